What follows belongs to an exercise in optimizing a design on an open flow for small area, a short achievable clock period and few clock cycles per item; a production flow would make more cautious choices.
At most, simulation tests tie the RTL to the original design; equivalence was not proved.
The runs stand in the order in which they began. Some may have run side by side, so a run need not build on the results above it, and the first need not be the original design.
Some runs may be left out. An edit can pass the tests and still lose a function that they never use.
Only the layout flow was run in runs 9 to 13, 15, 17, 23, 26, 28, 34 to 39 and 54 to 56; the RTL was not checked for function there.
Power figures rest on the tool's default switching activity, not on a simulated workload.

File: flow/run.sh
#!/bin/bash
# synth_recipe.tcl (not shown) runs the flow's synth.tcl, then flattens the netlist and writes it again
# the make line also repeats each setting of config.mk as NAME=value (left out here)
make -C /OpenROAD-flow-scripts/flow DESIGN_CONFIG=/design/flow/config.mk WORK_HOME=/design/flow/orfs CLKGATE_MAP_FILE= SYNTH_SCRIPT=/design/flow/synth_recipe.tcl finish
File: flow/config.mk
export PLATFORM = sky130hd
export DESIGN_NAME = mandel_engine
export DESIGN_NICKNAME = mandel_engine
export VERILOG_FILES = /design/flow/design.v
export SDC_FILE = /design/flow/constraint.sdc
export NUM_CORES = 4
export LEC_CHECK = 0
export CAP_MARGIN = 20
export CORE_MARGIN = 2
export CORE_UTILIZATION = 40
export SLEW_MARGIN = 20
File: flow/constraint.sdc
create_clock -name core_clock -period 14.0 [get_ports {clk}]
set_input_delay 2.8000 -clock core_clock [delete_from_list [all_inputs] [get_ports {clk}]]
set_output_delay 2.8000 -clock core_clock [all_outputs]
set_load 0.01 [all_outputs]
File: flow/design.v
module mandel_iter #(
    parameter int BITS = 16
) (
    input  logic                   clk,
    input  logic                   phase,
    input  logic signed [BITS-1:0] cx,
    input  logic signed [BITS-1:0] cy,
    input  logic signed [BITS-1:0] x,
    input  logic signed [BITS-1:0] y,
    output logic signed [BITS-1:0] x_out,
    output logic signed [BITS-1:0] y_out,
    output logic                   escape
);
    localparam int F = BITS - 3;
    localparam int W = BITS + 4;
    localparam logic signed [W-1:0] FOUR = W'(1) << (BITS - 1);
    logic signed [2*BITS-1:0] pxx, pyy, pxy;
    logic signed [W-1:0] xx_q, yy_q, xy2_q;
    logic signed [W-1:0] mag, xn, yn, cxw, cyw;
    logic ovf_x, ovf_y;
    assign pxx = x * x;
    assign pyy = y * y;
    assign pxy = x * y;
    always_ff @(posedge clk) begin
        if (!phase) begin
            xx_q  <= W'(pxx >>> F);
            yy_q  <= W'(pyy >>> F);
            xy2_q <= W'(pxy >>> (F - 1));
        end
    end
    assign cxw = {{(W-BITS){cx[BITS-1]}}, cx};
    assign cyw = {{(W-BITS){cy[BITS-1]}}, cy};
    assign mag = xx_q + yy_q;
    assign xn  = xx_q - yy_q + cxw;
    assign yn  = xy2_q + cyw;
    assign ovf_x = xn[W-1:BITS-1] != {(W-BITS+1){xn[BITS-1]}};
    assign ovf_y = yn[W-1:BITS-1] != {(W-BITS+1){yn[BITS-1]}};
    assign escape = (mag >= FOUR) || ovf_x || ovf_y;
    assign x_out  = xn[BITS-1:0];
    assign y_out  = yn[BITS-1:0];
endmodule
module mandel_engine #(
    parameter int BITS      = 16,
    parameter int ITER_BITS = 7
) (
    input  logic                   clk,
    input  logic                   rst_n,
    input  logic                   in_valid,
    output logic                   in_ready,
    input  logic signed [BITS-1:0] in_x,
    input  logic signed [BITS-1:0] in_y,
    input  logic                   julia_mode,
    input  logic signed [BITS-1:0] julia_cx,
    input  logic signed [BITS-1:0] julia_cy,
    input  logic [ITER_BITS-1:0]   max_iter,
    input  logic                   abort,
    output logic                   out_valid,
    input  logic                   out_ready,
    output logic [ITER_BITS-1:0]   out_iter,
    output logic                   out_escaped,
    output logic                   busy
);
    localparam logic [1:0] S_IDLE = 2'd0;
    localparam logic [1:0] S_RUN  = 2'd1;
    localparam logic [1:0] S_DONE = 2'd2;
    logic [1:0] state_q, state_d;
    logic phase_q, phase_d;
    logic [ITER_BITS-1:0] iter_q, iter_d, lim_q, lim_d;
    logic [ITER_BITS-1:0] oit_q, oit_d, iter_inc;
    logic oesc_q, oesc_d, ov_q, ov_d;
    logic signed [BITS-1:0] cx_q, cx_d, cy_q, cy_d;
    logic signed [BITS-1:0] zx_q, zx_d, zy_q, zy_d;
    logic signed [BITS-1:0] xo, yo;
    logic esc;
    mandel_iter #(.BITS(BITS)) u_iter (
        .clk   (clk),
        .phase (phase_q),
        .cx    (cx_q),
        .cy    (cy_q),
        .x     (zx_q),
        .y     (zy_q),
        .x_out (xo),
        .y_out (yo),
        .escape(esc)
    );
    assign iter_inc = iter_q + ITER_BITS'(1);
    always_comb begin
        state_d = state_q;
        phase_d = phase_q;
        iter_d  = iter_q;
        lim_d   = lim_q;
        oit_d   = oit_q;
        oesc_d  = oesc_q;
        ov_d    = ov_q;
        cx_d    = cx_q;
        cy_d    = cy_q;
        zx_d    = zx_q;
        zy_d    = zy_q;
        case (state_q)
            S_IDLE: begin
                if (in_valid) begin
                    cx_d    = julia_mode ? julia_cx : in_x;
                    cy_d    = julia_mode ? julia_cy : in_y;
                    zx_d    = in_x;
                    zy_d    = in_y;
                    lim_d   = max_iter;
                    iter_d  = '0;
                    phase_d = 1'b0;
                    state_d = S_RUN;
                end
            end
            S_RUN: begin
                phase_d = ~phase_q;
                if (phase_q) begin
                    if (esc) begin
                        state_d = S_DONE;
                        oesc_d  = 1'b1;
                        oit_d   = iter_q;
                    end else if (iter_q == lim_q) begin
                        state_d = S_DONE;
                        oesc_d  = 1'b0;
                        oit_d   = lim_q;
                    end else begin
                        zx_d   = xo;
                        zy_d   = yo;
                        iter_d = iter_inc;
                    end
                end
            end
            S_DONE: begin
                ov_d = 1'b1;
                if (ov_q && out_ready) begin
                    ov_d    = 1'b0;
                    state_d = S_IDLE;
                end
            end
            default: state_d = S_IDLE;
        endcase
        if (abort) begin
            state_d = S_IDLE;
            ov_d    = 1'b0;
            phase_d = 1'b0;
        end
    end
    always_ff @(posedge clk) begin
        if (!rst_n) begin
            state_q <= S_IDLE;
            phase_q <= 1'b0;
            iter_q  <= '0;
            lim_q   <= '0;
            oit_q   <= '0;
            oesc_q  <= 1'b0;
            ov_q    <= 1'b0;
            cx_q    <= '0;
            cy_q    <= '0;
            zx_q    <= '0;
            zy_q    <= '0;
        end else begin
            state_q <= state_d;
            phase_q <= phase_d;
            iter_q  <= iter_d;
            lim_q   <= lim_d;
            oit_q   <= oit_d;
            oesc_q  <= oesc_d;
            ov_q    <= ov_d;
            cx_q    <= cx_d;
            cy_q    <= cy_d;
            zx_q    <= zx_d;
            zy_q    <= zy_d;
        end
    end
    assign in_ready    = (state_q == S_IDLE) && rst_n;
    assign out_valid   = ov_q;
    assign out_iter    = oit_q;
    assign out_escaped = oesc_q;
    assign busy        = state_q != S_IDLE;
endmodule
==> results of run 1 <==
cells in the mapped netlist, drive strengths merged (6+ instances only):
| cell | instances |
|---|---|
| and3 | 12 |
| a21boi | 11 |
| o21a | 17 |
| a211oi | 36 |
| clkbuf | 143 |
| a31oi | 11 |
| o21ai | 59 |
| inv | 1026 |
| xnor2 | 97 |
| a41o | 7 |
| nor3b | 6 |
| a21o | 46 |
| nor2 | 165 |
| a31o | 10 |
| fa | 747 |
| dfxtp | 90 |
| nand2 | 411 |
| a21oi | 77 |
| and2 | 175 |
| o31ai | 8 |
| xor2 | 35 |
| o211ai | 9 |
| buf | 9 |
| a311oi | 9 |
| nand3 | 26 |
| nand4 | 16 |
| o21bai | 8 |
| mux2i | 67 |
| clkinv | 8 |
| nand2b | 23 |
| ha | 312 |
| nor3 | 32 |
| o211a | 33 |
| nor2b | 15 |
| edfxtp | 58 |
| or2 | 8 |
metrics by stage:
step / util / hold WS [ns]
3_3_place_gp: 0.4267 / 0.4477
5_1_grt: 0.4338 / 0.4893
4_1_cts: 0.4338 / 0.4655
2_1_floorplan: - / 0.4388
3_5_place_dp: 0.4267 / 0.4540
6_report: 0.4338 / 0.4627
metal layers:
layer,vias to the layer above,share of wire,global-route usage
li1,11758,-,-
met1,12770,0.45,0.2812
met2,474,0.49,0.3345
met3,64,0.039,0.01676
met4,0,0.021,0.04621
met5,-,0,0
registers in the layout (all words and copies together), names as in the netlist:
signal and flops:
state_q 2, zx_q 16, cx_q 16, ov_q 1, oit_q 7, u_iter.xx_q 19, u_iter.xy2_q 20, lim_q 7
cy_q 16, phase_q 1, zy_q 16, iter_q 7, u_iter.yy_q 19, oesc_q 1
worst paths after layout:
check,endpoint,slack (ns)
setup reg to reg,u_iter.yy_q[18],6.40
hold reg to reg,zy_q[7],0.46
setup / recovery,u_iter.yy_q[18],6.40
hold / removal,zy_q[7],0.46
critical path: cells and delay by family, from the launching register on:
family / cells / cell delay [ns]
buffers and inverters: 5 / 1.12
AND/OR/NAND/NOR: 2 / 0.54
adder cells (fa/ha/maj): 7 / 2.99
AO/OA/AOI/OAI: 8 / 2.24
flip-flops: 1 / 0.32
XOR/XNOR: 1 / 0.11
layout make-up:
cell class                 instances  area, um^2  share of cell area
timing repair buffer             128        1171             0.03050
multi-input combinational       2554       27710              0.7218
sequential                       148        3545             0.09232
clock buffer                      17       425.4             0.01108
clock inverter                    15       201.4            0.005247
tap                             1165        1458             0.03797
inverter                        1034        3881              0.1011
power by group through the flow:
stage	Combinational, W	Sequential (W)	Clock (W)
6_report	0.00339	0.000731	0.000500
3_5_place_dp	0.00338	0.000744	0
4_1_cts	0.00340	0.000735	0.000509
2_1_floorplan	0.00254	0.000679	0
3_3_place_gp	0.00332	0.000745	0
5_1_grt	0.00384	0.000740	0.000525
cells by family (layout without fill, tap and decap cells):
group | count (synthesis) | after routing | synth area share
buffers and inverters | 1189 | 1194 | 0.1260
adders and majority gates | 1059 | 1059 | 0.5276
and+or+nand+nor | 913 | 913 | 0.1190
AOI/OAI and AO/OA | 382 | 382 | 0.07691
DFF | 148 | 148 | 0.09914
xor gates and xnor gates | 132 | 132 | 0.03235
muxes | 68 | 68 | 0.01908
==> run notes, run 1 <==
Place WS: 6.483 ns
Status: complete, no violations
R2r startpoint: zy_q[3]
Max_slew headroom: 0.2200
Top cell type's share of synthesized area: 0.4184
CTS tree: done
Total Nets Final: 5,019
P per Cell Area: 120.2 nW/um^2
Number of antenna violations at the first check in global routing: 1
Post-cts resize count: 0
Most used cell, CP: fa_1
Async set or reset register ratio after synthesis: 0
Vias: 25,066
Clk buf depth: 2
Port-buffer cells: 87
Area Growth Syn to Fin: 7.421%
Fin Setup TNS: 0 ns
Clock slew at reported path FFs: 0.08 ns
Pint: 0.002242 W
CP cell instances: buf_4, clkinv_1, fa_1, fa_1, inv_1, ha_1, inv_1, fa_1, fa_1, inv_1, fa_1, ha_1, a21o_1, a21o_1, a21oi_1, o22ai_1, o21ai_0, a211oi_1, nor2_1, a21oi_1, and4_1, a2111oi_0, xnor2_1
CP Launch Type: flop
Post-CTS setup buffers: 0
Hold buffers post-CTS: 0
Worst VDD drop: 94.01 uV
Die Area: 91,760 um^2
DR WL/cell: 17.16 um
Layout Cells excl Fill: 5,061
Worst Setup SP: zy_q[3]
Flop and latch count out of synthesis: 148
Placed inst area: 37,770 um^2
Io pins: 88
First-pass GRT wire length: 141,800 um
Switch Pwr: 0.002375 W
Gr ovfl total: 0
Commonest cells after routing, fill and taps aside: 1,024 x inv_1, 747 x fa_1, 410 x nand2_1
Final period util: 0.5431
Pins Over Slew Limit: 0
Combinational share of power: 0.733
Worst reg-to-reg path cell count: 23
Mapped Area: 35,740 um^2
Total wire length: 86,850 um
DRC Markers: 0
Drt first pass iters: 6
Final Cell Area: 38,390 um^2
Post-route ant nets: 0
Critical Path AT: 7.81 ns
Number of global-route vias before repair: 26,019
Fillers: 8,672
Mapped Cells: 3,891
Synth Area per Inst: 9.186 um^2
Crit-path max cell delay: 0.72 ns
Yosys cell types: 82
Pin count of the biggest net entering global routing: 82
Placed cell count: 5,029
CP endpoint kind: flop
Min Tclk post-route: 7.604 ns
Slew @ Worst Pin: 1.155 ns
GR Util All Layers: 0.1995
Vias per std cell: 4.953
Sink Count: 148
Clock group share of total power: 0.108
Setup-failing EPs final: 0
Clock Latency Late Sink: 0.47 ns
Die Height: 302.9 um
Share of post-route cells with drive strength above 1: 0.02926
Hold Path Cell Cnt: 2
Total power: 0.004617 W
Commonest non-fill, non-tap cell in the layout: inv_1
Diodes inserted: 0
DP Wirelength: 68,080 um
Number of flops mapped to enable cells by yosys: 58
Unrepaired setup endpoints after global routing: no
Chip Width: 302.9 um
Top cells by area, synth: fa_1 42%, ha_1 11%, inv_1 11%
Syn. warnings: 2
Post-synth top area cell: fa_1
Max cap viols: 0
Crit-path slowest cell: o21ai_0
FP Rows: 109
Setup ws final: 6.396 ns
Static leakage: 20.26 nW
Seq/Total Area, Yosys: 0.09914
WP data required: 14.21 ns
Initial Utilization: 0.4038
Maximum clock rate: 131.5 MHz
CTS root buf: clkbuf_16
Tightest Hold Check Type: reg -> reg
Crit Path Max Fanout: 28
Core area: 88,510 um^2
Sw frac: 0.5143
Top FF cell, synth: dfxtp_1
Routability-driven placement congestion ratio: 0.8548
Sequential power share: 0.158
Hold path start: zy_q[7]
Final hold vios: 0
H-Tree Level Count: 4
CTS buffer count: 17
Iteration-0 DRC Markers: 1,234
Critical path class: reg -> reg
Worst clock skew: 0.01838 ns
Testbench counts, summed over its fixed seeds: cycles 199,926, points 2,048.
## Run 2: large edit since run 1, in outline
flow/design.v: 177 -> 1628 lines; modules unchanged: 0
  mandel_engine: edited, 136 -> 95 lines, not shown
  mandel_dp: new, 1533 lines, shown in part
  removed: mandel_iter
==> module mandel_dp as of run 2, first 54 of 1533 lines <==
module mandel_dp (
    input  logic signed [15:0] zx,
    input  logic signed [15:0] zy,
    input  logic signed [15:0] cx,
    input  logic signed [15:0] cy,
    output logic signed [15:0] xn,
    output logic signed [15:0] yn,
    output logic               esc
);
    wire big = (zx[15] ^ zx[14]) | (zy[15] ^ zy[14]);
    wire [14:0] x = zx[14:0];
    wire [14:0] y = zy[14:0];
    wire qxu0 = x[0] ^ x[14];
    wire qxu1 = x[1] ^ x[14];
    wire qxu2 = x[2] ^ x[14];
    wire qxu3 = x[3] ^ x[14];
    wire qxu4 = x[4] ^ x[14];
    wire qxu5 = x[5] ^ x[14];
    wire qxu6 = x[6] ^ x[14];
    wire qxu7 = x[7] ^ x[14];
    wire qxu8 = x[8] ^ x[14];
    wire qxu9 = x[9] ^ x[14];
    wire qxu10 = x[10] ^ x[14];
    wire qxu11 = x[11] ^ x[14];
    wire qxu12 = x[12] ^ x[14];
    wire qxu13 = x[13] ^ x[14];
    wire qxp14 = qxu0 & qxu1;
    wire qxp15 = qxu0 & qxu2;
    wire qxp16 = qxu0 & qxu3;
    wire qxp17 = qxu0 & qxu4;
    wire qxp18 = qxu0 & qxu5;
    wire qxp19 = qxu0 & qxu6;
    wire qxp20 = qxu0 & qxu7;
    wire qxp21 = qxu0 & qxu8;
    wire qxp22 = qxu0 & qxu9;
    wire qxp23 = qxu0 & qxu10;
    wire qxp24 = qxu0 & qxu11;
    wire qxp25 = qxu0 & qxu12;
    wire qxp26 = qxu0 & qxu13;
    wire qxp27 = qxu0 & x[14];
    wire qxp28 = qxu1 & qxu2;
    wire qxp29 = qxu1 & qxu3;
    wire qxp30 = qxu1 & qxu4;
    wire qxp31 = qxu1 & qxu5;
    wire qxp32 = qxu1 & qxu6;
    wire qxp33 = qxu1 & qxu7;
    wire qxp34 = qxu1 & qxu8;
    wire qxp35 = qxu1 & qxu9;
    wire qxp36 = qxu1 & qxu10;
    wire qxp37 = qxu1 & qxu11;
    wire qxp38 = qxu1 & qxu12;
    wire qxp39 = qxu1 & qxu13;
    wire qxp40 = qxu1 & x[14];
    wire qxp41 = qxu2 & qxu3;
==> run 2 against run 1 <==
Effect of this change:
- highest routed layer is now met5
- design area fell by 40%
- sequential share of layout area rose by 3.8 points
- global-route usage up 1.5 points
- flip-flop and latch count down 35
- first-iteration DRC count down 36%
- still clean on timing, DRC and antenna
- setup slack got worse by 1.2 ns
- critical path depth rose by 1
- routed wire length shrank 37%
- non-clock buffer count down 35
==> run notes, run 2 <==
Seq/Total Area, Yosys: 0.1428 (+0.04365)
Post-cts resize count: 0 (unchanged)
Commonest cells after routing, fill and taps aside: 572 x inv_1, 388 x fa_1, 268 x nor2_1
CTS tree: done
R2r startpoint: zx_q[6]
Worst reg-to-reg path cell count: 24 (+4.3%)
Count leader, synth: inv_1
Reg-to-reg endpoint: iter_q[4]
Async set or reset register ratio after synthesis: 0 (unchanged)
Status: complete, no violations
Final period util: 0.6319 (+0.08879)
Post-synthesis mux area share: 0.03408 (+0.01500)
Commonest non-fill, non-tap cell in the layout: inv_1
Hold endpoint: sx_q[15]
Pins Over Slew Limit: 0 (unchanged)
Io pins: 88 (unchanged)
Flop and latch count out of synthesis: 113 (-24%)
Unrepaired setup endpoints after global routing: no
Fraction of the mapped netlist area in compound gates: 0.05049 (-0.02642)
Clk buf depth: 2 (unchanged)
Clock slew at reported path FFs: 0.06 ns (-0.02 ns)
Initial Utilization: 0.4056 (+0.001747)
Worst clock skew: 0.01339 ns (-0.004993 ns)
Layout Cells excl Fill: 2,978 (-41%)
Adder-cell share of the synthesized area: 0.5066 (-0.02103)
Chip Width: 232.5 um (-23%)
CTS root buf: clkbuf_16
CP Launch Type: flop
Util after Layout: 0.4458 (+0.01200)
R2r setup slk: 5.15 ns (-1.24 ns)
Final hold vios: 0 (unchanged)
GR Util All Layers: 0.2144 (+0.01494)
Min Tclk post-route: 8.847 ns (+1.243 ns)
Top cell type's share of synthesized area: 0.3718 (-0.04657)
Sink Count: 113 (-24%)
Critical Path AT: 9.20 ns (+1.39 ns)
Yosys cell types: 60 (-27%)
Port-buffer cells: 87 (unchanged)
Pin count of the biggest net entering global routing: 44 (-46%)
Simple-gate share of the synthesized area: 0.1161 (-0.002817)
CP endpoint kind: flop
Die Height: 232.5 um (-23%)
Maximum clock rate: 113.0 MHz (-14%)
Hold path start: zx_q[15]
Iteration-0 DRC Markers: 792 (-36%)
Syn. warnings: 1 (-1)
DP Wirelength: 45,590 um (-33%)
Slew @ Worst Pin: 1.142 ns (-0.01348 ns)
Max cap viols: 0 (unchanged)
Diodes inserted: 0 (unchanged)
Hold Path Cell Cnt: 0 (-2)
Post-synth top area cell: fa_1
Number of flops mapped to enable cells by yosys: 72 (+24%)
Setup-failing EPs final: 0 (unchanged)
Routability-driven placement congestion ratio: 0.9351 (+9.4%)
XOR/XNOR Fraction of Synth Area: 0.03097 (-0.001381)
Hold slack: 0.5049 ns (+0.04221 ns)
Mapped Area: 20,890 um^2 (-42%)
Vias: 14,827 (-41%)
Area Growth Syn to Fin: 9.918%
Critical path class: reg -> reg
Drt first pass iters: 7 (+1)
WP data required: 14.35 ns (+0.14 ns)
Share of post-route cells with drive strength above 1: 0.05831 (+0.02905)
First-pass GRT wire length: 88,130 um (-38%)
Core area: 51,510 um^2 (-42%)
Max_slew headroom: 0.2318 (+0.01174)
DR WL/cell: 18.45 um (+7.5%)
Die Area: 54,070 um^2 (-41%)
Top FF cell, synth: edfxtp_1
Number of global-route vias before repair: 15,927 (-39%)
Fin Setup TNS: 0 ns (unchanged)
Synth cell count leaders: 573 x inv_1, 388 x fa_1, 268 x nor2_1
Placed cell count: 2,946 (-41%)
Post-CTS setup buffers: 0 (unchanged)
Mapped Cells: 2,247 (-42%)
DRC Markers: 0 (unchanged)
Crit Path Max Fanout: 11 (-61%)
CTS buffer count: 17 (unchanged)
FP Rows: 83 (-24%)
Synth Area per Inst: 9.297 um^2 (+1.2%)
Vias per std cell: 4.979 (+0.53%)
Gr ovfl total: 0 (unchanged)
Total wire length: 54,940 um (-37%)
Hold buffers post-CTS: 0 (unchanged)
Total Nets Final: 2,975 (-41%)
Top cells by area, synth: fa_1 37%, ha_1 13%, edfxtp_1 10%
Post-route ant nets: 0 (unchanged)
H-Tree Level Count: 4 (unchanged)
Clock Latency Late Sink: 0.45 ns (-0.02 ns)
Largest family of logic cells by synthesized area: adder cells
Tightest Hold Check Type: reg -> reg
Number of antenna violations at the first check in global routing: 3 (+2)
run 2: cell count changes after synthesis, sizes merged, moves of 56 or more:
cell,change
clkbuf,-69
nand2,-258
mux2,+56
ha,-87
xnor2,-56
inv,-446
fa,-359
and2,-152
nor2,+103
mux2i,-60
run 2: final cells by class:
| class | count | area, um^2 |
|---|---|---|
| clock inverters | 14 | 118.9 |
| repair buffers | 93 | 910.9 |
| clock buffers | 18 | 450.4 |
| fillers | 5087 | 28550 |
| inverters | 588 | 2207 |
| well taps | 680 | 850.8 |
| flip-flops and latches | 113 | 2984 |
| multi-input cells | 1472 | 15440 |
run 2: how the worst max path moves through the flow:
| stage | start | slack [ns] | end | cells after the start |
|---|---|---|---|---|
| floorplan | zx_q[6] | 6.67 | iter_q[4] | 23 |
| global placement | zx_q[6] | 5.33 | iter_q[4] | 22 |
| detailed placement | zx_q[6] | 5.28 | iter_q[4] | 22 |
| CTS | zx_q[6] | 5.22 | iter_q[4] | 24 |
| global route | zx_q[6] | 4.91 | iter_q[4] | 24 |
| finish | zx_q[6] | 5.15 | iter_q[4] | 24 |
run 2: cells by family after synthesis:
kind of cell | Yosys count
buffers and inverters | 662
xor gates and xnor gates | 73
adders and majority gates | 613
DFF | 113
AOI/OAI and AO/OA | 162
and+or+nand+nor | 560
muxes | 64
run 2: per-layer routing:
layer	wire length, um	GRT usage
met1	24290	0.2923
met2	26140	0.3503
met3	3258	0.04240
met4	1225	0.05334
met5	26	0
run 2: critical path: stages, from the launching register on:
cell	delay (ns)
dfxtp_1	0.82
clkinv_1	0.61
ha_1	0.74
inv_1	0.24
fa_1	0.53
fa_1	0.39
fa_1	0.48
fa_1	0.55
inv_1	0.07
fa_1	0.43
inv_1	0.07
ha_1	0.13
inv_1	0.05
fa_1	0.52
inv_1	0.06
ha_1	0.30
a21o_1	0.18
a21oi_1	0.13
nor2b_1	0.08
o21ai_0	0.14
a21oi_1	0.06
nor4_1	0.88
nand4_1	0.52
or4_1	0.60
a21oi_1	0.16
run 2: stage by stage:
| stage | worst slack (ns) | instance area, um^2 |
|---|---|---|
| CTS | 5.222 | 22960 |
| global route | 4.907 | 22960 |
| detailed placement | 5.276 | 22390 |
| finish | 5.153 | 22960 |
| floorplan | 6.670 | 20890 |
| global placement | 5.333 | 22390 |
Testbench counts for the RTL of run 2, summed over its fixed seeds: cycles 85,107, points 2,048.
Power of run 2 is left out: the tool's default activity adds up to more than one toggle a clock period on the data nets, which glitch-free logic cannot reach.
==> run 3: too many edits to list; what changed since run 2 <==
flow/design.v: 1628 -> 1584 lines; modules unchanged: 0
  mandel_engine: edited, 95 -> 104 lines, not shown
  mandel_dp: edited, 1533 -> 1480 lines, shown in part
==> module mandel_dp as of run 3, first 54 of 1480 lines <==
module mandel_dp (
    input  logic signed [15:0] zx,
    input  logic signed [15:0] zy,
    input  logic signed [15:0] cx,
    input  logic signed [15:0] cy,
    output logic        [16:0] xn,
    output logic        [16:0] yn,
    output logic               mesc
);
    wire big = (zx[15] ^ zx[14]) | (zy[15] ^ zy[14]);
    wire [14:0] x = zx[14:0];
    wire [14:0] y = zy[14:0];
    wire qxp0 = x[0] & x[1];
    wire qxp1 = x[0] & x[2];
    wire qxp2 = x[0] & x[3];
    wire qxp3 = x[0] & x[4];
    wire qxp4 = x[0] & x[5];
    wire qxp5 = x[0] & x[6];
    wire qxp6 = x[0] & x[7];
    wire qxp7 = x[0] & x[8];
    wire qxp8 = x[0] & x[9];
    wire qxp9 = x[0] & x[10];
    wire qxp10 = x[0] & x[11];
    wire qxp11 = x[0] & x[12];
    wire qxp12 = x[0] & x[13];
    wire qxp13 = ~(x[14] & x[0]);
    wire qxp14 = x[1] & x[2];
    wire qxp15 = x[1] & x[3];
    wire qxp16 = x[1] & x[4];
    wire qxp17 = x[1] & x[5];
    wire qxp18 = x[1] & x[6];
    wire qxp19 = x[1] & x[7];
    wire qxp20 = x[1] & x[8];
    wire qxp21 = x[1] & x[9];
    wire qxp22 = x[1] & x[10];
    wire qxp23 = x[1] & x[11];
    wire qxp24 = x[1] & x[12];
    wire qxp25 = x[1] & x[13];
    wire qxp26 = ~(x[14] & x[1]);
    wire qxp27 = x[2] & x[3];
    wire qxp28 = x[2] & x[4];
    wire qxp29 = x[2] & x[5];
    wire qxp30 = x[2] & x[6];
    wire qxp31 = x[2] & x[7];
    wire qxp32 = x[2] & x[8];
    wire qxp33 = x[2] & x[9];
    wire qxp34 = x[2] & x[10];
    wire qxp35 = x[2] & x[11];
    wire qxp36 = x[2] & x[12];
    wire qxp37 = x[2] & x[13];
    wire qxp38 = ~(x[14] & x[2]);
    wire qxp39 = x[3] & x[4];
    wire qxp40 = x[3] & x[5];
    wire qxp41 = x[3] & x[6];
==> run 3 against run 2 <==
Effect of this change:
- via count decreased by 2.5%
- routed wire length fell by 11%
- register-to-register slack better by 1.6 ns
- design area hardly changed
- non-clock buffer count increased by 28
- area after synthesis is 0.41% lower
- first-iteration DRC count decreased by 14%
- die area fell by 0.40%
- setup slack better by 1.6 ns
- synthesized cell count fell by 2.4%
- critical path type unchanged
- largest cell class unchanged
==> run notes, run 3 <==
Unrepaired setup endpoints after global routing: no
Clock slew at reported path FFs: 0.07 ns (about the same)
FP Rows: 83 (unchanged)
CTS buffer count: 17 (unchanged)
Share of post-route cells with drive strength above 1: 0.04728 (-0.01103)
Routability-driven placement congestion ratio: 0.8123 (-13%)
Max_slew headroom: 0.2687 (+0.03694)
Flop and latch count out of synthesis: 117 (+3.5%)
Placed inst area: 22,390 um^2 (about the same)
Tightest Hold Check Type: reg -> reg
CTS root buf: clkbuf_16
DRC Markers: 0 (unchanged)
Number of global-route vias before repair: 16,202 (+1.7%)
Chip Width: 232.1 um (-0.20%)
CP Launch Type: flop
Count leader, synth: inv_1
Top cells by area, synth: fa_1 38%, ha_1 11%, edfxtp_1 10%
Pins Over Slew Limit: 0 (unchanged)
Synth cell count leaders: 525 x inv_1, 392 x fa_1, 258 x and2_1
Diodes inserted: 0 (unchanged)
Critical Path AT: 7.57 ns (-1.63 ns)
Fillers: 4,938 (-2.9%)
Post-route ant nets: 0 (unchanged)
Hold slack: 0.5790 ns (+0.07414 ns)
Post-cts resize count: 0 (unchanged)
Pin count of the biggest net entering global routing: 33 (-25%)
Async set or reset register ratio after synthesis: 0 (unchanged)
Mapped Cells: 2,193 (-2.4%)
DR WL/cell: 16.75 um (-9.2%)
Placed cell count: 2,890 (-1.9%)
Sink Count: 117 (+3.5%)
Critical path class: reg -> reg
Clk buf depth: 2 (unchanged)
CTS tree: done
Min Tclk post-route: 7.248 ns (-1.599 ns)
Yosys cell types: 56 (-6.7%)
Total Nets Final: 2,885 (-3.0%)
Initial Utilization: 0.4047 (-0.0008358)
Status: complete, no violations
WP data required: 14.33 ns (-0.02 ns)
Slew @ Worst Pin: 1.095 ns (-0.04637 ns)
Area of the multi-input gates: 15,380 um^2 (-0.38%)
Total wire length: 48,950 um (-11%)
Drt first pass iters: 5 (-2)
Layout Cells excl Fill: 2,922 (-1.9%)
Io pins: 88 (unchanged)
Synth Area per Inst: 9.487 um^2 (+2.0%)
Worst clock skew: 0.01628 ns (+0.002890 ns)
Top cell type's share of synthesized area: 0.3772 (+0.005370)
Final Cell Area: 22,950 um^2 (about the same)
DP Wirelength: 36,030 um (-21%)
First-pass GRT wire length: 83,310 um (-5.5%)
Port-buffer cells: 87 (unchanged)
Maximum clock rate: 138.0 MHz (+22%)
Top FF cell, synth: edfxtp_1
Final period util: 0.5177 (-0.1142)
Vias per std cell: 4.946 (-0.67%)
Commonest cells after routing, fill and taps aside: 525 x inv_1, 392 x fa_1, 257 x and2_1
Syn. warnings: 1 (unchanged)
Post-CTS setup buffers: 0 (unchanged)
Max cap viols: 0 (unchanged)
Core area: 51,410 um^2 (-0.20%)
Mapped Area: 20,800 um^2 (-0.41%)
GR Util All Layers: 0.1976 (-0.01679)
Gr ovfl total: 0 (unchanged)
Final hold vios: 0 (unchanged)
Iteration-0 DRC Markers: 685 (-14%)
Number of antenna violations at the first check in global routing: 0 (-3)
Number of flops mapped to enable cells by yosys: 72 (unchanged)
Die Area: 53,850 um^2 (-0.40%)
Area Growth Syn to Fin: 10.30%
R2r setup slk: 6.75 ns (+1.60 ns)
Clock Latency Late Sink: 0.45 ns (about the same)
Crit Path Max Fanout: 25 (+14)
Setup-failing EPs final: 0 (unchanged)
Post-synth top area cell: fa_1
Commonest non-fill, non-tap cell in the layout: inv_1
Fin Setup TNS: 0 ns (unchanged)
H-Tree Level Count: 4 (unchanged)
Die Height: 232.1 um (-0.20%)
Seq/Total Area, Yosys: 0.1472 (+0.004433)
Vias: 14,451 (-2.5%)
CP endpoint kind: flop
Register area: 3063 um^2 (+2.6%)
Hold buffers post-CTS: 0 (unchanged)
run 3: final timing paths:
check / startpoint / endpoint / cells past startpoint
worst max register to register: zy_q[9] / zx_q[15] / 20
worst min register to register: stop_q / stop_q / 2
worst max-delay path: zy_q[9] / zx_q[15] / 20
worst min-delay path: stop_q / stop_q / 2
run 3: layer usage:
| metal | track usage | part of all wire | wire [um] | up-vias |
|---|---|---|---|---|
| met3 | 0.02173 | 0.037 | 1807 | 85 |
| li1 | - | - | - | 6630 |
| met4 | 0.06771 | 0.030 | 1476 | 0 |
| met1 | 0.2507 | 0.43 | 20810 | 7422 |
| met2 | 0.3496 | 0.51 | 24850 | 314 |
| met5 | 0 | 0 | 0 | - |
run 3: worst max-delay path: stages, from the launching register on:
cell,delay [ns]
dfxtp_1,1.05
clkinv_1,0.59
fa_1,0.52
inv_1,0.08
fa_1,0.43
fa_1,0.54
inv_1,0.06
fa_1,0.50
inv_1,0.08
ha_1,0.30
fa_1,0.46
fa_1,0.49
inv_1,0.04
ha_1,0.35
a2111oi_0,0.43
o21a_1,0.20
o21ai_0,0.22
a211o_1,0.38
a21oi_1,0.16
xor2_1,0.16
o21ai_0,0.08
run 3: area by class of cell:
type,count,area share
flip-flops and latches,117,0.1335
clock buffers,17,0.01854
repair buffers,121,0.04885
multi-input cells,1445,0.6702
well taps,680,0.03708
clock inverters,15,0.005616
inverters,527,0.08620
run 3: logic make-up after synthesis:
family,count (synthesis),synth area share
and+or+nand+nor,592,0.1490
DFF,117,0.1472
xor gates and xnor gates,81,0.03410
adders and majority gates,579,0.4897
AOI/OAI and AO/OA,157,0.04691
buffers and inverters,631,0.1139
muxes,36,0.01924
run 3: per-stage QoR:
| step | utilization | worst slack, ns |
|---|---|---|
| floorplan | - | 7.784 |
| global placement | 0.4356 | 7.206 |
| detailed placement | 0.4356 | 6.894 |
| CTS | 0.4464 | 6.854 |
| global route | 0.4464 | 6.459 |
| finish | 0.4464 | 6.752 |
Testbench counts for the RTL of run 3, summed over its fixed seeds: cycles 85,107, points 2,048.
Power of run 3 is left out for the same reason.
--- run 4: outline of the changes from run 3 ---
flow/design.v: 1584 -> 1594 lines; modules unchanged: 1
  mandel_dp: edited, 1480 -> 1480 lines, shown in part
  mandel_fa: new, 10 lines
==> module mandel_dp, changes in run 4, first 27 of 1755 lines <==
@@ -119,158 +119,158 @@
     wire c105 = x[6] & qxp10;
     wire s106 = qxp11 ^ qxp23;
     wire c106 = qxp11 & qxp23;
-    wire s107 = x[7] ^ qxp12 ^ qxp24;
-    wire c107 = (x[7] & qxp12) | (x[7] & qxp24) | (qxp12 & qxp24);
+    wire s107, c107;
+    mandel_fa us107 (.a(x[7]), .b(qxp12), .c(qxp24), .s(s107), .co(c107));
     wire s108 = qxp35 ^ qxp45;
     wire c108 = qxp35 & qxp45;
-    wire s109 = 1'b1 ^ qxp13 ^ qxp25;
-    wire c109 = (1'b1 & qxp13) | (1'b1 & qxp25) | (qxp13 & qxp25);
-    wire s110 = qxp36 ^ qxp46 ^ qxp55;
-    wire c110 = (qxp36 & qxp46) | (qxp36 & qxp55) | (qxp46 & qxp55);
-    wire s111 = x[8] ^ qxp26 ^ qxp37;
-    wire c111 = (x[8] & qxp26) | (x[8] & qxp37) | (qxp26 & qxp37);
-    wire s112 = qxp47 ^ qxp56 ^ qxp64;
-    wire c112 = (qxp47 & qxp56) | (qxp47 & qxp64) | (qxp56 & qxp64);
-    wire s113 = qxp38 ^ qxp48 ^ qxp57;
-    wire c113 = (qxp38 & qxp48) | (qxp38 & qxp57) | (qxp48 & qxp57);
-    wire s114 = x[9] ^ qxp49 ^ qxp58;
-    wire c114 = (x[9] & qxp49) | (x[9] & qxp58) | (qxp49 & qxp58);
+    wire s109, c109;
+    mandel_fa us109 (.a(1'b1), .b(qxp13), .c(qxp25), .s(s109), .co(c109));
+    wire s110, c110;
+    mandel_fa us110 (.a(qxp36), .b(qxp46), .c(qxp55), .s(s110), .co(c110));
+    wire s111, c111;
==> module mandel_fa as of run 4 <==
module mandel_fa (
    input  logic a,
    input  logic b,
    input  logic c,
    output logic s,
    output logic co
);
    assign s  = a ^ b ^ c;
    assign co = (a & b) | (a & c) | (b & c);
endmodule
--- a/flow/config.mk
+++ b/flow/config.mk
@@ -9,3 +9,5 @@
 export CORE_MARGIN = 2
 export CORE_UTILIZATION = 40
 export SLEW_MARGIN = 20
+export SYNTH_HIERARCHICAL = 1
+export SYNTH_MINIMUM_KEEP_SIZE = 0
==> run 4 against run 3 <==
Effect of this change:
- still clean on timing, DRC and antenna
- first-iteration DRC count fell by 26%
- via count fell by 15%
- non-clock buffer count shrank 2
- critical path depth decreased by 17
- flip-flop and latch count is the same
- synthesized cell count shrank 21%
- fmax grew 7.9%
- routed wire length down 11%
- sequential share of layout area rose by 0.98 points
- utilization rose by 0.26 points
==> run notes, run 4 <==
Status: complete, no violations
First-pass GRT wire length: 73,640 um (-12%)
Max_slew headroom: 0.3505 (+0.08174)
Top FF cell, synth: edfxtp_1
Synth Area per Inst: 11.14 um^2 (+17%)
Crit Path Max Fanout: 2 (-92%)
Fin Setup TNS: 0 ns (unchanged)
Async set or reset register ratio after synthesis: 0 (unchanged)
Routability-driven placement congestion ratio: 0.8156 (+0.41%)
DP Wirelength: 30,610 um (-15%)
Gr ovfl total: 0 (unchanged)
Placed inst area: 20,790 um^2 (-7.2%)
Syn. warnings: 7 (+6)
Port-buffer cells: 87 (unchanged)
CP Launch Type: primary input
Register area: 3065 um^2 (about the same)
Slew @ Worst Pin: 0.9678 ns (-0.1276 ns)
Mapped Cells: 1,729 (-21%)
CTS buffer count: 17 (unchanged)
H-Tree Level Count: 4 (unchanged)
FP Rows: 80 (-3.6%)
Top cells by area, synth: fa_1 42%, and2_1 12%, edfxtp_1 11%
Die Area: 49,930 um^2 (-7.3%)
Number of flops mapped to enable cells by yosys: 72 (unchanged)
Diodes inserted: 0 (unchanged)
Fillers: 4,458 (-9.7%)
Area of the multi-input gates: 15,640 um^2 (+1.7%)
Total wire length: 43,530 um (-11%)
Critical Path AT: 3.91 ns (-3.66 ns)
Flop and latch count out of synthesis: 117 (unchanged)
Post-cts resize count: 0 (unchanged)
CP endpoint kind: primary output
Count leader, synth: fa_1
Iteration-0 DRC Markers: 510 (-26%)
DR WL/cell: 18.14 um (+8.3%)
Io pins: 88 (unchanged)
Util after Layout: 0.4490 (+0.002586)
Post-CTS setup buffers: 0 (unchanged)
Clk buf depth: 2 (unchanged)
Pin count of the biggest net entering global routing: 37 (+12%)
Commonest non-fill, non-tap cell in the layout: fa_1
Clock slew at reported path FFs: 0.07 ns (about the same)
Area Growth Syn to Fin: 11.06%
GR Util All Layers: 0.1877 (-0.009931)
Top cell type's share of synthesized area: 0.4188 (+0.04164)
Tightest Hold Check Type: reg -> reg
Unrepaired setup endpoints after global routing: no
Pins Over Slew Limit: 0 (unchanged)
Worst clock skew: 0.008395 ns (-0.007884 ns)
Post-route ant nets: 0 (unchanged)
Final period util: 0.4796 (-0.03810)
Core area: 47,650 um^2 (-7.3%)
Final hold vios: 0 (unchanged)
Die Height: 223.4 um (-3.7%)
Setup-failing EPs final: 0 (unchanged)
Vias per std cell: 5.141 (+4.0%)
Initial Utilization: 0.4043 (-0.0004415)
Total Nets Final: 2,419 (-16%)
Vias: 12,334 (-15%)
Hold slack: 0.5446 ns (-0.03438 ns)
DRC Markers: 0 (unchanged)
CTS root buf: clkbuf_16
Post-synth top area cell: fa_1
Max cap viols: 0 (unchanged)
Clock Latency Late Sink: 0.44 ns (about the same)
Number of antenna violations at the first check in global routing: 0 (unchanged)
Number of global-route vias before repair: 14,051 (-13%)
Sink Count: 117 (unchanged)
Min Tclk post-route: 6.715 ns (-0.5335 ns)
CTS tree: done
Mapped Area: 19,260 um^2 (-7.4%)
Synth cell count leaders: 403 x fa_1, 377 x and2_1, 179 x nand2_1
Seq/Total Area, Yosys: 0.1590 (+0.01179)
Critical path class: in -> out
Commonest cells after routing, fill and taps aside: 403 x fa_1, 376 x and2_1, 179 x nand2_1
Hold buffers post-CTS: 0 (unchanged)
Drt first pass iters: 4 (-1)
Share of post-route cells with drive strength above 1: 0.06278 (+0.01550)
Maximum clock rate: 148.9 MHz (+7.9%)
Yosys cell types: 60 (+7.1%)
Chip Width: 223.4 um (-3.7%)
WP data required: 11.20 ns (-3.13 ns)
Final Cell Area: 21,390 um^2 (-6.8%)
[run 4: cell count changes after synthesis, moves of 13 or more]
cell     delta
nor2_1     -26
nand2_1    -22
o21ai_0    -31
inv_1     -473
and2_1    +119
o21ai_1    +13
ha_1       -19
[run 4: through the flow]
stage | worst slack [ns] | cells
finish | 7.285 | 2399
global route | 7.220 | 2399
CTS | 7.273 | 2399
detailed placement | 7.271 | 2367
global placement | 7.264 | 2367
floorplan | 8.254 | 1734
[run 4: worst max-delay path, cell delays in order]
cell and delay [ns]:
clkdlybuf4s50_1 0.47, and2_1 0.12, clkdlybuf4s50_1 0.53
[run 4: logic make-up (layout without fill, tap and decap cells)]
logic type                 count (synthesis)  after routing  synth area share
and+or+nand+nor                          655            655            0.1862
xor gates and xnor gates                  82             82           0.03767
buffers and inverters                    155            205           0.03034
adders and majority gates                571            571            0.5280
AOI/OAI and AO/OA                        114            114           0.03917
muxes                                     33             33           0.01923
other                                      2              7         0.0003899
DFF                                      117            117            0.1590
[run 4: worst paths after layout]
check	from	to	slack (ns)	depth (start not counted)
setup / recovery	rst_n	in_ready	7.29	3
setup reg to reg	zx_q[7]	yh_q	7.91	16
hold reg to reg	zx_q[15]	sx_q[15]	0.54	0
hold / removal	zx_q[15]	sx_q[15]	0.54	0
[run 4: per-layer routing]
| layer | GRT usage | routed length, um |
|---|---|---|
| met5 | 0 | 0 |
| met4 | 0.04688 | 745 |
| met3 | 0.02041 | 972 |
| met2 | 0.3384 | 22810 |
| met1 | 0.2409 | 19000 |
[run 4: Yosys stat by module, one instance, submodules excluded]
module | times used | flip-flops and latches
mandel_fa | 401 | 0
mandel_engine | 1 | 117
mandel_dp | 1 | 0
[run 4: layout make-up]
class,instances,share of cell area
clock inverters,15,0.008481
well taps,615,0.03597
flip-flops and latches,117,0.1433
multi-input cells,1462,0.7312
inverters,54,0.009475
repair buffers,119,0.05170
clock buffers,17,0.01989
Testbench counts for the RTL of run 4, summed over its fixed seeds: cycles 85,107, points 2,048.
Power of run 4 is left out for the same reason.
==> inputs of run 5 (changes only) <==
==> flow/flow/run.sh (new file) <==
#!/bin/bash
# The standard layout (standard.sh), with the port buffers made from
# sky130_fd_sc_hd__buf_2 cells instead of the default choice of a delay buffer.
set -euo pipefail
export BUFFER_PORTS_ARGS="-buffer_cell sky130_fd_sc_hd__buf_2"
bash standard.sh > standard.log 2>&1
==> flow/standard.sh (new file) <==
#!/bin/bash
# synth_recipe.tcl (not shown) runs the flow's synth.tcl, then flattens the netlist and writes it again
# the make line also repeats each setting of config.mk as NAME=value (left out here)
make -C /OpenROAD-flow-scripts/flow DESIGN_CONFIG=/design/flow/config.mk WORK_HOME=/design/flow/orfs CLKGATE_MAP_FILE= SYNTH_SCRIPT=/design/flow/synth_recipe.tcl "${@:-finish}"
removed: flow/run.sh
==> run 5 against run 4 <==
Effect of this change:
- still clean
- routed wire length grew 0.87%
- setup slack gained 0.43 ns
- first-iteration DRC count grew 3.3%
- non-clock buffer count grew 1
- global-route usage grew 0.26 points
- count of clock-buffer cells in the layout grew 1
- sequential share of layout area grew 0.26 points
- worst hold slack gained 0.038 ns
- register-to-register slack lost 0.19 ns
- utilization shrank 0.85 points
==> run notes, run 5 <==
Share of post-route cells with drive strength above 1: 0.1092 (+0.04646)
Area Growth Syn to Fin: 8.964%
Post-route ant nets: 0 (unchanged)
CTS tree: done
Crit-path max cell delay: 0.60 ns (+0.07 ns)
Routability-driven placement congestion ratio: 0.8276 (+1.5%)
Status: complete, no violations
Gr busiest metal: met2
Initial Utilization: 0.4043 (unchanged)
Post-CTS setup buffers: 0 (unchanged)
Setup-failing EPs final: 0 (unchanged)
H-Tree Level Count: 4 (unchanged)
Port-buffer cells: 87 (unchanged)
Largest family of logic cells by synthesized area: adder cells
Crit-path slowest cell: dfxtp_1
Seq/Total Area, Yosys: 0.1590 (unchanged)
DP Wirelength: 31,790 um (+3.9%)
Hold buffers post-CTS: 0 (unchanged)
Critical Path AT: 6.67 ns (+2.76 ns)
Simple-gate share of the synthesized area: 0.1862 (unchanged)
Clock slew at reported path FFs: 0.06 ns (about the same)
Drt first pass iters: 5 (+1)
Total wire length: 43,910 um (+0.87%)
DRC Markers: 0 (unchanged)
Final period util: 0.4488 (-0.03088)
Mapped Cells: 1,729 (unchanged)
Number of global-route vias before repair: 14,172 (+0.86%)
Critical path's top delay family: adder cells
CTS buffer count: 17 (unchanged)
Synth Area per Inst: 11.14 um^2 (unchanged)
Post-synth top area cell: fa_1
GRT met2 Usage: 0.3445 (+0.006130)
Clock Latency Late Sink: 0.44 ns (about the same)
Top cell type's share of synthesized area: 0.4188 (unchanged)
Critical path class: reg -> reg
CP cell instances: buf_4, and2_1, fa_1, fa_1, fa_1, fa_1, fa_1, fa_1, ha_1, fa_1, ha_1, nand3_1, o22a_1, o211ai_1, o21a_1, o21ai_0, nand2_1, xor2_1, nand2_1, nand2_1
Total Nets Final: 2,420 (+0.041%)
Syn. warnings: 7 (unchanged)
CP Launch Type: flop
Fin Setup TNS: 0 ns (unchanged)
Register area: 3063 um^2 (about the same)
Io pins: 88 (unchanged)
Sink Count: 117 (unchanged)
XOR/XNOR Fraction of Synth Area: 0.03767 (unchanged)
Max cap viols: 0 (unchanged)
Worst clock skew: 0.01123 ns (+0.002830 ns)
FP Rows: 80 (unchanged)
Count leader, synth: fa_1
Yosys cell types: 60 (unchanged)
Top FF cell, synth: edfxtp_1
Met3 Use GR: 0.02041 (unchanged)
Post-synthesis mux area share: 0.01923 (unchanged)
Most used cell, CP: fa_1
Vias per std cell: 5.149 (+0.14%)
Vias: 12,357 (+0.19%)
Min Tclk post-route: 6.283 ns (-0.4323 ns)
Unrepaired setup endpoints after global routing: no
Max_slew headroom: 0.3758 (+0.02534)
Commonest cells after routing, fill and taps aside: 403 x fa_1, 376 x and2_1, 179 x nand2_1
Synth cell count leaders: 403 x fa_1, 377 x and2_1, 179 x nand2_1
Clk buf depth: 2 (unchanged)
Maximum clock rate: 159.2 MHz (+6.9%)
CTS root buf: clkbuf_16
Slew @ Worst Pin: 0.9301 ns (-0.03776 ns)
Post-cts resize count: 0 (unchanged)
Fraction of the mapped netlist area in compound gates: 0.03917 (unchanged)
CP endpoint kind: flop
Flop and latch count out of synthesis: 117 (unchanged)
Mapped Area: 19,260 um^2 (unchanged)
Fillers: 4,544 (+1.9%)
Core area: 47,650 um^2 (unchanged)
Final hold vios: 0 (unchanged)
Area of the multi-input gates: 15,640 um^2 (unchanged)
GR Util All Layers: 0.1903 (+0.002584)
Chip Width: 223.4 um (unchanged)
Number of antenna violations at the first check in global routing: 0 (unchanged)
WP data required: 14.39 ns (+3.19 ns)
Pins Over Slew Limit: 0 (unchanged)
Async set or reset register ratio after synthesis: 0 (unchanged)
Diodes inserted: 0 (unchanged)
Pin count of the biggest net entering global routing: 37 (unchanged)
M1 GR Usage: 0.2396 (-0.001377)
Worst path bufs/invs: 1 (-1)
Gr ovfl total: 0 (unchanged)
DR WL/cell: 18.29 um (+0.83%)
Iteration-0 DRC Markers: 527 (+3.3%)
Top cells by area, synth: fa_1 42%, and2_1 12%, edfxtp_1 11%
First-pass GRT wire length: 74,470 um (+1.1%)
Die Area: 49,930 um^2 (unchanged)
Die Height: 223.4 um (unchanged)
Crit Path Max Fanout: 18 (+16)
Number of flops mapped to enable cells by yosys: 72 (unchanged)
Commonest non-fill, non-tap cell in the layout: fa_1
Tightest Hold Check Type: reg -> reg
Adder-cell share of the synthesized area: 0.5280 (unchanged)
-- run 5: layout make-up --
type | instances | share of cell area
tap | 615 | 0.03666
clock inverter | 14 | 0.009478
sequential | 117 | 0.1459
inverter | 54 | 0.009657
clock buffer | 18 | 0.02045
multi-input combinational | 1462 | 0.7453
timing repair buffer | 120 | 0.03255
-- run 5: per-stage QoR --
stage | util | instance area, um^2 | setup slack (ns) | hold slack, ns | cells
6_report | 0.4405 | 20990 | 7.717 | 0.5823 | 2400
3_5_place_dp | 0.4273 | 20360 | 7.781 | 0.5754 | 2368
2_1_floorplan | - | 19280 | 8.254 | 0.4957 | 1734
4_1_cts | 0.4405 | 20990 | 7.761 | 0.5942 | 2400
3_3_place_gp | 0.4273 | 20360 | 7.940 | 0.5497 | 2368
5_1_grt | 0.4405 | 20990 | 7.351 | 0.5999 | 2400
-- run 5: final timing paths --
kind / slack, ns / startpoint / depth (start not counted) / to
max: 7.72 / zx_q[2] / 20 / zy_q[14]
min: 0.58 / mesc_q / 1 / esc_h
max reg2reg: 7.72 / zx_q[2] / 20 / zy_q[14]
min reg2reg: 0.58 / mesc_q / 1 / esc_h
-- run 5: cell families (layout without fill, tap and decap cells) --
logic type / count (synthesis) / count (layout)
and+or+nand+nor: 655 / 655
adders and majority gates: 571 / 571
buffers and inverters: 155 / 206
DFF: 117 / 117
AOI/OAI and AO/OA: 114 / 114
xor gates and xnor gates: 82 / 82
muxes: 33 / 33
other: 2 / 7
-- run 5: routing by layer --
| layer | up-vias | wire [um] |
|---|---|---|
| met5 | - | 0 |
| met4 | 0 | 959 |
| met3 | 49 | 1049 |
| met2 | 179 | 23100 |
| met1 | 6491 | 18800 |
| li1 | 5638 | - |
-- run 5: modules after synthesis, one instance, submodules excluded --
module / copies in the design / cell area (um^2)
mandel_fa: 401 / 20.02
mandel_dp: 1 / 6427
mandel_engine: 1 / 4807
Power of run 5 is left out for the same reason.
==> inputs of run 6 (changes only) <==
==> flow/flow/run.sh (replaced) <==
#!/bin/bash
# The standard layout (standard.sh), with the port buffers made from
# sky130_fd_sc_hd__buf_1 cells instead of the default choice of a delay buffer.
set -euo pipefail
export BUFFER_PORTS_ARGS="-buffer_cell sky130_fd_sc_hd__buf_1"
bash standard.sh > standard.log 2>&1
==> run 6 against run 5 <==
Effect of this change:
- still clean on timing, DRC and antenna
- flip-flop and latch count unchanged
- synthesized cell count unchanged
- count of clock-buffer cells in the layout decreased by 1
- routed wire length increased by 0.10%
- critical path depth unchanged
- via count increased by 0.22%
- utilization decreased by 0.33 points
- non-clock buffer count unchanged
- design area decreased by 0.74%
- area after synthesis unchanged
==> run notes, run 6 <==
Status: complete, no violations
Mapped Cells: 1,729 (unchanged)
Metal1 wirelength: 18,690 um (-0.59%)
Met3 Use GR: 0.01725 (-0.003161)
Number of flops mapped to enable cells by yosys: 72 (unchanged)
Final Cell Area: 20,830 um^2 (-0.74%)
Tightest Hold Check Type: reg -> reg
Post-synthesis mux area share: 0.01923 (unchanged)
Share of post-route cells with drive strength above 1: 0.06218 (-0.04706)
Area Growth Syn to Fin: 8.158%
Total Nets Final: 2,420 (unchanged)
Top FF cell, synth: edfxtp_1
Unrepaired setup endpoints after global routing: no
Max_slew headroom: 0.3489 (-0.02688)
Drt first pass iters: 5 (unchanged)
Critical path class: reg -> reg
H-Tree Level Count: 4 (unchanged)
Diodes inserted: 0 (unchanged)
Crit Path Max Fanout: 20 (+2)
Worst clock skew: 0.007752 ns (-0.003473 ns)
Final period util: 0.4460 (-0.002774)
Async set or reset register ratio after synthesis: 0 (unchanged)
Placed inst area: 20,250 um^2 (-0.53%)
Most used cell, CP: fa_1
CTS buffer count: 17 (unchanged)
Post-CTS setup buffers: 0 (unchanged)
WP data required: 14.39 ns (about the same)
Iteration-0 DRC Markers: 556 (+5.5%)
XOR/XNOR Fraction of Synth Area: 0.03767 (unchanged)
Number of global-route vias before repair: 14,375 (+1.4%)
Synth cell count leaders: 403 x fa_1, 377 x and2_1, 179 x nand2_1
CP endpoint kind: flop
Place WS: 7.754 ns (-0.02716 ns)
CTS root buf: clkbuf_16
Commonest non-fill, non-tap cell in the layout: fa_1
Syn. warnings: 7 (unchanged)
Final hold vios: 0 (unchanged)
Count leader, synth: fa_1
Mapped Area: 19,260 um^2 (unchanged)
Seq/Total Area, Yosys: 0.1590 (unchanged)
Post-synth top area cell: fa_1
Top cell type's share of synthesized area: 0.4188 (unchanged)
Commonest cells after routing, fill and taps aside: 403 x fa_1, 376 x and2_1, 179 x nand2_1
Sink Count: 117 (unchanged)
Gr ovfl total: 0 (unchanged)
Critical Path AT: 6.64 ns (-0.03 ns)
Critical path's top delay family: adder cells
CP cell instances: buf_4, and2_1, fa_1, fa_1, fa_1, fa_1, fa_1, fa_1, ha_1, fa_1, ha_1, nand3_1, o22a_1, o211ai_1, o21a_1, o21ai_0, nand2_1, xor2_1, nand2_1, nand2_1
M1 GR Usage: 0.2407 (+0.001103)
Largest family of logic cells by synthesized area: adder cells
Vias: 12,384 (+0.22%)
Setup ws final: 7.756 ns (+0.03884 ns)
Crit-path slowest cell: dfxtp_1
Layout Cells excl Fill: 2,400 (unchanged)
Maximum clock rate: 160.2 MHz (+0.62%)
Top routing layer in use: met4
DRC Markers: 0 (unchanged)
Clock slew at reported path FFs: 0.07 ns (about the same)
Flop and latch count out of synthesis: 117 (unchanged)
Hold slack: 0.5767 ns (-0.005652 ns)
GRT met2 Usage: 0.3485 (+0.004020)
Io pins: 88 (unchanged)
DP Wirelength: 31,540 um (-0.80%)
Clk buf depth: 2 (unchanged)
Post-cts resize count: 0 (unchanged)
Simple-gate share of the synthesized area: 0.1862 (unchanged)
Core area: 47,650 um^2 (unchanged)
Util after Layout: 0.4373 (-0.003256)
Wire length on met2: 23,270 um (+0.74%)
GR Util All Layers: 0.1911 (+0.0008274)
Die Height: 223.4 um (unchanged)
-- run 6: changes by cell type in the layout (fill, tap and decap cells not counted) --
| cell | before | now |
|---|---|---|
| clkinv_1 | 1 | 0 |
| buf_1 | 0 | 86 |
| buf_2 | 87 | 0 |
| inv_8 | 0 | 3 |
| clkinv_4 | 1 | 2 |
| clkinvlp_4 | 3 | 1 |
| clkinv_2 | 0 | 1 |
| clkbuf_1 | 1 | 0 |
| clkbuf_2 | 0 | 1 |
| inv_6 | 5 | 7 |
| bufinv_16 | 4 | 1 |
-- run 6: cell type report --
cell class	instances	area (um^2)	share of cell area
multi-input cells	1462	15640	0.7508
flip-flops and latches	117	3063	0.1470
well taps	615	769.5	0.03693
repair buffers	120	575.6	0.02763
clock buffers	17	425.4	0.02042
inverters	54	202.7	0.009729
clock inverters	15	155.1	0.007447
-- run 6: worst register-to-register path: stages (launching register included) --
cell      delay, ns
dfxtp_1        0.69
buf_4          0.32
and2_1         0.17
fa_1           0.42
fa_1           0.52
fa_1           0.43
fa_1           0.41
fa_1           0.46
fa_1           0.37
ha_1           0.29
fa_1           0.43
ha_1           0.34
nand3_1        0.09
o22a_1         0.24
o211ai_1       0.27
o21a_1         0.25
o21ai_0        0.10
nand2_1        0.08
xor2_1         0.15
nand2_1        0.07
nand2_1        0.09
-- run 6: path summary, 6_finish.rpt --
path                              start       end  slack, ns  depth (start not counted)
worst min register to register   mesc_q     esc_h       0.58                          1
worst min-delay path             mesc_q     esc_h       0.58                          1
worst max register to register  zx_q[3]  zy_q[14]       7.76                         20
worst max-delay path            zx_q[3]  zy_q[14]       7.76                         20
-- run 6: modules after synthesis, one instance, submodules excluded --
| module | times used | cells inside |
|---|---|---|
| mandel_fa | 401 | 1 |
| mandel_engine | 1 | 395 |
| mandel_dp | 1 | 933 |
-- run 6: kinds of logic (layout without fill, tap and decap cells) --
| group | Yosys count | in the layout |
|---|---|---|
| compound gates | 114 | 114 |
| xor+xnor | 82 | 82 |
| fa+ha+maj | 571 | 571 |
| buf+inv | 155 | 206 |
| flops | 117 | 117 |
| mux | 33 | 33 |
| other cells | 2 | 7 |
| simple gates | 655 | 655 |
Power of run 6 is left out for the same reason.
==> inputs of run 7 (changes only) <==
==> flow/flow/run.sh (replaced) <==
#!/bin/bash
# The standard layout (standard.sh), with the port buffers made from
# sky130_fd_sc_hd__buf_2 cells instead of the default choice of a delay buffer.
set -euo pipefail
export BUFFER_PORTS_ARGS="-buffer_cell sky130_fd_sc_hd__buf_2"
bash standard.sh > standard.log 2>&1
--- a/flow/config.mk
+++ b/flow/config.mk
@@ -8,6 +8,6 @@
 export CAP_MARGIN = 20
 export CORE_MARGIN = 2
 export CORE_UTILIZATION = 40
-export SLEW_MARGIN = 20
+export SLEW_MARGIN = 50
 export SYNTH_HIERARCHICAL = 1
 export SYNTH_MINIMUM_KEEP_SIZE = 0
==> run 7 against run 6 <==
Effect of this change:
- clock skew is 0.0023 ns higher
- global-route usage about the same
- utilization rose by 0.24 points
- non-clock buffer count stayed put
- sequential share of layout area fell by 0.080 points
- first-iteration DRC count decreased by 2.0%
- design area increased by 0.55%
- via count fell by 0.52%
- critical path depth unchanged
- highest routed layer unchanged
- fmax shrank 0.35%
==> run notes, run 7 <==
Crit-path slowest cell: dfxtp_1
Post-CTS setup buffers: 0 (unchanged)
Gr ovfl total: 0 (unchanged)
Pin count of the biggest net entering global routing: 37
Number of antenna violations at the first check in global routing: 0
Setup-failing EPs final: 0
GR Util All Layers: 0.1916 (+0.0004668)
Clock slew at reported path FFs: 0.07 ns (about the same)
Min Tclk post-route: 6.266 ns
Commonest cells after routing, fill and taps aside: 403 x fa_1, 376 x and2_1, 179 x nand2_1
Diodes inserted: 0 (unchanged)
Sink Count: 117 (unchanged)
Place WS: 7.782 ns (+0.02814 ns)
Core area: 47,650 um^2 (unchanged)
Drt first pass iters: 5 (unchanged)
Hold buffers post-CTS: 0
Commonest non-fill, non-tap cell in the layout: fa_1
Critical path class: reg -> reg
Final hold vios: 0 (unchanged)
WP data required: 14.39 ns (about the same)
Die Height: 223.4 um (unchanged)
Final period util: 0.4475 (+0.001568)
Post-route ant nets: 0
Critical Path AT: 6.66 ns (+0.02 ns)
FP Rows: 80
Unrepaired setup endpoints after global routing: no
Number of global-route vias before repair: 14,239 (-0.95%)
Critical path's top delay family: adder cells
Flop and latch count out of synthesis: 117 (unchanged)
Port-buffer cells: 87
Area Growth Syn to Fin: 8.750%
Synth cell count leaders: 403 x fa_1, 377 x and2_1, 179 x nand2_1
Worst path bufs/invs: 1
Worst clock skew: 0.01006 ns (+0.002311 ns)
CTS tree: done
CP cell instances: buf_4, and2_1, fa_1, fa_1, fa_1, fa_1, fa_1, fa_1, ha_1, fa_1, ha_1, nand3_1, o22a_1, o211ai_1, o21a_1, o21ai_0, nand2_1, xor2_1, nand2_1, nand2_1
Initial Utilization: 0.4043
Seq/Total Area, Yosys: 0.1590 (unchanged)
CTS buffer count: 17 (unchanged)
Top FF cell, synth: edfxtp_1
Setup ws final: 7.734 ns (-0.02195 ns)
Tightest Hold Check Type: reg -> reg
Total wire length: 43,840 um
Clock Latency Late Sink: 0.45 ns
Top cells by area, synth: fa_1 42%, and2_1 12%, edfxtp_1 11%
Pins Over Slew Limit: 0
Max cap viols: 0
Total Nets Final: 2,420 (unchanged)
Crit Path Max Fanout: 18 (-10%)
DR WL/cell: 18.27 um
Io pins: 88 (unchanged)
Yosys cell types: 60
Mapped Cells: 1,729 (unchanged)
Most used cell, CP: fa_1
Iteration-0 DRC Markers: 545 (-2.0%)
Status: complete, no violations
Syn. warnings: 7 (unchanged)
CP Launch Type: flop
Slew @ Worst Pin: 0.6659 ns
First-pass GRT wire length: 74,980 um
CTS root buf: clkbuf_16
Chip Width: 223.4 um
Vias: 12,320 (-0.52%)
CP endpoint kind: flop
Post-synth top area cell: fa_1
Clk buf depth: 2 (unchanged)
Async set or reset register ratio after synthesis: 0 (unchanged)
Mapped Area: 19,260 um^2 (unchanged)
Number of flops mapped to enable cells by yosys: 72 (unchanged)
Die Area: 49,930 um^2
Top cell type's share of synthesized area: 0.4188 (unchanged)
Vias per std cell: 5.133
Maximum clock rate: 159.6 MHz (-0.35%)
Count leader, synth: fa_1
Crit-path max cell delay: 0.59 ns
Share of post-route cells with drive strength above 1: 0.1109 (+0.04874)
Fin Setup TNS: 0 ns
Util after Layout: 0.4397 (+0.002389)
Routability-driven placement congestion ratio: 0.8276
DP Wirelength: 31,780 um (+0.75%)
DRC Markers: 0 (unchanged)
Post-cts resize count: 0 (unchanged)
Max_slew headroom: 0.5555 (+0.2066)
Synth Area per Inst: 11.14 um^2
H-Tree Level Count: 4 (unchanged)
[run 7: per-module statistics from Yosys (local to each module, per instance)]
module         flops+latches  times used
mandel_dp                  0           1
mandel_engine            117           1
mandel_fa                  0         401
[run 7: stage by stage]
step	hold WS, ns	instance area (um^2)	instances
after global routing	0.5920	20950	2400
after floorplan	0.4957	19280	1734
after global placement	0.5497	20360	2368
final	0.5880	20950	2400
after CTS	0.5936	20940	2400
after detailed placement	0.5754	20370	2368
[run 7: metal layers]
layer,GRT usage,share of wire,vias up
met5,0,0,-
met4,0.05591,0.021,0
met3,0.02226,0.026,43
met2,0.3473,0.53,204
met1,0.2400,0.42,6428
li1,-,-,5645
[run 7: logic make-up after synthesis]
group                    synth area share
flip-flops                         0.1590
buffers and inverters             0.03034
multiplexers                      0.01923
other                           0.0003899
AND/OR/NAND/NOR                    0.1862
XOR/XNOR                          0.03767
AO/OA/AOI/OAI                     0.03917
adder cells (fa/ha/maj)            0.5280
[run 7: path summary, 6_finish.rpt]
| path | start | end | slack (ns) | cells past startpoint |
|---|---|---|---|---|
| worst max-delay path | zx_q[2] | zy_q[14] | 7.73 | 20 |
| worst min-delay path | zx_q[15] | sx_q[15] | 0.59 | 0 |
| worst max register to register | zx_q[2] | zy_q[14] | 7.73 | 20 |
| worst min register to register | zx_q[15] | sx_q[15] | 0.59 | 0 |
[run 7: layout make-up]
cell class,count,area [um^2]
fillers,4575,26700
multi-input cells,1462,15650
flip-flops and latches,117,3063
well taps,615,769.5
repair buffers,120,685.7
clock buffers,18,429.2
inverters,54,205.2
clock inverters,14,142.6
Power of run 7 is left out for the same reason.
==> inputs of run 8 (changes only) <==
--- a/flow/config.mk
+++ b/flow/config.mk
@@ -8,6 +8,6 @@
 export CAP_MARGIN = 20
 export CORE_MARGIN = 2
 export CORE_UTILIZATION = 40
-export SLEW_MARGIN = 50
+export SLEW_MARGIN = 75
 export SYNTH_HIERARCHICAL = 1
 export SYNTH_MINIMUM_KEEP_SIZE = 0
==> run 8 against run 7 <==
Effect of this change:
- design area increased by 1.1%
- routed wire length increased by 0.12%
- setup slack improved by 0.14 ns
- via count increased by 0.49%
- clock skew increased by 0.00068 ns
- fmax increased by 2.3%
- global-route usage decreased by 0.12 points
- count of clock-buffer cells in the layout unchanged
==> run notes, run 8 <==
CTS root buf: clkbuf_16
Top cells by area, synth: fa_1 42%, and2_1 12%, edfxtp_1 11%
Commonest non-fill, non-tap cell in the layout: fa_1
Worst clock skew: 0.01074 ns (+0.0006811 ns)
Post-synth top area cell: fa_1
Initial Utilization: 0.4043 (unchanged)
Post-cts resize count: 0 (unchanged)
Iteration-0 DRC Markers: 473 (-13%)
Async set or reset register ratio after synthesis: 0 (unchanged)
FP Rows: 80 (unchanged)
Synth cell count leaders: 403 x fa_1, 377 x and2_1, 179 x nand2_1
Placed cell count: 2,371 (+0.13%)
Maximum clock rate: 163.3 MHz (+2.3%)
CP cell instances: buf_4, and2_1, fa_1, fa_1, fa_1, fa_1, fa_1, fa_1, ha_1, fa_1, ha_1, nand3_1, o22a_1, o211ai_1, o21a_1, o21ai_0, nand2_1, xor2_1, nand2_1, nand2_1
Yosys cell types: 60 (unchanged)
Chip Width: 223.4 um (unchanged)
Fin Setup TNS: 0 ns (unchanged)
Mapped Cells: 1,729 (unchanged)
Seq/Total Area, Yosys: 0.1590 (unchanged)
Most used cell, CP: fa_1
CTS buffer count: 17 (unchanged)
CP endpoint kind: flop
Status: complete, no violations
Pins Over Slew Limit: 0 (unchanged)
Critical path class: reg -> reg
Share of post-route cells with drive strength above 1: 0.1185 (+0.007578)
Flop and latch count out of synthesis: 117 (unchanged)
Core area: 47,650 um^2 (unchanged)
Hold buffers post-CTS: 0 (unchanged)
Pin count of the biggest net entering global routing: 37 (unchanged)
Crit Path Max Fanout: 18 (unchanged)
DRC Markers: 0 (unchanged)
Hold path start: mesc_q
Mapped Area: 19,260 um^2 (unchanged)
Io pins: 88 (unchanged)
Critical Path AT: 6.52 ns (-0.14 ns)
Tightest Hold Check Type: reg -> reg
Crit-path max cell delay: 0.53 ns (-0.06 ns)
DP Wirelength: 31,780 um (about the same)
Drt first pass iters: 6 (+1)
WP data required: 14.39 ns (about the same)
Count leader, synth: fa_1
H-Tree Level Count: 4 (unchanged)
Die Area: 49,930 um^2 (unchanged)
Clock slew at reported path FFs: 0.07 ns (about the same)
Area Growth Syn to Fin: 9.906%
Total wire length: 43,890 um (+0.12%)
Commonest cells after routing, fill and taps aside: 403 x fa_1, 376 x and2_1, 179 x nand2_1
CP Launch Type: flop
Total Nets Final: 2,424 (+0.17%)
Number of global-route vias before repair: 14,243 (+0.028%)
Setup-failing EPs final: 0 (unchanged)
Crit-path slowest cell: fa_1
Routability-driven placement congestion ratio: 0.8276 (unchanged)
DR WL/cell: 18.26 um (about the same)
R2r startpoint: zx_q[2]
Vias: 12,380 (+0.49%)
Min Tclk post-route: 6.124 ns (-0.1419 ns)
Top FF cell, synth: edfxtp_1
Syn. warnings: 7 (unchanged)
Post-route ant nets: 0 (unchanged)
Vias per std cell: 5.150 (+0.32%)
Number of antenna violations at the first check in global routing: 0 (unchanged)
Synth Area per Inst: 11.14 um^2 (unchanged)
First-pass GRT wire length: 74,410 um (-0.76%)
Layout Cells excl Fill: 2,404 (+0.17%)
Top cell type's share of synthesized area: 0.4188 (unchanged)
Final period util: 0.4374 (-0.01014)
Sink Count: 117 (unchanged)
CTS tree: done
Clk buf depth: 2 (unchanged)
Die Height: 223.4 um (unchanged)
Post-CTS setup buffers: 0 (unchanged)
Number of flops mapped to enable cells by yosys: 72 (unchanged)
Diodes inserted: 0 (unchanged)
Gr ovfl total: 0 (unchanged)
Unrepaired setup endpoints after global routing: no
Max cap viols: 0 (unchanged)
GR Util All Layers: 0.1904 (-0.001158)
Worst Setup SP: zx_q[2]
Clock Latency Late Sink: 0.45 ns (about the same)
Final hold vios: 0 (unchanged)
Port-buffer cells: 87 (unchanged)
==> run 8: cell types whose count changed in the layout (fill, tap and decap cells not counted), sizes merged <==
cell / delta
clkinvlp: -1
bufinv: +2
clkbuf: +1
clkinv: -1
buf: +3
==> run 8: modules after synthesis (local to each module, per instance) <==
module         times used  cells inside  flops+latches  cell area [um^2]
mandel_dp               1           933              0              6427
mandel_fa             401             1              0             20.02
mandel_engine           1           395            117              4807
==> run 8: metrics by stage <==
stage | hold slack (ns) | utilization | cell area, um^2 | setup WS [ns]
after global placement | 0.5497 | 0.4273 | 20360 | 7.940
after CTS | 0.5886 | 0.4434 | 21120 | 7.918
after global routing | 0.5966 | 0.4443 | 21170 | 7.591
after detailed placement | 0.5754 | 0.4304 | 20510 | 7.943
after floorplan | 0.4957 | - | 19280 | 8.254
final | 0.5736 | 0.4443 | 21170 | 7.876
==> run 8: cells by family after synthesis <==
logic type                 after synthesis  share of synthesized area
AOI/OAI and AO/OA                      114                    0.03917
xor gates and xnor gates                82                    0.03767
adders and majority gates              571                     0.5280
buffers and inverters                  155                    0.03034
DFF                                    117                     0.1590
muxes                                   33                    0.01923
other                                    2                  0.0003899
and+or+nand+nor                        655                     0.1862
==> run 8: final cells by class <==
type / instances / area (um^2)
fill: 4512 / 26480
multi-input combinational: 1462 / 15690
sequential: 117 / 3070
timing repair buffer: 124 / 814.5
tap: 615 / 769.5
clock buffer: 18 / 429.2
inverter: 54 / 207.7
clock inverter: 14 / 187.7
==> run 8: metal layers <==
layer  share of wire  track usage  vias to the layer above
met5               0            0                        -
met4           0.022      0.06022                        0
met3           0.028      0.02081                       50
met2            0.52       0.3432                      213
met1            0.43       0.2394                     6467
li1                -            -                     5650
==> run 8: critical path: cells and delay by family (launching register included) <==
kind	cells	cell delay, ns
buf+inv	1	0.28
compound gates	4	0.90
xor+xnor	1	0.15
flops	1	0.48
simple gates	5	0.50
fa+ha+maj	9	3.77
==> run 8: worst paths after layout <==
check / depth (start not counted) / slack, ns / endpoint
min: 1 / 0.57 / esc_h
max: 20 / 7.88 / zy_q[14]
max reg2reg: 20 / 7.88 / zy_q[14]
min reg2reg: 1 / 0.57 / esc_h
Power of run 8 is left out for the same reason.
==> inputs of run 9 (changes only) <==
--- a/flow/design.v
+++ b/flow/design.v
@@ -21,13 +21,14 @@
 );
     logic run_q, done_q;
     logic [6:0] iter_q, lim_q;
-    logic signed [15:0] cx_q, cy_q, zx_q, zy_q, sx_q, sy_q;
+    logic signed [15:0] cx_q, cy_q;
+    logic [15:0] zxn_q, zyn_q, sxn_q, syn_q;
     logic [16:0] xn, yn;
     logic mesc;
     logic mesc_q, xh_q, yh_q, stop_q;
     mandel_dp u_dp (
-        .zx  (zx_q),
-        .zy  (zy_q),
+        .zxn (zxn_q),
+        .zyn (zyn_q),
         .cx  (cx_q),
         .cy  (cy_q),
         .xn  (xn),
@@ -35,10 +36,10 @@
         .mesc(mesc)
     );
     logic esc, fin, cyc, ckpt;
-    assign esc  = mesc_q || (xh_q != zx_q[15]) || (yh_q != zy_q[15]);
+    assign esc  = mesc_q || (xh_q == zxn_q[15]) || (yh_q == zyn_q[15]);
     assign fin  = run_q && (esc || stop_q);
-    assign cyc  = (zx_q == sx_q) && (zy_q == sy_q) && (iter_q != '0);
-    assign ckpt = (iter_q & (iter_q - 7'd1)) == '0;
+    assign cyc  = (zxn_q == sxn_q) && (zyn_q == syn_q) && (iter_q != '0);
+    assign ckpt = ((iter_q & (iter_q - 7'd1)) == '0) || (iter_q[3:0] == '0);
     logic idle, accept;
     assign idle   = !run_q && !done_q;
     assign accept = idle && in_valid;
@@ -57,14 +58,14 @@
     end
     always_ff @(posedge clk) begin
         if (idle) begin
-            zx_q   <= in_x;
-            zy_q   <= in_y;
+            zxn_q  <= ~in_x;
+            zyn_q  <= ~in_y;
             xh_q   <= in_x[15];
             yh_q   <= in_y[15];
             mesc_q <= 1'b0;
         end else begin
-            zx_q   <= xn[15:0];
-            zy_q   <= yn[15:0];
+            zxn_q  <= ~xn[15:0];
+            zyn_q  <= ~yn[15:0];
             xh_q   <= xn[16];
             yh_q   <= yn[16];
             mesc_q <= mesc;
@@ -79,8 +80,8 @@
     end
     always_ff @(posedge clk) begin
         if (run_q && ckpt) begin
-            sx_q <= zx_q;
-            sy_q <= zy_q;
+            sxn_q <= zxn_q;
+            syn_q <= zyn_q;
         end
     end
     always_ff @(posedge clk) begin
@@ -103,17 +104,17 @@
     assign out_iter    = out_escaped ? iter_q - 7'd1 : lim_q;
 endmodule
 module mandel_dp (
-    input  logic signed [15:0] zx,
-    input  logic signed [15:0] zy,
+    input  logic        [15:0] zxn,
+    input  logic        [15:0] zyn,
     input  logic signed [15:0] cx,
     input  logic signed [15:0] cy,
     output logic        [16:0] xn,
     output logic        [16:0] yn,
     output logic               mesc
 );
-    wire big = (zx[15] ^ zx[14]) | (zy[15] ^ zy[14]);
-    wire [14:0] x = zx[14:0];
-    wire [14:0] y = zy[14:0];
+    wire big = (zxn[15] ^ zxn[14]) | (zyn[15] ^ zyn[14]);
+    wire [14:0] x = ~zxn[14:0];
+    wire [14:0] y = ~zyn[14:0];
     wire qxp0 = x[0] & x[1];
     wire qxp1 = x[0] & x[2];
     wire qxp2 = x[0] & x[3];
==> flow/flow/run.sh (replaced) <==
#!/bin/bash
# The standard layout (standard.sh), with the port buffers made from
# sky130_fd_sc_hd__buf_1 cells instead of the default choice of a delay buffer.
set -euo pipefail
export BUFFER_PORTS_ARGS="-buffer_cell sky130_fd_sc_hd__buf_1"
bash standard.sh > standard.log 2>&1
--- a/flow/config.mk
+++ b/flow/config.mk
@@ -8,6 +8,6 @@
 export CAP_MARGIN = 20
 export CORE_MARGIN = 2
 export CORE_UTILIZATION = 40
-export SLEW_MARGIN = 75
+export SLEW_MARGIN = 20
 export SYNTH_HIERARCHICAL = 1
 export SYNTH_MINIMUM_KEEP_SIZE = 0
==> run 9 against run 8 <==
Effect of this change:
- still clean on timing, DRC and antenna
- worst hold slack worse by 0.086 ns
- design area is 6.0% lower
- first-iteration DRC count is 48% higher
- setup slack worse by 0.31 ns
- cell count is 2.4% lower
- via count is 1.9% higher
- critical path depth is 3 lower
- count of clock-buffer cells in the layout is 1 higher
- utilization is 0.58 points lower
- flip-flop and latch count stayed put
- routed wire length is 5.8% higher
- critical endpoint is now yh_q
- highest routed layer unchanged
==> run notes, run 9 <==
Layout Cells excl Fill: 2,346 (-2.4%)
DRC Markers: 0 (unchanged)
Sink Count: 117 (unchanged)
DP Wirelength: 34,420 um (+8.3%)
Yosys cell types: 57 (-5.0%)
Post-cts resize count: 0 (unchanged)
Util after Layout: 0.4385 (-0.005811)
Clock slew at reported path FFs: 0.06 ns (about the same)
Synth Area per Inst: 10.88 um^2 (-2.4%)
Max cap viols: 0 (unchanged)
Status: complete, no violations
Final Cell Area: 19,900 um^2 (-6.0%)
Vias: 12,619 (+1.9%)
Flop and latch count out of synthesis: 117 (unchanged)
Crit-path slowest cell: dfxtp_1
CP endpoint kind: flop
Area Growth Syn to Fin: 8.065%
FP Rows: 78 (-2.5%)
Commonest cells after routing, fill and taps aside: 403 x fa_1, 401 x nor2_1, 168 x ha_1
Hold slack: 0.4875 ns (-0.08613 ns)
Mapped Area: 18,420 um^2 (-4.4%)
Final hold vios: 0 (unchanged)
Min Tclk post-route: 6.433 ns (+0.3094 ns)
Post-route ant nets: 0 (unchanged)
Crit Path Max Fanout: 19 (+1)
Seq/Total Area, Yosys: 0.1663 (+0.007314)
Chip Width: 218.6 um (-2.2%)
Placed cell count: 2,314 (-2.4%)
Tightest Hold Check Type: reg -> reg
Core area: 45,380 um^2 (-4.8%)
WP data required: 14.33 ns (-0.06 ns)
Gr ovfl total: 0 (unchanged)
Top cells by area, synth: fa_1 44%, edfxtp_1 12%, ha_1 11%
Post-CTS setup buffers: 0 (unchanged)
Placed inst area: 19,340 um^2 (-5.7%)
Total wire length: 46,450 um (+5.8%)
Iteration-0 DRC Markers: 701 (+48%)
Commonest non-fill, non-tap cell in the layout: fa_1
Crit-path max cell delay: 0.80 ns (+0.27 ns)
Syn. warnings: 7 (unchanged)
Top FF cell, synth: edfxtp_1
CP Launch Type: flop
Setup-failing EPs final: 0 (unchanged)
Clock Latency Late Sink: 0.44 ns (about the same)
Io pins: 88 (unchanged)
Die Height: 218.6 um (-2.2%)
Number of antenna violations at the first check in global routing: 0 (unchanged)
DR WL/cell: 19.80 um (+8.4%)
Fin Setup TNS: 0 ns (unchanged)
H-Tree Level Count: 4 (unchanged)
Max_slew headroom: 0.3627
First-pass GRT wire length: 75,620 um (+1.6%)
Place WS: 7.577 ns (-0.3665 ns)
Port-buffer cells: 87 (unchanged)
Number of flops mapped to enable cells by yosys: 72 (unchanged)
Die Area: 47,770 um^2 (-4.3%)
Synth cell count leaders: 403 x fa_1, 401 x nor2_1, 168 x ha_1
Vias per std cell: 5.379 (+4.5%)
Maximum clock rate: 155.4 MHz (-4.8%)
Final period util: 0.4595 (+0.02210)
Hold buffers post-CTS: 0 (unchanged)
Clk buf depth: 2 (unchanged)
CTS root buf: clkbuf_16
Pins Over Slew Limit: 0 (unchanged)
Mapped Cells: 1,693 (-2.1%)
CTS buffer count: 17 (unchanged)
Initial Utilization: 0.4058 (+0.001509)
Share of post-route cells with drive strength above 1: 0.06701 (-0.05149)
Drt first pass iters: 5 (-1)
Pin count of the biggest net entering global routing: 47 (+27%)
Total Nets Final: 2,381 (-1.8%)
Most used cell, CP: fa_1
Critical Path AT: 6.76 ns (+0.24 ns)
Post-synth top area cell: fa_1
CTS tree: done
Async set or reset register ratio after synthesis: 0 (unchanged)
GR Util All Layers: 0.2073 (+0.01681)
CP cell instances: buf_4, nor2_1, fa_1, fa_1, fa_1, fa_1, fa_1, ha_1, fa_1, fa_1, a21oi_1, o22a_1, o211ai_1, o21a_1, a221oi_1, xnor2_1, mux2_2
Number of global-route vias before repair: 14,055 (-1.3%)
Slew @ Worst Pin: 0.9560 ns
Count leader, synth: fa_1
Routability-driven placement congestion ratio: 0.8571 (+3.6%)
Unrepaired setup endpoints after global routing: no
Worst clock skew: 0.01521 ns (+0.004462 ns)
Setup ws final: 7.567 ns (-0.3094 ns)
Top cell type's share of synthesized area: 0.4381 (+0.01927)
Critical path class: reg -> reg
Diodes inserted: 0 (unchanged)
==> run 9: cell count changes in the layout (fill, tap and decap cells not counted), sizes merged, moves of 29 or more <==
cell / previous run / this run
nand2: 179 / 74
mux2i: 1 / 34
inv: 60 / 89
nor2: 32 / 402
and2: 377 / 3
==> run 9: logic make-up after synthesis <==
kind of cell / synth area share
other: 0.0004078
buffers and inverters: 0.03778
adders and majority gates: 0.5522
AOI/OAI and AO/OA: 0.03846
and+or+nand+nor: 0.1275
muxes: 0.03927
xor gates and xnor gates: 0.03805
DFF: 0.1663
==> run 9: path summary, 6_finish.rpt <==
path | from | endpoint | slack, ns | depth (start not counted)
setup / recovery | zxn_q[5] | yh_q | 7.57 | 17
hold / removal | zyn_q[11] | syn_q[11] | 0.49 | 0
setup reg to reg | zxn_q[5] | yh_q | 7.57 | 17
hold reg to reg | zyn_q[11] | syn_q[11] | 0.49 | 0
==> run 9: per-module statistics from Yosys, one instance, submodules excluded <==
| module | copies in the design | cells | flip-flops and latches | cell area [um^2] |
|---|---|---|---|---|
| mandel_engine | 1 | 330 | 117 | 4787 |
| mandel_dp | 1 | 962 | 0 | 5600 |
| mandel_fa | 401 | 1 | 0 | 20.02 |
==> run 9: area by class of cell <==
class	instances	area (um^2)
fill	4309	25480
inverter	80	301.5
multi-input combinational	1401	14680
clock buffer	19	452.9
sequential	117	3064
clock inverter	13	107.6
timing repair buffer	116	545.5
tap	600	750.7
==> run 9: routing by layer <==
| layer | part of all wire | routed length, um | GRT usage |
|---|---|---|---|
| met1 | 0.40 | 18600 | 0.2581 |
| met2 | 0.51 | 23620 | 0.3628 |
| met3 | 0.057 | 2667 | 0.03396 |
| met4 | 0.034 | 1559 | 0.07370 |
| met5 | 0 | 0 | 0 |
==> run 9: critical path: cells and delay by family (launching register included) <==
| family | cells | cell delay (ns) |
|---|---|---|
| simple gates | 1 | 0.10 |
| xor+xnor | 1 | 0.10 |
| fa+ha+maj | 8 | 3.44 |
| buf+inv | 1 | 0.39 |
| compound gates | 5 | 1.22 |
| mux | 1 | 0.26 |
| flops | 1 | 0.80 |
Power of run 9 is left out for the same reason.
--- run 10: outline of the changes from run 9 ---
flow/design.v: 1595 -> 1816 lines; modules unchanged: 1
  mandel_engine: edited, 105 -> 105 lines
  mandel_dp: edited, 1480 -> 1701 lines, shown in part
==> module mandel_engine, changes in run 10 <==
@@ -37,7 +37,7 @@
     );
     logic esc, fin, cyc, ckpt;
     assign esc  = mesc_q || (xh_q == zxn_q[15]) || (yh_q == zyn_q[15]);
-    assign fin  = run_q && (esc || stop_q);
+    assign fin  = run_q && (esc || stop_q || cyc);
     assign cyc  = (zxn_q == sxn_q) && (zyn_q == syn_q) && (iter_q != '0);
     assign ckpt = ((iter_q & (iter_q - 7'd1)) == '0) || (iter_q[3:0] == '0);
     logic idle, accept;
@@ -90,7 +90,7 @@
             stop_q <= 1'b0;
         end else if (run_q && !fin) begin
             iter_q <= iter_q + 7'd1;
-            stop_q <= (iter_q == lim_q) || cyc;
+            stop_q <= iter_q == lim_q;
         end
     end
     logic esc_h;
==> module mandel_dp, changes in run 10, first 24 of 1459 lines <==
@@ -757,723 +757,944 @@
     wire mxyp588 = ~(y[14] & x[12]);
     wire mxyp589 = ~(x[14] & y[13]);
     wire mxyp590 = ~(y[14] & x[13]);
-    wire s591 = mxyp379 ^ mxyp392;
-    wire c591 = mxyp379 & mxyp392;
+    wire s591 = cy[0] ^ mxyp378;
+    wire c591 = cy[0] & mxyp378;
     wire s592, c592;
-    mandel_fa us592 (.a(mxyp393), .b(mxyp406), .c(mxyp419), .s(s592), .co(c592));
-    wire s593 = mxyp432 ^ mxyp445;
-    wire c593 = mxyp432 & mxyp445;
+    mandel_fa us592 (.a(cy[1]), .b(mxyp379), .c(mxyp392), .s(s592), .co(c592));
+    wire s593 = mxyp405 ^ mxyp418;
+    wire c593 = mxyp405 & mxyp418;
     wire s594, c594;
-    mandel_fa us594 (.a(1'b1), .b(mxyp407), .c(mxyp420), .s(s594), .co(c594));
+    mandel_fa us594 (.a(cy[2]), .b(mxyp393), .c(mxyp406), .s(s594), .co(c594));
     wire s595, c595;
-    mandel_fa us595 (.a(mxyp433), .b(mxyp446), .c(mxyp459), .s(s595), .co(c595));
-    wire s596, c596;
-    mandel_fa us596 (.a(mxyp421), .b(mxyp434), .c(mxyp447), .s(s596), .co(c596));
-    wire s597 = mxyp375 ^ mxyp388;
-    wire c597 = mxyp375 & mxyp388;
==> run 10 against run 9 <==
Effect of this change:
- still clean on timing, DRC and antenna
- design area grew 0.37%
- cell count grew 0.90%
- via count grew 2.1%
- count of clock-buffer cells in the layout grew 1
- fmax shrank 6.3%
- worst hold slack gained 0.059 ns
- register-to-register slack lost 0.43 ns
- critical path depth grew 2
- clock skew grew 0.0046 ns
- setup slack lost 0.43 ns
- first-iteration DRC count grew 3.3%
- die area grew 0.27%
- largest cell class unchanged
==> run notes, run 10 <==
Synth Area per Inst: 10.77 um^2 (-1.0%)
DRC Markers: 0 (unchanged)
Setup-failing EPs final: 0 (unchanged)
Status: complete, no violations
Total Nets Final: 2,386 (+0.21%)
Clk buf depth: 2 (unchanged)
Top cell type's share of synthesized area: 0.4347 (-0.003385)
Hold Path Cell Cnt: 1 (+1)
R2r startpoint: zxn_q[14]
Gr ovfl total: 0 (unchanged)
Min Tclk post-route: 6.865 ns (+0.4323 ns)
Top routing layer in use: met4
Sink Count: 117 (unchanged)
Slew @ Worst Pin: 0.9866 ns (+0.03059 ns)
Share of post-route cells with drive strength above 1: 0.07361 (+0.006602)
Hold path start: stop_q
FP Rows: 78 (unchanged)
Metal1 wirelength: 19,720 um (+6.0%)
WP data required: 14.32 ns (about the same)
Area Growth Syn to Fin: 8.165% (about the same)
Met3 WL: 2534 um (-5.0%)
Post-synth top area cell: fa_1
Die Area: 47,900 um^2 (+0.27%)
Crit Path Max Fanout: 27 (+8)
Clock slew at reported path FFs: 0.06 ns (about the same)
Final period util: 0.4904 (+0.03088)
CTS tree: done
Wire length on met2: 24,530 um (+3.8%)
Commonest non-fill, non-tap cell in the layout: fa_1
Worst reg-to-reg path cell count: 19 (+2)
Number of global-route vias before repair: 14,557 (+3.6%)
Place WS: 7.193 ns (-0.3843 ns)
Number of antenna violations at the first check in global routing: 0 (unchanged)
Post-cts resize count: 0 (unchanged)
GR Util All Layers: 0.2158 (+0.008555)
Die Height: 218.9 um (+0.14%)
Drt first pass iters: 5 (unchanged)
Placed cell count: 2,334 (+0.86%)
Number of flops mapped to enable cells by yosys: 72 (unchanged)
Chip Width: 218.9 um (+0.14%)
Crit-path max cell delay: 0.85 ns (+0.05 ns)
Top cells by area, synth: fa_1 43%, edfxtp_1 12%, ha_1 11%
GRT met2 Usage: 0.3741 (+0.01129)
Mapped Area: 18,470 um^2 (+0.28%)
Total wire length: 48,530 um (+4.5%)
Clock Latency Late Sink: 0.44 ns (about the same)
CTS root buf: clkbuf_16
Async set or reset register ratio after synthesis: 0 (unchanged)
Hold endpoint: stop_q
Tightest Hold Check Type: reg -> reg
Flop and latch count out of synthesis: 117 (unchanged)
Fin Setup TNS: 0 ns (unchanged)
CP cell instances: clkinv_1, nand2_1, fa_1, fa_1, fa_1, fa_1, ha_1, fa_1, fa_1, ha_1, a21o_1, a21o_1, a21o_1, a21oi_1, o21ai_1, a2111oi_2, or3_1, nand4_1, and2_1
Critical Path AT: 7.19 ns (+0.43 ns)
Io pins: 88 (unchanged)
Pin count of the biggest net entering global routing: 46 (-2.1%)
Vias: 12,879 (+2.1%)
Commonest cells after routing, fill and taps aside: 401 x fa_1, 398 x nor2_1, 155 x ha_1
Iteration-0 DRC Markers: 724 (+3.3%)
Mapped Cells: 1,715 (+1.3%)
DR WL/cell: 20.50 um (+3.5%)
Hold slack: 0.5464 ns (+0.05893 ns)
Critical path class: reg -> reg
CP endpoint kind: flop
Crit-path slowest cell: clkinv_1
Synth cell count leaders: 401 x fa_1, 399 x nor2_1, 155 x ha_1
CP Launch Type: flop
Max cap viols: 0 (unchanged)
R2r setup slk: 7.13 ns (-0.43 ns)
Gr busiest metal: met2
Layout Cells excl Fill: 2,367 (+0.90%)
==> run 10: changes by cell type after synthesis, moves of 8 or more <==
cell     change
ha_1        -13
buf_2        +8
o21ai_0     -18
xnor2_1     -29
a21o_1       +8
xor2_1      +18
inv_1        +9
==> run 10: metrics by stage <==
step                cell area [um^2]  utilization
global placement               19380       0.4262
CTS                            19970       0.4391
finish                         19970       0.4392
floorplan                      18480            -
detailed placement             19390       0.4263
global route                   19970       0.4391
==> run 10: kinds of logic (layout without fill, tap and decap cells) <==
logic type      Yosys count  count (layout)  synth area share
simple gates            576             576            0.1308
fa+ha+maj               556             556            0.5397
buf+inv                 191             238           0.04038
compound gates          135             135           0.05041
flops                   117             117            0.1659
xor+xnor                 69              69           0.03273
mux                      69              69           0.03970
other cells               2               7         0.0004067
==> run 10: how the worst max path moves through the flow <==
| stage | slack [ns] | end | startpoint | cells after the start |
|---|---|---|---|---|
| 6_report | 7.13 | mesc_q | zxn_q[14] | 19 |
| 3_5_place_dp | 7.19 | mesc_q | zxn_q[14] | 19 |
| 2_1_floorplan | 8.09 | xh_q | zxn_q[12] | 20 |
| 3_3_place_gp | 6.62 | mesc_q | zxn_q[14] | 19 |
| 4_1_cts | 7.14 | mesc_q | zxn_q[14] | 19 |
| 5_1_grt | 6.82 | xh_q | zxn_q[14] | 19 |
==> run 10: critical path, delay by kind of cell (launching register included) <==
family | cells | cell delay (ns)
and+or+nand+nor | 4 | 0.82
adders and majority gates | 8 | 3.06
buffers and inverters | 1 | 0.85
AOI/OAI and AO/OA | 6 | 1.52
DFF | 1 | 0.48
==> run 10: modules after synthesis (local to each module, per instance) <==
module         times used  flops+latches  cells inside  cell area, um^2
mandel_dp               1              0           983             5682
mandel_fa             399              0             1            20.02
mandel_engine           1            117           333             4797
==> run 10: final cells by class <==
| class | count | area [um^2] |
|---|---|---|
| Clock buffer | 20 | 479.2 |
| Fill cell | 4337 | 25500 |
| Multi-Input combinational cell | 1411 | 14680 |
| Inverter | 88 | 331.6 |
| Timing Repair Buffer | 118 | 560.5 |
| Antenna cell | 1 | 2.502 |
| Sequential cell | 117 | 3064 |
| Tap cell | 600 | 750.7 |
| Clock inverter | 12 | 103.9 |
Power of run 10 is left out for the same reason.
==> inputs of run 11 (changes only) <==
--- a/flow/config.mk
+++ b/flow/config.mk
@@ -7,7 +7,9 @@
 export LEC_CHECK = 0
 export CAP_MARGIN = 20
 export CORE_MARGIN = 2
-export CORE_UTILIZATION = 40
+export CORE_UTILIZATION = 65
+export CTS_BUF_LIST = sky130_fd_sc_hd__clkbuf_8
+export PLACE_DENSITY = 0.75
 export SLEW_MARGIN = 20
 export SYNTH_HIERARCHICAL = 1
 export SYNTH_MINIMUM_KEEP_SIZE = 0
==> run 11 against run 10 <==
Effect of this change:
- still clean
- flip-flop and latch count is the same
- die area fell by 38%
- register-to-register slack gained 0.07 ns
- non-clock buffer count stayed put
- via count increased by 2.1%
- fmax grew 0.99%
- setup slack better by 0.067 ns
- sequential share of layout area grew 0.36 points
- count of clock-buffer cells in the layout is 3 lower
- critical path type unchanged
- highest routed layer unchanged
==> run notes, run 11 <==
Status: complete, no violations
Share of post-route cells with drive strength above 1: 0.07305 (-0.0005663)
Top cell type's share of synthesized area: 0.4347 (unchanged)
Syn. warnings: 7
Sink Count: 117 (unchanged)
Post-cts resize count: 0 (unchanged)
Worst path bufs/invs: 1 (unchanged)
Mapped Cells: 1,715 (unchanged)
Slew @ Worst Pin: 1.034 ns (+0.04700 ns)
Synth cell count leaders: 401 x fa_1, 399 x nor2_1, 155 x ha_1
Io pins: 88 (unchanged)
Seq/Total Area, Yosys: 0.1659
Final hold vios: 0
Post-synthesis mux area share: 0.03970 (unchanged)
CP cell instances: clkinv_1, nand2_1, fa_1, fa_1, fa_1, ha_1, fa_1, fa_1, ha_1, a21o_1, a21o_1, a21o_1, a21oi_1, o21ai_1, a2111oi_1, or3_1, nand4_1, and2_1
Setup-failing EPs final: 0 (unchanged)
Simple-gate share of the synthesized area: 0.1308 (unchanged)
Fin Setup TNS: 0 ns (unchanged)
Worst reg-to-reg path cell count: 18 (-1)
Pin count of the biggest net entering global routing: 46 (unchanged)
Critical path class: reg -> reg
Fraction of the mapped netlist area in compound gates: 0.05041 (unchanged)
Die Area: 29,770 um^2 (-38%)
Number of global-route vias before repair: 14,396 (-1.1%)
DR WL/cell: 21.35 um (+4.2%)
Crit-path slowest cell: a2111oi_1
Top cells by area, synth: fa_1 43%, edfxtp_1 12%, ha_1 11%
Commonest non-fill, non-tap cell in the layout: fa_1
DRC Markers: 0 (unchanged)
Max cap viols: 0 (unchanged)
Critical path's top delay family: adder cells
Clk buf depth: 2 (unchanged)
Post-CTS setup buffers: 0
Vias: 13,145 (+2.1%)
Number of flops mapped to enable cells by yosys: 72 (unchanged)
Fillers: 2,061 (-52%)
WP data required: 14.38 ns (+0.06 ns)
Worst clock skew: 0.02044 ns
CTS root buf: clkbuf_8
Hold Path Cell Cnt: 1 (unchanged)
Post-synth top area cell: fa_1
CP endpoint kind: flop
Commonest cells after routing, fill and taps aside: 401 x fa_1, 398 x nor2_1, 155 x ha_1
Crit Path Max Fanout: 26 (-3.7%)
Core area: 27,860 um^2
Synth Area per Inst: 10.77 um^2 (unchanged)
Tightest Hold Check Type: reg -> reg
Clock slew at reported path FFs: 0.09 ns (+0.03 ns)
Total wire length: 45,780 um (-5.6%)
CTS buffer count: 17
Vias per std cell: 6.131
Unrepaired setup endpoints after global routing: no
Flop and latch count out of synthesis: 117 (unchanged)
Pins Over Slew Limit: 0
Async set or reset register ratio after synthesis: 0 (unchanged)
Critical Path AT: 7.18 ns (about the same)
Area Growth Syn to Fin: 5.651%
Largest family of logic cells by synthesized area: adder cells
Hold buffers post-CTS: 0
DP Wirelength: 33,610 um
Number of antenna violations at the first check in global routing: 0 (unchanged)
XOR/XNOR Fraction of Synth Area: 0.03273 (unchanged)
Final period util: 0.4856 (-0.004814)
Port-buffer cells: 87
GR Util All Layers: 0.3251 (+0.1093)
Routability-driven placement congestion ratio: 0.9221
Min Tclk post-route: 6.798 ns (-0.06740 ns)
Crit-path max cell delay: 0.74 ns (-0.11 ns)
Total Nets Final: 2,386 (unchanged)
Maximum clock rate: 147.1 MHz
Initial Utilization: 0.6629
Drt first pass iters: 6 (+1)
Gr ovfl total: 0 (unchanged)
Yosys cell types: 71
Post-route ant nets: 0
Diodes inserted: 0 (-1)
CTS tree: done
H-Tree Level Count: 4
Clock Latency Late Sink: 0.48 ns (+0.04 ns)
Iteration-0 DRC Markers: 1,196 (+65%)
Stages on worst setup path: 18 (-1)
Count leader, synth: fa_1
CP Launch Type: flop
Max_slew headroom: 0.3099
Adder-cell share of the synthesized area: 0.5397 (unchanged)
FP Rows: 61 (-22%)
First-pass GRT wire length: 75,240 um
Chip Width: 172.6 um (-21%)
Die Height: 172.6 um (-21%)
Top FF cell, synth: edfxtp_1
Mapped Area: 18,470 um^2 (unchanged)
Most used cell, CP: fa_1
-- run 11: cell counts after synthesis --
No cell type changed its count.
-- run 11: cell families (layout without fill, tap and decap cells) --
logic type / after synthesis / count (layout)
simple gates: 576 / 576
fa+ha+maj: 556 / 556
buf+inv: 191 / 238
compound gates: 135 / 135
flops: 117 / 117
xor+xnor: 69 / 69
mux: 69 / 69
other cells: 2 / 6
-- run 11: through the flow --
step | cell area (um^2) | hold slack, ns | std cells | setup WS [ns] | utilization
2_1_floorplan | 18480 | 0.4442 | 1719 | 8.090 | -
3_3_place_gp | 19100 | 0.5256 | 2112 | 7.231 | 0.6857
3_5_place_dp | 19100 | 0.5347 | 2112 | 6.984 | 0.6857
4_1_cts | 19510 | 0.5672 | 2144 | 6.966 | 0.7002
5_1_grt | 19510 | 0.5993 | 2144 | 6.849 | 0.7003
6_report | 19510 | 0.5649 | 2144 | 7.202 | 0.7003
-- run 11: worst reg2reg max path, stage by stage, from the launching register on --
cell,delay [ns]
dfxtp_1,0.55
clkinv_1,0.73
nand2_1,0.34
fa_1,0.49
fa_1,0.45
fa_1,0.48
ha_1,0.33
fa_1,0.53
fa_1,0.42
ha_1,0.33
a21o_1,0.17
a21o_1,0.17
a21o_1,0.17
a21oi_1,0.13
o21ai_1,0.16
a2111oi_1,0.74
or3_1,0.23
nand4_1,0.11
and2_1,0.16
-- run 11: area by class of cell --
cell class              instances  area [um^2]  area share
well taps                     378        473.0     0.02424
clock buffers                  17        234.0     0.01199
repair buffers                118        560.5     0.02873
inverters                      88        330.3     0.01693
multi-input cells            1411        14680      0.7525
clock inverters                15        168.9    0.008658
flip-flops and latches        117         3063      0.1570
-- run 11: routing by layer --
layer | share of wire | vias up | GRT usage
li1 | - | 5655 | -
met1 | 0.39 | 6726 | 0.4368
met2 | 0.49 | 651 | 0.5269
met3 | 0.082 | 113 | 0.06816
met4 | 0.035 | 0 | 0.1232
met5 | 0 | - | 0
-- run 11: path summary, 6_finish.rpt --
check                               start  endpoint  slack [ns]
worst max register to register  zyn_q[14]    mesc_q        7.20
worst min register to register     stop_q    stop_q        0.56
worst max-delay path            zyn_q[14]    mesc_q        7.20
worst min-delay path               stop_q    stop_q        0.56
Power of run 11 is left out for the same reason.
--- run 12: outline of the changes from run 11 ---
flow/design.v: 1816 -> 1942 lines; modules unchanged: 2
  mandel_dp: edited, 1701 -> 1827 lines, not shown
--- a/flow/config.mk
+++ b/flow/config.mk
@@ -7,9 +7,7 @@
 export LEC_CHECK = 0
 export CAP_MARGIN = 20
 export CORE_MARGIN = 2
-export CORE_UTILIZATION = 65
-export CTS_BUF_LIST = sky130_fd_sc_hd__clkbuf_8
-export PLACE_DENSITY = 0.75
+export CORE_UTILIZATION = 40
 export SLEW_MARGIN = 20
 export SYNTH_HIERARCHICAL = 1
 export SYNTH_MINIMUM_KEEP_SIZE = 0
==> run 12 against run 11 <==
Effect of this change:
- largest cell class unchanged
- clock skew down 0.0035 ns
- register-to-register slack better by 0.12 ns
- design area up 1.9%
- global-route usage down 12 points
- count of clock-buffer cells in the layout up 2
- utilization down 26 points
- critical endpoint is now xh_q
- still clean
- highest routed layer unchanged
- setup slack better by 0.12 ns
- die area up 60%
- critical path depth up 1
==> run notes, run 12 <==
Top cell type's share of synthesized area: 0.4370 (+0.002280)
DRC Markers: 0 (unchanged)
Iteration-0 DRC Markers: 718 (-40%)
Post-CTS setup buffers: 0 (unchanged)
Status: complete, no violations
Diodes inserted: 0 (unchanged)
CP Capture Point: xh_q
Min Tclk post-route: 6.681 ns (-0.1175 ns)
Routability-driven placement congestion ratio: 0.8650 (-6.2%)
Synth cell count leaders: 401 x fa_1, 396 x nor2_1, 155 x ha_1
Reg-to-reg endpoint: xh_q
Async set or reset register ratio after synthesis: 0 (unchanged)
Crit-path max cell delay: 0.73 ns (about the same)
Unrepaired setup endpoints after global routing: no
Hold buffers post-CTS: 0 (unchanged)
Max_slew headroom: 0.3261 (+0.01616)
Chip Width: 218.3 um (+27%)
CP endpoint kind: flop
Clock Latency Late Sink: 0.45 ns (-0.03 ns)
Pin count of the biggest net entering global routing: 46 (unchanged)
Place WS: 7.354 ns (+0.3706 ns)
Synth Area per Inst: 10.84 um^2 (+0.65%)
Crit-path slowest cell: a311oi_1
Mapped Cells: 1,695 (-1.2%)
Vias per std cell: 5.336 (-13%)
Post-synth top area cell: fa_1
Die Area: 47,650 um^2 (+60%)
Maximum clock rate: 149.7 MHz (+1.8%)
Crit Path Max Fanout: 29 (+12%)
DP Wirelength: 35,500 um (+5.6%)
WP data required: 14.34 ns (-0.04 ns)
Fin Setup TNS: 0 ns (unchanged)
Clk buf depth: 2 (unchanged)
Flop and latch count out of synthesis: 117 (unchanged)
R2r startpoint: zyn_q[0]
Top FF cell, synth: edfxtp_1
R2r setup slk: 7.32 ns (+0.12 ns)
Post-cts resize count: 0 (unchanged)
Seq/Total Area, Yosys: 0.1667 (+0.0008699)
CP cell instances: buf_4, or2_2, fa_1, fa_1, fa_1, fa_1, inv_1, ha_1, fa_1, fa_1, ha_1, a21o_1, a21o_1, a21o_1, and3_1, a311oi_1, o31ai_1, xnor2_1, mux2_2
Count leader, synth: fa_1
Share of post-route cells with drive strength above 1: 0.06975 (-0.003292)
Slew @ Worst Pin: 1.011 ns (-0.02273 ns)
CTS tree: done
Worst Setup SP: zyn_q[0]
H-Tree Level Count: 4 (unchanged)
Pins Over Slew Limit: 0 (unchanged)
Die Height: 218.3 um (+27%)
Yosys cell types: 60 (-15%)
Final Cell Area: 19,870 um^2 (+1.9%)
CTS root buf: clkbuf_16
Max cap viols: 0 (unchanged)
Number of global-route vias before repair: 13,858 (-3.7%)
Setup-failing EPs final: 0 (unchanged)
GR Util All Layers: 0.2100 (-0.1151)
Total wire length: 46,570 um (+1.7%)
Port-buffer cells: 87 (unchanged)
Syn. warnings: 7 (unchanged)
First-pass GRT wire length: 76,210 um (+1.3%)
Setup ws final: 7.319 ns (+0.1175 ns)
Final hold vios: 0 (unchanged)
Clock slew at reported path FFs: 0.06 ns (-0.03 ns)
Placed inst area: 19,300 um^2 (+1.1%)
Tightest Hold Check Type: reg -> reg
Hold slack: 0.5453 ns (-0.01965 ns)
Initial Utilization: 0.4048 (-0.2581)
Io pins: 88 (unchanged)
Worst reg-to-reg path cell count: 19 (+1)
Mapped Area: 18,370 um^2 (-0.52%)
Vias: 12,535 (-4.6%)
Commonest non-fill, non-tap cell in the layout: fa_1
Final period util: 0.4772 (-0.008392)
CP Launch Type: flop
DR WL/cell: 19.83 um (-7.2%)
CTS buffer count: 17 (unchanged)
Worst clock skew: 0.01693 ns (-0.003511 ns)
Critical path class: reg -> reg
Top cells by area, synth: fa_1 44%, edfxtp_1 12%, ha_1 11%
Core area: 45,380 um^2 (+63%)
Number of antenna violations at the first check in global routing: 0 (unchanged)
Total Nets Final: 2,369 (-0.71%)
Post-route ant nets: 0 (unchanged)
Area Growth Syn to Fin: 8.174%
Drt first pass iters: 5 (-1)
FP Rows: 78 (+28%)
Most used cell, CP: fa_1
Commonest cells after routing, fill and taps aside: 401 x fa_1, 395 x nor2_1, 155 x ha_1
Gr ovfl total: 0 (unchanged)
Sink Count: 117 (unchanged)
Critical Path AT: 7.02 ns (-0.16 ns)
Number of flops mapped to enable cells by yosys: 72 (unchanged)
[run 12: worst min-delay path by stage]
stage | start | to | slack [ns] | cells after the start
5_1_grt | stop_q | stop_q | 0.56 | 1
6_report | stop_q | stop_q | 0.55 | 1
3_5_place_dp | stop_q | stop_q | 0.54 | 1
3_3_place_gp | stop_q | stop_q | 0.52 | 1
2_1_floorplan | zxn_q[0] | sxn_q[0] | 0.44 | 0
4_1_cts | stop_q | stop_q | 0.55 | 1
[run 12: stage by stage]
| stage | util | std cells |
|---|---|---|
| 6_report | 0.4379 | 2349 |
| 5_1_grt | 0.4379 | 2349 |
| 4_1_cts | 0.4379 | 2349 |
| 3_5_place_dp | 0.4254 | 2317 |
| 3_3_place_gp | 0.4254 | 2317 |
| 2_1_floorplan | - | 1699 |
[run 12: logic make-up (layout without fill, tap and decap cells)]
logic type	count (synthesis)	after routing	share of synthesized area
flops	117	117	0.1667
buf+inv	176	226	0.03719
simple gates	564	564	0.1285
compound gates	137	137	0.04952
mux	67	67	0.03882
other cells	2	6	0.0004088
xor+xnor	76	76	0.03623
fa+ha+maj	556	556	0.5426
[run 12: layer usage]
metal  up-vias  track usage  wire length [um]
met3        68      0.03187              2523
met1      6475       0.2830             20050
met5         -            0                 0
met4         0      0.06531              1077
li1       5603            -                 -
met2       389       0.3492             22920
[run 12: area by class of cell]
type	instances	area, um^2
Clock buffer	19	432.9
Clock inverter	13	132.6
Fill cell	4280	25510
Inverter	75	282.8
Multi-Input combinational cell	1406	14640
Sequential cell	117	3063
Tap cell	600	750.7
Timing Repair Buffer	119	568.0
[run 12: worst max-delay path: cells and delay by family (launching register included)]
| kind | cells | cell delay (ns) |
|---|---|---|
| AOI/OAI and AO/OA | 5 | 1.54 |
| and+or+nand+nor | 2 | 0.52 |
| adders and majority gates | 8 | 3.49 |
| xor gates and xnor gates | 1 | 0.17 |
| DFF | 1 | 0.30 |
| buffers and inverters | 2 | 0.29 |
| muxes | 1 | 0.26 |
[run 12: Yosys stat by module, one instance, submodules excluded]
module,cells,times used,cell area (um^2)
mandel_dp,963,1,5585
mandel_engine,333,1,4797
mandel_fa,1,399,20.02
Power of run 12 is left out for the same reason.
==> run 13: too many edits to list; what changed since run 12 <==
flow/design.v: 1942 -> 1561 lines; modules unchanged: 2
  mandel_dp: edited, 1827 -> 1446 lines, shown in part
==> module mandel_dp, changes in run 13, first 31 of 403 lines <==
@@ -1266,134 +1266,7 @@
     mandel_fa us839 (.a(s822), .b(c805), .c(c821), .s(s839), .co(c839));
     wire [16:0] mg0 = {s839, s838, s837, c835, s835, c833, c832, s832, c830, c829, c828, c827, c826, c825, c824, c823, s823};
     wire [16:0] mg1 = {c838, c837, c836, s836, c834, s834, s833, c831, s831, s830, s829, s828, s827, s826, s825, s824, qxls[13]};
-    wire [16:0] mag_p = mg0 ^ mg1;
-    wire [16:0] mag_g = mg0 & mg1;
-    wire mag_G0_1 = mag_g[1] | (mag_p[1] & mag_g[0]);
-    wire mag_P0_1 = mag_p[1] & mag_p[0];
-    wire mag_G0_2 = mag_g[2] | (mag_p[2] & mag_g[1]);
-    wire mag_P0_2 = mag_p[2] & mag_p[1];
-    wire mag_G0_3 = mag_g[3] | (mag_p[3] & mag_g[2]);
-    wire mag_P0_3 = mag_p[3] & mag_p[2];
-    wire mag_G0_4 = mag_g[4] | (mag_p[4] & mag_g[3]);
-    wire mag_P0_4 = mag_p[4] & mag_p[3];
-    wire mag_G0_5 = mag_g[5] | (mag_p[5] & mag_g[4]);
-    wire mag_P0_5 = mag_p[5] & mag_p[4];
-    wire mag_G0_6 = mag_g[6] | (mag_p[6] & mag_g[5]);
-    wire mag_P0_6 = mag_p[6] & mag_p[5];
-    wire mag_G0_7 = mag_g[7] | (mag_p[7] & mag_g[6]);
-    wire mag_P0_7 = mag_p[7] & mag_p[6];
-    wire mag_G0_8 = mag_g[8] | (mag_p[8] & mag_g[7]);
-    wire mag_P0_8 = mag_p[8] & mag_p[7];
-    wire mag_G0_9 = mag_g[9] | (mag_p[9] & mag_g[8]);
-    wire mag_P0_9 = mag_p[9] & mag_p[8];
-    wire mag_G0_10 = mag_g[10] | (mag_p[10] & mag_g[9]);
-    wire mag_P0_10 = mag_p[10] & mag_p[9];
-    wire mag_G0_11 = mag_g[11] | (mag_p[11] & mag_g[10]);
-    wire mag_P0_11 = mag_p[11] & mag_p[10];
-    wire mag_G0_12 = mag_g[12] | (mag_p[12] & mag_g[11]);
-    wire mag_P0_12 = mag_p[12] & mag_p[11];
-    wire mag_G0_13 = mag_g[13] | (mag_p[13] & mag_g[12]);
==> run 13 against run 12 <==
Effect of this change:
- worst hold slack got worse by 0.0087 ns
- largest cell class unchanged
- first-iteration DRC count fell by 5.2%
- global-route usage fell by 0.12 points
- sequential share of layout area fell by 0.066 points
- die area rose by 0.60%
- count of clock-buffer cells in the layout rose by 2
- highest routed layer unchanged
- non-clock buffer count fell by 2
==> run notes, run 13 <==
Post-route ant nets: 0 (unchanged)
Seq/Total Area, Yosys: 0.1657 (-0.001016)
Synth Area per Inst: 10.81 um^2 (-0.21%)
Total wire length: 46,920 um (+0.75%)
M1 GR Usage: 0.2611 (-0.02190)
Number of global-route vias before repair: 14,030 (+1.2%)
Sink Count: 117 (unchanged)
Port-buffer cells: 87 (unchanged)
Iteration-0 DRC Markers: 681 (-5.2%)
GR Util All Layers: 0.2088 (-0.001158)
Top cells by area, synth: fa_1 44%, edfxtp_1 12%, ha_1 10%
Io pins: 88 (unchanged)
Routability-driven placement congestion ratio: 0.8720 (+0.81%)
DP Wirelength: 35,070 um (-1.2%)
Hold Path Cell Cnt: 1 (unchanged)
Initial Utilization: 0.4064 (+0.001607)
Gr busiest metal: met2
Largest family of logic cells by synthesized area: adder cells
Total Nets Final: 2,380 (+0.46%)
Syn. warnings: 7 (unchanged)
CTS buffer count: 17 (unchanged)
Core area: 45,480 um^2 (+0.22%)
Worst clock skew: 0.01117 ns (-0.005758 ns)
Post-synth top area cell: fa_1
Area Growth Syn to Fin: 7.974%
Fraction of the mapped netlist area in compound gates: 0.05686 (+0.007348)
Number of flops mapped to enable cells by yosys: 72 (unchanged)
Drt first pass iters: 5 (unchanged)
Top FF cell, synth: edfxtp_1
Util after Layout: 0.4388 (+0.0009310)
Vias per std cell: 5.438 (+1.9%)
Synth cell count leaders: 403 x fa_1, 396 x nor2_1, 153 x ha_1
Pin count of the biggest net entering global routing: 46 (unchanged)
Slew @ Worst Pin: 0.9795 ns (-0.03137 ns)
XOR/XNOR Fraction of Synth Area: 0.03222 (-0.004012)
GRT met2 Usage: 0.3709 (+0.02168)
Clock Latency Late Sink: 0.45 ns (about the same)
Critical Path AT: 6.88 ns (-0.14 ns)
Max cap viols: 0 (unchanged)
Flop and latch count out of synthesis: 117 (unchanged)
Hold path start: stop_q
Setup-failing EPs final: 0 (unchanged)
Max_slew headroom: 0.3283 (+0.002230)
Maximum clock rate: 153.7 MHz (+2.7%)
Hold buffers post-CTS: 0 (unchanged)
Count leader, synth: fa_1
WP data required: 14.37 ns (+0.03 ns)
Die Height: 219.0 um (+0.30%)
Final period util: 0.4646 (-0.01258)
Adder-cell share of the synthesized area: 0.5401 (-0.002493)
Post-CTS setup buffers: 0 (unchanged)
Met3 Use GR: 0.03049 (-0.001380)
DR WL/cell: 19.87 um (+0.24%)
Unrepaired setup endpoints after global routing: no
Status: complete, no violations
Layout Cells excl Fill: 2,361 (+0.51%)
Post-cts resize count: 0 (unchanged)
DRC Markers: 0 (unchanged)
Commonest cells after routing, fill and taps aside: 403 x fa_1, 395 x nor2_1, 153 x ha_1
Clk buf depth: 2 (unchanged)
Number of antenna violations at the first check in global routing: 1 (+1)
Top cell type's share of synthesized area: 0.4365 (-0.0004962)
Mapped Area: 18,480 um^2 (+0.61%)
CP endpoint kind: flop
Clock slew at reported path FFs: 0.06 ns (about the same)
Hold endpoint: stop_q
Tightest Hold Check Type: reg -> reg
CP Launch Type: flop
First-pass GRT wire length: 76,300 um (+0.12%)
Yosys cell types: 66 (+10%)
Fillers: 4,332 (+1.2%)
Reg-to-reg endpoint: zyn_q[12]
Gr ovfl total: 0 (unchanged)
Pins Over Slew Limit: 0 (unchanged)
Worst reg-to-reg path cell count: 20 (+1)
Share of post-route cells with drive strength above 1: 0.06761 (-0.002141)
R2r startpoint: zyn_q[10]
Commonest non-fill, non-tap cell in the layout: fa_1
Crit Path Max Fanout: 30 (+3.4%)
Async set or reset register ratio after synthesis: 0 (unchanged)
Fin Setup TNS: 0 ns (unchanged)
Min Tclk post-route: 6.504 ns (-0.1761 ns)
Mapped Cells: 1,709 (+0.83%)
H-Tree Level Count: 4 (unchanged)
Die Area: 47,940 um^2 (+0.60%)
Placed cell count: 2,328 (+0.47%)
R2r setup slk: 7.50 ns (+0.18 ns)
Simple-gate share of the synthesized area: 0.1266 (-0.001934)
Vias: 12,840 (+2.4%)
Post-synthesis mux area share: 0.03859 (-0.0002365)
FP Rows: 78 (unchanged)
Final hold vios: 0 (unchanged)
CTS root buf: clkbuf_16
Critical path class: reg -> reg
Chip Width: 219.0 um (+0.30%)
CTS tree: done
[run 13: per-layer routing]
layer  vias to the layer above  wire (um)
met5                         -          0
met4                         0       1215
met3                        70       2109
met2                       354      24500
met1                      6763      19100
li1                       5653          -
[run 13: worst max-delay path by stage]
stage / slack (ns) / endpoint / startpoint
finish: 7.50 / zyn_q[12] / zyn_q[10]
global route: 7.18 / zyn_q[12] / zyn_q[10]
CTS: 7.57 / zyn_q[12] / zyn_q[10]
detailed placement: 7.60 / yh_q / zyn_q[10]
global placement: 7.63 / yh_q / zyn_q[10]
floorplan: 8.00 / zyn_q[12] / zyn_q[10]
[run 13: cell type report]
| type | instances | area [um^2] | area share |
|---|---|---|---|
| Sequential cell | 117 | 3063 | 0.1535 |
| Clock inverter | 11 | 112.6 | 0.005643 |
| Antenna cell | 1 | 2.502 | 0.0001254 |
| Multi-Input combinational cell | 1407 | 14710 | 0.7369 |
| Inverter | 87 | 327.8 | 0.01643 |
| Tap cell | 600 | 750.7 | 0.03762 |
| Clock buffer | 21 | 440.4 | 0.02207 |
| Timing Repair Buffer | 117 | 553.0 | 0.02771 |
[run 13: worst max-delay path, cell delays in order (launching register included)]
cell and delay [ns]:
dfxtp_1 0.30, buf_4 0.34, nor2_1 0.11, fa_1 0.57
fa_1 0.43, fa_1 0.40, fa_1 0.51, fa_1 0.41
ha_1 0.31, o2111a_1 0.19, a221o_1 0.14, a31oi_1 0.06
fa_1 0.42, fa_1 0.42, nand2b_1 0.20, a211oi_1 0.66
o21ai_1 0.19, a21oi_2 0.23, nor4_1 0.06, a311o_1 0.32
mux2i_1 0.12
[run 13: metrics by stage]
step | hold slack [ns] | setup WS, ns | cell area (um^2)
global placement | 0.5197 | 7.633 | 19400
finish | 0.5366 | 7.496 | 19960
global route | 0.5711 | 7.181 | 19950
CTS | 0.5385 | 7.567 | 19950
detailed placement | 0.5256 | 7.605 | 19400
floorplan | 0.4442 | 7.998 | 18500
[run 13: Yosys stat by module (local to each module, per instance)]
module | cell area (um^2) | cells inside | times used
mandel_dp | 5698 | 977 | 1
mandel_engine | 4797 | 333 | 1
mandel_fa | 20.02 | 1 | 399
Power of run 13 is left out for the same reason.
## Run 14: large edit since run 13, in outline
flow/design.v: 1561 -> 1595 lines; modules unchanged: 2
  mandel_dp: edited, 1446 -> 1480 lines, shown in part
==> module mandel_dp, changes in run 14, first 30 of 1204 lines <==
@@ -757,689 +757,723 @@
     wire mxyp588 = ~(y[14] & x[12]);
     wire mxyp589 = ~(x[14] & y[13]);
     wire mxyp590 = ~(y[14] & x[13]);
-    wire s591 = cy[0] ^ mxyp378;
-    wire c591 = cy[0] & mxyp378;
+    wire s591 = mxyp379 ^ mxyp392;
+    wire c591 = mxyp379 & mxyp392;
     wire s592, c592;
-    mandel_fa us592 (.a(cy[1]), .b(mxyp379), .c(mxyp392), .s(s592), .co(c592));
-    wire s593 = mxyp405 ^ mxyp418;
-    wire c593 = mxyp405 & mxyp418;
+    mandel_fa us592 (.a(mxyp393), .b(mxyp406), .c(mxyp419), .s(s592), .co(c592));
+    wire s593 = mxyp432 ^ mxyp445;
+    wire c593 = mxyp432 & mxyp445;
     wire s594, c594;
-    mandel_fa us594 (.a(cy[2]), .b(mxyp393), .c(mxyp406), .s(s594), .co(c594));
+    mandel_fa us594 (.a(1'b1), .b(mxyp407), .c(mxyp420), .s(s594), .co(c594));
     wire s595, c595;
-    mandel_fa us595 (.a(mxyp419), .b(mxyp432), .c(mxyp445), .s(s595), .co(c595));
-    wire s596 = mxyp458 ^ mxyp471;
-    wire c596 = mxyp458 & mxyp471;
-    wire s597, c597;
-    mandel_fa us597 (.a(cy[3]), .b(1'b1), .c(mxyp407), .s(s597), .co(c597));
+    mandel_fa us595 (.a(mxyp433), .b(mxyp446), .c(mxyp459), .s(s595), .co(c595));
+    wire s596, c596;
+    mandel_fa us596 (.a(mxyp421), .b(mxyp434), .c(mxyp447), .s(s596), .co(c596));
+    wire s597 = mxyp375 ^ mxyp388;
+    wire c597 = mxyp375 & mxyp388;
     wire s598, c598;
--- a/flow/config.mk
+++ b/flow/config.mk
@@ -7,7 +7,9 @@
 export LEC_CHECK = 0
 export CAP_MARGIN = 20
 export CORE_MARGIN = 2
-export CORE_UTILIZATION = 40
+export CORE_UTILIZATION = 65
+export CTS_BUF_LIST = sky130_fd_sc_hd__clkbuf_8
+export PLACE_DENSITY = 0.75
 export SLEW_MARGIN = 20
 export SYNTH_HIERARCHICAL = 1
 export SYNTH_MINIMUM_KEEP_SIZE = 0
==> run 14 against run 13 <==
Effect of this change:
- global-route usage increased by 11 points
- design area decreased by 2.4%
- clock skew increased by 0.016 ns
- die area decreased by 38%
- count of clock-buffer cells in the layout decreased by 4
- area after synthesis decreased by 0.31%
- worst hold slack got worse by 0.0042 ns
- critical path depth decreased by 13
- still clean
- largest cell class unchanged
- non-clock buffer count increased by 1
- sequential share of layout area increased by 0.38 points
- setup slack improved by 0.26 ns
- cell count decreased by 9.8%
==> run notes, run 14 <==
Seq/Total Area, Yosys: 0.1662 (+0.0005177)
CTS root buf: clkbuf_8
Wire length on met2: 21,820 um (-11%)
DR WL/cell: 20.23 um (+1.8%)
Final period util: 0.4460 (-0.01862)
Top cells by area, synth: fa_1 44%, edfxtp_1 12%, ha_1 11%
Number of global-route vias before repair: 14,483 (+3.2%)
Post-cts resize count: 0 (unchanged)
Tightest Hold Check Type: reg -> reg
DRC Markers: 0 (unchanged)
Fin Setup TNS: 0 ns (unchanged)
Hold path start: stop_q
Hold buffers post-CTS: 0 (unchanged)
Post-CTS setup buffers: 0 (unchanged)
Fillers: 2,049 (-53%)
Io pins: 88 (unchanged)
WP data required: 11.20 ns (-3.17 ns)
Gr ovfl total: 0 (unchanged)
Final hold vios: 0 (unchanged)
Met3 WL: 2969 um (+41%)
Critical path class: reg -> out
Yosys cell types: 59 (-11%)
GR Util All Layers: 0.3173 (+0.1085)
Chip Width: 172.4 um (-21%)
Vias per std cell: 6.029 (+11%)
Post-route ant nets: 0 (unchanged)
Total Nets Final: 2,387 (+0.29%)
Unrepaired setup endpoints after global routing: no
H-Tree Level Count: 4 (unchanged)
Max_slew headroom: 0.2926 (-0.03571)
Area Growth Syn to Fin: 5.711%
CP Launch Type: flop
Setup-failing EPs final: 0 (unchanged)
Synth cell count leaders: 403 x fa_1, 399 x nor2_1, 169 x ha_1
Die Area: 29,710 um^2 (-38%)
FP Rows: 61 (-22%)
Worst Setup SP: zyn_q[14]
Syn. warnings: 7 (unchanged)
Critical Path AT: 3.44 ns (-3.44 ns)
First-pass GRT wire length: 71,420 um (-6.4%)
Max cap viols: 0 (unchanged)
Total wire length: 43,070 um (-8.2%)
Clock Latency Late Sink: 0.49 ns (+0.04 ns)
Share of post-route cells with drive strength above 1: 0.06739 (-0.0002236)
Maximum clock rate: 160.2 MHz (+4.2%)
Drt first pass iters: 5 (unchanged)
Routability-driven placement congestion ratio: 0.8878 (+1.8%)
Core area: 27,860 um^2 (-39%)
Min Tclk post-route: 6.244 ns (-0.2607 ns)
Post-synth top area cell: fa_1
CTS tree: done
Commonest non-fill, non-tap cell in the layout: fa_1
Clk buf depth: 2 (unchanged)
R2r startpoint: zxn_q[6]
Mapped Area: 18,430 um^2 (-0.31%)
Clock slew at reported path FFs: 0.11 ns (+0.05 ns)
Slew @ Worst Pin: 1.060 ns (+0.08004 ns)
Mapped Cells: 1,696 (-0.76%)
Worst clock skew: 0.02747 ns (+0.01631 ns)
Count leader, synth: fa_1
Iteration-0 DRC Markers: 928 (+36%)
Pins Over Slew Limit: 0 (unchanged)
Diodes inserted: 0 (-1)
Metal1 wirelength: 16,640 um (-13%)
DP Wirelength: 31,540 um (-10%)
Flop and latch count out of synthesis: 117 (unchanged)
Status: complete, no violations
Die Height: 172.4 um (-21%)
Crit Path Max Fanout: 12 (-60%)
CTS buffer count: 17 (unchanged)
Top cell type's share of synthesized area: 0.4379 (+0.001364)
Pin count of the biggest net entering global routing: 46 (unchanged)
Synth Area per Inst: 10.86 um^2 (+0.45%)
Initial Utilization: 0.6614 (+0.2550)
Async set or reset register ratio after synthesis: 0 (unchanged)
Port-buffer cells: 87 (unchanged)
Vias: 12,835 (-0.039%)
Number of antenna violations at the first check in global routing: 0 (-1)
Top routing layer in use: met4
Sink Count: 117 (unchanged)
Top FF cell, synth: edfxtp_1
Commonest cells after routing, fill and taps aside: 403 x fa_1, 398 x nor2_1, 169 x ha_1
CP endpoint kind: primary output
Number of flops mapped to enable cells by yosys: 72 (unchanged)
run 14: cell families after synthesis:
logic type | synth area share
adders and majority gates | 0.5526
and+or+nand+nor | 0.1241
buffers and inverters | 0.03850
AOI/OAI and AO/OA | 0.04332
DFF | 0.1662
xor gates and xnor gates | 0.03613
muxes | 0.03871
other | 0.0004076
run 14: per-module statistics from Yosys (local to each module, per instance):
module,cell area (um^2),times used,cells inside,flip-flops and latches
mandel_engine,4797,1,333,117
mandel_dp,5600,1,962,0
mandel_fa,20.02,401,1,0
run 14: cell type report:
type / instances / area (um^2) / share of cell area
inverters: 81 / 304.0 / 0.01561
repair buffers: 118 / 560.5 / 0.02878
multi-input cells: 1403 / 14670 / 0.7534
well taps: 378 / 473.0 / 0.02428
clock inverters: 15 / 168.9 / 0.008672
clock buffers: 17 / 234.0 / 0.01201
flip-flops and latches: 117 / 3063 / 0.1573
run 14: worst max-delay path: stages (launching register included):
cell and delay (ns):
dfxtp_1 0.69, xor2_1 0.21, nor4_1 0.54, nand4_1 0.35
o31ai_2 0.74, nor2_1 0.13, nor2_1 0.12, buf_1 0.16
run 14: layer usage:
metal | up-vias | global-route usage
met1 | 6576 | 0.3996
met3 | 137 | 0.05196
met2 | 555 | 0.5442
met5 | - | 0
met4 | 0 | 0.1399
li1 | 5567 | -
run 14: path summary, 6_finish.rpt:
check	endpoint	slack, ns	depth (start not counted)
max	out_valid	7.76	7
min	stop_q	0.53	1
max reg2reg	xh_q	7.76	19
min reg2reg	stop_q	0.53	1
run 14: per-stage QoR:
stage | utilization | instances | worst slack, ns | cell area, um^2 | hold WS, ns
after floorplan | - | 1701 | 7.988 | 18440 | 0.4477
after global placement | 0.6847 | 2097 | 7.957 | 19070 | 0.5154
after detailed placement | 0.6847 | 2097 | 7.835 | 19070 | 0.5189
after CTS | 0.6992 | 2129 | 7.824 | 19480 | 0.5369
after global routing | 0.6992 | 2129 | 7.497 | 19480 | 0.5431
final | 0.6992 | 2129 | 7.756 | 19480 | 0.5324
Testbench counts for the RTL of run 14, summed over its fixed seeds: cycles 84,151, points 2,048.
Power of run 14 is left out for the same reason.
## Run 15: large edit since run 14, in outline
flow/design.v: 1595 -> 1611 lines; modules unchanged: 1
  mandel_engine: edited, 105 -> 117 lines
  mandel_dp: edited, 1480 -> 1484 lines, shown in part
==> module mandel_engine, changes in run 15 <==
@@ -23,12 +23,15 @@
     logic [6:0] iter_q, lim_q;
     logic signed [15:0] cx_q, cy_q;
     logic [15:0] zxn_q, zyn_q, sxn_q, syn_q;
+    logic [14:0] zxmn_q, zymn_q;
     logic [16:0] xn, yn;
     logic mesc;
     logic mesc_q, xh_q, yh_q, stop_q;
     mandel_dp u_dp (
         .zxn (zxn_q),
         .zyn (zyn_q),
+        .zxmn(zxmn_q),
+        .zymn(zymn_q),
         .cx  (cx_q),
         .cy  (cy_q),
         .xn  (xn),
@@ -86,6 +89,15 @@
     end
     always_ff @(posedge clk) begin
         if (accept) begin
+            zxmn_q <= ~in_x[14:0];
+            zymn_q <= ~in_y[14:0];
+        end else begin
+            zxmn_q <= ~xn[14:0];
+            zymn_q <= ~yn[14:0];
+        end
+    end
+    always_ff @(posedge clk) begin
+        if (accept) begin
             iter_q <= '0;
             stop_q <= 1'b0;
         end else if (run_q && !fin) begin
==> module mandel_dp, changes in run 15, first 26 of 475 lines <==
@@ -1,6 +1,8 @@
 module mandel_dp (
     input  logic        [15:0] zxn,
     input  logic        [15:0] zyn,
+    input  logic        [14:0] zxmn,
+    input  logic        [14:0] zymn,
     input  logic signed [15:0] cx,
     input  logic signed [15:0] cy,
     output logic        [16:0] xn,
@@ -10,6 +12,8 @@
     wire big = (zxn[15] ^ zxn[14]) | (zyn[15] ^ zyn[14]);
     wire [14:0] x = ~zxn[14:0];
     wire [14:0] y = ~zyn[14:0];
+    wire [14:0] xm = ~zxmn;
+    wire [14:0] ym = ~zymn;
     wire qxp0 = x[0] & x[1];
     wire qxp1 = x[0] & x[2];
     wire qxp2 = x[0] & x[3];
@@ -532,231 +536,231 @@
     mandel_fa us364 (.a(qyp281), .b(qyp283), .c(c342), .s(s364), .co(c364));
     wire s365, c365;
     mandel_fa us365 (.a(y[13]), .b(qyp284), .c(qyp285), .s(s365), .co(c365));
-    wire mxyp366 = x[0] & y[0];
-    wire mxyp367 = x[0] & y[1];
-    wire mxyp368 = x[0] & y[2];
-    wire mxyp369 = x[0] & y[3];
==> run 15 against run 14 <==
Effect of this change:
- worst hold slack lost 0.012 ns
- synthesized cell count is 3.3% higher
- global-route usage is 0.74 points higher
==> run notes, run 15 <==
Status: complete, no violations
Number of flops mapped to enable cells by yosys: 72 (unchanged)
DRC Markers: 0 (unchanged)
Commonest non-fill, non-tap cell in the layout: fa_1
Top FF cell, synth: dfxtp_1
Critical path class: reg -> reg
Worst clock skew: 0.01791 ns (-0.009562 ns)
Placed cell count: 2,158 (+2.9%)
Setup ws final: 7.530 ns (-0.2259 ns)
Register area: 3664 um^2 (+20%)
Setup-failing EPs final: 0 (unchanged)
Drt first pass iters: 7 (+2)
Number of antenna violations at the first check in global routing: 0 (unchanged)
Max cap viols: 0 (unchanged)
Port-buffer cells: 87 (unchanged)
CP Launch Type: flop
CP endpoint kind: flop
Top cell type's share of synthesized area: 0.4138 (-0.02408)
Crit Path Max Fanout: 15 (+3)
DP Wirelength: 36,970 um (+17%)
Initial Utilization: 0.6596 (-0.001799)
Tightest Hold Check Type: reg -> reg
Area Growth Syn to Fin: 4.967%
Vias: 13,370 (+4.2%)
Maximum clock rate: 154.6 MHz (-3.5%)
Slew @ Worst Pin: 1.049 ns (-0.01092 ns)
Final Cell Area: 20,470 um^2 (+5.1%)
Max_slew headroom: 0.2994 (+0.006824)
Fillers: 2,197 (+7.2%)
FP Rows: 63 (+3.3%)
Die Height: 177.2 um (+2.8%)
Min Tclk post-route: 6.470 ns (+0.2259 ns)
Post-CTS setup buffers: 0 (unchanged)
Met3 Use GR: 0.05885 (+0.006892)
Total Nets Final: 2,436 (+2.1%)
Pin count of the biggest net entering global routing: 38 (-17%)
Vias per std cell: 6.105 (+1.3%)
Number of global-route vias before repair: 14,507 (+0.17%)
Share of post-route cells with drive strength above 1: 0.06389 (-0.003501)
Hold buffers post-CTS: 0 (unchanged)
Clk buf depth: 2 (unchanged)
Post-synth top area cell: fa_1
Synth Area per Inst: 11.13 um^2 (+2.4%)
Hold slack: 0.5203 ns (-0.01204 ns)
Chip Width: 177.2 um (+2.8%)
Die Area: 31,400 um^2 (+5.7%)
M1 GR Usage: 0.4578 (+0.05820)
Yosys cell types: 59 (unchanged)
Fin Setup TNS: 0 ns (unchanged)
Diodes inserted: 0 (unchanged)
H-Tree Level Count: 4 (unchanged)
Post-cts resize count: 0 (unchanged)
Iteration-0 DRC Markers: 1,201 (+29%)
Syn. warnings: 7 (unchanged)
Mapped Area: 19,500 um^2 (+5.8%)
Synth cell count leaders: 403 x fa_1, 390 x nor2_1, 169 x ha_1
Routability-driven placement congestion ratio: 0.9258 (+4.3%)
Final period util: 0.4621 (+0.01614)
CTS buffer count: 17 (unchanged)
Flop and latch count out of synthesis: 147 (+26%)
Area of the multi-input gates: 15,250 um^2 (+3.9%)
Io pins: 88 (unchanged)
Top cells by area, synth: fa_1 41%, edfxtp_1 11%, ha_1 11%
Gr ovfl total: 0 (unchanged)
Async set or reset register ratio after synthesis: 0 (unchanged)
First-pass GRT wire length: 76,910 um (+7.7%)
Place WS: 7.641 ns (-0.1943 ns)
Clock Latency Late Sink: 0.47 ns (-0.02 ns)
WP data required: 14.31 ns (+3.11 ns)
Sink Count: 147 (+26%)
Seq/Total Area, Yosys: 0.1879 (+0.02166)
Critical Path AT: 6.78 ns (+3.34 ns)
Commonest cells after routing, fill and taps aside: 403 x fa_1, 389 x nor2_1, 169 x ha_1
Post-route ant nets: 0 (unchanged)
Placed inst area: 20,060 um^2 (+5.2%)
DR WL/cell: 21.41 um (+5.8%)
Mapped Cells: 1,752 (+3.3%)
Layout Cells excl Fill: 2,190 (+2.9%)
Util after Layout: 0.6924 (-0.006809)
Unrepaired setup endpoints after global routing: no
Final hold vios: 0 (unchanged)
CTS tree: done
Gr busiest metal: met2
Clock slew at reported path FFs: 0.09 ns (-0.02 ns)
Total wire length: 46,880 um (+8.8%)
GR Util All Layers: 0.3247 (+0.007414)
Core area: 29,560 um^2 (+6.1%)
Pins Over Slew Limit: 0 (unchanged)
GRT met2 Usage: 0.5159 (-0.02829)
Count leader, synth: fa_1
CTS root buf: clkbuf_8
-- run 15: cell types whose count changed in the layout (fill, tap and decap cells not counted), sizes merged, moves of 9 or more --
cell,before,now
buf,117,90
dfxtp,45,75
mux2i,33,70
nand2,72,55
nand4,7,16
nor2,400,390
nor4,13,3
o21ai,32,21
or2,8,32
xnor2,33,53
xor2,43,20
-- run 15: logic make-up (layout without fill, tap and decap cells) --
logic type	after synthesis	count (layout)	share of synthesized area
compound gates	138	138	0.04871
xor+xnor	73	73	0.03279
fa+ha+maj	572	572	0.5222
buf+inv	161	204	0.03176
flops	147	147	0.1879
mux	105	105	0.05615
other cells	2	7	0.0003852
simple gates	554	554	0.1201
-- run 15: area by class of cell --
cell class	instances	area share
multi-input cells	1449	0.7451
flip-flops and latches	147	0.1790
well taps	390	0.02384
repair buffers	91	0.01748
inverters	81	0.01492
clock buffers	17	0.01143
clock inverters	15	0.008253
-- run 15: worst max-delay path, stage by stage (launching register included) --
cell	delay, ns
dfxtp_1	0.78
nor2_1	0.14
fa_1	0.53
fa_1	0.43
fa_1	0.47
fa_1	0.41
fa_1	0.46
fa_1	0.37
ha_1	0.29
fa_1	0.44
ha_1	0.37
and3_1	0.21
a221oi_2	0.45
o211ai_2	0.18
a21o_2	0.22
a21oi_1	0.19
xnor2_1	0.20
mux2i_1	0.16
-- run 15: metal layers --
layer | wire length, um | vias to the layer above
met4 | 1574 | 0
met2 | 22140 | 695
met5 | 0 | -
met3 | 3728 | 115
li1 | - | 5824
met1 | 19430 | 6736
-- run 15: final timing paths --
| kind | from | depth (start not counted) | slack [ns] | to |
|---|---|---|---|---|
| max | zxmn_q[3] | 17 | 7.53 | zyn_q[12] |
| min | stop_q | 1 | 0.52 | stop_q |
| max reg2reg | zxmn_q[3] | 17 | 7.53 | zyn_q[12] |
| min reg2reg | stop_q | 1 | 0.52 | stop_q |
-- run 15: modules after synthesis (local to each module, per instance) --
module / area [um^2] / copies in the design
mandel_dp: 5694 / 1
mandel_engine: 5776 / 1
mandel_fa: 20.02 / 401
Power of run 15 is left out for the same reason.
==> inputs of run 16 (changes only) <==
==> flow/design.v: back to that of run 14 <==
--- a/flow/config.mk
+++ b/flow/config.mk
@@ -7,9 +7,9 @@
 export LEC_CHECK = 0
 export CAP_MARGIN = 20
 export CORE_MARGIN = 2
-export CORE_UTILIZATION = 65
+export CORE_UTILIZATION = 55
 export CTS_BUF_LIST = sky130_fd_sc_hd__clkbuf_8
-export PLACE_DENSITY = 0.75
+export PLACE_DENSITY = 0.65
 export SLEW_MARGIN = 20
 export SYNTH_HIERARCHICAL = 1
 export SYNTH_MINIMUM_KEEP_SIZE = 0
==> run 16 against run 15 <==
Effect of this change:
- synthesized cell count is 3.2% lower
- area after synthesis is 5.5% lower
- routed wire length is 5.8% lower
- critical endpoint is now yh_q
==> run notes, run 16 <==
GR Util All Layers: 0.2695 (-0.05527)
Seq/Total Area, Yosys: 0.1662 (-0.02166)
Mapped Cells: 1,696 (-3.2%)
Crit Path Max Fanout: 24 (+9)
Max cap viols: 0 (unchanged)
Reg-to-reg endpoint: yh_q
CTS root buf: clkbuf_8
Vias per std cell: 5.732 (-6.1%)
Clk buf depth: 2 (unchanged)
Async set or reset register ratio after synthesis: 0 (unchanged)
Max_slew headroom: 0.3095 (+0.01009)
Chip Width: 187.0 um (+5.6%)
Post-route ant nets: 0 (unchanged)
Setup ws final: 7.767 ns (+0.2366 ns)
FP Rows: 67 (+6.3%)
Yosys cell types: 59 (unchanged)
Hold slack: 0.5518 ns (+0.03148 ns)
Critical Path AT: 6.57 ns (-0.21 ns)
Area Growth Syn to Fin: 5.989%
WP data required: 14.34 ns (+0.03 ns)
CP Launch Type: flop
Total Nets Final: 2,387 (-2.0%)
Number of global-route vias before repair: 14,179 (-2.3%)
Share of post-route cells with drive strength above 1: 0.06625 (+0.002359)
Port-buffer cells: 87 (unchanged)
Iteration-0 DRC Markers: 763 (-36%)
Routability-driven placement congestion ratio: 0.8535 (-7.8%)
Core area: 33,280 um^2 (+13%)
Commonest non-fill, non-tap cell in the layout: fa_1
CP endpoint kind: flop
Util after Layout: 0.5868 (-0.1056)
Tightest Hold Check Type: reg -> reg
Post-CTS setup buffers: 0 (unchanged)
Number of antenna violations at the first check in global routing: 0 (unchanged)
Final Cell Area: 19,530 um^2 (-4.6%)
DR WL/cell: 20.09 um (-6.2%)
Min Tclk post-route: 6.233 ns (-0.2366 ns)
Clock Latency Late Sink: 0.46 ns (about the same)
CTS buffer count: 17 (unchanged)
Placed inst area: 19,160 um^2 (-4.5%)
Synth cell count leaders: 403 x fa_1, 399 x nor2_1, 169 x ha_1
DP Wirelength: 32,610 um (-12%)
Slew @ Worst Pin: 1.034 ns (-0.01442 ns)
Sink Count: 117 (-20%)
Fin Setup TNS: 0 ns (unchanged)
Synth Area per Inst: 10.86 um^2 (-2.4%)
Drt first pass iters: 5 (-2)
Critical path class: reg -> reg
Setup-failing EPs final: 0 (unchanged)
Status: complete, no violations
R2r setup slk: 7.77 ns (+0.24 ns)
Die Area: 34,980 um^2 (+11%)
Io pins: 88 (unchanged)
Worst clock skew: 0.02053 ns (+0.002617 ns)
Total wire length: 44,170 um (-5.8%)
Top FF cell, synth: edfxtp_1
Clock slew at reported path FFs: 0.08 ns (about the same)
Top cell type's share of synthesized area: 0.4379 (+0.02408)
CP Capture Point: yh_q
Number of flops mapped to enable cells by yosys: 72 (unchanged)
H-Tree Level Count: 4 (unchanged)
R2r startpoint: zxn_q[0]
Gr ovfl total: 0 (unchanged)
Layout Cells excl Fill: 2,199 (+0.41%)
Die Height: 187.0 um (+5.6%)
Hold buffers post-CTS: 0 (unchanged)
Diodes inserted: 0 (unchanged)
Syn. warnings: 7 (unchanged)
Pins Over Slew Limit: 0 (unchanged)
Vias: 12,604 (-5.7%)
Final period util: 0.4452 (-0.01690)
Worst reg-to-reg path cell count: 19 (+2)
Final hold vios: 0 (unchanged)
Mapped Area: 18,430 um^2 (-5.5%)
Maximum clock rate: 160.4 MHz (+3.8%)
Top cells by area, synth: fa_1 44%, edfxtp_1 12%, ha_1 11%
Commonest cells after routing, fill and taps aside: 403 x fa_1, 398 x nor2_1, 169 x ha_1
Count leader, synth: fa_1
Flop and latch count out of synthesis: 117 (-20%)
First-pass GRT wire length: 73,330 um (-4.7%)
Post-cts resize count: 0 (unchanged)
Unrepaired setup endpoints after global routing: no
DRC Markers: 0 (unchanged)
Placed cell count: 2,167 (+0.42%)
Post-synth top area cell: fa_1
Worst Setup SP: zxn_q[0]
Pin count of the biggest net entering global routing: 46 (+21%)
CTS tree: done
Place WS: 7.814 ns (+0.1731 ns)
Initial Utilization: 0.5536 (-0.1060)
run 16: layout make-up:
cell class | instances | area (um^2)
Inverter | 81 | 304.0
Multi-Input combinational cell | 1403 | 14670
Timing Repair Buffer | 118 | 560.5
Clock buffer | 17 | 234.0
Sequential cell | 117 | 3063
Clock inverter | 15 | 132.6
Fill cell | 2880 | 13750
Tap cell | 448 | 560.5
run 16: worst min-delay path by stage:
stage / start / to / slack, ns / cells after the start
2_1_floorplan: zxn_q[0] / sxn_q[0] / 0.45 / 0
3_3_place_gp: stop_q / stop_q / 0.52 / 1
3_5_place_dp: stop_q / stop_q / 0.54 / 1
4_1_cts: stop_q / stop_q / 0.56 / 1
5_1_grt: stop_q / stop_q / 0.60 / 1
6_report: stop_q / stop_q / 0.55 / 1
run 16: critical path, stage by stage (launching register included):
cell and delay [ns]:
dfxtp_1 0.44, buf_4 0.33, nor2_1 0.12, fa_1 0.58, fa_1 0.44, fa_1 0.40, fa_1 0.51, fa_1 0.41
ha_1 0.21, nor4_1 0.26, a21oi_1 0.13, ha_1 0.26, fa_1 0.41, a21oi_1 0.26, o22a_1 0.24, o211ai_1 0.15
o21a_1 0.26, a221oi_1 0.33, xnor2_1 0.10, mux2_2 0.26
run 16: cell families (layout without fill, tap and decap cells):
| family | after synthesis | in the layout | synth area share |
|---|---|---|---|
| simple gates | 554 | 554 | 0.1241 |
| compound gates | 127 | 127 | 0.04332 |
| other cells | 2 | 7 | 0.0004076 |
| buf+inv | 181 | 231 | 0.03850 |
| mux | 67 | 67 | 0.03871 |
| fa+ha+maj | 572 | 572 | 0.5526 |
| flops | 117 | 117 | 0.1662 |
| xor+xnor | 76 | 76 | 0.03613 |
run 16: metal layers:
layer  global-route usage  vias up  wire (um)
met2               0.4724      377      22780
met4              0.08913        0       1286
li1                     -     5572          -
met3              0.03752       80       2027
met1               0.3464     6575      18070
met5                    0        -          0
run 16: modules after synthesis, one instance, submodules excluded:
module         times used  area [um^2]  cells  flops+latches
mandel_dp               1         5600    962              0
mandel_engine           1         4797    333            117
mandel_fa             401        20.02      1              0
Testbench counts for the RTL of run 16, summed over its fixed seeds: cycles 84,151, points 2,048.
Power of run 16 is left out for the same reason.
==> run 17: too many edits to list; what changed since run 16 <==
flow/design.v: 1595 -> 1561 lines; modules unchanged: 2
  mandel_dp: edited, 1480 -> 1446 lines, shown in part
==> module mandel_dp, changes in run 17, first 29 of 1201 lines <==
@@ -757,723 +757,689 @@
     wire mxyp588 = ~(y[14] & x[12]);
     wire mxyp589 = ~(x[14] & y[13]);
     wire mxyp590 = ~(y[14] & x[13]);
-    wire s591 = mxyp379 ^ mxyp392;
-    wire c591 = mxyp379 & mxyp392;
+    wire s591 = cy[0] ^ mxyp378;
+    wire c591 = cy[0] & mxyp378;
     wire s592, c592;
-    mandel_fa us592 (.a(mxyp393), .b(mxyp406), .c(mxyp419), .s(s592), .co(c592));
-    wire s593 = mxyp432 ^ mxyp445;
-    wire c593 = mxyp432 & mxyp445;
+    mandel_fa us592 (.a(cy[1]), .b(mxyp379), .c(mxyp392), .s(s592), .co(c592));
+    wire s593 = mxyp405 ^ mxyp418;
+    wire c593 = mxyp405 & mxyp418;
     wire s594, c594;
-    mandel_fa us594 (.a(1'b1), .b(mxyp407), .c(mxyp420), .s(s594), .co(c594));
+    mandel_fa us594 (.a(cy[2]), .b(mxyp393), .c(mxyp406), .s(s594), .co(c594));
     wire s595, c595;
-    mandel_fa us595 (.a(mxyp433), .b(mxyp446), .c(mxyp459), .s(s595), .co(c595));
-    wire s596, c596;
-    mandel_fa us596 (.a(mxyp421), .b(mxyp434), .c(mxyp447), .s(s596), .co(c596));
-    wire s597 = mxyp375 ^ mxyp388;
-    wire c597 = mxyp375 & mxyp388;
+    mandel_fa us595 (.a(mxyp419), .b(mxyp432), .c(mxyp445), .s(s595), .co(c595));
+    wire s596 = mxyp458 ^ mxyp471;
+    wire c596 = mxyp458 & mxyp471;
+    wire s597, c597;
+    mandel_fa us597 (.a(cy[3]), .b(1'b1), .c(mxyp407), .s(s597), .co(c597));
--- a/flow/config.mk
+++ b/flow/config.mk
@@ -7,9 +7,9 @@
 export LEC_CHECK = 0
 export CAP_MARGIN = 20
 export CORE_MARGIN = 2
-export CORE_UTILIZATION = 55
+export CORE_UTILIZATION = 65
 export CTS_BUF_LIST = sky130_fd_sc_hd__clkbuf_8
-export PLACE_DENSITY = 0.65
+export PLACE_DENSITY = 0.75
 export SLEW_MARGIN = 20
 export SYNTH_HIERARCHICAL = 1
 export SYNTH_MINIMUM_KEEP_SIZE = 0
==> run 17 against run 16 <==
Effect of this change:
- count of clock-buffer cells in the layout unchanged
- non-clock buffer count down 1
- flip-flop and latch count unchanged
- worst hold slack worse by 0.021 ns
- critical path depth down 11
- sequential share of layout area up 0.17 points
- still clean
- fmax down 2.5%
- utilization up 11 points
- design area down 1.1%
- critical endpoint is now out_valid
- setup slack worse by 0.16 ns
==> run notes, run 17 <==
Clock Latency Late Sink: 0.46 ns (about the same)
Synth Area per Inst: 10.89 um^2 (+0.20%)
Core area: 27,780 um^2 (-17%)
Fin Setup TNS: 0 ns (unchanged)
CP Launch Type: flop
Diodes inserted: 0 (unchanged)
Placed cell count: 2,077 (-4.2%)
Top FF cell, synth: edfxtp_1
FP Rows: 61 (-9.0%)
CP endpoint kind: primary output
Syn. warnings: 7 (unchanged)
Setup-failing EPs final: 0 (unchanged)
Gr ovfl total: 0 (unchanged)
Commonest non-fill, non-tap cell in the layout: fa_1
Number of flops mapped to enable cells by yosys: 72 (unchanged)
Clk buf depth: 2 (unchanged)
CTS buffer count: 17 (unchanged)
Pin count of the biggest net entering global routing: 46 (unchanged)
Mapped Cells: 1,681 (-0.88%)
H-Tree Level Count: 4 (unchanged)
Mapped Area: 18,300 um^2 (-0.69%)
Area of the multi-input gates: 14,530 um^2 (-1.0%)
Count leader, synth: fa_1
Post-CTS setup buffers: 0 (unchanged)
R2r setup slk: 7.66 ns (-0.11 ns)
Critical path class: reg -> out
CTS tree: done
Fillers: 2,114 (-27%)
Seq/Total Area, Yosys: 0.1674 (+0.001148)
Critical Path AT: 3.59 ns (-2.98 ns)
Worst clock skew: 0.01645 ns (-0.004085 ns)
Clock slew at reported path FFs: 0.07 ns (about the same)
Crit-path max cell delay: 0.79 ns (+0.21 ns)
Number of global-route vias before repair: 14,266 (+0.61%)
WP data required: 11.20 ns (-3.14 ns)
Async set or reset register ratio after synthesis: 0 (unchanged)
Commonest cells after routing, fill and taps aside: 404 x fa_1, 392 x nor2_1, 152 x ha_1
Post-synth top area cell: fa_1
Flop and latch count out of synthesis: 117 (unchanged)
Sink Count: 117 (unchanged)
Iteration-0 DRC Markers: 859 (+13%)
Min Tclk post-route: 6.392 ns (+0.1593 ns)
Area Growth Syn to Fin: 5.559%
Total Nets Final: 2,351 (-1.5%)
Unrepaired setup endpoints after global routing: no
Vias: 12,777 (+1.4%)
Register area: 3063 um^2 (unchanged)
Layout Cells excl Fill: 2,109 (-4.1%)
Synth cell count leaders: 404 x fa_1, 393 x nor2_1, 152 x ha_1
Slew @ Worst Pin: 1.016 ns (-0.01853 ns)
Pins Over Slew Limit: 0 (unchanged)
Crit Path Max Fanout: 30 (+25%)
Post-route ant nets: 0 (unchanged)
M1 GR Usage: 0.3978 (+0.05147)
Maximum clock rate: 156.4 MHz (-2.5%)
Critical path's top delay family: simple AND/OR/NAND/NOR gates
Max_slew headroom: 0.3219 (+0.01237)
Final Cell Area: 19,320 um^2 (-1.1%)
Gr busiest metal: met2
Io pins: 88 (unchanged)
Chip Width: 171.8 um (-8.2%)
Drt first pass iters: 5 (unchanged)
Top cells by area, synth: fa_1 44%, edfxtp_1 12%, ha_1 10%
DRC Markers: 0 (unchanged)
Yosys cell types: 62 (+5.1%)
Top cell type's share of synthesized area: 0.4420 (+0.004118)
GRT met2 Usage: 0.5458 (+0.07343)
Total wire length: 43,240 um (-2.1%)
DR WL/cell: 20.50 um (+2.1%)
GR Util All Layers: 0.3205 (+0.05101)
DP Wirelength: 31,760 um (-2.6%)
Port-buffer cells: 87 (unchanged)
Tightest Hold Check Type: reg -> reg
Status: complete, no violations
CTS root buf: clkbuf_8
Share of post-route cells with drive strength above 1: 0.06644 (+0.0001877)
Routability-driven placement congestion ratio: 0.8714 (+2.1%)
Final period util: 0.4566 (+0.01138)
CP cell instances: buf_4, xor2_1, nor4_1, nand4_1, o31ai_2, nor2_1, nor2_1, buf_1
Hold buffers post-CTS: 0 (unchanged)
Final hold vios: 0 (unchanged)
Met3 Use GR: 0.06696 (+0.02943)
First-pass GRT wire length: 71,500 um (-2.5%)
Max cap viols: 0 (unchanged)
Most used cell, CP: nor2_1
Die Height: 171.8 um (-8.2%)
Number of antenna violations at the first check in global routing: 0 (unchanged)
Die Area: 29,510 um^2 (-16%)
Crit-path slowest cell: o31ai_2
Initial Utilization: 0.6587 (+0.1050)
Vias per std cell: 6.058 (+5.7%)
Worst path bufs/invs: 2 (+1)
Post-cts resize count: 0 (unchanged)
Placed inst area: 18,920 um^2 (-1.3%)
run 17: cell types whose count changed after synthesis, moves of 4 or more:
cell       change
a31oi_1        +4
o21ai_1        +7
nor2_1         -6
clkbuf_1       +6
o21ai_0       -16
o2111ai_1      +7
ha_1          -17
a211o_1        +4
run 17: worst paths after layout:
check / startpoint / endpoint / depth (start not counted)
max: zxn_q[10] / out_valid / 8
min: stop_q / stop_q / 1
max reg2reg: zxn_q[14] / xh_q / 17
min reg2reg: stop_q / stop_q / 1
run 17: per-module statistics from Yosys (local to each module, per instance):
module | cells inside | copies in the design | flops+latches
mandel_engine | 333 | 1 | 117
mandel_fa | 1 | 401 | 0
mandel_dp | 947 | 1 | 0
run 17: cell families after synthesis:
kind of cell               count (synthesis)  share of synthesized area
buffers and inverters                    185                    0.03993
DFF                                      117                     0.1674
and+or+nand+nor                          544                     0.1222
adders and majority gates                556                     0.5459
muxes                                     67                    0.03897
xor gates and xnor gates                  77                    0.03685
other                                      2                  0.0004104
AOI/OAI and AO/OA                        133                    0.04834
run 17: area by class of cell:
| type | instances | share of cell area |
|---|---|---|
| Clock buffer | 17 | 0.01211 |
| Clock inverter | 15 | 0.008421 |
| Inverter | 81 | 0.01574 |
| Multi-Input combinational cell | 1384 | 0.7520 |
| Sequential cell | 117 | 0.1586 |
| Tap cell | 378 | 0.02449 |
| Timing Repair Buffer | 117 | 0.02863 |
run 17: worst reg2reg max path, stage by stage, from the launching register on:
cell and delay (ns):
dfxtp_1 0.68, inv_2 0.36, nand2_1 0.21, fa_1 0.42, fa_1 0.40, fa_1 0.46
fa_1 0.43, fa_1 0.42, fa_1 0.51, fa_1 0.42, ha_1 0.35, a21o_1 0.20
a211o_1 0.29, a41oi_1 0.36, o2111ai_1 0.19, a21oi_1 0.20, xnor2_1 0.07, mux2_2 0.26
run 17: metal layers:
layer	routed length (um)	part of all wire
met5	0	0
met3	3202	0.074
met1	16580	0.38
met2	21680	0.50
met4	1776	0.041
run 17: through the flow:
step | worst slack [ns] | hold WS, ns | util
CTS | 7.604 | 0.5352 | 0.6953
floorplan | 8.201 | 0.4442 | -
global route | 7.327 | 0.5457 | 0.6953
finish | 7.608 | 0.5312 | 0.6953
global placement | 7.853 | 0.5139 | 0.6810
detailed placement | 7.788 | 0.5188 | 0.6810
Power of run 17 is left out for the same reason.
==> inputs of run 18 (changes only) <==
--- a/flow/design.v
+++ b/flow/design.v
@@ -84,24 +84,22 @@
             syn_q <= zyn_q;
         end
     end
+    logic esc_h;
     always_ff @(posedge clk) begin
         if (accept) begin
             iter_q <= '0;
             stop_q <= 1'b0;
-        end else if (run_q && !fin) begin
+        end else if (run_q) begin
             iter_q <= iter_q + 7'd1;
             stop_q <= iter_q == lim_q;
+            esc_h  <= esc;
         end
     end
-    logic esc_h;
-    always_ff @(posedge clk) begin
-        if (fin) esc_h <= esc;
-    end
     assign in_ready    = rst_n && idle;
     assign busy        = !idle;
     assign out_valid   = done_q || fin;
     assign out_escaped = run_q ? esc : esc_h;
-    assign out_iter    = out_escaped ? iter_q - 7'd1 : lim_q;
+    assign out_iter    = out_escaped ? iter_q + {6'b111111, !done_q} : lim_q;
 endmodule
 module mandel_dp (
     input  logic        [15:0] zxn,
@@ -1406,142 +1404,140 @@
     wire ny871 = ~qyp287;
     wire ny872 = ~qyls[13];
     wire s873, c873;
-    mandel_fa us873 (.a(cx[0]), .b(1'b1), .c(c168), .s(s873), .co(c873));
+    mandel_fa us873 (.a(cx[0]), .b(c168), .c(ny840), .s(s873), .co(c873));
     wire s874, c874;
-    mandel_fa us874 (.a(ny840), .b(s169), .c(ny841), .s(s874), .co(c874));
-    wire s875, c875;
-    mandel_fa us875 (.a(cx[1]), .b(c169), .c(ny842), .s(s875), .co(c875));
-    wire s876 = s170 ^ ny843;
-    wire c876 = s170 & ny843;
-    wire s877, c877;
-    mandel_fa us877 (.a(cx[2]), .b(c170), .c(ny844), .s(s877), .co(c877));
-    wire s878 = s171 ^ ny845;
-    wire c878 = s171 & ny845;
-    wire s879, c879;
-    mandel_fa us879 (.a(cx[3]), .b(c171), .c(ny846), .s(s879), .co(c879));
-    wire s880 = s172 ^ ny847;
-    wire c880 = s172 & ny847;
-    wire s881, c881;
-    mandel_fa us881 (.a(cx[4]), .b(c172), .c(ny848), .s(s881), .co(c881));
-    wire s882 = s173 ^ ny849;
-    wire c882 = s173 & ny849;
-    wire s883, c883;
-    mandel_fa us883 (.a(cx[5]), .b(c173), .c(ny850), .s(s883), .co(c883));
-    wire s884 = s174 ^ ny851;
-    wire c884 = s174 & ny851;
-    wire s885, c885;
-    mandel_fa us885 (.a(cx[6]), .b(c174), .c(ny852), .s(s885), .co(c885));
-    wire s886 = s175 ^ ny853;
-    wire c886 = s175 & ny853;
-    wire s887, c887;
-    mandel_fa us887 (.a(cx[7]), .b(c175), .c(s176), .s(s887), .co(c887));
-    wire s888 = ny854 ^ ny855;
-    wire c888 = ny854 & ny855;
-    wire s889, c889;
-    mandel_fa us889 (.a(cx[8]), .b(s177), .c(ny856), .s(s889), .co(c889));
-    wire s890 = c176 ^ ny857;
-    wire c890 = c176 & ny857;
-    wire s891, c891;
-    mandel_fa us891 (.a(cx[9]), .b(c177), .c(ny858), .s(s891), .co(c891));
-    wire s892 = s178 ^ ny859;
-    wire c892 = s178 & ny859;
-    wire s893, c893;
-    mandel_fa us893 (.a(cx[10]), .b(c178), .c(s179), .s(s893), .co(c893));
-    wire s894 = ny860 ^ ny861;
-    wire c894 = ny860 & ny861;
-    wire s895, c895;
-    mandel_fa us895 (.a(cx[11]), .b(s180), .c(ny862), .s(s895), .co(c895));
-    wire s896 = c179 ^ ny863;
-    wire c896 = c179 & ny863;
-    wire s897, c897;
-    mandel_fa us897 (.a(cx[12]), .b(s181), .c(c180), .s(s897), .co(c897));
-    wire s898 = ny864 ^ ny865;
-    wire c898 = ny864 & ny865;
-    wire s899, c899;
-    mandel_fa us899 (.a(cx[13]), .b(s182), .c(ny866), .s(s899), .co(c899));
-    wire s900 = c181 ^ ny867;
-    wire c900 = c181 & ny867;
-    wire s901, c901;
-    mandel_fa us901 (.a(cx[14]), .b(qxp103), .c(ny868), .s(s901), .co(c901));
-    wire s902 = c182 ^ ny869;
-    wire c902 = c182 & ny869;
-    wire s903, c903;
-    mandel_fa us903 (.a(x[14]), .b(cx[15]), .c(ny870), .s(s903), .co(c903));
-    wire s904 = qxp104 ^ ny871;
-    wire c904 = qxp104 & ny871;
-    wire s905 = 1'b1 ^ cx[15];
-    wire c905 = 1'b1 & cx[15];
-    wire s906 = s873 ^ s874;
-    wire c906 = s873 & s874;
+    mandel_fa us874 (.a(cx[1]), .b(c169), .c(ny842), .s(s874), .co(c874));
+    wire s875 = s170 ^ ny843;
+    wire c875 = s170 & ny843;
+    wire s876, c876;
+    mandel_fa us876 (.a(cx[2]), .b(c170), .c(ny844), .s(s876), .co(c876));
+    wire s877 = s171 ^ ny845;
+    wire c877 = s171 & ny845;
+    wire s878, c878;
+    mandel_fa us878 (.a(cx[3]), .b(c171), .c(ny846), .s(s878), .co(c878));
+    wire s879 = s172 ^ ny847;
+    wire c879 = s172 & ny847;
+    wire s880, c880;
+    mandel_fa us880 (.a(cx[4]), .b(c172), .c(ny848), .s(s880), .co(c880));
+    wire s881 = s173 ^ ny849;
+    wire c881 = s173 & ny849;
+    wire s882, c882;
+    mandel_fa us882 (.a(cx[5]), .b(c173), .c(ny850), .s(s882), .co(c882));
+    wire s883 = s174 ^ ny851;
+    wire c883 = s174 & ny851;
+    wire s884, c884;
+    mandel_fa us884 (.a(cx[6]), .b(c174), .c(ny852), .s(s884), .co(c884));
+    wire s885 = s175 ^ ny853;
+    wire c885 = s175 & ny853;
+    wire s886, c886;
+    mandel_fa us886 (.a(cx[7]), .b(c175), .c(s176), .s(s886), .co(c886));
+    wire s887 = ny854 ^ ny855;
+    wire c887 = ny854 & ny855;
+    wire s888, c888;
+    mandel_fa us888 (.a(cx[8]), .b(s177), .c(ny856), .s(s888), .co(c888));
+    wire s889 = c176 ^ ny857;
+    wire c889 = c176 & ny857;
+    wire s890, c890;
+    mandel_fa us890 (.a(cx[9]), .b(c177), .c(ny858), .s(s890), .co(c890));
+    wire s891 = s178 ^ ny859;
+    wire c891 = s178 & ny859;
+    wire s892, c892;
+    mandel_fa us892 (.a(cx[10]), .b(c178), .c(s179), .s(s892), .co(c892));
+    wire s893 = ny860 ^ ny861;
+    wire c893 = ny860 & ny861;
+    wire s894, c894;
+    mandel_fa us894 (.a(cx[11]), .b(s180), .c(ny862), .s(s894), .co(c894));
+    wire s895 = c179 ^ ny863;
+    wire c895 = c179 & ny863;
+    wire s896, c896;
+    mandel_fa us896 (.a(cx[12]), .b(s181), .c(c180), .s(s896), .co(c896));
+    wire s897 = ny864 ^ ny865;
+    wire c897 = ny864 & ny865;
+    wire s898, c898;
+    mandel_fa us898 (.a(cx[13]), .b(s182), .c(ny866), .s(s898), .co(c898));
+    wire s899 = c181 ^ ny867;
+    wire c899 = c181 & ny867;
+    wire s900, c900;
+    mandel_fa us900 (.a(cx[14]), .b(qxp103), .c(ny868), .s(s900), .co(c900));
+    wire s901 = c182 ^ ny869;
+    wire c901 = c182 & ny869;
+    wire s902, c902;
+    mandel_fa us902 (.a(x[14]), .b(cx[15]), .c(ny870), .s(s902), .co(c902));
+    wire s903 = qxp104 ^ ny871;
+    wire c903 = qxp104 & ny871;
+    wire s904 = 1'b1 ^ cx[15];
+    wire c904 = 1'b1 & cx[15];
+    wire s905 = s169 ^ ny841;
+    wire c905 = s169 & ny841;
+    wire s906, c906;
+    mandel_fa us906 (.a(c873), .b(s875), .c(s874), .s(s906), .co(c906));
     wire s907, c907;
-    mandel_fa us907 (.a(c873), .b(s876), .c(c874), .s(s907), .co(c907));
+    mandel_fa us907 (.a(c875), .b(c874), .c(s876), .s(s907), .co(c907));
     wire s908, c908;
-    mandel_fa us908 (.a(c876), .b(c875), .c(s877), .s(s908), .co(c908));
+    mandel_fa us908 (.a(c876), .b(c877), .c(s879), .s(s908), .co(c908));
     wire s909, c909;
-    mandel_fa us909 (.a(c877), .b(c878), .c(s880), .s(s909), .co(c909));
+    mandel_fa us909 (.a(c879), .b(c878), .c(s881), .s(s909), .co(c909));
     wire s910, c910;
-    mandel_fa us910 (.a(c880), .b(c879), .c(s882), .s(s910), .co(c910));
+    mandel_fa us910 (.a(c881), .b(c880), .c(s883), .s(s910), .co(c910));
     wire s911, c911;
-    mandel_fa us911 (.a(c882), .b(c881), .c(s884), .s(s911), .co(c911));
+    mandel_fa us911 (.a(c883), .b(c882), .c(s885), .s(s911), .co(c911));
     wire s912, c912;
-    mandel_fa us912 (.a(c884), .b(c883), .c(s886), .s(s912), .co(c912));
+    mandel_fa us912 (.a(s887), .b(c885), .c(c884), .s(s912), .co(c912));
     wire s913, c913;
-    mandel_fa us913 (.a(s888), .b(c886), .c(c885), .s(s913), .co(c913));
+    mandel_fa us913 (.a(s888), .b(s889), .c(c887), .s(s913), .co(c913));
     wire s914, c914;
-    mandel_fa us914 (.a(s889), .b(s890), .c(c888), .s(s914), .co(c914));
+    mandel_fa us914 (.a(s891), .b(c888), .c(s890), .s(s914), .co(c914));
     wire s915, c915;
-    mandel_fa us915 (.a(s892), .b(c889), .c(s891), .s(s915), .co(c915));
+    mandel_fa us915 (.a(c891), .b(s893), .c(c890), .s(s915), .co(c915));
     wire s916, c916;
-    mandel_fa us916 (.a(c892), .b(s894), .c(c891), .s(s916), .co(c916));
+    mandel_fa us916 (.a(c893), .b(s894), .c(s895), .s(s916), .co(c916));
     wire s917, c917;
-    mandel_fa us917 (.a(c894), .b(s895), .c(s896), .s(s917), .co(c917));
+    mandel_fa us917 (.a(s897), .b(s896), .c(c894), .s(s917), .co(c917));
     wire s918, c918;
-    mandel_fa us918 (.a(s898), .b(s897), .c(c895), .s(s918), .co(c918));
+    mandel_fa us918 (.a(s898), .b(c897), .c(s899), .s(s918), .co(c918));
     wire s919, c919;
-    mandel_fa us919 (.a(s899), .b(c898), .c(s900), .s(s919), .co(c919));
+    mandel_fa us919 (.a(s900), .b(s901), .c(c898), .s(s919), .co(c919));
     wire s920, c920;
-    mandel_fa us920 (.a(s901), .b(s902), .c(c899), .s(s920), .co(c920));
+    mandel_fa us920 (.a(s902), .b(s903), .c(c900), .s(s920), .co(c920));
     wire s921, c921;
-    mandel_fa us921 (.a(s903), .b(s904), .c(c901), .s(s921), .co(c921));
-    wire s922, c922;
-    mandel_fa us922 (.a(1'b1), .b(s905), .c(c903), .s(s922), .co(c922));
-    wire s923 = qxls[13] ^ s906;
-    wire c923 = qxls[13] & s906;
+    mandel_fa us921 (.a(1'b1), .b(s904), .c(c902), .s(s921), .co(c921));
+    wire s922 = s873 ^ s905;
+    wire c922 = s873 & s905;
+    wire s923, c923;
+    mandel_fa us923 (.a(c905), .b(ny872), .c(s906), .s(s923), .co(c923));
     wire s924, c924;
-    mandel_fa us924 (.a(s875), .b(c906), .c(s907), .s(s924), .co(c924));
+    mandel_fa us924 (.a(s877), .b(c906), .c(s907), .s(s924), .co(c924));
     wire s925, c925;
     mandel_fa us925 (.a(s878), .b(c907), .c(s908), .s(s925), .co(c925));
     wire s926, c926;
-    mandel_fa us926 (.a(s879), .b(c908), .c(s909), .s(s926), .co(c926));
+    mandel_fa us926 (.a(s880), .b(c908), .c(s909), .s(s926), .co(c926));
     wire s927, c927;
-    mandel_fa us927 (.a(s881), .b(c909), .c(s910), .s(s927), .co(c927));
+    mandel_fa us927 (.a(s882), .b(c909), .c(s910), .s(s927), .co(c927));
     wire s928, c928;
-    mandel_fa us928 (.a(s883), .b(c910), .c(s911), .s(s928), .co(c928));
+    mandel_fa us928 (.a(s884), .b(c910), .c(s911), .s(s928), .co(c928));
     wire s929, c929;
-    mandel_fa us929 (.a(s885), .b(c911), .c(s912), .s(s929), .co(c929));
+    mandel_fa us929 (.a(s886), .b(c911), .c(s912), .s(s929), .co(c929));
     wire s930, c930;
-    mandel_fa us930 (.a(s887), .b(c912), .c(s913), .s(s930), .co(c930));
+    mandel_fa us930 (.a(c886), .b(s913), .c(c912), .s(s930), .co(c930));
     wire s931, c931;
-    mandel_fa us931 (.a(c887), .b(s914), .c(c913), .s(s931), .co(c931));
+    mandel_fa us931 (.a(c889), .b(s914), .c(c913), .s(s931), .co(c931));
     wire s932, c932;
-    mandel_fa us932 (.a(c890), .b(s915), .c(c914), .s(s932), .co(c932));
+    mandel_fa us932 (.a(s892), .b(c914), .c(s915), .s(s932), .co(c932));
     wire s933, c933;
-    mandel_fa us933 (.a(s893), .b(c915), .c(s916), .s(s933), .co(c933));
+    mandel_fa us933 (.a(c892), .b(s916), .c(c915), .s(s933), .co(c933));
     wire s934, c934;
-    mandel_fa us934 (.a(c893), .b(s917), .c(c916), .s(s934), .co(c934));
+    mandel_fa us934 (.a(c895), .b(c916), .c(s917), .s(s934), .co(c934));
     wire s935, c935;
-    mandel_fa us935 (.a(c896), .b(c917), .c(s918), .s(s935), .co(c935));
+    mandel_fa us935 (.a(c896), .b(s918), .c(c917), .s(s935), .co(c935));
     wire s936, c936;
-    mandel_fa us936 (.a(c897), .b(s919), .c(c918), .s(s936), .co(c936));
+    mandel_fa us936 (.a(c899), .b(s919), .c(c918), .s(s936), .co(c936));
     wire s937, c937;
-    mandel_fa us937 (.a(c900), .b(s920), .c(c919), .s(s937), .co(c937));
+    mandel_fa us937 (.a(c901), .b(s920), .c(c919), .s(s937), .co(c937));
     wire s938, c938;
-    mandel_fa us938 (.a(c902), .b(s921), .c(c920), .s(s938), .co(c938));
-    wire s939, c939;
-    mandel_fa us939 (.a(c904), .b(s922), .c(c921), .s(s939), .co(c939));
-    wire [16:0] xs0 = {s939, s938, s937, c935, s935, c933, s933, s932, c930, c929, c928, c927, c926, c925, c924, c923, ny872};
-    wire [16:0] xs1 = {c938, c937, c936, s936, c934, s934, c932, c931, s931, s930, s929, s928, s927, s926, s925, s924, s923};
-    wire [16:0] xn17 = xs0 + xs1;
+    mandel_fa us938 (.a(c903), .b(s921), .c(c920), .s(s938), .co(c938));
+    wire [16:0] xs0 = {s938, s937, s936, c934, s934, c932, s932, s931, c929, c928, c927, c926, c925, c924, c923, c922, s922};
+    wire [16:0] xs1 = {c937, c936, c935, s935, c933, s933, c931, c930, s930, s929, s928, s927, s926, s925, s924, s923, qyls[13]};
+    wire [16:0] xn17 = xs0 + xs1 + qxls[13];
     wire [16:0] ys0 = {s789, s788, c786, s786, c784, c783, c782, s782, c780, c779, c778, c777, c776, c775, c774, c773, c772};
     wire [16:0] ys1 = {c788, c787, s787, c785, s785, s784, s783, c781, s781, s780, s779, s778, s777, s776, s775, s774, s773};
     wire [16:0] yn17 = ys0 + ys1 + mxyls[12];
==> run 18 against run 17 <==
Effect of this change:
- die area rose by 0.23%
- global-route usage rose by 0.10 points
- first-iteration DRC count rose by 8.8%
- sequential share of layout area fell by 0.10 points
- critical path depth rose by 14
- worst hold slack got worse by 0.016 ns
- clock skew rose by 0.0034 ns
==> run notes, run 18 <==
Status: complete, no violations
Share of post-route cells with drive strength above 1: 0.06754 (+0.001109)
Fraction of the mapped netlist area in compound gates: 0.04584 (-0.002500)
Worst clock skew: 0.01980 ns (+0.003350 ns)
Flop and latch count out of synthesis: 117 (unchanged)
Pins Over Slew Limit: 0 (unchanged)
Final hold vios: 0 (unchanged)
Clock slew at reported path FFs: 0.10 ns (+0.03 ns)
Fin Setup TNS: 0 ns (unchanged)
Top cells by area, synth: fa_1 44%, edfxtp_1 12%, ha_1 10%
Async set or reset register ratio after synthesis: 0 (unchanged)
Register area: 3063 um^2 (unchanged)
CTS tree: done
Vias per std cell: 6.007 (-0.85%)
Gr ovfl total: 0 (unchanged)
Top cell type's share of synthesized area: 0.4410 (-0.001025)
CTS buffer count: 17 (unchanged)
Min Tclk post-route: 6.199 ns (-0.1930 ns)
H-Tree Level Count: 4 (unchanged)
Critical path class: reg -> reg
Critical Path AT: 6.56 ns (+2.97 ns)
DP Wirelength: 32,060 um (+0.93%)
Vias: 12,764 (-0.10%)
Drt first pass iters: 5 (unchanged)
Largest family of logic cells by synthesized area: adder cells
Initial Utilization: 0.6602 (+0.001531)
Number of antenna violations at the first check in global routing: 0 (unchanged)
GR Util All Layers: 0.3215 (+0.001016)
Post-cts resize count: 0 (unchanged)
Count leader, synth: nor2_1
Number of flops mapped to enable cells by yosys: 72 (unchanged)
Max_slew headroom: 0.3530 (+0.03111)
Routability-driven placement congestion ratio: 0.8730 (+0.18%)
Diodes inserted: 0 (unchanged)
FP Rows: 61 (unchanged)
WP data required: 14.36 ns (+3.16 ns)
Yosys cell types: 56 (-9.7%)
CP Launch Type: flop
Post-synth top area cell: fa_1
Post-synthesis mux area share: 0.04004 (+0.001069)
Met3 Use GR: 0.05951 (-0.007448)
CTS root buf: clkbuf_8
CP endpoint kind: flop
Hold slack: 0.5154 ns (-0.01583 ns)
Synth cell count leaders: 409 x nor2_1, 404 x fa_1, 148 x ha_1
Place WS: 7.862 ns (+0.07375 ns)
First-pass GRT wire length: 71,460 um (about the same)
Seq/Total Area, Yosys: 0.1670 (-0.0003882)
Iteration-0 DRC Markers: 935 (+8.8%)
Number of global-route vias before repair: 13,989 (-1.9%)
Final period util: 0.4428 (-0.01378)
Max cap viols: 0 (unchanged)
Tightest Hold Check Type: reg -> reg
Fillers: 2,102 (-0.57%)
Die Height: 172.0 um (+0.11%)
Setup ws final: 7.801 ns (+0.1930 ns)
Sink Count: 117 (unchanged)
Mapped Cells: 1,700 (+1.1%)
Simple-gate share of the synthesized area: 0.1223 (+0.0001259)
Unrepaired setup endpoints after global routing: no
Most used cell, CP: fa_1
Chip Width: 172.0 um (+0.11%)
Mapped Area: 18,340 um^2 (+0.23%)
Post-CTS setup buffers: 0 (unchanged)
Maximum clock rate: 161.3 MHz (+3.1%)
Top FF cell, synth: edfxtp_1
Die Area: 29,580 um^2 (+0.23%)
Post-route ant nets: 0 (unchanged)
M1 GR Usage: 0.4040 (+0.006149)
Total Nets Final: 2,363 (+0.51%)
DR WL/cell: 20.37 um (-0.63%)
XOR/XNOR Fraction of Synth Area: 0.04107 (+0.004212)
Io pins: 88 (unchanged)
Hold buffers post-CTS: 0 (unchanged)
Syn. warnings: 7 (unchanged)
Core area: 27,780 um^2 (unchanged)
Clock Latency Late Sink: 0.48 ns (+0.02 ns)
DRC Markers: 0 (unchanged)
Port-buffer cells: 87 (unchanged)
Commonest non-fill, non-tap cell in the layout: nor2_1
Crit-path slowest cell: dfxtp_1
Adder-cell share of the synthesized area: 0.5419 (-0.003995)
Area of the multi-input gates: 14,550 um^2 (+0.13%)
Clk buf depth: 2 (unchanged)
Slew @ Worst Pin: 0.9705 ns (-0.04519 ns)
Total wire length: 43,290 um (+0.12%)
Pin count of the biggest net entering global routing: 36 (-22%)
Crit-path max cell delay: 0.57 ns (-0.22 ns)
CP cell instances: buf_4, nor2_1, fa_1, fa_1, fa_1, fa_1, ha_1, nand4_1, a21oi_1, a211o_1, a21o_1, a21oi_2, fa_1, fa_1, nor2b_1, o2111ai_1, nand2_1, a41oi_1, o2111ai_1, a21oi_1, xnor2_1, mux2_2
R2r setup slk: 7.80 ns (+0.14 ns)
Gr busiest metal: met2
Setup-failing EPs final: 0 (unchanged)
Crit Path Max Fanout: 20 (-33%)
Commonest cells after routing, fill and taps aside: 408 x nor2_1, 404 x fa_1, 148 x ha_1
GRT met2 Usage: 0.5546 (+0.008731)
Area Growth Syn to Fin: 5.990%
Synth Area per Inst: 10.79 um^2 (-0.89%)
## run 18: per-layer routing
| metal | up-vias | part of all wire | wire, um |
|---|---|---|---|
| met2 | 508 | 0.51 | 22080 |
| li1 | 5540 | - | - |
| met3 | 113 | 0.062 | 2695 |
| met4 | 0 | 0.038 | 1631 |
| met5 | - | 0 | 0 |
| met1 | 6603 | 0.39 | 16880 |
## run 18: final cells by class
cell class | instances | share of cell area
multi-input cells | 1393 | 0.7482
inverters | 87 | 0.01680
repair buffers | 118 | 0.02883
flip-flops and latches | 117 | 0.1576
clock inverters | 14 | 0.01152
clock buffers | 18 | 0.01274
well taps | 378 | 0.02433
## run 18: path summary, 6_finish.rpt
kind | startpoint | to | cells past startpoint
min reg2reg | stop_q | stop_q | 2
min | stop_q | stop_q | 2
max reg2reg | zxn_q[0] | yh_q | 22
max | zxn_q[0] | yh_q | 22
## run 18: cells by family after synthesis
family	after synthesis
buffers and inverters	194
AOI/OAI and AO/OA	128
DFF	117
adders and majority gates	552
and+or+nand+nor	552
muxes	69
xor gates and xnor gates	86
other	2
## run 18: worst max-delay path, delay by kind of cell, from the launching register on
| family | cells | cell delay [ns] |
|---|---|---|
| AOI/OAI and AO/OA | 8 | 1.14 |
| xor gates and xnor gates | 1 | 0.12 |
| adders and majority gates | 7 | 3.08 |
| buffers and inverters | 1 | 0.32 |
| DFF | 1 | 0.57 |
| muxes | 1 | 0.25 |
| and+or+nand+nor | 4 | 0.58 |
## run 18: through the flow
stage | area, um^2 | std cells | util
after floorplan | 18360 | 1704 | -
after global placement | 18970 | 2093 | 0.6828
after detailed placement | 18970 | 2093 | 0.6828
after CTS | 19440 | 2125 | 0.6997
after global routing | 19440 | 2125 | 0.6997
final | 19440 | 2125 | 0.6997
## run 18: per-module statistics from Yosys (local to each module, per instance)
module | flops+latches | cells | copies in the design | area, um^2
mandel_dp | 0 | 951 | 1 | 5492
mandel_engine | 117 | 349 | 1 | 4842
mandel_fa | 0 | 1 | 400 | 20.02
Testbench counts for the RTL of run 18, summed over its fixed seeds: cycles 84,151, points 2,048.
Power of run 18 is left out for the same reason.
==> inputs of run 19 (changes only) <==
--- a/flow/config.mk
+++ b/flow/config.mk
@@ -7,9 +7,9 @@
 export LEC_CHECK = 0
 export CAP_MARGIN = 20
 export CORE_MARGIN = 2
-export CORE_UTILIZATION = 65
+export CORE_UTILIZATION = 55
 export CTS_BUF_LIST = sky130_fd_sc_hd__clkbuf_8
-export PLACE_DENSITY = 0.75
+export PLACE_DENSITY = 0.65
 export SLEW_MARGIN = 20
 export SYNTH_HIERARCHICAL = 1
 export SYNTH_MINIMUM_KEEP_SIZE = 0
==> run 19 against run 18 <==
Effect of this change:
- die area grew 18%
- register-to-register slack lost 0.18 ns
- fmax shrank 2.8%
- design area grew 0.35%
- area after synthesis is the same
- count of clock-buffer cells in the layout grew 1
- critical endpoint unchanged
==> run notes, run 19 <==
Status: complete, no violations
GRT met2 Usage: 0.4684 (-0.08616)
Seq/Total Area, Yosys: 0.1670 (unchanged)
Synth Area per Inst: 10.79 um^2 (unchanged)
Clk buf depth: 2 (unchanged)
H-Tree Level Count: 4 (unchanged)
Synth cell count leaders: 409 x nor2_1, 404 x fa_1, 148 x ha_1
Met3 Use GR: 0.04570 (-0.01381)
Chip Width: 186.6 um (+8.5%)
Hold path start: stop_q
Sink Count: 117 (unchanged)
CP endpoint kind: flop
Final period util: 0.4558 (+0.01296)
DR WL/cell: 20.17 um (-1.0%)
Vias per std cell: 5.766 (-4.0%)
Hold Path Cell Cnt: 2 (unchanged)
Number of global-route vias before repair: 14,444 (+3.3%)
Max_slew headroom: 0.3674 (+0.01444)
Routability-driven placement congestion ratio: 0.8574 (-1.8%)
Maximum clock rate: 156.7 MHz (-2.8%)
Flop and latch count out of synthesis: 117 (unchanged)
Area Growth Syn to Fin: 6.365%
Gr ovfl total: 0 (unchanged)
R2r setup slk: 7.62 ns (-0.18 ns)
Worst clock skew: 0.01855 ns (-0.001241 ns)
Top FF cell, synth: edfxtp_1
WP data required: 14.37 ns (about the same)
Adder-cell share of the synthesized area: 0.5419 (unchanged)
Critical path class: reg -> reg
Commonest cells after routing, fill and taps aside: 408 x nor2_1, 404 x fa_1, 148 x ha_1
Iteration-0 DRC Markers: 719 (-23%)
Port-buffer cells: 87 (unchanged)
Io pins: 88 (unchanged)
Total wire length: 44,130 um (+1.9%)
Gr busiest metal: met2
Fraction of the mapped netlist area in compound gates: 0.04584 (unchanged)
CTS root buf: clkbuf_8
CP Launch Type: flop
DRC Markers: 0 (unchanged)
XOR/XNOR Fraction of Synth Area: 0.04107 (unchanged)
Die Area: 34,830 um^2 (+18%)
Top cell type's share of synthesized area: 0.4410 (unchanged)
Post-synth top area cell: fa_1
R2r startpoint: zxn_q[4]
Pin count of the biggest net entering global routing: 48 (+33%)
Top cells by area, synth: fa_1 44%, edfxtp_1 12%, ha_1 10%
Hold endpoint: stop_q
Post-route ant nets: 0 (unchanged)
Final hold vios: 0 (unchanged)
Vias: 12,616 (-1.2%)
Fin Setup TNS: 0 ns (unchanged)
Post-cts resize count: 0 (unchanged)
Total Nets Final: 2,362 (-0.042%)
Mapped Cells: 1,700 (unchanged)
DP Wirelength: 32,940 um (+2.7%)
Diodes inserted: 0 (unchanged)
Pins Over Slew Limit: 0 (unchanged)
Initial Utilization: 0.5609 (-0.09932)
Largest family of logic cells by synthesized area: adder cells
Clock Latency Late Sink: 0.49 ns (about the same)
Count leader, synth: nor2_1
CTS buffer count: 17 (unchanged)
M1 GR Usage: 0.3441 (-0.05992)
Max cap viols: 0 (unchanged)
Simple-gate share of the synthesized area: 0.1223 (unchanged)
Syn. warnings: 7 (unchanged)
Commonest non-fill, non-tap cell in the layout: nor2_1
Die Height: 186.6 um (+8.5%)
Setup ws final: 7.619 ns (-0.1815 ns)
Post-synthesis mux area share: 0.04004 (unchanged)
Async set or reset register ratio after synthesis: 0 (unchanged)
Tightest Hold Check Type: reg -> reg
Place WS: 7.636 ns (-0.2256 ns)
Unrepaired setup endpoints after global routing: no
FP Rows: 66 (+8.2%)
Min Tclk post-route: 6.381 ns (+0.1815 ns)
Number of antenna violations at the first check in global routing: 1 (+1)
Mapped Area: 18,340 um^2 (unchanged)
Worst reg-to-reg path cell count: 22 (unchanged)
CTS tree: done
Slew @ Worst Pin: 0.9488 ns (-0.02167 ns)
Crit Path Max Fanout: 18 (-10%)
Core area: 32,700 um^2 (+18%)
GR Util All Layers: 0.2729 (-0.04859)
Util after Layout: 0.5966 (-0.1032)
Clock slew at reported path FFs: 0.08 ns (-0.02 ns)
Drt first pass iters: 7 (+2)
Hold buffers post-CTS: 0 (unchanged)
Number of flops mapped to enable cells by yosys: 72 (unchanged)
Reg-to-reg endpoint: yh_q
Critical Path AT: 6.75 ns (+0.19 ns)
Setup-failing EPs final: 0 (unchanged)
First-pass GRT wire length: 74,410 um (+4.1%)
Yosys cell types: 56 (unchanged)
Post-CTS setup buffers: 0 (unchanged)
Share of post-route cells with drive strength above 1: 0.06701 (-0.0005341)
Fillers: 2,789 (+33%)
## run 19: area by class of cell
class	instances	area [um^2]	area share
multi-input cells	1393	14550	0.7460
flip-flops and latches	117	3063	0.1570
inverters	87	327.8	0.01680
clock buffers	19	261.5	0.01340
clock inverters	13	177.7	0.009107
well taps	442	553.0	0.02835
repair buffers	117	573.1	0.02937
## run 19: worst max-delay path by stage
| stage | slack, ns | end | start |
|---|---|---|---|
| after floorplan | 8.19 | xh_q | zyn_q[12] |
| after global placement | 7.80 | yh_q | zxn_q[4] |
| after detailed placement | 7.64 | yh_q | zxn_q[4] |
| after CTS | 7.61 | yh_q | zxn_q[4] |
| after global routing | 7.32 | yh_q | zxn_q[4] |
| final | 7.62 | yh_q | zxn_q[4] |
## run 19: cells by family after synthesis
group / after synthesis
AO/OA/AOI/OAI: 128
multiplexers: 69
other: 2
buffers and inverters: 194
XOR/XNOR: 86
adder cells (fa/ha/maj): 552
AND/OR/NAND/NOR: 552
flip-flops: 117
## run 19: stage by stage
stage          hold WS [ns]  instance area, um^2  cells
2_1_floorplan        0.4442                18360   1704
3_3_place_gp         0.4743                19040   2155
3_5_place_dp         0.4889                19040   2155
4_1_cts              0.5057                19480   2187
5_1_grt              0.5338                19510   2188
6_report             0.5022                19510   2188
## run 19: modules after synthesis (local to each module, per instance)
module / flip-flops and latches / times used / cells / cell area [um^2]
mandel_dp: 0 / 1 / 951 / 5492
mandel_engine: 117 / 1 / 349 / 4842
mandel_fa: 0 / 400 / 1 / 20.02
## run 19: critical path, stage by stage (launching register included)
cell	delay, ns
dfxtp_1	0.79
buf_4	0.34
nor2_1	0.08
fa_1	0.50
fa_1	0.42
fa_1	0.51
fa_1	0.41
ha_1	0.31
nand4_1	0.08
a21oi_1	0.14
a211o_1	0.14
a21o_1	0.13
a21oi_2	0.06
fa_1	0.42
fa_1	0.43
nor2b_1	0.18
o2111ai_1	0.12
nand2_1	0.17
a41oi_1	0.24
o2111ai_1	0.27
a21oi_1	0.12
xnor2_1	0.13
mux2_2	0.25
## run 19: per-layer routing
layer	vias up	wire length, um
li1	5529	-
met1	6609	17550
met2	377	22390
met3	99	2487
met4	2	1681
met5	-	13
Power of run 19 is left out for the same reason.
==> inputs of run 20 (changes only) <==
==> flow/flow/run.sh (replaced) <==
#!/bin/bash
# The standard layout (standard.sh), with the port buffers made from
# sky130_fd_sc_hd__buf_1 cells instead of the default choice of a delay
# buffer, and clock tree synthesis without dummy loads.
set -euo pipefail
export BUFFER_PORTS_ARGS="-buffer_cell sky130_fd_sc_hd__buf_1"
export CTS_ARGS="-sink_clustering_enable -repair_clock_nets -buf_list sky130_fd_sc_hd__clkbuf_8 -dont_use_dummy_load -sink_clustering_size 30 -sink_clustering_max_diameter 100"
bash standard.sh > standard.log 2>&1
--- a/flow/config.mk
+++ b/flow/config.mk
@@ -7,9 +7,9 @@
 export LEC_CHECK = 0
 export CAP_MARGIN = 20
 export CORE_MARGIN = 2
-export CORE_UTILIZATION = 55
+export CORE_UTILIZATION = 65
 export CTS_BUF_LIST = sky130_fd_sc_hd__clkbuf_8
-export PLACE_DENSITY = 0.65
+export PLACE_DENSITY = 0.75
 export SLEW_MARGIN = 20
 export SYNTH_HIERARCHICAL = 1
 export SYNTH_MINIMUM_KEEP_SIZE = 0
==> run 20 against run 19 <==
Effect of this change:
- still clean on timing, DRC and antenna
- sequential share of layout area increased by 0.25 points
- setup slack improved by 0.20 ns
- utilization increased by 9.5 points
- largest cell class unchanged
- highest routed layer is now met4
==> run notes, run 20 <==
Status: complete, no violations
Share of post-route cells with drive strength above 1: 0.05947 (-0.007541)
Commonest cells after routing, fill and taps aside: 408 x nor2_1, 404 x fa_1, 148 x ha_1
DRC Markers: 0 (unchanged)
Hold Path Cell Cnt: 2 (unchanged)
Maximum clock rate: 161.7 MHz (+3.2%)
Die Area: 29,580 um^2 (-15%)
Unrepaired setup endpoints after global routing: no
Seq/Total Area, Yosys: 0.1670 (unchanged)
Worst reg-to-reg path cell count: 22 (unchanged)
CP Launch Type: flop
Io pins: 88 (unchanged)
CTS buffer count: 17 (unchanged)
Critical path class: reg -> reg
Post-route ant nets: 0 (unchanged)
First-pass GRT wire length: 70,670 um (-5.0%)
Number of antenna violations at the first check in global routing: 0 (-1)
R2r startpoint: zxn_q[0]
Top cells by area, synth: fa_1 44%, edfxtp_1 12%, ha_1 10%
Clock slew at reported path FFs: 0.08 ns (about the same)
Critical Path AT: 6.51 ns (-0.24 ns)
Fillers: 2,135 (-23%)
Tightest Hold Check Type: reg -> reg
Area Growth Syn to Fin: 4.694%
CTS tree: done
Mapped Cells: 1,700 (unchanged)
Max_slew headroom: 0.3409 (-0.02655)
CTS root buf: clkbuf_8
DP Wirelength: 32,060 um (-2.7%)
Pins Over Slew Limit: 0 (unchanged)
Iteration-0 DRC Markers: 870 (+21%)
Vias: 12,673 (+0.45%)
Initial Utilization: 0.6602 (+0.09932)
Core area: 27,780 um^2 (-15%)
Util after Layout: 0.6912 (+0.09461)
Hold path start: stop_q
Final period util: 0.4417 (-0.01406)
Synth Area per Inst: 10.79 um^2 (unchanged)
R2r setup slk: 7.82 ns (+0.20 ns)
Total Nets Final: 2,363 (+0.042%)
Min Tclk post-route: 6.184 ns (-0.1969 ns)
Clk buf depth: 2 (unchanged)
Yosys cell types: 56 (unchanged)
Top FF cell, synth: edfxtp_1
Vias per std cell: 6.006 (+4.2%)
Routability-driven placement congestion ratio: 0.8730 (+1.8%)
Hold endpoint: stop_q
CP endpoint kind: flop
Final hold vios: 0 (unchanged)
Crit Path Max Fanout: 20 (+2)
Async set or reset register ratio after synthesis: 0 (unchanged)
FP Rows: 61 (-7.6%)
Post-CTS setup buffers: 0 (unchanged)
Number of flops mapped to enable cells by yosys: 72 (unchanged)
Reg-to-reg endpoint: yh_q
Diodes inserted: 0 (unchanged)
Top cell type's share of synthesized area: 0.4410 (unchanged)
Flop and latch count out of synthesis: 117 (unchanged)
WP data required: 14.33 ns (-0.04 ns)
H-Tree Level Count: 4 (unchanged)
Layout Cells excl Fill: 2,110 (-3.6%)
Post-cts resize count: 0 (unchanged)
Post-synth top area cell: fa_1
Die Height: 172.0 um (-7.8%)
Drt first pass iters: 5 (-2)
Hold buffers post-CTS: 0 (unchanged)
Mapped Area: 18,340 um^2 (unchanged)
Placed cell count: 2,093 (-2.9%)
Commonest non-fill, non-tap cell in the layout: nor2_1
Slew @ Worst Pin: 0.9887 ns (+0.03983 ns)
GR Util All Layers: 0.3173 (+0.04437)
Number of global-route vias before repair: 13,890 (-3.8%)
DR WL/cell: 20.25 um (+0.42%)
Worst clock skew: 0.02783 ns (+0.009272 ns)
Setup-failing EPs final: 0 (unchanged)
Total wire length: 42,730 um (-3.2%)
Gr ovfl total: 0 (unchanged)
Clock Latency Late Sink: 0.45 ns (-0.04 ns)
Syn. warnings: 7 (unchanged)
Port-buffer cells: 87 (unchanged)
Max cap viols: 0 (unchanged)
Synth cell count leaders: 409 x nor2_1, 404 x fa_1, 148 x ha_1
Fin Setup TNS: 0 ns (unchanged)
Sink Count: 117 (unchanged)
Count leader, synth: nor2_1
Chip Width: 172.0 um (-7.8%)
Area of the multi-input gates: 14,550 um^2 (about the same)
Register area: 3063 um^2 (unchanged)
Pin count of the biggest net entering global routing: 36 (-25%)
## run 20: worst max-delay path by stage
| stage | start | endpoint | depth (start not counted) |
|---|---|---|---|
| after global placement | zyn_q[1] | xh_q | 19 |
| after global routing | zxn_q[0] | zyn_q[14] | 22 |
| after CTS | zxn_q[0] | yh_q | 22 |
| after detailed placement | zxn_q[0] | yh_q | 22 |
| after floorplan | zyn_q[12] | xh_q | 20 |
| final | zxn_q[0] | yh_q | 22 |
## run 20: layer usage
layer | part of all wire | track usage
met1 | 0.39 | 0.3976
met2 | 0.51 | 0.5436
met3 | 0.062 | 0.06065
met4 | 0.040 | 0.1345
met5 | 0 | 0
## run 20: layout make-up
class	instances	share of cell area
multi-input combinational	1393	0.7575
sequential	117	0.1595
timing repair buffer	118	0.02919
tap	378	0.02463
inverter	87	0.01701
clock buffer	17	0.01218
## run 20: critical path, stage by stage (launching register included)
cell	delay (ns)
dfxtp_1	0.57
buf_4	0.32
nor2_1	0.11
fa_1	0.51
fa_1	0.40
fa_1	0.54
fa_1	0.44
ha_1	0.33
nand4_1	0.09
a21oi_1	0.14
a211o_1	0.12
a21o_1	0.13
a21oi_2	0.06
fa_1	0.41
fa_1	0.42
nor2b_1	0.19
o2111ai_1	0.12
nand2_1	0.21
a41oi_1	0.20
o2111ai_1	0.24
a21oi_1	0.10
xnor2_1	0.12
mux2_2	0.25
## run 20: metrics by stage
step | cell area [um^2] | hold slack (ns) | worst slack (ns)
3_5_place_dp | 18970 | 0.4931 | 7.862
3_3_place_gp | 18970 | 0.4800 | 7.967
2_1_floorplan | 18360 | 0.4442 | 8.188
6_report | 19200 | 0.5086 | 7.816
4_1_cts | 19200 | 0.5076 | 7.807
5_1_grt | 19200 | 0.5546 | 7.472
## run 20: logic make-up (layout without fill, tap and decap cells)
group / count (synthesis) / in the layout / synth area share
adders and majority gates: 552 / 552 / 0.5419
and+or+nand+nor: 552 / 552 / 0.1223
buffers and inverters: 194 / 222 / 0.04141
AOI/OAI and AO/OA: 128 / 128 / 0.04584
DFF: 117 / 117 / 0.1670
xor gates and xnor gates: 86 / 86 / 0.04107
muxes: 69 / 69 / 0.04004
other: 2 / 6 / 0.0004095
Power of run 20 is left out for the same reason.
==> inputs of run 21 (changes only) <==
==> flow/flow/run.sh (replaced) <==
#!/bin/bash
# The standard layout (standard.sh), with the port buffers made from
# sky130_fd_sc_hd__buf_1 cells instead of the default choice of a delay
# buffer, and clock tree synthesis without dummy loads.
set -euo pipefail
export BUFFER_PORTS_ARGS="-buffer_cell sky130_fd_sc_hd__buf_1"
export CTS_ARGS="-sink_clustering_enable -repair_clock_nets -buf_list sky130_fd_sc_hd__clkbuf_8 -dont_use_dummy_load"
bash standard.sh > standard.log 2>&1
==> run 21 against run 20 <==
Effect of this change:
- count of clock-buffer cells in the layout unchanged
- routed wire length did not move
- global-route usage is the same
- setup slack stayed put
- clock skew is the same
- via count unchanged
- first-iteration DRC count unchanged
- synthesized cell count is the same
- fmax stayed put
- design area unchanged
- area after synthesis stayed put
==> run notes, run 21 <==
Status: complete, no violations
FP Rows: 61 (unchanged)
Mapped Cells: 1,700 (unchanged)
Pins Over Slew Limit: 0 (unchanged)
Top cells by area, synth: fa_1 44%, edfxtp_1 12%, ha_1 10%
Worst Setup SP: zxn_q[0]
Maximum clock rate: 161.7 MHz (unchanged)
Layout Cells excl Fill: 2,110 (unchanged)
CTS tree: done
R2r setup slk: 7.82 ns (about the same)
Max_slew headroom: 0.3409 (unchanged)
Commonest non-fill, non-tap cell in the layout: nor2_1
Area of the multi-input gates: 14,550 um^2 (unchanged)
Place WS: 7.862 ns (unchanged)
Setup-failing EPs final: 0 (unchanged)
Min Tclk post-route: 6.184 ns (unchanged)
Diodes inserted: 0 (unchanged)
Syn. warnings: 7 (unchanged)
Total Nets Final: 2,363 (unchanged)
Number of flops mapped to enable cells by yosys: 72 (unchanged)
Commonest cells after routing, fill and taps aside: 408 x nor2_1, 404 x fa_1, 148 x ha_1
WP data required: 14.33 ns (about the same)
Die Area: 29,580 um^2 (unchanged)
Critical Path AT: 6.51 ns (about the same)
Seq/Total Area, Yosys: 0.1670 (unchanged)
Initial Utilization: 0.6602 (unchanged)
Crit Path Max Fanout: 20 (unchanged)
Placed cell count: 2,093 (unchanged)
Hold buffers post-CTS: 0 (unchanged)
Post-cts resize count: 0 (unchanged)
Die Height: 172.0 um (unchanged)
Mapped Area: 18,340 um^2 (unchanged)
Post-route ant nets: 0 (unchanged)
Port-buffer cells: 87 (unchanged)
Synth Area per Inst: 10.79 um^2 (unchanged)
Fin Setup TNS: 0 ns (unchanged)
Share of post-route cells with drive strength above 1: 0.05947 (unchanged)
Synth cell count leaders: 409 x nor2_1, 404 x fa_1, 148 x ha_1
Clk buf depth: 2 (unchanged)
CP endpoint kind: flop
CP Launch Type: flop
Top FF cell, synth: edfxtp_1
Final period util: 0.4417 (unchanged)
Number of global-route vias before repair: 13,890 (unchanged)
Number of antenna violations at the first check in global routing: 0 (unchanged)
Vias: 12,673 (unchanged)
Vias per std cell: 6.006 (unchanged)
R2r startpoint: zxn_q[0]
H-Tree Level Count: 4 (unchanged)
Flop and latch count out of synthesis: 117 (unchanged)
Fillers: 2,135 (unchanged)
Io pins: 88 (unchanged)
Async set or reset register ratio after synthesis: 0 (unchanged)
Drt first pass iters: 5 (unchanged)
Post-CTS setup buffers: 0 (unchanged)
Core area: 27,780 um^2 (unchanged)
DR WL/cell: 20.25 um (unchanged)
Top cell type's share of synthesized area: 0.4410 (unchanged)
CTS root buf: clkbuf_8
Register area: 3063 um^2 (unchanged)
Routability-driven placement congestion ratio: 0.8730 (unchanged)
CTS buffer count: 17 (unchanged)
Max cap viols: 0 (unchanged)
Final hold vios: 0 (unchanged)
GR Util All Layers: 0.3173 (unchanged)
Yosys cell types: 56 (unchanged)
Iteration-0 DRC Markers: 870 (unchanged)
Chip Width: 172.0 um (unchanged)
DRC Markers: 0 (unchanged)
Total wire length: 42,730 um (unchanged)
DP Wirelength: 32,060 um (unchanged)
Tightest Hold Check Type: reg -> reg
Gr ovfl total: 0 (unchanged)
First-pass GRT wire length: 70,670 um (unchanged)
Count leader, synth: nor2_1
Worst clock skew: 0.02783 ns (unchanged)
Post-synth top area cell: fa_1
Clock Latency Late Sink: 0.45 ns (about the same)
Unrepaired setup endpoints after global routing: no
Clock slew at reported path FFs: 0.08 ns (about the same)
Area Growth Syn to Fin: 4.694% (unchanged)
Pin count of the biggest net entering global routing: 36 (unchanged)
Sink Count: 117 (unchanged)
Slew @ Worst Pin: 0.9887 ns (unchanged)
Critical path class: reg -> reg
Hold path start: stop_q
Setup ws final: 7.816 ns (unchanged)
run 21: cell counts in the layout (fill, tap and decap cells not counted):
Identical to the previous run, type by type.
run 21: metrics by stage:
stage,hold WS (ns),util,instance area [um^2]
final,0.5086,0.6912,19200
after global routing,0.5546,0.6912,19200
after CTS,0.5076,0.6912,19200
after detailed placement,0.4931,0.6828,18970
after global placement,0.4800,0.6828,18970
after floorplan,0.4442,-,18360
run 21: path summary, 6_finish.rpt:
path                  to  depth (start not counted)
setup / recovery    yh_q                         22
hold / removal    stop_q                          2
setup reg to reg    yh_q                         22
hold reg to reg   stop_q                          2
run 21: modules after synthesis, one instance, submodules excluded:
module	cell area, um^2	cells	flops+latches	copies in the design
mandel_fa	20.02	1	0	400
mandel_dp	5492	951	0	1
mandel_engine	4842	349	117	1
run 21: worst max-delay path, cell delays in order, from the launching register on:
cell,delay (ns)
dfxtp_1,0.57
buf_4,0.32
nor2_1,0.11
fa_1,0.51
fa_1,0.40
fa_1,0.54
fa_1,0.44
ha_1,0.33
nand4_1,0.09
a21oi_1,0.14
a211o_1,0.12
a21o_1,0.13
a21oi_2,0.06
fa_1,0.41
fa_1,0.42
nor2b_1,0.19
o2111ai_1,0.12
nand2_1,0.21
a41oi_1,0.20
o2111ai_1,0.24
a21oi_1,0.10
xnor2_1,0.12
mux2_2,0.25
run 21: kinds of logic (layout without fill, tap and decap cells):
kind of cell | after synthesis | count (layout) | synth area share
muxes | 69 | 69 | 0.04004
adders and majority gates | 552 | 552 | 0.5419
other | 2 | 6 | 0.0004095
xor gates and xnor gates | 86 | 86 | 0.04107
and+or+nand+nor | 552 | 552 | 0.1223
buffers and inverters | 194 | 222 | 0.04141
DFF | 117 | 117 | 0.1670
AOI/OAI and AO/OA | 128 | 128 | 0.04584
run 21: routing by layer:
layer,wire (um),GRT usage
met5,0,0
met4,1698,0.1345
met2,21700,0.5436
met3,2657,0.06065
met1,16680,0.3976
run 21: cell type report:
type,instances,area share
Multi-Input combinational cell,1393,0.7575
Timing Repair Buffer,118,0.02919
Clock buffer,17,0.01218
Sequential cell,117,0.1595
Inverter,87,0.01701
Tap cell,378,0.02463
Power of run 21 is left out for the same reason.
==> inputs of run 22 (changes only) <==
==> flow/flow/run.sh (replaced) <==
#!/bin/bash
# The standard layout (standard.sh), with the port buffers made from
# sky130_fd_sc_hd__buf_1 cells instead of the default choice of a delay
# buffer, and clock tree synthesis without dummy loads.
set -euo pipefail
export BUFFER_PORTS_ARGS="-buffer_cell sky130_fd_sc_hd__buf_1"
export CTS_ARGS="-sink_clustering_enable -repair_clock_nets -buf_list \"sky130_fd_sc_hd__clkbuf_2 sky130_fd_sc_hd__clkbuf_4 sky130_fd_sc_hd__clkbuf_8\" -dont_use_dummy_load"
bash standard.sh > standard.log 2>&1
==> run 22 against run 21 <==
Effect of this change:
- clock skew unchanged
- worst hold slack unchanged
- critical endpoint unchanged
- flip-flop and latch count unchanged
- routed wire length unchanged
- setup slack unchanged
- via count unchanged
- fmax unchanged
- global-route usage unchanged
- synthesized cell count unchanged
- first-iteration DRC count unchanged
- non-clock buffer count unchanged
- still clean on timing, DRC and antenna
==> run notes, run 22 <==
Status: complete, no violations
Hold buffers post-CTS: 0 (unchanged)
Max_slew headroom: 0.3409 (unchanged)
Die Area: 29,580 um^2 (unchanged)
Vias per std cell: 6.006 (unchanged)
DRC Markers: 0 (unchanged)
Hold slack: 0.5086 ns (unchanged)
CTS root buf: clkbuf_8
Port-buffer cells: 87 (unchanged)
Fin Setup TNS: 0 ns (unchanged)
Area Growth Syn to Fin: 4.694% (unchanged)
Synth cell count leaders: 409 x nor2_1, 404 x fa_1, 148 x ha_1
Die Height: 172.0 um (unchanged)
Chip Width: 172.0 um (unchanged)
First-pass GRT wire length: 70,670 um (unchanged)
Commonest cells after routing, fill and taps aside: 408 x nor2_1, 404 x fa_1, 148 x ha_1
Place WS: 7.862 ns (unchanged)
CP endpoint kind: flop
Count leader, synth: nor2_1
CP Launch Type: flop
Critical Path AT: 6.51 ns (about the same)
Vias: 12,673 (unchanged)
GR Util All Layers: 0.3173 (unchanged)
Top cell type's share of synthesized area: 0.4410 (unchanged)
Flop and latch count out of synthesis: 117 (unchanged)
Diodes inserted: 0 (unchanged)
Pins Over Slew Limit: 0 (unchanged)
Clk buf depth: 2 (unchanged)
Critical path class: reg -> reg
Maximum clock rate: 161.7 MHz (unchanged)
Initial Utilization: 0.6602 (unchanged)
Io pins: 88 (unchanged)
Pin count of the biggest net entering global routing: 36 (unchanged)
FP Rows: 61 (unchanged)
CP cell instances: buf_4, nor2_1, fa_1, fa_1, fa_1, fa_1, ha_1, nand4_1, a21oi_1, a211o_1, a21o_1, a21oi_2, fa_1, fa_1, nor2b_1, o2111ai_1, nand2_1, a41oi_1, o2111ai_1, a21oi_1, xnor2_1, mux2_2
Post-cts resize count: 0 (unchanged)
Slew @ Worst Pin: 0.9887 ns (unchanged)
Post-synth top area cell: fa_1
DR WL/cell: 20.25 um (unchanged)
Crit-path slowest cell: dfxtp_1
Crit Path Max Fanout: 20 (unchanged)
Worst path bufs/invs: 1 (unchanged)
Final period util: 0.4417 (unchanged)
Synth Area per Inst: 10.79 um^2 (unchanged)
Gr ovfl total: 0 (unchanged)
Setup-failing EPs final: 0 (unchanged)
Sink Count: 117 (unchanged)
Drt first pass iters: 5 (unchanged)
Number of global-route vias before repair: 13,890 (unchanged)
Max cap viols: 0 (unchanged)
Seq/Total Area, Yosys: 0.1670 (unchanged)
Tightest Hold Check Type: reg -> reg
Clock slew at reported path FFs: 0.08 ns (about the same)
Total Nets Final: 2,363 (unchanged)
CTS tree: done
Worst clock skew: 0.02783 ns (unchanged)
Number of antenna violations at the first check in global routing: 0 (unchanged)
Commonest non-fill, non-tap cell in the layout: nor2_1
DP Wirelength: 32,060 um (unchanged)
Iteration-0 DRC Markers: 870 (unchanged)
Core area: 27,780 um^2 (unchanged)
Top FF cell, synth: edfxtp_1
CTS buffer count: 17 (unchanged)
Routability-driven placement congestion ratio: 0.8730 (unchanged)
Yosys cell types: 56 (unchanged)
Post-route ant nets: 0 (unchanged)
Final hold vios: 0 (unchanged)
WP data required: 14.33 ns (about the same)
Most used cell, CP: fa_1
Mapped Area: 18,340 um^2 (unchanged)
Post-CTS setup buffers: 0 (unchanged)
Critical path's top delay family: adder cells
Syn. warnings: 7 (unchanged)
H-Tree Level Count: 4 (unchanged)
Unrepaired setup endpoints after global routing: no
Total wire length: 42,730 um (unchanged)
Share of post-route cells with drive strength above 1: 0.05947 (unchanged)
Clock Latency Late Sink: 0.45 ns (about the same)
Min Tclk post-route: 6.184 ns (unchanged)
Top cells by area, synth: fa_1 44%, edfxtp_1 12%, ha_1 10%
Crit-path max cell delay: 0.57 ns (about the same)
Setup ws final: 7.816 ns (unchanged)
Mapped Cells: 1,700 (unchanged)
Async set or reset register ratio after synthesis: 0 (unchanged)
Number of flops mapped to enable cells by yosys: 72 (unchanged)
==> run 22: cell counts in the layout (fill, tap and decap cells not counted) <==
No cell type changed its count.
==> run 22: worst reg2reg max path, delay by kind of cell, from the launching register on <==
kind / cells / cell delay, ns
adders and majority gates: 7 / 3.06
AOI/OAI and AO/OA: 8 / 1.11
DFF: 1 / 0.57
buffers and inverters: 1 / 0.32
and+or+nand+nor: 4 / 0.61
xor gates and xnor gates: 1 / 0.12
muxes: 1 / 0.25
==> run 22: per-stage QoR <==
step             util  area, um^2  std cells
2_1_floorplan       -       18360       1704
3_3_place_gp   0.6828       18970       2093
3_5_place_dp   0.6828       18970       2093
4_1_cts        0.6912       19200       2110
5_1_grt        0.6912       19200       2110
6_report       0.6912       19200       2110
==> run 22: final cells by class <==
type                    instances  area [um^2]
well taps                     378        473.0
clock buffers                  17        234.0
flip-flops and latches        117         3063
fillers                      2135         8579
inverters                      87        326.6
repair buffers                118        560.5
multi-input cells            1393        14550
==> run 22: worst paths after layout <==
| kind | from | end | slack, ns | depth (start not counted) |
|---|---|---|---|---|
| worst max register to register | zxn_q[0] | yh_q | 7.82 | 22 |
| worst min-delay path | stop_q | stop_q | 0.51 | 2 |
| worst min register to register | stop_q | stop_q | 0.51 | 2 |
| worst max-delay path | zxn_q[0] | yh_q | 7.82 | 22 |
==> run 22: layer usage <==
metal | up-vias | share of wire | wire [um] | GRT usage
li1 | 5530 | - | - | -
met1 | 6566 | 0.39 | 16680 | 0.3976
met2 | 466 | 0.51 | 21700 | 0.5436
met3 | 111 | 0.062 | 2657 | 0.06065
met4 | 0 | 0.040 | 1698 | 0.1345
met5 | - | 0 | 0 | 0
==> run 22: kinds of logic after synthesis <==
group                    count (synthesis)  synth area share
buffers and inverters                  194           0.04141
multiplexers                            69           0.04004
AND/OR/NAND/NOR                        552            0.1223
adder cells (fa/ha/maj)                552            0.5419
XOR/XNOR                                86           0.04107
AO/OA/AOI/OAI                          128           0.04584
other                                    2         0.0004095
flip-flops                             117            0.1670
==> run 22: Yosys stat by module (local to each module, per instance) <==
module / cell area, um^2 / cells inside
mandel_dp: 5492 / 951
mandel_engine: 4842 / 349
mandel_fa: 20.02 / 1
Power of run 22 is left out for the same reason.
==> inputs of run 23 (changes only) <==
--- a/flow/design.v
+++ b/flow/design.v
@@ -1540,7 +1540,134 @@
     wire [16:0] xn17 = xs0 + xs1 + qxls[13];
     wire [16:0] ys0 = {s789, s788, c786, s786, c784, c783, c782, s782, c780, c779, c778, c777, c776, c775, c774, c773, c772};
     wire [16:0] ys1 = {c788, c787, s787, c785, s785, s784, s783, c781, s781, s780, s779, s778, s777, s776, s775, s774, s773};
-    wire [16:0] yn17 = ys0 + ys1 + mxyls[12];
+    wire [16:0] yn17_p = ys0 ^ ys1;
+    wire [16:0] yn17_g = ys0 & ys1;
+    wire yn17_G0_1 = yn17_g[1] | (yn17_p[1] & yn17_g[0]);
+    wire yn17_P0_1 = yn17_p[1] & yn17_p[0];
+    wire yn17_G0_2 = yn17_g[2] | (yn17_p[2] & yn17_g[1]);
+    wire yn17_P0_2 = yn17_p[2] & yn17_p[1];
+    wire yn17_G0_3 = yn17_g[3] | (yn17_p[3] & yn17_g[2]);
+    wire yn17_P0_3 = yn17_p[3] & yn17_p[2];
+    wire yn17_G0_4 = yn17_g[4] | (yn17_p[4] & yn17_g[3]);
+    wire yn17_P0_4 = yn17_p[4] & yn17_p[3];
+    wire yn17_G0_5 = yn17_g[5] | (yn17_p[5] & yn17_g[4]);
+    wire yn17_P0_5 = yn17_p[5] & yn17_p[4];
+    wire yn17_G0_6 = yn17_g[6] | (yn17_p[6] & yn17_g[5]);
+    wire yn17_P0_6 = yn17_p[6] & yn17_p[5];
+    wire yn17_G0_7 = yn17_g[7] | (yn17_p[7] & yn17_g[6]);
+    wire yn17_P0_7 = yn17_p[7] & yn17_p[6];
+    wire yn17_G0_8 = yn17_g[8] | (yn17_p[8] & yn17_g[7]);
+    wire yn17_P0_8 = yn17_p[8] & yn17_p[7];
+    wire yn17_G0_9 = yn17_g[9] | (yn17_p[9] & yn17_g[8]);
+    wire yn17_P0_9 = yn17_p[9] & yn17_p[8];
+    wire yn17_G0_10 = yn17_g[10] | (yn17_p[10] & yn17_g[9]);
+    wire yn17_P0_10 = yn17_p[10] & yn17_p[9];
+    wire yn17_G0_11 = yn17_g[11] | (yn17_p[11] & yn17_g[10]);
+    wire yn17_P0_11 = yn17_p[11] & yn17_p[10];
+    wire yn17_G0_12 = yn17_g[12] | (yn17_p[12] & yn17_g[11]);
+    wire yn17_P0_12 = yn17_p[12] & yn17_p[11];
+    wire yn17_G0_13 = yn17_g[13] | (yn17_p[13] & yn17_g[12]);
+    wire yn17_P0_13 = yn17_p[13] & yn17_p[12];
+    wire yn17_G0_14 = yn17_g[14] | (yn17_p[14] & yn17_g[13]);
+    wire yn17_P0_14 = yn17_p[14] & yn17_p[13];
+    wire yn17_G0_15 = yn17_g[15] | (yn17_p[15] & yn17_g[14]);
+    wire yn17_P0_15 = yn17_p[15] & yn17_p[14];
+    wire yn17_G0_16 = yn17_g[16] | (yn17_p[16] & yn17_g[15]);
+    wire yn17_P0_16 = yn17_p[16] & yn17_p[15];
+    wire yn17_G1_2 = yn17_G0_2 | (yn17_P0_2 & yn17_g[0]);
+    wire yn17_P1_2 = yn17_P0_2 & yn17_p[0];
+    wire yn17_G1_3 = yn17_G0_3 | (yn17_P0_3 & yn17_G0_1);
+    wire yn17_P1_3 = yn17_P0_3 & yn17_P0_1;
+    wire yn17_G1_4 = yn17_G0_4 | (yn17_P0_4 & yn17_G0_2);
+    wire yn17_P1_4 = yn17_P0_4 & yn17_P0_2;
+    wire yn17_G1_5 = yn17_G0_5 | (yn17_P0_5 & yn17_G0_3);
+    wire yn17_P1_5 = yn17_P0_5 & yn17_P0_3;
+    wire yn17_G1_6 = yn17_G0_6 | (yn17_P0_6 & yn17_G0_4);
+    wire yn17_P1_6 = yn17_P0_6 & yn17_P0_4;
+    wire yn17_G1_7 = yn17_G0_7 | (yn17_P0_7 & yn17_G0_5);
+    wire yn17_P1_7 = yn17_P0_7 & yn17_P0_5;
+    wire yn17_G1_8 = yn17_G0_8 | (yn17_P0_8 & yn17_G0_6);
+    wire yn17_P1_8 = yn17_P0_8 & yn17_P0_6;
+    wire yn17_G1_9 = yn17_G0_9 | (yn17_P0_9 & yn17_G0_7);
+    wire yn17_P1_9 = yn17_P0_9 & yn17_P0_7;
+    wire yn17_G1_10 = yn17_G0_10 | (yn17_P0_10 & yn17_G0_8);
+    wire yn17_P1_10 = yn17_P0_10 & yn17_P0_8;
+    wire yn17_G1_11 = yn17_G0_11 | (yn17_P0_11 & yn17_G0_9);
+    wire yn17_P1_11 = yn17_P0_11 & yn17_P0_9;
+    wire yn17_G1_12 = yn17_G0_12 | (yn17_P0_12 & yn17_G0_10);
+    wire yn17_P1_12 = yn17_P0_12 & yn17_P0_10;
+    wire yn17_G1_13 = yn17_G0_13 | (yn17_P0_13 & yn17_G0_11);
+    wire yn17_P1_13 = yn17_P0_13 & yn17_P0_11;
+    wire yn17_G1_14 = yn17_G0_14 | (yn17_P0_14 & yn17_G0_12);
+    wire yn17_P1_14 = yn17_P0_14 & yn17_P0_12;
+    wire yn17_G1_15 = yn17_G0_15 | (yn17_P0_15 & yn17_G0_13);
+    wire yn17_P1_15 = yn17_P0_15 & yn17_P0_13;
+    wire yn17_G1_16 = yn17_G0_16 | (yn17_P0_16 & yn17_G0_14);
+    wire yn17_P1_16 = yn17_P0_16 & yn17_P0_14;
+    wire yn17_G2_4 = yn17_G1_4 | (yn17_P1_4 & yn17_g[0]);
+    wire yn17_P2_4 = yn17_P1_4 & yn17_p[0];
+    wire yn17_G2_5 = yn17_G1_5 | (yn17_P1_5 & yn17_G0_1);
+    wire yn17_P2_5 = yn17_P1_5 & yn17_P0_1;
+    wire yn17_G2_6 = yn17_G1_6 | (yn17_P1_6 & yn17_G1_2);
+    wire yn17_P2_6 = yn17_P1_6 & yn17_P1_2;
+    wire yn17_G2_7 = yn17_G1_7 | (yn17_P1_7 & yn17_G1_3);
+    wire yn17_P2_7 = yn17_P1_7 & yn17_P1_3;
+    wire yn17_G2_8 = yn17_G1_8 | (yn17_P1_8 & yn17_G1_4);
+    wire yn17_P2_8 = yn17_P1_8 & yn17_P1_4;
+    wire yn17_G2_9 = yn17_G1_9 | (yn17_P1_9 & yn17_G1_5);
+    wire yn17_P2_9 = yn17_P1_9 & yn17_P1_5;
+    wire yn17_G2_10 = yn17_G1_10 | (yn17_P1_10 & yn17_G1_6);
+    wire yn17_P2_10 = yn17_P1_10 & yn17_P1_6;
+    wire yn17_G2_11 = yn17_G1_11 | (yn17_P1_11 & yn17_G1_7);
+    wire yn17_P2_11 = yn17_P1_11 & yn17_P1_7;
+    wire yn17_G2_12 = yn17_G1_12 | (yn17_P1_12 & yn17_G1_8);
+    wire yn17_P2_12 = yn17_P1_12 & yn17_P1_8;
+    wire yn17_G2_13 = yn17_G1_13 | (yn17_P1_13 & yn17_G1_9);
+    wire yn17_P2_13 = yn17_P1_13 & yn17_P1_9;
+    wire yn17_G2_14 = yn17_G1_14 | (yn17_P1_14 & yn17_G1_10);
+    wire yn17_P2_14 = yn17_P1_14 & yn17_P1_10;
+    wire yn17_G2_15 = yn17_G1_15 | (yn17_P1_15 & yn17_G1_11);
+    wire yn17_P2_15 = yn17_P1_15 & yn17_P1_11;
+    wire yn17_G2_16 = yn17_G1_16 | (yn17_P1_16 & yn17_G1_12);
+    wire yn17_P2_16 = yn17_P1_16 & yn17_P1_12;
+    wire yn17_G3_8 = yn17_G2_8 | (yn17_P2_8 & yn17_g[0]);
+    wire yn17_P3_8 = yn17_P2_8 & yn17_p[0];
+    wire yn17_G3_9 = yn17_G2_9 | (yn17_P2_9 & yn17_G0_1);
+    wire yn17_P3_9 = yn17_P2_9 & yn17_P0_1;
+    wire yn17_G3_10 = yn17_G2_10 | (yn17_P2_10 & yn17_G1_2);
+    wire yn17_P3_10 = yn17_P2_10 & yn17_P1_2;
+    wire yn17_G3_11 = yn17_G2_11 | (yn17_P2_11 & yn17_G1_3);
+    wire yn17_P3_11 = yn17_P2_11 & yn17_P1_3;
+    wire yn17_G3_12 = yn17_G2_12 | (yn17_P2_12 & yn17_G2_4);
+    wire yn17_P3_12 = yn17_P2_12 & yn17_P2_4;
+    wire yn17_G3_13 = yn17_G2_13 | (yn17_P2_13 & yn17_G2_5);
+    wire yn17_P3_13 = yn17_P2_13 & yn17_P2_5;
+    wire yn17_G3_14 = yn17_G2_14 | (yn17_P2_14 & yn17_G2_6);
+    wire yn17_P3_14 = yn17_P2_14 & yn17_P2_6;
+    wire yn17_G3_15 = yn17_G2_15 | (yn17_P2_15 & yn17_G2_7);
+    wire yn17_P3_15 = yn17_P2_15 & yn17_P2_7;
+    wire yn17_G3_16 = yn17_G2_16 | (yn17_P2_16 & yn17_G2_8);
+    wire yn17_P3_16 = yn17_P2_16 & yn17_P2_8;
+    wire yn17_G4_16 = yn17_G3_16 | (yn17_P3_16 & yn17_g[0]);
+    wire yn17_P4_16 = yn17_P3_16 & yn17_p[0];
+    wire [16:0] yn17;
+    assign yn17[0] = yn17_p[0] ^ mxyls[12];
+    assign yn17[1] = yn17_p[1] ^ (yn17_g[0] | (yn17_p[0] & mxyls[12]));
+    assign yn17[2] = yn17_p[2] ^ (yn17_G0_1 | (yn17_P0_1 & mxyls[12]));
+    assign yn17[3] = yn17_p[3] ^ (yn17_G1_2 | (yn17_P1_2 & mxyls[12]));
+    assign yn17[4] = yn17_p[4] ^ (yn17_G1_3 | (yn17_P1_3 & mxyls[12]));
+    assign yn17[5] = yn17_p[5] ^ (yn17_G2_4 | (yn17_P2_4 & mxyls[12]));
+    assign yn17[6] = yn17_p[6] ^ (yn17_G2_5 | (yn17_P2_5 & mxyls[12]));
+    assign yn17[7] = yn17_p[7] ^ (yn17_G2_6 | (yn17_P2_6 & mxyls[12]));
+    assign yn17[8] = yn17_p[8] ^ (yn17_G2_7 | (yn17_P2_7 & mxyls[12]));
+    assign yn17[9] = yn17_p[9] ^ (yn17_G3_8 | (yn17_P3_8 & mxyls[12]));
+    assign yn17[10] = yn17_p[10] ^ (yn17_G3_9 | (yn17_P3_9 & mxyls[12]));
+    assign yn17[11] = yn17_p[11] ^ (yn17_G3_10 | (yn17_P3_10 & mxyls[12]));
+    assign yn17[12] = yn17_p[12] ^ (yn17_G3_11 | (yn17_P3_11 & mxyls[12]));
+    assign yn17[13] = yn17_p[13] ^ (yn17_G3_12 | (yn17_P3_12 & mxyls[12]));
+    assign yn17[14] = yn17_p[14] ^ (yn17_G3_13 | (yn17_P3_13 & mxyls[12]));
+    assign yn17[15] = yn17_p[15] ^ (yn17_G3_14 | (yn17_P3_14 & mxyls[12]));
+    assign yn17[16] = yn17_p[16] ^ (yn17_G3_15 | (yn17_P3_15 & mxyls[12]));
     assign xn   = xn17;
     assign yn   = yn17;
     assign mesc = big | mag[16];
==> flow/flow/run.sh (replaced) <==
#!/bin/bash
# The standard layout (standard.sh), with the port buffers made from
# sky130_fd_sc_hd__buf_1 cells instead of the default choice of a delay
# buffer, and clock tree synthesis without dummy loads.
set -euo pipefail
export BUFFER_PORTS_ARGS="-buffer_cell sky130_fd_sc_hd__buf_1"
export CTS_ARGS="-sink_clustering_enable -repair_clock_nets -buf_list sky130_fd_sc_hd__clkbuf_8 -dont_use_dummy_load"
bash standard.sh > standard.log 2>&1
==> run 23 against run 22 <==
Effect of this change:
- register-to-register slack lost 0.40 ns
- fmax down 6.0%
- setup slack lost 0.40 ns
- critical path depth unchanged
- worst hold slack improved by 0.033 ns
- die area decreased by 0.12%
- global-route usage barely moved
- design area about the same
- cell count up 0.24%
- synthesized cell count grew 0.24%
- critical endpoint is now xh_q
==> run notes, run 23 <==
Status: complete, no violations
Clock slew at reported path FFs: 0.06 ns (-0.02 ns)
Io pins: 88 (unchanged)
Initial Utilization: 0.6594 (-0.0008107)
Hold path start: stop_q
Final hold vios: 0 (unchanged)
Post-cts resize count: 0 (unchanged)
First-pass GRT wire length: 71,000 um (+0.47%)
Hold slack: 0.5417 ns (+0.03302 ns)
Clk buf depth: 2 (unchanged)
Util after Layout: 0.6909 (about the same)
Syn. warnings: 7 (unchanged)
Total Nets Final: 2,368 (+0.21%)
Fin Setup TNS: 0 ns (unchanged)
Area Growth Syn to Fin: 4.781% (about the same)
Iteration-0 DRC Markers: 760 (-13%)
R2r startpoint: zyn_q[6]
Pins Over Slew Limit: 0 (unchanged)
Mapped Area: 18,320 um^2 (-0.12%)
Mapped Cells: 1,704 (+0.24%)
DRC Markers: 0 (unchanged)
Worst reg-to-reg path cell count: 22 (unchanged)
Synth cell count leaders: 424 x nor2_1, 403 x fa_1, 149 x ha_1
Max cap viols: 0 (unchanged)
Worst clock skew: 0.02845 ns (+0.0006223 ns)
Vias: 12,679 (+0.047%)
R2r setup slk: 7.42 ns (-0.40 ns)
Critical path class: reg -> reg
Number of flops mapped to enable cells by yosys: 72 (unchanged)
FP Rows: 61 (unchanged)
Setup-failing EPs final: 0 (unchanged)
Commonest cells after routing, fill and taps aside: 423 x nor2_1, 403 x fa_1, 149 x ha_1
Layout Cells excl Fill: 2,115 (+0.24%)
Unrepaired setup endpoints after global routing: no
DP Wirelength: 32,330 um (+0.85%)
Final period util: 0.4701 (+0.02840)
Maximum clock rate: 151.9 MHz (-6.0%)
Die Area: 29,540 um^2 (-0.12%)
Post-synth top area cell: fa_1
Number of global-route vias before repair: 14,158 (+1.9%)
Diodes inserted: 0 (unchanged)
Number of antenna violations at the first check in global routing: 0 (unchanged)
Sink Count: 117 (unchanged)
DR WL/cell: 20.44 um (+0.92%)
Chip Width: 171.9 um (about the same)
Routability-driven placement congestion ratio: 0.8609 (-1.4%)
Drt first pass iters: 5 (unchanged)
Share of post-route cells with drive strength above 1: 0.05872 (-0.0007469)
Gr ovfl total: 0 (unchanged)
H-Tree Level Count: 4 (unchanged)
Post-CTS setup buffers: 0 (unchanged)
CTS tree: done
Core area: 27,780 um^2 (unchanged)
Setup ws final: 7.418 ns (-0.3976 ns)
CTS buffer count: 17 (unchanged)
Commonest non-fill, non-tap cell in the layout: nor2_1
Top cells by area, synth: fa_1 44%, edfxtp_1 12%, ha_1 10%
Pin count of the biggest net entering global routing: 36 (unchanged)
GR Util All Layers: 0.3172 (about the same)
Reg-to-reg endpoint: xh_q
Critical Path AT: 6.91 ns (+0.40 ns)
Yosys cell types: 56 (unchanged)
Hold endpoint: stop_q
Flop and latch count out of synthesis: 117 (unchanged)
Clock Latency Late Sink: 0.46 ns (about the same)
Seq/Total Area, Yosys: 0.1672 (+0.0002053)
Async set or reset register ratio after synthesis: 0 (unchanged)
Vias per std cell: 5.995 (-0.19%)
CP endpoint kind: flop
Min Tclk post-route: 6.582 ns (+0.3976 ns)
Top cell type's share of synthesized area: 0.4404 (-0.0005507)
Synth Area per Inst: 10.75 um^2 (-0.36%)
Total wire length: 43,230 um (+1.2%)
Max_slew headroom: 0.2960 (-0.04492)
CP Launch Type: flop
Hold Path Cell Cnt: 2 (unchanged)
CTS root buf: clkbuf_8
Tightest Hold Check Type: reg -> reg
Hold buffers post-CTS: 0 (unchanged)
Crit Path Max Fanout: 30 (+50%)
Slew @ Worst Pin: 1.054 ns (+0.06503 ns)
Top FF cell, synth: edfxtp_1
Die Height: 171.9 um (about the same)
Post-route ant nets: 0 (unchanged)
Port-buffer cells: 87 (unchanged)
Count leader, synth: nor2_1
Final Cell Area: 19,190 um^2 (about the same)
Place WS: 7.174 ns (-0.6875 ns)
Placed cell count: 2,098 (+0.24%)
Placed inst area: 18,960 um^2 (about the same)
WP data required: 14.33 ns (about the same)
## run 23: cell count changes after synthesis, moves of 4 or more
cell / previous run / this run
nor3_1: 7 / 12
nand3_1: 15 / 10
o21ai_1: 1 / 9
inv_1: 84 / 78
clkbuf_1: 48 / 44
a21oi_1: 46 / 35
nand4_1: 11 / 18
nor2_1: 409 / 424
o2111ai_1: 9 / 2
## run 23: worst max-delay path by stage
stage,to,start,cells past startpoint
2_1_floorplan,xh_q,zxn_q[11],22
3_3_place_gp,xh_q,zyn_q[2],19
3_5_place_dp,xh_q,zyn_q[2],19
4_1_cts,xh_q,zyn_q[2],19
5_1_grt,xh_q,zyn_q[6],22
6_report,xh_q,zyn_q[6],22
## run 23: worst max-delay path, cell delays in order, from the launching register on
cell and delay, ns:
dfxtp_1 0.30, buf_4 0.36, inv_1 0.23, ha_1 0.37
fa_1 0.40, fa_1 0.46, fa_1 0.43, inv_1 0.09
fa_1 0.43, fa_1 0.47, fa_1 0.53, inv_1 0.07
fa_1 0.45, nor2b_1 0.13, o21ai_1 0.09, a21boi_1 0.26
o41ai_1 0.15, o21ai_1 0.29, o21ai_1 0.16, o2111ai_1 0.25
a21oi_1 0.12, xnor2_1 0.13, mux2_2 0.26
## run 23: cell type report
cell class / instances / area (um^2)
fill: 2141 / 8587
clock buffer: 17 / 234.0
timing repair buffer: 116 / 545.5
sequential: 117 / 3064
multi-input combinational: 1406 / 14570
inverter: 81 / 304.0
tap: 378 / 473.0
## run 23: routing by layer
layer	vias to the layer above	wire [um]	global-route usage
li1	5520	-	-
met1	6490	16590	0.4013
met2	559	22300	0.5474
met3	110	2795	0.05196
met4	0	1546	0.1315
met5	-	0	0
## run 23: logic make-up (layout without fill, tap and decap cells)
family | Yosys count | after routing | share of synthesized area
buf+inv | 185 | 214 | 0.03907
flops | 117 | 117 | 0.1672
fa+ha+maj | 552 | 552 | 0.5422
xor+xnor | 84 | 84 | 0.04016
mux | 69 | 69 | 0.04009
other cells | 2 | 6 | 0.0004100
compound gates | 113 | 113 | 0.04084
simple gates | 582 | 582 | 0.1300
## run 23: modules after synthesis (local to each module, per instance)
module         cells inside  flops+latches  area, um^2  copies in the design
mandel_dp               955              0        5469                     1
mandel_engine           349            117        4842                     1
mandel_fa                 1              0       20.02                   400
Power of run 23 is left out for the same reason.
==> inputs of run 24 (changes only) <==
==> flow/design.v: back to that of run 18 <==
--- a/flow/config.mk
+++ b/flow/config.mk
@@ -10,6 +10,6 @@
 export CORE_UTILIZATION = 65
 export CTS_BUF_LIST = sky130_fd_sc_hd__clkbuf_8
 export PLACE_DENSITY = 0.75
-export SLEW_MARGIN = 20
+export SLEW_MARGIN = 65
 export SYNTH_HIERARCHICAL = 1
 export SYNTH_MINIMUM_KEEP_SIZE = 0
==> run 24 against run 23 <==
Effect of this change:
- largest cell class unchanged
- setup slack gained 0.42 ns
- utilization grew 0.26 points
- critical endpoint unchanged
- register-to-register slack gained 0.42 ns
- area after synthesis grew 0.12%
- count of clock-buffer cells in the layout is the same
- synthesized cell count shrank 0.23%
- still clean
- routed wire length shrank 1.2%
==> run notes, run 24 <==
Status: complete, no violations
Vias: 12,673 (-0.047%)
Mapped Cells: 1,700 (-0.23%)
WP data required: 14.33 ns (about the same)
Clock Latency Late Sink: 0.46 ns (about the same)
Gr busiest metal: met2
Share of post-route cells with drive strength above 1: 0.06405 (+0.005329)
Pin count of the biggest net entering global routing: 36 (unchanged)
Register area: 3064 um^2 (unchanged)
Crit Path Max Fanout: 26 (-13%)
Critical Path AT: 6.50 ns (-0.41 ns)
Clock slew at reported path FFs: 0.08 ns (+0.02 ns)
Pins Over Slew Limit: 0 (unchanged)
Commonest cells after routing, fill and taps aside: 408 x nor2_1, 404 x fa_1, 148 x ha_1
Hold slack: 0.5078 ns (-0.03385 ns)
H-Tree Level Count: 4 (unchanged)
Commonest non-fill, non-tap cell in the layout: nor2_1
CTS root buf: clkbuf_8
Drt first pass iters: 6 (+1)
Crit-path slowest cell: dfxtp_1
Tightest Hold Check Type: reg -> reg
Post-synth top area cell: fa_1
Most used cell, CP: fa_1
Critical path class: reg -> reg
Hold buffers post-CTS: 0 (unchanged)
Final hold vios: 0 (unchanged)
Post-route ant nets: 0 (unchanged)
Core area: 27,780 um^2 (unchanged)
GR Util All Layers: 0.3181 (+0.0008667)
Top cell type's share of synthesized area: 0.4410 (+0.0005507)
GRT met2 Usage: 0.5432 (-0.004191)
Fin Setup TNS: 0 ns (unchanged)
Max cap viols: 0 (unchanged)
CP cell instances: clkinv_2, nand2_1, fa_1, fa_1, fa_1, fa_1, ha_1, fa_1, fa_1, ha_1, o2111ai_1, nand2_1, a41oi_1, o2111ai_1, a21oi_1, xnor2_1, mux2_2
Die Area: 29,580 um^2 (+0.12%)
Placed inst area: 19,000 um^2 (+0.22%)
Chip Width: 172.0 um (about the same)
Crit-path max cell delay: 0.57 ns (+0.04 ns)
CTS tree: done
Top FF cell, synth: edfxtp_1
Total wire length: 42,710 um (-1.2%)
Sink Count: 117 (unchanged)
Total Nets Final: 2,364 (-0.17%)
FP Rows: 61 (unchanged)
Gr ovfl total: 0 (unchanged)
Die Height: 172.0 um (about the same)
Seq/Total Area, Yosys: 0.1670 (-0.0002053)
Iteration-0 DRC Markers: 1,031 (+36%)
Post-cts resize count: 0 (unchanged)
Synth Area per Inst: 10.79 um^2 (+0.36%)
CP Launch Type: flop
Met3 Use GR: 0.05814 (+0.006180)
Final period util: 0.4405 (-0.02966)
Diodes inserted: 0 (unchanged)
Number of global-route vias before repair: 13,951 (-1.5%)
Syn. warnings: 7 (unchanged)
CP endpoint kind: flop
First-pass GRT wire length: 70,620 um (-0.54%)
Async set or reset register ratio after synthesis: 0 (unchanged)
Setup-failing EPs final: 0 (unchanged)
Port-buffer cells: 87 (unchanged)
Io pins: 88 (unchanged)
Number of antenna violations at the first check in global routing: 0 (unchanged)
Post-CTS setup buffers: 0 (unchanged)
Number of flops mapped to enable cells by yosys: 72 (unchanged)
Min Tclk post-route: 6.166 ns (-0.4152 ns)
DRC Markers: 0 (unchanged)
Clk buf depth: 2 (unchanged)
Routability-driven placement congestion ratio: 0.8730 (+1.4%)
DP Wirelength: 32,180 um (-0.47%)
Unrepaired setup endpoints after global routing: no
Maximum clock rate: 162.2 MHz (+6.7%)
Yosys cell types: 56 (unchanged)
Initial Utilization: 0.6602 (+0.0008107)
Vias per std cell: 6.003 (+0.14%)
CTS buffer count: 17 (unchanged)
Area of the multi-input gates: 14,590 um^2 (+0.11%)
M1 GR Usage: 0.3973 (-0.004021)
Area Growth Syn to Fin: 5.041%
Top cells by area, synth: fa_1 44%, edfxtp_1 12%, ha_1 10%
Mapped Area: 18,340 um^2 (+0.12%)
DR WL/cell: 20.23 um (-1.0%)
Fillers: 2,162 (+0.98%)
R2r setup slk: 7.83 ns (+0.42 ns)
Final Cell Area: 19,270 um^2 (+0.37%)
Synth cell count leaders: 409 x nor2_1, 404 x fa_1, 148 x ha_1
Worst clock skew: 0.03319 ns (+0.004738 ns)
Flop and latch count out of synthesis: 117 (unchanged)
Count leader, synth: nor2_1
-- run 24: changes by cell type in the layout (fill, tap and decap cells not counted), sizes merged, moves of 7 or more --
| cell | previous run | this run |
|---|---|---|
| a21oi | 35 | 47 |
| nand4 | 18 | 11 |
| nor2 | 424 | 409 |
| o2111ai | 2 | 9 |
| o21ai | 23 | 13 |
-- run 24: final timing paths --
check                                from     end  cells past startpoint
worst max-delay path            zxn_q[14]    xh_q                     17
worst min-delay path               stop_q  stop_q                      2
worst max register to register  zxn_q[14]    xh_q                     17
worst min register to register     stop_q  stop_q                      2
-- run 24: critical path, delay by kind of cell, from the launching register on --
family,cells,cell delay (ns)
muxes,1,0.26
and+or+nand+nor,2,0.36
adders and majority gates,8,3.39
DFF,1,0.57
buffers and inverters,1,0.44
xor gates and xnor gates,1,0.10
AOI/OAI and AO/OA,4,0.89
-- run 24: layout make-up --
cell class | instances | area share
inverter | 87 | 0.01708
multi-input combinational | 1393 | 0.7573
clock buffer | 17 | 0.01214
timing repair buffer | 119 | 0.02987
sequential | 117 | 0.1590
tap | 378 | 0.02455
-- run 24: logic make-up after synthesis --
kind of cell               share of synthesized area
muxes                                        0.04004
adders and majority gates                     0.5419
AOI/OAI and AO/OA                            0.04584
xor gates and xnor gates                     0.04107
DFF                                           0.1670
and+or+nand+nor                               0.1223
other                                      0.0004095
buffers and inverters                        0.04141
-- run 24: per-layer routing --
layer,wire length (um),vias to the layer above
li1,-,5522
met1,16340,6541
met2,21690,489
met3,2921,121
met4,1764,0
met5,0,-
-- run 24: Yosys stat by module, one instance, submodules excluded --
| module | flip-flops and latches | times used |
|---|---|---|
| mandel_engine | 117 | 1 |
| mandel_dp | 0 | 1 |
| mandel_fa | 0 | 400 |
-- run 24: stage by stage --
step | worst slack, ns | instances | util
after floorplan | 8.188 | 1704 | -
after global placement | 7.967 | 2093 | 0.6828
after detailed placement | 7.879 | 2093 | 0.6839
after CTS | 7.824 | 2110 | 0.6924
after global routing | 7.491 | 2111 | 0.6935
final | 7.834 | 2111 | 0.6935
Testbench counts for the RTL of run 24, summed over its fixed seeds: cycles 84,151, points 2,048.
Power of run 24 is left out for the same reason.
==> inputs of run 25 (changes only) <==
--- a/flow/config.mk
+++ b/flow/config.mk
@@ -7,9 +7,9 @@
 export LEC_CHECK = 0
 export CAP_MARGIN = 20
 export CORE_MARGIN = 2
-export CORE_UTILIZATION = 65
+export CORE_UTILIZATION = 70
 export CTS_BUF_LIST = sky130_fd_sc_hd__clkbuf_8
-export PLACE_DENSITY = 0.75
-export SLEW_MARGIN = 65
+export PLACE_DENSITY = 0.85
+export SLEW_MARGIN = 20
 export SYNTH_HIERARCHICAL = 1
 export SYNTH_MINIMUM_KEEP_SIZE = 0
==> run 25 against run 24 <==
Effect of this change:
- flip-flop and latch count unchanged
- design area is 0.61% lower
- first-iteration DRC count is 8.2% higher
- utilization grew 4.6 points
- non-clock buffer count decreased by 1
- die area is 7.0% lower
- count of clock-buffer cells in the layout unchanged
- worst hold slack better by 0.010 ns
- global-route usage up 1.7 points
- via count up 4.0%
- largest cell class unchanged
==> run notes, run 25 <==
First-pass GRT wire length: 72,440 um (+2.6%)
Post-synth top area cell: fa_1
Worst reg-to-reg path cell count: 22 (+5)
Clock Latency Late Sink: 0.45 ns (about the same)
Diodes inserted: 0 (unchanged)
Area Growth Syn to Fin: 4.400%
Io pins: 88 (unchanged)
Critical Path AT: 6.62 ns (+0.12 ns)
Drt first pass iters: 6 (unchanged)
Async set or reset register ratio after synthesis: 0 (unchanged)
Largest family of logic cells by synthesized area: adder cells
Final hold vios: 0 (unchanged)
Clk buf depth: 2 (unchanged)
Flop and latch count out of synthesis: 117 (unchanged)
Sink Count: 117 (unchanged)
Place WS: 7.780 ns (-0.09972 ns)
Number of flops mapped to enable cells by yosys: 72 (unchanged)
CP Launch Type: flop
Post-CTS setup buffers: 0 (unchanged)
Count leader, synth: nor2_1
Max_slew headroom: 0.3313
Clock slew at reported path FFs: 0.07 ns (about the same)
Die Height: 165.9 um (-3.6%)
Adder-cell share of the synthesized area: 0.5419 (unchanged)
Gr ovfl total: 0 (unchanged)
Seq/Total Area, Yosys: 0.1670 (unchanged)
Synth Area per Inst: 10.79 um^2 (unchanged)
Core area: 25,910 um^2 (-6.7%)
Number of global-route vias before repair: 14,619 (+4.8%)
Total wire length: 43,860 um (+2.7%)
R2r startpoint: zxn_q[4]
Post-route ant nets: 0 (unchanged)
Number of antenna violations at the first check in global routing: 0 (unchanged)
Worst Setup SP: zxn_q[4]
Mapped Area: 18,340 um^2 (unchanged)
DRC Markers: 0 (unchanged)
Setup ws final: 7.722 ns (-0.1114 ns)
Vias: 13,177 (+4.0%)
Mapped Cells: 1,700 (unchanged)
Max cap viols: 0 (unchanged)
Initial Utilization: 0.7079 (+0.04766)
XOR/XNOR Fraction of Synth Area: 0.04107 (unchanged)
DP Wirelength: 32,500 um (+0.98%)
Top FF cell, synth: edfxtp_1
Port-buffer cells: 87 (unchanged)
Routability-driven placement congestion ratio: 0.9043 (+3.6%)
Hold buffers post-CTS: 0 (unchanged)
Unrepaired setup endpoints after global routing: no
FP Rows: 59 (-3.3%)
Maximum clock rate: 159.3 MHz (-1.8%)
Pin count of the biggest net entering global routing: 36 (unchanged)
CTS tree: done
Syn. warnings: 7 (unchanged)
DR WL/cell: 21.22 um (+4.9%)
Top cell type's share of synthesized area: 0.4410 (unchanged)
CTS buffer count: 17 (unchanged)
Fin Setup TNS: 0 ns (unchanged)
Hold endpoint: stop_q
Status: complete, no violations
Synth cell count leaders: 409 x nor2_1, 404 x fa_1, 148 x ha_1
Reg-to-reg endpoint: yh_q
Setup-failing EPs final: 0 (unchanged)
Share of post-route cells with drive strength above 1: 0.05947 (-0.004582)
Yosys cell types: 56 (unchanged)
CTS root buf: clkbuf_8
Simple-gate share of the synthesized area: 0.1223 (unchanged)
Crit Path Max Fanout: 16 (-38%)
Tightest Hold Check Type: reg -> reg
Total Nets Final: 2,363 (-0.042%)
Chip Width: 165.9 um (-3.6%)
Fraction of the mapped netlist area in compound gates: 0.04584 (unchanged)
Die Area: 27,510 um^2 (-7.0%)
CP endpoint kind: flop
Slew @ Worst Pin: 1.003 ns
Iteration-0 DRC Markers: 1,116 (+8.2%)
H-Tree Level Count: 4 (unchanged)
Hold path start: stop_q
Post-cts resize count: 0 (unchanged)
Hold Path Cell Cnt: 2 (unchanged)
Final period util: 0.4484 (+0.007956)
WP data required: 14.34 ns (about the same)
Critical path class: reg -> reg
Commonest non-fill, non-tap cell in the layout: nor2_1
Worst clock skew: 0.02430 ns (-0.008886 ns)
Top cells by area, synth: fa_1 44%, edfxtp_1 12%, ha_1 10%
Min Tclk post-route: 6.278 ns (+0.1114 ns)
Pins Over Slew Limit: 0 (unchanged)
Commonest cells after routing, fill and taps aside: 408 x nor2_1, 404 x fa_1, 148 x ha_1
R2r setup slk: 7.72 ns (-0.11 ns)
Vias per std cell: 6.375 (+6.2%)
Post-synthesis mux area share: 0.04004 (unchanged)
GR Util All Layers: 0.3353 (+0.01725)
## run 25: cell families after synthesis
family | after synthesis
fa+ha+maj | 552
simple gates | 552
buf+inv | 194
compound gates | 128
flops | 117
xor+xnor | 86
mux | 69
other cells | 2
## run 25: per-layer routing
layer | part of all wire | global-route usage | vias up
met5 | 0 | 0 | -
met4 | 0.048 | 0.1607 | 0
met3 | 0.085 | 0.06530 | 190
met2 | 0.51 | 0.5798 | 758
met1 | 0.35 | 0.4078 | 6703
li1 | - | - | 5526
## run 25: critical path, cell delays in order (launching register included)
cell and delay [ns]:
dfxtp_1 0.68, buf_4 0.35, nor2_1 0.09, fa_1 0.42
fa_1 0.47, fa_1 0.55, fa_1 0.43, ha_1 0.32
nand4_1 0.08, a21oi_1 0.13, a211o_1 0.13, a21o_1 0.13
a21oi_2 0.07, fa_1 0.40, fa_1 0.42, nor2b_1 0.19
o2111ai_1 0.13, nand2_1 0.19, a41oi_1 0.24, o2111ai_1 0.25
a21oi_1 0.11, xnor2_1 0.13, mux2_2 0.26
## run 25: cell type report
type	count	area, um^2
clock buffers	17	234.0
fillers	1686	6763
inverters	87	326.6
multi-input cells	1393	14550
flip-flops and latches	117	3063
well taps	335	419.2
repair buffers	118	560.5
## run 25: worst max-delay path by stage
stage,to,depth (start not counted)
final,yh_q,22
after floorplan,xh_q,20
after global placement,xh_q,19
after global routing,yh_q,22
after CTS,yh_q,22
after detailed placement,yh_q,22
## run 25: Yosys stat by module (local to each module, per instance)
module	cell area (um^2)	times used	cells	flops+latches
mandel_dp	5492	1	951	0
mandel_engine	4842	1	349	117
mandel_fa	20.02	400	1	0
## run 25: metrics by stage
step                      cells  utilization  hold WS (ns)  instance area (um^2)
final                      2067       0.7390        0.5181                 19150
after global routing       2067       0.7390        0.5807                 19150
after CTS                  2067       0.7390        0.5158                 19150
after detailed placement   2050       0.7300        0.4986                 18910
after global placement     2050       0.7300        0.4811                 18910
after floorplan            1704            -        0.4442                 18360
Power of run 25 is left out for the same reason.
==> inputs of run 26 (changes only) <==
--- a/flow/design.v
+++ b/flow/design.v
@@ -1538,9 +1538,10 @@
     wire [16:0] xs0 = {s938, s937, s936, c934, s934, c932, s932, s931, c929, c928, c927, c926, c925, c924, c923, c922, s922};
     wire [16:0] xs1 = {c937, c936, c935, s935, c933, s933, c931, c930, s930, s929, s928, s927, s926, s925, s924, s923, qyls[13]};
     wire [16:0] xn17 = xs0 + xs1 + qxls[13];
-    wire [16:0] ys0 = {s789, s788, c786, s786, c784, c783, c782, s782, c780, c779, c778, c777, c776, c775, c774, c773, c772};
-    wire [16:0] ys1 = {c788, c787, s787, c785, s785, s784, s783, c781, s781, s780, s779, s778, s777, s776, s775, s774, s773};
-    wire [16:0] yn17 = ys0 + ys1 + mxyls[12];
+    wire [28:0] ys0 = {s789, s788, c786, s786, c784, c783, c782, s782, c780, c779, c778, c777, c776, c775, c774, c773, c772, c771, c770, c769, c768, c767, c766, c765, c764, c763, mxyp394, mxyp367, mxyp366};
+    wire [28:0] ys1 = {c788, c787, s787, c785, s785, s784, s783, c781, s781, s780, s779, s778, s777, s776, s775, s774, s773, s772, s771, s770, s769, s768, s767, s766, s765, s764, s763, mxyp380, 1'b0};
+    wire [28:0] yn_s = ys0 + ys1;
+    wire [16:0] yn17 = yn_s[28:12];
     assign xn   = xn17;
     assign yn   = yn17;
     assign mesc = big | mag[16];
--- a/flow/config.mk
+++ b/flow/config.mk
@@ -7,9 +7,9 @@
 export LEC_CHECK = 0
 export CAP_MARGIN = 20
 export CORE_MARGIN = 2
-export CORE_UTILIZATION = 70
+export CORE_UTILIZATION = 65
 export CTS_BUF_LIST = sky130_fd_sc_hd__clkbuf_8
-export PLACE_DENSITY = 0.85
+export PLACE_DENSITY = 0.75
 export SLEW_MARGIN = 20
 export SYNTH_HIERARCHICAL = 1
 export SYNTH_MINIMUM_KEEP_SIZE = 0
==> run 26 against run 25 <==
Effect of this change:
- design area up 2.2%
- register-to-register slack got worse by 0.20 ns
- highest routed layer unchanged
- setup slack got worse by 0.20 ns
- via count grew 2.1%
- utilization is 5.3 points lower
- count of clock-buffer cells in the layout did not move
- first-iteration DRC count decreased by 3.9%
- cell count rose by 4.8%
- non-clock buffer count did not move
- routed wire length is 6.3% higher
- sequential share of layout area shrank 0.35 points
- critical endpoint is now xh_q
==> run notes, run 26 <==
Reg-to-reg endpoint: xh_q
Io pins: 88 (unchanged)
Post-cts resize count: 0 (unchanged)
CP cell instances: inv_2, nand2_1, fa_1, fa_1, fa_1, fa_1, inv_1, ha_1, fa_1, fa_1, ha_1, o21ai_1, a211oi_1, o31ai_1, a221oi_1, nor4_1, a311oi_1, mux2_2
Top cell type's share of synthesized area: 0.4305 (-0.01049)
Worst clock skew: 0.02882 ns (+0.004524 ns)
Async set or reset register ratio after synthesis: 0 (unchanged)
CTS tree: done
Max cap viols: 0 (unchanged)
Min Tclk post-route: 6.480 ns (+0.2027 ns)
Flop and latch count out of synthesis: 117 (unchanged)
Fillers: 2,222 (+32%)
Number of flops mapped to enable cells by yosys: 72 (unchanged)
Crit-path max cell delay: 0.66 ns (-0.02 ns)
CP endpoint kind: flop
DRC Markers: 0 (unchanged)
Hold buffers post-CTS: 0 (unchanged)
Top routing layer in use: met4
Register area: 3063 um^2 (unchanged)
Critical Path AT: 6.86 ns (+0.24 ns)
WP data required: 14.38 ns (+0.04 ns)
Tightest Hold Check Type: reg -> reg
CTS root buf: clkbuf_8
Vias: 13,448 (+2.1%)
Post-route ant nets: 0 (unchanged)
R2r startpoint: zyn_q[14]
Chip Width: 173.6 um (+4.7%)
Initial Utilization: 0.6549 (-0.05297)
Synth cell count leaders: 414 x nor2_1, 402 x fa_1, 149 x ha_1
CTS buffer count: 17 (unchanged)
Die Area: 30,140 um^2 (+9.5%)
H-Tree Level Count: 4 (unchanged)
R2r setup slk: 7.52 ns (-0.20 ns)
Setup-failing EPs final: 0 (unchanged)
Hold Path Cell Cnt: 2 (unchanged)
Wire length on met2: 23,340 um (+3.8%)
Count leader, synth: nor2_1
DP Wirelength: 34,860 um (+7.3%)
Area Growth Syn to Fin: 4.725%
GR Util All Layers: 0.3293 (-0.005985)
Post-CTS setup buffers: 0 (unchanged)
Commonest cells after routing, fill and taps aside: 413 x nor2_1, 402 x fa_1, 149 x ha_1
Worst reg-to-reg path cell count: 18 (-18%)
Core area: 28,550 um^2 (+10%)
Top FF cell, synth: edfxtp_1
Commonest non-fill, non-tap cell in the layout: nor2_1
Routability-driven placement congestion ratio: 0.9237 (+2.1%)
Total wire length: 46,630 um (+6.3%)
Unrepaired setup endpoints after global routing: no
Pin count of the biggest net entering global routing: 35 (-2.8%)
Mapped Cells: 1,755 (+3.2%)
Sink Count: 117 (unchanged)
First-pass GRT wire length: 76,360 um (+5.4%)
Share of post-route cells with drive strength above 1: 0.06506 (+0.005590)
Final period util: 0.4629 (+0.01448)
Number of global-route vias before repair: 14,856 (+1.6%)
Clock slew at reported path FFs: 0.08 ns (about the same)
Area of the multi-input gates: 14,930 um^2 (+2.6%)
Crit Path Max Fanout: 25 (+9)
Total Nets Final: 2,413 (+2.1%)
Max_slew headroom: 0.2627 (-0.06859)
Top cells by area, synth: fa_1 43%, edfxtp_1 12%, ha_1 10%
Seq/Total Area, Yosys: 0.1638 (-0.003163)
Post-synth top area cell: fa_1
Gr ovfl total: 0 (unchanged)
Synth Area per Inst: 10.65 um^2 (-1.3%)
Drt first pass iters: 5 (-1)
Iteration-0 DRC Markers: 1,073 (-3.9%)
Mapped Area: 18,700 um^2 (+1.9%)
Status: complete, no violations
Crit-path slowest cell: dfxtp_1
==> run 26: cell count changes after synthesis, sizes merged, moves of 9 or more <==
| cell | change |
|---|---|
| nand2 | +17 |
| a211oi | +9 |
| a21oi | +11 |
| inv | -9 |
| o21ai | +15 |
==> run 26: worst max-delay path: cells and delay by family, from the launching register on <==
family,cells,cell delay [ns]
AO/OA/AOI/OAI,5,1.41
adder cells (fa/ha/maj),8,3.45
buffers and inverters,2,0.38
flip-flops,1,0.66
multiplexers,1,0.20
AND/OR/NAND/NOR,2,0.29
==> run 26: how the worst max path moves through the flow <==
stage               startpoint    to  slack [ns]  cells after the start
finish               zyn_q[14]  xh_q        7.52                     18
global route         zyn_q[14]  xh_q        7.32                     18
CTS                   zxn_q[7]  xh_q        7.68                     17
detailed placement    zxn_q[7]  xh_q        7.73                     17
global placement      zxn_q[7]  xh_q        7.82                     17
floorplan             zxn_q[2]  xh_q        8.12                     18
==> run 26: per-layer routing <==
layer / up-vias / GRT usage
li1: 5761 / -
met1: 6848 / 0.4181
met2: 685 / 0.5575
met3: 154 / 0.06689
met4: 0 / 0.1369
met5: - / 0
==> run 26: area by class of cell <==
type | count | area share
tap | 384 | 0.02454
clock buffer | 17 | 0.01195
multi-input combinational | 1453 | 0.7625
timing repair buffer | 118 | 0.02965
inverter | 78 | 0.01495
sequential | 117 | 0.1564
==> run 26: cells by family (layout without fill, tap and decap cells) <==
group,Yosys count,in the layout,share of synthesized area
DFF,117,117,0.1638
muxes,71,71,0.04036
adders and majority gates,551,551,0.5302
AOI/OAI and AO/OA,155,155,0.05742
xor gates and xnor gates,80,80,0.03748
other,2,6,0.0004017
buffers and inverters,189,213,0.03949
and+or+nand+nor,590,590,0.1308
==> run 26: stage by stage <==
| step | cells | setup WS (ns) | hold WS, ns | utilization | cell area, um^2 |
|---|---|---|---|---|---|
| 6_report | 2167 | 7.520 | 0.5216 | 0.6858 | 19580 |
| 5_1_grt | 2167 | 7.323 | 0.5692 | 0.6858 | 19580 |
| 3_5_place_dp | 2149 | 7.731 | 0.4949 | 0.6767 | 19320 |
| 2_1_floorplan | 1759 | 8.120 | 0.4477 | - | 18710 |
| 4_1_cts | 2166 | 7.683 | 0.5152 | 0.6849 | 19550 |
| 3_3_place_gp | 2149 | 7.820 | 0.4809 | 0.6767 | 19320 |
Power of run 26 is left out for the same reason.
==> inputs of run 27 (changes only) <==
--- a/flow/design.v
+++ b/flow/design.v
@@ -1538,10 +1538,9 @@
     wire [16:0] xs0 = {s938, s937, s936, c934, s934, c932, s932, s931, c929, c928, c927, c926, c925, c924, c923, c922, s922};
     wire [16:0] xs1 = {c937, c936, c935, s935, c933, s933, c931, c930, s930, s929, s928, s927, s926, s925, s924, s923, qyls[13]};
     wire [16:0] xn17 = xs0 + xs1 + qxls[13];
-    wire [28:0] ys0 = {s789, s788, c786, s786, c784, c783, c782, s782, c780, c779, c778, c777, c776, c775, c774, c773, c772, c771, c770, c769, c768, c767, c766, c765, c764, c763, mxyp394, mxyp367, mxyp366};
-    wire [28:0] ys1 = {c788, c787, s787, c785, s785, s784, s783, c781, s781, s780, s779, s778, s777, s776, s775, s774, s773, s772, s771, s770, s769, s768, s767, s766, s765, s764, s763, mxyp380, 1'b0};
-    wire [28:0] yn_s = ys0 + ys1;
-    wire [16:0] yn17 = yn_s[28:12];
+    wire [16:0] ys0 = {s789, s788, c786, s786, c784, c783, c782, s782, c780, c779, c778, c777, c776, c775, c774, c773, c772};
+    wire [16:0] ys1 = {c788, c787, s787, c785, s785, s784, s783, c781, s781, s780, s779, s778, s777, s776, s775, s774, s773};
+    wire [16:0] yn17 = ys0 + ys1 + mxyls[12];
     assign xn   = xn17;
     assign yn   = yn17;
     assign mesc = big | mag[16];
--- a/flow/config.mk
+++ b/flow/config.mk
@@ -9,6 +9,7 @@
 export CORE_MARGIN = 2
 export CORE_UTILIZATION = 65
 export CTS_BUF_LIST = sky130_fd_sc_hd__clkbuf_8
+export GPL_ROUTABILITY_DRIVEN = 0
 export PLACE_DENSITY = 0.75
 export SLEW_MARGIN = 20
 export SYNTH_HIERARCHICAL = 1
==> run 27 against run 26 <==
Effect of this change:
- still clean
- flip-flop and latch count stayed put
- synthesized cell count shrank 3.1%
- area after synthesis down 1.9%
- fmax rose by 4.8%
- cell count down 2.6%
- die area down 1.9%
- non-clock buffer count stayed put
- register-to-register slack improved by 0.30 ns
- critical path depth increased by 4
- sequential share of layout area is 0.31 points higher
- via count down 5.8%
- clock skew shrank 0.0010 ns
==> run notes, run 27 <==
Top cell type's share of synthesized area: 0.4410 (+0.01049)
Hold Path Cell Cnt: 2 (unchanged)
Number of global-route vias before repair: 13,890 (-6.5%)
Diodes inserted: 0
Count leader, synth: nor2_1
Top cells by area, synth: fa_1 44%, edfxtp_1 12%, ha_1 10%
CTS root buf: clkbuf_8
Syn. warnings: 7
Yosys cell types: 56
Pin count of the biggest net entering global routing: 36 (+2.9%)
Gr ovfl total: 0 (unchanged)
Hold slack: 0.5086 ns (-0.01291 ns)
Die Height: 172.0 um
Slew @ Worst Pin: 0.9887 ns
Critical path class: reg -> reg
Max cap viols: 0 (unchanged)
Unrepaired setup endpoints after global routing: no
Final hold vios: 0
DRC Markers: 0 (unchanged)
Min Tclk post-route: 6.184 ns (-0.2965 ns)
R2r startpoint: zxn_q[0]
Post-synth top area cell: fa_1
Pins Over Slew Limit: 0
Mapped Area: 18,340 um^2 (-1.9%)
Drt first pass iters: 5 (unchanged)
FP Rows: 61
Port-buffer cells: 87
Crit-path slowest cell: dfxtp_1
Maximum clock rate: 161.7 MHz
Commonest non-fill, non-tap cell in the layout: nor2_1
Final period util: 0.4417 (-0.02118)
Vias: 12,673 (-5.8%)
Post-route ant nets: 0 (unchanged)
Status: complete, no violations
CP Launch Type: flop
Critical Path AT: 6.51 ns (-0.35 ns)
Iteration-0 DRC Markers: 870 (-19%)
Vias per std cell: 6.006
Clk buf depth: 2
Seq/Total Area, Yosys: 0.1670 (+0.003163)
Initial Utilization: 0.6602 (+0.005305)
R2r setup slk: 7.82 ns (+0.30 ns)
Tightest Hold Check Type: reg -> reg
CTS buffer count: 17 (unchanged)
Total wire length: 42,730 um (-8.4%)
Crit Path Max Fanout: 20 (-20%)
Number of antenna violations at the first check in global routing: 0
Commonest cells after routing, fill and taps aside: 408 x nor2_1, 404 x fa_1, 148 x ha_1
Clock slew at reported path FFs: 0.08 ns (about the same)
Max_slew headroom: 0.3409 (+0.07815)
Fin Setup TNS: 0 ns
Chip Width: 172.0 um (-0.93%)
Share of post-route cells with drive strength above 1: 0.05947 (-0.005590)
CP cell instances: buf_4, nor2_1, fa_1, fa_1, fa_1, fa_1, ha_1, nand4_1, a21oi_1, a211o_1, a21o_1, a21oi_2, fa_1, fa_1, nor2b_1, o2111ai_1, nand2_1, a41oi_1, o2111ai_1, a21oi_1, xnor2_1, mux2_2
Setup-failing EPs final: 0 (unchanged)
GR Util All Layers: 0.3173 (-0.01206)
Io pins: 88 (unchanged)
Hold buffers post-CTS: 0 (unchanged)
Worst reg-to-reg path cell count: 22 (+4)
Post-cts resize count: 0 (unchanged)
Synth Area per Inst: 10.79 um^2 (+1.3%)
Most used cell, CP: fa_1
Post-CTS setup buffers: 0 (unchanged)
CTS tree: done
Sink Count: 117 (unchanged)
Top FF cell, synth: edfxtp_1
Worst clock skew: 0.02783 ns (-0.0009986 ns)
Hold endpoint: stop_q
H-Tree Level Count: 4 (unchanged)
Total Nets Final: 2,363 (-2.1%)
Clock Latency Late Sink: 0.45 ns
Core area: 27,780 um^2 (-2.7%)
Flop and latch count out of synthesis: 117 (unchanged)
Synth cell count leaders: 409 x nor2_1, 404 x fa_1, 148 x ha_1
Async set or reset register ratio after synthesis: 0 (unchanged)
Area Growth Syn to Fin: 4.694% (about the same)
CP endpoint kind: flop
DR WL/cell: 20.25 um
WP data required: 14.33 ns (-0.05 ns)
Mapped Cells: 1,700 (-3.1%)
Hold path start: stop_q
Die Area: 29,580 um^2 (-1.9%)
DP Wirelength: 32,060 um (-8.0%)
Crit-path max cell delay: 0.57 ns (-0.09 ns)
Number of flops mapped to enable cells by yosys: 72 (unchanged)
Reg-to-reg endpoint: yh_q
First-pass GRT wire length: 70,670 um (-7.4%)
-- run 27: cells by family (layout without fill, tap and decap cells) --
group,Yosys count,in the layout,share of synthesized area
mux,69,69,0.04004
fa+ha+maj,552,552,0.5419
compound gates,128,128,0.04584
simple gates,552,552,0.1223
flops,117,117,0.1670
other cells,2,6,0.0004095
xor+xnor,86,86,0.04107
buf+inv,194,222,0.04141
-- run 27: final cells by class --
class                      count  area, um^2
fill                        2135        8579
clock buffer                  17       234.0
timing repair buffer         118       560.5
sequential                   117        3063
multi-input combinational   1393       14550
inverter                      87       326.6
tap                          378       473.0
-- run 27: per-module statistics from Yosys (local to each module, per instance) --
module / cells inside / area (um^2)
mandel_fa: 1 / 20.02
mandel_engine: 349 / 4842
mandel_dp: 951 / 5492
-- run 27: metal layers --
layer,up-vias,routed length [um],global-route usage,share of wire
met5,-,0,0,0
met4,0,1698,0.1345,0.040
met3,111,2657,0.06065,0.062
met2,466,21700,0.5436,0.51
met1,6566,16680,0.3976,0.39
li1,5530,-,-,-
-- run 27: worst max path at each step --
stage,depth (start not counted),from,to
5_1_grt,22,zxn_q[0],zyn_q[14]
3_3_place_gp,19,zyn_q[1],xh_q
2_1_floorplan,20,zyn_q[12],xh_q
4_1_cts,22,zxn_q[0],yh_q
6_report,22,zxn_q[0],yh_q
3_5_place_dp,22,zxn_q[0],yh_q
-- run 27: worst max-delay path: cells and delay by family, from the launching register on --
kind                     cells  cell delay (ns)
flip-flops                   1             0.57
AND/OR/NAND/NOR              4             0.60
buffers and inverters        1             0.32
XOR/XNOR                     1             0.12
adder cells (fa/ha/maj)      7             3.05
AO/OA/AOI/OAI                8             1.11
multiplexers                 1             0.25
-- run 27: stage by stage --
step | cells | setup slack [ns] | utilization | area (um^2)
finish | 2110 | 7.816 | 0.6912 | 19200
global route | 2110 | 7.472 | 0.6912 | 19200
CTS | 2110 | 7.807 | 0.6912 | 19200
detailed placement | 2093 | 7.862 | 0.6828 | 18970
global placement | 2093 | 7.967 | 0.6828 | 18970
floorplan | 1704 | 8.188 | - | 18360
Testbench counts for the RTL of run 27, summed over its fixed seeds: cycles 84,151, points 2,048.
Power of run 27 is left out for the same reason.
==> inputs of run 28 (changes only) <==
--- a/flow/design.v
+++ b/flow/design.v
@@ -1537,10 +1537,12 @@
     mandel_fa us938 (.a(c903), .b(s921), .c(c920), .s(s938), .co(c938));
     wire [16:0] xs0 = {s938, s937, s936, c934, s934, c932, s932, s931, c929, c928, c927, c926, c925, c924, c923, c922, s922};
     wire [16:0] xs1 = {c937, c936, c935, s935, c933, s933, c931, c930, s930, s929, s928, s927, s926, s925, s924, s923, qyls[13]};
-    wire [16:0] xn17 = xs0 + xs1 + qxls[13];
+    wire [17:0] xn_s = {xs0, 1'b1} + {xs1, qxls[13]};
+    wire [16:0] xn17 = xn_s[17:1];
     wire [16:0] ys0 = {s789, s788, c786, s786, c784, c783, c782, s782, c780, c779, c778, c777, c776, c775, c774, c773, c772};
     wire [16:0] ys1 = {c788, c787, s787, c785, s785, s784, s783, c781, s781, s780, s779, s778, s777, s776, s775, s774, s773};
-    wire [16:0] yn17 = ys0 + ys1 + mxyls[12];
+    wire [17:0] yn_s = {ys0, 1'b1} + {ys1, mxyls[12]};
+    wire [16:0] yn17 = yn_s[17:1];
     assign xn   = xn17;
     assign yn   = yn17;
     assign mesc = big | mag[16];
--- a/flow/config.mk
+++ b/flow/config.mk
@@ -9,7 +9,6 @@
 export CORE_MARGIN = 2
 export CORE_UTILIZATION = 65
 export CTS_BUF_LIST = sky130_fd_sc_hd__clkbuf_8
-export GPL_ROUTABILITY_DRIVEN = 0
 export PLACE_DENSITY = 0.75
 export SLEW_MARGIN = 20
 export SYNTH_HIERARCHICAL = 1
==> run 28 against run 27 <==
Effect of this change:
- still clean
- design area is 1.3% higher
- sequential share of layout area is 0.21 points lower
- synthesized cell count is 2.2% higher
- utilization is 0.55 points higher
- first-iteration DRC count is 18% higher
- setup slack worse by 0.45 ns
- critical path depth is 1 lower
- non-clock buffer count is 1 lower
- highest routed layer unchanged
==> run notes, run 28 <==
Placed cell count: 2,132 (+1.9%)
Critical Path AT: 6.95 ns (+0.44 ns)
Die Height: 173.0 um (+0.57%)
Synth cell count leaders: 417 x nor2_1, 402 x fa_1, 150 x ha_1
Io pins: 88 (unchanged)
Async set or reset register ratio after synthesis: 0 (unchanged)
CP cell instances: buf_4, nor2_1, fa_1, fa_1, fa_1, fa_1, fa_1, ha_1, a21oi_1, o21ai_0, a21oi_1, nand2_1, fa_1, a211oi_2, o21ai_1, a2111oi_2, o21bai_1, o31ai_4, nand3_1, o311ai_1, mux2i_1
Hold buffers post-CTS: 0 (unchanged)
Top cells by area, synth: fa_1 43%, edfxtp_1 12%, ha_1 10%
Max_slew headroom: 0.3081 (-0.03276)
Die Area: 29,910 um^2 (+1.1%)
Post-synth top area cell: fa_1
Initial Utilization: 0.6642 (+0.004052)
CTS buffer count: 17 (unchanged)
Setup ws final: 7.365 ns (-0.4508 ns)
Top FF cell, synth: edfxtp_1
Number of antenna violations at the first check in global routing: 0 (unchanged)
Count leader, synth: nor2_1
Status: complete, no violations
Number of flops mapped to enable cells by yosys: 72 (unchanged)
H-Tree Level Count: 4 (unchanged)
Unrepaired setup endpoints after global routing: no
Clock slew at reported path FFs: 0.07 ns (about the same)
Maximum clock rate: 150.7 MHz (-6.8%)
Iteration-0 DRC Markers: 1,026 (+18%)
Port-buffer cells: 87 (unchanged)
Vias per std cell: 6.091 (+1.4%)
Chip Width: 173.0 um (+0.57%)
WP data required: 14.31 ns (-0.02 ns)
Crit-path slowest cell: dfxtp_1
CP Launch Type: flop
Pins Over Slew Limit: 0 (unchanged)
Clock Latency Late Sink: 0.47 ns (+0.02 ns)
Yosys cell types: 64 (+14%)
Post-cts resize count: 0 (unchanged)
Slew @ Worst Pin: 1.038 ns (+0.04914 ns)
Min Tclk post-route: 6.635 ns (+0.4508 ns)
Layout Cells excl Fill: 2,150 (+1.9%)
Critical path's top delay family: adder cells
Mapped Area: 18,560 um^2 (+1.2%)
Post-CTS setup buffers: 0 (unchanged)
GR Util All Layers: 0.3166 (-0.0006467)
Number of global-route vias before repair: 14,405 (+3.7%)
Flop and latch count out of synthesis: 117 (unchanged)
Simple-gate share of the synthesized area: 0.1295 (+0.007221)
Synth Area per Inst: 10.68 um^2 (-0.99%)
FP Rows: 61 (unchanged)
Gr ovfl total: 0 (unchanged)
Fraction of the mapped netlist area in compound gates: 0.05502 (+0.009181)
DR WL/cell: 20.68 um (+2.1%)
Total Nets Final: 2,403 (+1.7%)
Routability-driven placement congestion ratio: 0.8825
Place WS: 7.441 ns (-0.4213 ns)
Post-route ant nets: 0 (unchanged)
CTS tree: done
CTS root buf: clkbuf_8
Total wire length: 44,460 um (+4.0%)
Commonest cells after routing, fill and taps aside: 416 x nor2_1, 402 x fa_1, 150 x ha_1
Most used cell, CP: fa_1
Clk buf depth: 2 (unchanged)
Vias: 13,095 (+3.3%)
Crit Path Max Fanout: 20 (unchanged)
Final period util: 0.4739 (+0.03220)
Final hold vios: 0 (unchanged)
Critical path class: reg -> reg
Commonest non-fill, non-tap cell in the layout: nor2_1
XOR/XNOR Fraction of Synth Area: 0.03635 (-0.004722)
DRC Markers: 0 (unchanged)
Setup-failing EPs final: 0 (unchanged)
Seq/Total Area, Yosys: 0.1651 (-0.001926)
DP Wirelength: 32,880 um (+2.5%)
Top cell type's share of synthesized area: 0.4337 (-0.007242)
Share of post-route cells with drive strength above 1: 0.06038 (+0.0009149)
Largest family of logic cells by synthesized area: adder cells
Tightest Hold Check Type: reg -> reg
Fin Setup TNS: 0 ns (unchanged)
Max cap viols: 0 (unchanged)
Sink Count: 117 (unchanged)
Post-synthesis mux area share: 0.04066 (+0.0006172)
Syn. warnings: 7 (unchanged)
Adder-cell share of the synthesized area: 0.5349 (-0.007058)
Worst clock skew: 0.02956 ns (+0.001732 ns)
Worst path bufs/invs: 1 (unchanged)
CP endpoint kind: flop
Core area: 27,930 um^2 (+0.55%)
Drt first pass iters: 8 (+3)
Area Growth Syn to Fin: 4.875%
Mapped Cells: 1,737 (+2.2%)
Crit-path max cell delay: 0.56 ns (about the same)
Diodes inserted: 0 (unchanged)
First-pass GRT wire length: 73,440 um (+3.9%)
Pin count of the biggest net entering global routing: 48 (+33%)
## run 28: changes by cell type after synthesis, sizes merged, moves of 5 or more
cell,previous run,this run
xnor2,61,52
nor3,7,16
a211oi,1,6
o21ai,13,29
clkbuf,48,42
nand2,72,84
inv,86,78
nand3,15,6
o2111ai,9,1
nor2,409,417
## run 28: worst reg2reg max path, cell delays in order (launching register included)
cell and delay, ns:
dfxtp_1 0.56, buf_4 0.34, nor2_1 0.11, fa_1 0.51
fa_1 0.44, fa_1 0.40, fa_1 0.52, fa_1 0.41
ha_1 0.30, a21oi_1 0.14, o21ai_0 0.09, a21oi_1 0.35
nand2_1 0.16, fa_1 0.46, a211oi_2 0.23, o21ai_1 0.18
a2111oi_2 0.43, o21bai_1 0.24, o31ai_4 0.28, nand3_1 0.12
o311ai_1 0.10, mux2i_1 0.12
## run 28: final cells by class
cell class / instances / area [um^2]
Inverter: 79 / 297.8
Sequential cell: 117 / 3063
Timing Repair Buffer: 117 / 573.1
Clock buffer: 17 / 234.0
Fill cell: 2152 / 8474
Multi-Input combinational cell: 1442 / 14820
Tap cell: 378 / 473.0
## run 28: final timing paths
kind	start	to	slack [ns]	depth (start not counted)
hold / removal	stop_q	stop_q	0.53	2
hold reg to reg	stop_q	stop_q	0.53	2
setup reg to reg	zxn_q[2]	zyn_q[15]	7.37	21
setup / recovery	zxn_q[2]	zyn_q[15]	7.37	21
## run 28: logic make-up after synthesis
family                     after synthesis
adders and majority gates              552
DFF                                    117
buffers and inverters                  182
and+or+nand+nor                        584
muxes                                   71
AOI/OAI and AO/OA                      152
xor gates and xnor gates                77
other                                    2
## run 28: metal layers
metal	vias up	global-route usage	share of wire
met1	6701	0.4057	0.39
met3	106	0.06750	0.080
li1	5698	-	-
met5	-	0	0
met2	590	0.5368	0.50
met4	0	0.1130	0.030
## run 28: stage by stage
stage | utilization | hold slack (ns) | area, um^2
after floorplan | - | 0.4442 | 18570
after global placement | 0.6872 | 0.4950 | 19200
after detailed placement | 0.6872 | 0.5127 | 19200
after CTS | 0.6956 | 0.5310 | 19430
after global routing | 0.6966 | 0.5579 | 19460
final | 0.6966 | 0.5259 | 19460
Power of run 28 is left out for the same reason.
==> inputs of run 29 (changes only) <==
--- a/flow/design.v
+++ b/flow/design.v
@@ -1537,12 +1537,10 @@
     mandel_fa us938 (.a(c903), .b(s921), .c(c920), .s(s938), .co(c938));
     wire [16:0] xs0 = {s938, s937, s936, c934, s934, c932, s932, s931, c929, c928, c927, c926, c925, c924, c923, c922, s922};
     wire [16:0] xs1 = {c937, c936, c935, s935, c933, s933, c931, c930, s930, s929, s928, s927, s926, s925, s924, s923, qyls[13]};
-    wire [17:0] xn_s = {xs0, 1'b1} + {xs1, qxls[13]};
-    wire [16:0] xn17 = xn_s[17:1];
+    wire [16:0] xn17 = xs0 + xs1 + qxls[13];
     wire [16:0] ys0 = {s789, s788, c786, s786, c784, c783, c782, s782, c780, c779, c778, c777, c776, c775, c774, c773, c772};
     wire [16:0] ys1 = {c788, c787, s787, c785, s785, s784, s783, c781, s781, s780, s779, s778, s777, s776, s775, s774, s773};
-    wire [17:0] yn_s = {ys0, 1'b1} + {ys1, mxyls[12]};
-    wire [16:0] yn17 = yn_s[17:1];
+    wire [16:0] yn17 = ys0 + ys1 + mxyls[12];
     assign xn   = xn17;
     assign yn   = yn17;
     assign mesc = big | mag[16];
--- a/flow/config.mk
+++ b/flow/config.mk
@@ -9,7 +9,7 @@
 export CORE_MARGIN = 2
 export CORE_UTILIZATION = 65
 export CTS_BUF_LIST = sky130_fd_sc_hd__clkbuf_8
-export PLACE_DENSITY = 0.75
+export PLACE_DENSITY = 0.74
 export SLEW_MARGIN = 20
 export SYNTH_HIERARCHICAL = 1
 export SYNTH_MINIMUM_KEEP_SIZE = 0
==> run 29 against run 28 <==
Effect of this change:
- flip-flop and latch count did not move
- cell count down 1.9%
- still clean on timing, DRC and antenna
- register-to-register slack gained 0.26 ns
==> run notes, run 29 <==
DR WL/cell: 20.65 um (-0.14%)
GR Util All Layers: 0.3215 (+0.004879)
Slew @ Worst Pin: 1.047 ns (+0.008905 ns)
Synth cell count leaders: 409 x nor2_1, 404 x fa_1, 148 x ha_1
Number of flops mapped to enable cells by yosys: 72 (unchanged)
Critical Path AT: 6.72 ns (-0.23 ns)
Post-cts resize count: 0 (unchanged)
Initial Utilization: 0.6602 (-0.004052)
Total Nets Final: 2,363 (-1.7%)
Number of global-route vias before repair: 13,993 (-2.9%)
Chip Width: 172.0 um (-0.56%)
DRC Markers: 0 (unchanged)
Iteration-0 DRC Markers: 1,008 (-1.8%)
Commonest non-fill, non-tap cell in the layout: nor2_1
Drt first pass iters: 5 (-3)
Post-CTS setup buffers: 0 (unchanged)
Max_slew headroom: 0.3022 (-0.005937)
Min Tclk post-route: 6.380 ns (-0.2551 ns)
DP Wirelength: 33,210 um (+1.0%)
Worst clock skew: 0.02224 ns (-0.007322 ns)
Clock slew at reported path FFs: 0.08 ns (about the same)
Count leader, synth: nor2_1
Final period util: 0.4557 (-0.01822)
Die Height: 172.0 um (-0.56%)
Tightest Hold Check Type: reg -> reg
Synth Area per Inst: 10.79 um^2 (+1.0%)
Unrepaired setup endpoints after global routing: no
WP data required: 14.34 ns (+0.03 ns)
Top cells by area, synth: fa_1 44%, edfxtp_1 12%, ha_1 10%
H-Tree Level Count: 4 (unchanged)
Final hold vios: 0 (unchanged)
Vias per std cell: 6.017 (-1.2%)
Post-route ant nets: 0 (unchanged)
Status: complete, no violations
Top FF cell, synth: edfxtp_1
Clk buf depth: 2 (unchanged)
Syn. warnings: 7 (unchanged)
Gr ovfl total: 0 (unchanged)
Crit Path Max Fanout: 17 (-15%)
Critical path class: reg -> reg
Maximum clock rate: 156.7 MHz (+4.0%)
Flop and latch count out of synthesis: 117 (unchanged)
CTS root buf: clkbuf_8
Vias: 12,695 (-3.1%)
Sink Count: 117 (unchanged)
CP Launch Type: flop
Port-buffer cells: 87 (unchanged)
Commonest cells after routing, fill and taps aside: 408 x nor2_1, 404 x fa_1, 148 x ha_1
Setup-failing EPs final: 0 (unchanged)
Async set or reset register ratio after synthesis: 0 (unchanged)
FP Rows: 61 (unchanged)
Top cell type's share of synthesized area: 0.4410 (+0.007242)
CTS tree: done
CTS buffer count: 17 (unchanged)
Io pins: 88 (unchanged)
CP endpoint kind: flop
Seq/Total Area, Yosys: 0.1670 (+0.001926)
Mapped Cells: 1,700 (-2.1%)
Pin count of the biggest net entering global routing: 37 (-23%)
Share of post-route cells with drive strength above 1: 0.05947 (-0.0009149)
Diodes inserted: 0 (unchanged)
Yosys cell types: 56 (-13%)
Max cap viols: 0 (unchanged)
Core area: 27,780 um^2 (-0.55%)
Die Area: 29,580 um^2 (-1.1%)
Post-synth top area cell: fa_1
First-pass GRT wire length: 71,500 um (-2.6%)
Mapped Area: 18,340 um^2 (-1.2%)
Hold buffers post-CTS: 0 (unchanged)
Pins Over Slew Limit: 0 (unchanged)
Fin Setup TNS: 0 ns (unchanged)
Number of antenna violations at the first check in global routing: 1 (+1)
Routability-driven placement congestion ratio: 0.8812 (-0.15%)
Total wire length: 43,570 um (-2.0%)
Clock Latency Late Sink: 0.46 ns (about the same)
Area Growth Syn to Fin: 4.843% (about the same)
run 29: per-module statistics from Yosys (local to each module, per instance):
module,area [um^2],copies in the design,flip-flops and latches,cells
mandel_engine,4842,1,117,349
mandel_fa,20.02,400,0,1
mandel_dp,5492,1,0,951
run 29: layout make-up:
cell class | instances | area [um^2]
Clock buffer | 17 | 234.0
Fill cell | 2171 | 8552
Inverter | 87 | 326.6
Multi-Input combinational cell | 1393 | 14550
Sequential cell | 117 | 3063
Tap cell | 378 | 473.0
Timing Repair Buffer | 118 | 580.6
run 29: cell families after synthesis:
family / count (synthesis) / share of synthesized area
adders and majority gates: 552 / 0.5419
and+or+nand+nor: 552 / 0.1223
buffers and inverters: 194 / 0.04141
AOI/OAI and AO/OA: 128 / 0.04584
DFF: 117 / 0.1670
xor gates and xnor gates: 86 / 0.04107
muxes: 69 / 0.04004
other: 2 / 0.0004095
run 29: worst paths after layout:
kind	start	slack [ns]	endpoint	cells after the start
min	stop_q	0.50	stop_q	2
max reg2reg	zyn_q[3]	7.62	xh_q	19
max	zyn_q[3]	7.62	xh_q	19
min reg2reg	stop_q	0.50	stop_q	2
run 29: through the flow:
stage | std cells | hold WS, ns | setup WS, ns | instance area [um^2] | util
floorplan | 1704 | 0.4442 | 8.188 | 18360 | -
global placement | 2092 | 0.4805 | 7.854 | 18970 | 0.6828
detailed placement | 2092 | 0.4864 | 7.717 | 18970 | 0.6828
CTS | 2109 | 0.5046 | 7.685 | 19200 | 0.6912
global route | 2110 | 0.5529 | 7.320 | 19230 | 0.6922
finish | 2110 | 0.5046 | 7.620 | 19230 | 0.6922
run 29: metal layers:
layer  track usage  part of all wire  vias to the layer above
met3       0.06134             0.064                      111
met4        0.1330             0.037                        2
met2        0.5526              0.51                      523
met5             0           0.00025                        -
li1              -                 -                     5519
met1        0.4029              0.38                     6540
run 29: worst max-delay path, cell delays in order (launching register included):
cell       delay (ns)
dfxtp_1          0.68
buf_4            0.34
nor2_1           0.10
fa_1             0.45
fa_1             0.45
fa_1             0.46
fa_1             0.58
inv_1            0.06
ha_1             0.29
fa_1             0.50
fa_1             0.41
ha_1             0.36
a21o_1           0.19
a21oi_1          0.14
nand2_1          0.13
a41oi_1          0.39
o2111ai_1        0.17
a21oi_1          0.20
xnor2_1          0.08
mux2_2           0.26
Testbench counts for the RTL of run 29, summed over its fixed seeds: cycles 84,151, points 2,048.
Power of run 29 is left out for the same reason.
==> inputs of run 30 (changes only) <==
--- a/flow/design.v
+++ b/flow/design.v
@@ -22,7 +22,8 @@
     logic run_q, done_q;
     logic [6:0] iter_q, lim_q;
     logic signed [15:0] cx_q, cy_q;
-    logic [15:0] zxn_q, zyn_q, sxn_q, syn_q;
+    logic [15:0] zxn_q, zyn_q;
+    logic [14:0] sxn_q, syn_q;
     logic [16:0] xn, yn;
     logic mesc;
     logic mesc_q, xh_q, yh_q, stop_q;
@@ -38,7 +39,9 @@
     logic esc, fin, cyc, ckpt;
     assign esc  = mesc_q || (xh_q == zxn_q[15]) || (yh_q == zyn_q[15]);
     assign fin  = run_q && (esc || stop_q || cyc);
-    assign cyc  = (zxn_q == sxn_q) && (zyn_q == syn_q) && (iter_q != '0);
+    assign cyc  = (zxn_q[14:0] == sxn_q) && (zyn_q[14:0] == syn_q) &&
+                  (zxn_q[15] == zxn_q[14]) && (zyn_q[15] == zyn_q[14]) &&
+                  (iter_q != '0);
     assign ckpt = ((iter_q & (iter_q - 7'd1)) == '0) || (iter_q[3:0] == '0);
     logic idle, accept;
     assign idle   = !run_q && !done_q;
@@ -80,8 +83,8 @@
     end
     always_ff @(posedge clk) begin
         if (run_q && ckpt) begin
-            sxn_q <= zxn_q;
-            syn_q <= zyn_q;
+            sxn_q <= zxn_q[14:0];
+            syn_q <= zyn_q[14:0];
         end
     end
     logic esc_h;
--- a/flow/config.mk
+++ b/flow/config.mk
@@ -9,7 +9,7 @@
 export CORE_MARGIN = 2
 export CORE_UTILIZATION = 65
 export CTS_BUF_LIST = sky130_fd_sc_hd__clkbuf_8
-export PLACE_DENSITY = 0.74
+export PLACE_DENSITY = 0.75
 export SLEW_MARGIN = 20
 export SYNTH_HIERARCHICAL = 1
 export SYNTH_MINIMUM_KEEP_SIZE = 0
==> run 30 against run 29 <==
Effect of this change:
- count of clock-buffer cells in the layout stayed put
- design area shrank 0.55%
- non-clock buffer count unchanged
- worst hold slack improved by 0.065 ns
- flip-flop and latch count is 2 lower
- die area down 0.42%
- setup slack better by 0.18 ns
- area after synthesis is 0.43% lower
- critical path depth unchanged
- first-iteration DRC count is 14% lower
- critical path type unchanged
- critical endpoint unchanged
- largest cell class unchanged
- highest routed layer is now met4
==> run notes, run 30 <==
Status: complete, no violations
Port-buffer cells: 87 (unchanged)
Max cap viols: 0 (unchanged)
Mapped Area: 18,260 um^2 (-0.43%)
Chip Width: 171.6 um (-0.21%)
Clk buf depth: 2 (unchanged)
Post-synth top area cell: fa_1
Initial Utilization: 0.6592 (-0.001026)
Top cells by area, synth: fa_1 44%, edfxtp_1 12%, ha_1 10%
Hold Path Cell Cnt: 2 (unchanged)
Max_slew headroom: 0.3010 (-0.001183)
DR WL/cell: 20.44 um (-1.0%)
Io pins: 88 (unchanged)
Unrepaired setup endpoints after global routing: no
Number of flops mapped to enable cells by yosys: 70 (-2.8%)
Fillers: 2,108 (-2.9%)
Crit Path Max Fanout: 30 (+13)
Iteration-0 DRC Markers: 865 (-14%)
Crit-path max cell delay: 0.54 ns (-0.14 ns)
Final period util: 0.4430 (-0.01273)
Pin count of the biggest net entering global routing: 48 (+30%)
Seq/Total Area, Yosys: 0.1644 (-0.002568)
Syn. warnings: 7 (unchanged)
Flop and latch count out of synthesis: 115 (-1.7%)
R2r startpoint: zxn_q[6]
WP data required: 14.33 ns (about the same)
Die Height: 171.6 um (-0.21%)
R2r setup slk: 7.80 ns (+0.18 ns)
Placed cell count: 2,082 (-0.48%)
First-pass GRT wire length: 70,660 um (-1.2%)
Setup-failing EPs final: 0 (unchanged)
Number of global-route vias before repair: 14,220 (+1.6%)
CTS root buf: clkbuf_8
FP Rows: 61 (unchanged)
Area Growth Syn to Fin: 4.713%
Vias per std cell: 6.002 (-0.24%)
Core area: 27,710 um^2 (-0.27%)
Layout Cells excl Fill: 2,099 (-0.52%)
Most used cell, CP: fa_1
Slew @ Worst Pin: 1.047 ns (+0.0002488 ns)
Count leader, synth: nor2_1
Synth cell count leaders: 407 x nor2_1, 404 x fa_1, 148 x ha_1
Crit-path slowest cell: fa_1
Total Nets Final: 2,352 (-0.47%)
Top FF cell, synth: edfxtp_1
Commonest cells after routing, fill and taps aside: 407 x nor2_1, 404 x fa_1, 148 x ha_1
Min Tclk post-route: 6.201 ns (-0.1782 ns)
Sink Count: 115 (-1.7%)
CP Launch Type: flop
Mapped Cells: 1,688 (-0.71%)
Synth Area per Inst: 10.82 um^2 (+0.28%)
Final hold vios: 0 (unchanged)
Util after Layout: 0.6902 (-0.001932)
Diodes inserted: 0 (unchanged)
Post-route ant nets: 0 (unchanged)
Worst clock skew: 0.02445 ns (+0.002216 ns)
Maximum clock rate: 161.3 MHz (+2.9%)
Clock Latency Late Sink: 0.46 ns (about the same)
Tightest Hold Check Type: reg -> reg
Hold path start: stop_q
Number of antenna violations at the first check in global routing: 0 (-1)
Gr ovfl total: 0 (unchanged)
Hold endpoint: stop_q
H-Tree Level Count: 4 (unchanged)
DRC Markers: 0 (unchanged)
Pins Over Slew Limit: 0 (unchanged)
Hold buffers post-CTS: 0 (unchanged)
Worst reg-to-reg path cell count: 19 (unchanged)
DP Wirelength: 32,360 um (-2.6%)
Fin Setup TNS: 0 ns (unchanged)
Clock slew at reported path FFs: 0.06 ns (-0.02 ns)
Share of post-route cells with drive strength above 1: 0.05927 (-0.0002010)
Top cell type's share of synthesized area: 0.4429 (+0.001903)
Yosys cell types: 61 (+8.9%)
Critical path class: reg -> reg
Critical Path AT: 6.54 ns (-0.18 ns)
CP endpoint kind: flop
GR Util All Layers: 0.3162 (-0.005320)
Commonest non-fill, non-tap cell in the layout: nor2_1
Total wire length: 42,900 um (-1.5%)
Vias: 12,599 (-0.76%)
Post-CTS setup buffers: 0 (unchanged)
Drt first pass iters: 5 (unchanged)
Reg-to-reg endpoint: xh_q
Post-cts resize count: 0 (unchanged)
Die Area: 29,450 um^2 (-0.42%)
CTS buffer count: 17 (unchanged)
Async set or reset register ratio after synthesis: 0 (unchanged)
Routability-driven placement congestion ratio: 0.8817 (about the same)
CP cell instances: buf_4, inv_1, ha_1, fa_1, fa_1, fa_1, fa_1, fa_1, fa_1, inv_1, fa_1, nor2b_1, o2111ai_1, nand2_1, a41oi_1, o2111ai_1, a21oi_1, xnor2_1, mux2_2
CTS tree: done
-- run 30: routing by layer --
layer,track usage,wire (um),up-vias,share of wire
li1,-,-,5484,-
met1,0.3849,16000,6461,0.37
met2,0.5485,22170,523,0.52
met3,0.06305,2876,131,0.067
met4,0.1389,1852,0,0.043
met5,0,0,-,0
-- run 30: final cells by class --
| cell class | instances | area, um^2 | area share |
|---|---|---|---|
| multi-input cells | 1385 | 14530 | 0.7598 |
| flip-flops and latches | 115 | 3003 | 0.1570 |
| repair buffers | 118 | 560.5 | 0.02931 |
| well taps | 378 | 473.0 | 0.02473 |
| inverters | 86 | 322.8 | 0.01688 |
| clock buffers | 17 | 234.0 | 0.01224 |
-- run 30: Yosys stat by module, one instance, submodules excluded --
module | cell area [um^2] | cells | times used
mandel_dp | 5492 | 951 | 1
mandel_engine | 4763 | 337 | 1
mandel_fa | 20.02 | 1 | 400
-- run 30: worst max-delay path: cells and delay by family (launching register included) --
family	cells	cell delay (ns)
compound gates	4	0.69
fa+ha+maj	8	3.58
mux	1	0.27
xor+xnor	1	0.12
simple gates	2	0.35
buf+inv	3	0.74
flops	1	0.34
-- run 30: how the worst max path moves through the flow --
stage	from	to	slack, ns	cells past startpoint
floorplan	zyn_q[12]	xh_q	8.19	20
global placement	zxn_q[6]	xh_q	7.86	19
detailed placement	zxn_q[0]	yh_q	7.85	22
CTS	zxn_q[0]	yh_q	7.84	22
global route	zxn_q[0]	yh_q	7.51	22
finish	zxn_q[6]	xh_q	7.80	19
-- run 30: through the flow --
stage	hold WS, ns	setup slack (ns)	cell area (um^2)
after floorplan	0.4442	8.188	18280
after global placement	0.5086	7.865	18890
after detailed placement	0.5396	7.847	18890
after CTS	0.5523	7.844	19120
after global routing	0.6103	7.506	19120
final	0.5691	7.799	19120
-- run 30: cell families (layout without fill, tap and decap cells) --
| group | count (synthesis) | after routing | share of synthesized area |
|---|---|---|---|
| xor gates and xnor gates | 86 | 86 | 0.04124 |
| AOI/OAI and AO/OA | 123 | 123 | 0.04474 |
| buffers and inverters | 192 | 221 | 0.04097 |
| adders and majority gates | 552 | 552 | 0.5443 |
| other | 2 | 6 | 0.0004112 |
| muxes | 71 | 71 | 0.04159 |
| DFF | 115 | 115 | 0.1644 |
| and+or+nand+nor | 547 | 547 | 0.1224 |
Testbench counts for the RTL of run 30, summed over its fixed seeds: cycles 84,151, points 2,048.
Power of run 30 is left out for the same reason.
==> inputs of run 31 (changes only) <==
--- a/flow/design.v
+++ b/flow/design.v
@@ -22,8 +22,7 @@
     logic run_q, done_q;
     logic [6:0] iter_q, lim_q;
     logic signed [15:0] cx_q, cy_q;
-    logic [15:0] zxn_q, zyn_q;
-    logic [14:0] sxn_q, syn_q;
+    logic [15:0] zxn_q, zyn_q, sxn_q, syn_q;
     logic [16:0] xn, yn;
     logic mesc;
     logic mesc_q, xh_q, yh_q, stop_q;
@@ -39,9 +38,7 @@
     logic esc, fin, cyc, ckpt;
     assign esc  = mesc_q || (xh_q == zxn_q[15]) || (yh_q == zyn_q[15]);
     assign fin  = run_q && (esc || stop_q || cyc);
-    assign cyc  = (zxn_q[14:0] == sxn_q) && (zyn_q[14:0] == syn_q) &&
-                  (zxn_q[15] == zxn_q[14]) && (zyn_q[15] == zyn_q[14]) &&
-                  (iter_q != '0);
+    assign cyc  = (zxn_q == sxn_q) && (zyn_q == syn_q) && (iter_q != '0);
     assign ckpt = ((iter_q & (iter_q - 7'd1)) == '0) || (iter_q[3:0] == '0);
     logic idle, accept;
     assign idle   = !run_q && !done_q;
@@ -83,8 +80,8 @@
     end
     always_ff @(posedge clk) begin
         if (run_q && ckpt) begin
-            sxn_q <= zxn_q[14:0];
-            syn_q <= zyn_q[14:0];
+            sxn_q <= zxn_q;
+            syn_q <= zyn_q;
         end
     end
     logic esc_h;
==> flow/flow/run.sh (replaced) <==
#!/bin/bash
# The standard layout (standard.sh), with the port buffers made from
# sky130_fd_sc_hd__buf_1 cells instead of the default choice of a delay
# buffer, clock tree synthesis without dummy loads, and gain-based buffering
# of high-fanout nets after global placement (flow/gain.tcl).
set -euo pipefail
export BUFFER_PORTS_ARGS="-buffer_cell sky130_fd_sc_hd__buf_1"
export CTS_ARGS="-sink_clustering_enable -repair_clock_nets -buf_list sky130_fd_sc_hd__clkbuf_8 -dont_use_dummy_load"
export POST_GLOBAL_PLACE_TCL="$(pwd)/flow/gain.tcl"
bash standard.sh > standard.log 2>&1
==> flow/flow/gain.tcl (new file) <==
# After global placement: gain-based buffering of high-fanout nets.
estimate_parasitics -placement
repair_design -buffer_gain 4.0 -verbose
==> run 31 against run 30 <==
Effect of this change:
- synthesized cell count up 0.71%
- area after synthesis up 0.43%
- the flow now stops in 3_3_place_gp
==> run notes, run 31 <==
Chip Width: 172.0 um (+0.21%)
Top FF cell, synth: edfxtp_1
Top cell type's share of synthesized area: 0.4410 (-0.001903)
Die Height: 172.0 um (+0.21%)
First Err: [ERROR EST-0104] inconsistent parasitics state
Syn. warnings: 7 (unchanged)
Synth Area per Inst: 10.79 um^2 (-0.28%)
Synth cell count leaders: 409 x nor2_1, 404 x fa_1, 148 x ha_1
Failed at: 3_3_place_gp
FP Rows: 61 (unchanged)
Yosys cell types: 56 (-8.2%)
Seq/Total Area, Yosys: 0.1670 (+0.002568)
Async set or reset register ratio after synthesis: 0 (unchanged)
Top cells by area, synth: fa_1 44%, edfxtp_1 12%, ha_1 10%
Port-buffer cells: 87 (unchanged)
Mapped Area: 18,340 um^2 (+0.43%)
Io pins: 88 (unchanged)
Mapped Cells: 1,700 (+0.71%)
Status: did not finish
Number of flops mapped to enable cells by yosys: 72 (+2.9%)
Count leader, synth: nor2_1
Flop and latch count out of synthesis: 117 (+1.7%)
Initial Utilization: 0.6602 (+0.001026)
Post-synth top area cell: fa_1
==> run 31: changes by cell type after synthesis, sizes merged, moves of 2 or more <==
cell	previous run	this run
xnor2	45	61
xor2	41	25
nor4	10	5
a21oi	43	47
buf	56	59
nor3	4	7
clkbuf	50	48
edfxtp	70	72
nand4	9	11
nor2	407	409
nor2b	5	7
o31ai	1	3
==> run 31: modules after synthesis, one instance, submodules excluded <==
module | cells | flops+latches | area (um^2) | times used
mandel_engine | 349 | 117 | 4842 | 1
mandel_fa | 1 | 0 | 20.02 | 400
mandel_dp | 951 | 0 | 5492 | 1
==> run 31: kinds of logic after synthesis <==
kind of cell	Yosys count	synth area share
flops	117	0.1670
fa+ha+maj	552	0.5419
buf+inv	194	0.04141
simple gates	552	0.1223
compound gates	128	0.04584
xor+xnor	86	0.04107
mux	69	0.04004
other cells	2	0.0004095
Testbench counts for the RTL of run 31, summed over its fixed seeds: cycles 84,151, points 2,048.
==> inputs of run 32 (changes only) <==
==> flow/flow/gain.tcl (replaced) <==
# After global placement: registers that drive many loads get the
# strongest drive of their own cell type (dfxtp_1 -> dfxtp_4).
set n 0
foreach inst [get_cells *] {
  if {[get_property $inst ref_name] ne "sky130_fd_sc_hd__dfxtp_1"} { continue }
  set q [get_pins -of_objects $inst -filter "direction == output"]
  set loads [llength [get_pins -of_objects [get_nets -of_objects $q] -filter "direction == input"]]
  if {$loads >= 8} {
    replace_cell $inst sky130_fd_sc_hd__dfxtp_4
    incr n
  }
}
puts "gain.tcl: upsized $n registers"
==> run 32 against run 31 <==
Effect of this change:
- now clean on timing, DRC and antenna
- synthesized cell count unchanged
- area after synthesis did not move
==> run notes, run 32 <==
Drt first pass iters: 5
FP Rows: 61 (unchanged)
Clock slew at reported path FFs: 0.07 ns
Worst Setup SP: zyn_q[8]
Synth Area per Inst: 10.79 um^2 (unchanged)
Top cells by area, synth: fa_1 44%, edfxtp_1 12%, ha_1 10%
Commonest non-fill, non-tap cell in the layout: nor2_1
Yosys cell types: 56 (unchanged)
CTS tree: done
Setup ws final: 7.855 ns
R2r startpoint: zyn_q[8]
Mapped Cells: 1,700 (unchanged)
Unrepaired setup endpoints after global routing: no
Top cell type's share of synthesized area: 0.4410 (unchanged)
Pin count of the biggest net entering global routing: 36
R2r setup slk: 7.86 ns
Post-cts resize count: 0
Final Cell Area: 19,240 um^2
Place WS: 7.939 ns
Port-buffer cells: 87 (unchanged)
Vias: 12,650
Vias per std cell: 5.992
Initial Utilization: 0.6602 (unchanged)
Seq/Total Area, Yosys: 0.1670 (unchanged)
Core area: 27,780 um^2
Setup-failing EPs final: 0
Total Nets Final: 2,363
Hold Path Cell Cnt: 2
Max cap viols: 0
Post-CTS setup buffers: 0
Critical Path AT: 6.47 ns
Share of post-route cells with drive strength above 1: 0.06467
DRC Markers: 0
CTS root buf: clkbuf_8
Flop and latch count out of synthesis: 117 (unchanged)
Commonest cells after routing, fill and taps aside: 408 x nor2_1, 404 x fa_1, 148 x ha_1
DR WL/cell: 20.30 um
Placed cell count: 2,093
Sink Count: 117
Hold slack: 0.5116 ns
Post-synth top area cell: fa_1
Maximum clock rate: 162.7 MHz
Mapped Area: 18,340 um^2 (unchanged)
Fin Setup TNS: 0 ns
Total wire length: 42,850 um
Count leader, synth: nor2_1
Die Area: 29,580 um^2
Critical path class: reg -> reg
Post-route ant nets: 0
Final period util: 0.4389
Number of global-route vias before repair: 13,837
Number of flops mapped to enable cells by yosys: 72 (unchanged)
WP data required: 14.33 ns
Placed inst area: 19,000 um^2
Reg-to-reg endpoint: xh_q
Area Growth Syn to Fin: 4.891%
CP Launch Type: flop
Min Tclk post-route: 6.145 ns
Hold buffers post-CTS: 0
Max_slew headroom: 0.3450
Iteration-0 DRC Markers: 929
Syn. warnings: 7 (unchanged)
Tightest Hold Check Type: reg -> reg
Worst clock skew: 0.02656 ns
Io pins: 88 (unchanged)
Top FF cell, synth: edfxtp_1
Hold endpoint: stop_q
CP endpoint kind: flop
Worst reg-to-reg path cell count: 19
Gr ovfl total: 0
Clock Latency Late Sink: 0.46 ns
Pins Over Slew Limit: 0
Hold path start: stop_q
Layout Cells excl Fill: 2,111
CTS buffer count: 17
Synth cell count leaders: 409 x nor2_1, 404 x fa_1, 148 x ha_1
Status: complete, no violations
Util after Layout: 0.6925
Number of antenna violations at the first check in global routing: 1
Clk buf depth: 2
Final hold vios: 0
Crit Path Max Fanout: 30
H-Tree Level Count: 4
DP Wirelength: 32,180 um
GR Util All Layers: 0.3190
Chip Width: 172.0 um (unchanged)
Async set or reset register ratio after synthesis: 0 (unchanged)
Die Height: 172.0 um (unchanged)
First-pass GRT wire length: 70,910 um
Slew @ Worst Pin: 0.9825 ns
-- run 32: cell counts after synthesis --
Identical to the previous run, type by type.
-- run 32: how the worst max path moves through the flow --
stage                            to  slack [ns]  cells after the start
after floorplan                xh_q        8.19                     20
after global placement         xh_q        7.97                     19
after detailed placement       xh_q        7.94                     19
after CTS                      xh_q        7.91                     20
after global routing      zxn_q[14]        7.56                     20
final                          xh_q        7.86                     19
-- run 32: worst max-delay path: stages, from the launching register on --
cell and delay [ns]:
dfxtp_1 0.31, buf_4 0.36, inv_1 0.20, fa_1 0.53, fa_1 0.42, fa_1 0.46
fa_1 0.57, inv_1 0.06, ha_1 0.29, fa_1 0.50, fa_1 0.41, ha_1 0.35
a21o_1 0.19, a21oi_1 0.13, nand2_1 0.12, a41oi_1 0.39, o2111ai_1 0.18, a21oi_1 0.20
xnor2_1 0.08, mux2_2 0.26
-- run 32: modules after synthesis, one instance, submodules excluded --
module / times used / flops+latches
mandel_dp: 1 / 0
mandel_engine: 1 / 117
mandel_fa: 400 / 0
-- run 32: cell type report --
type                       count  area, um^2
antenna                        1       2.502
clock buffer                  17       234.0
fill                        2167        8543
inverter                      87       326.6
multi-input combinational   1393       14550
sequential                   117        3097
tap                          378       473.0
timing repair buffer         118       560.5
-- run 32: kinds of logic (layout without fill, tap and decap cells) --
| kind of cell | count (synthesis) | in the layout | synth area share |
|---|---|---|---|
| AOI/OAI and AO/OA | 128 | 128 | 0.04584 |
| xor gates and xnor gates | 86 | 86 | 0.04107 |
| adders and majority gates | 552 | 552 | 0.5419 |
| buffers and inverters | 194 | 222 | 0.04141 |
| DFF | 117 | 117 | 0.1670 |
| muxes | 69 | 69 | 0.04004 |
| other | 2 | 7 | 0.0004095 |
| and+or+nand+nor | 552 | 552 | 0.1223 |
-- run 32: routing by layer --
metal  vias to the layer above  global-route usage  wire length, um
li1                       5520                   -                -
met1                      6484              0.3996            16170
met2                       539              0.5430            21960
met3                       107             0.06363             3175
met4                         0              0.1388             1542
met5                         -                   0                0
Power of run 32 is left out for the same reason.
==> inputs of run 33 (changes only) <==
--- a/flow/design.v
+++ b/flow/design.v
@@ -22,7 +22,8 @@
     logic run_q, done_q;
     logic [6:0] iter_q, lim_q;
     logic signed [15:0] cx_q, cy_q;
-    logic [15:0] zxn_q, zyn_q, sxn_q, syn_q;
+    logic [15:0] zxn_q, zyn_q;
+    logic [14:0] sxn_q, syn_q;
     logic [16:0] xn, yn;
     logic mesc;
     logic mesc_q, xh_q, yh_q, stop_q;
@@ -38,7 +39,9 @@
     logic esc, fin, cyc, ckpt;
     assign esc  = mesc_q || (xh_q == zxn_q[15]) || (yh_q == zyn_q[15]);
     assign fin  = run_q && (esc || stop_q || cyc);
-    assign cyc  = (zxn_q == sxn_q) && (zyn_q == syn_q) && (iter_q != '0);
+    assign cyc  = (zxn_q[14:0] == sxn_q) && (zyn_q[14:0] == syn_q) &&
+                  (zxn_q[15] == zxn_q[14]) && (zyn_q[15] == zyn_q[14]) &&
+                  (iter_q != '0);
     assign ckpt = ((iter_q & (iter_q - 7'd1)) == '0) || (iter_q[3:0] == '0);
     logic idle, accept;
     assign idle   = !run_q && !done_q;
@@ -80,8 +83,8 @@
     end
     always_ff @(posedge clk) begin
         if (run_q && ckpt) begin
-            sxn_q <= zxn_q;
-            syn_q <= zyn_q;
+            sxn_q <= zxn_q[14:0];
+            syn_q <= zyn_q[14:0];
         end
     end
     logic esc_h;
==> run 33 against run 32 <==
Effect of this change:
- still clean
- synthesized cell count fell by 0.71%
- fmax fell by 1.6%
- die area fell by 0.42%
- cell count fell by 0.57%
- area after synthesis fell by 0.43%
- critical endpoint is now zxn_q[14]
==> run notes, run 33 <==
Flop and latch count out of synthesis: 115 (-1.7%)
FP Rows: 61 (unchanged)
Critical path's top delay family: adder cells
Top cells by area, synth: fa_1 44%, edfxtp_1 12%, ha_1 10%
CTS tree: done
Status: complete, no violations
Total wire length: 42,700 um (-0.34%)
R2r startpoint: zxn_q[6]
Max_slew headroom: 0.2996 (-0.04537)
Synth Area per Inst: 10.82 um^2 (+0.28%)
Clk buf depth: 2 (unchanged)
Post-cts resize count: 0 (unchanged)
Count leader, synth: nor2_1
Clock Latency Late Sink: 0.46 ns (about the same)
Number of antenna violations at the first check in global routing: 0 (-1)
Hold Path Cell Cnt: 0 (-2)
Number of global-route vias before repair: 14,164 (+2.4%)
First-pass GRT wire length: 70,400 um (-0.72%)
Crit Path Max Fanout: 30 (unchanged)
Port-buffer cells: 87 (unchanged)
Share of post-route cells with drive strength above 1: 0.06450 (-0.0001677)
Synth cell count leaders: 407 x nor2_1, 404 x fa_1, 148 x ha_1
DR WL/cell: 20.34 um (+0.23%)
Worst path bufs/invs: 3 (unchanged)
Mapped Cells: 1,688 (-0.71%)
Initial Utilization: 0.6592 (-0.001026)
CTS root buf: clkbuf_8
Syn. warnings: 7 (unchanged)
Worst Setup SP: zxn_q[6]
CTS buffer count: 17 (unchanged)
Fillers: 2,057 (-5.1%)
R2r setup slk: 7.75 ns (-0.10 ns)
Crit-path max cell delay: 0.54 ns (-0.03 ns)
GR Util All Layers: 0.3142 (-0.004842)
Max cap viols: 0 (unchanged)
Commonest cells after routing, fill and taps aside: 407 x nor2_1, 404 x fa_1, 148 x ha_1
Layout Cells excl Fill: 2,099 (-0.57%)
Yosys cell types: 61 (+8.9%)
Simple-gate share of the synthesized area: 0.1224 (about the same)
Top cell type's share of synthesized area: 0.4429 (+0.001903)
Pins Over Slew Limit: 0 (unchanged)
CP endpoint kind: flop
Iteration-0 DRC Markers: 852 (-8.3%)
Min Tclk post-route: 6.247 ns (+0.1023 ns)
WP data required: 14.29 ns (-0.04 ns)
Fin Setup TNS: 0 ns (unchanged)
Final hold vios: 0 (unchanged)
Reg-to-reg endpoint: zxn_q[14]
Clock slew at reported path FFs: 0.06 ns (about the same)
Setup-failing EPs final: 0 (unchanged)
Tightest Hold Check Type: reg -> reg
Commonest non-fill, non-tap cell in the layout: nor2_1
Critical path class: reg -> reg
Post-route ant nets: 0 (unchanged)
Total Nets Final: 2,352 (-0.47%)
Drt first pass iters: 7 (+2)
DP Wirelength: 32,240 um (+0.19%)
Mapped Area: 18,260 um^2 (-0.43%)
Pin count of the biggest net entering global routing: 48 (+33%)
Diodes inserted: 0 (-1)
Vias per std cell: 6.016 (+0.40%)
Largest family of logic cells by synthesized area: adder cells
Crit-path slowest cell: fa_1
Slew @ Worst Pin: 1.049 ns (+0.06652 ns)
Register area: 3037 um^2 (-1.9%)
CP Launch Type: flop
Area of the multi-input gates: 14,530 um^2 (-0.10%)
Worst reg-to-reg path cell count: 19 (unchanged)
Vias: 12,628 (-0.17%)
Chip Width: 171.6 um (-0.21%)
Hold endpoint: sxn_q[0]
XOR/XNOR Fraction of Synth Area: 0.04124 (+0.0001773)
Maximum clock rate: 160.1 MHz (-1.6%)
Most used cell, CP: fa_1
Critical Path AT: 6.54 ns (+0.07 ns)
Adder-cell share of the synthesized area: 0.5443 (+0.002339)
Sink Count: 115 (-1.7%)
Worst clock skew: 0.02804 ns (+0.001473 ns)
Unrepaired setup endpoints after global routing: no
Seq/Total Area, Yosys: 0.1644 (-0.002568)
Io pins: 88 (unchanged)
Post-synthesis mux area share: 0.04159 (+0.001543)
Hold path start: zxn_q[0]
Fraction of the mapped netlist area in compound gates: 0.04474 (-0.001104)
Die Height: 171.6 um (-0.21%)
Hold buffers post-CTS: 0 (unchanged)
Area Growth Syn to Fin: 4.898% (about the same)
Number of flops mapped to enable cells by yosys: 70 (-2.8%)
DRC Markers: 0 (unchanged)
CP cell instances: buf_4, inv_1, ha_1, fa_1, fa_1, fa_1, fa_1, fa_1, fa_1, inv_1, fa_1, nor2b_1, o2111ai_1, nand2_1, a41oi_1, o21bai_1, a21boi_1, xnor2_1, mux2i_1
Async set or reset register ratio after synthesis: 0 (unchanged)
Placed cell count: 2,082 (-0.53%)
Post-synth top area cell: fa_1
H-Tree Level Count: 4 (unchanged)
Gr ovfl total: 0 (unchanged)
Core area: 27,710 um^2 (-0.27%)
Die Area: 29,450 um^2 (-0.42%)
Post-CTS setup buffers: 0 (unchanged)
Top FF cell, synth: edfxtp_1
Final period util: 0.4462 (+0.007306)
run 33: final cells by class:
| class | instances | share of cell area |
|---|---|---|
| clock buffer | 17 | 0.01221 |
| inverter | 86 | 0.01685 |
| sequential | 115 | 0.1585 |
| multi-input combinational | 1385 | 0.7585 |
| timing repair buffer | 118 | 0.02926 |
| tap | 378 | 0.02469 |
run 33: metrics by stage:
stage	utilization	worst slack, ns	cell area [um^2]	hold slack [ns]
floorplan	-	8.188	18280	0.4442
global placement	0.6818	7.865	18890	0.5086
detailed placement	0.6830	7.854	18920	0.4950
CTS	0.6915	7.831	19160	0.5090
global route	0.6915	7.528	19160	0.5190
finish	0.6915	7.753	19160	0.5088
run 33: how the worst max path moves through the flow:
| stage | depth (start not counted) | slack (ns) | to |
|---|---|---|---|
| 2_1_floorplan | 20 | 8.19 | xh_q |
| 3_3_place_gp | 19 | 7.86 | xh_q |
| 3_5_place_dp | 19 | 7.85 | xh_q |
| 4_1_cts | 19 | 7.83 | xh_q |
| 5_1_grt | 19 | 7.53 | xh_q |
| 6_report | 19 | 7.75 | zxn_q[14] |
run 33: worst reg2reg max path, cell delays in order, from the launching register on:
cell,delay (ns)
dfxtp_1,0.33
buf_4,0.42
inv_1,0.27
ha_1,0.36
fa_1,0.38
fa_1,0.46
fa_1,0.43
fa_1,0.54
fa_1,0.42
fa_1,0.53
inv_1,0.07
fa_1,0.45
nor2b_1,0.19
o2111ai_1,0.12
nand2_1,0.16
a41oi_1,0.21
o21bai_1,0.25
a21boi_1,0.14
xnor2_1,0.24
mux2i_1,0.12
run 33: per-layer routing:
layer	vias to the layer above	wire length [um]	global-route usage
li1	5492	-	-
met5	-	0	0
met3	119	2993	0.05476
met4	0	1883	0.1444
met1	6459	16010	0.3935
met2	558	21820	0.5357
run 33: Yosys stat by module (local to each module, per instance):
module	area [um^2]	cells	flip-flops and latches	times used
mandel_dp	5492	951	0	1
mandel_engine	4763	337	115	1
mandel_fa	20.02	1	0	400
Testbench counts for the RTL of run 33, summed over its fixed seeds: cycles 84,151, points 2,048.
Power of run 33 is left out for the same reason.
==> inputs of run 34 (changes only) <==
--- a/flow/design.v
+++ b/flow/design.v
@@ -36,9 +36,10 @@
         .yn  (yn),
         .mesc(mesc)
     );
-    logic esc, fin, cyc, ckpt;
+    logic esc, big, fin, cyc, ckpt;
     assign esc  = mesc_q || (xh_q == zxn_q[15]) || (yh_q == zyn_q[15]);
-    assign fin  = run_q && (esc || stop_q || cyc);
+    assign big  = (zxn_q[15] != zxn_q[14]) || (zyn_q[15] != zyn_q[14]);
+    assign fin  = run_q && (esc || stop_q || big || cyc);
     assign cyc  = (zxn_q[14:0] == sxn_q) && (zyn_q[14:0] == syn_q) &&
                   (zxn_q[15] == zxn_q[14]) && (zyn_q[15] == zyn_q[14]) &&
                   (iter_q != '0);
@@ -87,7 +88,9 @@
             syn_q <= zyn_q[14:0];
         end
     end
-    logic esc_h;
+    logic oesc, esc_h, e1_h;
+    logic [1:0] back;
+    assign oesc = esc || (!stop_q && big);
     always_ff @(posedge clk) begin
         if (accept) begin
             iter_q <= '0;
@@ -95,14 +98,16 @@
         end else if (run_q) begin
             iter_q <= iter_q + 7'd1;
             stop_q <= iter_q == lim_q;
-            esc_h  <= esc;
+            esc_h  <= oesc;
+            e1_h   <= esc;
         end
     end
+    assign back        = run_q ? {1'b0, esc} : {e1_h, !e1_h};
     assign in_ready    = rst_n && idle;
     assign busy        = !idle;
     assign out_valid   = done_q || fin;
-    assign out_escaped = run_q ? esc : esc_h;
-    assign out_iter    = out_escaped ? iter_q + {6'b111111, !done_q} : lim_q;
+    assign out_escaped = run_q ? oesc : esc_h;
+    assign out_iter    = out_escaped ? iter_q - {5'd0, back} : lim_q;
 endmodule
 module mandel_dp (
     input  logic        [15:0] zxn,
@@ -113,7 +118,6 @@
     output logic        [16:0] yn,
     output logic               mesc
 );
-    wire big = (zxn[15] ^ zxn[14]) | (zyn[15] ^ zyn[14]);
     wire [14:0] x = ~zxn[14:0];
     wire [14:0] y = ~zyn[14:0];
     wire qxp0 = x[0] & x[1];
@@ -1546,7 +1550,7 @@
     wire [16:0] yn17 = ys0 + ys1 + mxyls[12];
     assign xn   = xn17;
     assign yn   = yn17;
-    assign mesc = big | mag[16];
+    assign mesc = mag[16];
 endmodule
 module mandel_fa (
     input  logic a,
==> flow/flow/run.sh (replaced) <==
#!/bin/bash
# The standard layout (standard.sh), with the port buffers made from
# sky130_fd_sc_hd__buf_1 cells instead of the default choice of a delay
# buffer, and clock tree synthesis without dummy loads.
set -euo pipefail
export BUFFER_PORTS_ARGS="-buffer_cell sky130_fd_sc_hd__buf_1"
export CTS_ARGS="-sink_clustering_enable -repair_clock_nets -buf_list sky130_fd_sc_hd__clkbuf_8 -dont_use_dummy_load"
bash standard.sh > standard.log 2>&1
removed: flow/flow/gain.tcl
==> run 34 against run 33 <==
Effect of this change:
- area after synthesis grew 1.1%
- critical path depth is the same
- critical endpoint is now yh_q
- still clean on timing, DRC and antenna
- sequential share of layout area shrank 0.14 points
- die area grew 1.1%
- synthesized cell count grew 0.89%
- routed wire length grew 1.9%
==> run notes, run 34 <==
Gr busiest metal: met2
Chip Width: 172.5 um (+0.53%)
CP Launch Type: flop
Drt first pass iters: 5 (-2)
Placed inst area: 19,070 um^2 (+0.77%)
Clock slew at reported path FFs: 0.06 ns (about the same)
Worst reg-to-reg path cell count: 19 (unchanged)
Hold endpoint: stop_q
Post-route ant nets: 0 (unchanged)
Core area: 27,860 um^2 (+0.55%)
Die Area: 29,760 um^2 (+1.1%)
Number of global-route vias before repair: 14,599 (+3.1%)
Pin count of the biggest net entering global routing: 49 (+2.1%)
Post-cts resize count: 0 (unchanged)
GRT met2 Usage: 0.5387 (+0.002947)
Top cell type's share of synthesized area: 0.4392 (-0.003658)
Slew @ Worst Pin: 0.9550 ns (-0.09403 ns)
Hold slack: 0.5435 ns (+0.03463 ns)
Max_slew headroom: 0.3633 (+0.06370)
Total Nets Final: 2,370 (+0.77%)
FP Rows: 61 (unchanged)
Mapped Area: 18,460 um^2 (+1.1%)
Seq/Total Area, Yosys: 0.1643 (about the same)
Async set or reset register ratio after synthesis: 0 (unchanged)
Reg-to-reg endpoint: yh_q
CTS root buf: clkbuf_8
Port-buffer cells: 87 (unchanged)
Hold path start: stop_q
Critical Path AT: 6.69 ns (+0.15 ns)
Critical path class: reg -> reg
Hold Path Cell Cnt: 2 (+2)
Number of antenna violations at the first check in global routing: 0 (unchanged)
DP Wirelength: 32,080 um (-0.49%)
Count leader, synth: nor2_1
H-Tree Level Count: 4 (unchanged)
Maximum clock rate: 157.2 MHz (-1.8%)
Hold buffers post-CTS: 0 (unchanged)
Die Height: 172.5 um (+0.53%)
Iteration-0 DRC Markers: 880 (+3.3%)
DR WL/cell: 20.56 um (+1.1%)
Mapped Cells: 1,703 (+0.89%)
Final Cell Area: 19,300 um^2 (+0.76%)
Final hold vios: 0 (unchanged)
CTS buffer count: 17 (unchanged)
Number of flops mapped to enable cells by yosys: 71 (+1.4%)
CP endpoint kind: flop
Flop and latch count out of synthesis: 116 (+0.87%)
Synth cell count leaders: 415 x nor2_1, 405 x fa_1, 148 x ha_1
Min Tclk post-route: 6.360 ns (+0.1130 ns)
Diodes inserted: 0 (unchanged)
Status: complete, no violations
Worst clock skew: 0.02128 ns (-0.006758 ns)
CTS tree: done
Synth Area per Inst: 10.84 um^2 (+0.19%)
R2r startpoint: zxn_q[3]
Initial Utilization: 0.6627 (+0.003484)
Routability-driven placement congestion ratio: 0.8714
Clk buf depth: 2 (unchanged)
Fin Setup TNS: 0 ns (unchanged)
Met3 Use GR: 0.05504 (+0.0002768)
M1 GR Usage: 0.3885 (-0.004915)
Commonest non-fill, non-tap cell in the layout: nor2_1
Area Growth Syn to Fin: 4.568%
Worst Setup SP: zxn_q[3]
Crit Path Max Fanout: 17 (-43%)
Setup ws final: 7.640 ns (-0.1130 ns)
Pins Over Slew Limit: 0 (unchanged)
GR Util All Layers: 0.3105 (-0.003666)
Setup-failing EPs final: 0 (unchanged)
First-pass GRT wire length: 72,420 um (+2.9%)
Top FF cell, synth: edfxtp_1
Top cells by area, synth: fa_1 44%, edfxtp_1 12%, ha_1 10%
Commonest cells after routing, fill and taps aside: 415 x nor2_1, 405 x fa_1, 148 x ha_1
Vias: 12,869 (+1.9%)
Io pins: 88 (unchanged)
Post-CTS setup buffers: 0 (unchanged)
Final period util: 0.4543 (+0.008073)
WP data required: 14.33 ns (+0.04 ns)
Sink Count: 116 (+0.87%)
Total wire length: 43,500 um (+1.9%)
Vias per std cell: 6.082 (+1.1%)
Place WS: 7.671 ns (-0.1825 ns)
Tightest Hold Check Type: reg -> reg
Gr ovfl total: 0 (unchanged)
DRC Markers: 0 (unchanged)
Max cap viols: 0 (unchanged)
Unrepaired setup endpoints after global routing: no
Share of post-route cells with drive strength above 1: 0.06559 (+0.001095)
Yosys cell types: 63 (+3.3%)
R2r setup slk: 7.64 ns (-0.11 ns)
Clock Latency Late Sink: 0.46 ns (about the same)
Post-synth top area cell: fa_1
Syn. warnings: 7 (unchanged)
Fillers: 2,081 (+1.2%)
-- run 34: area by class of cell --
cell class              count  area, um^2  area share
clock buffers              17       234.0     0.01212
flip-flops and latches    116        3033      0.1571
inverters                  85       320.3     0.01659
repair buffers            117       553.0     0.02865
well taps                 378       473.0     0.02450
multi-input cells        1403       14690      0.7610
-- run 34: logic make-up after synthesis --
family,count (synthesis),synth area share
xor gates and xnor gates,78,0.03701
adders and majority gates,553,0.5395
DFF,116,0.1643
muxes,69,0.03972
buffers and inverters,188,0.04087
other,2,0.0004068
and+or+nand+nor,570,0.1288
AOI/OAI and AO/OA,127,0.04934
-- run 34: Yosys stat by module, one instance, submodules excluded --
module / copies in the design / flops+latches
mandel_dp: 1 / 0
mandel_engine: 1 / 116
mandel_fa: 400 / 0
-- run 34: worst max-delay path by stage --
| stage | end |
|---|---|
| 2_1_floorplan | yh_q |
| 3_3_place_gp | yh_q |
| 3_5_place_dp | yh_q |
| 4_1_cts | yh_q |
| 5_1_grt | yh_q |
| 6_report | yh_q |
-- run 34: layer usage --
layer  routed length [um]  part of all wire  vias up
li1                     -                 -     5557
met1                16700              0.38     6654
met2                22370              0.51      544
met3                 2928             0.067      114
met4                 1500             0.034        0
met5                    0                 0        -
-- run 34: worst max-delay path: stages (launching register included) --
cell	delay (ns)
dfxtp_1	0.72
buf_4	0.36
nor2_1	0.10
fa_1	0.43
fa_1	0.52
fa_1	0.54
fa_1	0.41
ha_1	0.31
o22ai_1	0.09
nor4_1	0.25
a211oi_1	0.12
fa_1	0.43
fa_1	0.43
nand2b_1	0.20
a211oi_2	0.31
o221ai_2	0.20
a31oi_2	0.27
nand4_1	0.12
and3_1	0.17
mux2_2	0.25
-- run 34: metrics by stage --
step,std cells,util
floorplan,1707,-
global placement,2099,0.6845
detailed placement,2099,0.6845
CTS,2116,0.6929
global route,2116,0.6929
finish,2116,0.6929
Power of run 34 is left out for the same reason.
==> inputs of run 35 (changes only) <==
==> flow/flow/run.sh (replaced) <==
#!/bin/bash
# The standard layout (standard.sh), with the port buffers made from
# sky130_fd_sc_hd__buf_1 cells instead of the default choice of a delay
# buffer, clock tree synthesis without dummy loads, and gain-based buffering
# of high-fanout nets after global placement (flow/gain.tcl) and after
# detailed placement (flow/bufs.tcl).
set -euo pipefail
export BUFFER_PORTS_ARGS="-buffer_cell sky130_fd_sc_hd__buf_1"
export CTS_ARGS="-sink_clustering_enable -repair_clock_nets -buf_list sky130_fd_sc_hd__clkbuf_8 -dont_use_dummy_load"
export POST_GLOBAL_PLACE_TCL="$(pwd)/flow/gain.tcl"
export POST_DETAIL_PLACE_TCL="$(pwd)/flow/bufs.tcl"
bash standard.sh > standard.log 2>&1
==> flow/flow/bufs.tcl (new file) <==
# After detailed placement: buffers that drive many loads get a stronger
# drive of their own kind (buf_4 -> buf_8).
set n 0
foreach inst [get_cells *] {
  if {[get_property $inst ref_name] ne "sky130_fd_sc_hd__buf_4"} { continue }
  set o [get_pins -of_objects $inst -filter "direction == output"]
  set loads [llength [get_pins -of_objects [get_nets -of_objects $o] -filter "direction == input"]]
  if {$loads >= 16} {
    replace_cell $inst sky130_fd_sc_hd__buf_8
    incr n
  }
}
puts "bufs.tcl: upsized $n buffers"
==> flow/flow/gain.tcl (new file) <==
# After global placement: registers that drive many loads get the
# strongest drive of their own cell type (dfxtp_1 -> dfxtp_4).
set n 0
foreach inst [get_cells *] {
  if {[get_property $inst ref_name] ne "sky130_fd_sc_hd__dfxtp_1"} { continue }
  set q [get_pins -of_objects $inst -filter "direction == output"]
  set loads [llength [get_pins -of_objects [get_nets -of_objects $q] -filter "direction == input"]]
  if {$loads >= 8} {
    replace_cell $inst sky130_fd_sc_hd__dfxtp_4
    incr n
  }
}
puts "gain.tcl: upsized $n registers"
==> run 35 against run 34 <==
Effect of this change:
- still clean on timing, DRC and antenna
- worst hold slack lost 0.0029 ns
- global-route usage increased by 0.26 points
- flip-flop and latch count did not move
- area after synthesis unchanged
- synthesized cell count stayed put
- via count fell by 0.51%
- setup slack better by 0.13 ns
- first-iteration DRC count up 11%
- routed wire length rose by 0.44%
- count of clock-buffer cells in the layout unchanged
- critical path type unchanged
- largest cell class unchanged
- highest routed layer unchanged
==> run notes, run 35 <==
Synth cell count leaders: 415 x nor2_1, 405 x fa_1, 148 x ha_1
Mapped Area: 18,460 um^2 (unchanged)
Seq/Total Area, Yosys: 0.1643 (unchanged)
Clk buf depth: 2 (unchanged)
Post-synth top area cell: fa_1
DP Wirelength: 32,090 um (about the same)
Fin Setup TNS: 0 ns (unchanged)
Top cell type's share of synthesized area: 0.4392 (unchanged)
Commonest cells after routing, fill and taps aside: 415 x nor2_1, 405 x fa_1, 148 x ha_1
Synth Area per Inst: 10.84 um^2 (unchanged)
Yosys cell types: 63 (unchanged)
Crit-path max cell delay: 0.56 ns (-0.16 ns)
Io pins: 88 (unchanged)
Post-cts resize count: 0 (unchanged)
Tightest Hold Check Type: reg -> reg
Mapped Cells: 1,703 (unchanged)
Number of global-route vias before repair: 14,482 (-0.80%)
CP cell instances: buf_8, nor2_1, fa_1, fa_1, fa_1, fa_1, fa_1, ha_1, nand3_1, nor4_1, a211oi_1, fa_1, fa_1, nand2b_1, a211oi_2, o221ai_2, a31oi_2, nand4_1, and3_1, mux2_2
Clock slew at reported path FFs: 0.07 ns (about the same)
WP data required: 14.35 ns (+0.02 ns)
Flop and latch count out of synthesis: 116 (unchanged)
Number of flops mapped to enable cells by yosys: 71 (unchanged)
CTS tree: done
Clock Latency Late Sink: 0.46 ns (about the same)
DRC Markers: 0 (unchanged)
Count leader, synth: nor2_1
GR Util All Layers: 0.3131 (+0.002575)
Critical path's top delay family: adder cells
Syn. warnings: 7 (unchanged)
Iteration-0 DRC Markers: 977 (+11%)
Final period util: 0.4451 (-0.009239)
Share of post-route cells with drive strength above 1: 0.07135 (+0.005754)
Crit-path slowest cell: fa_1
Crit Path Max Fanout: 30 (+13)
CP Launch Type: flop
Worst path bufs/invs: 1 (unchanged)
H-Tree Level Count: 4 (unchanged)
Initial Utilization: 0.6627 (unchanged)
Critical Path AT: 6.59 ns (-0.10 ns)
Total wire length: 43,690 um (+0.44%)
Sink Count: 116 (unchanged)
Async set or reset register ratio after synthesis: 0 (unchanged)
Min Tclk post-route: 6.231 ns (-0.1294 ns)
CTS buffer count: 17 (unchanged)
Pin count of the biggest net entering global routing: 49 (unchanged)
Most used cell, CP: fa_1
Maximum clock rate: 160.5 MHz (+2.1%)
Status: complete, no violations
DR WL/cell: 20.65 um (+0.44%)
Chip Width: 172.5 um (unchanged)
Core area: 27,860 um^2 (unchanged)
CP endpoint kind: flop
Diodes inserted: 0 (unchanged)
Max_slew headroom: 0.3526 (-0.01075)
Number of antenna violations at the first check in global routing: 0 (unchanged)
Setup-failing EPs final: 0 (unchanged)
Die Area: 29,760 um^2 (unchanged)
Critical path class: reg -> reg
Slew @ Worst Pin: 0.9712 ns (+0.01612 ns)
Worst clock skew: 0.01850 ns (-0.002780 ns)
First-pass GRT wire length: 72,680 um (+0.37%)
Top FF cell, synth: edfxtp_1
FP Rows: 61 (unchanged)
Post-route ant nets: 0 (unchanged)
Area Growth Syn to Fin: 5.992%
Commonest non-fill, non-tap cell in the layout: nor2_1
Vias per std cell: 6.051 (-0.51%)
Die Height: 172.5 um (unchanged)
Hold buffers post-CTS: 0 (unchanged)
Vias: 12,803 (-0.51%)
Post-CTS setup buffers: 0 (unchanged)
Pins Over Slew Limit: 0 (unchanged)
Top cells by area, synth: fa_1 44%, edfxtp_1 12%, ha_1 10%
CTS root buf: clkbuf_8
Gr ovfl total: 0 (unchanged)
Max cap viols: 0 (unchanged)
Final hold vios: 0 (unchanged)
Port-buffer cells: 87 (unchanged)
Total Nets Final: 2,370 (unchanged)
Drt first pass iters: 5 (unchanged)
Unrepaired setup endpoints after global routing: no
## run 35: worst register-to-register path, stage by stage (launching register included)
cell	delay, ns
dfxtp_1	0.35
buf_8	0.24
nor2_1	0.12
fa_1	0.56
fa_1	0.46
fa_1	0.41
fa_1	0.51
fa_1	0.41
ha_1	0.32
nand3_1	0.07
nor4_1	0.18
a211oi_1	0.12
fa_1	0.43
fa_1	0.43
nand2b_1	0.20
a211oi_2	0.31
o221ai_2	0.20
a31oi_2	0.26
nand4_1	0.13
and3_1	0.17
mux2_2	0.25
## run 35: layer usage
metal	up-vias	global-route usage	wire length (um)
met5	-	0	0
met1	6564	0.4023	16810
li1	5567	-	-
met4	0	0.1382	1750
met3	121	0.05305	2976
met2	551	0.5273	22160
## run 35: layout make-up
class	count	area [um^2]
multi-input combinational	1403	14690
fill	2027	8292
sequential	116	3070
timing repair buffer	117	778.2
tap	378	473.0
inverter	85	320.3
clock buffer	17	234.0
## run 35: logic make-up after synthesis
family                   Yosys count  synth area share
adder cells (fa/ha/maj)          553            0.5395
AND/OR/NAND/NOR                  570            0.1288
buffers and inverters            188           0.04087
AO/OA/AOI/OAI                    127           0.04934
flip-flops                       116            0.1643
other                              2         0.0004068
XOR/XNOR                          78           0.03701
multiplexers                      69           0.03972
## run 35: through the flow
step	hold slack, ns	setup slack, ns	cell area, um^2	instances	utilization
after global routing	0.5429	7.557	19570	2116	0.7024
after floorplan	0.4442	8.032	18480	1707	-
after CTS	0.5420	7.770	19570	2116	0.7023
after detailed placement	0.5210	7.693	19110	2099	0.6858
after global placement	0.5096	7.815	19070	2099	0.6845
final	0.5405	7.769	19570	2116	0.7024
## run 35: modules after synthesis, one instance, submodules excluded
module / flip-flops and latches / area (um^2) / times used / cells
mandel_dp: 0 / 5568 / 1 / 958
mandel_engine: 116 / 4885 / 1 / 345
mandel_fa: 0 / 20.02 / 400 / 1
## run 35: final timing paths
kind	from	to	slack, ns	depth (start not counted)
min	iter_q[5]	iter_q[5]	0.54	2
max reg2reg	zyn_q[10]	yh_q	7.77	20
min reg2reg	iter_q[5]	iter_q[5]	0.54	2
max	zyn_q[10]	yh_q	7.77	20
Power of run 35 is left out for the same reason.
==> inputs of run 36 (changes only) <==
==> flow/flow/run.sh (replaced) <==
#!/bin/bash
# The standard layout (standard.sh), with the port buffers made from
# sky130_fd_sc_hd__buf_1 cells instead of the default choice of a delay
# buffer, clock tree synthesis without dummy loads, and gain-based buffering
# of high-fanout nets after global placement (flow/gain.tcl).
set -euo pipefail
export BUFFER_PORTS_ARGS="-buffer_cell sky130_fd_sc_hd__buf_1"
export CTS_ARGS="-sink_clustering_enable -repair_clock_nets -buf_list sky130_fd_sc_hd__clkbuf_8 -dont_use_dummy_load"
export POST_GLOBAL_PLACE_TCL="$(pwd)/flow/gain.tcl"
bash standard.sh > standard.log 2>&1
removed: flow/flow/bufs.tcl
==> run 36 against run 35 <==
Effect of this change:
- via count is essentially flat
- clock skew grew 0.0047 ns
- flip-flop and latch count is the same
- largest cell class unchanged
- critical path depth is the same
- utilization shrank 0.71 points
==> run notes, run 36 <==
Status: complete, no violations
Worst reg-to-reg path cell count: 20 (unchanged)
FP Rows: 61 (unchanged)
Clk buf depth: 2 (unchanged)
Total wire length: 43,600 um (-0.20%)
Commonest non-fill, non-tap cell in the layout: nor2_1
DRC Markers: 0 (unchanged)
R2r setup slk: 7.65 ns (-0.12 ns)
Seq/Total Area, Yosys: 0.1643 (unchanged)
Mapped Cells: 1,703 (unchanged)
R2r startpoint: zyn_q[10]
Die Height: 172.5 um (unchanged)
Die Area: 29,760 um^2 (unchanged)
CTS buffer count: 17 (unchanged)
Count leader, synth: nor2_1
Max cap viols: 0 (unchanged)
WP data required: 14.35 ns (about the same)
Fin Setup TNS: 0 ns (unchanged)
Top cells by area, synth: fa_1 44%, edfxtp_1 12%, ha_1 10%
CP endpoint kind: flop
DR WL/cell: 20.60 um (-0.25%)
Flop and latch count out of synthesis: 116 (unchanged)
Post-CTS setup buffers: 0 (unchanged)
CP Capture Point: yh_q
Port-buffer cells: 87 (unchanged)
Maximum clock rate: 157.5 MHz (-1.9%)
CTS tree: done
Critical Path AT: 6.70 ns (+0.11 ns)
Number of antenna violations at the first check in global routing: 0 (unchanged)
Max_slew headroom: 0.3478 (-0.004774)
Crit Path Max Fanout: 30 (unchanged)
Gr ovfl total: 0 (unchanged)
Worst clock skew: 0.02322 ns (+0.004722 ns)
Min Tclk post-route: 6.350 ns (+0.1191 ns)
First-pass GRT wire length: 72,470 um (-0.29%)
Worst Setup SP: zyn_q[10]
Yosys cell types: 63 (unchanged)
Async set or reset register ratio after synthesis: 0 (unchanged)
Vias: 12,805 (+0.016%)
Mapped Area: 18,460 um^2 (unchanged)
Hold endpoint: iter_q[5]
Tightest Hold Check Type: reg -> reg
Slew @ Worst Pin: 0.9783 ns (+0.007160 ns)
Iteration-0 DRC Markers: 929 (-4.9%)
Hold buffers post-CTS: 0 (unchanged)
Synth cell count leaders: 415 x nor2_1, 405 x fa_1, 148 x ha_1
Clock slew at reported path FFs: 0.07 ns (about the same)
Diodes inserted: 0 (unchanged)
Initial Utilization: 0.6627 (unchanged)
Number of global-route vias before repair: 14,515 (+0.23%)
Pin count of the biggest net entering global routing: 49 (unchanged)
Share of post-route cells with drive strength above 1: 0.07188 (+0.0005340)
Unrepaired setup endpoints after global routing: no
Synth Area per Inst: 10.84 um^2 (unchanged)
Top FF cell, synth: edfxtp_1
Drt first pass iters: 5 (unchanged)
Final hold vios: 0 (unchanged)
Hold Path Cell Cnt: 2 (unchanged)
Number of flops mapped to enable cells by yosys: 71 (unchanged)
Core area: 27,860 um^2 (unchanged)
Area Growth Syn to Fin: 4.914%
Pins Over Slew Limit: 0 (unchanged)
Setup-failing EPs final: 0 (unchanged)
Total Nets Final: 2,371 (+0.042%)
Post-synth top area cell: fa_1
Vias per std cell: 6.049 (about the same)
DP Wirelength: 32,090 um (unchanged)
Commonest cells after routing, fill and taps aside: 415 x nor2_1, 405 x fa_1, 148 x ha_1
Post-cts resize count: 0 (unchanged)
CP Launch Type: flop
Chip Width: 172.5 um (unchanged)
Sink Count: 116 (unchanged)
Clock Latency Late Sink: 0.46 ns (about the same)
Io pins: 88 (unchanged)
Top cell type's share of synthesized area: 0.4392 (unchanged)
Hold path start: iter_q[5]
Syn. warnings: 7 (unchanged)
GR Util All Layers: 0.3126 (-0.0004551)
Post-route ant nets: 0 (unchanged)
Critical path class: reg -> reg
Final period util: 0.4536 (+0.008506)
Reg-to-reg endpoint: yh_q
CTS root buf: clkbuf_8
H-Tree Level Count: 4 (unchanged)
[run 36: cell types whose count changed in the layout (fill, tap and decap cells not counted)]
cell      delta
buf_16       +1
buf_4       +30
clkinv_2     -1
inv_2        +1
buf_8       -30
[run 36: metrics by stage]
stage / setup slack (ns) / cell area [um^2] / std cells / hold slack, ns / util
floorplan: 8.032 / 18480 / 1707 / 0.4442 / -
global placement: 7.815 / 19070 / 2099 / 0.5096 / 0.6845
detailed placement: 7.693 / 19110 / 2099 / 0.5210 / 0.6858
CTS: 7.662 / 19340 / 2116 / 0.5388 / 0.6942
global route: 7.417 / 19370 / 2117 / 0.5403 / 0.6952
finish: 7.650 / 19370 / 2117 / 0.5377 / 0.6952
[run 36: kinds of logic after synthesis]
| kind of cell | count (synthesis) | share of synthesized area |
|---|---|---|
| simple gates | 570 | 0.1288 |
| fa+ha+maj | 553 | 0.5395 |
| buf+inv | 188 | 0.04087 |
| compound gates | 127 | 0.04934 |
| flops | 116 | 0.1643 |
| xor+xnor | 78 | 0.03701 |
| mux | 69 | 0.03972 |
| other cells | 2 | 0.0004068 |
[run 36: layout make-up]
class / count / area, um^2
tap: 378 / 473.0
inverter: 85 / 319.1
multi-input combinational: 1403 / 14690
clock buffer: 17 / 234.0
sequential: 116 / 3070
fill: 2052 / 8491
timing repair buffer: 118 / 580.6
[run 36: modules after synthesis, one instance, submodules excluded]
module / times used / cell area [um^2] / cells inside / flops+latches
mandel_dp: 1 / 5568 / 958 / 0
mandel_engine: 1 / 4885 / 345 / 116
mandel_fa: 400 / 20.02 / 1 / 0
[run 36: worst max-delay path, stage by stage, from the launching register on]
cell and delay, ns:
dfxtp_1 0.31, buf_4 0.34, nor2_1 0.12, fa_1 0.56, fa_1 0.45, fa_1 0.40, fa_1 0.51, fa_1 0.41
ha_1 0.32, nand3_1 0.07, nor4_1 0.19, a211oi_1 0.12, fa_1 0.43, fa_1 0.43, nand2b_1 0.20, a211oi_2 0.32
o221ai_2 0.20, a31oi_2 0.28, nand4_1 0.13, and3_1 0.17, mux2_2 0.25
[run 36: per-layer routing]
layer,routed length [um],global-route usage,vias to the layer above
li1,-,-,5570
met1,16820,0.3972,6573
met2,22050,0.5228,534
met3,2857,0.05703,128
met4,1876,0.1499,0
met5,0,0,-
Power of run 36 is left out for the same reason.
==> inputs of run 37 (changes only) <==
==> flow/flow/run.sh (replaced) <==
#!/bin/bash
# The standard layout (standard.sh), with the port buffers made from
# sky130_fd_sc_hd__buf_1 cells instead of the default choice of a delay
# buffer, and clock tree synthesis without dummy loads.
set -euo pipefail
export BUFFER_PORTS_ARGS="-buffer_cell sky130_fd_sc_hd__buf_1"
export CTS_ARGS="-sink_clustering_enable -repair_clock_nets -buf_list sky130_fd_sc_hd__clkbuf_8 -dont_use_dummy_load"
bash standard.sh > standard.log 2>&1
--- a/flow/config.mk
+++ b/flow/config.mk
@@ -9,7 +9,7 @@
 export CORE_MARGIN = 2
 export CORE_UTILIZATION = 65
 export CTS_BUF_LIST = sky130_fd_sc_hd__clkbuf_8
-export PLACE_DENSITY = 0.75
+export PLACE_DENSITY = 0.74
 export SLEW_MARGIN = 20
 export SYNTH_HIERARCHICAL = 1
 export SYNTH_MINIMUM_KEEP_SIZE = 0
removed: flow/flow/gain.tcl
==> run 37 against run 36 <==
Effect of this change:
- cell count is essentially flat
- global-route usage shrank 0.28 points
- sequential share of layout area shrank 0.14 points
- utilization shrank 0.23 points
- area after synthesis is the same
- register-to-register slack lost 0.24 ns
- routed wire length shrank 0.86%
- setup slack lost 0.24 ns
==> run notes, run 37 <==
Seq/Total Area, Yosys: 0.1643 (unchanged)
Slew @ Worst Pin: 0.9481 ns (-0.03024 ns)
Chip Width: 172.5 um (unchanged)
Unrepaired setup endpoints after global routing: no
CP cell instances: buf_4, nor2_1, fa_1, fa_1, fa_1, fa_1, ha_1, fa_1, fa_1, ha_1, nor2_1, nor4_1, o311ai_0, o211ai_1, o21bai_1, xnor2_1, and2_1
Critical Path AT: 6.99 ns (+0.29 ns)
Final period util: 0.4709 (+0.01737)
Area Growth Syn to Fin: 4.568%
Post-synth top area cell: fa_1
Final hold vios: 0 (unchanged)
Most used cell, CP: fa_1
Max cap viols: 0 (unchanged)
Crit-path slowest cell: dfxtp_1
Drt first pass iters: 5 (unchanged)
DRC Markers: 0 (unchanged)
Place WS: 7.602 ns (-0.09094 ns)
Core area: 27,860 um^2 (unchanged)
Die Area: 29,760 um^2 (unchanged)
Top cell type's share of synthesized area: 0.4392 (unchanged)
Critical path's top delay family: adder cells
Vias: 12,731 (-0.58%)
Layout Cells excl Fill: 2,116 (-0.047%)
Placed cell count: 2,099 (unchanged)
Share of post-route cells with drive strength above 1: 0.06559 (-0.006288)
Synth cell count leaders: 415 x nor2_1, 405 x fa_1, 148 x ha_1
Port-buffer cells: 87 (unchanged)
DP Wirelength: 32,010 um (-0.26%)
Flop and latch count out of synthesis: 116 (unchanged)
Number of global-route vias before repair: 14,176 (-2.3%)
CTS buffer count: 17 (unchanged)
Worst clock skew: 0.02494 ns (+0.001723 ns)
Mapped Area: 18,460 um^2 (unchanged)
Routability-driven placement congestion ratio: 0.8559
Setup ws final: 7.407 ns (-0.2432 ns)
Vias per std cell: 6.017 (-0.53%)
Count leader, synth: nor2_1
Pin count of the biggest net entering global routing: 49 (unchanged)
Total Nets Final: 2,370 (-0.042%)
CTS root buf: clkbuf_8
DR WL/cell: 20.43 um (-0.82%)
Tightest Hold Check Type: reg -> reg
Clock Latency Late Sink: 0.45 ns (about the same)
WP data required: 14.40 ns (+0.05 ns)
Status: complete, no violations
Commonest non-fill, non-tap cell in the layout: nor2_1
Top FF cell, synth: edfxtp_1
Number of flops mapped to enable cells by yosys: 71 (unchanged)
H-Tree Level Count: 4 (unchanged)
Diodes inserted: 0 (unchanged)
Total wire length: 43,230 um (-0.86%)
Post-route ant nets: 0 (unchanged)
Io pins: 88 (unchanged)
Worst path bufs/invs: 1 (unchanged)
Mapped Cells: 1,703 (unchanged)
Clk buf depth: 2 (unchanged)
Crit Path Max Fanout: 18 (-40%)
CP endpoint kind: flop
Iteration-0 DRC Markers: 954 (+2.7%)
Number of antenna violations at the first check in global routing: 0 (unchanged)
Clock slew at reported path FFs: 0.07 ns (about the same)
Die Height: 172.5 um (unchanged)
GR Util All Layers: 0.3099 (-0.002753)
Pins Over Slew Limit: 0 (unchanged)
Gr ovfl total: 0 (unchanged)
Syn. warnings: 7 (unchanged)
Initial Utilization: 0.6627 (unchanged)
R2r setup slk: 7.41 ns (-0.24 ns)
Async set or reset register ratio after synthesis: 0 (unchanged)
CTS tree: done
Hold slack: 0.5497 ns (+0.01208 ns)
Critical path class: reg -> reg
Hold buffers post-CTS: 0 (unchanged)
Commonest cells after routing, fill and taps aside: 415 x nor2_1, 405 x fa_1, 148 x ha_1
Synth Area per Inst: 10.84 um^2 (unchanged)
CP Launch Type: flop
Fin Setup TNS: 0 ns (unchanged)
First-pass GRT wire length: 72,000 um (-0.65%)
Crit-path max cell delay: 0.68 ns (+0.12 ns)
FP Rows: 61 (unchanged)
Sink Count: 116 (unchanged)
Max_slew headroom: 0.3680 (+0.02016)
Yosys cell types: 63 (unchanged)
Setup-failing EPs final: 0 (unchanged)
Maximum clock rate: 151.7 MHz (-3.7%)
Post-cts resize count: 0 (unchanged)
Min Tclk post-route: 6.593 ns (+0.2432 ns)
Top cells by area, synth: fa_1 44%, edfxtp_1 12%, ha_1 10%
Post-CTS setup buffers: 0 (unchanged)
## run 37: cell counts after synthesis
Identical to the previous run, type by type.
## run 37: final cells by class
cell class                 count  area, um^2
inverter                      85       320.3
multi-input combinational   1403       14690
tap                          378       473.0
timing repair buffer         117       553.0
fill                        2141        8554
clock buffer                  17       234.0
sequential                   116        3033
## run 37: tightest hold or removal path: stages, from the launching register on
cell	delay (ns)
dfxtp_1	0.33
mux2i_1	0.13
nor2_1	0.05
## run 37: Yosys stat by module (local to each module, per instance)
module | cells | area (um^2) | flops+latches | copies in the design
mandel_fa | 1 | 20.02 | 0 | 400
mandel_engine | 345 | 4885 | 116 | 1
mandel_dp | 958 | 5568 | 0 | 1
## run 37: kinds of logic (layout without fill, tap and decap cells)
| logic type | after synthesis | count (layout) | synth area share |
|---|---|---|---|
| AND/OR/NAND/NOR | 570 | 570 | 0.1288 |
| adder cells (fa/ha/maj) | 553 | 553 | 0.5395 |
| buffers and inverters | 188 | 219 | 0.04087 |
| AO/OA/AOI/OAI | 127 | 127 | 0.04934 |
| flip-flops | 116 | 116 | 0.1643 |
| XOR/XNOR | 78 | 78 | 0.03701 |
| multiplexers | 69 | 69 | 0.03972 |
| other | 2 | 6 | 0.0004068 |
## run 37: layer usage
layer,GRT usage,part of all wire
met2,0.5279,0.51
met1,0.4018,0.39
met5,0,0
met4,0.1140,0.032
met3,0.05305,0.069
## run 37: worst paths after layout
| check | from | endpoint | cells past startpoint |
|---|---|---|---|
| worst max-delay path | zyn_q[12] | mesc_q | 17 |
| worst min-delay path | stop_q | stop_q | 2 |
| worst max register to register | zyn_q[12] | mesc_q | 17 |
| worst min register to register | stop_q | stop_q | 2 |
## run 37: metrics by stage
step	instance area, um^2	util
global route	19300	0.6929
detailed placement	19070	0.6845
global placement	19070	0.6845
CTS	19300	0.6929
floorplan	18480	-
finish	19300	0.6929
Power of run 37 is left out for the same reason.
==> inputs of run 38 (changes only) <==
--- a/flow/config.mk
+++ b/flow/config.mk
@@ -9,7 +9,7 @@
 export CORE_MARGIN = 2
 export CORE_UTILIZATION = 65
 export CTS_BUF_LIST = sky130_fd_sc_hd__clkbuf_8
-export PLACE_DENSITY = 0.74
-export SLEW_MARGIN = 20
+export PLACE_DENSITY = 0.75
+export SLEW_MARGIN = 80
 export SYNTH_HIERARCHICAL = 1
 export SYNTH_MINIMUM_KEEP_SIZE = 0
==> run 38 against run 37 <==
Effect of this change:
- still clean
- die area unchanged
- worst hold slack about the same
- fmax down 1.7%
- global-route usage increased by 0.45 points
- sequential share of layout area shrank 0.49 points
- critical path depth grew 6
- flip-flop and latch count stayed put
- utilization grew 2.7 points
- design area is 4.0% higher
- cell count rose by 1.0%
- first-iteration DRC count up 0.94%
- critical path type unchanged
==> run notes, run 38 <==
Top FF cell, synth: edfxtp_1
Clock slew at reported path FFs: 0.07 ns (about the same)
Top cells by area, synth: fa_1 44%, edfxtp_1 12%, ha_1 10%
Crit Path Max Fanout: 30 (+12)
Post-synth top area cell: fa_1
Area Growth Syn to Fin: 8.716%
Post-route ant nets: 0 (unchanged)
Max cap viols: 0 (unchanged)
Fraction of the mapped netlist area in compound gates: 0.04934 (unchanged)
H-Tree Level Count: 4 (unchanged)
Unrepaired setup endpoints after global routing: no
Post-CTS setup buffers: 0 (unchanged)
First-pass GRT wire length: 73,300 um (+1.8%)
Port-buffer cells: 87 (unchanged)
DR WL/cell: 20.68 um (+1.2%)
Pins Over Slew Limit: 0 (unchanged)
Hold Path Cell Cnt: 2 (unchanged)
Chip Width: 172.5 um (unchanged)
Worst clock skew: 0.02275 ns (-0.002189 ns)
Crit-path max cell delay: 0.54 ns (-0.14 ns)
CP Launch Type: flop
R2r setup slk: 7.29 ns (-0.11 ns)
Yosys cell types: 63 (unchanged)
Critical path class: reg -> reg
Iteration-0 DRC Markers: 963 (+0.94%)
Total wire length: 44,210 um (+2.3%)
Synth Area per Inst: 10.84 um^2 (unchanged)
Final period util: 0.4791 (+0.008201)
XOR/XNOR Fraction of Synth Area: 0.03701 (unchanged)
Number of flops mapped to enable cells by yosys: 71 (unchanged)
Number of global-route vias before repair: 14,685 (+3.6%)
Share of post-route cells with drive strength above 1: 0.1006 (+0.03498)
Seq/Total Area, Yosys: 0.1643 (unchanged)
Worst reg-to-reg path cell count: 23 (+6)
Syn. warnings: 7 (unchanged)
Maximum clock rate: 149.1 MHz (-1.7%)
Clk buf depth: 2 (unchanged)
Pin count of the biggest net entering global routing: 31 (-37%)
Async set or reset register ratio after synthesis: 0 (unchanged)
Total Nets Final: 2,392 (+0.93%)
Count leader, synth: nor2_1
FP Rows: 61 (unchanged)
Initial Utilization: 0.6627 (unchanged)
Stages on worst setup path: 23 (+6)
Sink Count: 116 (unchanged)
Vias per std cell: 6.018 (about the same)
DP Wirelength: 32,940 um (+2.9%)
WP data required: 14.39 ns (about the same)
Adder-cell share of the synthesized area: 0.5395 (unchanged)
CTS tree: done
Top cell type's share of synthesized area: 0.4392 (unchanged)
Crit-path slowest cell: clkdlybuf4s50_1
Fillers: 1,946 (-9.1%)
Worst path bufs/invs: 7 (+6)
Diodes inserted: 0 (unchanged)
Routability-driven placement congestion ratio: 0.8714 (+1.8%)
Core area: 27,860 um^2 (unchanged)
CP cell instances: clkbuf_8, inv_1, nand2_1, fa_1, fa_1, fa_1, fa_1, ha_1, fa_1, fa_1, ha_1, nor2_1, nor4_2, clkdlybuf4s50_1, buf_1, clkdlybuf4s50_1, o311ai_2, buf_1, o211ai_1, buf_1, o21bai_4, xnor2_1, and2_1
Fin Setup TNS: 0 ns (unchanged)
Critical Path AT: 7.10 ns (+0.11 ns)
Most used cell, CP: fa_1
Largest family of logic cells by synthesized area: adder cells
Simple-gate share of the synthesized area: 0.1288 (unchanged)
Synth cell count leaders: 415 x nor2_1, 405 x fa_1, 148 x ha_1
Flop and latch count out of synthesis: 116 (unchanged)
Io pins: 88 (unchanged)
Post-cts resize count: 0 (unchanged)
Gr ovfl total: 0 (unchanged)
DRC Markers: 0 (unchanged)
Status: complete, no violations
Hold buffers post-CTS: 0 (unchanged)
Post-synthesis mux area share: 0.03972 (unchanged)
Vias: 12,867 (+1.1%)
Commonest non-fill, non-tap cell in the layout: nor2_1
Critical path's top delay family: adder cells
CTS root buf: clkbuf_8
Die Height: 172.5 um (unchanged)
Commonest cells after routing, fill and taps aside: 412 x nor2_1, 405 x fa_1, 147 x ha_1
Drt first pass iters: 5 (unchanged)
Min Tclk post-route: 6.708 ns (+0.1148 ns)
Clock Latency Late Sink: 0.45 ns (about the same)
CP endpoint kind: flop
GR Util All Layers: 0.3143 (+0.004475)
Die Area: 29,760 um^2 (unchanged)
CTS buffer count: 17 (unchanged)
Final hold vios: 0 (unchanged)
Mapped Area: 18,460 um^2 (unchanged)
Tightest Hold Check Type: reg -> reg
Number of antenna violations at the first check in global routing: 0 (unchanged)
Setup-failing EPs final: 0 (unchanged)
Util after Layout: 0.7204 (+0.02749)
Mapped Cells: 1,703 (unchanged)
-- run 38: cell counts after synthesis --
No cell type changed its count.
-- run 38: cell type report --
| class | instances | area (um^2) | share of cell area |
|---|---|---|---|
| multi-input combinational | 1403 | 14980 | 0.7463 |
| sequential | 116 | 3055 | 0.1522 |
| tap | 378 | 473.0 | 0.02357 |
| inverter | 85 | 334.1 | 0.01665 |
| timing repair buffer | 139 | 996.0 | 0.04963 |
| clock buffer | 17 | 234.0 | 0.01166 |
-- run 38: final timing paths --
path,to,startpoint
max,mesc_q,zxn_q[2]
min,iter_q[6],iter_q[6]
max reg2reg,mesc_q,zxn_q[2]
min reg2reg,iter_q[6],iter_q[6]
-- run 38: cells by family (layout without fill, tap and decap cells) --
| group | Yosys count | in the layout |
|---|---|---|
| adders and majority gates | 553 | 553 |
| xor gates and xnor gates | 78 | 78 |
| buffers and inverters | 188 | 241 |
| muxes | 69 | 69 |
| AOI/OAI and AO/OA | 127 | 127 |
| DFF | 116 | 116 |
| and+or+nand+nor | 570 | 570 |
| other | 2 | 6 |
-- run 38: worst min-delay path: stages, from the launching register on --
cell,delay [ns]
dfxtp_2,0.37
o21ai_0,0.09
a21oi_1,0.06
-- run 38: layer usage --
layer | part of all wire | vias to the layer above | wire (um) | global-route usage
li1 | - | 5606 | - | -
met1 | 0.39 | 6602 | 17060 | 0.3916
met2 | 0.51 | 533 | 22640 | 0.5447
met3 | 0.065 | 126 | 2884 | 0.05592
met4 | 0.037 | 0 | 1629 | 0.1307
met5 | 0 | - | 0 | 0
-- run 38: metrics by stage --
| stage | area, um^2 | cells | hold slack, ns | setup WS, ns |
|---|---|---|---|---|
| floorplan | 18480 | 1707 | 0.4442 | 8.032 |
| global placement | 19070 | 2099 | 0.5096 | 7.815 |
| detailed placement | 19630 | 2116 | 0.5385 | 7.419 |
| CTS | 19870 | 2133 | 0.5889 | 7.384 |
| global route | 20070 | 2138 | 0.5732 | 6.898 |
| finish | 20070 | 2138 | 0.5493 | 7.292 |
-- run 38: Yosys stat by module (local to each module, per instance) --
module | times used | area [um^2]
mandel_fa | 400 | 20.02
mandel_dp | 1 | 5568
mandel_engine | 1 | 4885
Power of run 38 is left out for the same reason.
==> inputs of run 39 (changes only) <==
--- a/flow/config.mk
+++ b/flow/config.mk
@@ -10,6 +10,6 @@
 export CORE_UTILIZATION = 65
 export CTS_BUF_LIST = sky130_fd_sc_hd__clkbuf_8
 export PLACE_DENSITY = 0.75
-export SLEW_MARGIN = 80
+export SLEW_MARGIN = 90
 export SYNTH_HIERARCHICAL = 1
 export SYNTH_MINIMUM_KEEP_SIZE = 0
==> run 39 against run 38 <==
Effect of this change:
- the run now fails in 5_1_grt
- synthesized cell count is the same
- area after synthesis is the same
==> run notes, run 39 <==
Chip Width: 172.5 um (unchanged)
Failed at: 5_1_grt
Flop and latch count out of synthesis: 116 (unchanged)
Fraction of the mapped netlist area in compound gates: 0.04934 (unchanged)
Syn. warnings: 7 (unchanged)
Top cells by area, synth: fa_1 44%, edfxtp_1 12%, ha_1 10%
Die Height: 172.5 um (unchanged)
Top FF cell, synth: edfxtp_1
Synth Area per Inst: 10.84 um^2 (unchanged)
Status: did not finish
Seq/Total Area, Yosys: 0.1643 (unchanged)
FP Rows: 61 (unchanged)
Sink Count: 116 (unchanged)
Async set or reset register ratio after synthesis: 0 (unchanged)
Initial Utilization: 0.6627 (unchanged)
Mapped Area: 18,460 um^2 (unchanged)
First Err: [ERROR DPL-0038] Utilization greater than 100%, impossible to legalize
Synth cell count leaders: 415 x nor2_1, 405 x fa_1, 148 x ha_1
CTS buffer count: 17 (unchanged)
Mapped Cells: 1,703 (unchanged)
XOR/XNOR Fraction of Synth Area: 0.03701 (unchanged)
Count leader, synth: nor2_1
Yosys cell types: 63 (unchanged)
Adder-cell share of the synthesized area: 0.5395 (unchanged)
Largest family of logic cells by synthesized area: adder cells
Post-synthesis mux area share: 0.03972 (unchanged)
Number of flops mapped to enable cells by yosys: 71 (unchanged)
DP Wirelength: 52,370 um (+59%)
Clk buf depth: 2 (unchanged)
Simple-gate share of the synthesized area: 0.1288 (unchanged)
Top cell type's share of synthesized area: 0.4392 (unchanged)
Routability-driven placement congestion ratio: 0.8714 (unchanged)
Io pins: 88 (unchanged)
Post-synth top area cell: fa_1
Pin count of the biggest net entering global routing: 22
Port-buffer cells: 87 (unchanged)
H-Tree Level Count: 4 (unchanged)
CTS root buf: clkbuf_8
[run 39: cell counts after synthesis]
No cell type changed its count.
[run 39: modules after synthesis, one instance, submodules excluded]
module / area, um^2 / flops+latches / cells inside
mandel_dp: 5568 / 0 / 958
mandel_engine: 4885 / 116 / 345
mandel_fa: 20.02 / 0 / 1
[run 39: worst max path at each step]
stage                     startpoint         to  slack [ns]  depth (start not counted)
after detailed placement    zyn_q[2]  zyn_q[15]      -11.31                         68
after global placement      zxn_q[3]       yh_q        7.82                         19
after floorplan            zyn_q[10]       yh_q        8.03                         21
after CTS                   zxn_q[2]       yh_q        0.26                         41
[run 39: kinds of logic after synthesis]
group	Yosys count
simple gates	570
flops	116
compound gates	127
fa+ha+maj	553
buf+inv	188
mux	69
xor+xnor	78
other cells	2
[run 39: through the flow]
stage	instance area [um^2]	std cells	setup slack, ns
2_1_floorplan	18480	1707	8.032
3_3_place_gp	19070	2099	7.815
3_5_place_dp	24470	2446	-11.31
4_1_cts	24460	2427	0.2579
[run 39: what timing repair did]
item	4_1_cts
endpoints found under the hold margin	0
gates resized for setup	38
hold buffers	0
setup buffers	9
pin swaps	18
cloned	0
endpoints found under the setup margin	18
==> inputs of run 40 (changes only) <==
--- a/flow/design.v
+++ b/flow/design.v
@@ -118,6 +118,7 @@
     output logic        [16:0] yn,
     output logic               mesc
 );
+    wire big = (zxn[15] ^ zxn[14]) | (zyn[15] ^ zyn[14]);
     wire [14:0] x = ~zxn[14:0];
     wire [14:0] y = ~zyn[14:0];
     wire qxp0 = x[0] & x[1];
@@ -1550,7 +1551,7 @@
     wire [16:0] yn17 = ys0 + ys1 + mxyls[12];
     assign xn   = xn17;
     assign yn   = yn17;
-    assign mesc = mag[16];
+    assign mesc = big | mag[16];
 endmodule
 module mandel_fa (
     input  logic a,
--- a/flow/config.mk
+++ b/flow/config.mk
@@ -10,6 +10,6 @@
 export CORE_UTILIZATION = 65
 export CTS_BUF_LIST = sky130_fd_sc_hd__clkbuf_8
 export PLACE_DENSITY = 0.75
-export SLEW_MARGIN = 90
+export SLEW_MARGIN = 20
 export SYNTH_HIERARCHICAL = 1
 export SYNTH_MINIMUM_KEEP_SIZE = 0
==> run 40 against run 39 <==
Effect of this change:
- the run now finishes clean
- synthesized cell count down 0.41%
- area after synthesis down 0.41%
==> run notes, run 40 <==
GR Util All Layers: 0.3124
DR WL/cell: 20.09 um
Status: complete, no violations
FP Rows: 61 (unchanged)
Initial Utilization: 0.6617 (-0.0009268)
Critical path class: reg -> reg
CP cell instances: buf_4, inv_1, fa_1, fa_1, fa_1, fa_1, inv_1, ha_1, fa_1, fa_1, ha_1, a21o_1, a21oi_1, nand2_1, a41oi_1, o2111ai_1, a21oi_1, xnor2_1, mux2_2
Clock slew at reported path FFs: 0.09 ns
Post-synth top area cell: fa_1
Syn. warnings: 7 (unchanged)
Register area: 3033 um^2
Mapped Area: 18,380 um^2 (-0.41%)
Iteration-0 DRC Markers: 858
DP Wirelength: 31,380 um (-40%)
Slew @ Worst Pin: 0.9576 ns
Simple-gate share of the synthesized area: 0.1232 (-0.005659)
Synth cell count leaders: 408 x nor2_1, 405 x fa_1, 148 x ha_1
Max cap viols: 0
Diodes inserted: 0
Pin count of the biggest net entering global routing: 49
Vias: 12,641
Async set or reset register ratio after synthesis: 0 (unchanged)
CTS tree: done
CTS root buf: clkbuf_8
Synth Area per Inst: 10.84 um^2 (about the same)
WP data required: 14.34 ns
Setup-failing EPs final: 0
Area Growth Syn to Fin: 4.567%
Io pins: 88 (unchanged)
Maximum clock rate: 158.8 MHz
Number of antenna violations at the first check in global routing: 0
Gr ovfl total: 0
Number of flops mapped to enable cells by yosys: 71 (unchanged)
Fillers: 2,102
Port-buffer cells: 87 (unchanged)
Post-route ant nets: 0
Crit-path max cell delay: 0.59 ns
Worst path bufs/invs: 3
Min Tclk post-route: 6.297 ns
Post-synthesis mux area share: 0.03988 (+0.0001649)
Most used cell, CP: fa_1
Total Nets Final: 2,360
CP Launch Type: flop
Hold buffers post-CTS: 0 (unchanged)
Final period util: 0.4498
Max_slew headroom: 0.3616
Core area: 27,780 um^2
Critical Path AT: 6.63 ns
Largest family of logic cells by synthesized area: adder cells
Post-CTS setup buffers: 0 (-9)
Unrepaired setup endpoints after global routing: no
Sink Count: 116 (unchanged)
Seq/Total Area, Yosys: 0.1650 (+0.0006821)
Crit Path Max Fanout: 30
Fraction of the mapped netlist area in compound gates: 0.04635 (-0.002994)
First-pass GRT wire length: 70,100 um
Clk buf depth: 2 (unchanged)
Critical path's top delay family: adder cells
Die Height: 172.2 um (-0.20%)
Number of global-route vias before repair: 13,902
Flop and latch count out of synthesis: 116 (unchanged)
Yosys cell types: 63 (unchanged)
Mapped Cells: 1,696 (-0.41%)
Chip Width: 172.2 um (-0.20%)
Top cell type's share of synthesized area: 0.4410 (+0.001823)
Adder-cell share of the synthesized area: 0.5418 (+0.002240)
Fin Setup TNS: 0 ns
Drt first pass iters: 5
Area of the multi-input gates: 14,590 um^2
Top FF cell, synth: edfxtp_1
Die Area: 29,640 um^2
Post-cts resize count: 0 (-100%)
Clock Latency Late Sink: 0.47 ns
Vias per std cell: 6.002
Commonest cells after routing, fill and taps aside: 408 x nor2_1, 405 x fa_1, 148 x ha_1
Total wire length: 42,310 um
DRC Markers: 0
Final hold vios: 0
Share of post-route cells with drive strength above 1: 0.06076
Tightest Hold Check Type: reg -> reg
Commonest non-fill, non-tap cell in the layout: nor2_1
Top cells by area, synth: fa_1 44%, edfxtp_1 12%, ha_1 10%
H-Tree Level Count: 4 (unchanged)
CTS buffer count: 17 (unchanged)
Crit-path slowest cell: fa_1
CP endpoint kind: flop
Pins Over Slew Limit: 0
XOR/XNOR Fraction of Synth Area: 0.04097 (+0.003965)
Worst clock skew: 0.02874 ns
Count leader, synth: nor2_1
Routability-driven placement congestion ratio: 0.8812 (+1.1%)
## run 40: final timing paths
check / from / endpoint / cells after the start / slack [ns]
worst max-delay path: zyn_q[8] / xh_q / 19 / 7.70
worst min-delay path: stop_q / stop_q / 2 / 0.57
worst max register to register: zyn_q[8] / xh_q / 19 / 7.70
worst min register to register: stop_q / stop_q / 2 / 0.57
## run 40: Yosys stat by module, one instance, submodules excluded
module	flops+latches	cells inside	times used
mandel_engine	116	345	1
mandel_dp	0	951	1
mandel_fa	0	1	400
## run 40: area by class of cell
cell class                 count  share of cell area
clock buffer                  17             0.01217
inverter                      86             0.01679
multi-input combinational   1391              0.7589
sequential                   116              0.1578
tap                          378             0.02460
timing repair buffer         118             0.02981
## run 40: worst min-delay path: cells and delay by family, from the launching register on
kind | cells | cell delay [ns]
simple gates | 1 | 0.05
mux | 1 | 0.14
flops | 1 | 0.34
## run 40: layer usage
metal / vias to the layer above / global-route usage / routed length, um
li1: 5509 / - / -
met1: 6455 / 0.4048 / 16380
met2: 545 / 0.5252 / 21470
met3: 132 / 0.05859 / 2877
met4: 0 / 0.1253 / 1591
met5: - / 0 / 0
## run 40: stage by stage
stage	setup slack, ns	instance area [um^2]	std cells	utilization	hold slack (ns)
floorplan	8.187	18400	1700	-	0.4442
global placement	7.912	18970	2088	0.6828	0.5113
detailed placement	7.835	18970	2088	0.6828	0.5330
CTS	7.795	19200	2105	0.6912	0.5686
global route	7.472	19220	2106	0.6919	0.6145
finish	7.703	19220	2106	0.6919	0.5691
## run 40: kinds of logic after synthesis
family | count (synthesis)
flops | 116
other cells | 2
compound gates | 128
xor+xnor | 86
buf+inv | 193
mux | 69
simple gates | 549
fa+ha+maj | 553
Testbench counts for the RTL of run 40, summed over its fixed seeds: cycles 83,179, points 2,048.
Power of run 40 is left out for the same reason.
==> inputs of run 41 (changes only) <==
==> flow/flow/run.sh (replaced) <==
#!/bin/bash
# The standard layout (standard.sh), with the port buffers made from
# sky130_fd_sc_hd__buf_1 cells instead of the default choice of a delay
# buffer, clock tree synthesis without dummy loads, and gain-based buffering
# of high-fanout nets after global placement (flow/gain.tcl) and after
# detailed placement (flow/bufs.tcl).
set -euo pipefail
export BUFFER_PORTS_ARGS="-buffer_cell sky130_fd_sc_hd__buf_1"
export CTS_ARGS="-sink_clustering_enable -repair_clock_nets -buf_list sky130_fd_sc_hd__clkbuf_8 -dont_use_dummy_load"
export POST_GLOBAL_PLACE_TCL="$(pwd)/flow/gain.tcl"
export POST_DETAIL_PLACE_TCL="$(pwd)/flow/bufs.tcl"
bash standard.sh > standard.log 2>&1
==> flow/flow/bufs.tcl (new file) <==
# After detailed placement: buffers that drive many loads get a stronger
# drive of their own kind (buf_4 -> buf_8).
set n 0
foreach inst [get_cells *] {
  if {[get_property $inst ref_name] ne "sky130_fd_sc_hd__buf_4"} { continue }
  set o [get_pins -of_objects $inst -filter "direction == output"]
  set loads [llength [get_pins -of_objects [get_nets -of_objects $o] -filter "direction == input"]]
  if {$loads >= 16} {
    replace_cell $inst sky130_fd_sc_hd__buf_8
    incr n
  }
}
puts "bufs.tcl: upsized $n buffers"
==> flow/flow/gain.tcl (new file) <==
# After global placement: registers that drive many loads get the
# strongest drive of their own cell type (dfxtp_1 -> dfxtp_4).
set n 0
foreach inst [get_cells *] {
  if {[get_property $inst ref_name] ne "sky130_fd_sc_hd__dfxtp_1"} { continue }
  set q [get_pins -of_objects $inst -filter "direction == output"]
  set loads [llength [get_pins -of_objects [get_nets -of_objects $q] -filter "direction == input"]]
  if {$loads >= 8} {
    replace_cell $inst sky130_fd_sc_hd__dfxtp_4
    incr n
  }
}
puts "gain.tcl: upsized $n registers"
==> run 41 against run 40 <==
Effect of this change:
- still clean
- first-iteration DRC count increased by 2.1%
- fmax increased by 1.8%
- via count decreased by 0.16%
- clock skew about the same
==> run notes, run 41 <==
Core area: 27,780 um^2 (unchanged)
Count leader, synth: nor2_1
Die Area: 29,640 um^2 (unchanged)
Crit-path max cell delay: 0.58 ns (about the same)
Final period util: 0.4417 (-0.008046)
Tightest Hold Check Type: reg -> reg
Commonest cells after routing, fill and taps aside: 408 x nor2_1, 405 x fa_1, 148 x ha_1
Iteration-0 DRC Markers: 876 (+2.1%)
Fillers: 2,065 (-1.8%)
M1 GR Usage: 0.4132 (+0.008478)
Total wire length: 42,600 um (+0.68%)
R2r setup slk: 7.82 ns (+0.11 ns)
Critical path's top delay family: adder cells
Port-buffer cells: 87 (unchanged)
DR WL/cell: 20.24 um (+0.72%)
Setup-failing EPs final: 0 (unchanged)
Min Tclk post-route: 6.184 ns (-0.1126 ns)
Async set or reset register ratio after synthesis: 0 (unchanged)
Initial Utilization: 0.6617 (unchanged)
CP endpoint kind: flop
Status: complete, no violations
First-pass GRT wire length: 70,850 um (+1.1%)
Post-cts resize count: 0 (unchanged)
Post-synth top area cell: fa_1
Reg-to-reg endpoint: xh_q
Sink Count: 116 (unchanged)
Top cells by area, synth: fa_1 44%, edfxtp_1 12%, ha_1 10%
CP cell instances: buf_8, inv_1, fa_1, fa_1, fa_1, fa_1, inv_1, ha_1, fa_1, fa_1, ha_1, a21o_1, a21oi_1, nand2_1, a41oi_1, o2111ai_1, a21oi_1, xnor2_1, mux2_2
Yosys cell types: 63 (unchanged)
Final hold vios: 0 (unchanged)
GRT met2 Usage: 0.5364 (+0.01118)
Gr busiest metal: met2
Chip Width: 172.2 um (unchanged)
Vias: 12,621 (-0.16%)
FP Rows: 61 (unchanged)
Diodes inserted: 0 (unchanged)
Number of global-route vias before repair: 13,886 (-0.12%)
CP Launch Type: flop
Post-route ant nets: 0 (unchanged)
Clk buf depth: 2 (unchanged)
Worst clock skew: 0.02872 ns (-0.00001550 ns)
Vias per std cell: 5.996 (-0.11%)
Unrepaired setup endpoints after global routing: no
H-Tree Level Count: 4 (unchanged)
Die Height: 172.2 um (unchanged)
Fin Setup TNS: 0 ns (unchanged)
Synth Area per Inst: 10.84 um^2 (unchanged)
Slew @ Worst Pin: 0.9299 ns (-0.02774 ns)
GR Util All Layers: 0.3165 (+0.004075)
Crit-path slowest cell: fa_1
Synth cell count leaders: 408 x nor2_1, 405 x fa_1, 148 x ha_1
Maximum clock rate: 161.7 MHz (+1.8%)
Total Nets Final: 2,359 (-0.042%)
Share of post-route cells with drive strength above 1: 0.06659 (+0.005826)
Crit Path Max Fanout: 30 (unchanged)
Stages on worst setup path: 19 (unchanged)
Clock slew at reported path FFs: 0.08 ns (about the same)
Critical path class: reg -> reg
Drt first pass iters: 5 (unchanged)
CTS buffer count: 17 (unchanged)
Seq/Total Area, Yosys: 0.1650 (unchanged)
Flop and latch count out of synthesis: 116 (unchanged)
DRC Markers: 0 (unchanged)
Top FF cell, synth: edfxtp_1
Commonest non-fill, non-tap cell in the layout: nor2_1
WP data required: 14.34 ns (about the same)
Critical Path AT: 6.53 ns (-0.10 ns)
Worst reg-to-reg path cell count: 19 (unchanged)
Most used cell, CP: fa_1
CTS tree: done
Worst Setup SP: zyn_q[8]
Worst path bufs/invs: 3 (unchanged)
R2r startpoint: zyn_q[8]
Max_slew headroom: 0.3801 (+0.01849)
Mapped Area: 18,380 um^2 (unchanged)
Gr ovfl total: 0 (unchanged)
Mapped Cells: 1,696 (unchanged)
CP Capture Point: xh_q
Pin count of the biggest net entering global routing: 49 (unchanged)
Pins Over Slew Limit: 0 (unchanged)
Number of antenna violations at the first check in global routing: 0 (unchanged)
Hold buffers post-CTS: 0 (unchanged)
Clock Latency Late Sink: 0.47 ns (about the same)
Met3 Use GR: 0.05013 (-0.008469)
Number of flops mapped to enable cells by yosys: 71 (unchanged)
Syn. warnings: 7 (unchanged)
Top cell type's share of synthesized area: 0.4410 (unchanged)
CTS root buf: clkbuf_8
Area Growth Syn to Fin: 5.915%
Max cap viols: 0 (unchanged)
Io pins: 88 (unchanged)
DP Wirelength: 31,610 um (+0.73%)
Post-CTS setup buffers: 0 (unchanged)
## run 41: worst min-delay path by stage
| stage | to | start | depth (start not counted) |
|---|---|---|---|
| finish | stop_q | stop_q | 2 |
| global route | sxn_q[14] | zxn_q[14] | 0 |
| CTS | iter_q[6] | iter_q[6] | 2 |
| detailed placement | iter_q[6] | iter_q[6] | 2 |
| global placement | stop_q | stop_q | 2 |
| floorplan | syn_q[0] | zyn_q[0] | 0 |
## run 41: Yosys stat by module (local to each module, per instance)
module,cells,flip-flops and latches
mandel_dp,951,0
mandel_fa,1,0
mandel_engine,345,116
## run 41: logic make-up (layout without fill, tap and decap cells)
logic type,after synthesis,count (layout),synth area share
buf+inv,193,220,0.04247
other cells,2,6,0.0004085
mux,69,69,0.03988
simple gates,549,549,0.1232
fa+ha+maj,553,553,0.5418
flops,116,116,0.1650
compound gates,128,128,0.04635
xor+xnor,86,86,0.04097
## run 41: cell type report
| type | count | area, um^2 | area share |
|---|---|---|---|
| Multi-Input combinational cell | 1391 | 14590 | 0.7492 |
| Sequential cell | 116 | 3074 | 0.1579 |
| Timing Repair Buffer | 117 | 778.2 | 0.03997 |
| Tap cell | 378 | 473.0 | 0.02429 |
| Inverter | 86 | 324.1 | 0.01664 |
| Clock buffer | 17 | 234.0 | 0.01202 |
## run 41: per-layer routing
layer	share of wire	up-vias	wire length [um]
met5	0	-	0
met4	0.038	0	1625
met3	0.064	123	2715
met2	0.51	535	21830
met1	0.39	6450	16430
li1	-	5513	-
## run 41: per-stage QoR
step	hold WS (ns)	setup slack, ns	instances	utilization	area, um^2
global placement	0.5113	7.912	2088	0.6828	18970
CTS	0.5483	7.935	2105	0.7008	19470
finish	0.5504	7.816	2105	0.7009	19470
detailed placement	0.5303	7.863	2088	0.6843	19010
global route	0.5826	7.593	2105	0.7009	19470
floorplan	0.4442	8.187	1700	-	18400
## run 41: tightest hold or removal path: stages, from the launching register on
cell     delay (ns)
dfxtp_1        0.36
mux2i_1        0.08
nor2_1         0.08
Power of run 41 is left out for the same reason.
==> inputs of run 42 (changes only) <==
==> flow/flow/run.sh (replaced) <==
#!/bin/bash
# The standard layout (standard.sh), with the port buffers made from
# sky130_fd_sc_hd__buf_1 cells instead of the default choice of a delay
# buffer, clock tree synthesis without dummy loads, and gain-based buffering
# of high-fanout nets after global placement (flow/gain.tcl).
set -euo pipefail
export BUFFER_PORTS_ARGS="-buffer_cell sky130_fd_sc_hd__buf_1"
export CTS_ARGS="-sink_clustering_enable -repair_clock_nets -buf_list sky130_fd_sc_hd__clkbuf_8 -dont_use_dummy_load"
export POST_GLOBAL_PLACE_TCL="$(pwd)/flow/gain.tcl"
bash standard.sh > standard.log 2>&1
removed: flow/flow/bufs.tcl
==> run 42 against run 41 <==
Effect of this change:
- still clean on timing, DRC and antenna
- setup slack worse by 0.11 ns
- area after synthesis stayed put
- worst hold slack worse by 0.0076 ns
- first-iteration DRC count is 1.9% lower
- critical path depth stayed put
- die area stayed put
- count of clock-buffer cells in the layout stayed put
- fmax is 1.7% lower
- via count is 0.19% lower
- sequential share of layout area is 0.17 points higher
- critical path type unchanged
- highest routed layer unchanged
==> run notes, run 42 <==
Drt first pass iters: 5 (unchanged)
First-pass GRT wire length: 70,370 um (-0.67%)
Diodes inserted: 0 (unchanged)
Synth Area per Inst: 10.84 um^2 (unchanged)
R2r setup slk: 7.71 ns (-0.11 ns)
Top cell type's share of synthesized area: 0.4410 (unchanged)
Top cells by area, synth: fa_1 44%, edfxtp_1 12%, ha_1 10%
Initial Utilization: 0.6617 (unchanged)
Iteration-0 DRC Markers: 859 (-1.9%)
R2r startpoint: zyn_q[8]
CTS tree: done
CTS buffer count: 17 (unchanged)
WP data required: 14.34 ns (about the same)
Reg-to-reg endpoint: xh_q
Commonest cells after routing, fill and taps aside: 408 x nor2_1, 405 x fa_1, 148 x ha_1
Max_slew headroom: 0.3859 (+0.005842)
Yosys cell types: 63 (unchanged)
H-Tree Level Count: 4 (unchanged)
Count leader, synth: nor2_1
Maximum clock rate: 158.9 MHz (-1.7%)
CP endpoint kind: flop
Syn. warnings: 7 (unchanged)
Post-synth top area cell: fa_1
Clk buf depth: 2 (unchanged)
Clock slew at reported path FFs: 0.09 ns (about the same)
Max cap viols: 0 (unchanged)
Crit Path Max Fanout: 30 (unchanged)
Fin Setup TNS: 0 ns (unchanged)
Synth cell count leaders: 408 x nor2_1, 405 x fa_1, 148 x ha_1
Total wire length: 42,330 um (-0.63%)
Most used cell, CP: fa_1
DRC Markers: 0 (unchanged)
Gr ovfl total: 0 (unchanged)
Sink Count: 116 (unchanged)
CP Capture Point: xh_q
Share of post-route cells with drive strength above 1: 0.06713 (+0.0005402)
Commonest non-fill, non-tap cell in the layout: nor2_1
Number of antenna violations at the first check in global routing: 0 (unchanged)
Async set or reset register ratio after synthesis: 0 (unchanged)
Die Height: 172.2 um (unchanged)
Mapped Cells: 1,696 (unchanged)
FP Rows: 61 (unchanged)
Place WS: 7.863 ns (unchanged)
Clock Latency Late Sink: 0.47 ns (about the same)
Chip Width: 172.2 um (unchanged)
Tightest Hold Check Type: reg -> reg
Number of flops mapped to enable cells by yosys: 71 (unchanged)
DR WL/cell: 20.10 um (-0.68%)
Seq/Total Area, Yosys: 0.1650 (unchanged)
Worst clock skew: 0.02770 ns (-0.001024 ns)
GR Util All Layers: 0.3144 (-0.002115)
Post-CTS setup buffers: 0 (unchanged)
Final period util: 0.4494 (+0.007701)
CP cell instances: buf_4, inv_1, fa_1, fa_1, fa_1, fa_1, inv_1, ha_1, fa_1, fa_1, ha_1, a21o_1, a21oi_1, nand2_1, a41oi_1, o2111ai_1, a21oi_1, xnor2_1, mux2_2
Area Growth Syn to Fin: 4.791%
Crit-path slowest cell: fa_1
DP Wirelength: 31,610 um (unchanged)
Critical Path AT: 6.63 ns (+0.10 ns)
Flop and latch count out of synthesis: 116 (unchanged)
Crit-path max cell delay: 0.57 ns (about the same)
Io pins: 88 (unchanged)
Critical path class: reg -> reg
Top FF cell, synth: edfxtp_1
Post-route ant nets: 0 (unchanged)
Worst reg-to-reg path cell count: 19 (unchanged)
Setup-failing EPs final: 0 (unchanged)
Min Tclk post-route: 6.292 ns (+0.1078 ns)
Mapped Area: 18,380 um^2 (unchanged)
Pin count of the biggest net entering global routing: 49 (unchanged)
Slew @ Worst Pin: 0.9211 ns (-0.008763 ns)
Post-cts resize count: 0 (unchanged)
Die Area: 29,640 um^2 (unchanged)
Unrepaired setup endpoints after global routing: no
Worst Setup SP: zyn_q[8]
Hold slack: 0.5429 ns (-0.007552 ns)
Status: complete, no violations
Vias per std cell: 5.981 (-0.24%)
Setup ws final: 7.708 ns (-0.1078 ns)
Core area: 27,780 um^2 (unchanged)
Final hold vios: 0 (unchanged)
CTS root buf: clkbuf_8
CP Launch Type: flop
Pins Over Slew Limit: 0 (unchanged)
Hold Path Cell Cnt: 2 (unchanged)
Number of global-route vias before repair: 13,822 (-0.46%)
Vias: 12,597 (-0.19%)
Total Nets Final: 2,360 (+0.042%)
Hold buffers post-CTS: 0 (unchanged)
Port-buffer cells: 87 (unchanged)
-- run 42: logic make-up (layout without fill, tap and decap cells) --
logic type,Yosys count,count (layout),share of synthesized area
adder cells (fa/ha/maj),553,553,0.5418
AND/OR/NAND/NOR,549,549,0.1232
buffers and inverters,193,221,0.04247
AO/OA/AOI/OAI,128,128,0.04635
flip-flops,116,116,0.1650
XOR/XNOR,86,86,0.04097
multiplexers,69,69,0.03988
other,2,6,0.0004085
-- run 42: modules after synthesis (local to each module, per instance) --
module,flops+latches,cell area [um^2],copies in the design
mandel_dp,0,5492,1
mandel_engine,116,4885,1
mandel_fa,0,20.02,400
-- run 42: critical path: cells and delay by family (launching register included) --
kind | cells | cell delay (ns)
XOR/XNOR | 1 | 0.08
multiplexers | 1 | 0.26
adder cells (fa/ha/maj) | 8 | 3.55
AO/OA/AOI/OAI | 5 | 1.16
buffers and inverters | 3 | 0.67
flip-flops | 1 | 0.31
AND/OR/NAND/NOR | 1 | 0.12
-- run 42: cell type report --
cell class	count	area (um^2)
clock buffers	17	234.0
fillers	2083	8517
inverters	86	322.8
multi-input cells	1391	14590
flip-flops and latches	116	3074
well taps	378	473.0
repair buffers	118	573.1
-- run 42: how the worst min path moves through the flow --
stage / start / end / slack, ns
floorplan: zyn_q[0] / syn_q[0] / 0.44
global placement: stop_q / stop_q / 0.51
detailed placement: iter_q[6] / iter_q[6] / 0.53
CTS: iter_q[6] / iter_q[6] / 0.55
global route: zxn_q[14] / sxn_q[14] / 0.58
finish: stop_q / stop_q / 0.54
-- run 42: stage by stage --
step                      instances  area [um^2]  utilization
final                          2106        19260       0.6934
after global placement         2088        18970       0.6828
after floorplan                1700        18400            -
after global routing           2106        19260       0.6934
after detailed placement       2088        19010       0.6843
after CTS                      2105        19240       0.6927
-- run 42: per-layer routing --
layer / GRT usage / vias to the layer above / routed length (um)
li1: - / 5519 / -
met1: 0.4122 / 6432 / 16060
met2: 0.5315 / 542 / 21740
met3: 0.05150 / 104 / 3061
met4: 0.1206 / 0 / 1475
met5: 0 / - / 0
Power of run 42 is left out for the same reason.
==> inputs of run 43 (changes only) <==
==> flow/flow/run.sh (replaced) <==
#!/bin/bash
# The standard layout (standard.sh), with the port buffers made from
# sky130_fd_sc_hd__buf_1 cells instead of the default choice of a delay
# buffer, clock tree synthesis without dummy loads, and gain-based buffering
# of high-fanout nets after global placement (flow/gain.tcl) and after
# detailed placement (flow/bufs.tcl).
set -euo pipefail
export BUFFER_PORTS_ARGS="-buffer_cell sky130_fd_sc_hd__buf_1"
export CTS_ARGS="-sink_clustering_enable -repair_clock_nets -buf_list sky130_fd_sc_hd__clkbuf_8 -dont_use_dummy_load"
export POST_GLOBAL_PLACE_TCL="$(pwd)/flow/gain.tcl"
export POST_DETAIL_PLACE_TCL="$(pwd)/flow/bufs.tcl"
bash standard.sh > standard.log 2>&1
==> flow/flow/bufs.tcl (new file) <==
# After detailed placement: buffers that drive many loads get a stronger
# drive of their own kind (buf_4 -> buf_8).
set n 0
foreach inst [get_cells *] {
  if {[get_property $inst ref_name] ne "sky130_fd_sc_hd__buf_4"} { continue }
  set o [get_pins -of_objects $inst -filter "direction == output"]
  set loads [llength [get_pins -of_objects [get_nets -of_objects $o] -filter "direction == input"]]
  if {$loads >= 16} {
    replace_cell $inst sky130_fd_sc_hd__buf_8
    incr n
  }
}
puts "bufs.tcl: upsized $n buffers"
--- a/flow/config.mk
+++ b/flow/config.mk
@@ -7,9 +7,9 @@
 export LEC_CHECK = 0
 export CAP_MARGIN = 20
 export CORE_MARGIN = 2
-export CORE_UTILIZATION = 65
+export CORE_UTILIZATION = 60
 export CTS_BUF_LIST = sky130_fd_sc_hd__clkbuf_8
-export PLACE_DENSITY = 0.75
+export PLACE_DENSITY = 0.7
 export SLEW_MARGIN = 20
 export SYNTH_HIERARCHICAL = 1
 export SYNTH_MINIMUM_KEEP_SIZE = 0
==> run 43 against run 42 <==
Effect of this change:
- clock skew fell by 0.0069 ns
- routed wire length is 1.5% higher
- setup slack better by 0.13 ns
- synthesized cell count stayed put
- design area grew 1.3%
- worst hold slack better by 0.0028 ns
- flip-flop and latch count unchanged
- die area up 8.1%
- sequential share of layout area decreased by 0.24 points
- highest routed layer unchanged
- first-iteration DRC count shrank 12%
==> run notes, run 43 <==
Critical Path AT: 6.51 ns (-0.12 ns)
Initial Utilization: 0.6057 (-0.05598)
Tightest Hold Check Type: reg -> reg
Drt first pass iters: 7 (+2)
Unrepaired setup endpoints after global routing: no
CP cell instances: buf_8, nor2_1, fa_1, fa_1, fa_1, fa_1, ha_1, nand4_1, a21oi_1, a211o_1, a21o_1, a21oi_2, fa_1, fa_1, nor2b_1, o2111ai_1, nand2_1, a41oi_1, o2111ai_1, a21oi_1, xnor2_1, mux2_2
Yosys cell types: 63 (unchanged)
Post-CTS setup buffers: 0 (unchanged)
Commonest non-fill, non-tap cell in the layout: nor2_1
GR Util All Layers: 0.2931 (-0.02127)
Fin Setup TNS: 0 ns (unchanged)
Vias: 12,595 (-0.016%)
Final hold vios: 0 (unchanged)
Chip Width: 179.0 um (+4.0%)
Synth Area per Inst: 10.84 um^2 (unchanged)
Fraction of the mapped netlist area in compound gates: 0.04635 (unchanged)
First-pass GRT wire length: 71,220 um (+1.2%)
Syn. warnings: 7 (unchanged)
CP Capture Point: yh_q
Core area: 30,350 um^2 (+9.2%)
Maximum clock rate: 162.2 MHz (+2.1%)
Hold slack: 0.5456 ns (+0.002776 ns)
Mapped Cells: 1,696 (unchanged)
Vias per std cell: 5.930 (-0.86%)
Sink Count: 116 (unchanged)
R2r startpoint: zxn_q[0]
Final period util: 0.4403 (-0.009154)
Slew @ Worst Pin: 0.9803 ns (+0.05910 ns)
Post-synth top area cell: fa_1
Flop and latch count out of synthesis: 116 (unchanged)
Top cell type's share of synthesized area: 0.4410 (unchanged)
Clock Latency Late Sink: 0.46 ns (about the same)
Area Growth Syn to Fin: 6.139%
CP Launch Type: flop
Clock slew at reported path FFs: 0.07 ns (-0.02 ns)
Worst reg-to-reg path cell count: 22 (+3)
CTS root buf: clkbuf_8
XOR/XNOR Fraction of Synth Area: 0.04097 (unchanged)
DRC Markers: 0 (unchanged)
Post-route ant nets: 0 (unchanged)
Setup ws final: 7.836 ns (+0.1282 ns)
Max cap viols: 0 (unchanged)
Hold buffers post-CTS: 0 (unchanged)
Min Tclk post-route: 6.164 ns (-0.1282 ns)
Largest family of logic cells by synthesized area: adder cells
H-Tree Level Count: 4 (unchanged)
Top FF cell, synth: edfxtp_1
R2r setup slk: 7.84 ns (+0.13 ns)
Share of post-route cells with drive strength above 1: 0.06597 (-0.001157)
CP endpoint kind: flop
Seq/Total Area, Yosys: 0.1650 (unchanged)
Io pins: 88 (unchanged)
Max_slew headroom: 0.3465 (-0.03940)
Crit Path Max Fanout: 24 (-20%)
Reg-to-reg endpoint: yh_q
Pin count of the biggest net entering global routing: 49 (unchanged)
Diodes inserted: 0 (unchanged)
Clk buf depth: 2 (unchanged)
CTS buffer count: 17 (unchanged)
FP Rows: 64 (+4.9%)
Simple-gate share of the synthesized area: 0.1232 (unchanged)
Mapped Area: 18,380 um^2 (unchanged)
Number of flops mapped to enable cells by yosys: 71 (unchanged)
Place WS: 7.726 ns (-0.1369 ns)
Post-synthesis mux area share: 0.03988 (unchanged)
Top cells by area, synth: fa_1 44%, edfxtp_1 12%, ha_1 10%
Count leader, synth: nor2_1
Crit-path max cell delay: 0.55 ns (-0.02 ns)
Die Area: 32,060 um^2 (+8.1%)
Iteration-0 DRC Markers: 752 (-12%)
Gr ovfl total: 0 (unchanged)
Status: complete, no violations
Worst Setup SP: zxn_q[0]
Crit-path slowest cell: fa_1
Commonest cells after routing, fill and taps aside: 408 x nor2_1, 405 x fa_1, 148 x ha_1
Setup-failing EPs final: 0 (unchanged)
Total Nets Final: 2,360 (unchanged)
Async set or reset register ratio after synthesis: 0 (unchanged)
CTS tree: done
Pins Over Slew Limit: 0 (unchanged)
Die Height: 179.0 um (+4.0%)
Number of antenna violations at the first check in global routing: 0 (unchanged)
Critical path class: reg -> reg
Post-cts resize count: 0 (unchanged)
Most used cell, CP: fa_1
DR WL/cell: 20.22 um (+0.60%)
Worst clock skew: 0.02085 ns (-0.006851 ns)
Synth cell count leaders: 408 x nor2_1, 405 x fa_1, 148 x ha_1
Port-buffer cells: 87 (unchanged)
Total wire length: 42,950 um (+1.5%)
WP data required: 14.35 ns (about the same)
Adder-cell share of the synthesized area: 0.5418 (unchanged)
Number of global-route vias before repair: 14,117 (+2.1%)
DP Wirelength: 31,980 um (+1.2%)
run 43: cell counts after synthesis:
Identical to the previous run, type by type.
run 43: cells by family after synthesis:
family                   after synthesis
flip-flops                           116
multiplexers                          69
adder cells (fa/ha/maj)              553
AND/OR/NAND/NOR                      549
AO/OA/AOI/OAI                        128
buffers and inverters                193
other                                  2
XOR/XNOR                              86
run 43: layer usage:
metal | GRT usage | wire (um) | vias up
met3 | 0.05874 | 2921 | 87
met1 | 0.3614 | 16370 | 6523
met2 | 0.5149 | 22380 | 479
li1 | - | - | 5506
met4 | 0.1009 | 1278 | 0
met5 | 0 | 0 | -
run 43: per-module statistics from Yosys, one instance, submodules excluded:
module | cell area (um^2) | flops+latches | copies in the design
mandel_engine | 4885 | 116 | 1
mandel_dp | 5492 | 0 | 1
mandel_fa | 20.02 | 0 | 400
run 43: stage by stage:
stage	cell area, um^2	util	cells
after floorplan	18400	-	1700
after global placement	18990	0.6258	2106
after detailed placement	19030	0.6269	2106
after CTS	19480	0.6420	2123
after global routing	19510	0.6429	2124
final	19510	0.6429	2124
run 43: area by class of cell:
| type | instances | area (um^2) |
|---|---|---|
| Timing Repair Buffer | 118 | 805.8 |
| Sequential cell | 116 | 3067 |
| Multi-Input combinational cell | 1391 | 14590 |
| Clock buffer | 17 | 234.0 |
| Inverter | 86 | 322.8 |
| Tap cell | 396 | 495.5 |
| Fill cell | 2408 | 10840 |
run 43: how the worst min path moves through the flow:
stage,slack (ns),from,depth (start not counted),end
finish,0.55,iter_q[5],2,iter_q[5]
global route,0.58,iter_q[6],2,iter_q[6]
CTS,0.54,stop_q,2,stop_q
global placement,0.52,stop_q,2,stop_q
floorplan,0.44,zyn_q[0],0,syn_q[0]
detailed placement,0.53,stop_q,2,stop_q
run 43: critical path: cells and delay by family (launching register included):
family                   cells  cell delay [ns]
AO/OA/AOI/OAI                8             1.28
XOR/XNOR                     1             0.13
adder cells (fa/ha/maj)      7             3.09
buffers and inverters        1             0.25
flip-flops                   1             0.47
multiplexers                 1             0.26
AND/OR/NAND/NOR              4             0.56
Power of run 43 is left out for the same reason.
==> inputs of run 44 (changes only) <==
--- a/flow/design.v
+++ b/flow/design.v
@@ -36,10 +36,9 @@
         .yn  (yn),
         .mesc(mesc)
     );
-    logic esc, big, fin, cyc, ckpt;
+    logic esc, fin, cyc, ckpt;
     assign esc  = mesc_q || (xh_q == zxn_q[15]) || (yh_q == zyn_q[15]);
-    assign big  = (zxn_q[15] != zxn_q[14]) || (zyn_q[15] != zyn_q[14]);
-    assign fin  = run_q && (esc || stop_q || big || cyc);
+    assign fin  = run_q && (esc || stop_q || cyc);
     assign cyc  = (zxn_q[14:0] == sxn_q) && (zyn_q[14:0] == syn_q) &&
                   (zxn_q[15] == zxn_q[14]) && (zyn_q[15] == zyn_q[14]) &&
                   (iter_q != '0);
@@ -88,9 +87,7 @@
             syn_q <= zyn_q[14:0];
         end
     end
-    logic oesc, esc_h, e1_h;
-    logic [1:0] back;
-    assign oesc = esc || (!stop_q && big);
+    logic esc_h;
     always_ff @(posedge clk) begin
         if (accept) begin
             iter_q <= '0;
@@ -98,16 +95,14 @@
         end else if (run_q) begin
             iter_q <= iter_q + 7'd1;
             stop_q <= iter_q == lim_q;
-            esc_h  <= oesc;
-            e1_h   <= esc;
+            esc_h  <= esc;
         end
     end
-    assign back        = run_q ? {1'b0, esc} : {e1_h, !e1_h};
     assign in_ready    = rst_n && idle;
     assign busy        = !idle;
     assign out_valid   = done_q || fin;
-    assign out_escaped = run_q ? oesc : esc_h;
-    assign out_iter    = out_escaped ? iter_q - {5'd0, back} : lim_q;
+    assign out_escaped = run_q ? esc : esc_h;
+    assign out_iter    = out_escaped ? iter_q + {6'b111111, !done_q} : lim_q;
 endmodule
 module mandel_dp (
     input  logic        [15:0] zxn,
--- a/flow/config.mk
+++ b/flow/config.mk
@@ -7,9 +7,9 @@
 export LEC_CHECK = 0
 export CAP_MARGIN = 20
 export CORE_MARGIN = 2
-export CORE_UTILIZATION = 60
+export CORE_UTILIZATION = 65
 export CTS_BUF_LIST = sky130_fd_sc_hd__clkbuf_8
-export PLACE_DENSITY = 0.7
+export PLACE_DENSITY = 0.75
 export SLEW_MARGIN = 20
 export SYNTH_HIERARCHICAL = 1
 export SYNTH_MINIMUM_KEEP_SIZE = 0
==> run 44 against run 43 <==
Effect of this change:
- synthesized cell count shrank 0.47%
- utilization grew 5.7 points
- routed wire length is 0.32% higher
- fmax rose by 1.4%
- first-iteration DRC count grew 11%
- critical path type unchanged
==> run notes, run 44 <==
Final hold vios: 0 (unchanged)
Top FF cell, synth: edfxtp_1
Hold buffers post-CTS: 0 (unchanged)
CP Capture Point: zxn_q[14]
Post-cts resize count: 0 (unchanged)
Crit-path slowest cell: fa_1
Area Growth Syn to Fin: 6.132% (about the same)
First-pass GRT wire length: 70,840 um (-0.54%)
Core area: 27,710 um^2 (-8.7%)
Critical path class: reg -> reg
Maximum clock rate: 164.5 MHz (+1.4%)
Number of antenna violations at the first check in global routing: 0 (unchanged)
Worst clock skew: 0.02541 ns (+0.004557 ns)
Number of global-route vias before repair: 14,235 (+0.84%)
Status: complete, no violations
Final Cell Area: 19,380 um^2 (-0.67%)
Setup-failing EPs final: 0 (unchanged)
Seq/Total Area, Yosys: 0.1644 (-0.0005479)
Diodes inserted: 0 (unchanged)
Syn. warnings: 7 (unchanged)
Tightest Hold Check Type: reg -> reg
Die Area: 29,450 um^2 (-8.1%)
Share of post-route cells with drive strength above 1: 0.06450 (-0.001475)
Count leader, synth: nor2_1
Number of flops mapped to enable cells by yosys: 70 (-1.4%)
Clock Latency Late Sink: 0.46 ns (about the same)
Initial Utilization: 0.6592 (+0.05342)
Min Tclk post-route: 6.079 ns (-0.08492 ns)
Synth cell count leaders: 407 x nor2_1, 404 x fa_1, 148 x ha_1
R2r setup slk: 7.92 ns (+0.08 ns)
Async set or reset register ratio after synthesis: 0 (unchanged)
Critical Path AT: 6.38 ns (-0.13 ns)
Post-route ant nets: 0 (unchanged)
Crit-path max cell delay: 0.58 ns (+0.03 ns)
Die Height: 171.6 um (-4.1%)
Top cell type's share of synthesized area: 0.4429 (+0.001835)
Chip Width: 171.6 um (-4.1%)
Flop and latch count out of synthesis: 115 (-0.86%)
Post-CTS setup buffers: 0 (unchanged)
Max_slew headroom: 0.2897 (-0.05675)
FP Rows: 61 (-4.7%)
CTS root buf: clkbuf_8
Unrepaired setup endpoints after global routing: no
Vias per std cell: 6.023 (+1.6%)
Most used cell, CP: fa_1
CTS buffer count: 17 (unchanged)
R2r startpoint: zyn_q[14]
Mapped Area: 18,260 um^2 (-0.66%)
GR Util All Layers: 0.3160 (+0.02294)
Yosys cell types: 61 (-3.2%)
Port-buffer cells: 87 (unchanged)
Vias: 12,642 (+0.37%)
Final period util: 0.4342 (-0.006066)
Mapped Cells: 1,688 (-0.47%)
CP Launch Type: flop
Iteration-0 DRC Markers: 835 (+11%)
Synth Area per Inst: 10.82 um^2 (-0.19%)
Reg-to-reg endpoint: zxn_q[14]
CTS tree: done
Gr ovfl total: 0 (unchanged)
Io pins: 88 (unchanged)
Worst reg-to-reg path cell count: 19 (-14%)
Sink Count: 115 (-0.86%)
Top cells by area, synth: fa_1 44%, edfxtp_1 12%, ha_1 10%
Total wire length: 43,090 um (+0.32%)
DR WL/cell: 20.53 um (+1.5%)
Crit Path Max Fanout: 25 (+4.2%)
Commonest cells after routing, fill and taps aside: 407 x nor2_1, 404 x fa_1, 148 x ha_1
DP Wirelength: 32,240 um (+0.81%)
Drt first pass iters: 5 (-2)
Pins Over Slew Limit: 0 (unchanged)
Slew @ Worst Pin: 1.064 ns (+0.08358 ns)
Hold slack: 0.5212 ns (-0.02447 ns)
Placed inst area: 18,920 um^2 (-0.54%)
Place WS: 7.854 ns (+0.1276 ns)
Clk buf depth: 2 (unchanged)
Clock slew at reported path FFs: 0.07 ns (about the same)
DRC Markers: 0 (unchanged)
Max cap viols: 0 (unchanged)
CP cell instances: buf_4, inv_2, nand2_1, fa_1, fa_1, fa_1, fa_1, inv_1, ha_1, fa_1, fa_1, ha_1, o2111ai_1, nand2_1, a41oi_1, o21bai_1, a21boi_1, xnor2_1, mux2i_1
CP endpoint kind: flop
Setup ws final: 7.921 ns (+0.08492 ns)
WP data required: 14.31 ns (-0.04 ns)
Total Nets Final: 2,352 (-0.34%)
H-Tree Level Count: 4 (unchanged)
Fin Setup TNS: 0 ns (unchanged)
Post-synth top area cell: fa_1
Worst Setup SP: zyn_q[14]
Commonest non-fill, non-tap cell in the layout: nor2_1
Pin count of the biggest net entering global routing: 48 (-2.0%)
-- run 44: logic make-up after synthesis --
| kind of cell | count (synthesis) | share of synthesized area |
|---|---|---|
| compound gates | 123 | 0.04474 |
| xor+xnor | 86 | 0.04124 |
| fa+ha+maj | 552 | 0.5443 |
| buf+inv | 192 | 0.04097 |
| flops | 115 | 0.1644 |
| mux | 71 | 0.04159 |
| other cells | 2 | 0.0004112 |
| simple gates | 547 | 0.1224 |
-- run 44: through the flow --
stage / util / cells
3_3_place_gp: 0.6818 / 2082
4_1_cts: 0.6996 / 2099
3_5_place_dp: 0.6830 / 2082
2_1_floorplan: - / 1692
6_report: 0.6996 / 2099
5_1_grt: 0.6996 / 2099
-- run 44: modules after synthesis (local to each module, per instance) --
module         area, um^2  flip-flops and latches
mandel_dp            5492                       0
mandel_engine        4763                     115
mandel_fa           20.02                       0
-- run 44: cell type report --
class,count,area [um^2]
clock buffers,17,234.0
fillers,2009,8323
flip-flops and latches,115,3037
multi-input cells,1385,14530
inverters,86,322.8
repair buffers,118,785.8
well taps,378,473.0
-- run 44: how the worst min path moves through the flow --
stage / startpoint / to / slack (ns) / depth (start not counted)
6_report: zxn_q[0] / sxn_q[0] / 0.52 / 0
5_1_grt: zxn_q[0] / sxn_q[0] / 0.53 / 0
4_1_cts: zxn_q[0] / sxn_q[0] / 0.52 / 0
3_5_place_dp: zxn_q[0] / sxn_q[0] / 0.50 / 0
3_3_place_gp: stop_q / stop_q / 0.51 / 2
2_1_floorplan: zxn_q[0] / sxn_q[0] / 0.44 / 0
-- run 44: worst max-delay path: cells and delay by family (launching register included) --
family | cells | cell delay, ns
flip-flops | 1 | 0.30
AND/OR/NAND/NOR | 2 | 0.29
XOR/XNOR | 1 | 0.20
multiplexers | 1 | 0.12
AO/OA/AOI/OAI | 4 | 0.90
buffers and inverters | 3 | 0.63
adder cells (fa/ha/maj) | 8 | 3.50
-- run 44: per-layer routing --
layer	global-route usage	up-vias	wire [um]
met5	0	-	0
met4	0.1485	0	1906
met3	0.05660	119	2933
met2	0.5408	528	21970
met1	0.3917	6511	16270
li1	-	5484	-
Testbench counts for the RTL of run 44, summed over its fixed seeds: cycles 84,151, points 2,048.
Power of run 44 is left out for the same reason.
==> inputs of run 45 (changes only) <==
--- a/flow/design.v
+++ b/flow/design.v
@@ -36,9 +36,10 @@
         .yn  (yn),
         .mesc(mesc)
     );
-    logic esc, fin, cyc, ckpt;
+    logic esc, big, fin, cyc, ckpt;
     assign esc  = mesc_q || (xh_q == zxn_q[15]) || (yh_q == zyn_q[15]);
-    assign fin  = run_q && (esc || stop_q || cyc);
+    assign big  = (zxn_q[15] != zxn_q[14]) || (zyn_q[15] != zyn_q[14]);
+    assign fin  = run_q && (esc || stop_q || big || cyc);
     assign cyc  = (zxn_q[14:0] == sxn_q) && (zyn_q[14:0] == syn_q) &&
                   (zxn_q[15] == zxn_q[14]) && (zyn_q[15] == zyn_q[14]) &&
                   (iter_q != '0);
@@ -87,7 +88,9 @@
             syn_q <= zyn_q[14:0];
         end
     end
-    logic esc_h;
+    logic oesc, esc_h, e1_h;
+    logic [1:0] back;
+    assign oesc = esc || (!stop_q && big);
     always_ff @(posedge clk) begin
         if (accept) begin
             iter_q <= '0;
@@ -95,14 +98,16 @@
         end else if (run_q) begin
             iter_q <= iter_q + 7'd1;
             stop_q <= iter_q == lim_q;
-            esc_h  <= esc;
+            esc_h  <= oesc;
+            e1_h   <= esc;
         end
     end
+    assign back        = run_q ? {1'b0, esc} : {e1_h, !e1_h};
     assign in_ready    = rst_n && idle;
     assign busy        = !idle;
     assign out_valid   = done_q || fin;
-    assign out_escaped = run_q ? esc : esc_h;
-    assign out_iter    = out_escaped ? iter_q + {6'b111111, !done_q} : lim_q;
+    assign out_escaped = run_q ? oesc : esc_h;
+    assign out_iter    = out_escaped ? iter_q - {5'd0, back} : lim_q;
 endmodule
 module mandel_dp (
     input  logic        [15:0] zxn,
--- a/flow/config.mk
+++ b/flow/config.mk
@@ -7,9 +7,9 @@
 export LEC_CHECK = 0
 export CAP_MARGIN = 20
 export CORE_MARGIN = 2
-export CORE_UTILIZATION = 65
+export CORE_UTILIZATION = 70
 export CTS_BUF_LIST = sky130_fd_sc_hd__clkbuf_8
-export PLACE_DENSITY = 0.75
+export PLACE_DENSITY = 0.8
 export SLEW_MARGIN = 20
 export SYNTH_HIERARCHICAL = 1
 export SYNTH_MINIMUM_KEEP_SIZE = 0
==> run 45 against run 44 <==
Effect of this change:
- global-route usage is 0.81 points higher
- design area rose by 0.18%
- register-to-register slack got worse by 0.19 ns
- first-iteration DRC count increased by 15%
- cell count shrank 1.8%
- count of clock-buffer cells in the layout unchanged
- die area fell by 6.4%
- setup slack got worse by 0.19 ns
- critical path type unchanged
- largest cell class unchanged
- highest routed layer unchanged
==> run notes, run 45 <==
XOR/XNOR Fraction of Synth Area: 0.04097 (-0.0002723)
Top cells by area, synth: fa_1 44%, edfxtp_1 12%, ha_1 10%
Port-buffer cells: 87 (unchanged)
Hold buffers post-CTS: 0 (unchanged)
Hold slack: 0.5480 ns (+0.02686 ns)
CP endpoint kind: flop
Async set or reset register ratio after synthesis: 0 (unchanged)
Area Growth Syn to Fin: 5.622%
Slew @ Worst Pin: 0.9286 ns (-0.1352 ns)
Post-cts resize count: 0 (unchanged)
Simple-gate share of the synthesized area: 0.1232 (+0.0008256)
Number of antenna violations at the first check in global routing: 0 (unchanged)
Gr ovfl total: 0 (unchanged)
WP data required: 14.32 ns (about the same)
R2r startpoint: zyn_q[1]
Syn. warnings: 7 (unchanged)
Post-synth top area cell: fa_1
Mapped Cells: 1,696 (+0.47%)
Placed cell count: 2,045 (-1.8%)
Post-CTS setup buffers: 0 (unchanged)
Reg-to-reg endpoint: xh_q
Total Nets Final: 2,359 (+0.30%)
Final period util: 0.4478 (+0.01362)
Hold path start: stop_q
Core area: 25,910 um^2 (-6.5%)
DRC Markers: 0 (unchanged)
Vias: 12,860 (+1.7%)
GR Util All Layers: 0.3241 (+0.008088)
R2r setup slk: 7.73 ns (-0.19 ns)
Final Cell Area: 19,420 um^2 (+0.18%)
CTS tree: done
Clk buf depth: 2 (unchanged)
Top FF cell, synth: edfxtp_1
Worst reg-to-reg path cell count: 19 (unchanged)
Tightest Hold Check Type: reg -> reg
Layout Cells excl Fill: 2,062 (-1.8%)
Commonest cells after routing, fill and taps aside: 408 x nor2_1, 405 x fa_1, 148 x ha_1
Crit Path Max Fanout: 18 (-28%)
Setup ws final: 7.731 ns (-0.1907 ns)
CTS buffer count: 17 (unchanged)
Mapped Area: 18,380 um^2 (+0.66%)
Critical path class: reg -> reg
Drt first pass iters: 5 (unchanged)
Die Height: 166.1 um (-3.2%)
Hold endpoint: stop_q
DP Wirelength: 31,740 um (-1.6%)
Flop and latch count out of synthesis: 116 (+0.87%)
Largest family of logic cells by synthesized area: adder cells
Final hold vios: 0 (unchanged)
Synth cell count leaders: 408 x nor2_1, 405 x fa_1, 148 x ha_1
FP Rows: 59 (-3.3%)
Diodes inserted: 0 (unchanged)
Critical Path AT: 6.59 ns (+0.21 ns)
Top cell type's share of synthesized area: 0.4410 (-0.001835)
Fraction of the mapped netlist area in compound gates: 0.04635 (+0.001610)
Placed inst area: 18,960 um^2 (+0.22%)
Yosys cell types: 63 (+3.3%)
First-pass GRT wire length: 70,300 um (-0.76%)
Unrepaired setup endpoints after global routing: no
Post-synthesis mux area share: 0.03988 (-0.001704)
Vias per std cell: 6.237 (+3.5%)
Synth Area per Inst: 10.84 um^2 (+0.19%)
Max_slew headroom: 0.3809 (+0.09118)
Count leader, synth: nor2_1
Setup-failing EPs final: 0 (unchanged)
Total wire length: 42,270 um (-1.9%)
Clock Latency Late Sink: 0.46 ns (about the same)
Max cap viols: 0 (unchanged)
Status: complete, no violations
CTS root buf: clkbuf_8
Hold Path Cell Cnt: 2 (+2)
Worst clock skew: 0.03138 ns (+0.005974 ns)
Sink Count: 116 (+0.87%)
Pin count of the biggest net entering global routing: 49 (+2.1%)
DR WL/cell: 20.50 um (-0.13%)
Pins Over Slew Limit: 0 (unchanged)
Util after Layout: 0.7494 (+0.04980)
Adder-cell share of the synthesized area: 0.5418 (-0.002504)
Seq/Total Area, Yosys: 0.1650 (+0.0005479)
Maximum clock rate: 159.5 MHz (-3.0%)
Iteration-0 DRC Markers: 957 (+15%)
Place WS: 7.730 ns (-0.1235 ns)
Clock slew at reported path FFs: 0.07 ns (about the same)
CP Launch Type: flop
Number of flops mapped to enable cells by yosys: 71 (+1.4%)
Io pins: 88 (unchanged)
Fin Setup TNS: 0 ns (unchanged)
H-Tree Level Count: 4 (unchanged)
Chip Width: 166.1 um (-3.2%)
Commonest non-fill, non-tap cell in the layout: nor2_1
Die Area: 27,570 um^2 (-6.4%)
Share of post-route cells with drive strength above 1: 0.06775 (+0.003250)
Number of global-route vias before repair: 14,213 (-0.15%)
Initial Utilization: 0.7095 (+0.05033)
Post-route ant nets: 0 (unchanged)
Min Tclk post-route: 6.269 ns (+0.1907 ns)
==> run 45: cell count changes after synthesis, moves of 3 or more <==
cell / previous run / this run
xnor2_1: 45 / 56
buf_4: 0 / 3
nor2b_1: 5 / 8
nor4_1: 9 / 5
buf_1: 44 / 41
clkbuf_1: 50 / 47
xor2_1: 41 / 30
o21ai_0: 11 / 14
mux2_1: 5 / 2
==> run 45: worst max path at each step <==
| stage | startpoint | endpoint | cells past startpoint |
|---|---|---|---|
| 2_1_floorplan | zyn_q[12] | xh_q | 20 |
| 3_3_place_gp | zyn_q[1] | xh_q | 19 |
| 3_5_place_dp | zxn_q[7] | xh_q | 18 |
| 4_1_cts | zyn_q[1] | xh_q | 19 |
| 5_1_grt | zyn_q[1] | xh_q | 19 |
| 6_report | zyn_q[1] | xh_q | 19 |
==> run 45: layer usage <==
| metal | part of all wire | GRT usage | up-vias |
|---|---|---|---|
| met4 | 0.043 | 0.1395 | 0 |
| met5 | 0 | 0 | - |
| met1 | 0.37 | 0.4158 | 6536 |
| met2 | 0.51 | 0.5430 | 640 |
| li1 | - | - | 5522 |
| met3 | 0.078 | 0.06578 | 162 |
==> run 45: kinds of logic (layout without fill, tap and decap cells) <==
group | count (synthesis) | in the layout
simple gates | 549 | 549
buf+inv | 193 | 220
other cells | 2 | 6
compound gates | 128 | 128
xor+xnor | 86 | 86
flops | 116 | 116
fa+ha+maj | 553 | 553
mux | 69 | 69
==> run 45: layout make-up <==
class	count	area (um^2)
multi-input cells	1391	14590
clock buffers	17	234.0
flip-flops and latches	116	3082
inverters	86	324.1
repair buffers	117	770.7
well taps	335	419.2
fillers	1749	6494
==> run 45: per-module statistics from Yosys (local to each module, per instance) <==
module	flops+latches	copies in the design	cells
mandel_dp	0	1	951
mandel_engine	116	1	345
mandel_fa	0	400	1
==> run 45: critical path, stage by stage, from the launching register on <==
cell       delay, ns
dfxtp_4         0.42
buf_4           0.21
or2_2           0.32
fa_1            0.50
fa_1            0.42
fa_1            0.46
fa_1            0.57
inv_1           0.06
ha_1            0.28
fa_1            0.50
fa_1            0.42
ha_1            0.35
a21o_1          0.18
a21oi_1         0.15
nand2_1         0.14
a41oi_1         0.41
o2111ai_1       0.18
a21oi_1         0.21
xnor2_1         0.08
mux2_2          0.26
Testbench counts for the RTL of run 45, summed over its fixed seeds: cycles 83,179, points 2,048.
Power of run 45 is left out for the same reason.
==> inputs of run 46 (changes only) <==
--- a/flow/config.mk
+++ b/flow/config.mk
@@ -7,7 +7,7 @@
 export LEC_CHECK = 0
 export CAP_MARGIN = 20
 export CORE_MARGIN = 2
-export CORE_UTILIZATION = 70
+export CORE_UTILIZATION = 65
 export CTS_BUF_LIST = sky130_fd_sc_hd__clkbuf_8
 export PLACE_DENSITY = 0.8
 export SLEW_MARGIN = 20
==> run 46 against run 45 <==
Effect of this change:
- still clean on timing, DRC and antenna
- setup slack gained 0.16 ns
- die area up 7.5%
- routed wire length grew 2.5%
- non-clock buffer count unchanged
- first-iteration DRC count is 7.0% higher
- design area is 0.23% higher
- synthesized cell count did not move
- global-route usage shrank 0.23 points
- critical path depth is 3 higher
- register-to-register slack better by 0.16 ns
- critical endpoint is now yh_q
==> run notes, run 46 <==
Sink Count: 116 (unchanged)
Clk buf depth: 2 (unchanged)
Max cap viols: 0 (unchanged)
Critical path class: reg -> reg
Fin Setup TNS: 0 ns (unchanged)
Min Tclk post-route: 6.106 ns (-0.1633 ns)
Layout Cells excl Fill: 2,105 (+2.1%)
Hold buffers post-CTS: 0 (unchanged)
Maximum clock rate: 163.8 MHz (+2.7%)
Async set or reset register ratio after synthesis: 0 (unchanged)
Tightest Hold Check Type: reg -> reg
Hold Path Cell Cnt: 2 (unchanged)
Post-route ant nets: 0 (unchanged)
Number of global-route vias before repair: 14,566 (+2.5%)
Number of antenna violations at the first check in global routing: 0 (unchanged)
Port-buffer cells: 87 (unchanged)
Post-CTS setup buffers: 0 (unchanged)
Vias: 12,915 (+0.43%)
Pin count of the biggest net entering global routing: 49 (unchanged)
Gr ovfl total: 0 (unchanged)
Placed inst area: 19,000 um^2 (+0.20%)
H-Tree Level Count: 4 (unchanged)
First-pass GRT wire length: 72,060 um (+2.5%)
Seq/Total Area, Yosys: 0.1650 (unchanged)
Initial Utilization: 0.6617 (-0.04777)
Worst clock skew: 0.03785 ns (+0.006466 ns)
Setup-failing EPs final: 0 (unchanged)
Number of flops mapped to enable cells by yosys: 71 (unchanged)
Yosys cell types: 63 (unchanged)
Critical Path AT: 6.47 ns (-0.12 ns)
Iteration-0 DRC Markers: 1,024 (+7.0%)
DP Wirelength: 31,500 um (-0.75%)
Total wire length: 43,330 um (+2.5%)
Drt first pass iters: 5 (unchanged)
Die Area: 29,640 um^2 (+7.5%)
Post-cts resize count: 0 (unchanged)
Crit Path Max Fanout: 30 (+12)
Diodes inserted: 0 (unchanged)
Max_slew headroom: 0.2834 (-0.09751)
Worst reg-to-reg path cell count: 22 (+3)
Placed cell count: 2,088 (+2.1%)
FP Rows: 61 (+3.4%)
Flop and latch count out of synthesis: 116 (unchanged)
Synth Area per Inst: 10.84 um^2 (unchanged)
Synth cell count leaders: 408 x nor2_1, 405 x fa_1, 148 x ha_1
Top cells by area, synth: fa_1 44%, edfxtp_1 12%, ha_1 10%
Io pins: 88 (unchanged)
Clock Latency Late Sink: 0.48 ns (+0.02 ns)
Commonest cells after routing, fill and taps aside: 408 x nor2_1, 405 x fa_1, 148 x ha_1
Post-synth top area cell: fa_1
Clock slew at reported path FFs: 0.08 ns (about the same)
GR Util All Layers: 0.3219 (-0.002260)
CP Launch Type: flop
Core area: 27,780 um^2 (+7.2%)
CTS root buf: clkbuf_8
Syn. warnings: 7 (unchanged)
Vias per std cell: 6.135 (-1.6%)
Area Growth Syn to Fin: 5.867%
WP data required: 14.37 ns (+0.05 ns)
Final hold vios: 0 (unchanged)
Top cell type's share of synthesized area: 0.4410 (unchanged)
Count leader, synth: nor2_1
Total Nets Final: 2,359 (unchanged)
Chip Width: 172.2 um (+3.7%)
Status: complete, no violations
CP endpoint kind: flop
Die Height: 172.2 um (+3.7%)
Share of post-route cells with drive strength above 1: 0.06543 (-0.002316)
Final Cell Area: 19,460 um^2 (+0.23%)
Top FF cell, synth: edfxtp_1
Mapped Area: 18,380 um^2 (unchanged)
DRC Markers: 0 (unchanged)
Slew @ Worst Pin: 1.073 ns (+0.1447 ns)
CTS buffer count: 17 (unchanged)
Commonest non-fill, non-tap cell in the layout: nor2_1
CTS tree: done
Final period util: 0.4361 (-0.01167)
Pins Over Slew Limit: 0 (unchanged)
Mapped Cells: 1,696 (unchanged)
DR WL/cell: 20.59 um (+0.41%)
Util after Layout: 0.7005 (-0.04884)
Unrepaired setup endpoints after global routing: no
run 46: changes by cell type in the layout (fill, tap and decap cells not counted):
cell / before / now
buf_4: 1 / 0
buf_8: 29 / 30
clkinv_2: 1 / 0
dfxtp_1: 32 / 36
dfxtp_4: 13 / 9
inv_2: 3 / 4
run 46: final cells by class:
| cell class | count | area (um^2) |
|---|---|---|
| Clock buffer | 17 | 234.0 |
| Fill cell | 2059 | 8319 |
| Inverter | 86 | 322.8 |
| Multi-Input combinational cell | 1391 | 14590 |
| Sequential cell | 116 | 3067 |
| Tap cell | 378 | 473.0 |
| Timing Repair Buffer | 117 | 778.2 |
run 46: critical path, cell delays in order, from the launching register on:
cell       delay, ns
dfxtp_1         0.35
buf_8           0.25
nor2_1          0.10
fa_1            0.46
fa_1            0.51
fa_1            0.55
fa_1            0.41
ha_1            0.31
nand4_1         0.08
a21oi_1         0.14
a211o_1         0.13
a21o_1          0.14
a21oi_2         0.07
fa_1            0.41
fa_1            0.42
nor2b_1         0.20
o2111ai_1       0.13
nand2_1         0.18
a41oi_1         0.25
o2111ai_1       0.36
a21oi_1         0.13
xnor2_1         0.13
mux2_2          0.25
run 46: through the flow:
step                hold slack (ns)  setup WS, ns
floorplan                    0.4442         8.187
global placement             0.5175         7.963
detailed placement           0.5320         7.861
CTS                          0.5414         7.903
global route                 0.5713         7.632
finish                       0.5402         7.894
run 46: cells by family after synthesis:
logic type | count (synthesis) | share of synthesized area
adder cells (fa/ha/maj) | 553 | 0.5418
AND/OR/NAND/NOR | 549 | 0.1232
buffers and inverters | 193 | 0.04247
AO/OA/AOI/OAI | 128 | 0.04635
flip-flops | 116 | 0.1650
XOR/XNOR | 86 | 0.04097
multiplexers | 69 | 0.03988
other | 2 | 0.0004085
run 46: worst paths after layout:
path                                start        end  slack, ns
worst max-delay path             zyn_q[8]       yh_q       7.89
worst min-delay path            iter_q[5]  iter_q[5]       0.54
worst max register to register   zyn_q[8]       yh_q       7.89
worst min register to register  iter_q[5]  iter_q[5]       0.54
run 46: per-layer routing:
metal	global-route usage	up-vias	routed length (um)
met1	0.3893	6567	15880
met3	0.06889	172	3363
met2	0.5502	659	22020
li1	-	5517	-
met4	0.1608	0	2075
met5	0	-	0
Power of run 46 is left out for the same reason.
==> inputs of run 47 (changes only) <==
==> flow/flow/run.sh (replaced) <==
#!/bin/bash
# The standard layout (standard.sh), with: the port buffers made from
# sky130_fd_sc_hd__buf_1 cells instead of the default choice of a delay
# buffer; clock tree synthesis without dummy loads; after global placement,
# registers with many loads upsized (flow/gain.tcl); after detailed
# placement, buffers with many loads upsized (flow/bufs.tcl).
set -euo pipefail
export BUFFER_PORTS_ARGS="-buffer_cell sky130_fd_sc_hd__buf_1"
export CTS_ARGS="-sink_clustering_enable -repair_clock_nets -buf_list sky130_fd_sc_hd__clkbuf_8 -dont_use_dummy_load"
export POST_GLOBAL_PLACE_TCL="$(pwd)/flow/gain.tcl"
export POST_DETAIL_PLACE_TCL="$(pwd)/flow/bufs.tcl"
bash standard.sh > standard.log 2>&1
==> run 47 against run 46 <==
Effect of this change:
- cell count did not move
- area after synthesis unchanged
- register-to-register slack is essentially flat
- die area unchanged
- count of clock-buffer cells in the layout stayed put
- clock skew unchanged
- design area did not move
- synthesized cell count unchanged
- flip-flop and latch count unchanged
- sequential share of layout area did not move
- critical path depth unchanged
- utilization did not move
- critical endpoint unchanged
- largest cell class unchanged
==> run notes, run 47 <==
Setup-failing EPs final: 0 (unchanged)
Vias per std cell: 6.135 (unchanged)
Commonest non-fill, non-tap cell in the layout: nor2_1
Iteration-0 DRC Markers: 1,024 (unchanged)
Synth cell count leaders: 408 x nor2_1, 405 x fa_1, 148 x ha_1
Share of post-route cells with drive strength above 1: 0.06543 (unchanged)
CP cell instances: buf_8, nor2_1, fa_1, fa_1, fa_1, fa_1, ha_1, nand4_1, a21oi_1, a211o_1, a21o_1, a21oi_2, fa_1, fa_1, nor2b_1, o2111ai_1, nand2_1, a41oi_1, o2111ai_1, a21oi_1, xnor2_1, mux2_2
Flop and latch count out of synthesis: 116 (unchanged)
Syn. warnings: 7 (unchanged)
Max cap viols: 0 (unchanged)
Hold endpoint: iter_q[5]
Total wire length: 43,330 um (unchanged)
Fillers: 2,059 (unchanged)
Hold Path Cell Cnt: 2 (unchanged)
Top FF cell, synth: edfxtp_1
Gr ovfl total: 0 (unchanged)
Hold buffers post-CTS: 0 (unchanged)
Initial Utilization: 0.6617 (unchanged)
Final period util: 0.4361 (unchanged)
Post-route ant nets: 0 (unchanged)
Hold slack: 0.5402 ns (unchanged)
DRC Markers: 0 (unchanged)
Crit Path Max Fanout: 30 (unchanged)
Count leader, synth: nor2_1
Vias: 12,915 (unchanged)
Maximum clock rate: 163.8 MHz (unchanged)
Critical Path AT: 6.47 ns (about the same)
Diodes inserted: 0 (unchanged)
Port-buffer cells: 87 (unchanged)
R2r setup slk: 7.89 ns (about the same)
Worst Setup SP: zyn_q[8]
R2r startpoint: zyn_q[8]
Worst reg-to-reg path cell count: 22 (unchanged)
Min Tclk post-route: 6.106 ns (unchanged)
Final hold vios: 0 (unchanged)
Most used cell, CP: fa_1
Chip Width: 172.2 um (unchanged)
Top cell type's share of synthesized area: 0.4410 (unchanged)
Total Nets Final: 2,359 (unchanged)
Commonest cells after routing, fill and taps aside: 408 x nor2_1, 405 x fa_1, 148 x ha_1
DR WL/cell: 20.59 um (unchanged)
Clock Latency Late Sink: 0.48 ns (about the same)
CTS root buf: clkbuf_8
Layout Cells excl Fill: 2,105 (unchanged)
Clk buf depth: 2 (unchanged)
Status: complete, no violations
Critical path class: reg -> reg
Post-synth top area cell: fa_1
Core area: 27,780 um^2 (unchanged)
First-pass GRT wire length: 72,060 um (unchanged)
Io pins: 88 (unchanged)
Clock slew at reported path FFs: 0.08 ns (about the same)
Worst clock skew: 0.03785 ns (unchanged)
DP Wirelength: 31,500 um (unchanged)
WP data required: 14.37 ns (about the same)
Async set or reset register ratio after synthesis: 0 (unchanged)
Synth Area per Inst: 10.84 um^2 (unchanged)
CTS buffer count: 17 (unchanged)
Mapped Area: 18,380 um^2 (unchanged)
Tightest Hold Check Type: reg -> reg
Post-CTS setup buffers: 0 (unchanged)
Number of antenna violations at the first check in global routing: 0 (unchanged)
Placed cell count: 2,088 (unchanged)
Seq/Total Area, Yosys: 0.1650 (unchanged)
Pin count of the biggest net entering global routing: 49 (unchanged)
GR Util All Layers: 0.3219 (unchanged)
Hold path start: iter_q[5]
Reg-to-reg endpoint: yh_q
Post-cts resize count: 0 (unchanged)
Die Height: 172.2 um (unchanged)
Yosys cell types: 63 (unchanged)
Die Area: 29,640 um^2 (unchanged)
Drt first pass iters: 5 (unchanged)
H-Tree Level Count: 4 (unchanged)
Mapped Cells: 1,696 (unchanged)
Sink Count: 116 (unchanged)
Slew @ Worst Pin: 1.073 ns (unchanged)
Number of flops mapped to enable cells by yosys: 71 (unchanged)
CP endpoint kind: flop
CTS tree: done
Crit-path slowest cell: fa_1
Area Growth Syn to Fin: 5.867% (unchanged)
Crit-path max cell delay: 0.55 ns (about the same)
CP Launch Type: flop
Number of global-route vias before repair: 14,566 (unchanged)
FP Rows: 61 (unchanged)
Max_slew headroom: 0.2834 (unchanged)
Top cells by area, synth: fa_1 44%, edfxtp_1 12%, ha_1 10%
Unrepaired setup endpoints after global routing: no
Pins Over Slew Limit: 0 (unchanged)
Fin Setup TNS: 0 ns (unchanged)
run 47: Yosys stat by module, one instance, submodules excluded:
module	copies in the design	flops+latches	area, um^2	cells
mandel_dp	1	0	5492	951
mandel_fa	400	0	20.02	1
mandel_engine	1	116	4885	345
run 47: area by class of cell:
class                           count  area (um^2)  area share
Multi-Input combinational cell   1391        14590      0.7495
Sequential cell                   116         3067      0.1576
Timing Repair Buffer              117        778.2     0.03999
Tap cell                          378        473.0     0.02430
Inverter                           86        322.8     0.01659
Clock buffer                       17        234.0     0.01202
run 47: per-layer routing:
metal / share of wire / vias up / track usage
li1: - / 5517 / -
met1: 0.37 / 6567 / 0.3893
met2: 0.51 / 659 / 0.5502
met3: 0.078 / 172 / 0.06889
met4: 0.048 / 0 / 0.1608
met5: 0 / - / 0
run 47: logic make-up (layout without fill, tap and decap cells):
| logic type | Yosys count | in the layout | share of synthesized area |
|---|---|---|---|
| and+or+nand+nor | 549 | 549 | 0.1232 |
| DFF | 116 | 116 | 0.1650 |
| AOI/OAI and AO/OA | 128 | 128 | 0.04635 |
| buffers and inverters | 193 | 220 | 0.04247 |
| other | 2 | 6 | 0.0004085 |
| muxes | 69 | 69 | 0.03988 |
| xor gates and xnor gates | 86 | 86 | 0.04097 |
| adders and majority gates | 553 | 553 | 0.5418 |
run 47: worst max-delay path, delay by kind of cell (launching register included):
kind,cells,cell delay [ns]
AO/OA/AOI/OAI,8,1.35
XOR/XNOR,1,0.13
adder cells (fa/ha/maj),7,3.07
buffers and inverters,1,0.25
flip-flops,1,0.35
multiplexers,1,0.25
AND/OR/NAND/NOR,4,0.56
run 47: worst max path at each step:
stage                     slack, ns    to
final                          7.89  yh_q
after global routing           7.63  yh_q
after CTS                      7.90  yh_q
after detailed placement       7.86  yh_q
after global placement         7.96  xh_q
after floorplan                8.19  xh_q
run 47: through the flow:
stage | util | cell area (um^2) | worst slack, ns
after floorplan | - | 18400 | 8.187
after global placement | 0.6828 | 18970 | 7.963
after detailed placement | 0.6840 | 19000 | 7.861
after CTS | 0.7005 | 19460 | 7.903
after global routing | 0.7005 | 19460 | 7.632
final | 0.7005 | 19460 | 7.894
Power of run 47 is left out for the same reason.
==> inputs of run 48 (changes only) <==
--- a/flow/config.mk
+++ b/flow/config.mk
@@ -9,7 +9,7 @@
 export CORE_MARGIN = 2
 export CORE_UTILIZATION = 65
 export CTS_BUF_LIST = sky130_fd_sc_hd__clkbuf_8
-export PLACE_DENSITY = 0.8
+export PLACE_DENSITY = 0.85
 export SLEW_MARGIN = 20
 export SYNTH_HIERARCHICAL = 1
 export SYNTH_MINIMUM_KEEP_SIZE = 0
==> run 48 against run 47 <==
Effect of this change:
- setup slack got worse by 0.043 ns
- still clean on timing, DRC and antenna
- via count rose by 2.2%
- largest cell class unchanged
- global-route usage rose by 0.40 points
- clock skew fell by 0.016 ns
==> run notes, run 48 <==
Area Growth Syn to Fin: 5.894% (about the same)
Hold buffers post-CTS: 0 (unchanged)
Synth cell count leaders: 408 x nor2_1, 405 x fa_1, 148 x ha_1
Crit-path max cell delay: 0.54 ns (about the same)
H-Tree Level Count: 4 (unchanged)
DR WL/cell: 21.01 um (+2.0%)
DP Wirelength: 32,670 um (+3.7%)
Count leader, synth: nor2_1
Status: complete, no violations
Share of post-route cells with drive strength above 1: 0.06601 (+0.0005790)
Number of antenna violations at the first check in global routing: 0 (unchanged)
Post-route ant nets: 0 (unchanged)
Pins Over Slew Limit: 0 (unchanged)
Clk buf depth: 2 (unchanged)
Critical path class: reg -> reg
Critical Path AT: 6.51 ns (+0.04 ns)
Mapped Area: 18,380 um^2 (unchanged)
Unrepaired setup endpoints after global routing: no
Worst path bufs/invs: 1 (unchanged)
Seq/Total Area, Yosys: 0.1650 (unchanged)
Yosys cell types: 63 (unchanged)
Most used cell, CP: fa_1
Hold path start: iter_q[5]
Number of global-route vias before repair: 14,673 (+0.73%)
Sink Count: 116 (unchanged)
Chip Width: 172.2 um (unchanged)
Iteration-0 DRC Markers: 1,135 (+11%)
Port-buffer cells: 87 (unchanged)
Initial Utilization: 0.6617 (unchanged)
FP Rows: 61 (unchanged)
Die Area: 29,640 um^2 (unchanged)
Max_slew headroom: 0.3572 (+0.07381)
Vias: 13,194 (+2.2%)
Commonest non-fill, non-tap cell in the layout: nor2_1
Top cells by area, synth: fa_1 44%, edfxtp_1 12%, ha_1 10%
CTS buffer count: 17 (unchanged)
Drt first pass iters: 5 (unchanged)
Critical path's top delay family: adder cells
Clock slew at reported path FFs: 0.08 ns (about the same)
Tightest Hold Check Type: reg -> reg
Clock Latency Late Sink: 0.47 ns (about the same)
DRC Markers: 0 (unchanged)
Commonest cells after routing, fill and taps aside: 408 x nor2_1, 405 x fa_1, 148 x ha_1
CP cell instances: buf_8, nor2_1, fa_1, fa_1, fa_1, fa_1, ha_1, nand4_1, a21oi_1, a211o_1, a21o_1, a21oi_2, fa_1, fa_1, nor2b_1, o2111ai_1, nand2_1, a41oi_1, o2111ai_1, a21oi_1, xnor2_1, mux2_2
CP Launch Type: flop
Io pins: 88 (unchanged)
Final period util: 0.4392 (+0.003088)
Post-synth top area cell: fa_1
Syn. warnings: 7 (unchanged)
Synth Area per Inst: 10.84 um^2 (unchanged)
Die Height: 172.2 um (unchanged)
Worst Setup SP: zxn_q[0]
Min Tclk post-route: 6.149 ns (+0.04323 ns)
CP endpoint kind: flop
Number of flops mapped to enable cells by yosys: 71 (unchanged)
Maximum clock rate: 162.6 MHz (-0.70%)
Total Nets Final: 2,359 (unchanged)
Vias per std cell: 6.268 (+2.2%)
Mapped Cells: 1,696 (unchanged)
Setup-failing EPs final: 0 (unchanged)
Final hold vios: 0 (unchanged)
Top FF cell, synth: edfxtp_1
Gr ovfl total: 0 (unchanged)
R2r startpoint: zxn_q[0]
Total wire length: 44,220 um (+2.0%)
CTS root buf: clkbuf_8
Async set or reset register ratio after synthesis: 0 (unchanged)
Worst clock skew: 0.02199 ns (-0.01585 ns)
Post-CTS setup buffers: 0 (unchanged)
Register area: 3070 um^2 (+0.12%)
Flop and latch count out of synthesis: 116 (unchanged)
Fillers: 1,941 (-5.7%)
Area of the multi-input gates: 14,590 um^2 (unchanged)
Pin count of the biggest net entering global routing: 49 (unchanged)
Max cap viols: 0 (unchanged)
Diodes inserted: 0 (unchanged)
First-pass GRT wire length: 73,040 um (+1.4%)
Fin Setup TNS: 0 ns (unchanged)
Crit-path slowest cell: fa_1
Post-cts resize count: 0 (unchanged)
Crit Path Max Fanout: 25 (-17%)
WP data required: 14.36 ns (about the same)
Slew @ Worst Pin: 0.9642 ns (-0.1092 ns)
Top cell type's share of synthesized area: 0.4410 (unchanged)
Core area: 27,780 um^2 (unchanged)
CTS tree: done
GR Util All Layers: 0.3259 (+0.004011)
run 48: logic make-up after synthesis:
kind of cell | after synthesis | share of synthesized area
AOI/OAI and AO/OA | 128 | 0.04635
xor gates and xnor gates | 86 | 0.04097
adders and majority gates | 553 | 0.5418
buffers and inverters | 193 | 0.04247
DFF | 116 | 0.1650
muxes | 69 | 0.03988
other | 2 | 0.0004085
and+or+nand+nor | 549 | 0.1232
run 48: final timing paths:
| kind | end | slack (ns) | cells after the start |
|---|---|---|---|
| max | yh_q | 7.85 | 22 |
| max reg2reg | yh_q | 7.85 | 22 |
| min | iter_q[5] | 0.54 | 2 |
| min reg2reg | iter_q[5] | 0.54 | 2 |
run 48: worst register-to-register path, cell delays in order, from the launching register on:
cell and delay (ns):
dfxtp_1 0.49, buf_8 0.25, nor2_1 0.12, fa_1 0.45, fa_1 0.50, fa_1 0.54, fa_1 0.42, ha_1 0.30
nand4_1 0.08, a21oi_1 0.15, a211o_1 0.13, a21o_1 0.13, a21oi_2 0.06, fa_1 0.41, fa_1 0.43, nor2b_1 0.22
o2111ai_1 0.14, nand2_1 0.20, a41oi_1 0.24, o2111ai_1 0.27, a21oi_1 0.12, xnor2_1 0.14, mux2_2 0.26
run 48: final cells by class:
cell class                      instances  area share
Multi-Input combinational cell       1391      0.7493
Sequential cell                       116      0.1577
Timing Repair Buffer                  117     0.03998
Tap cell                              378     0.02429
Inverter                               86     0.01665
Clock buffer                           17     0.01202
run 48: Yosys stat by module, one instance, submodules excluded:
module         flip-flops and latches  times used
mandel_dp                           0           1
mandel_engine                     116           1
mandel_fa                           0         400
run 48: routing by layer:
metal | global-route usage | vias up | share of wire
met5 | 0 | - | 0
met4 | 0.1725 | 0 | 0.051
met2 | 0.5591 | 774 | 0.52
li1 | - | 5509 | -
met1 | 0.3954 | 6704 | 0.35
met3 | 0.05928 | 207 | 0.083
run 48: through the flow:
stage          hold slack, ns  cell area [um^2]  std cells    util  worst slack, ns
6_report               0.5374             19470       2105  0.7007            7.851
2_1_floorplan          0.4442             18400       1700       -            8.187
4_1_cts                0.5435             19470       2105  0.7007            7.861
3_3_place_gp           0.4958             18970       2088  0.6828            7.973
3_5_place_dp           0.5302             19010       2088  0.6842            7.829
5_1_grt                0.5646             19470       2105  0.7007            7.604
Power of run 48 is left out for the same reason.
==> inputs of run 49 (changes only) <==
--- a/flow/config.mk
+++ b/flow/config.mk
@@ -6,10 +6,12 @@
 export NUM_CORES = 4
 export LEC_CHECK = 0
 export CAP_MARGIN = 20
+export CELL_PAD_IN_SITES_DETAIL_PLACEMENT = 0
+export CELL_PAD_IN_SITES_GLOBAL_PLACEMENT = 0
 export CORE_MARGIN = 2
 export CORE_UTILIZATION = 65
 export CTS_BUF_LIST = sky130_fd_sc_hd__clkbuf_8
-export PLACE_DENSITY = 0.85
+export PLACE_DENSITY = 0.8
 export SLEW_MARGIN = 20
 export SYNTH_HIERARCHICAL = 1
 export SYNTH_MINIMUM_KEEP_SIZE = 0
==> run 49 against run 48 <==
Effect of this change:
- still clean on timing, DRC and antenna
- sequential share of layout area hardly changed
- routed wire length is 2.0% lower
- via count is 2.1% lower
- area after synthesis stayed put
- die area stayed put
- flip-flop and latch count stayed put
- cell count stayed put
- register-to-register slack better by 0.04 ns
- setup slack better by 0.043 ns
- synthesized cell count stayed put
==> run notes, run 49 <==
Gr ovfl total: 0 (unchanged)
Sink Count: 116 (unchanged)
Diodes inserted: 0 (unchanged)
Clk buf depth: 2 (unchanged)
Vias: 12,915 (-2.1%)
Maximum clock rate: 163.8 MHz (+0.71%)
Critical path class: reg -> reg
Hold buffers post-CTS: 0 (unchanged)
Slew @ Worst Pin: 1.073 ns (+0.1092 ns)
Worst path bufs/invs: 1 (unchanged)
Setup-failing EPs final: 0 (unchanged)
Min Tclk post-route: 6.106 ns (-0.04323 ns)
Area Growth Syn to Fin: 5.867% (about the same)
Top cell type's share of synthesized area: 0.4410 (unchanged)
CP endpoint kind: flop
Die Area: 29,640 um^2 (unchanged)
CP cell instances: buf_8, nor2_1, fa_1, fa_1, fa_1, fa_1, ha_1, nand4_1, a21oi_1, a211o_1, a21o_1, a21oi_2, fa_1, fa_1, nor2b_1, o2111ai_1, nand2_1, a41oi_1, o2111ai_1, a21oi_1, xnor2_1, mux2_2
Unrepaired setup endpoints after global routing: no
Initial Utilization: 0.6617 (unchanged)
Crit-path slowest cell: fa_1
Async set or reset register ratio after synthesis: 0 (unchanged)
Clock slew at reported path FFs: 0.08 ns (about the same)
Top cells by area, synth: fa_1 44%, edfxtp_1 12%, ha_1 10%
Post-route ant nets: 0 (unchanged)
Synth cell count leaders: 408 x nor2_1, 405 x fa_1, 148 x ha_1
Synth Area per Inst: 10.84 um^2 (unchanged)
DR WL/cell: 20.59 um (-2.0%)
Port-buffer cells: 87 (unchanged)
Post-CTS setup buffers: 0 (unchanged)
FP Rows: 61 (unchanged)
Mapped Cells: 1,696 (unchanged)
Crit Path Max Fanout: 30 (+20%)
Status: complete, no violations
Commonest non-fill, non-tap cell in the layout: nor2_1
Share of post-route cells with drive strength above 1: 0.06543 (-0.0005790)
Number of flops mapped to enable cells by yosys: 71 (unchanged)
First-pass GRT wire length: 72,060 um (-1.3%)
Flop and latch count out of synthesis: 116 (unchanged)
Syn. warnings: 7 (unchanged)
Count leader, synth: nor2_1
Drt first pass iters: 5 (unchanged)
Io pins: 88 (unchanged)
Total Nets Final: 2,359 (unchanged)
Number of global-route vias before repair: 14,566 (-0.73%)
WP data required: 14.37 ns (about the same)
CTS root buf: clkbuf_8
Iteration-0 DRC Markers: 1,024 (-9.8%)
Post-cts resize count: 0 (unchanged)
Total wire length: 43,330 um (-2.0%)
CP Launch Type: flop
Crit-path max cell delay: 0.55 ns (about the same)
Yosys cell types: 63 (unchanged)
GR Util All Layers: 0.3219 (-0.004011)
DRC Markers: 0 (unchanged)
Pin count of the biggest net entering global routing: 49 (unchanged)
Pins Over Slew Limit: 0 (unchanged)
Fin Setup TNS: 0 ns (unchanged)
Die Height: 172.2 um (unchanged)
Vias per std cell: 6.135 (-2.1%)
CTS buffer count: 17 (unchanged)
Tightest Hold Check Type: reg -> reg
Clock Latency Late Sink: 0.48 ns (about the same)
H-Tree Level Count: 4 (unchanged)
Number of antenna violations at the first check in global routing: 0 (unchanged)
Worst clock skew: 0.03785 ns (+0.01585 ns)
Commonest cells after routing, fill and taps aside: 408 x nor2_1, 405 x fa_1, 148 x ha_1
Post-synth top area cell: fa_1
Seq/Total Area, Yosys: 0.1650 (unchanged)
Final period util: 0.4361 (-0.003088)
Max_slew headroom: 0.2834 (-0.07381)
Chip Width: 172.2 um (unchanged)
Critical path's top delay family: adder cells
Mapped Area: 18,380 um^2 (unchanged)
Critical Path AT: 6.47 ns (-0.04 ns)
Max cap viols: 0 (unchanged)
CTS tree: done
Final hold vios: 0 (unchanged)
DP Wirelength: 31,500 um (-3.6%)
Top FF cell, synth: edfxtp_1
Most used cell, CP: fa_1
Core area: 27,780 um^2 (unchanged)
-- run 49: changes by cell type in the layout (fill, tap and decap cells not counted), sizes merged --
cell / change
clkinv: -1
inv: +1
-- run 49: cells by family (layout without fill, tap and decap cells) --
kind of cell | Yosys count | in the layout | synth area share
adder cells (fa/ha/maj) | 553 | 553 | 0.5418
AND/OR/NAND/NOR | 549 | 549 | 0.1232
buffers and inverters | 193 | 220 | 0.04247
AO/OA/AOI/OAI | 128 | 128 | 0.04635
flip-flops | 116 | 116 | 0.1650
XOR/XNOR | 86 | 86 | 0.04097
multiplexers | 69 | 69 | 0.03988
other | 2 | 6 | 0.0004085
-- run 49: worst min-delay path, stage by stage (launching register included) --
cell and delay [ns]:
dfxtp_4 0.38, o21ai_0 0.07, a21oi_1 0.06
-- run 49: final timing paths --
path              from   endpoint  slack [ns]  cells past startpoint
max           zyn_q[8]       yh_q        7.89                     22
min          iter_q[5]  iter_q[5]        0.54                      2
max reg2reg   zyn_q[8]       yh_q        7.89                     22
min reg2reg  iter_q[5]  iter_q[5]        0.54                      2
-- run 49: layer usage --
metal,track usage,part of all wire,up-vias
met3,0.06889,0.078,172
met4,0.1608,0.048,0
met2,0.5502,0.51,659
met1,0.3893,0.37,6567
li1,-,-,5517
met5,0,0,-
-- run 49: through the flow --
stage	hold WS (ns)	setup slack (ns)	instance area, um^2	util	instances
2_1_floorplan	0.4442	8.187	18400	-	1700
5_1_grt	0.5713	7.632	19460	0.7005	2105
4_1_cts	0.5414	7.903	19460	0.7005	2105
3_5_place_dp	0.5320	7.861	19000	0.6840	2088
6_report	0.5402	7.894	19460	0.7005	2105
3_3_place_gp	0.5175	7.963	18970	0.6828	2088
-- run 49: Yosys stat by module, one instance, submodules excluded --
module         cells inside  times used  cell area (um^2)
mandel_dp               951           1              5492
mandel_engine           345           1              4885
mandel_fa                 1         400             20.02
-- run 49: area by class of cell --
| class | count | area, um^2 |
|---|---|---|
| Multi-Input combinational cell | 1391 | 14590 |
| Fill cell | 2059 | 8319 |
| Sequential cell | 116 | 3067 |
| Timing Repair Buffer | 117 | 778.2 |
| Tap cell | 378 | 473.0 |
| Inverter | 86 | 322.8 |
| Clock buffer | 17 | 234.0 |
Power of run 49 is left out for the same reason.
==> inputs of run 50 (changes only) <==
--- a/flow/flow/bufs.tcl
+++ b/flow/flow/bufs.tcl
@@ -5,7 +5,7 @@
   if {[get_property $inst ref_name] ne "sky130_fd_sc_hd__buf_4"} { continue }
   set o [get_pins -of_objects $inst -filter "direction == output"]
   set loads [llength [get_pins -of_objects [get_nets -of_objects $o] -filter "direction == input"]]
-  if {$loads >= 16} {
+  if {$loads >= 10} {
     replace_cell $inst sky130_fd_sc_hd__buf_8
     incr n
   }
--- a/flow/config.mk
+++ b/flow/config.mk
@@ -6,8 +6,6 @@
 export NUM_CORES = 4
 export LEC_CHECK = 0
 export CAP_MARGIN = 20
-export CELL_PAD_IN_SITES_DETAIL_PLACEMENT = 0
-export CELL_PAD_IN_SITES_GLOBAL_PLACEMENT = 0
 export CORE_MARGIN = 2
 export CORE_UTILIZATION = 65
 export CTS_BUF_LIST = sky130_fd_sc_hd__clkbuf_8
==> run 50 against run 49 <==
Effect of this change:
- count of clock-buffer cells in the layout unchanged
- cell count stayed put
- via count unchanged
- routed wire length unchanged
- fmax is the same
- worst hold slack did not move
- sequential share of layout area is the same
- critical path depth is the same
- area after synthesis is the same
- setup slack did not move
- global-route usage is the same
- critical path type unchanged
==> run notes, run 50 <==
Status: complete, no violations
First-pass GRT wire length: 72,060 um (unchanged)
Sink Count: 116 (unchanged)
H-Tree Level Count: 4 (unchanged)
Met3 Use GR: 0.06889 (unchanged)
Post-route ant nets: 0 (unchanged)
Gr busiest metal: met2
Metal1 wirelength: 15,880 um (unchanged)
Syn. warnings: 7 (unchanged)
Total wire length: 43,330 um (unchanged)
Core area: 27,780 um^2 (unchanged)
Final period util: 0.4361 (unchanged)
Post-synth top area cell: fa_1
Critical Path AT: 6.47 ns (about the same)
Tightest Hold Check Type: reg -> reg
Drt first pass iters: 5 (unchanged)
DRC Markers: 0 (unchanged)
Hold buffers post-CTS: 0 (unchanged)
Clk buf depth: 2 (unchanged)
Unrepaired setup endpoints after global routing: no
Clock slew at reported path FFs: 0.08 ns (about the same)
Number of global-route vias before repair: 14,566 (unchanged)
Gr ovfl total: 0 (unchanged)
WP data required: 14.37 ns (about the same)
Top FF cell, synth: edfxtp_1
CP Launch Type: flop
Fin Setup TNS: 0 ns (unchanged)
Synth cell count leaders: 408 x nor2_1, 405 x fa_1, 148 x ha_1
CTS buffer count: 17 (unchanged)
Count leader, synth: nor2_1
Initial Utilization: 0.6617 (unchanged)
DR WL/cell: 20.59 um (unchanged)
GRT met2 Usage: 0.5502 (unchanged)
Yosys cell types: 63 (unchanged)
CTS tree: done
Die Area: 29,640 um^2 (unchanged)
Pin count of the biggest net entering global routing: 49 (unchanged)
CP endpoint kind: flop
Vias: 12,915 (unchanged)
Port-buffer cells: 87 (unchanged)
Critical path class: reg -> reg
Setup-failing EPs final: 0 (unchanged)
DP Wirelength: 31,500 um (unchanged)
Met3 WL: 3363 um (unchanged)
Final hold vios: 0 (unchanged)
Async set or reset register ratio after synthesis: 0 (unchanged)
Top cell type's share of synthesized area: 0.4410 (unchanged)
Wire length on met2: 22,020 um (unchanged)
Io pins: 88 (unchanged)
CTS root buf: clkbuf_8
Number of flops mapped to enable cells by yosys: 71 (unchanged)
GR Util All Layers: 0.3219 (unchanged)
Total Nets Final: 2,359 (unchanged)
Clock Latency Late Sink: 0.48 ns (about the same)
Top routing layer in use: met4
Maximum clock rate: 163.8 MHz (unchanged)
Number of antenna violations at the first check in global routing: 0 (unchanged)
Mapped Area: 18,380 um^2 (unchanged)
Crit Path Max Fanout: 30 (unchanged)
Pins Over Slew Limit: 0 (unchanged)
Seq/Total Area, Yosys: 0.1650 (unchanged)
Chip Width: 172.2 um (unchanged)
Flop and latch count out of synthesis: 116 (unchanged)
Max_slew headroom: 0.2834 (unchanged)
Max cap viols: 0 (unchanged)
Post-cts resize count: 0 (unchanged)
Area Growth Syn to Fin: 5.867% (unchanged)
Min Tclk post-route: 6.106 ns (unchanged)
Commonest cells after routing, fill and taps aside: 408 x nor2_1, 405 x fa_1, 148 x ha_1
Top cells by area, synth: fa_1 44%, edfxtp_1 12%, ha_1 10%
Iteration-0 DRC Markers: 1,024 (unchanged)
Die Height: 172.2 um (unchanged)
FP Rows: 61 (unchanged)
Slew @ Worst Pin: 1.073 ns (unchanged)
Synth Area per Inst: 10.84 um^2 (unchanged)
Vias per std cell: 6.135 (unchanged)
Mapped Cells: 1,696 (unchanged)
Commonest non-fill, non-tap cell in the layout: nor2_1
Post-CTS setup buffers: 0 (unchanged)
Worst clock skew: 0.03785 ns (unchanged)
Share of post-route cells with drive strength above 1: 0.06543 (unchanged)
M1 GR Usage: 0.3893 (unchanged)
Diodes inserted: 0 (unchanged)
[run 50: cell counts in the layout (fill, tap and decap cells not counted)]
No cell type changed its count.
[run 50: critical path: stages (launching register included)]
cell       delay [ns]
dfxtp_1          0.35
buf_8            0.25
nor2_1           0.10
fa_1             0.46
fa_1             0.51
fa_1             0.55
fa_1             0.41
ha_1             0.31
nand4_1          0.08
a21oi_1          0.14
a211o_1          0.13
a21o_1           0.14
a21oi_2          0.07
fa_1             0.41
fa_1             0.42
nor2b_1          0.20
o2111ai_1        0.13
nand2_1          0.18
a41oi_1          0.25
o2111ai_1        0.36
a21oi_1          0.13
xnor2_1          0.13
mux2_2           0.25
[run 50: cell families after synthesis]
group | Yosys count | share of synthesized area
xor+xnor | 86 | 0.04097
mux | 69 | 0.03988
flops | 116 | 0.1650
other cells | 2 | 0.0004085
buf+inv | 193 | 0.04247
fa+ha+maj | 553 | 0.5418
simple gates | 549 | 0.1232
compound gates | 128 | 0.04635
[run 50: worst paths after layout]
path / from / depth (start not counted) / slack [ns] / end
worst max-delay path: zyn_q[8] / 22 / 7.89 / yh_q
worst min-delay path: iter_q[5] / 2 / 0.54 / iter_q[5]
worst max register to register: zyn_q[8] / 22 / 7.89 / yh_q
worst min register to register: iter_q[5] / 2 / 0.54 / iter_q[5]
[run 50: area by class of cell]
cell class / count / area (um^2)
multi-input combinational: 1391 / 14590
timing repair buffer: 117 / 778.2
sequential: 116 / 3067
inverter: 86 / 322.8
clock buffer: 17 / 234.0
tap: 378 / 473.0
fill: 2059 / 8319
[run 50: through the flow]
| step | util | worst slack (ns) | instances | instance area, um^2 | hold slack [ns] |
|---|---|---|---|---|---|
| final | 0.7005 | 7.894 | 2105 | 19460 | 0.5402 |
| after global routing | 0.7005 | 7.632 | 2105 | 19460 | 0.5713 |
| after CTS | 0.7005 | 7.903 | 2105 | 19460 | 0.5414 |
| after detailed placement | 0.6840 | 7.861 | 2088 | 19000 | 0.5320 |
| after global placement | 0.6828 | 7.963 | 2088 | 18970 | 0.5175 |
| after floorplan | - | 8.187 | 1700 | 18400 | 0.4442 |
[run 50: modules after synthesis (local to each module, per instance)]
module	area (um^2)	times used	flops+latches	cells inside
mandel_dp	5492	1	0	951
mandel_engine	4885	1	116	345
mandel_fa	20.02	400	0	1
Power of run 50 is left out for the same reason.
==> inputs of run 51 (changes only) <==
--- a/flow/flow/bufs.tcl
+++ b/flow/flow/bufs.tcl
@@ -5,7 +5,7 @@
   if {[get_property $inst ref_name] ne "sky130_fd_sc_hd__buf_4"} { continue }
   set o [get_pins -of_objects $inst -filter "direction == output"]
   set loads [llength [get_pins -of_objects [get_nets -of_objects $o] -filter "direction == input"]]
-  if {$loads >= 10} {
+  if {$loads >= 16} {
     replace_cell $inst sky130_fd_sc_hd__buf_8
     incr n
   }
--- a/flow/config.mk
+++ b/flow/config.mk
@@ -6,6 +6,7 @@
 export NUM_CORES = 4
 export LEC_CHECK = 0
 export CAP_MARGIN = 20
+export CORE_ASPECT_RATIO = 0.7
 export CORE_MARGIN = 2
 export CORE_UTILIZATION = 65
 export CTS_BUF_LIST = sky130_fd_sc_hd__clkbuf_8
==> run 51 against run 50 <==
Effect of this change:
- non-clock buffer count did not move
- count of clock-buffer cells in the layout did not move
- area after synthesis is the same
- highest routed layer unchanged
- critical path depth fell by 4
- largest cell class unchanged
- routed wire length grew 5.1%
- design area about the same
- utilization fell by 0.14 points
- register-to-register slack worse by 0.12 ns
- setup slack worse by 0.12 ns
==> run notes, run 51 <==
Status: complete, no violations
Hold Path Cell Cnt: 2 (unchanged)
CP cell instances: buf_4, inv_2, nand2_1, fa_1, fa_1, fa_1, fa_1, ha_1, fa_1, fa_1, ha_1, o21a_1, o21a_1, o22ai_1, o311ai_0, a21oi_1, xnor2_1, mux2i_1
Crit Path Max Fanout: 26 (-13%)
Worst reg-to-reg path cell count: 18 (-18%)
Die Height: 144.7 um (-16%)
Critical Path AT: 6.56 ns (+0.09 ns)
Syn. warnings: 7 (unchanged)
Drt first pass iters: 5 (unchanged)
Top cells by area, synth: fa_1 44%, edfxtp_1 12%, ha_1 10%
Layout Cells excl Fill: 2,098 (-0.33%)
Post-route ant nets: 0 (unchanged)
Port-buffer cells: 87 (unchanged)
Top FF cell, synth: edfxtp_1
Pins Over Slew Limit: 0 (unchanged)
Commonest non-fill, non-tap cell in the layout: nor2_1
WP data required: 14.33 ns (-0.04 ns)
Reg-to-reg endpoint: zxn_q[15]
FP Rows: 51 (-16%)
Final hold vios: 0 (unchanged)
Iteration-0 DRC Markers: 1,105 (+7.9%)
Maximum clock rate: 160.5 MHz (-2.0%)
Vias per std cell: 6.130 (about the same)
Critical path class: reg -> reg
Max_slew headroom: 0.2605 (-0.02291)
Flop and latch count out of synthesis: 116 (unchanged)
Worst clock skew: 0.02677 ns (-0.01107 ns)
Crit-path max cell delay: 0.58 ns (+0.03 ns)
Placed cell count: 2,081 (-0.34%)
Clock Latency Late Sink: 0.49 ns (about the same)
Mapped Area: 18,380 um^2 (unchanged)
Number of antenna violations at the first check in global routing: 0 (unchanged)
Unrepaired setup endpoints after global routing: no
R2r startpoint: zxn_q[14]
R2r setup slk: 7.77 ns (-0.12 ns)
Pin count of the biggest net entering global routing: 49 (unchanged)
Post-cts resize count: 0 (unchanged)
Commonest cells after routing, fill and taps aside: 408 x nor2_1, 405 x fa_1, 148 x ha_1
Slew @ Worst Pin: 1.109 ns (+0.03593 ns)
CTS tree: done
Die Area: 29,670 um^2 (about the same)
Post-CTS setup buffers: 0 (unchanged)
Hold endpoint: iter_q[6]
Yosys cell types: 63 (unchanged)
Max cap viols: 0 (unchanged)
Total wire length: 45,560 um (+5.1%)
GR Util All Layers: 0.3326 (+0.01072)
DRC Markers: 0 (unchanged)
Total Nets Final: 2,359 (unchanged)
DP Wirelength: 34,600 um (+9.8%)
Top cell type's share of synthesized area: 0.4410 (unchanged)
Diodes inserted: 0 (unchanged)
Io pins: 88 (unchanged)
CTS buffer count: 17 (unchanged)
Clock slew at reported path FFs: 0.06 ns (-0.02 ns)
Final period util: 0.4450 (+0.008865)
Gr ovfl total: 0 (unchanged)
Hold buffers post-CTS: 0 (unchanged)
Count leader, synth: nor2_1
Tightest Hold Check Type: reg -> reg
Number of flops mapped to enable cells by yosys: 71 (unchanged)
Post-synth top area cell: fa_1
Synth Area per Inst: 10.84 um^2 (unchanged)
Synth cell count leaders: 408 x nor2_1, 405 x fa_1, 148 x ha_1
Area Growth Syn to Fin: 5.806% (about the same)
Clk buf depth: 2 (unchanged)
Number of global-route vias before repair: 13,985 (-4.0%)
CTS root buf: clkbuf_8
CP Launch Type: flop
Vias: 12,860 (-0.43%)
Chip Width: 205.0 um (+19%)
Seq/Total Area, Yosys: 0.1650 (unchanged)
Fin Setup TNS: 0 ns (unchanged)
Async set or reset register ratio after synthesis: 0 (unchanged)
Most used cell, CP: fa_1
Initial Utilization: 0.6608 (-0.0009523)
Sink Count: 116 (unchanged)
First-pass GRT wire length: 73,870 um (+2.5%)
H-Tree Level Count: 4 (unchanged)
DR WL/cell: 21.72 um (+5.5%)
Hold path start: iter_q[6]
CP endpoint kind: flop
Crit-path slowest cell: fa_1
Share of post-route cells with drive strength above 1: 0.06601 (+0.0005790)
Setup-failing EPs final: 0 (unchanged)
Mapped Cells: 1,696 (unchanged)
Min Tclk post-route: 6.230 ns (+0.1241 ns)
Core area: 27,820 um^2 (+0.14%)
[run 51: cell types whose count changed in the layout (fill, tap and decap cells not counted), sizes merged]
cell	delta
inv	-1
clkinv	+1
[run 51: worst max path at each step]
stage,slack (ns),end,startpoint
finish,7.77,zxn_q[15],zxn_q[14]
global route,7.50,zxn_q[15],zxn_q[14]
CTS,7.87,xh_q,zxn_q[14]
detailed placement,7.84,xh_q,zxn_q[6]
global placement,7.76,xh_q,zxn_q[7]
floorplan,8.19,xh_q,zyn_q[12]
[run 51: stage by stage]
stage,hold WS (ns),cell area [um^2],util,setup WS [ns]
after floorplan,0.4442,18400,-,8.187
after global placement,0.5128,18960,0.6815,7.756
after detailed placement,0.5168,19000,0.6829,7.837
after CTS,0.5466,19450,0.6991,7.869
after global routing,0.5759,19450,0.6991,7.497
final,0.5488,19450,0.6991,7.770
[run 51: final cells by class]
type	instances	area (um^2)
multi-input cells	1391	14590
flip-flops and latches	116	3070
fillers	1981	8371
well taps	371	464.2
repair buffers	117	770.7
clock buffers	17	234.0
inverters	86	324.1
[run 51: Yosys stat by module, one instance, submodules excluded]
| module | cell area (um^2) | copies in the design | flops+latches |
|---|---|---|---|
| mandel_dp | 5492 | 1 | 0 |
| mandel_engine | 4885 | 1 | 116 |
| mandel_fa | 20.02 | 400 | 0 |
[run 51: cells by family (layout without fill, tap and decap cells)]
group,count (synthesis),after routing,share of synthesized area
xor gates and xnor gates,86,86,0.04097
DFF,116,116,0.1650
AOI/OAI and AO/OA,128,128,0.04635
and+or+nand+nor,549,549,0.1232
adders and majority gates,553,553,0.5418
other,2,6,0.0004085
buffers and inverters,193,220,0.04247
muxes,69,69,0.03988
[run 51: critical path, delay by kind of cell, from the launching register on]
family                   cells  cell delay, ns
flip-flops                   1            0.30
adder cells (fa/ha/maj)      8            3.62
buffers and inverters        2            0.63
AND/OR/NAND/NOR              1            0.22
AO/OA/AOI/OAI                5            1.06
multiplexers                 1            0.08
XOR/XNOR                     1            0.16
[run 51: per-layer routing]
metal  GRT usage  wire (um)  vias up
li1            -          -     5508
met1      0.4603      18670     6547
met2      0.5046      20550      726
met3      0.1202       5487       79
met4     0.08633        848        0
met5           0          0        -
Power of run 51 is left out for the same reason.
==> inputs of run 52 (changes only) <==
--- a/flow/config.mk
+++ b/flow/config.mk
@@ -6,11 +6,11 @@
 export NUM_CORES = 4
 export LEC_CHECK = 0
 export CAP_MARGIN = 20
-export CORE_ASPECT_RATIO = 0.7
 export CORE_MARGIN = 2
 export CORE_UTILIZATION = 65
 export CTS_BUF_LIST = sky130_fd_sc_hd__clkbuf_8
-export PLACE_DENSITY = 0.8
+export PLACE_DENSITY = 0.7
+export PLACE_DENSITY_LB_ADDON = 0.1
 export SLEW_MARGIN = 20
 export SYNTH_HIERARCHICAL = 1
 export SYNTH_MINIMUM_KEEP_SIZE = 0
==> run 52 against run 51 <==
Effect of this change:
- first-iteration DRC count decreased by 18%
- flip-flop and latch count unchanged
- register-to-register slack improved by 0.10 ns
- critical endpoint is now xh_q
- sequential share of layout area about the same
- count of clock-buffer cells in the layout unchanged
- critical path depth increased by 1
==> run notes, run 52 <==
Status: complete, no violations
ClkCell Share: 0.01200 (-0.00003318)
Max cap viols: 0 (unchanged)
Final hold vios: 0 (unchanged)
Maximum clock rate: 163.1 MHz (+1.6%)
Fin Setup TNS: 0 ns (unchanged)
Number of flops mapped to enable cells by yosys: 71 (unchanged)
Top cells by area, synth: fa_1 44%, edfxtp_1 12%, ha_1 10%
DRC Markers: 0 (unchanged)
Final period util: 0.4378 (-0.007166)
Critical Path AT: 6.45 ns (-0.11 ns)
Number of global-route vias before repair: 13,825 (-1.1%)
Clock slew at reported path FFs: 0.07 ns (about the same)
Top cell type's share of synthesized area: 0.4410 (unchanged)
Sink Count: 116 (unchanged)
CTS buffer count: 17 (unchanged)
Max_slew headroom: 0.3570 (+0.09647)
Area Growth Syn to Fin: 6.098%
DR WL/cell: 20.33 um (-6.4%)
Post-route ant nets: 0 (unchanged)
Vias per std cell: 5.987 (-2.3%)
Mapped Cells: 1,696 (unchanged)
CTS tree: done
Crit Path Max Fanout: 30 (+15%)
Pin count of the biggest net entering global routing: 49 (unchanged)
Die Height: 172.2 um (+19%)
Signal buffers share of area: 0.04170 (+0.002072)
Gr ovfl total: 0 (unchanged)
Fillers: 2,107 (+6.4%)
# Taps: 378 (+1.9%)
Final Cell Area: 19,510 um^2 (+0.28%)
Core area: 27,780 um^2 (-0.14%)
Total wire length: 42,830 um (-6.0%)
Async set or reset register ratio after synthesis: 0 (unchanged)
Slew @ Worst Pin: 0.9645 ns (-0.1447 ns)
GR Util All Layers: 0.3142 (-0.01836)
Setup-failing EPs final: 0 (unchanged)
Seq/Total Area, Yosys: 0.1650 (unchanged)
CP Launch Type: flop
FP Rows: 61 (+20%)
Initial Utilization: 0.6617 (+0.0009523)
Tightest Hold Check Type: reg -> reg
Synth cell count leaders: 408 x nor2_1, 405 x fa_1, 148 x ha_1
DP Wirelength: 31,980 um (-7.6%)
H-Tree Level Count: 4 (unchanged)
Io pins: 88 (unchanged)
Seq area share: 0.1576 (-0.0002426)
Top FF cell, synth: edfxtp_1
Clock Latency Late Sink: 0.45 ns (-0.04 ns)
Diodes inserted: 0 (unchanged)
Area of the multi-input gates: 14,590 um^2 (unchanged)
First-pass GRT wire length: 69,960 um (-5.3%)
Inverters: 86 (unchanged)
Iteration-0 DRC Markers: 905 (-18%)
Yosys cell types: 63 (unchanged)
Hold buffers post-CTS: 0 (unchanged)
FF+latch count: 116 (unchanged)
Synth Area per Inst: 10.84 um^2 (unchanged)
Unrepaired setup endpoints after global routing: no
Post-cts resize count: 0 (unchanged)
Vias: 12,615 (-1.9%)
Flop and latch count out of synthesis: 116 (unchanged)
Post-CTS setup buffers: 0 (unchanged)
Worst clock skew: 0.02769 ns (+0.0009172 ns)
Multi-input gate share of total cell area: 0.7479 (-0.002069)
Share of post-route cells with drive strength above 1: 0.06767 (+0.001659)
WP data required: 14.33 ns (about the same)
Chip Width: 172.2 um (-16%)
Number of antenna violations at the first check in global routing: 0 (unchanged)
Commonest cells after routing, fill and taps aside: 408 x nor2_1, 405 x fa_1, 148 x ha_1
Die Area: 29,640 um^2 (about the same)
Critical path class: reg -> reg
Placed inst area: 19,020 um^2 (+0.11%)
Nonclk buf count: 119 (+1.7%)
Clk buf depth: 2 (unchanged)
Post-synth top area cell: fa_1
Drt first pass iters: 5 (unchanged)
Largest class: multi-input gates
Util after Layout: 0.7021 (+0.002944)
Register area: 3074 um^2 (+0.12%)
Total Nets Final: 2,361 (+0.085%)
CLK BUF: 17 (unchanged)
Commonest non-fill, non-tap cell in the layout: nor2_1
Pins Over Slew Limit: 0 (unchanged)
Number of multi-input logic gates: 1,391 (unchanged)
CTS root buf: clkbuf_8
Count leader, synth: nor2_1
Mapped Area: 18,380 um^2 (unchanged)
Port-buffer cells: 87 (unchanged)
CP endpoint kind: flop
Syn. warnings: 7 (unchanged)
Min Tclk post-route: 6.130 ns (-0.1003 ns)
## run 52: changes by cell type in the layout (fill, tap and decap cells not counted)
cell,previous run,this run
dfxtp_4,10,11
dfxtp_1,35,34
inv_2,3,4
clkinv_2,1,0
buf_8,29,30
buf_16,0,1
## run 52: worst paths after layout
kind	startpoint	end	slack (ns)	cells past startpoint
setup / recovery	zyn_q[8]	xh_q	7.87	19
hold / removal	iter_q[6]	iter_q[6]	0.54	2
setup reg to reg	zyn_q[8]	xh_q	7.87	19
hold reg to reg	iter_q[6]	iter_q[6]	0.54	2
## run 52: kinds of logic (layout without fill, tap and decap cells)
| logic type | after synthesis | after routing | share of synthesized area |
|---|---|---|---|
| buf+inv | 193 | 222 | 0.04247 |
| flops | 116 | 116 | 0.1650 |
| xor+xnor | 86 | 86 | 0.04097 |
| mux | 69 | 69 | 0.03988 |
| fa+ha+maj | 553 | 553 | 0.5418 |
| compound gates | 128 | 128 | 0.04635 |
| other cells | 2 | 6 | 0.0004085 |
| simple gates | 549 | 549 | 0.1232 |
## run 52: metal layers
metal,global-route usage,routed length (um)
met4,0.1198,1520
met1,0.3996,16460
met2,0.5294,21570
met5,0.02957,110
met3,0.06798,3170
## run 52: per-stage QoR
| stage | cells | setup WS [ns] | hold slack [ns] |
|---|---|---|---|
| 5_1_grt | 2107 | 7.568 | 0.5886 |
| 3_5_place_dp | 2089 | 7.829 | 0.5346 |
| 6_report | 2107 | 7.870 | 0.5423 |
| 4_1_cts | 2106 | 7.902 | 0.5455 |
| 2_1_floorplan | 1700 | 8.187 | 0.4442 |
| 3_3_place_gp | 2089 | 7.859 | 0.5137 |
## run 52: critical path, stage by stage (launching register included)
cell       delay [ns]
dfxtp_1          0.36
buf_8            0.26
inv_1            0.19
fa_1             0.54
fa_1             0.43
fa_1             0.46
fa_1             0.57
inv_1            0.07
ha_1             0.28
fa_1             0.50
fa_1             0.41
ha_1             0.36
a21o_1           0.19
a21oi_1          0.13
nand2_1          0.12
a41oi_1          0.41
o2111ai_1        0.18
a21oi_1          0.20
xnor2_1          0.08
mux2_2           0.25
## run 52: per-module statistics from Yosys, one instance, submodules excluded
module | copies in the design | area (um^2) | flip-flops and latches
mandel_engine | 1 | 4885 | 116
mandel_dp | 1 | 5492 | 0
mandel_fa | 400 | 20.02 | 0
Power of run 52 is left out for the same reason.
==> inputs of run 53 (changes only) <==
--- a/flow/config.mk
+++ b/flow/config.mk
@@ -9,8 +9,8 @@
 export CORE_MARGIN = 2
 export CORE_UTILIZATION = 65
 export CTS_BUF_LIST = sky130_fd_sc_hd__clkbuf_8
-export PLACE_DENSITY = 0.7
-export PLACE_DENSITY_LB_ADDON = 0.1
+export GPL_TIMING_DRIVEN = 0
+export PLACE_DENSITY = 0.8
 export SLEW_MARGIN = 20
 export SYNTH_HIERARCHICAL = 1
 export SYNTH_MINIMUM_KEEP_SIZE = 0
==> run 53 against run 52 <==
Effect of this change:
- sequential share of layout area decreased by 0.13 points
- die area unchanged
- critical path depth unchanged
- routed wire length increased by 11%
- first-iteration DRC count increased by 24%
- register-to-register slack got worse by 1.0 ns
- design area decreased by 0.15%
- fmax decreased by 14%
- flip-flop and latch count unchanged
- area after synthesis unchanged
- critical path type unchanged
==> run notes, run 53 <==
CP endpoint kind: flop
Number of global-route vias before repair: 14,726 (+6.5%)
Commonest non-fill, non-tap cell in the layout: nor2_1
Fraction of the mapped netlist area in compound gates: 0.04635 (unchanged)
Max_slew headroom: 0.2783 (-0.07872)
Layout Cells excl Fill: 2,182 (+3.6%)
DR WL/cell: 21.80 um (+7.2%)
Fillers: 2,113 (+0.28%)
Port-buffer cells: 86 (-1.1%)
Synth cell count leaders: 408 x nor2_1, 405 x fa_1, 148 x ha_1
FP Rows: 61 (unchanged)
Wire length on met2: 23,540 um (+9.1%)
Simple-gate share of the synthesized area: 0.1232 (unchanged)
Top routing layer in use: met4
Number of flops mapped to enable cells by yosys: 71 (unchanged)
Number of antenna violations at the first check in global routing: 0 (unchanged)
Sink Count: 116 (unchanged)
Share of post-route cells with drive strength above 1: 0.05322 (-0.01445)
Hold buffers post-CTS: 0 (unchanged)
Post-synthesis mux area share: 0.03988 (unchanged)
Gr ovfl total: 0 (unchanged)
Top cell type's share of synthesized area: 0.4410 (unchanged)
Die Height: 172.2 um (unchanged)
XOR/XNOR Fraction of Synth Area: 0.04097 (unchanged)
H-Tree Level Count: 4 (unchanged)
Flop and latch count out of synthesis: 116 (unchanged)
Adder-cell share of the synthesized area: 0.5418 (unchanged)
Mapped Area: 18,380 um^2 (unchanged)
Iteration-0 DRC Markers: 1,125 (+24%)
Async set or reset register ratio after synthesis: 0 (unchanged)
Commonest cells after routing, fill and taps aside: 408 x nor2_1, 405 x fa_1, 148 x ha_1
Total Nets Final: 2,436 (+3.2%)
Clock Latency Late Sink: 0.48 ns (+0.03 ns)
WP data required: 14.35 ns (+0.02 ns)
GRT met2 Usage: 0.5829 (+0.05343)
Area Growth Syn to Fin: 5.935%
Fin Setup TNS: 0 ns (unchanged)
Largest family of logic cells by synthesized area: adder cells
Post-cts resize count: 0 (unchanged)
Maximum clock rate: 140.2 MHz (-14%)
Core area: 27,780 um^2 (unchanged)
CTS buffer count: 17 (unchanged)
Clk buf depth: 2 (unchanged)
Status: complete, no violations
Final hold vios: 0 (unchanged)
Unrepaired setup endpoints after global routing: no
DRC Markers: 0 (unchanged)
Critical path class: reg -> reg
Gr busiest metal: met2
Syn. warnings: 7 (unchanged)
GR Util All Layers: 0.3485 (+0.03425)
Yosys cell types: 63 (unchanged)
Metal1 wirelength: 17,080 um (+3.8%)
Crit Path Max Fanout: 10 (-67%)
CTS root buf: clkbuf_8
Met3 WL: 4203 um (+33%)
Chip Width: 172.2 um (unchanged)
Count leader, synth: nor2_1
M1 GR Usage: 0.4326 (+0.03298)
Vias per std cell: 6.085 (+1.6%)
Pin count of the biggest net entering global routing: 49 (unchanged)
Post-route ant nets: 0 (unchanged)
Min Tclk post-route: 7.133 ns (+1.003 ns)
Total wire length: 47,560 um (+11%)
Slew @ Worst Pin: 1.081 ns (+0.1165 ns)
Io pins: 88 (unchanged)
Critical Path AT: 7.49 ns (+1.04 ns)
Top cells by area, synth: fa_1 44%, edfxtp_1 12%, ha_1 10%
DP Wirelength: 38,420 um (+20%)
Setup-failing EPs final: 0 (unchanged)
Post-synth top area cell: fa_1
Seq/Total Area, Yosys: 0.1650 (unchanged)
Placed cell count: 2,165 (+3.6%)
CP Launch Type: flop
Synth Area per Inst: 10.84 um^2 (unchanged)
Die Area: 29,640 um^2 (unchanged)
Diodes inserted: 0 (unchanged)
Mapped Cells: 1,696 (unchanged)
Met3 Use GR: 0.07118 (+0.003204)
Worst clock skew: 0.04051 ns (+0.01282 ns)
First-pass GRT wire length: 76,450 um (+9.3%)
Max cap viols: 0 (unchanged)
Top FF cell, synth: edfxtp_1
Pins Over Slew Limit: 0 (unchanged)
Clock slew at reported path FFs: 0.10 ns (+0.03 ns)
Post-CTS setup buffers: 0 (unchanged)
Vias: 13,277 (+5.2%)
CTS tree: done
Final period util: 0.5095 (+0.07167)
Initial Utilization: 0.6617 (unchanged)
Drt first pass iters: 6 (+1)
Tightest Hold Check Type: reg -> reg
[run 53: cell counts after synthesis]
No cell type changed its count.
[run 53: kinds of logic after synthesis]
kind of cell / Yosys count
other: 2
AND/OR/NAND/NOR: 549
flip-flops: 116
AO/OA/AOI/OAI: 128
XOR/XNOR: 86
buffers and inverters: 193
adder cells (fa/ha/maj): 553
multiplexers: 69
[run 53: final cells by class]
cell class	instances	area, um^2	area share
multi-input combinational	1391	14590	0.7493
clock buffer	17	234.0	0.01201
tap	378	473.0	0.02429
timing repair buffer	87	350.3	0.01799
sequential	116	3044	0.1563
buffer	107	457.9	0.02351
inverter	86	322.8	0.01658
[run 53: worst paths after layout]
| path | from | endpoint | slack, ns | depth (start not counted) |
|---|---|---|---|---|
| hold / removal | zyn_q[5] | syn_q[5] | 0.46 | 0 |
| setup reg to reg | zxn_q[9] | xh_q | 6.87 | 19 |
| setup / recovery | zxn_q[9] | xh_q | 6.87 | 19 |
| hold reg to reg | zyn_q[5] | syn_q[5] | 0.46 | 0 |
[run 53: per-module statistics from Yosys, one instance, submodules excluded]
| module | times used | cells inside | flops+latches | area [um^2] |
|---|---|---|---|---|
| mandel_dp | 1 | 951 | 0 | 5492 |
| mandel_engine | 1 | 345 | 116 | 4885 |
| mandel_fa | 400 | 1 | 0 | 20.02 |
[run 53: critical path, cell delays in order, from the launching register on]
cell and delay [ns]:
dfxtp_1 0.42, clkbuf_1 0.60, buf_1 0.77, nor2_1 0.14, fa_1 0.58, fa_1 0.44, fa_1 0.44, fa_1 0.54
fa_1 0.43, fa_1 0.53, inv_1 0.07, fa_1 0.47, nor2b_1 0.19, o2111ai_1 0.12, nand2_1 0.17, a41oi_1 0.25
o2111ai_1 0.32, a21oi_1 0.13, xnor2_1 0.15, mux2_2 0.26
[run 53: stage by stage]
stage | area, um^2 | util | hold slack [ns] | setup WS, ns
detailed placement | 19240 | 0.6926 | 0.4598 | 6.995
CTS | 19470 | 0.7010 | 0.4632 | 6.995
floorplan | 18400 | - | 0.4442 | 8.187
global placement | 19190 | 0.6909 | 0.4597 | 7.092
finish | 19470 | 0.7010 | 0.4625 | 6.867
global route | 19470 | 0.7010 | 0.4811 | 6.647
Power of run 53 is left out for the same reason.
==> run 54: too many edits to list; what changed since run 53 <==
flow/design.v: 1565 -> 1599 lines; modules unchanged: 2
  mandel_dp: edited, 1444 -> 1478 lines, shown in part
==> module mandel_dp, changes in run 54, first 23 of 1196 lines <==
@@ -757,687 +757,721 @@
     wire mxyp588 = ~(y[14] & x[12]);
     wire mxyp589 = ~(x[14] & y[13]);
     wire mxyp590 = ~(y[14] & x[13]);
-    wire s591 = cy[0] ^ mxyp378;
-    wire c591 = cy[0] & mxyp378;
+    wire s591 = mxyp375 ^ mxyp388;
+    wire c591 = mxyp375 & mxyp388;
     wire s592, c592;
-    mandel_fa us592 (.a(cy[1]), .b(mxyp379), .c(mxyp392), .s(s592), .co(c592));
-    wire s593 = mxyp405 ^ mxyp418;
-    wire c593 = mxyp405 & mxyp418;
+    mandel_fa us592 (.a(mxyp376), .b(mxyp389), .c(mxyp402), .s(s592), .co(c592));
+    wire s593 = mxyp415 ^ mxyp428;
+    wire c593 = mxyp415 & mxyp428;
     wire s594, c594;
-    mandel_fa us594 (.a(cy[2]), .b(mxyp393), .c(mxyp406), .s(s594), .co(c594));
+    mandel_fa us594 (.a(mxyp377), .b(mxyp390), .c(mxyp403), .s(s594), .co(c594));
     wire s595, c595;
-    mandel_fa us595 (.a(mxyp419), .b(mxyp432), .c(mxyp445), .s(s595), .co(c595));
-    wire s596 = mxyp458 ^ mxyp471;
-    wire c596 = mxyp458 & mxyp471;
-    wire s597, c597;
removed: flow/flow/bufs.tcl
removed: flow/flow/gain.tcl
==> flow/flow/run.sh (replaced) <==
#!/bin/bash
# The standard layout (standard.sh), with the port buffers made from
# sky130_fd_sc_hd__buf_1 cells instead of the default choice of a delay
# buffer, and clock tree synthesis without dummy loads.
set -euo pipefail
export BUFFER_PORTS_ARGS="-buffer_cell sky130_fd_sc_hd__buf_1"
export CTS_ARGS="-sink_clustering_enable -repair_clock_nets -buf_list sky130_fd_sc_hd__clkbuf_8 -dont_use_dummy_load"
bash standard.sh > standard.log 2>&1
--- a/flow/config.mk
+++ b/flow/config.mk
@@ -9,8 +9,7 @@
 export CORE_MARGIN = 2
 export CORE_UTILIZATION = 65
 export CTS_BUF_LIST = sky130_fd_sc_hd__clkbuf_8
-export GPL_TIMING_DRIVEN = 0
-export PLACE_DENSITY = 0.8
+export PLACE_DENSITY = 0.75
 export SLEW_MARGIN = 20
 export SYNTH_HIERARCHICAL = 1
 export SYNTH_MINIMUM_KEEP_SIZE = 0
==> run 54 against run 53 <==
Effect of this change:
- area after synthesis increased by 1.1%
- count of clock-buffer cells in the layout unchanged
- global-route usage decreased by 3.9 points
- non-clock buffer count decreased by 77
- register-to-register slack improved by 0.85 ns
- highest routed layer unchanged
- utilization decreased by 0.49 points
- still clean
- critical path depth decreased by 1
- cell count decreased by 2.5%
==> run notes, run 54 <==
DP Wirelength: 32,080 um (-17%)
Drt first pass iters: 5 (-1)
Setup ws final: 7.719 ns (+0.8524 ns)
Gr ovfl total: 0 (unchanged)
Max cap viols: 0 (unchanged)
CP cell instances: buf_4, inv_1, fa_1, fa_1, fa_1, fa_1, fa_1, fa_1, fa_1, ha_1, a21oi_1, nand2b_1, a31oi_2, a41oi_2, o31ai_2, a21oi_2, xnor2_1, mux2_2
Yosys cell types: 65 (+3.2%)
Hold slack: 0.5536 ns (+0.09104 ns)
Crit Path Max Fanout: 30 (+20)
DR WL/cell: 20.29 um (-6.9%)
Total wire length: 43,190 um (-9.2%)
Die Area: 29,970 um^2 (+1.1%)
Commonest cells after routing, fill and taps aside: 410 x nor2_1, 404 x fa_1, 165 x ha_1
Synth Area per Inst: 10.84 um^2 (about the same)
CTS buffer count: 17 (unchanged)
First-pass GRT wire length: 72,490 um (-5.2%)
Async set or reset register ratio after synthesis: 0 (unchanged)
Total Nets Final: 2,398 (-1.6%)
Routability-driven placement congestion ratio: 0.8509
Clock slew at reported path FFs: 0.06 ns (-0.04 ns)
Hold buffers post-CTS: 0 (unchanged)
Top FF cell, synth: edfxtp_1
Synth cell count leaders: 410 x nor2_1, 404 x fa_1, 165 x ha_1
Port-buffer cells: 87 (+1.2%)
CTS tree: done
Vias: 12,833 (-3.3%)
Critical Path AT: 6.64 ns (-0.85 ns)
Final hold vios: 0 (unchanged)
Pins Over Slew Limit: 0 (unchanged)
CP Launch Type: flop
Clk buf depth: 2 (unchanged)
Chip Width: 173.1 um (+0.54%)
Pin count of the biggest net entering global routing: 49 (unchanged)
Min Tclk post-route: 6.281 ns (-0.8524 ns)
Seq/Total Area, Yosys: 0.1632 (-0.001810)
Post-route ant nets: 0 (unchanged)
GR Util All Layers: 0.3097 (-0.03879)
Number of global-route vias before repair: 14,360 (-2.5%)
Share of post-route cells with drive strength above 1: 0.06514 (+0.01193)
H-Tree Level Count: 4 (unchanged)
Number of antenna violations at the first check in global routing: 0 (unchanged)
Maximum clock rate: 159.2 MHz (+14%)
Mapped Cells: 1,715 (+1.1%)
Crit-path slowest cell: fa_1
Mapped Area: 18,590 um^2 (+1.1%)
Place WS: 7.769 ns (+0.7735 ns)
Commonest non-fill, non-tap cell in the layout: nor2_1
CTS root buf: clkbuf_8
Top cell type's share of synthesized area: 0.4351 (-0.005916)
Syn. warnings: 7 (unchanged)
Status: complete, no violations
Sink Count: 116 (unchanged)
Io pins: 88 (unchanged)
Most used cell, CP: fa_1
Crit-path max cell delay: 0.56 ns (-0.21 ns)
Max_slew headroom: 0.3633 (+0.08503)
CP endpoint kind: flop
Post-synth top area cell: fa_1
Iteration-0 DRC Markers: 977 (-13%)
WP data required: 14.36 ns (about the same)
Final period util: 0.4486 (-0.06089)
Tightest Hold Check Type: reg -> reg
DRC Markers: 0 (unchanged)
Clock Latency Late Sink: 0.48 ns (about the same)
Core area: 27,930 um^2 (+0.55%)
Fin Setup TNS: 0 ns (unchanged)
Diodes inserted: 0 (unchanged)
Initial Utilization: 0.6654 (+0.003685)
Unrepaired setup endpoints after global routing: no
Die Height: 173.1 um (+0.54%)
Flop and latch count out of synthesis: 116 (unchanged)
Worst clock skew: 0.02743 ns (-0.01308 ns)
Slew @ Worst Pin: 0.9551 ns (-0.1260 ns)
Number of flops mapped to enable cells by yosys: 71 (unchanged)
Vias per std cell: 6.031 (-0.89%)
Critical path class: reg -> reg
Post-CTS setup buffers: 0 (unchanged)
Setup-failing EPs final: 0 (unchanged)
Top cells by area, synth: fa_1 44%, edfxtp_1 11%, ha_1 11%
Area Growth Syn to Fin: 4.611%
Count leader, synth: nor2_1
Fillers: 2,138 (+1.2%)
FP Rows: 61 (unchanged)
Post-cts resize count: 0 (unchanged)
run 54: final timing paths:
kind         startpoint     end  slack [ns]  cells past startpoint
max            zxn_q[7]    xh_q        7.72                     18
min              stop_q  stop_q        0.55                      2
max reg2reg    zxn_q[7]    xh_q        7.72                     18
min reg2reg      stop_q  stop_q        0.55                      2
run 54: layout make-up:
cell class | instances | area, um^2 | share of cell area
sequential | 116 | 3033 | 0.1560
timing repair buffer | 117 | 553.0 | 0.02844
clock buffer | 17 | 234.0 | 0.01203
tap | 378 | 473.0 | 0.02432
multi-input combinational | 1418 | 14840 | 0.7633
inverter | 82 | 310.3 | 0.01596
run 54: layer usage:
metal  part of all wire  track usage  vias to the layer above
met2               0.51       0.5233                      519
met1               0.39       0.3993                     6587
met3              0.065      0.05343                      128
met5                  0            0                        -
li1                   -            -                     5599
met4              0.036       0.1282                        0
run 54: kinds of logic after synthesis:
group                      Yosys count  synth area share
AOI/OAI and AO/OA                  133           0.04914
adders and majority gates          569            0.5462
buffers and inverters              185           0.03931
and+or+nand+nor                    564            0.1261
xor gates and xnor gates            77           0.03628
DFF                                116            0.1632
other                                2         0.0004040
muxes                               69           0.03945
run 54: through the flow:
stage	std cells	util	cell area, um^2
final	2128	0.6961	19440
after global routing	2128	0.6961	19440
after CTS	2128	0.6960	19440
after detailed placement	2111	0.6876	19210
after global placement	2111	0.6876	19210
after floorplan	1719	-	18600
run 54: worst max-delay path, delay by kind of cell (launching register included):
kind            cells  cell delay, ns
mux                 1            0.25
flops               1            0.30
simple gates        1            0.19
buf+inv             2            0.61
xor+xnor            1            0.12
fa+ha+maj           8            3.64
compound gates      5            1.05
run 54: Yosys stat by module, one instance, submodules excluded:
module | times used | cells
mandel_fa | 401 | 1
mandel_dp | 1 | 969
mandel_engine | 1 | 345
Power of run 54 is left out for the same reason.
==> inputs of run 55 (changes only) <==
==> flow/flow/run.sh (replaced) <==
#!/bin/bash
# The standard layout (standard.sh), with: the port buffers made from
# sky130_fd_sc_hd__buf_1 cells instead of the default choice of a delay
# buffer; clock tree synthesis without dummy loads; after global placement,
# registers with many loads upsized (flow/gain.tcl); after detailed
# placement, buffers with many loads upsized (flow/bufs.tcl).
set -euo pipefail
export BUFFER_PORTS_ARGS="-buffer_cell sky130_fd_sc_hd__buf_1"
export CTS_ARGS="-sink_clustering_enable -repair_clock_nets -buf_list sky130_fd_sc_hd__clkbuf_8 -dont_use_dummy_load"
export POST_GLOBAL_PLACE_TCL="$(pwd)/flow/gain.tcl"
export POST_DETAIL_PLACE_TCL="$(pwd)/flow/bufs.tcl"
bash standard.sh > standard.log 2>&1
==> flow/flow/bufs.tcl (new file) <==
# After detailed placement: buffers that drive many loads get a stronger
# drive of their own kind (buf_4 -> buf_8).
set n 0
foreach inst [get_cells *] {
  if {[get_property $inst ref_name] ne "sky130_fd_sc_hd__buf_4"} { continue }
  set o [get_pins -of_objects $inst -filter "direction == output"]
  set loads [llength [get_pins -of_objects [get_nets -of_objects $o] -filter "direction == input"]]
  if {$loads >= 16} {
    replace_cell $inst sky130_fd_sc_hd__buf_8
    incr n
  }
}
puts "bufs.tcl: upsized $n buffers"
==> flow/flow/gain.tcl (new file) <==
# After global placement: registers that drive many loads get the
# strongest drive of their own cell type (dfxtp_1 -> dfxtp_4).
set n 0
foreach inst [get_cells *] {
  if {[get_property $inst ref_name] ne "sky130_fd_sc_hd__dfxtp_1"} { continue }
  set q [get_pins -of_objects $inst -filter "direction == output"]
  set loads [llength [get_pins -of_objects [get_nets -of_objects $q] -filter "direction == input"]]
  if {$loads >= 8} {
    replace_cell $inst sky130_fd_sc_hd__dfxtp_4
    incr n
  }
}
puts "gain.tcl: upsized $n registers"
--- a/flow/config.mk
+++ b/flow/config.mk
@@ -9,7 +9,7 @@
 export CORE_MARGIN = 2
 export CORE_UTILIZATION = 65
 export CTS_BUF_LIST = sky130_fd_sc_hd__clkbuf_8
-export PLACE_DENSITY = 0.75
+export PLACE_DENSITY = 0.8
 export SLEW_MARGIN = 20
 export SYNTH_HIERARCHICAL = 1
 export SYNTH_MINIMUM_KEEP_SIZE = 0
==> run 55 against run 54 <==
Effect of this change:
- via count is 1.7% higher
- routed wire length fell by 0.48%
- worst hold slack worse by 0.0095 ns
- sequential share of layout area about the same
- utilization is 0.99 points higher
- register-to-register slack better by 0.05 ns
- critical endpoint unchanged
- largest cell class unchanged
==> run notes, run 55 <==
Slew @ Worst Pin: 1.117 ns (+0.1615 ns)
Die Height: 173.1 um (unchanged)
Fin Setup TNS: 0 ns (unchanged)
Die Area: 29,970 um^2 (unchanged)
Pin count of the biggest net entering global routing: 49 (unchanged)
Post-cts resize count: 0 (unchanged)
Critical Path AT: 6.58 ns (-0.06 ns)
Maximum clock rate: 160.5 MHz (+0.81%)
Diodes inserted: 0 (unchanged)
Number of global-route vias before repair: 14,782 (+2.9%)
Post-synth top area cell: fa_1
Number of antenna violations at the first check in global routing: 0 (unchanged)
Worst Setup SP: zyn_q[1]
R2r setup slk: 7.77 ns (+0.05 ns)
DR WL/cell: 20.20 um (-0.48%)
Io pins: 88 (unchanged)
Status: complete, no violations
Unrepaired setup endpoints after global routing: no
CTS buffer count: 17 (unchanged)
Drt first pass iters: 7 (+2)
Setup-failing EPs final: 0 (unchanged)
Area Growth Syn to Fin: 6.098%
Tightest Hold Check Type: reg -> reg
Synth Area per Inst: 10.84 um^2 (unchanged)
Synth cell count leaders: 410 x nor2_1, 404 x fa_1, 165 x ha_1
Max_slew headroom: 0.2545 (-0.1088)
First-pass GRT wire length: 72,890 um (+0.55%)
Vias per std cell: 6.134 (+1.7%)
Post-CTS setup buffers: 0 (unchanged)
Core area: 27,930 um^2 (unchanged)
Top cell type's share of synthesized area: 0.4351 (unchanged)
Vias: 13,053 (+1.7%)
Min Tclk post-route: 6.231 ns (-0.05016 ns)
Async set or reset register ratio after synthesis: 0 (unchanged)
Critical path class: reg -> reg
Total Nets Final: 2,398 (unchanged)
Crit Path Max Fanout: 20 (-33%)
H-Tree Level Count: 4 (unchanged)
Clock Latency Late Sink: 0.47 ns (about the same)
Final hold vios: 0 (unchanged)
GR Util All Layers: 0.3080 (-0.001740)
Final period util: 0.4450 (-0.003583)
Top cells by area, synth: fa_1 44%, edfxtp_1 11%, ha_1 11%
Yosys cell types: 65 (unchanged)
Hold buffers post-CTS: 0 (unchanged)
Top FF cell, synth: edfxtp_1
Iteration-0 DRC Markers: 1,061 (+8.6%)
Mapped Cells: 1,715 (unchanged)
Clock slew at reported path FFs: 0.08 ns (+0.02 ns)
Flop and latch count out of synthesis: 116 (unchanged)
R2r startpoint: zyn_q[1]
Seq/Total Area, Yosys: 0.1632 (unchanged)
Hold path start: stop_q
Count leader, synth: nor2_1
Share of post-route cells with drive strength above 1: 0.07257 (+0.007429)
Mapped Area: 18,590 um^2 (unchanged)
Hold slack: 0.5441 ns (-0.009524 ns)
DP Wirelength: 32,180 um (+0.32%)
WP data required: 14.35 ns (about the same)
Worst clock skew: 0.02246 ns (-0.004972 ns)
Total wire length: 42,980 um (-0.48%)
CP Launch Type: flop
Setup ws final: 7.769 ns (+0.05016 ns)
Initial Utilization: 0.6654 (unchanged)
DRC Markers: 0 (unchanged)
Chip Width: 173.1 um (unchanged)
Gr ovfl total: 0 (unchanged)
CP endpoint kind: flop
Clk buf depth: 2 (unchanged)
Pins Over Slew Limit: 0 (unchanged)
CTS tree: done
Number of flops mapped to enable cells by yosys: 71 (unchanged)
Place WS: 7.721 ns (-0.04816 ns)
Sink Count: 116 (unchanged)
Commonest non-fill, non-tap cell in the layout: nor2_1
Max cap viols: 0 (unchanged)
Post-route ant nets: 0 (unchanged)
Commonest cells after routing, fill and taps aside: 410 x nor2_1, 404 x fa_1, 165 x ha_1
FP Rows: 61 (unchanged)
CTS root buf: clkbuf_8
Port-buffer cells: 87 (unchanged)
Syn. warnings: 7 (unchanged)
## run 55: cell types whose count changed in the layout (fill, tap and decap cells not counted), sizes merged
cell / change
inv: +2
clkinv: -2
## run 55: per-stage QoR
step                cell area, um^2  cells    util
floorplan                     18600   1719       -
global route                  19720   2128  0.7060
global placement              19200   2110  0.6874
finish                        19720   2128  0.7060
detailed placement            19250   2110  0.6891
CTS                           19690   2127  0.7050
## run 55: layout make-up
class	instances	area, um^2
Multi-Input combinational cell	1418	14840
Fill cell	1979	8213
Sequential cell	116	3082
Timing Repair Buffer	117	783.3
Tap cell	378	473.0
Inverter	82	307.8
Clock buffer	17	234.0
## run 55: per-module statistics from Yosys (local to each module, per instance)
module | cells | cell area, um^2 | copies in the design
mandel_fa | 1 | 20.02 | 401
mandel_engine | 345 | 4885 | 1
mandel_dp | 969 | 5675 | 1
## run 55: kinds of logic after synthesis
group,share of synthesized area
flops,0.1632
compound gates,0.04914
other cells,0.0004040
simple gates,0.1261
fa+ha+maj,0.5462
mux,0.03945
xor+xnor,0.03628
buf+inv,0.03931
## run 55: per-layer routing
metal	share of wire	wire, um	track usage
met1	0.37	15760	0.3788
met2	0.52	22140	0.5358
met3	0.078	3357	0.05629
met4	0.040	1717	0.1324
met5	0	0	0
## run 55: path summary, 6_finish.rpt
| kind | end | depth (start not counted) |
|---|---|---|
| worst max-delay path | xh_q | 19 |
| worst min-delay path | stop_q | 2 |
| worst max register to register | xh_q | 19 |
| worst min register to register | stop_q | 2 |
## run 55: worst max-delay path: stages (launching register included)
cell      delay, ns
dfxtp_4        0.40
buf_8          0.17
or2_2          0.31
fa_1           0.48
fa_1           0.41
fa_1           0.45
fa_1           0.57
inv_1          0.06
ha_1           0.29
fa_1           0.50
fa_1           0.42
ha_1           0.36
a21oi_1        0.13
nand2b_1       0.20
a31oi_2        0.31
a41oi_2        0.25
o31ai_2        0.31
a21oi_2        0.09
xnor2_1        0.12
mux2_2         0.25
Power of run 55 is left out for the same reason.
==> run 56: too many edits to list; what changed since run 55 <==
flow/design.v: 1599 -> 1550 lines; modules unchanged: 1
  mandel_engine: edited, 111 -> 1540 lines, shown in part
  removed: mandel_dp
==> module mandel_engine, changes in run 56, first 57 of 1454 lines <==
@@ -27,15 +27,1444 @@
     logic [16:0] xn, yn;
     logic mesc;
     logic mesc_q, xh_q, yh_q, stop_q;
-    mandel_dp u_dp (
-        .zxn (zxn_q),
-        .zyn (zyn_q),
-        .cx  (cx_q),
-        .cy  (cy_q),
-        .xn  (xn),
-        .yn  (yn),
-        .mesc(mesc)
-    );
+    wire [15:0] zxn = zxn_q;
+    wire [15:0] zyn = zyn_q;
+    wire [15:0] cx = cx_q;
+    wire [15:0] cy = cy_q;
+    wire dp_big = (zxn[15] ^ zxn[14]) | (zyn[15] ^ zyn[14]);
+    wire [14:0] x = ~zxn[14:0];
+    wire [14:0] y = ~zyn[14:0];
+    wire qxp0 = x[0] & x[1];
+    wire qxp1 = x[0] & x[2];
+    wire qxp2 = x[0] & x[3];
+    wire qxp3 = x[0] & x[4];
+    wire qxp4 = x[0] & x[5];
+    wire qxp5 = x[0] & x[6];
+    wire qxp6 = x[0] & x[7];
+    wire qxp7 = x[0] & x[8];
+    wire qxp8 = x[0] & x[9];
+    wire qxp9 = x[0] & x[10];
+    wire qxp10 = x[0] & x[11];
+    wire qxp11 = x[0] & x[12];
+    wire qxp12 = x[0] & x[13];
+    wire qxp13 = ~(x[14] & x[0]);
+    wire qxp14 = x[1] & x[2];
+    wire qxp15 = x[1] & x[3];
+    wire qxp16 = x[1] & x[4];
+    wire qxp17 = x[1] & x[5];
+    wire qxp18 = x[1] & x[6];
+    wire qxp19 = x[1] & x[7];
+    wire qxp20 = x[1] & x[8];
+    wire qxp21 = x[1] & x[9];
+    wire qxp22 = x[1] & x[10];
+    wire qxp23 = x[1] & x[11];
+    wire qxp24 = x[1] & x[12];
+    wire qxp25 = x[1] & x[13];
+    wire qxp26 = ~(x[14] & x[1]);
+    wire qxp27 = x[2] & x[3];
+    wire qxp28 = x[2] & x[4];
+    wire qxp29 = x[2] & x[5];
+    wire qxp30 = x[2] & x[6];
+    wire qxp31 = x[2] & x[7];
+    wire qxp32 = x[2] & x[8];
+    wire qxp33 = x[2] & x[9];
+    wire qxp34 = x[2] & x[10];
+    wire qxp35 = x[2] & x[11];
+    wire qxp36 = x[2] & x[12];
==> run 56 against run 55 <==
Effect of this change:
- still clean on timing, DRC and antenna
- via count is 1.2% higher
- count of clock-buffer cells in the layout unchanged
- sequential share of layout area up 0.11 points
- cell count rose by 0.33%
- register-to-register slack gained 0.15 ns
==> run notes, run 56 <==
Seq/Total Area, Yosys: 0.1654 (+0.002249)
Worst Setup SP: zxn_q[1]
Area Growth Syn to Fin: 6.292%
Mapped Area: 18,340 um^2 (-1.4%)
CTS root buf: clkbuf_8
Yosys cell types: 59 (-9.2%)
Post-synth top area cell: fa_1
FP Rows: 61 (unchanged)
Worst reg-to-reg path cell count: 18 (-1)
Clock Latency Late Sink: 0.48 ns (about the same)
Critical path's top delay family: adder cells
Place WS: 7.918 ns (+0.1976 ns)
Maximum clock rate: 164.4 MHz (+2.4%)
Io pins: 88 (unchanged)
Vias per std cell: 6.190 (+0.91%)
Chip Width: 172.0 um (-0.67%)
Flop and latch count out of synthesis: 116 (unchanged)
Commonest non-fill, non-tap cell in the layout: nor2_1
Iteration-0 DRC Markers: 1,140 (+7.4%)
Final period util: 0.4345 (-0.01059)
WP data required: 14.40 ns (+0.05 ns)
Gr ovfl total: 0 (unchanged)
First-pass GRT wire length: 74,070 um (+1.6%)
Mapped Cells: 1,725 (+0.58%)
Drt first pass iters: 6 (-1)
Crit Path Max Fanout: 30 (+50%)
Post-cts resize count: 0 (unchanged)
Total wire length: 44,510 um (+3.6%)
DR WL/cell: 20.85 um (+3.2%)
Crit-path slowest cell: fa_1
Sink Count: 116 (unchanged)
Async set or reset register ratio after synthesis: 0 (unchanged)
Syn. warnings: 7 (unchanged)
Clk buf depth: 2 (unchanged)
Fin Setup TNS: 0 ns (unchanged)
Crit-path max cell delay: 0.53 ns (-0.04 ns)
Clock slew at reported path FFs: 0.08 ns (about the same)
Number of antenna violations at the first check in global routing: 1 (+1)
Critical path class: reg -> reg
Worst clock skew: 0.02702 ns (+0.004556 ns)
Commonest cells after routing, fill and taps aside: 415 x nor2_1, 405 x fa_1, 148 x ha_1
Pins Over Slew Limit: 0 (unchanged)
Worst path bufs/invs: 1 (-1)
CTS tree: done
Post-route ant nets: 0 (unchanged)
Share of post-route cells with drive strength above 1: 0.06378 (-0.008790)
Initial Utilization: 0.6600 (-0.005441)
H-Tree Level Count: 4 (unchanged)
CP endpoint kind: flop
DRC Markers: 0 (unchanged)
Setup-failing EPs final: 0 (unchanged)
Number of global-route vias before repair: 14,620 (-1.1%)
CP Launch Type: flop
Top FF cell, synth: edfxtp_1
Pin count of the biggest net entering global routing: 48 (-2.0%)
Top cell type's share of synthesized area: 0.4422 (+0.007090)
Unrepaired setup endpoints after global routing: no
Setup ws final: 7.918 ns (+0.1482 ns)
Port-buffer cells: 87 (unchanged)
Fillers: 2,005 (+1.3%)
Synth cell count leaders: 416 x nor2_1, 405 x fa_1, 148 x ha_1
Reg-to-reg endpoint: zyn_q[15]
Count leader, synth: nor2_1
R2r startpoint: zxn_q[1]
Top cells by area, synth: fa_1 44%, edfxtp_1 12%, ha_1 10%
Final hold vios: 0 (unchanged)
Stages on worst setup path: 18 (-1)
Max_slew headroom: 0.2918 (+0.03729)
Most used cell, CP: fa_1
Critical Path AT: 6.49 ns (-0.09 ns)
Vias: 13,215 (+1.2%)
Total Nets Final: 2,388 (-0.42%)
Die Area: 29,570 um^2 (-1.3%)
Hold buffers post-CTS: 0 (unchanged)
CTS buffer count: 17 (unchanged)
Min Tclk post-route: 6.082 ns (-0.1482 ns)
GR Util All Layers: 0.3317 (+0.02379)
R2r setup slk: 7.92 ns (+0.15 ns)
Slew @ Worst Pin: 1.061 ns (-0.05586 ns)
Max cap viols: 0 (unchanged)
CP Capture Point: zyn_q[15]
Util after Layout: 0.7015 (-0.004498)
Core area: 27,780 um^2 (-0.55%)
Synth Area per Inst: 10.63 um^2 (-1.9%)
Status: complete, no violations
Tightest Hold Check Type: reg -> reg
DP Wirelength: 33,160 um (+3.0%)
Post-CTS setup buffers: 0 (unchanged)
CP cell instances: buf_8, nor2_1, fa_1, fa_1, fa_1, fa_1, fa_1, ha_1, o21ai_0, nor2_1, a211o_1, fa_1, a211oi_1, o211ai_1, a221oi_2, o21ai_0, xor2_1, mux2i_1
Number of flops mapped to enable cells by yosys: 71 (unchanged)
Die Height: 172.0 um (-0.67%)
## run 56: cell types whose count changed after synthesis, sizes merged, moves of 12 or more
| cell | change |
|---|---|
| ha | -17 |
| mux2i | -20 |
| nor2b | -13 |
| o21ai | +12 |
| xnor2 | -24 |
| xor2 | +19 |
## run 56: logic make-up after synthesis
| group | count (synthesis) | synth area share |
|---|---|---|
| buffers and inverters | 195 | 0.04081 |
| xor gates and xnor gates | 72 | 0.03439 |
| and+or+nand+nor | 578 | 0.1307 |
| muxes | 47 | 0.02784 |
| other | 2 | 0.0004096 |
| AOI/OAI and AO/OA | 162 | 0.05719 |
| DFF | 116 | 0.1654 |
| adders and majority gates | 553 | 0.5432 |
## run 56: Yosys stat by module, one instance, submodules excluded
module / times used / cells / area [um^2]
mandel_engine: 1 / 1325 / 10330
mandel_fa: 400 / 1 / 20.02
## run 56: cell type report
type                       count  area (um^2)  share of cell area
clock buffer                  17        234.0             0.01201
multi-input combinational   1418        14580              0.7481
timing repair buffer         118        805.8             0.04135
sequential                   116         3067              0.1574
tap                          378        473.0             0.02427
inverter                      87        326.6             0.01676
antenna                        1        2.502           0.0001284
## run 56: worst min path at each step
stage | from | depth (start not counted) | endpoint
after CTS | stop_q | 2 | stop_q
after global placement | stop_q | 2 | stop_q
after floorplan | zxn_q[14] | 0 | sxn_q[14]
final | iter_q[5] | 2 | iter_q[5]
after detailed placement | stop_q | 2 | stop_q
after global routing | zyn_q[14] | 0 | syn_q[14]
## run 56: worst min-delay path, cell delays in order, from the launching register on
cell and delay, ns:
dfxtp_4 0.37, o21ai_0 0.07, a21oi_1 0.07
## run 56: layer usage
metal	GRT usage	wire length [um]	share of wire
met1	0.4066	16020	0.36
met2	0.5640	22330	0.50
met5	0	0	0
met4	0.1575	2297	0.052
met3	0.07210	3869	0.087
## run 56: metrics by stage
step / cell area [um^2] / hold WS (ns) / instances
2_1_floorplan: 18350 / 0.4029 / 1729
3_3_place_gp: 18970 / 0.5110 / 2116
3_5_place_dp: 19000 / 0.5100 / 2116
4_1_cts: 19460 / 0.5516 / 2133
5_1_grt: 19490 / 0.5707 / 2134
6_report: 19490 / 0.5597 / 2135
Power of run 56 is left out for the same reason.

## port drivers added, routing unchanged
Ports are ideal in the flow. The routed layouts listed here were re-timed in OpenROAD. Step 1, drivers: a clkbuf_16 drives clk and a buf_2 each remaining input, both assumed. Step 2 times the ports against the registers' clock, not the clock port: input delays grow and output delays shrink by t, the midpoint of the rising clock arrivals with the driver on. a / b / c = ideal / step 1 / step 2; a / b = the first two.
| run | t, ns | setup WS [ns] | hold slack, ns | latest minus earliest clock arrival (ns) | worst data-port slew with drivers (ns) |
|---|---|---|---|---|---|
| run 1 | 0.522 | 6.396 / 6.396 / 6.396 | 0.463 / 0.463 / 0.463 | 0.018 / 0.018 | 0.04 |
| run 2 | 0.481 | 5.153 / 5.153 / 5.153 | 0.505 / 0.505 / 0.505 | 0.014 / 0.013 | 0.05 |
| run 3 | 0.498 | 6.752 / 6.752 / 6.752 | 0.579 / 0.579 / 0.579 | 0.017 / 0.016 | 0.05 |
| run 4 | 0.492 | 7.285 / 7.259 / 7.259 | 0.545 / 0.545 / 0.545 | 0.010 / 0.011 | 0.05 |
| run 5 | 0.493 | 7.717 / 7.717 / 7.717 | 0.582 / 0.582 / 0.582 | 0.011 / 0.011 | 0.05 |
| run 6 | 0.489 | 7.756 / 7.756 / 7.756 | 0.577 / 0.577 / 0.577 | 0.008 / 0.008 | 0.06 |
| run 7 | 0.495 | 7.734 / 7.734 / 7.734 | 0.588 / 0.588 / 0.588 | 0.010 / 0.010 | 0.05 |
| run 8 | 0.493 | 7.876 / 7.876 / 7.876 | 0.574 / 0.574 / 0.574 | 0.012 / 0.012 | 0.05 |
| run 9 | 0.484 | 7.567 / 7.567 / 7.567 | 0.487 / 0.487 / 0.487 | 0.016 / 0.017 | 0.03 |
| run 10 | 0.483 | 7.135 / 7.135 / 7.135 | 0.546 / 0.546 / 0.546 | 0.020 / 0.020 | 0.04 |
| run 11 | 0.514 | 7.202 / 7.202 / 7.202 | 0.565 / 0.565 / 0.565 | 0.021 / 0.021 | 0.04 |
| run 12 | 0.496 | 7.319 / 7.319 / 7.319 | 0.545 / 0.545 / 0.545 | 0.017 / 0.017 | 0.04 |
| run 13 | 0.496 | 7.496 / 7.496 / 7.496 | 0.537 / 0.537 / 0.537 | 0.011 / 0.012 | 0.06 |
| run 14 | 0.524 | 7.756 / 7.712 / 7.760 | 0.532 / 0.532 / 0.532 | 0.028 / 0.027 | 0.03 |
| run 15 | 0.504 | 7.530 / 7.530 / 7.530 | 0.520 / 0.520 / 0.520 | 0.018 / 0.019 | 0.10 |
| run 16 | 0.500 | 7.767 / 7.767 / 7.767 | 0.552 / 0.552 / 0.552 | 0.021 / 0.021 | 0.03 |
| run 17 | 0.500 | 7.608 / 7.561 / 7.665 | 0.531 / 0.531 / 0.531 | 0.016 / 0.016 | 0.03 |
| run 18 | 0.522 | 7.801 / 7.801 / 7.801 | 0.515 / 0.515 / 0.515 | 0.019 / 0.020 | 0.03 |
| run 19 | 0.520 | 7.619 / 7.619 / 7.619 | 0.502 / 0.502 / 0.502 | 0.019 / 0.019 | 0.03 |
| run 20 | 0.487 | 7.816 / 7.816 / 7.816 | 0.509 / 0.509 / 0.509 | 0.028 / 0.028 | 0.03 |
| run 21 | 0.487 | 7.816 / 7.816 / 7.816 | 0.509 / 0.509 / 0.509 | 0.028 / 0.028 | 0.03 |
| run 22 | 0.487 | 7.816 / 7.816 / 7.816 | 0.509 / 0.509 / 0.509 | 0.028 / 0.028 | 0.03 |
| run 23 | 0.493 | 7.418 / 7.418 / 7.418 | 0.542 / 0.542 / 0.542 | 0.028 / 0.028 | 0.03 |
| run 24 | 0.490 | 7.834 / 7.834 / 7.834 | 0.508 / 0.508 / 0.508 | 0.034 / 0.033 | 0.04 |
| run 25 | 0.487 | 7.722 / 7.722 / 7.722 | 0.518 / 0.518 / 0.518 | 0.026 / 0.026 | 0.03 |
| run 26 | 0.499 | 7.520 / 7.520 / 7.520 | 0.522 / 0.522 / 0.522 | 0.029 / 0.030 | 0.03 |
| run 27 | 0.487 | 7.816 / 7.816 / 7.816 | 0.509 / 0.509 / 0.509 | 0.028 / 0.028 | 0.03 |
| run 28 | 0.502 | 7.365 / 7.365 / 7.365 | 0.526 / 0.526 / 0.526 | 0.029 / 0.029 | 0.03 |
| run 29 | 0.495 | 7.620 / 7.620 / 7.620 | 0.505 / 0.505 / 0.505 | 0.022 / 0.022 | 0.03 |
| run 30 | 0.487 | 7.799 / 7.799 / 7.799 | 0.569 / 0.569 / 0.569 | 0.024 / 0.025 | 0.04 |
| run 32 | 0.486 | 7.855 / 7.855 / 7.855 | 0.512 / 0.512 / 0.512 | 0.027 / 0.027 | 0.03 |
| run 33 | 0.487 | 7.753 / 7.753 / 7.753 | 0.509 / 0.509 / 0.509 | 0.034 / 0.034 | 0.04 |
| run 34 | 0.491 | 7.640 / 7.640 / 7.640 | 0.543 / 0.543 / 0.543 | 0.022 / 0.022 | 0.03 |
| run 35 | 0.496 | 7.769 / 7.769 / 7.769 | 0.541 / 0.541 / 0.541 | 0.018 / 0.018 | 0.03 |
| run 36 | 0.492 | 7.650 / 7.650 / 7.650 | 0.538 / 0.538 / 0.538 | 0.023 / 0.024 | 0.03 |
| run 37 | 0.494 | 7.407 / 7.407 / 7.407 | 0.550 / 0.550 / 0.550 | 0.033 / 0.034 | 0.04 |
| run 38 | 0.488 | 7.292 / 7.292 / 7.292 | 0.549 / 0.549 / 0.549 | 0.023 / 0.023 | 0.04 |
| run 40 | 0.498 | 7.703 / 7.703 / 7.703 | 0.569 / 0.569 / 0.569 | 0.029 / 0.030 | 0.04 |
| run 41 | 0.503 | 7.816 / 7.816 / 7.816 | 0.550 / 0.550 / 0.550 | 0.030 / 0.030 | 0.04 |
| run 42 | 0.501 | 7.708 / 7.708 / 7.708 | 0.543 / 0.543 / 0.543 | 0.029 / 0.028 | 0.03 |
| run 43 | 0.497 | 7.836 / 7.836 / 7.836 | 0.546 / 0.546 / 0.546 | 0.020 / 0.021 | 0.04 |
| run 44 | 0.483 | 7.921 / 7.921 / 7.921 | 0.521 / 0.521 / 0.521 | 0.031 / 0.031 | 0.04 |
| run 45 | 0.486 | 7.731 / 7.731 / 7.731 | 0.548 / 0.548 / 0.548 | 0.032 / 0.031 | 0.04 |
| run 46 | 0.509 | 7.894 / 7.894 / 7.894 | 0.540 / 0.540 / 0.540 | 0.037 / 0.038 | 0.03 |
| run 47 | 0.509 | 7.894 / 7.894 / 7.894 | 0.540 / 0.540 / 0.540 | 0.037 / 0.038 | 0.03 |
| run 48 | 0.499 | 7.851 / 7.851 / 7.851 | 0.537 / 0.537 / 0.537 | 0.022 / 0.022 | 0.03 |
| run 49 | 0.509 | 7.894 / 7.894 / 7.894 | 0.540 / 0.540 / 0.540 | 0.037 / 0.038 | 0.03 |
| run 50 | 0.509 | 7.894 / 7.894 / 7.894 | 0.540 / 0.540 / 0.540 | 0.037 / 0.038 | 0.03 |
| run 51 | 0.532 | 7.770 / 7.770 / 7.770 | 0.549 / 0.549 / 0.549 | 0.028 / 0.028 | 0.04 |
| run 52 | 0.483 | 7.870 / 7.870 / 7.870 | 0.542 / 0.542 / 0.542 | 0.028 / 0.029 | 0.03 |
| run 53 | 0.501 | 6.867 / 6.867 / 6.867 | 0.463 / 0.463 / 0.463 | 0.042 / 0.042 | 0.03 |
| run 54 | 0.517 | 7.719 / 7.719 / 7.719 | 0.554 / 0.554 / 0.554 | 0.028 / 0.028 | 0.03 |
| run 55 | 0.496 | 7.769 / 7.769 / 7.769 | 0.544 / 0.544 / 0.544 | 0.024 / 0.025 | 0.04 |
| run 56 | 0.506 | 7.918 / 7.918 / 7.918 | 0.560 / 0.560 / 0.560 | 0.027 / 0.027 | 0.04 |
After both steps every run listed still meets setup and hold. The setup slack of run 4, which loses most, moves by -0.026 ns with the drivers and by -0.026 ns with both steps.
